Source: an optimization exercise on an open RTL-to-GDS flow (aim: small area, a short achievable clock period and few clock cycles per item). Production flows keep margins and buffers that such runs may drop. RTL that was checked went through simulation tests only; none was proved equivalent to the original. Runs are listed by start time; runs that overlapped did not see each other's results, and the first one shown may already differ from the original design. The series may have gaps, and a smaller design here may also do less where the tests do not look. Function not checked in runs 6 to 15, 19, 24 and 27 to 30: the RTL went through the layout flow alone. Power figures rest on the tool's default switching activity, not on a simulated workload.

==> flow/design.v <==
package fft8_pkg;
  typedef logic signed [13-1:0] sample_t;
  typedef logic signed [16-1:0] result_t;
  typedef logic signed [8-1:0] twiddle_t;
  typedef logic [3-1:0] index_t;
  typedef enum logic [1:0] {
    IDLE,
    LOAD,
    CALC,
    DRAIN
  } frame_state_e;
  function automatic logic signed [8-1:0] twiddle_re(input logic [1:0] idx);
    case (idx)
      2'd0:    twiddle_re = 8'sd64;
      2'd1:    twiddle_re = 8'sd45;
      2'd2:    twiddle_re = 8'sd0;
      default: twiddle_re = -8'sd45;
    endcase
  endfunction
  function automatic logic signed [8-1:0] twiddle_im(input logic [1:0] idx);
    case (idx)
      2'd0:    twiddle_im = 8'sd0;
      2'd1:    twiddle_im = -8'sd45;
      2'd2:    twiddle_im = -8'sd64;
      default: twiddle_im = -8'sd45;
    endcase
  endfunction
endpackage
`timescale 1ns/1ns
module sample_counter (
  input  logic              clk,
  input  logic              rst_n,
  input  logic              clear,
  input  logic              advance,
  output fft8_pkg::index_t  count,
  output logic              last
);
  always_ff @(posedge clk or negedge rst_n) begin
    if (!rst_n) begin
      count <= '0;
    end else if (clear) begin
      count <= '0;
    end else if (advance) begin
      count <= count + 1'b1;
    end
  end
  assign last = (count == fft8_pkg::index_t'(8 - 1));
endmodule
`timescale 1ns/1ns
module frame_ctrl (
  input  logic clk,
  input  logic rst_n,
  input  logic valid_in,
  input  logic stage_valid,
  input  logic last,
  output logic ready,
  output logic accept,
  output logic count_clear,
  output logic count_advance,
  output logic write_en,
  output logic read_en
);
  fft8_pkg::frame_state_e state_q;
  fft8_pkg::frame_state_e state_d;
  logic         ready_q;
  assign accept = ((state_q == fft8_pkg::IDLE) && ready_q && valid_in) || (state_q == fft8_pkg::LOAD);
  assign count_clear   = (state_q == fft8_pkg::IDLE) && !accept;
  assign count_advance = accept || (state_q == fft8_pkg::DRAIN) || ((state_q == fft8_pkg::CALC) && stage_valid);
  assign write_en      = (state_q == fft8_pkg::CALC) && stage_valid;
  assign read_en       = (state_q == fft8_pkg::DRAIN);
  assign ready = ready_q;
  always_comb begin
    state_d = state_q;
    case (state_q)
      fft8_pkg::IDLE: begin
        if (accept) state_d = fft8_pkg::LOAD;
      end
      fft8_pkg::LOAD: begin
        if (last) state_d = fft8_pkg::CALC;
      end
      fft8_pkg::CALC: begin
        if (stage_valid && last) state_d = fft8_pkg::DRAIN;
      end
      fft8_pkg::DRAIN: begin
        if (last) state_d = fft8_pkg::IDLE;
      end
      default: state_d = fft8_pkg::IDLE;
    endcase
  end
  always_ff @(posedge clk or negedge rst_n) begin
    if (!rst_n) begin
      state_q <= fft8_pkg::IDLE;
      ready_q <= 1'b1;
    end else begin
      state_q <= state_d;
      ready_q <= (state_q == fft8_pkg::IDLE) && !accept;
    end
  end
endmodule
`timescale 1ns/1ns
module sdf_stage #(
  parameter int DEPTH = 4,
  parameter int IN_W  = 13
) (
  input  logic                   clk,
  input  logic                   rst_n,
  input  logic                   valid_in,
  input  logic signed [IN_W-1:0] in_re,
  input  logic signed [IN_W-1:0] in_im,
  output logic                   valid_out,
  output logic signed [IN_W:0]   out_re,
  output logic signed [IN_W:0]   out_im
);
  localparam int OUT_W    = IN_W + 1;
  localparam int CNT_W    = (DEPTH > 1) ? $clog2(DEPTH) : 1;
  localparam int TW_IDX_W = $clog2(8 / 2);
  localparam int TW_STEP  = (8 / 2) / DEPTH;
  localparam int PROD_W   = OUT_W + 8;
  typedef enum logic [1:0] {
    FILL,
    BFLY,
    ROT
  } phase_e;
  phase_e                  phase_q;
  phase_e                  phase_d;
  logic [CNT_W-1:0]        k_q;
  logic [CNT_W-1:0]        k_d;
  logic [CNT_W-1:0]        k_next;
  logic                    half_done;
  logic                    in_valid_q;
  logic signed [IN_W-1:0]  in_re_q;
  logic signed [IN_W-1:0]  in_im_q;
  logic signed [OUT_W-1:0] dl_re [DEPTH];
  logic signed [OUT_W-1:0] dl_im [DEPTH];
  logic signed [OUT_W-1:0] a_re;
  logic signed [OUT_W-1:0] a_im;
  logic signed [OUT_W-1:0] b_re;
  logic signed [OUT_W-1:0] b_im;
  logic signed [OUT_W-1:0] push_re;
  logic signed [OUT_W-1:0] push_im;
  logic                    shift_en;
  logic [TW_IDX_W-1:0]     tw_idx;
  fft8_pkg::twiddle_t                wr;
  fft8_pkg::twiddle_t                wi;
  logic signed [PROD_W-1:0] prod_re;
  logic signed [PROD_W-1:0] prod_im;
  logic signed [OUT_W-1:0] rot_re;
  logic signed [OUT_W-1:0] rot_im;
  logic                    out_valid_d;
  logic signed [OUT_W-1:0] out_re_d;
  logic signed [OUT_W-1:0] out_im_d;
  assign a_re = dl_re[DEPTH-1];
  assign a_im = dl_im[DEPTH-1];
  assign b_re = OUT_W'(in_re_q);
  assign b_im = OUT_W'(in_im_q);
  assign half_done = (k_q == CNT_W'(DEPTH - 1));
  assign k_next    = half_done ? '0 : k_q + 1'b1;
  assign tw_idx  = TW_IDX_W'(int'(k_q) * TW_STEP);
  assign wr      = fft8_pkg::twiddle_re(2'(tw_idx));
  assign wi      = fft8_pkg::twiddle_im(2'(tw_idx));
  assign prod_re = a_re * wr - a_im * wi;
  assign prod_im = a_re * wi + a_im * wr;
  assign rot_re  = OUT_W'(prod_re >>> 6);
  assign rot_im  = OUT_W'(prod_im >>> 6);
  always_comb begin
    phase_d     = phase_q;
    k_d         = k_q;
    shift_en    = 1'b0;
    push_re     = b_re;
    push_im     = b_im;
    out_valid_d = 1'b0;
    out_re_d    = rot_re;
    out_im_d    = rot_im;
    case (phase_q)
      FILL: begin
        if (in_valid_q) begin
          shift_en = 1'b1;
          k_d      = k_next;
          if (half_done) phase_d = BFLY;
        end
      end
      BFLY: begin
        if (in_valid_q) begin
          shift_en    = 1'b1;
          push_re     = a_re - b_re;
          push_im     = a_im - b_im;
          out_valid_d = 1'b1;
          out_re_d    = a_re + b_re;
          out_im_d    = a_im + b_im;
          k_d         = k_next;
          if (half_done) phase_d = ROT;
        end
      end
      ROT: begin
        shift_en    = 1'b1;
        out_valid_d = 1'b1;
        k_d         = k_next;
        if (!in_valid_q) begin
          push_re = '0;
          push_im = '0;
        end
        if (half_done) phase_d = in_valid_q ? BFLY : FILL;
      end
      default: phase_d = FILL;
    endcase
  end
  always_ff @(posedge clk or negedge rst_n) begin
    if (!rst_n) begin
      in_valid_q <= 1'b0;
      phase_q    <= FILL;
      k_q        <= '0;
      valid_out  <= 1'b0;
    end else begin
      in_valid_q <= valid_in;
      phase_q    <= phase_d;
      k_q        <= k_d;
      valid_out  <= out_valid_d;
    end
  end
  always_ff @(posedge clk) begin
    in_re_q <= in_re;
    in_im_q <= in_im;
    out_re  <= out_re_d;
    out_im  <= out_im_d;
    if (shift_en) begin
      dl_re[0] <= push_re;
      dl_im[0] <= push_im;
      for (int i = 1; i < DEPTH; i++) begin
        dl_re[i] <= dl_re[i-1];
        dl_im[i] <= dl_im[i-1];
      end
    end
  end
endmodule
`timescale 1ns/1ns
module reorder_buffer (
  input  logic              clk,
  input  logic              rst_n,
  input  logic              write_en,
  input  logic              read_en,
  input  fft8_pkg::index_t  count,
  input  fft8_pkg::result_t wr_re,
  input  fft8_pkg::result_t wr_im,
  output logic              valid_out,
  output fft8_pkg::result_t rd_re,
  output fft8_pkg::result_t rd_im
);
  fft8_pkg::result_t mem_re [8];
  fft8_pkg::result_t mem_im [8];
  fft8_pkg::index_t  wr_addr;
  assign wr_addr = {count[0], count[1], count[2]};
  always_ff @(posedge clk) begin
    if (write_en) begin
      mem_re[wr_addr] <= wr_re;
      mem_im[wr_addr] <= wr_im;
    end
    if (read_en) begin
      rd_re <= mem_re[count];
      rd_im <= mem_im[count];
    end
  end
  always_ff @(posedge clk or negedge rst_n) begin
    if (!rst_n) begin
      valid_out <= 1'b0;
    end else begin
      valid_out <= read_en;
    end
  end
endmodule
`timescale 1ns/1ns
module fft8_top (
  input  logic              clk,
  input  logic              rst_n,
  input  logic              valid_in,
  input  fft8_pkg::sample_t data_in_re,
  input  fft8_pkg::sample_t data_in_im,
  output logic              ready,
  output logic              valid_out,
  output fft8_pkg::result_t data_out_re,
  output fft8_pkg::result_t data_out_im
);
  logic                     accept;
  logic                     count_clear;
  logic                     count_advance;
  logic                     write_en;
  logic                     read_en;
  logic                     last;
  fft8_pkg::index_t                   count;
  logic                     s1_valid;
  logic signed [13:0]  s1_re;
  logic signed [13:0]  s1_im;
  logic                     s2_valid;
  logic signed [13+1:0] s2_re;
  logic signed [13+1:0] s2_im;
  logic                     s3_valid;
  fft8_pkg::result_t                  s3_re;
  fft8_pkg::result_t                  s3_im;
  frame_ctrl u_ctrl (
    .clk           (clk),
    .rst_n         (rst_n),
    .valid_in      (valid_in),
    .stage_valid   (s3_valid),
    .last          (last),
    .ready         (ready),
    .accept        (accept),
    .count_clear   (count_clear),
    .count_advance (count_advance),
    .write_en      (write_en),
    .read_en       (read_en)
  );
  sample_counter u_counter (
    .clk     (clk),
    .rst_n   (rst_n),
    .clear   (count_clear),
    .advance (count_advance),
    .count   (count),
    .last    (last)
  );
  sdf_stage #(.DEPTH(4), .IN_W(13)) u_stage1 (
    .clk       (clk),
    .rst_n     (rst_n),
    .valid_in  (accept),
    .in_re     (data_in_re),
    .in_im     (data_in_im),
    .valid_out (s1_valid),
    .out_re    (s1_re),
    .out_im    (s1_im)
  );
  sdf_stage #(.DEPTH(2), .IN_W(13 + 1)) u_stage2 (
    .clk       (clk),
    .rst_n     (rst_n),
    .valid_in  (s1_valid),
    .in_re     (s1_re),
    .in_im     (s1_im),
    .valid_out (s2_valid),
    .out_re    (s2_re),
    .out_im    (s2_im)
  );
  sdf_stage #(.DEPTH(1), .IN_W(13 + 2)) u_stage3 (
    .clk       (clk),
    .rst_n     (rst_n),
    .valid_in  (s2_valid),
    .in_re     (s2_re),
    .in_im     (s2_im),
    .valid_out (s3_valid),
    .out_re    (s3_re),
    .out_im    (s3_im)
  );
  reorder_buffer u_reorder (
    .clk       (clk),
    .rst_n     (rst_n),
    .write_en  (write_en),
    .read_en   (read_en),
    .count     (count),
    .wr_re     (s3_re),
    .wr_im     (s3_im),
    .valid_out (valid_out),
    .rd_re     (data_out_re),
    .rd_im     (data_out_im)
  );
endmodule
==> flow/run.sh <==
#!/bin/bash
# synth_recipe.tcl (not shown) runs the flow's synth.tcl, then flattens the netlist and writes it again
# the make line also repeats each setting of config.mk as NAME=value (left out here)
make -C /OpenROAD-flow-scripts/flow DESIGN_CONFIG=/design/flow/config.mk WORK_HOME=/design/flow/orfs CLKGATE_MAP_FILE= SYNTH_SCRIPT=/design/flow/synth_recipe.tcl finish
==> flow/config.mk <==
export PLATFORM = sky130hd
export DESIGN_NAME = fft8_top
export DESIGN_NICKNAME = fft8_top
export VERILOG_FILES = /design/flow/design.v
export SDC_FILE = /design/flow/constraint.sdc
export NUM_CORES = 4
export LEC_CHECK = 0
export CAP_MARGIN = 20
export CORE_MARGIN = 2
export CORE_UTILIZATION = 40
export SLEW_MARGIN = 20
==> flow/constraint.sdc <==
create_clock -name core_clock -period 8.0 [get_ports {clk}]
set_input_delay 1.6000 -clock core_clock [delete_from_list [all_inputs] [get_ports {clk}]]
set_output_delay 1.6000 -clock core_clock [all_outputs]
set_load 0.01 [all_outputs]
==> results of run 1 <==
## worst reg2reg max path: cells and delay by family (launching register included)
kind | cells | cell delay, ns
compound gates | 6 | 1.50
xor+xnor | 1 | 0.12
fa+ha+maj | 8 | 3.97
buf+inv | 4 | 0.38
flops | 1 | 0.44
mux | 1 | 0.08
simple gates | 3 | 0.38
## cells by family (layout without fill, tap and decap cells)
kind of cell	after synthesis	after routing	synth area share [%]
AO/OA/AOI/OAI	587	587	8.05
flip-flops	688	688	40.8
other	2	7	0.0163
buffers and inverters	794	907	6.52
AND/OR/NAND/NOR	920	920	9.49
adder cells (fa/ha/maj)	801	801	27.1
multiplexers	84	84	3.56
XOR/XNOR	235	235	4.50
## per-layer routing
layer | vias up | routed length (µm) | track usage [%]
li1 | 13800 | - | -
met1 | 14100 | 45300 | 22.7
met2 | 444 | 50200 | 31.2
met3 | 137 | 3400 | 2.39
met4 | 0 | 2380 | 4.67
met5 | - | 0 | 0
## stage by stage
stage,instance area (µm²),instances
floorplan,46100,4115
global placement,48400,5595
detailed placement,48400,5595
CTS,51100,5739
global route,51100,5740
finish,51100,5741
## cell usage after synthesis, drive strengths merged, types with 4 or more instances
cell type,n,area [µm²]
inv,661,2480
edfxtp,492,14800
ha,474,5930
nand2,353,1330
fa,326,6530
o21ai,204,1020
nor2,176,661
dfxtp,174,3480
xnor2,167,1460
a21oi,165,841
nor2b,113,707
clkbuf,107,402
xor2,67,587
mux4,64,1440
and2,57,359
nand2b,57,357
nor3,50,250
or3,29,181
a21o,27,203
nand3,26,135
buf,25,118
and3,24,150
o21a,24,180
o21bai,23,173
dfrtp,21,526
o211ai,21,163
o31ai,20,155
mux2i,19,190
or2,14,87.6
a31oi,11,68.8
o41ai,11,145
a211oi,10,80.1
a2111oi,7,73.8
a31o,7,61.3
a221oi,6,52.6
a22o,6,52.6
a32o,6,60.1
nor3b,6,45.0
o311ai,6,85.1
a211o,5,43.8
nor4,4,31.3
o22ai,4,25.0
o31a,4,35.0
## placed cells by master (no fill, tap or decap), types with 27 or more instances in the layout
cell	synthesis	routed
a21o_1	27	27
o21ai_0	199	199
nor3_1	50	50
and2_1	56	56
ha_1	474	471
fa_1	326	326
or3_1	29	29
nand2_1	353	351
nor2b_1	113	113
xor2_1	67	67
nor2_1	176	176
a21oi_1	161	158
inv_1	660	660
buf_4	4	38
xnor2_1	167	167
nand2b_1	57	57
mux4_2	64	64
dfxtp_1	174	174
clkdlybuf4s50_1	0	61
clkbuf_16	0	80
edfxtp_1	492	492
## flip-flops by register name, summed over array words and instances, names as in the netlist, 30 cells and up
register          count
u_reorder.mem_im    128
u_reorder.mem_re    128
u_stage1.dl_im       56
u_stage1.dl_re       56
u_stage2.dl_im       30
u_stage2.dl_re       30
## path summary, 6_finish.rpt
kind | start | end | slack [ns] | cells after the start
max | u_stage1.k_q[0]$_DFFE_PN0P_ | u_stage1.out_re[13]$_DFF_P_ | 1.02 | 23
min | u_stage2.out_re[4]$_DFF_P_ | u_stage3.in_re_q[4]$_DFF_P_ | 0.32 | 0
max reg2reg | u_stage1.k_q[0]$_DFFE_PN0P_ | u_stage1.out_re[13]$_DFF_P_ | 1.02 | 23
min reg2reg | u_stage2.out_re[4]$_DFF_P_ | u_stage3.in_re_q[4]$_DFF_P_ | 0.32 | 0
max in group asynchronous | rst_n | u_counter.count[0]$_DFFE_PN0P_ | 6.25 | 1
min in group asynchronous | rst_n | u_stage1.valid_out$_DFF_PN0_ | 1.07 | 1
## power groups by stage
| stage | Clock [W] | Combinational, W | Sequential [W] |
|---|---|---|---|
| global placement | 0 | 0.000193 | 0.00388 |
| floorplan | 0 | 0.000133 | 0.00387 |
| detailed placement | 0 | 0.000194 | 0.00388 |
| global route | 0.00380 | 0.000218 | 0.00380 |
| CTS | 0.00368 | 0.000196 | 0.00380 |
| finish | 0.00357 | 0.000195 | 0.00380 |
## layout make-up
cell class                 instances  share of cell area (%)
timing repair buffer             101                    1.79
clock buffer                     107                    4.31
antenna                            1                 0.00490
sequential                       688                    36.8
inverter                         662                    4.87
clock inverter                    37                   0.813
multi-input combinational       2633                    47.7
tap                             1512                    3.70
==> impl_metrics.ini, run 1 <==
[critical_path]
critPathArrivalTime_ns = 7.51
crit_type = reg -> reg
setup.worst_path.end_class = flip-flop
slowest_delay_ns = 0.70
cpLargestDelayFamily = adder cells
path_max_fanout = 31
worst-path-buf-inv = 4
cp_common_cell = fa_1
start_kind = flip-flop
cp.required_ns = 8.53
cpMaxStageDelayCell = ha_2
worstPathCellList = inv_1 > ha_2 > nor2b_1 > ha_1 > fa_1 > fa_1 > inv_1 > fa_1 > inv_1 > fa_1 > inv_1 > fa_1 > ha_1 > o21a_1 > o21a_1 > o21ai_0 > nor2_1 > a2111o_1 > nand2_1 > o211ai_2 > a21oi_2 > xnor2_1 > mux2i_1

[cells_and_area]
syn_to_final_growth_pct = 10.8
nets = 4992
seq_area_mm2 = 0.0188
multi_input_comb_area_mm2 = 0.0243
n_fill_cell = 10600
drive_above_1_share_pct = 6.69
final_util_pct = 44.7

[job]
cap_violations = 0

[placed_design]
hpwl_um = 76400
gp_congestion = 0.868
io_buffers = 62
dp_slack_ns = 1.01

[sta]
final-hold-violation-count = 0
worst_slew_pin_slew_ns = 1.05
slew_headroom_pct = 29.7
fin_skew_ns = 0.0356
setup_slack_ns = 1.02
setup_viol = 0
fmax_ghz = 0.143
slew_violations = 0
fin_hold_ws_ns = 0.324
finalCritPeriodShare_pct = 87.2
fin_setup_tns_ns = 0
rsz0062_at_grt = false
min_period_ns = 6.98

[logic_synthesis]
syn_avg_cell_area_um2 = 11.2
ys.flop_type = edfxtp_1
synth_edf_count = 492
ys_ff_latch = 688
syn_inst = 4111
ys_async_sr_fraction_pct = 3.20
seq_area_frac_synth_pct = 40.8
ys_types = 87
ys_warn_count = 12
synth_area_mm2 = 0.0461

[drt]
final_antenna_net_count = 0
wl_per_cell_um = 17.6
viasPerCell = 4.96
dr.pass1.iters = 5
drc = 0
vias = 28500
first_iter_violations = 1565
wirelength_um = 101000

[clock_network]
postCtsSetupBuffers = 0
ctsResizeCount = 0
cts.htree.levels = 3
clock_path_buffers = 3
clockRootBuffer = clkbuf_16
clkTransAtPathRegs_ns = 0.07
cts_buffers = 77
cts_tree = done
clock_sinks = 688
holdBufCountCts = 0
clkLatencyLatePin_ns = 0.65

[grt]
grt_max_degree = 75
grt_pass1_vias = 29900
antenna_found_initial = 1
grt_first_pass_wirelength_um = 164000
grt_overflow = 0
track_usage_pct = 17.7

[pwr]
p_int_w = 0.00596
pwr-share-clk_pct = 47.2
swShare_pct = 21.2
p_leak_nw = 22.4
p_per_area_mw_per_mm2 = 148
total_power_w = 0.00757
peakVddDrop_v = 0.000159
p_comb_share_pct = 2.6
p_seq_share_pct = 50.2
power_switching_w = 0.00161

[die]
die_h_um = 343
dieArea_mm2 = 0.118
rows = 124
coreArea_mm2 = 0.114
io_pins = 63
start_util_pct = 40.3
die_x_um = 343

[outcome]
status = no timing/DRC/antenna violations

[worst_hold_path]
min_path_type = reg -> reg
Testbench counts, summed over its fixed seeds: cycles 15,352, frames 512.
==> inputs of run 2 (changes only) <==
==> flow/design.v (replaced) <==
package fft8_pkg;
  typedef logic signed [13-1:0] sample_t;
  typedef logic signed [16-1:0] result_t;
  typedef logic [3-1:0] index_t;
endpackage
`timescale 1ns/1ns
module sample_counter (
  input  logic              clk,
  input  logic              rst_n,
  input  logic              hold,
  output fft8_pkg::index_t  count
);
  always_ff @(posedge clk or negedge rst_n) begin
    if (!rst_n) begin
      count <= '1;
    end else if (!hold) begin
      count <= count + 1'b1;
    end
  end
endmodule
`timescale 1ns/1ns
module frame_ctrl (
  input  logic             clk,
  input  logic             rst_n,
  input  logic             valid_in,
  input  fft8_pkg::index_t count,
  output logic             hold,
  output logic             ready,
  output logic             valid_out
);
  logic ready_q;
  logic act_q;     
  logic mid_q;     
  logic busy;
  logic accept;
  assign ready  = ready_q;
  assign accept = ready_q && valid_in;
  assign busy   = act_q || mid_q || valid_out;
  assign hold   = ready_q && !valid_in && !busy;
  always_ff @(posedge clk or negedge rst_n) begin
    if (!rst_n) begin
      ready_q   <= 1'b1;
      act_q     <= 1'b0;
      mid_q     <= 1'b0;
      valid_out <= 1'b0;
    end else begin
      ready_q <= (count == 3'd6) || hold;
      act_q   <= accept || (act_q && (count != 3'd7));
      if (count == 3'd4) begin
        mid_q     <= act_q;
        valid_out <= mid_q;
      end
    end
  end
endmodule
`timescale 1ns/1ns
module sdf_stage1 (
  input  logic                      clk,
  input  fft8_pkg::index_t          count,
  input  logic signed [13-1:0] in_re,
  input  logic signed [13-1:0] in_im,
  output logic signed [13:0]   out_re,
  output logic signed [13:0]   out_im
);
  localparam int W = 13 + 1;
  logic signed [13-1:0] b_re, b_im;
  logic signed [W-1:0]       dl_re [4];
  logic signed [W-1:0]       dl_im [4];
  logic signed [W-1:0]       a_re, a_im;
  logic signed [W-1:0]       e0, e1;
  logic signed [W:0]         s, t;
  logic signed [W+6:0]       ms, mt;
  logic signed [W-1:0]       push_re, push_im;
  logic signed [W-1:0]       nxt_re, nxt_im;
  logic                      bfly, swap, rot;
  assign bfly = count[2];
  assign swap = count[1];
  assign rot  = count[0];
  assign a_re = dl_re[3];
  assign a_im = dl_im[3];
  assign e0 = swap ? (W'(a_im) - W'(b_im)) : (W'(a_re) - W'(b_re));
  assign e1 = swap ? (W'(b_re) - W'(a_re)) : (W'(a_im) - W'(b_im));
  assign push_re = bfly ? e0 : W'(b_re);
  assign push_im = bfly ? e1 : W'(b_im);
  assign s  = (W+1)'(a_re) + (W+1)'(a_im);
  assign t  = (W+1)'(a_im) - (W+1)'(a_re);
  assign ms = (W+7)'(s) * 45;
  assign mt = (W+7)'(t) * 45;
  always_comb begin
    if (bfly) begin
      nxt_re = W'(a_re) + W'(b_re);
      nxt_im = W'(a_im) + W'(b_im);
    end else if (rot) begin
      nxt_re = ms[W+5:6];
      nxt_im = mt[W+5:6];
    end else begin
      nxt_re = a_re;
      nxt_im = a_im;
    end
  end
  always_ff @(posedge clk) begin
    b_re     <= in_re;
    b_im     <= in_im;
    dl_re[0] <= push_re;
    dl_im[0] <= push_im;
    for (int i = 1; i < 4; i++) begin
      dl_re[i] <= dl_re[i-1];
      dl_im[i] <= dl_im[i-1];
    end
    out_re <= nxt_re;
    out_im <= nxt_im;
  end
endmodule
module sdf_stage2 (
  input  logic                      clk,
  input  fft8_pkg::index_t          count,
  input  logic signed [13:0]   in_re,
  input  logic signed [13:0]   in_im,
  output logic signed [13+1:0] out_re,
  output logic signed [13+1:0] out_im
);
  localparam int W = 13 + 2;
  logic signed [W-1:0] dl_re [2];
  logic signed [W-1:0] dl_im [2];
  logic signed [W-1:0] a_re, a_im, b_re, b_im;
  logic                bfly, swap;
  assign bfly = (count[1] == count[0]);
  assign swap = (count[1:0] == 2'd0);
  assign a_re = dl_re[1];
  assign a_im = dl_im[1];
  assign b_re = W'(in_re);
  assign b_im = W'(in_im);
  always_ff @(posedge clk) begin
    if (bfly) begin
      dl_re[0] <= swap ? (a_im - b_im) : (a_re - b_re);
      dl_im[0] <= swap ? (b_re - a_re) : (a_im - b_im);
      out_re   <= a_re + b_re;
      out_im   <= a_im + b_im;
    end else begin
      dl_re[0] <= b_re;
      dl_im[0] <= b_im;
      out_re   <= a_re;
      out_im   <= a_im;
    end
    dl_re[1] <= dl_re[0];
    dl_im[1] <= dl_im[0];
  end
endmodule
module sdf_stage3 (
  input  logic                      clk,
  input  fft8_pkg::index_t          count,
  input  logic signed [13+1:0] in_re,
  input  logic signed [13+1:0] in_im,
  output fft8_pkg::result_t         out_re,
  output fft8_pkg::result_t         out_im
);
  localparam int W = 16;
  logic signed [W-1:0] dl_re, dl_im;
  logic signed [W-1:0] b_re, b_im;
  logic                bfly;
  assign bfly = count[0];
  assign b_re = W'(in_re);
  assign b_im = W'(in_im);
  assign out_re = bfly ? (dl_re + b_re) : dl_re;
  assign out_im = bfly ? (dl_im + b_im) : dl_im;
  always_ff @(posedge clk) begin
    dl_re <= bfly ? (dl_re - b_re) : b_re;
    dl_im <= bfly ? (dl_im - b_im) : b_im;
  end
endmodule
`timescale 1ns/1ns
module reorder_buffer (
  input  logic              clk,
  input  fft8_pkg::index_t  count,
  input  fft8_pkg::result_t wr_re,
  input  fft8_pkg::result_t wr_im,
  output fft8_pkg::result_t rd_re,
  output fft8_pkg::result_t rd_im
);
  fft8_pkg::result_t line_re [3];
  fft8_pkg::result_t line_im [3];
  logic              direct;
  assign direct = count[2] && count[0];
  always_ff @(posedge clk) begin
    line_re[0] <= direct ? line_re[2] : wr_re;
    line_im[0] <= direct ? line_im[2] : wr_im;
    line_re[1] <= line_re[0];
    line_im[1] <= line_im[0];
    line_re[2] <= line_re[1];
    line_im[2] <= line_im[1];
    rd_re      <= direct ? wr_re : line_re[2];
    rd_im      <= direct ? wr_im : line_im[2];
  end
endmodule
`timescale 1ns/1ns
module fft8_top (
  input  logic              clk,
  input  logic              rst_n,
  input  logic              valid_in,
  input  fft8_pkg::sample_t data_in_re,
  input  fft8_pkg::sample_t data_in_im,
  output logic              ready,
  output logic              valid_out,
  output fft8_pkg::result_t data_out_re,
  output fft8_pkg::result_t data_out_im
);
  fft8_pkg::index_t          count;
  logic                      hold;
  logic signed [13:0]   s1_re, s1_im;
  logic signed [13+1:0] s2_re, s2_im;
  fft8_pkg::result_t         s3_re, s3_im;
  sample_counter u_counter (
    .clk   (clk),
    .rst_n (rst_n),
    .hold  (hold),
    .count (count)
  );
  frame_ctrl u_ctrl (
    .clk       (clk),
    .rst_n     (rst_n),
    .valid_in  (valid_in),
    .count     (count),
    .hold      (hold),
    .ready     (ready),
    .valid_out (valid_out)
  );
  sdf_stage1 u_stage1 (
    .clk    (clk),
    .count  (count),
    .in_re  (data_in_re),
    .in_im  (data_in_im),
    .out_re (s1_re),
    .out_im (s1_im)
  );
  sdf_stage2 u_stage2 (
    .clk    (clk),
    .count  (count),
    .in_re  (s1_re),
    .in_im  (s1_im),
    .out_re (s2_re),
    .out_im (s2_im)
  );
  sdf_stage3 u_stage3 (
    .clk    (clk),
    .count  (count),
    .in_re  (s2_re),
    .in_im  (s2_im),
    .out_re (s3_re),
    .out_im (s3_im)
  );
  reorder_buffer u_reorder (
    .clk   (clk),
    .count (count),
    .wr_re (s3_re),
    .wr_im (s3_im),
    .rd_re (data_out_re),
    .rd_im (data_out_im)
  );
endmodule
==> impl_metrics.ini, run 2 <==
[outcome]
status = no timing/DRC/antenna violations

[sta]
rsz0062_at_grt = false
setup_viol = 0
slew_violations = 0
finalCritPeriodShare_pct = 81.4
fin_setup_tns_ns = 0
final-hold-violation-count = 0
slew_headroom_pct = 36.5
min_period_ns = 6.51
fin_skew_ns = 0.0481
fmax_ghz = 0.154
worst_slew_pin_slew_ns = 0.953

[critical_path]
worstPathCellList = inv_1 > ha_1 > nand2b_1 > a221oi_2 > o21ai_0 > o21bai_1 > xnor2_1 > ha_1 > ha_1 > fa_1 > inv_1 > fa_1 > inv_1 > ha_1 > and4_1 > a211oi_1 > o21ai_4 > a221oi_4 > a221oi_4 > nor3_2 > o21bai_1 > xnor3_1 > mux2i_1 > o21ai_1
cpLargestDelayFamily = adder cells
worst-path-buf-inv = 3
path_max_fanout = 6
crit_type = reg -> reg
setup.worst_path.end_class = flip-flop
critPathArrivalTime_ns = 6.99
slowest_delay_ns = 0.53
cpMaxStageDelayCell = fa_1
start_kind = flip-flop
cp_common_cell = ha_1
cp.required_ns = 8.48

[die]
die_x_um = 256
rows = 92
io_pins = 63
dieArea_mm2 = 0.0655
coreArea_mm2 = 0.0630
die_h_um = 256
start_util_pct = 40.3

[placed_design]
hpwl_um = 49400
io_buffers = 62
gp_congestion = 0.864

[grt]
antenna_found_initial = 6
grt_overflow = 0
grt_pass1_vias = 19000
grt_max_degree = 71
met1_usage_pct = 27.5
track_usage_pct = 19.7
met3_usage_pct = 3.57
grt_first_pass_wirelength_um = 103000
grtUsageMet2_pct = 30.4
grt_busiest_layer = met2

[clock_network]
clkTransAtPathRegs_ns = 0.06
ctsResizeCount = 0
holdBufCountCts = 0
clockRootBuffer = clkbuf_16
cts.htree.levels = 2
postCtsSetupBuffers = 0
cts_tree = done
clock_sinks = 423
clock_path_buffers = 3
clkLatencyLatePin_ns = 0.62
cts_buffers = 49

[cells_and_area]
drive_above_1_share_pct = 5.68
diodes = 0
mostFrequentLayoutCell = dfxtp_1
final_cell_mix = dfxtp_1 (416), inv_1 (354), ha_1 (318), a21oi_1 (225), nor2_1 (204)
nets = 3262
final_util_pct = 45.2
syn_to_final_growth_pct = 12.0
largestRegisters = u_stage1.dl_im: 56 flops, u_stage1.dl_re: 56 flops

[logic_synthesis]
synth_area_leaders = dfxtp_1 (33%), ha_1 (16%), inv_1 (5.2%), fa_1 (5.2%), xnor2_1 (5.0%)
ys_async_sr_fraction_pct = 1.65
synth_top_area_share_pct = 32.8
seq_area_frac_synth_pct = 33.5
synth_area_mm2 = 0.0254
ys_ff_latch = 423
ys_types = 97
syn_inst = 2840
synth_common_cells = dfxtp_1 (416), inv_1 (354), ha_1 (319)
ys.flop_type = dfxtp_1
ys_warn_count = 12
synth_most_common_cell = dfxtp_1
synth_edf_count = 0
syn_avg_cell_area_um2 = 8.95
yosys.area.top_type = dfxtp_1

[drt]
final_antenna_net_count = 0
dr.pass1.iters = 5
viasPerCell = 5.11
first_iter_violations = 1356
vias = 19100
wl_per_cell_um = 17.3
drc = 0
wirelength_um = 64700

[job]
cap_violations = 0

[worst_hold_path]
min_path_type = reg -> reg
-- run 2: changes by cell type after synthesis, moves of 52 or more --
cell,previous run,this run
ha_1,474,319
nor2b_1,113,41
o21ai_0,199,147
dfxtp_1,174,416
mux4_2,64,0
a21oi_1,161,225
nand2_1,353,162
inv_1,660,354
edfxtp_1,492,0
fa_1,326,66
and2_1,56,3
-- run 2: path summary, 6_finish.rpt --
| kind | from | to | slack, ns | cells past startpoint |
|---|---|---|---|---|
| worst max-delay path | u_stage1.dl_re[3][1]$_DFF_P_ | u_stage1.out_re[13]$_DFF_P_ | 1.49 | 24 |
| worst max register to register | u_stage1.dl_re[3][1]$_DFF_P_ | u_stage1.out_re[13]$_DFF_P_ | 1.49 | 24 |
| max in group asynchronous | rst_n | u_counter.count[1]$_DFFE_PN1N_ | 6.42 | 1 |
| worst min register to register | u_stage1.dl_im[0][8]$_DFF_P_ | u_stage1.dl_im[1][8]$_DFF_P_ | 0.30 | 0 |
| min in group asynchronous | rst_n | u_ctrl.valid_out$_DFFE_PN0N_ | 1.26 | 1 |
| worst min-delay path | u_stage1.dl_im[0][8]$_DFF_P_ | u_stage1.dl_im[1][8]$_DFF_P_ | 0.30 | 0 |
-- run 2: final cells by class --
type	count	area, µm²
fillers	6169	34500
flip-flops and latches	423	8520
clock buffers	67	1370
well taps	846	1060
clock inverters	21	362
repair buffers	72	693
multi-input cells	1945	15100
inverters	357	1340
-- run 2: metrics by stage --
step / instances / setup slack (ns) / cell area (µm²) / hold slack (ns)
after global routing: 3731 / 1.04 / 28400 / 0.300
after global placement: 3642 / 1.62 / 26700 / 0.310
after floorplan: 2840 / 2.19 / 25400 / 0.310
after CTS: 3730 / 1.48 / 28400 / 0.291
after detailed placement: 3642 / 1.44 / 26700 / 0.312
final: 3731 / 1.49 / 28400 / 0.296
-- run 2: cells by family (layout without fill, tap and decap cells) --
logic type                 Yosys count  after routing  share of synthesized area, %
xor gates and xnor gates           203            203                          7.11
AOI/OAI and AO/OA                  689            689                          17.6
buffers and inverters              472            517                          7.10
and+or+nand+nor                    601            601                          11.0
adders and majority gates          385            385                          20.9
DFF                                423            423                          33.5
muxes                               67             67                          2.79
-- run 2: layer usage --
metal / wire length (µm) / part of all wire, %
met2: 27600 / 43
met4: 2100 / 3.2
met5: 13 / 0.020
met1: 31300 / 48
met3: 3730 / 5.8
Testbench counts for the RTL of run 2, summed over its fixed seeds: cycles 4,200, frames 512.
Power of run 2 is not shown: default switching activity piles up to over one toggle a cycle in this logic, so the estimate is an artifact.
==> inputs of run 3 (changes only) <==
--- a/flow/design.v
+++ b/flow/design.v
@@ -9,11 +9,13 @@
   input  logic              rst_n,
   input  logic              hold,
-  output fft8_pkg::index_t  count
+  output fft8_pkg::index_t  count,
+  output fft8_pkg::index_t  count_d
 );
+  assign count_d = hold ? count : count + 1'b1;
   always_ff @(posedge clk or negedge rst_n) begin
     if (!rst_n) begin
       count <= '1;
-    end else if (!hold) begin
-      count <= count + 1'b1;
+    end else begin
+      count <= count_d;
     end
   end
@@ -55,7 +57,38 @@
 endmodule
 `timescale 1ns/1ns
+module bk_add #(
+  parameter int W = 16
+) (
+  input  logic [W-1:0] a,
+  input  logic [W-1:0] b,
+  input  logic         ci,
+  output logic [W-1:0] s
+);
+  logic [W-1:0] g, p, gg, pp;
+  always_comb begin
+    g  = a & b;
+    p  = a ^ b;
+    gg = g;
+    pp = p;
+    gg[0] = g[0] | (p[0] & ci);
+    for (int l = 0; (2 << l) <= W; l++) begin
+      for (int i = (2 << l) - 1; i < W; i += (2 << l)) begin
+        gg[i] = gg[i] | (pp[i] & gg[i - (1 << l)]);
+        pp[i] = pp[i] & pp[i - (1 << l)];
+      end
+    end
+    for (int l = 4; l >= 0; l--) begin
+      for (int i = 3 * (1 << l) - 1; i < W; i += (2 << l)) begin
+        gg[i] = gg[i] | (pp[i] & gg[i - (1 << l)]);
+        pp[i] = pp[i] & pp[i - (1 << l)];
+      end
+    end
+    s = p ^ {gg[W-2:0], ci};
+  end
+endmodule
 module sdf_stage1 (
   input  logic                      clk,
-  input  fft8_pkg::index_t          count,
+  input  logic                      rst_n,
+  input  fft8_pkg::index_t          count_d,
   input  logic signed [13-1:0] in_re,
   input  logic signed [13-1:0] in_im,
@@ -63,56 +96,74 @@
   output logic signed [13:0]   out_im
 );
-  localparam int W = 13 + 1;
+  localparam int W  = 13 + 1;
+  localparam int W1 = W + 1;
+  localparam int W2 = W + 2;
+  localparam int W3 = W + 3;
   logic signed [13-1:0] b_re, b_im;
   logic signed [W-1:0]       dl_re [4];
   logic signed [W-1:0]       dl_im [4];
-  logic signed [W-1:0]       a_re, a_im;
-  logic signed [W-1:0]       e0, e1;
-  logic signed [W:0]         s, t;
-  logic signed [W+6:0]       ms, mt;
-  logic signed [W-1:0]       push_re, push_im;
-  logic signed [W-1:0]       nxt_re, nxt_im;
-  logic                      bfly, swap, rot;
-  assign bfly = count[2];
-  assign swap = count[1];
-  assign rot  = count[0];
-  assign a_re = dl_re[3];
-  assign a_im = dl_im[3];
-  assign e0 = swap ? (W'(a_im) - W'(b_im)) : (W'(a_re) - W'(b_re));
-  assign e1 = swap ? (W'(b_re) - W'(a_re)) : (W'(a_im) - W'(b_im));
-  assign push_re = bfly ? e0 : W'(b_re);
-  assign push_im = bfly ? e1 : W'(b_im);
-  assign s  = (W+1)'(a_re) + (W+1)'(a_im);
-  assign t  = (W+1)'(a_im) - (W+1)'(a_re);
-  assign ms = (W+7)'(s) * 45;
-  assign mt = (W+7)'(t) * 45;
-  always_comb begin
-    if (bfly) begin
-      nxt_re = W'(a_re) + W'(b_re);
-      nxt_im = W'(a_im) + W'(b_im);
-    end else if (rot) begin
-      nxt_re = ms[W+5:6];
-      nxt_im = mt[W+5:6];
+  logic signed [W-1:0]       a_re, a_im, bw_re, bw_im;
+  logic [W-1:0]              sum_re, sum_im, dif_re, dif_im;
+  logic [W-1:0]              e0, e1;
+  logic                      bfly, swap, odd;
+  logic signed [W-1:0]       src_re, src_im;
+  logic [W:0]                ax, ay, as;
+  logic signed [W:0]         sa_q;
+  logic signed [W+3:0]       f_d, f_q;
+  logic [W+2:0]              m_d;
+  logic signed [W-1:0]       t_q;
+  always_ff @(posedge clk or negedge rst_n) begin
+    if (!rst_n) begin
+      {bfly, swap, odd} <= 3'b111;
     end else begin
-      nxt_re = a_re;
-      nxt_im = a_im;
+      {bfly, swap, odd} <= count_d;
     end
   end
+  assign a_re  = dl_re[3];
+  assign a_im  = dl_im[3];
+  assign bw_re = W'(b_re);
+  assign bw_im = W'(b_im);
+  bk_add #(W) u_sum_re (.a(a_re), .b(bw_re), .ci(1'b0), .s(sum_re));
+  bk_add #(W) u_sum_im (.a(a_im), .b(bw_im), .ci(1'b0), .s(sum_im));
+  bk_add #(W) u_dif_re (.a(a_re), .b(~bw_re), .ci(!swap), .s(dif_re));
+  bk_add #(W) u_dif_im (.a(a_im), .b(~bw_im), .ci(1'b1), .s(dif_im));
+  assign e0 = swap ? dif_im : dif_re;
+  assign e1 = swap ? ~dif_re : dif_im;
+  assign src_re = odd ? dl_re[1] : dl_re[0];
+  assign src_im = odd ? dl_im[1] : dl_im[0];
+  assign ax = odd ? ~(W1'(src_re)) : W1'(src_re);
+  assign ay = W1'(src_im);
+  bk_add #(W+1) u_st (.a(ax), .b(ay), .ci(odd), .s(as));
+  assign f_d[1:0] = sa_q[1:0];
+  bk_add #(W+2) u_x5 (.a(W2'(sa_q >>> 2)), .b(W2'(sa_q)), .ci(1'b0), .s(f_d[W+3:2]));
+  bk_add #(W+3) u_x9 (.a(W3'(f_q >>> 3)), .b(W3'(f_q)), .ci(1'b0), .s(m_d));
   always_ff @(posedge clk) begin
     b_re     <= in_re;
     b_im     <= in_im;
-    dl_re[0] <= push_re;
-    dl_im[0] <= push_im;
+    dl_re[0] <= bfly ? e0 : bw_re;
+    dl_im[0] <= bfly ? e1 : bw_im;
     for (int i = 1; i < 4; i++) begin
       dl_re[i] <= dl_re[i-1];
       dl_im[i] <= dl_im[i-1];
     end
-    out_re <= nxt_re;
-    out_im <= nxt_im;
+    sa_q <= as;
+    f_q  <= f_d;
+    t_q  <= m_d[W+2:3];
+    if (bfly) begin
+      out_re <= sum_re;
+      out_im <= sum_im;
+    end else if (odd) begin
+      out_re <= t_q;
+      out_im <= m_d[W+2:3];
+    end else begin
+      out_re <= a_re;
+      out_im <= a_im;
+    end
   end
 endmodule
 module sdf_stage2 (
   input  logic                      clk,
-  input  fft8_pkg::index_t          count,
+  input  logic                      rst_n,
+  input  fft8_pkg::index_t          count_d,
   input  logic signed [13:0]   in_re,
   input  logic signed [13:0]   in_im,
@@ -124,17 +175,29 @@
   logic signed [W-1:0] dl_im [2];
   logic signed [W-1:0] a_re, a_im, b_re, b_im;
+  logic [W-1:0]        sum_re, sum_im, dif_re, dif_im;
   logic                bfly, swap;
-  assign bfly = (count[1] == count[0]);
-  assign swap = (count[1:0] == 2'd0);
+  always_ff @(posedge clk or negedge rst_n) begin
+    if (!rst_n) begin
+      bfly <= 1'b1;
+      swap <= 1'b0;
+    end else begin
+      bfly <= (count_d[1] == count_d[0]);
+      swap <= (count_d[1:0] == 2'd0);
+    end
+  end
   assign a_re = dl_re[1];
   assign a_im = dl_im[1];
   assign b_re = W'(in_re);
   assign b_im = W'(in_im);
+  bk_add #(W) u_sum_re (.a(a_re), .b(b_re), .ci(1'b0), .s(sum_re));
+  bk_add #(W) u_sum_im (.a(a_im), .b(b_im), .ci(1'b0), .s(sum_im));
+  bk_add #(W) u_dif_re (.a(a_re), .b(~b_re), .ci(!swap), .s(dif_re));
+  bk_add #(W) u_dif_im (.a(a_im), .b(~b_im), .ci(1'b1), .s(dif_im));
   always_ff @(posedge clk) begin
     if (bfly) begin
-      dl_re[0] <= swap ? (a_im - b_im) : (a_re - b_re);
-      dl_im[0] <= swap ? (b_re - a_re) : (a_im - b_im);
-      out_re   <= a_re + b_re;
-      out_im   <= a_im + b_im;
+      dl_re[0] <= swap ? dif_im : dif_re;
+      dl_im[0] <= swap ? ~dif_re : dif_im;
+      out_re   <= sum_re;
+      out_im   <= sum_im;
     end else begin
       dl_re[0] <= b_re;
@@ -149,5 +212,6 @@
 module sdf_stage3 (
   input  logic                      clk,
-  input  fft8_pkg::index_t          count,
+  input  logic                      rst_n,
+  input  fft8_pkg::index_t          count_d,
   input  logic signed [13+1:0] in_re,
   input  logic signed [13+1:0] in_im,
@@ -158,13 +222,24 @@
   logic signed [W-1:0] dl_re, dl_im;
   logic signed [W-1:0] b_re, b_im;
+  logic [W-1:0]        sum_re, sum_im, dif_re, dif_im;
   logic                bfly;
-  assign bfly = count[0];
+  always_ff @(posedge clk or negedge rst_n) begin
+    if (!rst_n) begin
+      bfly <= 1'b1;
+    end else begin
+      bfly <= count_d[0];
+    end
+  end
   assign b_re = W'(in_re);
   assign b_im = W'(in_im);
-  assign out_re = bfly ? (dl_re + b_re) : dl_re;
-  assign out_im = bfly ? (dl_im + b_im) : dl_im;
+  bk_add #(W) u_sum_re (.a(dl_re), .b(b_re), .ci(1'b0), .s(sum_re));
+  bk_add #(W) u_sum_im (.a(dl_im), .b(b_im), .ci(1'b0), .s(sum_im));
+  bk_add #(W) u_dif_re (.a(dl_re), .b(~b_re), .ci(1'b1), .s(dif_re));
+  bk_add #(W) u_dif_im (.a(dl_im), .b(~b_im), .ci(1'b1), .s(dif_im));
+  assign out_re = bfly ? sum_re : dl_re;
+  assign out_im = bfly ? sum_im : dl_im;
   always_ff @(posedge clk) begin
-    dl_re <= bfly ? (dl_re - b_re) : b_re;
-    dl_im <= bfly ? (dl_im - b_im) : b_im;
+    dl_re <= bfly ? dif_re : b_re;
+    dl_im <= bfly ? dif_im : b_im;
   end
 endmodule
@@ -172,5 +247,6 @@
 module reorder_buffer (
   input  logic              clk,
-  input  fft8_pkg::index_t  count,
+  input  logic              rst_n,
+  input  fft8_pkg::index_t  count_d,
   input  fft8_pkg::result_t wr_re,
   input  fft8_pkg::result_t wr_im,
@@ -181,5 +257,11 @@
   fft8_pkg::result_t line_im [3];
   logic              direct;
-  assign direct = count[2] && count[0];
+  always_ff @(posedge clk or negedge rst_n) begin
+    if (!rst_n) begin
+      direct <= 1'b1;
+    end else begin
+      direct <= count_d[2] && count_d[0];
+    end
+  end
   always_ff @(posedge clk) begin
     line_re[0] <= direct ? line_re[2] : wr_re;
@@ -206,4 +288,5 @@
 );
   fft8_pkg::index_t          count;
+  fft8_pkg::index_t          count_d;
   logic                      hold;
   logic signed [13:0]   s1_re, s1_im;
@@ -214,5 +297,6 @@
     .rst_n (rst_n),
     .hold  (hold),
-    .count (count)
+    .count   (count),
+    .count_d (count_d)
   );
   frame_ctrl u_ctrl (
@@ -227,5 +311,6 @@
   sdf_stage1 u_stage1 (
     .clk    (clk),
-    .count  (count),
+    .rst_n  (rst_n),
+    .count_d(count_d),
     .in_re  (data_in_re),
     .in_im  (data_in_im),
@@ -235,5 +320,6 @@
   sdf_stage2 u_stage2 (
     .clk    (clk),
-    .count  (count),
+    .rst_n  (rst_n),
+    .count_d(count_d),
     .in_re  (s1_re),
     .in_im  (s1_im),
@@ -243,5 +329,6 @@
   sdf_stage3 u_stage3 (
     .clk    (clk),
-    .count  (count),
+    .rst_n  (rst_n),
+    .count_d(count_d),
     .in_re  (s2_re),
     .in_im  (s2_im),
@@ -250,6 +337,7 @@
   );
   reorder_buffer u_reorder (
-    .clk   (clk),
-    .count (count),
+    .clk    (clk),
+    .rst_n  (rst_n),
+    .count_d(count_d),
     .wr_re (s3_re),
     .wr_im (s3_im),
==> impl_metrics.ini, run 3 <==
[critical_path]
setup.worst_path.end_class = flip-flop
critPathArrivalTime_ns = 4.88
worst-path-buf-inv = 3
cpLargestDelayFamily = compound AO/OA/AOI/OAI gates
crit_start = u_counter.count[1]$_DFF_PN1_
start_kind = flip-flop
slowest_delay_ns = 0.51
worstPathCellList = buf_4 > inv_1 > buf_4 > a21o_1 > fa_1 > a21o_1 > a21oi_1 > o21bai_1 > a21o_1 > o22a_1 > a21boi_0 > o21ai_0 > fa_1 > xnor2_1 > nor2_1 > o21ai_0 > o21ai_0
cpMaxStageDelayCell = dfstp_2
path_max_fanout = 39
crit_type = reg -> reg
cp.required_ns = 8.43
r2r-start = u_counter.count[1]$_DFF_PN1_

[clock_network]
clkLatencyLatePin_ns = 0.58
cts_tree = done
clock_sinks = 473
clockRootBuffer = clkbuf_16
cts_buffers = 49
ctsResizeCount = 0
cts.htree.levels = 2
clock_path_buffers = 3
holdBufCountCts = 0
clkTransAtPathRegs_ns = 0.06
postCtsSetupBuffers = 0

[placed_design]
hpwl_um = 31100
io_buffers = 62
gp_congestion = 0.855

[drt]
vias = 13400
first_iter_violations = 561
final_antenna_net_count = 0
wl_per_cell_um = 14.7
viasPerCell = 4.75
dr.pass1.iters = 5
wirelength_um = 41500
drc = 0

[logic_synthesis]
synth_area_leaders = dfxtp_1 (43%), ha_1 (11%), fa_1 (10%), mux2i_1 (4.1%), inv_1 (3.6%)
synth_top_area_share_pct = 43.1
yosys.area.top_type = dfxtp_1
synth_most_common_cell = dfxtp_1
synth_edf_count = 0
syn_avg_cell_area_um2 = 10.5
ys.flop_type = dfxtp_1
synth_area_mm2 = 0.0215
syn_inst = 2046
ys_async_sr_fraction_pct = 2.11
seq_area_frac_synth_pct = 44.3
ys_ff_latch = 473
synth_common_cells = dfxtp_1 (463), inv_1 (208), ha_1 (193)
ys_types = 64
ys_warn_count = 18

[sta]
fin_setup_tns_ns = 0
fmax_ghz = 0.225
setup_viol = 0
rsz0062_at_grt = false
slew_headroom_pct = 40.6
fin_skew_ns = 0.0193
worst_slew_pin_slew_ns = 0.892
min_period_ns = 4.45
final-hold-violation-count = 0
slew_violations = 0
finalCritPeriodShare_pct = 55.6

[cells_and_area]
syn_to_final_growth_pct = 14.1
largestRegisters = u_stage1.dl_im: 56 flops, u_stage1.dl_re: 56 flops
n_fill_cell = 4857
diodes = 0
final_cell_mix = dfxtp_1 (463), inv_1 (208), ha_1 (193), a21oi_1 (142), nand2_1 (136)
drive_above_1_share_pct = 8.21
nets = 2422
mostFrequentLayoutCell = dfxtp_1

[grt]
grt_pass1_vias = 13600
grt_first_pass_wirelength_um = 69100
grt_max_degree = 96
track_usage_pct = 15.2
grt_overflow = 0
antenna_found_initial = 0

[die]
dieArea_mm2 = 0.0556
rows = 84
die_h_um = 236
io_pins = 63
die_x_um = 236
coreArea_mm2 = 0.0529
start_util_pct = 40.7

[job]
cap_violations = 0

[worst_hold_path]
worstHoldStart = u_stage1.dl_im[2][5]$_DFF_P_
min_path_type = reg -> reg

[outcome]
status = no timing/DRC/antenna violations
==> run 3: changes by cell type after synthesis, sizes merged, moves of 29 or more <==
cell	before	now
mux2	31	60
a21oi	230	142
inv	355	208
o21ai	174	116
nor2b	41	10
dfxtp	416	463
nor2	205	131
nor3	56	13
mux2i	36	89
xnor2	145	81
fa	66	108
ha	319	193
==> run 3: logic make-up after synthesis <==
family | count (synthesis) | share of synthesized area (%)
xor gates and xnor gates | 110 | 4.52
adders and majority gates | 301 | 21.3
and+or+nand+nor | 337 | 6.65
muxes | 149 | 7.29
buffers and inverters | 285 | 4.98
DFF | 473 | 44.3
AOI/OAI and AO/OA | 391 | 10.9
==> run 3: final timing paths <==
| path | endpoint | slack [ns] | depth (start not counted) |
|---|---|---|---|
| max in group asynchronous | u_counter.count[2]$_DFF_PN1_ | 6.30 | 1 |
| setup reg to reg | u_stage1.dl_im[0][13]$_DFF_P_ | 3.55 | 17 |
| hold reg to reg | u_stage1.dl_im[3][5]$_DFF_P_ | 0.31 | 0 |
| setup / recovery | u_stage1.dl_im[0][13]$_DFF_P_ | 3.55 | 17 |
| hold / removal | u_stage1.dl_im[3][5]$_DFF_P_ | 0.31 | 0 |
| min in group asynchronous | u_stage2.swap$_DFF_PN0_ | 1.35 | 1 |
==> run 3: per-layer routing <==
metal	wire length (µm)	vias up	global-route usage, %
met5	0	-	0
met4	930	0	4.57
met3	1350	66	2.42
met2	19400	177	25.6
met1	19800	6295	20.2
li1	-	6858	-
==> run 3: cell type report <==
cell class / instances / area [µm²] / area share (%)
Clock buffer: 66 / 1420 / 5.80
Timing Repair Buffer: 71 / 688 / 2.81
Inverter: 209 / 785 / 3.20
Multi-Input combinational cell: 1288 / 10900 / 44.4
Tap cell: 688 / 861 / 3.51
Sequential cell: 473 / 9540 / 38.9
Clock inverter: 24 / 338 / 1.38
==> run 3: worst register-to-register path, delay by kind of cell, from the launching register on <==
family | cells | cell delay (ns)
and+or+nand+nor | 1 | 0.06
adders and majority gates | 2 | 0.94
DFF | 1 | 0.51
AOI/OAI and AO/OA | 10 | 1.87
xor gates and xnor gates | 1 | 0.21
buffers and inverters | 3 | 0.72
==> run 3: per-stage QoR <==
step / utilization (%) / hold WS, ns / setup WS [ns] / instances / instance area [µm²]
floorplan: - / 0.310 / 3.85 / 2046 / 21500
global placement: 43.1 / 0.310 / 3.47 / 2729 / 22800
detailed placement: 43.1 / 0.312 / 3.51 / 2729 / 22800
CTS: 46.4 / 0.306 / 3.49 / 2819 / 24500
global route: 46.4 / 0.307 / 3.21 / 2819 / 24500
finish: 46.4 / 0.310 / 3.55 / 2819 / 24500
Testbench counts for the RTL of run 3, summed over its fixed seeds: cycles 4,200, frames 512.
Power of run 3 is left out for the same reason.
==> inputs of run 4 (changes only) <==
--- a/flow/config.mk
+++ b/flow/config.mk
@@ -8,4 +8,4 @@
 export CAP_MARGIN = 20
 export CORE_MARGIN = 2
-export CORE_UTILIZATION = 40
+export CORE_UTILIZATION = 65
 export SLEW_MARGIN = 20
==> impl_metrics.ini, run 4 <==
[logic_synthesis]
synth_edf_count = 0
ys.flop_type = dfxtp_1
ys_warn_count = 18
syn_inst = 2046
ys_async_sr_fraction_pct = 2.11
synth_area_mm2 = 0.0215
syn_avg_cell_area_um2 = 10.5
seq_area_frac_synth_pct = 44.3
ys_ff_latch = 473
synth_top_area_share_pct = 43.1
yosys.area.top_type = dfxtp_1
synth_most_common_cell = dfxtp_1
synth_common_cells = dfxtp_1 (463), inv_1 (208), ha_1 (193)
synth_area_leaders = dfxtp_1 (43%), ha_1 (11%), fa_1 (10%), mux2i_1 (4.1%), inv_1 (3.6%)
ys_types = 64

[sta]
finalCritPeriodShare_pct = 61.2
fin_skew_ns = 0.0166
worst_slew_pin_slew_ns = 0.931
fin_setup_tns_ns = 0
setup_viol = 0
slew_violations = 0
slew_headroom_pct = 38.0
fmax_ghz = 0.204
min_period_ns = 4.90
setup_slack_ns = 3.10
final-hold-violation-count = 0
rsz0062_at_grt = false

[cells_and_area]
final_area_mm2 = 0.0240
drive_above_1_share_pct = 7.76
nets = 2417
final_cells = 2567
final_cell_mix = dfxtp_1 (463), inv_1 (208), ha_1 (193), a21oi_1 (142), nand2_1 (136)
n_fill_cell = 2371
largestRegisters = u_stage1.dl_im: 56 flops, u_stage1.dl_re: 56 flops
mostFrequentLayoutCell = dfxtp_1
diodes = 0
syn_to_final_growth_pct = 11.9

[clock_network]
clock_path_buffers = 3
cts_buffers = 47
ctsResizeCount = 0
cts_tree = done
clkTransAtPathRegs_ns = 0.06
clkLatencyLatePin_ns = 0.57
holdBufCountCts = 0
cts.htree.levels = 2
clock_sinks = 473
clockRootBuffer = clkbuf_16
postCtsSetupBuffers = 0

[die]
coreArea_mm2 = 0.0325
die_x_um = 186
io_pins = 63
start_util_pct = 66.1
die_h_um = 186
rows = 66
dieArea_mm2 = 0.0345

[critical_path]
setup.worst_path.end_class = flip-flop
path_max_fanout = 39
start_kind = flip-flop
rr_worst_depth = 15
r2r-start = u_counter.count[1]$_DFF_PN1_
crit_start = u_counter.count[1]$_DFF_PN1_
critPathArrivalTime_ns = 5.31
crit_type = reg -> reg
reg2reg_setup_slack_ns = 3.10
cp.required_ns = 8.41
r2r-end = u_stage1.dl_im[0][13]$_DFF_P_

[grt]
antenna_found_initial = 0
grt_first_pass_wirelength_um = 65700
grt_pass1_vias = 13700
grt_overflow = 0
grt_max_degree = 115
track_usage_pct = 23.7

[drt]
final_antenna_net_count = 0
wirelength_um = 39700
dr.pass1.iters = 5
wl_per_cell_um = 15.5
drc = 0
vias = 13500
viasPerCell = 5.27
first_iter_violations = 596

[worst_hold_path]
hold_end = u_stage1.dl_im[3][11]$_DFF_P_
holdPathStages = 0
worstHoldStart = u_stage1.dl_im[2][11]$_DFF_P_
min_path_type = reg -> reg

[placed_design]
hpwl_um = 29400
dp_slack_ns = 3.07
gp_congestion = 0.836
place_inst = 2480
io_buffers = 62
place_area_mm2 = 0.0224

[outcome]
status = no timing/DRC/antenna violations

[job]
cap_violations = 0
==> run 4: cell counts after synthesis <==
Identical to the previous run, type by type.
==> run 4: final cells by class <==
class	count	area (µm²)	area share (%)
Clock inverter	21	239	0.994
Tap cell	442	553	2.30
Multi-Input combinational cell	1288	10900	45.3
Sequential cell	473	9540	39.7
Clock buffer	66	1370	5.69
Inverter	209	785	3.26
Timing Repair Buffer	68	666	2.77
==> run 4: routing by layer <==
| layer | share of wire [%] | global-route usage (%) | vias up |
|---|---|---|---|
| met2 | 49 | 41.2 | 168 |
| met3 | 2.9 | 3.25 | 76 |
| met5 | 0 | 0 | - |
| li1 | - | - | 6859 |
| met1 | 46 | 30.7 | 6434 |
| met4 | 2.7 | 7.59 | 0 |
==> run 4: kinds of logic (layout without fill, tap and decap cells) <==
logic type / after synthesis / count (layout) / synth area share, %
flops: 473 / 473 / 44.3
compound gates: 391 / 391 / 10.9
simple gates: 337 / 337 / 6.65
fa+ha+maj: 301 / 301 / 21.3
buf+inv: 285 / 364 / 4.98
mux: 149 / 149 / 7.29
xor+xnor: 110 / 110 / 4.52
==> run 4: per-stage QoR <==
stage	hold slack [ns]	utilization, %
after global placement	0.310	69.0
after CTS	0.322	73.9
after detailed placement	0.312	69.0
after global routing	0.328	73.9
final	0.321	73.9
after floorplan	0.310	-
==> run 4: how the worst max path moves through the flow <==
stage,slack [ns],to
floorplan,3.85,u_stage1.dl_im[0][13]$_DFF_P_
global placement,3.16,u_stage1.dl_im[0][13]$_DFF_P_
detailed placement,3.07,u_stage1.dl_im[0][13]$_DFF_P_
CTS,3.04,u_stage1.dl_im[0][13]$_DFF_P_
global route,2.70,u_stage1.dl_im[0][13]$_DFF_P_
finish,3.10,u_stage1.dl_im[0][13]$_DFF_P_
==> run 4: worst max-delay path: stages (launching register included) <==
cell and delay [ns]:
dfstp_2 1.03, inv_1 0.53, a21o_1 0.31, fa_1 0.48, a21o_1 0.18, a21oi_1 0.21
o21bai_1 0.09, a21o_1 0.22, o22a_1 0.26, a21boi_0 0.25, o21ai_0 0.18, fa_1 0.46
xnor2_1 0.23, nor2_1 0.06, o21ai_0 0.16, o21ai_0 0.10
Power of run 4 is left out for the same reason.
==> inputs of run 5 (changes only) <==
--- a/flow/config.mk
+++ b/flow/config.mk
@@ -9,3 +9,4 @@
 export CORE_MARGIN = 2
 export CORE_UTILIZATION = 65
+export SETUP_SLACK_MARGIN = 4.5
 export SLEW_MARGIN = 20
==> impl_metrics.ini, run 5 <==
[drt]
dr.pass1.iters = 5
first_iter_violations = 690
drc = 0
wirelength_um = 41300
vias = 13600
wl_per_cell_um = 15.9
viasPerCell = 5.27
final_antenna_net_count = 0

[grt]
grt_max_degree = 115
track_usage_pct = 24.9
grt_first_pass_wirelength_um = 68100
antenna_found_initial = 0
grt_overflow = 0
grt_pass1_vias = 13900

[die]
coreArea_mm2 = 0.0325
die_x_um = 186
io_pins = 63
rows = 66
die_h_um = 186
dieArea_mm2 = 0.0345
start_util_pct = 66.1

[critical_path]
path_max_fanout = 2
setup.worst_path.end_class = flip-flop
critPathArrivalTime_ns = 3.89
cp.required_ns = 8.48
start_kind = flip-flop
crit_type = reg -> reg

[logic_synthesis]
yosys.area.top_type = dfxtp_1
synth_area_mm2 = 0.0215
ys_ff_latch = 473
synth_area_leaders = dfxtp_1 (43%), ha_1 (11%), fa_1 (10%), mux2i_1 (4.1%), inv_1 (3.6%)
ys_async_sr_fraction_pct = 2.11
synth_most_common_cell = dfxtp_1
seq_area_frac_synth_pct = 44.3
synth_common_cells = dfxtp_1 (463), inv_1 (208), ha_1 (193)
ys.flop_type = dfxtp_1
ys_types = 64
syn_avg_cell_area_um2 = 10.5
synth_edf_count = 0
syn_inst = 2046
ys_warn_count = 18
synth_top_area_share_pct = 43.1

[sta]
fin_setup_tns_ns = 0
worst_slew_pin_slew_ns = 0.939
min_period_ns = 3.42
fmax_ghz = 0.293
fin_skew_ns = 0.0153
final-hold-violation-count = 0
slew_violations = 0
finalCritPeriodShare_pct = 42.7
slew_headroom_pct = 37.4
rsz0062_at_grt = true
setup_viol = 0
setup_slack_ns = 4.58

[clock_network]
clock_sinks = 473
cts.htree.levels = 2
holdBufCountCts = 0
clkTransAtPathRegs_ns = 0.06
cts_buffers = 47
cts_tree = done
clockRootBuffer = clkbuf_16
clkLatencyLatePin_ns = 0.58
clock_path_buffers = 3

[placed_design]
dp_slack_ns = 3.50
hpwl_um = 29300
place_area_mm2 = 0.0224
io_buffers = 62
gp_congestion = 0.871

[cells_and_area]
n_fill_cell = 2330
diodes = 0
drive_above_1_share_pct = 10.9
syn_to_final_growth_pct = 14.5
final_cell_mix = dfxtp_1 (463), inv_1 (205), ha_1 (191), a21oi_1 (138), nand2_1 (136)
largestRegisters = u_stage1.dl_im: 56 flops, u_stage1.dl_re: 56 flops
mostFrequentLayoutCell = dfxtp_1
nets = 2438
final_util_pct = 75.7
final_area_mm2 = 0.0246

[job]
cap_violations = 0

[worst_hold_path]
min_path_type = reg -> reg

[outcome]
status = no timing/DRC/antenna violations
run 5: cell counts after synthesis:
No cell type changed its count.
run 5: final cells by class:
class | instances | area (µm²) | area share [%]
repair buffers | 88 | 855 | 3.47
repair inverters | 1 | 5.00 | 0.0203
inverters | 209 | 792 | 3.22
well taps | 442 | 553 | 2.25
clock buffers | 58 | 1330 | 5.40
clock inverters | 30 | 438 | 1.78
flip-flops and latches | 473 | 9540 | 38.8
multi-input cells | 1288 | 11100 | 45.1
run 5: per-stage QoR:
step	std cells	hold WS, ns
floorplan	2046	0.310
global placement	2479	0.310
detailed placement	2479	0.312
CTS	2579	0.317
global route	2589	0.320
finish	2589	0.321
run 5: what timing repair did:
item,4_1_cts,5_1_grt
gates cloned,1,0
endpoints found under the setup margin,46,30
setup buffers,11,10
pin swaps,3,22
gates resized for setup,19,37
run 5: routing by layer:
metal,up-vias,part of all wire [%],GRT usage [%],routed length (µm)
met5,-,0,0,0
met4,0,2.7,8.47,1110
met3,84,3.9,4.58,1600
met2,256,49,43.2,20100
met1,6399,45,31.2,18500
li1,6908,-,-,-
run 5: cell families after synthesis:
group,count (synthesis),share of synthesized area [%]
xor+xnor,110,4.52
simple gates,337,6.65
fa+ha+maj,301,21.3
mux,149,7.29
buf+inv,285,4.98
compound gates,391,10.9
flops,473,44.3
run 5: worst paths after layout:
| path | from | endpoint | slack, ns | depth (start not counted) |
|---|---|---|---|---|
| min in group asynchronous | rst_n | u_ctrl.mid_q$_DFFE_PN0N_ | 1.35 | 1 |
| hold / removal | u_stage2.dl_re[0][9]$_DFF_P_ | u_stage2.dl_re[1][9]$_DFF_P_ | 0.32 | 0 |
| hold reg to reg | u_stage2.dl_re[0][9]$_DFF_P_ | u_stage2.dl_re[1][9]$_DFF_P_ | 0.32 | 0 |
| max in group asynchronous | rst_n | u_stage2.bfly$_DFF_PN1_ | 6.30 | 1 |
| setup reg to reg | u_counter.count[1]$_DFF_PN1_ | u_stage1.dl_re[0][13]$_DFF_P_ | 4.58 | 15 |
| setup / recovery | u_counter.count[1]$_DFF_PN1_ | u_stage1.dl_re[0][13]$_DFF_P_ | 4.58 | 15 |
run 5: critical path: stages, from the launching register on:
cell and delay (ns):
dfstp_4 0.64, clkinvlp_4 0.08, a21o_1 0.20, fa_2 0.39
a21o_1 0.18, a21oi_2 0.15, o21bai_1 0.08, a21o_1 0.19
o22a_1 0.24, a21boi_2 0.22, o21ai_2 0.08, fa_2 0.36
xnor2_2 0.15, buf_4 0.14, o211ai_1 0.15, nand2_1 0.07
Power of run 5 is left out for the same reason.
==> inputs of run 6 (changes only) <==
--- a/flow/design.v
+++ b/flow/design.v
@@ -90,4 +90,5 @@
   input  logic                      clk,
   input  logic                      rst_n,
+  input  logic                      hold,
   input  fft8_pkg::index_t          count_d,
   input  logic signed [13-1:0] in_re,
@@ -106,5 +107,5 @@
   logic [W-1:0]              sum_re, sum_im, dif_re, dif_im;
   logic [W-1:0]              e0, e1;
-  logic                      bfly, swap, odd;
+  logic                      bfly, bfly_n, swap, swap_n, odd, odd_n, odd_t;
   logic signed [W-1:0]       src_re, src_im;
   logic [W:0]                ax, ay, as;
@@ -115,7 +116,11 @@
   always_ff @(posedge clk or negedge rst_n) begin
     if (!rst_n) begin
-      {bfly, swap, odd} <= 3'b111;
+      {bfly, swap, odd}       <= 3'b111;
+      {bfly_n, swap_n, odd_n} <= 3'b000;
+      odd_t                   <= 1'b1;
     end else begin
-      {bfly, swap, odd} <= count_d;
+      {bfly, swap, odd}       <= count_d;
+      {bfly_n, swap_n, odd_n} <= ~count_d;
+      odd_t                   <= hold || !odd_t;
     end
   end
@@ -126,13 +131,13 @@
   bk_add #(W) u_sum_re (.a(a_re), .b(bw_re), .ci(1'b0), .s(sum_re));
   bk_add #(W) u_sum_im (.a(a_im), .b(bw_im), .ci(1'b0), .s(sum_im));
-  bk_add #(W) u_dif_re (.a(a_re), .b(~bw_re), .ci(!swap), .s(dif_re));
+  bk_add #(W) u_dif_re (.a(a_re), .b(~bw_re), .ci(swap_n), .s(dif_re));
   bk_add #(W) u_dif_im (.a(a_im), .b(~bw_im), .ci(1'b1), .s(dif_im));
   assign e0 = swap ? dif_im : dif_re;
-  assign e1 = swap ? ~dif_re : dif_im;
+  assign e1 = swap_n ? dif_im : ~dif_re;
   assign src_re = odd ? dl_re[1] : dl_re[0];
   assign src_im = odd ? dl_im[1] : dl_im[0];
-  assign ax = odd ? ~(W1'(src_re)) : W1'(src_re);
+  assign ax = odd_n ? W1'(src_re) : ~(W1'(src_re));
   assign ay = W1'(src_im);
-  bk_add #(W+1) u_st (.a(ax), .b(ay), .ci(odd), .s(as));
+  bk_add #(W+1) u_st (.a(ax), .b(ay), .ci(!odd_n), .s(as));
   assign f_d[1:0] = sa_q[1:0];
   bk_add #(W+2) u_x5 (.a(W2'(sa_q >>> 2)), .b(W2'(sa_q)), .ci(1'b0), .s(f_d[W+3:2]));
@@ -150,8 +155,8 @@
     f_q  <= f_d;
     t_q  <= m_d[W+2:3];
-    if (bfly) begin
+    if (!bfly_n) begin
       out_re <= sum_re;
       out_im <= sum_im;
-    end else if (odd) begin
+    end else if (odd_t) begin
       out_re <= t_q;
       out_im <= m_d[W+2:3];
@@ -165,4 +170,5 @@
   input  logic                      clk,
   input  logic                      rst_n,
+  input  logic                      hold,
   input  fft8_pkg::index_t          count_d,
   input  logic signed [13:0]   in_re,
@@ -176,12 +182,16 @@
   logic signed [W-1:0] a_re, a_im, b_re, b_im;
   logic [W-1:0]        sum_re, sum_im, dif_re, dif_im;
-  logic                bfly, swap;
+  logic                bfly, bfly_n, swap, swap_n;
   always_ff @(posedge clk or negedge rst_n) begin
     if (!rst_n) begin
-      bfly <= 1'b1;
-      swap <= 1'b0;
+      bfly   <= 1'b1;
+      bfly_n <= 1'b0;
+      swap   <= 1'b0;
+      swap_n <= 1'b1;
     end else begin
-      bfly <= (count_d[1] == count_d[0]);
-      swap <= (count_d[1:0] == 2'd0);
+      bfly   <= (count_d[1] == count_d[0]);
+      bfly_n <= (count_d[1] != count_d[0]);
+      swap   <= (count_d[1:0] == 2'd0);
+      swap_n <= (count_d[1:0] != 2'd0);
     end
   end
@@ -192,17 +202,20 @@
   bk_add #(W) u_sum_re (.a(a_re), .b(b_re), .ci(1'b0), .s(sum_re));
   bk_add #(W) u_sum_im (.a(a_im), .b(b_im), .ci(1'b0), .s(sum_im));
-  bk_add #(W) u_dif_re (.a(a_re), .b(~b_re), .ci(!swap), .s(dif_re));
+  bk_add #(W) u_dif_re (.a(a_re), .b(~b_re), .ci(swap_n), .s(dif_re));
   bk_add #(W) u_dif_im (.a(a_im), .b(~b_im), .ci(1'b1), .s(dif_im));
   always_ff @(posedge clk) begin
     if (bfly) begin
       dl_re[0] <= swap ? dif_im : dif_re;
-      dl_im[0] <= swap ? ~dif_re : dif_im;
-      out_re   <= sum_re;
-      out_im   <= sum_im;
+      dl_im[0] <= swap_n ? dif_im : ~dif_re;
     end else begin
       dl_re[0] <= b_re;
       dl_im[0] <= b_im;
+    end
+    if (bfly_n) begin
       out_re   <= a_re;
       out_im   <= a_im;
+    end else begin
+      out_re   <= sum_re;
+      out_im   <= sum_im;
     end
     dl_re[1] <= dl_re[0];
@@ -213,4 +226,5 @@
   input  logic                      clk,
   input  logic                      rst_n,
+  input  logic                      hold,
   input  fft8_pkg::index_t          count_d,
   input  logic signed [13+1:0] in_re,
@@ -223,10 +237,12 @@
   logic signed [W-1:0] b_re, b_im;
   logic [W-1:0]        sum_re, sum_im, dif_re, dif_im;
-  logic                bfly;
+  logic                bfly, bfly_n;
   always_ff @(posedge clk or negedge rst_n) begin
     if (!rst_n) begin
-      bfly <= 1'b1;
+      bfly   <= 1'b1;
+      bfly_n <= 1'b0;
     end else begin
-      bfly <= count_d[0];
+      bfly   <= hold || !bfly;
+      bfly_n <= !hold && !bfly_n;
     end
   end
@@ -240,6 +256,6 @@
   assign out_im = bfly ? sum_im : dl_im;
   always_ff @(posedge clk) begin
-    dl_re <= bfly ? dif_re : b_re;
-    dl_im <= bfly ? dif_im : b_im;
+    dl_re <= bfly_n ? b_re : dif_re;
+    dl_im <= bfly_n ? b_im : dif_im;
   end
 endmodule
@@ -256,10 +272,12 @@
   fft8_pkg::result_t line_re [3];
   fft8_pkg::result_t line_im [3];
-  logic              direct;
+  logic              direct, direct_n;
   always_ff @(posedge clk or negedge rst_n) begin
     if (!rst_n) begin
-      direct <= 1'b1;
+      direct   <= 1'b1;
+      direct_n <= 1'b0;
     end else begin
-      direct <= count_d[2] && count_d[0];
+      direct   <= count_d[2] && count_d[0];
+      direct_n <= !(count_d[2] && count_d[0]);
     end
   end
@@ -271,6 +289,6 @@
     line_re[2] <= line_re[1];
     line_im[2] <= line_im[1];
-    rd_re      <= direct ? wr_re : line_re[2];
-    rd_im      <= direct ? wr_im : line_im[2];
+    rd_re      <= direct_n ? line_re[2] : wr_re;
+    rd_im      <= direct_n ? line_im[2] : wr_im;
   end
 endmodule
@@ -312,4 +330,5 @@
     .clk    (clk),
     .rst_n  (rst_n),
+    .hold   (hold),
     .count_d(count_d),
     .in_re  (data_in_re),
@@ -321,4 +340,5 @@
     .clk    (clk),
     .rst_n  (rst_n),
+    .hold   (hold),
     .count_d(count_d),
     .in_re  (s1_re),
@@ -330,4 +350,5 @@
     .clk    (clk),
     .rst_n  (rst_n),
+    .hold   (hold),
     .count_d(count_d),
     .in_re  (s2_re),
--- a/flow/config.mk
+++ b/flow/config.mk
@@ -9,4 +9,4 @@
 export CORE_MARGIN = 2
 export CORE_UTILIZATION = 65
-export SETUP_SLACK_MARGIN = 4.5
+export SETUP_SLACK_MARGIN = 5.0
 export SLEW_MARGIN = 20
==> impl_metrics.ini, run 6 <==
[sta]
min_period_ns = 3.35
final-hold-violation-count = 0
fin_skew_ns = 0.0213
setup_viol = 0
worst_slew_pin_slew_ns = 1.09
finalCritPeriodShare_pct = 41.9
slew_violations = 0
slew_headroom_pct = 27.0
fin_setup_tns_ns = 0
rsz0062_at_grt = true
fmax_ghz = 0.298

[worst_hold_path]
hold_end = u_stage2.dl_re[1][7]$_DFF_P_
holdPathStages = 0
worstHoldStart = u_stage2.dl_re[0][7]$_DFF_P_
min_path_type = reg -> reg

[critical_path]
r2r-start = u_counter.count[0]$_DFF_PN1_
setup.worst_path.end_class = flip-flop
rr_worst_depth = 11
r2r-end = u_stage1.sa_q[13]$_DFF_P_
cp.required_ns = 8.47
crit_type = reg -> reg
reg2reg_setup_slack_ns = 4.65
critPathArrivalTime_ns = 3.82
start_kind = flip-flop
path_max_fanout = 7

[logic_synthesis]
yosys.area.top_type = dfxtp_1
ys_async_sr_fraction_pct = 3.94
synth_common_cells = dfxtp_1 (463), ha_1 (193), inv_1 (182)
syn_avg_cell_area_um2 = 10.5
synth_area_mm2 = 0.0219
synth_area_leaders = dfxtp_1 (42%), ha_1 (11%), fa_1 (10%), mux2i_1 (3.8%), o21ai_0 (3.7%)
ys.flop_type = dfxtp_1
synth_most_common_cell = dfxtp_1
ys_ff_latch = 482
ys_types = 57
syn_inst = 2075
ys_warn_count = 18
synth_edf_count = 0
seq_area_frac_synth_pct = 44.6
synth_top_area_share_pct = 42.4

[die]
die_x_um = 187
io_pins = 63
start_util_pct = 65.6
dieArea_mm2 = 0.0352
rows = 67
die_h_um = 187
coreArea_mm2 = 0.0334

[clock_network]
clockRootBuffer = clkbuf_16
clkLatencyLatePin_ns = 0.59
clock_path_buffers = 3
clkTransAtPathRegs_ns = 0.07
cts_buffers = 48
cts_tree = done
cts.htree.levels = 2
clock_sinks = 482

[drt]
wl_per_cell_um = 16.4
final_antenna_net_count = 0
dr.pass1.iters = 5
first_iter_violations = 732
vias = 14100
drc = 0
viasPerCell = 5.30
wirelength_um = 43700

[cells_and_area]
diodes = 0
largestRegisters = u_stage1.dl_im: 56 flops, u_stage1.dl_re: 56 flops
final_util_pct = 77.4
drive_above_1_share_pct = 17.1
nets = 2510
syn_to_final_growth_pct = 18.1
final_cell_mix = dfxtp_1 (446), ha_1 (188), inv_1 (179), nand2_1 (173), o21ai_0 (125)
mostFrequentLayoutCell = dfxtp_1
n_fill_cell = 2275

[placed_design]
hpwl_um = 30000
io_buffers = 62
gp_congestion = 0.863

[grt]
track_usage_pct = 25.4
grt_max_degree = 61
grt_first_pass_wirelength_um = 72100
grt_overflow = 0
antenna_found_initial = 0
grt_pass1_vias = 14600

[outcome]
status = no timing/DRC/antenna violations

[job]
cap_violations = 0
==> run 6: worst max path at each step <==
stage                                            start  depth (start not counted)  slack, ns                                to
final                     u_counter.count[0]$_DFF_PN1_                         11       4.65         u_stage1.sa_q[13]$_DFF_P_
after global routing      u_counter.count[0]$_DFF_PN1_                         11       4.51         u_stage1.sa_q[13]$_DFF_P_
after CTS                    u_stage3.dl_im[0]$_DFF_P_                         14       4.57       u_reorder.rd_im[15]$_DFF_P_
after global placement    u_counter.count[0]$_DFF_PN1_                         11       4.21         u_stage1.sa_q[13]$_DFF_P_
after floorplan              u_stage3.dl_im[0]$_DFF_P_                         14       4.67  u_reorder.line_im[0][15]$_DFF_P_
after detailed placement  u_counter.count[0]$_DFF_PN1_                         11       4.11         u_stage1.sa_q[13]$_DFF_P_
==> run 6: kinds of logic (layout without fill, tap and decap cells) <==
logic type	Yosys count	in the layout	share of synthesized area, %
and+or+nand+nor	377	377	7.36
xor gates and xnor gates	123	123	4.92
DFF	482	482	44.6
buffers and inverters	263	404	4.55
adders and majority gates	303	303	21.1
muxes	146	146	7.03
AOI/OAI and AO/OA	381	381	10.5
==> run 6: area by class of cell <==
class	count	area [µm²]	area share, %
flip-flops and latches	482	9810	38.0
repair buffers	133	1170	4.53
inverters	183	687	2.66
multi-input cells	1330	11900	46.0
clock inverters	21	307	1.19
well taps	448	561	2.17
clock buffers	67	1420	5.48
==> run 6: worst max-delay path, stage by stage, from the launching register on <==
cell	delay (ns)
dfstp_4	0.69
buf_4	0.20
mux2i_1	0.25
xor2_1	0.17
ha_1	0.30
o21a_1	0.19
o21ai_0	0.53
o31ai_2	0.14
nor3_2	0.19
a21oi_2	0.07
fa_2	0.34
xor2_1	0.16
==> run 6: through the flow <==
stage	area (µm²)	cells	hold slack (ns)	setup WS [ns]
floorplan	22000	2075	0.310	4.67
global placement	22900	2512	0.310	4.21
detailed placement	22900	2512	0.312	4.11
CTS	25300	2637	0.322	4.57
global route	25800	2664	0.323	4.51
finish	25800	2664	0.320	4.65
==> run 6: routing by layer <==
layer  track usage, %  part of all wire, %
met1             31.7                   44
met2             45.8                   51
met3             3.15                  2.9
met4             7.96                  2.2
met5                0                    0
==> run 6: repair_timing <==
| item | CTS | global route |
|---|---|---|
| pin swaps | 61 | 70 |
| resized for setup | 140 | 97 |
| hold buffers | 0 | 0 |
| hold endpoints to repair | 0 | 0 |
| endpoints found under the setup margin | 129 | 93 |
| setup buffers | 37 | 27 |
Power of run 6 is left out for the same reason.
==> inputs of run 7 (changes only) <==
--- a/flow/config.mk
+++ b/flow/config.mk
@@ -8,5 +8,5 @@
 export CAP_MARGIN = 20
 export CORE_MARGIN = 2
-export CORE_UTILIZATION = 65
+export CORE_UTILIZATION = 45
 export SETUP_SLACK_MARGIN = 5.0
 export SLEW_MARGIN = 20
==> impl_metrics.ini, run 7 <==
[drt]
met1_length_um = 20900
wl_per_cell_um = 15.8
first_iter_violations = 562
wirelength_um = 44600
vias = 13900
top_layer = met4
viasPerCell = 4.93
dr.pass1.iters = 5
drc = 0
dr_wl_met2_um = 21300
final_antenna_net_count = 0
wl_met3_um = 1270

[sta]
slew_headroom_pct = 30.3
rsz0062_at_grt = true
fin_skew_ns = 0.0236
worst_slew_pin_slew_ns = 1.05
finalCritPeriodShare_pct = 43.0
final-hold-violation-count = 0
slew_violations = 0
fmax_ghz = 0.291
min_period_ns = 3.44
setup_viol = 0
fin_setup_tns_ns = 0

[logic_synthesis]
synth_mux_area_share_pct = 7.03
syn_avg_cell_area_um2 = 10.5
ys_warn_count = 18
synth-simple-area-share_pct = 7.36
yosys.area.top_type = dfxtp_1
syn_inst = 2075
synth_common_cells = dfxtp_1 (463), ha_1 (193), inv_1 (182)
synth_most_common_cell = dfxtp_1
synth_edf_count = 0
ys_ff_latch = 482
yosys.area_share.adder_pct = 21.1
ys_types = 57
ys_async_sr_fraction_pct = 3.94
synth_xor_area_share_pct = 4.92
synth_top_area_share_pct = 42.4
synth_area_leaders = dfxtp_1 (42%), ha_1 (11%), fa_1 (10%), mux2i_1 (3.8%), o21ai_0 (3.7%)
ys.flop_type = dfxtp_1
synth_compound_area_share_pct = 10.5
seq_area_frac_synth_pct = 44.6
synth_comb_area_leader = adder cells
synth_area_mm2 = 0.0219

[grt]
grt_pass1_vias = 14400
grt_max_degree = 62
track_usage_pct = 18.1
grt_first_pass_wirelength_um = 73100
antenna_found_initial = 0
grt_overflow = 0

[clock_network]
cts_buffers = 51
clkTransAtPathRegs_ns = 0.06
holdBufCountCts = 0
clock_path_buffers = 3
clockRootBuffer = clkbuf_16
cts.htree.levels = 2
cts_tree = done
clock_sinks = 482
clkLatencyLatePin_ns = 0.61

[critical_path]
setup.worst_path.end_class = flip-flop
cp.required_ns = 8.49
crit_type = reg -> reg
cpMaxStageDelayCell = o41ai_4
cp_common_cell = fa_2
path_max_fanout = 2
slowest_delay_ns = 0.40
worstPathCellList = ha_4 > fa_2 > nor2b_4 > o21bai_4 > a21oi_4 > o41ai_4 > o31ai_4 > o31a_1 > a221o_1 > fa_2 > xor2_1 > nand2_1 > xnor2_2 > mux2_2
critPathArrivalTime_ns = 3.93
start_kind = flip-flop

[die]
dieArea_mm2 = 0.0504
io_pins = 63
coreArea_mm2 = 0.0478
start_util_pct = 45.7
rows = 80
die_x_um = 225
die_h_um = 225

[cells_and_area]
nets = 2499
multi_input_comb_area_mm2 = 0.0119
syn_to_final_growth_pct = 18.1
diodes = 0
drive_above_1_share_pct = 16.8
mostFrequentLayoutCell = dfxtp_1
largestRegisters = u_stage1.dl_im: 56 flops, u_stage1.dl_re: 56 flops
final_cell_mix = dfxtp_1 (445), ha_1 (188), inv_1 (179), nand2_1 (174), o21ai_0 (127)
final_cells = 2824
seq_area_mm2 = 0.00980
n_fill_cell = 4175

[placed_design]
hpwl_um = 31400
place_inst = 2679
gp_congestion = 0.833
io_buffers = 62

[job]
cap_violations = 0

[outcome]
status = no timing/DRC/antenna violations

[worst_hold_path]
min_path_type = reg -> reg
## run 7: layer usage
layer  GRT usage (%)  up-vias
li1                -     7032
met1            23.7     6644
met2            30.5      182
met3            2.43       78
met4            6.77        0
met5               0        -
## run 7: repair_timing
action / 4_1_cts / 5_1_grt
cloned: 1 / 0
setup endpoints to repair: 128 / 93
gates resized for setup: 158 / 73
setup buffers: 30 / 19
pin swaps: 71 / 57
## run 7: kinds of logic after synthesis
logic type      after synthesis
simple gates                377
mux                         146
flops                       482
compound gates              381
fa+ha+maj                   303
buf+inv                     263
xor+xnor                    123
## run 7: final cells by class
type / count / area share, %
Clock buffer: 74 / 5.81
Multi-Input combinational cell: 1330 / 45.9
Timing Repair Buffer: 119 / 4.11
Inverter: 183 / 2.66
Clock inverter: 21 / 0.610
Sequential cell: 482 / 37.9
Tap cell: 615 / 2.98
## run 7: path summary, 6_finish.rpt
check	from	endpoint	slack (ns)	cells past startpoint
worst max-delay path	u_stage2.out_im[0]$_DFF_P_	u_reorder.rd_im[15]$_DFF_P_	4.56	14
worst min-delay path	u_reorder.line_im[1][9]$_DFF_P_	u_reorder.line_im[2][9]$_DFF_P_	0.32	0
max in group asynchronous	rst_n	u_stage3.bfly_n$_DFF_PN0_	5.89	1
worst min register to register	u_reorder.line_im[1][9]$_DFF_P_	u_reorder.line_im[2][9]$_DFF_P_	0.32	0
min in group asynchronous	rst_n	u_ctrl.valid_out$_DFFE_PN0N_	1.48	1
worst max register to register	u_stage2.out_im[0]$_DFF_P_	u_reorder.rd_im[15]$_DFF_P_	4.56	14
## run 7: through the flow
stage	util [%]	setup WS [ns]	instance area, µm²	hold slack (ns)
6_report	54.0	4.56	25900	0.323
5_1_grt	54.0	4.41	25900	0.328
4_1_cts	53.1	4.53	25400	0.323
3_5_place_dp	48.3	4.23	23100	0.312
3_3_place_gp	48.3	4.25	23100	0.310
2_1_floorplan	-	4.67	22000	0.310
## run 7: worst max-delay path, delay by kind of cell (launching register included)
| family | cells | cell delay (ns) |
|---|---|---|
| adders and majority gates | 3 | 0.84 |
| xor gates and xnor gates | 2 | 0.33 |
| AOI/OAI and AO/OA | 6 | 1.34 |
| DFF | 1 | 0.33 |
| and+or+nand+nor | 2 | 0.24 |
| muxes | 1 | 0.25 |
Power of run 7 is left out for the same reason.
==> inputs of run 8 (changes only) <==
--- a/flow/design.v
+++ b/flow/design.v
@@ -107,5 +107,5 @@
   logic [W-1:0]              sum_re, sum_im, dif_re, dif_im;
   logic [W-1:0]              e0, e1;
-  logic                      bfly, bfly_n, swap, swap_n, odd, odd_n, odd_t;
+  logic                      bfly, bfly_n, swap, swap_n, odd, odd_n, odd_t, inj;
   logic signed [W-1:0]       src_re, src_im;
   logic [W:0]                ax, ay, as;
@@ -113,14 +113,14 @@
   logic signed [W+3:0]       f_d, f_q;
   logic [W+2:0]              m_d;
-  logic signed [W-1:0]       t_q;
+  always_ff @(posedge clk) begin
+    {bfly, swap, odd}       <= count_d;
+    {bfly_n, swap_n, odd_n} <= ~count_d;
+    inj                     <= !count_d[2] && !count_d[0];
+  end
   always_ff @(posedge clk or negedge rst_n) begin
     if (!rst_n) begin
-      {bfly, swap, odd}       <= 3'b111;
-      {bfly_n, swap_n, odd_n} <= 3'b000;
-      odd_t                   <= 1'b1;
+      odd_t <= 1'b1;
     end else begin
-      {bfly, swap, odd}       <= count_d;
-      {bfly_n, swap_n, odd_n} <= ~count_d;
-      odd_t                   <= hold || !odd_t;
+      odd_t <= hold || !odd_t;
     end
   end
@@ -148,19 +148,18 @@
     dl_re[0] <= bfly ? e0 : bw_re;
     dl_im[0] <= bfly ? e1 : bw_im;
-    for (int i = 1; i < 4; i++) begin
+    for (int i = 1; i < 3; i++) begin
       dl_re[i] <= dl_re[i-1];
       dl_im[i] <= dl_im[i-1];
     end
+    dl_re[3] <= inj ? m_d[W+2:3] : dl_re[2];
+    dl_im[3] <= dl_im[2];
     sa_q <= as;
     f_q  <= f_d;
-    t_q  <= m_d[W+2:3];
+    out_re <= bfly_n ? a_re : sum_re;
     if (!bfly_n) begin
-      out_re <= sum_re;
       out_im <= sum_im;
     end else if (odd_t) begin
-      out_re <= t_q;
       out_im <= m_d[W+2:3];
     end else begin
-      out_re <= a_re;
       out_im <= a_im;
     end
@@ -169,5 +168,4 @@
 module sdf_stage2 (
   input  logic                      clk,
-  input  logic                      rst_n,
   input  logic                      hold,
   input  fft8_pkg::index_t          count_d,
@@ -183,16 +181,9 @@
   logic [W-1:0]        sum_re, sum_im, dif_re, dif_im;
   logic                bfly, bfly_n, swap, swap_n;
-  always_ff @(posedge clk or negedge rst_n) begin
-    if (!rst_n) begin
-      bfly   <= 1'b1;
-      bfly_n <= 1'b0;
-      swap   <= 1'b0;
-      swap_n <= 1'b1;
-    end else begin
-      bfly   <= (count_d[1] == count_d[0]);
-      bfly_n <= (count_d[1] != count_d[0]);
-      swap   <= (count_d[1:0] == 2'd0);
-      swap_n <= (count_d[1:0] != 2'd0);
-    end
+  always_ff @(posedge clk) begin
+    bfly   <= (count_d[1] == count_d[0]);
+    bfly_n <= (count_d[1] != count_d[0]);
+    swap   <= (count_d[1:0] == 2'd0);
+    swap_n <= (count_d[1:0] != 2'd0);
   end
   assign a_re = dl_re[1];
@@ -263,5 +254,4 @@
 module reorder_buffer (
   input  logic              clk,
-  input  logic              rst_n,
   input  fft8_pkg::index_t  count_d,
   input  fft8_pkg::result_t wr_re,
@@ -273,12 +263,7 @@
   fft8_pkg::result_t line_im [3];
   logic              direct, direct_n;
-  always_ff @(posedge clk or negedge rst_n) begin
-    if (!rst_n) begin
-      direct   <= 1'b1;
-      direct_n <= 1'b0;
-    end else begin
-      direct   <= count_d[2] && count_d[0];
-      direct_n <= !(count_d[2] && count_d[0]);
-    end
+  always_ff @(posedge clk) begin
+    direct   <= count_d[2] && count_d[0];
+    direct_n <= !(count_d[2] && count_d[0]);
   end
   always_ff @(posedge clk) begin
@@ -339,5 +324,4 @@
   sdf_stage2 u_stage2 (
     .clk    (clk),
-    .rst_n  (rst_n),
     .hold   (hold),
     .count_d(count_d),
@@ -359,5 +343,4 @@
   reorder_buffer u_reorder (
     .clk    (clk),
-    .rst_n  (rst_n),
     .count_d(count_d),
     .wr_re (s3_re),
--- a/flow/config.mk
+++ b/flow/config.mk
@@ -8,5 +8,5 @@
 export CAP_MARGIN = 20
 export CORE_MARGIN = 2
-export CORE_UTILIZATION = 45
-export SETUP_SLACK_MARGIN = 5.0
+export CORE_UTILIZATION = 65
+export SETUP_SLACK_MARGIN = 4.5
 export SLEW_MARGIN = 20
==> impl_metrics.ini, run 8 <==
[die]
io_pins = 63
die_x_um = 187
die_h_um = 187
rows = 66
dieArea_mm2 = 0.0349
start_util_pct = 66.5
coreArea_mm2 = 0.0327

[cells_and_area]
largestRegisters = u_stage1.dl_im: 56 flops, u_stage1.dl_re: 56 flops
final_cell_mix = dfxtp_1 (450), ha_1 (191), inv_1 (188), nand2_1 (177), o21ai_0 (157)
final_util_pct = 75.5
final_cells = 2590
drive_above_1_share_pct = 11.4
nets = 2448
seq_area_mm2 = 0.00953
n_fill_cell = 2313
syn_to_final_growth_pct = 13.5
mostFrequentLayoutCell = dfxtp_1
multi_input_comb_area_mm2 = 0.0115
diodes = 0

[grt]
grt_overflow = 0
track_usage_pct = 25.6
antenna_found_initial = 0
grt_max_degree = 62
grt_first_pass_wirelength_um = 72300
grt_pass1_vias = 14500

[sta]
finalCritPeriodShare_pct = 42.6
fmax_ghz = 0.294
final-hold-violation-count = 0
fin_setup_tns_ns = 0
slew_headroom_pct = 24.2
min_period_ns = 3.40
worst_slew_pin_slew_ns = 1.14
slew_violations = 0
rsz0062_at_grt = true
setup_viol = 0
fin_skew_ns = 0.0136

[drt]
wirelength_um = 43900
first_iter_violations = 605
wl_per_cell_um = 17.0
viasPerCell = 5.39
final_antenna_net_count = 0
dr.pass1.iters = 5
drc = 0
vias = 13900

[placed_design]
place_inst = 2493
hpwl_um = 31900
io_buffers = 62
gp_congestion = 0.841

[clock_network]
clock_path_buffers = 3
clkLatencyLatePin_ns = 0.56
cts_tree = done
holdBufCountCts = 0
cts.htree.levels = 2
clkTransAtPathRegs_ns = 0.06
clock_sinks = 472
cts_buffers = 47
clockRootBuffer = clkbuf_16

[outcome]
status = no timing/DRC/antenna violations

[critical_path]
cpMaxStageDelayCell = fa_2
path_max_fanout = 2
slowest_delay_ns = 0.36
start_kind = flip-flop
critPathArrivalTime_ns = 3.83
cp_common_cell = a21o_1
worstPathCellList = buf_12 > fa_2 > fa_2 > a21o_1 > a21o_1 > a21o_1 > a21o_1 > o31a_1 > a31oi_4 > a21oi_2 > fa_2 > xnor2_2 > nor2_1 > o21ai_0 > o21ai_1
crit_type = reg -> reg
rr_worst_depth = 15
setup.worst_path.end_class = flip-flop
cp.required_ns = 8.43

[logic_synthesis]
seq_area_frac_synth_pct = 43.7
synth_most_common_cell = dfxtp_1
syn_inst = 2052
ys_ff_latch = 472
ys.flop_type = dfxtp_1
yosys.area.top_type = dfxtp_1
ys_async_sr_fraction_pct = 2.12
synth_edf_count = 0
ys_warn_count = 18
synth_top_area_share_pct = 42.6
ys_types = 64
syn_avg_cell_area_um2 = 10.6
synth_area_mm2 = 0.0217
synth_common_cells = dfxtp_1 (462), ha_1 (193), inv_1 (188)
synth_area_leaders = dfxtp_1 (43%), ha_1 (11%), fa_1 (10%), mux2_2 (4.0%), o21ai_0 (3.7%)

[worst_hold_path]
holdPathStages = 0
min_path_type = reg -> reg

[job]
cap_violations = 0
-- run 8: worst max-delay path: cells and delay by family, from the launching register on --
kind / cells / cell delay [ns]
AOI/OAI and AO/OA: 9 / 1.55
xor gates and xnor gates: 1 / 0.16
adders and majority gates: 3 / 1.05
buffers and inverters: 1 / 0.12
DFF: 1 / 0.35
and+or+nand+nor: 1 / 0.05
-- run 8: area by class of cell --
type                       count  area share (%)
timing repair buffer          86            3.44
sequential                   472            38.6
multi-input combinational   1320            46.7
tap                          442            2.24
clock inverter                12           0.487
clock buffer                  69            5.64
inverter                     189            2.87
-- run 8: metal layers --
metal / track usage, % / routed length, µm / share of wire (%)
met3: 3.30 / 1280 / 2.9
met4: 9.16 / 1440 / 3.3
met5: 0 / 0 / 0
met1: 32.4 / 19400 / 44
met2: 45.2 / 21800 / 50
-- run 8: path summary, 6_finish.rpt --
| check | startpoint | to | slack (ns) |
|---|---|---|---|
| min in group asynchronous | rst_n | u_ctrl.valid_out$_DFFE_PN0N_ | 1.36 |
| hold / removal | u_stage2.dl_re[0][5]$_DFF_P_ | u_stage2.dl_re[1][5]$_DFF_P_ | 0.32 |
| setup reg to reg | u_stage1.swap_n$_DFF_P_ | u_stage1.dl_im[0][13]$_DFF_P_ | 4.60 |
| setup / recovery | u_stage1.swap_n$_DFF_P_ | u_stage1.dl_im[0][13]$_DFF_P_ | 4.60 |
| max in group asynchronous | rst_n | u_counter.count[0]$_DFF_PN1_ | 6.29 |
| hold reg to reg | u_stage2.dl_re[0][5]$_DFF_P_ | u_stage2.dl_re[1][5]$_DFF_P_ | 0.32 |
-- run 8: repair_timing --
action	CTS	global route
cloned	1	0
gates resized for setup	40	34
setup endpoints to repair	45	40
setup buffers	8	7
pin swaps	21	21
-- run 8: stage by stage --
step                      setup WS [ns]  instance area (µm²)  hold WS [ns]
after CTS                          4.33                24500         0.322
after global routing               4.43                24700         0.327
after floorplan                    4.52                21700         0.310
final                              4.60                24700         0.322
after global placement             3.97                22700         0.310
after detailed placement           3.95                22700         0.312
-- run 8: cells by family (layout without fill, tap and decap cells) --
group                    Yosys count  count (layout)  share of synthesized area, %
multiplexers                     140             140                          6.90
flip-flops                       472             472                          43.7
AO/OA/AOI/OAI                    392             392                          11.3
AND/OR/NAND/NOR                  357             357                          7.16
adder cells (fa/ha/maj)          303             303                          21.2
buffers and inverters            260             356                          4.51
XOR/XNOR                         128             128                          5.16
Power of run 8 is left out for the same reason.
==> inputs of run 9 (changes only) <==
--- a/flow/config.mk
+++ b/flow/config.mk
@@ -9,4 +9,4 @@
 export CORE_MARGIN = 2
 export CORE_UTILIZATION = 65
-export SETUP_SLACK_MARGIN = 4.5
+export SETUP_SLACK_MARGIN = 5.0
 export SLEW_MARGIN = 20
==> impl_metrics.ini, run 9 <==
[logic_synthesis]
ys_ff_latch = 472
ys_types = 64
syn_inst = 2052
seq_area_frac_synth_pct = 43.7
synth_most_common_cell = dfxtp_1
ys_async_sr_fraction_pct = 2.12
yosys.area.top_type = dfxtp_1
synth_area_mm2 = 0.0217
synth_edf_count = 0
synth_common_cells = dfxtp_1 (462), ha_1 (193), inv_1 (188)
ys.flop_type = dfxtp_1
ys_warn_count = 18
synth_area_leaders = dfxtp_1 (43%), ha_1 (11%), fa_1 (10%), mux2_2 (4.0%), o21ai_0 (3.7%)
syn_avg_cell_area_um2 = 10.6
synth_top_area_share_pct = 42.6

[clock_network]
cts.htree.levels = 2
clockRootBuffer = clkbuf_16
clock_sinks = 472
clock_path_buffers = 3
cts_buffers = 48
clkTransAtPathRegs_ns = 0.06
cts_tree = done
holdBufCountCts = 0
clkLatencyLatePin_ns = 0.56

[grt]
grt_max_degree = 62
grt_first_pass_wirelength_um = 75000
track_usage_pct = 26.7
antenna_found_initial = 0
grt_pass1_vias = 14800
grt_overflow = 0

[critical_path]
cpMaxStageDelayCell = dfxtp_4
start_kind = flip-flop
critPathArrivalTime_ns = 3.96
worstPathCellList = ha_4 > fa_2 > nor2b_4 > o21bai_4 > a21oi_2 > o41ai_2 > buf_4 > o41ai_2 > o31a_1 > a221o_1 > fa_2 > xor2_1 > nand2_1 > xnor2_2 > mux2_2
cp.required_ns = 8.44
setup.worst_path.end_class = flip-flop
worst-path-buf-inv = 1
path_max_fanout = 2
crit_type = reg -> reg
slowest_delay_ns = 0.35
cpLargestDelayFamily = compound AO/OA/AOI/OAI gates

[drt]
first_iter_violations = 556
dr.pass1.iters = 7
final_antenna_net_count = 0
wirelength_um = 45900
drc = 0
wl_per_cell_um = 17.4
vias = 14200
viasPerCell = 5.39

[sta]
slew_headroom_pct = 28.9
fin_skew_ns = 0.0160
slew_violations = 0
fin_setup_tns_ns = 0
final-hold-violation-count = 0
rsz0062_at_grt = true
setup_viol = 0
worst_slew_pin_slew_ns = 1.06
fmax_ghz = 0.284
setup_slack_ns = 4.48
min_period_ns = 3.52
finalCritPeriodShare_pct = 44.0

[cells_and_area]
n_fill_cell = 2206
drive_above_1_share_pct = 18.4
mostFrequentLayoutCell = dfxtp_1
diodes = 0
largestRegisters = u_stage1.dl_im: 56 flops, u_stage1.dl_re: 56 flops
seq_area_mm2 = 0.00955
syn_to_final_growth_pct = 18.2
multi_input_comb_area_mm2 = 0.0120
nets = 2492
final_cell_mix = dfxtp_1 (436), inv_1 (183), ha_1 (183), nand2_1 (176), o21ai_0 (129)

[placed_design]
io_buffers = 62
dp_slack_ns = 4.24
hpwl_um = 32300
gp_congestion = 0.857

[outcome]
status = no timing/DRC/antenna violations

[die]
rows = 66
die_h_um = 187
die_x_um = 187
io_pins = 63
dieArea_mm2 = 0.0349
coreArea_mm2 = 0.0327
start_util_pct = 66.5

[job]
cap_violations = 0

[worst_hold_path]
min_path_type = reg -> reg
==> run 9: through the flow <==
stage / cells / utilization (%) / area (µm²) / hold slack [ns]
detailed placement: 2493 / 69.7 / 22800 / 0.312
floorplan: 2052 / - / 21800 / 0.310
global route: 2638 / 78.5 / 25700 / 0.330
global placement: 2493 / 69.7 / 22800 / 0.310
finish: 2638 / 78.5 / 25700 / 0.319
CTS: 2618 / 77.0 / 25200 / 0.322
==> run 9: final cells by class <==
class | count | area share, %
Multi-Input combinational cell | 1320 | 46.7
Clock buffer | 68 | 5.71
Inverter | 189 | 2.76
Timing Repair Buffer | 129 | 4.44
Sequential cell | 472 | 37.2
Clock inverter | 18 | 1.01
Tap cell | 442 | 2.15
==> run 9: final timing paths <==
| kind | startpoint | endpoint | slack, ns | cells after the start |
|---|---|---|---|---|
| max | u_stage2.out_re[0]$_DFF_P_ | u_reorder.rd_re[15]$_DFF_P_ | 4.48 | 15 |
| min | u_stage1.dl_im[2][11]$_DFF_P_ | u_stage1.dl_im[3][11]$_DFF_P_ | 0.32 | 0 |
| max reg2reg | u_stage2.out_re[0]$_DFF_P_ | u_reorder.rd_re[15]$_DFF_P_ | 4.48 | 15 |
| min reg2reg | u_stage1.dl_im[2][11]$_DFF_P_ | u_stage1.dl_im[3][11]$_DFF_P_ | 0.32 | 0 |
| max in group asynchronous | rst_n | u_stage1.odd_t$_DFF_PN1_ | 6.27 | 1 |
| min in group asynchronous | rst_n | u_stage3.bfly_n$_DFF_PN0_ | 1.37 | 1 |
==> run 9: logic make-up after synthesis <==
| logic type | count (synthesis) | share of synthesized area [%] |
|---|---|---|
| flops | 472 | 43.7 |
| compound gates | 392 | 11.3 |
| simple gates | 357 | 7.16 |
| fa+ha+maj | 303 | 21.2 |
| buf+inv | 260 | 4.51 |
| mux | 140 | 6.90 |
| xor+xnor | 128 | 5.16 |
==> run 9: timing repair <==
action / 4_1_cts / 5_1_grt
setup endpoints to repair: 120 / 99
gates cloned: 1 / 0
setup buffers: 38 / 20
pin swaps: 57 / 85
endpoints found under the hold margin: 0 / 0
resized for setup: 132 / 95
==> run 9: layer usage <==
metal	GRT usage [%]	vias up	share of wire, %
met4	10.6	0	3.5
met3	4.26	87	3.8
met1	32.5	6868	42
li1	-	7004	-
met2	47.5	253	51
met5	0	-	0
==> run 9: worst reg2reg max path, cell delays in order (launching register included) <==
cell and delay (ns):
dfxtp_4 0.35, ha_4 0.16, fa_2 0.34, nor2b_4 0.15, o21bai_4 0.12, a21oi_2 0.09, o41ai_2 0.19, buf_4 0.17
o41ai_2 0.07, o31a_1 0.32, a221o_1 0.34, fa_2 0.35, xor2_1 0.16, nand2_1 0.11, xnor2_2 0.19, mux2_2 0.28
Power of run 9 is left out for the same reason.
==> inputs of run 10 (changes only) <==
--- a/flow/design.v
+++ b/flow/design.v
@@ -72,14 +72,10 @@
     pp = p;
     gg[0] = g[0] | (p[0] & ci);
-    for (int l = 0; (2 << l) <= W; l++) begin
-      for (int i = (2 << l) - 1; i < W; i += (2 << l)) begin
-        gg[i] = gg[i] | (pp[i] & gg[i - (1 << l)]);
-        pp[i] = pp[i] & pp[i - (1 << l)];
-      end
-    end
-    for (int l = 4; l >= 0; l--) begin
-      for (int i = 3 * (1 << l) - 1; i < W; i += (2 << l)) begin
-        gg[i] = gg[i] | (pp[i] & gg[i - (1 << l)]);
-        pp[i] = pp[i] & pp[i - (1 << l)];
+    for (int l = 0; (1 << l) < W; l++) begin
+      for (int i = 0; i < W; i++) begin
+        if ((i >> l) & 1) begin
+          gg[i] = gg[i] | (pp[i] & gg[((i >> l) << l) - 1]);
+          pp[i] = pp[i] & pp[((i >> l) << l) - 1];
+        end
       end
     end
==> impl_metrics.ini, run 10 <==
[outcome]
status = no timing/DRC/antenna violations

[sta]
fin_setup_tns_ns = 0
slew_violations = 0
fmax_ghz = 0.320
worst_slew_pin_slew_ns = 1.04
slew_headroom_pct = 30.5
min_period_ns = 3.13
rsz0062_at_grt = true
finalCritPeriodShare_pct = 39.1
final-hold-violation-count = 0
fin_skew_ns = 0.0212
setup_viol = 0

[drt]
viasPerCell = 5.45
final_antenna_net_count = 0
dr.pass1.iters = 5
first_iter_violations = 911
vias = 15200
wirelength_um = 47800
wl_per_cell_um = 17.2
drc = 0

[grt]
grt_first_pass_wirelength_um = 77300
grt_max_degree = 57
antenna_found_initial = 0
track_usage_pct = 27.2
grt_pass1_vias = 15400
grt_overflow = 0

[cells_and_area]
final_cell_mix = dfxtp_1 (449), inv_1 (198), ha_1 (196), nand2_1 (166), o21ai_0 (135)
n_fill_cell = 2417
nets = 2590
diodes = 0
drive_above_1_share_pct = 13.3
mostFrequentLayoutCell = dfxtp_1
largestRegisters = u_stage1.dl_im: 56 flops, u_stage1.dl_re: 56 flops
syn_to_final_growth_pct = 15.0

[die]
dieArea_mm2 = 0.0353
die_x_um = 188
start_util_pct = 65.8
die_h_um = 188
coreArea_mm2 = 0.0334
rows = 67
io_pins = 63

[logic_synthesis]
ys_warn_count = 18
ys_ff_latch = 472
synth_edf_count = 0
synth_most_common_cell = dfxtp_1
synth_mux_area_share_pct = 5.84
ys_types = 80
ys.flop_type = dfxtp_1
syn_inst = 2213
synth_common_cells = dfxtp_1 (462), ha_1 (201), inv_1 (199)
syn_avg_cell_area_um2 = 9.92
yosys.area.top_type = dfxtp_1
ys_async_sr_fraction_pct = 2.12
yosys.area_share.adder_pct = 16.9
seq_area_frac_synth_pct = 43.3
synth_area_leaders = dfxtp_1 (42%), ha_1 (11%), fa_1 (5.5%), xnor2_1 (3.9%), inv_1 (3.4%)
synth_top_area_share_pct = 42.1
synth_xor_area_share_pct = 6.42
synth_compound_area_share_pct = 12.9
synth_area_mm2 = 0.0220
synth_comb_area_leader = adder cells
synth-simple-area-share_pct = 9.74

[clock_network]
clock_path_buffers = 3
cts.htree.levels = 2
cts_buffers = 47
holdBufCountCts = 0
clock_sinks = 472
clkLatencyLatePin_ns = 0.58
clockRootBuffer = clkbuf_16
cts_tree = done
clkTransAtPathRegs_ns = 0.06

[critical_path]
rr_worst_depth = 12
critPathArrivalTime_ns = 3.63
path_max_fanout = 2
setup.worst_path.end_class = flip-flop
start_kind = flip-flop
cp.required_ns = 8.50
crit_type = reg -> reg
reg2reg_setup_slack_ns = 4.87

[worst_hold_path]
min_path_type = reg -> reg
holdPathStages = 0

[job]
cap_violations = 0

[placed_design]
io_buffers = 62
hpwl_um = 34200
gp_congestion = 0.878
## run 10: kinds of logic after synthesis
logic type | count (synthesis)
xor+xnor | 161
fa+ha+maj | 261
mux | 120
compound gates | 455
flops | 472
simple gates | 464
buf+inv | 280
## run 10: repair_timing
| action | 4_1_cts | 5_1_grt |
|---|---|---|
| resized for setup | 105 | 51 |
| cloned | 2 | 0 |
| pin swaps | 30 | 57 |
| setup buffers | 27 | 19 |
| endpoints found under the setup margin | 107 | 54 |
## run 10: path summary, 6_finish.rpt
path / startpoint / end
max: u_stage2.swap_n$_DFF_P_ / u_stage2.dl_re[0][12]$_DFF_P_
min: u_stage2.dl_im[0][6]$_DFF_P_ / u_stage2.dl_im[1][6]$_DFF_P_
max reg2reg: u_stage2.swap_n$_DFF_P_ / u_stage2.dl_re[0][12]$_DFF_P_
min reg2reg: u_stage2.dl_im[0][6]$_DFF_P_ / u_stage2.dl_im[1][6]$_DFF_P_
max in group asynchronous: rst_n / u_ctrl.ready_q$_DFF_PN1_
min in group asynchronous: rst_n / u_stage3.bfly_n$_DFF_PN0_
## run 10: final cells by class
cell class / instances / area (µm²) / share of cell area [%]
well taps: 448 / 561 / 2.22
multi-input cells: 1461 / 11800 / 46.8
flip-flops and latches: 472 / 9540 / 37.7
repair buffers: 119 / 1110 / 4.38
clock buffers: 64 / 1350 / 5.35
inverters: 199 / 747 / 2.96
clock inverters: 19 / 144 / 0.570
## run 10: critical path, cell delays in order, from the launching register on
cell	delay [ns]
dfxtp_4	0.35
buf_12	0.12
fa_2	0.34
fa_2	0.40
a211oi_4	0.27
o21ai_2	0.11
a2111o_1	0.50
buf_6	0.15
a31oi_4	0.17
o21bai_1	0.10
xnor2_1	0.23
mux2i_1	0.10
a21oi_1	0.18
## run 10: metal layers
metal	part of all wire [%]	vias to the layer above	track usage (%)
met4	3.2	0	9.75
met3	3.1	95	3.29
met1	43	7178	33.0
li1	-	7614	-
met2	51	276	49.6
met5	0	-	0
## run 10: stage by stage
step / area [µm²] / worst slack, ns / util [%] / instances / hold slack (ns)
6_report: 25300 / 4.87 / 75.7 / 2782 / 0.316
5_1_grt: 25300 / 4.76 / 75.7 / 2782 / 0.324
4_1_cts: 24900 / 4.86 / 74.7 / 2762 / 0.315
3_5_place_dp: 22900 / 4.07 / 68.6 / 2650 / 0.312
3_3_place_gp: 22900 / 4.25 / 68.6 / 2650 / 0.309
2_1_floorplan: 22000 / 5.00 / - / 2213 / 0.310
Power of run 10 is left out for the same reason.
==> inputs of run 11 (changes only) <==
--- a/flow/config.mk
+++ b/flow/config.mk
@@ -9,4 +9,4 @@
 export CORE_MARGIN = 2
 export CORE_UTILIZATION = 65
-export SETUP_SLACK_MARGIN = 5.0
+export SETUP_SLACK_MARGIN = 4.5
 export SLEW_MARGIN = 20
==> impl_metrics.ini, run 11 <==
[die]
die_h_um = 188
start_util_pct = 65.8
die_x_um = 188
coreArea_mm2 = 0.0334
rows = 67
dieArea_mm2 = 0.0353
io_pins = 63

[cells_and_area]
final_cell_mix = dfxtp_1 (457), ha_1 (201), inv_1 (199), nand2_1 (167), o21ai_0 (142)
seq_area_mm2 = 0.00952
syn_to_final_growth_pct = 11.8
diodes = 0
n_fill_cell = 2496
mostFrequentLayoutCell = dfxtp_1
drive_above_1_share_pct = 8.57
largestRegisters = u_stage1.dl_im: 56 flops, u_stage1.dl_re: 56 flops
multi_input_comb_area_mm2 = 0.0114
nets = 2544

[sta]
setup_viol = 0
finalCritPeriodShare_pct = 41.7
fin_skew_ns = 0.0129
min_period_ns = 3.33
rsz0062_at_grt = false
fmax_ghz = 0.300
slew_violations = 0
slew_headroom_pct = 32.4
final-hold-violation-count = 0
fin_setup_tns_ns = 0
worst_slew_pin_slew_ns = 0.989

[job]
cap_violations = 0

[logic_synthesis]
ys_ff_latch = 472
syn_inst = 2213
synth_top_area_share_pct = 42.1
synth_area_mm2 = 0.0220
ys_async_sr_fraction_pct = 2.12
synth_edf_count = 0
synth_common_cells = dfxtp_1 (462), ha_1 (201), inv_1 (199)
yosys.area.top_type = dfxtp_1
ys_warn_count = 18
ys_types = 80
syn_avg_cell_area_um2 = 9.92
synth_area_leaders = dfxtp_1 (42%), ha_1 (11%), fa_1 (5.5%), xnor2_1 (3.9%), inv_1 (3.4%)
synth_most_common_cell = dfxtp_1
seq_area_frac_synth_pct = 43.3
ys.flop_type = dfxtp_1

[outcome]
status = no timing/DRC/antenna violations

[drt]
wl_per_cell_um = 16.6
drc = 0
vias = 14900
viasPerCell = 5.45
dr.pass1.iters = 7
first_iter_violations = 949
wirelength_um = 45500
final_antenna_net_count = 0

[critical_path]
start_kind = flip-flop
crit_start = u_stage2.swap_n$_DFF_P_
path_max_fanout = 21
critPathArrivalTime_ns = 3.79
setup.worst_path.end_class = flip-flop
r2r-start = u_stage2.swap_n$_DFF_P_
crit_type = reg -> reg
cp.required_ns = 8.45

[clock_network]
clockRootBuffer = clkbuf_16
cts_buffers = 47
clkTransAtPathRegs_ns = 0.07
clock_sinks = 472
clkLatencyLatePin_ns = 0.57
cts.htree.levels = 2
clock_path_buffers = 3
holdBufCountCts = 0
cts_tree = done

[placed_design]
gp_congestion = 0.906
hpwl_um = 33900
io_buffers = 62

[grt]
antenna_found_initial = 1
track_usage_pct = 26.4
grt_first_pass_wirelength_um = 75200
grt_overflow = 0
grt_max_degree = 57
grt_pass1_vias = 14900

[worst_hold_path]
min_path_type = reg -> reg
worstHoldStart = u_stage1.dl_im[2][3]$_DFF_P_
-- run 11: worst max-delay path, stage by stage (launching register included) --
cell and delay, ns:
dfxtp_1 0.30, buf_4 0.21, fa_2 0.40, fa_2 0.44, a211oi_4 0.28, o21ai_1 0.15, a2111o_1 0.46, nand2_2 0.12
o21ai_1 0.11, a311oi_2 0.41, mux2i_1 0.24, o211ai_1 0.10
-- run 11: logic make-up after synthesis --
group           count (synthesis)  share of synthesized area (%)
simple gates                  464                           9.74
buf+inv                       280                           4.86
flops                         472                           43.3
mux                           120                           5.84
compound gates                455                           12.9
xor+xnor                      161                           6.42
fa+ha+maj                     261                           16.9
-- run 11: worst paths after layout --
| check | end | slack, ns | depth (start not counted) |
|---|---|---|---|
| worst max-delay path | u_stage2.dl_re[0][14]$_DFF_P_ | 4.67 | 11 |
| min in group asynchronous | u_stage3.bfly_n$_DFF_PN0_ | 1.34 | 1 |
| worst min-delay path | u_stage1.dl_im[3][3]$_DFF_P_ | 0.32 | 0 |
| max in group asynchronous | u_stage1.odd_t$_DFF_PN1_ | 6.32 | 1 |
| worst min register to register | u_stage1.dl_im[3][3]$_DFF_P_ | 0.32 | 0 |
| worst max register to register | u_stage2.dl_re[0][14]$_DFF_P_ | 4.67 | 11 |
-- run 11: metrics by stage --
stage	cells	util, %	hold slack, ns	setup slack (ns)	area (µm²)
2_1_floorplan	2213	-	0.310	4.76	22000
3_3_place_gp	2652	68.6	0.310	4.24	22900
3_5_place_dp	2652	68.6	0.312	4.16	22900
4_1_cts	2735	73.5	0.325	4.51	24500
5_1_grt	2736	73.6	0.328	4.50	24600
6_report	2736	73.6	0.322	4.67	24600
-- run 11: timing repair --
action	4_1_cts	5_1_grt
endpoints found under the setup margin	13	7
setup buffers	0	1
endpoints found under the hold margin	0	0
gates resized for setup	6	10
cloned	0	0
pin swaps	1	4
-- run 11: final cells by class --
type	count	share of cell area (%)
multi-input cells	1461	46.6
clock inverters	17	0.826
inverters	199	3.04
well taps	448	2.28
repair buffers	73	2.89
clock buffers	66	5.61
flip-flops and latches	472	38.8
-- run 11: routing by layer --
metal  part of all wire (%)  up-vias  track usage (%)
li1                       -     7507                -
met1                     44     7011             32.8
met2                     49      300             46.6
met3                    3.9       84             4.62
met4                    3.2        0             8.99
met5                      0        -                0
Power of run 11 is left out for the same reason.
==> inputs of run 12 (changes only) <==
--- a/flow/design.v
+++ b/flow/design.v
@@ -10,12 +10,12 @@
   input  logic              hold,
   output fft8_pkg::index_t  count,
-  output fft8_pkg::index_t  count_d
+  output fft8_pkg::index_t  count_up
 );
-  assign count_d = hold ? count : count + 1'b1;
+  assign count_up = count + 1'b1;
   always_ff @(posedge clk or negedge rst_n) begin
     if (!rst_n) begin
       count <= '1;
-    end else begin
-      count <= count_d;
+    end else if (!hold) begin
+      count <= count_up;
     end
   end
@@ -85,7 +85,5 @@
 module sdf_stage1 (
   input  logic                      clk,
-  input  logic                      rst_n,
-  input  logic                      hold,
-  input  fft8_pkg::index_t          count_d,
+  input  fft8_pkg::index_t          count_up,
   input  logic signed [13-1:0] in_re,
   input  logic signed [13-1:0] in_im,
@@ -103,21 +101,15 @@
   logic [W-1:0]              sum_re, sum_im, dif_re, dif_im;
   logic [W-1:0]              e0, e1;
-  logic                      bfly, bfly_n, swap, swap_n, odd, odd_n, odd_t, inj;
-  logic signed [W-1:0]       src_re, src_im;
-  logic [W:0]                ax, ay, as;
+  logic                      bfly, swap, cin_n, odd, inj;
+  logic [W:0]                st_s, st_t;
   logic signed [W:0]         sa_q;
   logic signed [W+3:0]       f_d, f_q;
   logic [W+2:0]              m_d;
   always_ff @(posedge clk) begin
-    {bfly, swap, odd}       <= count_d;
-    {bfly_n, swap_n, odd_n} <= ~count_d;
-    inj                     <= !count_d[2] && !count_d[0];
-  end
-  always_ff @(posedge clk or negedge rst_n) begin
-    if (!rst_n) begin
-      odd_t <= 1'b1;
-    end else begin
-      odd_t <= hold || !odd_t;
-    end
+    bfly  <= count_up[2];
+    swap  <= count_up[1];
+    cin_n <= !count_up[1];
+    odd   <= count_up[0];
+    inj   <= !count_up[2] && !count_up[0];
   end
   assign a_re  = dl_re[3];
@@ -127,13 +119,10 @@
   bk_add #(W) u_sum_re (.a(a_re), .b(bw_re), .ci(1'b0), .s(sum_re));
   bk_add #(W) u_sum_im (.a(a_im), .b(bw_im), .ci(1'b0), .s(sum_im));
-  bk_add #(W) u_dif_re (.a(a_re), .b(~bw_re), .ci(swap_n), .s(dif_re));
+  bk_add #(W) u_dif_re (.a(a_re), .b(~bw_re), .ci(cin_n), .s(dif_re));
   bk_add #(W) u_dif_im (.a(a_im), .b(~bw_im), .ci(1'b1), .s(dif_im));
   assign e0 = swap ? dif_im : dif_re;
-  assign e1 = swap_n ? dif_im : ~dif_re;
-  assign src_re = odd ? dl_re[1] : dl_re[0];
-  assign src_im = odd ? dl_im[1] : dl_im[0];
-  assign ax = odd_n ? W1'(src_re) : ~(W1'(src_re));
-  assign ay = W1'(src_im);
-  bk_add #(W+1) u_st (.a(ax), .b(ay), .ci(!odd_n), .s(as));
+  assign e1 = swap ? ~dif_re : dif_im;
+  bk_add #(W+1) u_s (.a(W1'(dl_re[0])), .b(W1'(dl_im[0])), .ci(1'b0), .s(st_s));
+  bk_add #(W+1) u_t (.a(~(W1'(dl_re[1]))), .b(W1'(dl_im[1])), .ci(1'b1), .s(st_t));
   assign f_d[1:0] = sa_q[1:0];
   bk_add #(W+2) u_x5 (.a(W2'(sa_q >>> 2)), .b(W2'(sa_q)), .ci(1'b0), .s(f_d[W+3:2]));
@@ -150,10 +139,10 @@
     dl_re[3] <= inj ? m_d[W+2:3] : dl_re[2];
     dl_im[3] <= dl_im[2];
-    sa_q <= as;
-    f_q  <= f_d;
-    out_re <= bfly_n ? a_re : sum_re;
-    if (!bfly_n) begin
+    sa_q     <= odd ? st_t : st_s;
+    f_q      <= f_d;
+    out_re   <= bfly ? sum_re : a_re;
+    if (bfly) begin
       out_im <= sum_im;
-    end else if (odd_t) begin
+    end else if (odd) begin
       out_im <= m_d[W+2:3];
     end else begin
@@ -164,6 +153,5 @@
 module sdf_stage2 (
   input  logic                      clk,
-  input  logic                      hold,
-  input  fft8_pkg::index_t          count_d,
+  input  fft8_pkg::index_t          count_up,
   input  logic signed [13:0]   in_re,
   input  logic signed [13:0]   in_im,
@@ -176,10 +164,9 @@
   logic signed [W-1:0] a_re, a_im, b_re, b_im;
   logic [W-1:0]        sum_re, sum_im, dif_re, dif_im;
-  logic                bfly, bfly_n, swap, swap_n;
+  logic                bfly, swap, cin_n;
   always_ff @(posedge clk) begin
-    bfly   <= (count_d[1] == count_d[0]);
-    bfly_n <= (count_d[1] != count_d[0]);
-    swap   <= (count_d[1:0] == 2'd0);
-    swap_n <= (count_d[1:0] != 2'd0);
+    bfly  <= (count_up[1] == count_up[0]);
+    swap  <= (count_up[1:0] == 2'd0);
+    cin_n <= (count_up[1:0] != 2'd0);
   end
   assign a_re = dl_re[1];
@@ -189,20 +176,17 @@
   bk_add #(W) u_sum_re (.a(a_re), .b(b_re), .ci(1'b0), .s(sum_re));
   bk_add #(W) u_sum_im (.a(a_im), .b(b_im), .ci(1'b0), .s(sum_im));
-  bk_add #(W) u_dif_re (.a(a_re), .b(~b_re), .ci(swap_n), .s(dif_re));
+  bk_add #(W) u_dif_re (.a(a_re), .b(~b_re), .ci(cin_n), .s(dif_re));
   bk_add #(W) u_dif_im (.a(a_im), .b(~b_im), .ci(1'b1), .s(dif_im));
   always_ff @(posedge clk) begin
     if (bfly) begin
       dl_re[0] <= swap ? dif_im : dif_re;
-      dl_im[0] <= swap_n ? dif_im : ~dif_re;
+      dl_im[0] <= swap ? ~dif_re : dif_im;
+      out_re   <= sum_re;
+      out_im   <= sum_im;
     end else begin
       dl_re[0] <= b_re;
       dl_im[0] <= b_im;
-    end
-    if (bfly_n) begin
       out_re   <= a_re;
       out_im   <= a_im;
-    end else begin
-      out_re   <= sum_re;
-      out_im   <= sum_im;
     end
     dl_re[1] <= dl_re[0];
@@ -212,7 +196,5 @@
 module sdf_stage3 (
   input  logic                      clk,
-  input  logic                      rst_n,
-  input  logic                      hold,
-  input  fft8_pkg::index_t          count_d,
+  input  fft8_pkg::index_t          count_up,
   input  logic signed [13+1:0] in_re,
   input  logic signed [13+1:0] in_im,
@@ -224,13 +206,7 @@
   logic signed [W-1:0] b_re, b_im;
   logic [W-1:0]        sum_re, sum_im, dif_re, dif_im;
-  logic                bfly, bfly_n;
-  always_ff @(posedge clk or negedge rst_n) begin
-    if (!rst_n) begin
-      bfly   <= 1'b1;
-      bfly_n <= 1'b0;
-    end else begin
-      bfly   <= hold || !bfly;
-      bfly_n <= !hold && !bfly_n;
-    end
+  logic                pass;
+  always_ff @(posedge clk) begin
+    pass <= !count_up[0];
   end
   assign b_re = W'(in_re);
@@ -240,9 +216,9 @@
   bk_add #(W) u_dif_re (.a(dl_re), .b(~b_re), .ci(1'b1), .s(dif_re));
   bk_add #(W) u_dif_im (.a(dl_im), .b(~b_im), .ci(1'b1), .s(dif_im));
-  assign out_re = bfly ? sum_re : dl_re;
-  assign out_im = bfly ? sum_im : dl_im;
+  assign out_re = pass ? dl_re : sum_re;
+  assign out_im = pass ? dl_im : sum_im;
   always_ff @(posedge clk) begin
-    dl_re <= bfly_n ? b_re : dif_re;
-    dl_im <= bfly_n ? b_im : dif_im;
+    dl_re <= pass ? b_re : dif_re;
+    dl_im <= pass ? b_im : dif_im;
   end
 endmodule
@@ -250,5 +226,5 @@
 module reorder_buffer (
   input  logic              clk,
-  input  fft8_pkg::index_t  count_d,
+  input  fft8_pkg::index_t  count_up,
   input  fft8_pkg::result_t wr_re,
   input  fft8_pkg::result_t wr_im,
@@ -258,8 +234,7 @@
   fft8_pkg::result_t line_re [3];
   fft8_pkg::result_t line_im [3];
-  logic              direct, direct_n;
+  logic              direct;
   always_ff @(posedge clk) begin
-    direct   <= count_d[2] && count_d[0];
-    direct_n <= !(count_d[2] && count_d[0]);
+    direct <= count_up[2] && count_up[0];
   end
   always_ff @(posedge clk) begin
@@ -270,6 +245,6 @@
     line_re[2] <= line_re[1];
     line_im[2] <= line_im[1];
-    rd_re      <= direct_n ? line_re[2] : wr_re;
-    rd_im      <= direct_n ? line_im[2] : wr_im;
+    rd_re      <= direct ? wr_re : line_re[2];
+    rd_im      <= direct ? wr_im : line_im[2];
   end
 endmodule
@@ -287,5 +262,5 @@
 );
   fft8_pkg::index_t          count;
-  fft8_pkg::index_t          count_d;
+  fft8_pkg::index_t          count_up;
   logic                      hold;
   logic signed [13:0]   s1_re, s1_im;
@@ -296,6 +271,6 @@
     .rst_n (rst_n),
     .hold  (hold),
-    .count   (count),
-    .count_d (count_d)
+    .count    (count),
+    .count_up (count_up)
   );
   frame_ctrl u_ctrl (
@@ -309,8 +284,6 @@
   );
   sdf_stage1 u_stage1 (
-    .clk    (clk),
-    .rst_n  (rst_n),
-    .hold   (hold),
-    .count_d(count_d),
+    .clk      (clk),
+    .count_up (count_up),
     .in_re  (data_in_re),
     .in_im  (data_in_im),
@@ -319,7 +292,6 @@
   );
   sdf_stage2 u_stage2 (
-    .clk    (clk),
-    .hold   (hold),
-    .count_d(count_d),
+    .clk      (clk),
+    .count_up (count_up),
     .in_re  (s1_re),
     .in_im  (s1_im),
@@ -328,8 +300,6 @@
   );
   sdf_stage3 u_stage3 (
-    .clk    (clk),
-    .rst_n  (rst_n),
-    .hold   (hold),
-    .count_d(count_d),
+    .clk      (clk),
+    .count_up (count_up),
     .in_re  (s2_re),
     .in_im  (s2_im),
@@ -338,6 +308,6 @@
   );
   reorder_buffer u_reorder (
-    .clk    (clk),
-    .count_d(count_d),
+    .clk      (clk),
+    .count_up (count_up),
     .wr_re (s3_re),
     .wr_im (s3_im),
--- a/flow/config.mk
+++ b/flow/config.mk
@@ -9,4 +9,4 @@
 export CORE_MARGIN = 2
 export CORE_UTILIZATION = 65
-export SETUP_SLACK_MARGIN = 4.5
+export SETUP_SLACK_MARGIN = 5.0
 export SLEW_MARGIN = 20
==> impl_metrics.ini, run 12 <==
[sta]
slew_headroom_pct = 26.5
setup_viol = 0
fin_setup_tns_ns = 0
fin_skew_ns = 0.0202
rsz0062_at_grt = true
fmax_ghz = 0.317
final-hold-violation-count = 0
min_period_ns = 3.15
worst_slew_pin_slew_ns = 1.10
slew_violations = 0
finalCritPeriodShare_pct = 39.4

[die]
dieArea_mm2 = 0.0354
start_util_pct = 65.9
die_h_um = 188
die_x_um = 188
coreArea_mm2 = 0.0334
io_pins = 63
rows = 67

[drt]
drc = 0
first_iter_violations = 824
wl_per_cell_um = 15.8
wirelength_um = 44600
final_antenna_net_count = 0
dr.pass1.iters = 5
viasPerCell = 5.41
vias = 15200

[logic_synthesis]
synth_common_cells = dfxtp_1 (459), ha_1 (214), inv_1 (191)
synth_most_common_cell = dfxtp_1
yosys.area.top_type = dfxtp_1
ys.flop_type = dfxtp_1
ys_async_sr_fraction_pct = 1.50
ys_warn_count = 18
ys_ff_latch = 466
synth_edf_count = 0
syn_inst = 2275
seq_area_frac_synth_pct = 42.5
synth_top_area_share_pct = 41.7
syn_avg_cell_area_um2 = 9.69
synth_area_leaders = dfxtp_1 (42%), ha_1 (12%), fa_1 (5.8%), xnor2_1 (4.0%), a21oi_1 (3.4%)
synth_area_mm2 = 0.0220
ys_types = 73

[cells_and_area]
drive_above_1_share_pct = 10.4
multi_input_comb_area_mm2 = 0.0120
n_fill_cell = 2404
nets = 2640
mostFrequentLayoutCell = dfxtp_1
largestRegisters = u_stage1.dl_im: 56 flops, u_stage1.dl_re: 56 flops
syn_to_final_growth_pct = 13.4
seq_area_mm2 = 0.00939
final_cell_mix = dfxtp_1 (447), ha_1 (214), inv_1 (185), nor2_1 (174), nand2_1 (166)
diodes = 0

[worst_hold_path]
worstHoldStart = u_stage2.dl_re[0][9]$_DFF_P_
holdPathStages = 0
min_path_type = reg -> reg
hold_end = u_stage2.dl_re[1][9]$_DFF_P_

[critical_path]
reg2reg_setup_slack_ns = 4.85
r2r-start = u_stage1.dl_re[3][0]$_DFF_P_
r2r-end = u_stage1.dl_im[0][13]$_DFF_P_
rr_worst_depth = 12
setup.worst_path.end_class = flip-flop
start_kind = flip-flop
cp.required_ns = 8.45
slowest_delay_ns = 0.39
critPathArrivalTime_ns = 3.60
cpMaxStageDelayCell = o41a_1
worstPathCellList = inv_2 > fa_2 > inv_2 > fa_2 > a21o_1 > a221o_1 > o41a_1 > a211o_1 > a21o_1 > a21oi_2 > xnor2_2 > a311o_1
path_max_fanout = 2
worst-path-buf-inv = 2
crit_type = reg -> reg
cpLargestDelayFamily = compound AO/OA/AOI/OAI gates

[clock_network]
clockRootBuffer = clkbuf_16
cts_tree = done
cts.htree.levels = 2
clock_path_buffers = 3
clkLatencyLatePin_ns = 0.58
clkTransAtPathRegs_ns = 0.06
clock_sinks = 466
cts_buffers = 46

[grt]
grt_overflow = 0
track_usage_pct = 25.7
grt_max_degree = 100
grt_first_pass_wirelength_um = 74200
grt_pass1_vias = 15400
antenna_found_initial = 0

[job]
cap_violations = 0

[placed_design]
hpwl_um = 32300
gp_congestion = 0.886
io_buffers = 62

[outcome]
status = no timing/DRC/antenna violations
run 12: what timing repair did:
action | in CTS | in global routing
resized for setup | 53 | 59
pin swaps | 8 | 31
endpoints found under the setup margin | 74 | 58
hold buffers | 0 | 0
setup buffers | 7 | 12
run 12: routing by layer:
metal  wire (µm)  global-route usage, %  part of all wire [%]
met4        1120                   8.48                   2.5
met5           0                      0                     0
met2       22100                   45.9                    50
met3        1200                   3.26                   2.7
met1       20100                   32.2                    45
run 12: cells by family (layout without fill, tap and decap cells):
group	count (synthesis)	after routing	synth area share (%)
AND/OR/NAND/NOR	542	542	11.3
AO/OA/AOI/OAI	472	472	13.1
flip-flops	466	466	42.5
adder cells (fa/ha/maj)	278	278	18.0
buffers and inverters	274	368	4.67
XOR/XNOR	144	144	5.72
multiplexers	99	99	4.81
run 12: worst max path at each step:
stage | end | cells after the start | slack (ns) | startpoint
after floorplan | u_stage1.dl_im[0][13]$_DFF_P_ | 12 | 4.98 | u_stage1.dl_re[3][0]$_DFF_P_
after global placement | u_stage2.dl_re[0][14]$_DFF_P_ | 11 | 4.55 | u_stage1.out_re[0]$_DFF_P_
after detailed placement | u_stage2.dl_im[0][14]$_DFF_P_ | 11 | 4.52 | u_stage1.out_re[0]$_DFF_P_
after CTS | u_stage1.dl_im[0][13]$_DFF_P_ | 12 | 4.88 | u_stage1.cin_n$_DFF_P_
after global routing | u_stage1.dl_im[0][13]$_DFF_P_ | 12 | 4.79 | u_stage1.dl_re[3][0]$_DFF_P_
final | u_stage1.dl_im[0][13]$_DFF_P_ | 12 | 4.85 | u_stage1.dl_re[3][0]$_DFF_P_
run 12: area by class of cell:
class	count	share of cell area [%]
clock inverters	28	1.17
repair buffers	87	3.14
inverters	197	2.96
well taps	448	2.24
clock buffers	56	5.00
flip-flops and latches	466	37.6
multi-input cells	1535	47.9
run 12: stage by stage:
stage | std cells | cell area [µm²] | hold WS (ns) | util (%) | setup WS, ns
after global routing | 2817 | 25000 | 0.319 | 74.7 | 4.79
after floorplan | 2275 | 22000 | 0.310 | - | 4.98
after detailed placement | 2714 | 23000 | 0.312 | 68.8 | 4.52
final | 2817 | 25000 | 0.317 | 74.7 | 4.85
after global placement | 2714 | 23000 | 0.310 | 68.8 | 4.55
after CTS | 2805 | 24600 | 0.319 | 73.7 | 4.88
Power of run 12 is left out for the same reason.
==> inputs of run 13 (changes only) <==
--- a/flow/config.mk
+++ b/flow/config.mk
@@ -9,4 +9,4 @@
 export CORE_MARGIN = 2
 export CORE_UTILIZATION = 65
-export SETUP_SLACK_MARGIN = 5.0
+export SETUP_SLACK_MARGIN = 4.5
 export SLEW_MARGIN = 20
==> impl_metrics.ini, run 13 <==
[logic_synthesis]
ys_async_sr_fraction_pct = 1.50
synth_area_mm2 = 0.0220
ys_types = 73
yosys.area.top_type = dfxtp_1
syn_avg_cell_area_um2 = 9.69
ys_ff_latch = 466
synth_top_area_share_pct = 41.7
ys_warn_count = 18
synth_edf_count = 0
synth_most_common_cell = dfxtp_1
ys.flop_type = dfxtp_1
synth_area_leaders = dfxtp_1 (42%), ha_1 (12%), fa_1 (5.8%), xnor2_1 (4.0%), a21oi_1 (3.4%)
synth_common_cells = dfxtp_1 (459), ha_1 (214), inv_1 (191)
seq_area_frac_synth_pct = 42.5
syn_inst = 2275

[drt]
drc = 0
dr.pass1.iters = 7
wl_per_cell_um = 15.4
viasPerCell = 5.43
final_antenna_net_count = 0
wirelength_um = 43100
vias = 15200
first_iter_violations = 750

[outcome]
status = no timing/DRC/antenna violations

[critical_path]
path_depth = 12
cpMaxStageDelayCell = o41a_1
worstPathCellList = inv_1 > fa_1 > inv_1 > fa_2 > a21o_1 > a221o_1 > o41a_1 > a211o_1 > a21o_1 > a21oi_2 > xnor2_1 > a311o_1
r2r-end = u_stage1.dl_im[0][13]$_DFF_P_
slowest_delay_ns = 0.47
cpLargestDelayFamily = compound AO/OA/AOI/OAI gates
crit_type = reg -> reg
cp-endpoint = u_stage1.dl_im[0][13]$_DFF_P_
cp.required_ns = 8.45
critPathArrivalTime_ns = 3.82
worst-path-buf-inv = 2
path_max_fanout = 4
start_kind = flip-flop
reg2reg_setup_slack_ns = 4.63
r2r-start = u_stage1.dl_re[3][0]$_DFF_P_
setup.worst_path.end_class = flip-flop
rr_worst_depth = 12
crit_start = u_stage1.dl_re[3][0]$_DFF_P_

[clock_network]
clkTransAtPathRegs_ns = 0.06
clkLatencyLatePin_ns = 0.57
cts_tree = done
clockRootBuffer = clkbuf_16
cts.htree.levels = 2
clock_path_buffers = 3
cts_buffers = 47
clock_sinks = 466

[die]
dieArea_mm2 = 0.0354
coreArea_mm2 = 0.0334
die_x_um = 188
die_h_um = 188
rows = 67
start_util_pct = 65.9
io_pins = 63

[grt]
grt_first_pass_wirelength_um = 73000
antenna_found_initial = 1
track_usage_pct = 25.2
grt_max_degree = 107
grt_pass1_vias = 15500
grt_overflow = 0

[cells_and_area]
nets = 2624
final_cell_mix = dfxtp_1 (454), ha_1 (214), inv_1 (191), nor2_1 (176), nand2_1 (167)
largestRegisters = u_stage1.dl_im: 56 flops, u_stage1.dl_re: 56 flops
drive_above_1_share_pct = 6.94
mostFrequentLayoutCell = dfxtp_1
seq_area_mm2 = 0.00938
syn_to_final_growth_pct = 11.6
multi_input_comb_area_mm2 = 0.0117
n_fill_cell = 2528
diodes = 0

[worst_hold_path]
min_path_type = reg -> reg

[sta]
rsz0062_at_grt = false
fin_setup_tns_ns = 0
slew_violations = 0
fmax_ghz = 0.297
setup_viol = 0
final-hold-violation-count = 0
min_period_ns = 3.37
fin_skew_ns = 0.0181
slew_headroom_pct = 27.4
worst_slew_pin_slew_ns = 1.09
finalCritPeriodShare_pct = 42.1

[placed_design]
io_buffers = 62
hpwl_um = 31700
gp_congestion = 0.876

[job]
cap_violations = 0
==> run 13: cell type report <==
cell class	instances	share of cell area [%]
clock buffer	68	5.51
tap	448	2.28
multi-input combinational	1535	47.4
sequential	466	38.1
clock inverter	14	0.920
timing repair buffer	70	2.77
inverter	197	3.01
==> run 13: layer usage <==
layer	GRT usage [%]	vias to the layer above	wire length, µm
met5	0	-	0
met4	9.57	0	1330
met3	3.18	82	1350
met2	44.8	257	20900
met1	31.0	7105	19400
li1	-	7741	-
==> run 13: cells by family after synthesis <==
logic type	share of synthesized area (%)
DFF	42.5
AOI/OAI and AO/OA	13.1
adders and majority gates	18.0
muxes	4.81
and+or+nand+nor	11.3
buffers and inverters	4.67
xor gates and xnor gates	5.72
==> run 13: through the flow <==
step	setup WS [ns]	utilization [%]	instance area [µm²]	cells	hold slack [ns]
final	4.63	73.6	24600	2798	0.320
after global placement	4.54	68.7	23000	2713	0.310
after global routing	4.48	73.6	24600	2798	0.331
after CTS	4.59	73.5	24600	2795	0.322
after floorplan	4.88	-	22000	2275	0.310
after detailed placement	4.49	68.7	23000	2713	0.312
==> run 13: how the worst min path moves through the flow <==
stage | startpoint | end | slack, ns | depth (start not counted)
after detailed placement | u_reorder.line_re[0][3]$_DFF_P_ | u_reorder.line_re[1][3]$_DFF_P_ | 0.31 | 0
after CTS | u_reorder.line_re[0][11]$_DFF_P_ | u_reorder.line_re[1][11]$_DFF_P_ | 0.32 | 0
after global placement | u_reorder.line_im[0][1]$_DFF_P_ | u_reorder.line_im[1][1]$_DFF_P_ | 0.31 | 0
final | u_reorder.line_re[0][11]$_DFF_P_ | u_reorder.line_re[1][11]$_DFF_P_ | 0.32 | 0
after global routing | u_reorder.line_im[0][10]$_DFF_P_ | u_reorder.line_im[1][10]$_DFF_P_ | 0.33 | 0
after floorplan | u_reorder.line_im[0][0]$_DFF_P_ | u_reorder.line_im[1][0]$_DFF_P_ | 0.31 | 0
==> run 13: what timing repair did <==
action                     CTS  global route
setup buffers                0             3
hold buffers                 0             0
gates resized for setup      1             2
pin swaps                    0             4
setup endpoints to repair    2             3
==> run 13: worst reg2reg max path: cells and delay by family, from the launching register on <==
kind                       cells  cell delay [ns]
buffers and inverters          2             0.14
xor gates and xnor gates       1             0.10
DFF                            1             0.34
AOI/OAI and AO/OA              7             2.11
adders and majority gates      2             0.56
Power of run 13 is left out for the same reason.
==> inputs of run 14 (changes only) <==
--- a/flow/design.v
+++ b/flow/design.v
@@ -58,5 +58,6 @@
 `timescale 1ns/1ns
 module bk_add #(
-  parameter int W = 16
+  parameter int W       = 16,
+  parameter bit CI_LATE = 1'b0
 ) (
   input  logic [W-1:0] a,
@@ -65,5 +66,6 @@
   output logic [W-1:0] s
 );
-  logic [W-1:0] g, p, gg, pp;
+  localparam int LO = CI_LATE ? 0 : 1;
+  logic [W-1:0] g, p, gg, pp, c;
   always_comb begin
     g  = a & b;
@@ -71,14 +73,24 @@
     gg = g;
     pp = p;
-    gg[0] = g[0] | (p[0] & ci);
-    for (int l = 0; (1 << l) < W; l++) begin
-      for (int i = 0; i < W; i++) begin
-        if ((i >> l) & 1) begin
-          gg[i] = gg[i] | (pp[i] & gg[((i >> l) << l) - 1]);
-          pp[i] = pp[i] & pp[((i >> l) << l) - 1];
+    for (int l = 0; (1 << l) < W - LO; l++) begin
+      for (int i = LO; i < W; i++) begin
+        if (((i - LO) >> l) & 1) begin
+          gg[i] = gg[i] | (pp[i] & gg[(((i - LO) >> l) << l) + LO - 1]);
+          pp[i] = pp[i] & pp[(((i - LO) >> l) << l) + LO - 1];
         end
       end
     end
-    s = p ^ {gg[W-2:0], ci};
+    c[0] = ci;
+    if (CI_LATE) begin
+      for (int i = 1; i < W; i++) begin
+        c[i] = gg[i-1] | (pp[i-1] & ci);
+      end
+    end else begin
+      c[1] = g[0] | (p[0] & ci);
+      for (int i = 2; i < W; i++) begin
+        c[i] = gg[i-1] | (pp[i-1] & c[1]);
+      end
+    end
+    s = p ^ c;
   end
 endmodule
@@ -119,5 +131,5 @@
   bk_add #(W) u_sum_re (.a(a_re), .b(bw_re), .ci(1'b0), .s(sum_re));
   bk_add #(W) u_sum_im (.a(a_im), .b(bw_im), .ci(1'b0), .s(sum_im));
-  bk_add #(W) u_dif_re (.a(a_re), .b(~bw_re), .ci(cin_n), .s(dif_re));
+  bk_add #(W, 1'b1) u_dif_re (.a(a_re), .b(~bw_re), .ci(cin_n), .s(dif_re));
   bk_add #(W) u_dif_im (.a(a_im), .b(~bw_im), .ci(1'b1), .s(dif_im));
   assign e0 = swap ? dif_im : dif_re;
@@ -176,5 +188,5 @@
   bk_add #(W) u_sum_re (.a(a_re), .b(b_re), .ci(1'b0), .s(sum_re));
   bk_add #(W) u_sum_im (.a(a_im), .b(b_im), .ci(1'b0), .s(sum_im));
-  bk_add #(W) u_dif_re (.a(a_re), .b(~b_re), .ci(cin_n), .s(dif_re));
+  bk_add #(W, 1'b1) u_dif_re (.a(a_re), .b(~b_re), .ci(cin_n), .s(dif_re));
   bk_add #(W) u_dif_im (.a(a_im), .b(~b_im), .ci(1'b1), .s(dif_im));
   always_ff @(posedge clk) begin
--- a/flow/config.mk
+++ b/flow/config.mk
@@ -9,4 +9,4 @@
 export CORE_MARGIN = 2
 export CORE_UTILIZATION = 65
-export SETUP_SLACK_MARGIN = 4.5
+export SETUP_SLACK_MARGIN = 5.0
 export SLEW_MARGIN = 20
==> impl_metrics.ini, run 14 <==
[die]
io_pins = 63
start_util_pct = 66.3
die_x_um = 186
dieArea_mm2 = 0.0347
die_h_um = 186
coreArea_mm2 = 0.0326
rows = 66

[grt]
track_usage_pct = 24.8
grt_overflow = 0
antenna_found_initial = 0
grt_pass1_vias = 14800
grt_max_degree = 104
grt_first_pass_wirelength_um = 71400

[worst_hold_path]
min_path_type = reg -> reg

[logic_synthesis]
ys_warn_count = 20
synth_top_area_share_pct = 42.5
synth_common_cells = dfxtp_1 (459), ha_1 (229), nor2_1 (217)
syn_inst = 2280
yosys.area.top_type = dfxtp_1
ys_async_sr_fraction_pct = 1.50
ys_types = 76
synth-simple-area-share_pct = 10.3
synth_compound_area_share_pct = 14.8
synth_area_leaders = dfxtp_1 (42%), ha_1 (13%), xnor2_1 (5.3%), a21oi_1 (4.0%), nor2_1 (3.8%)
synth_comb_area_leader = compound AO/OA/AOI/OAI gates
synth_area_mm2 = 0.0216
synth_mux_area_share_pct = 5.17
synth_xor_area_share_pct = 7.33
seq_area_frac_synth_pct = 43.3
ys.flop_type = dfxtp_1
synth_edf_count = 0
yosys.area_share.adder_pct = 14.6
ys_ff_latch = 466
syn_avg_cell_area_um2 = 9.48
synth_most_common_cell = dfxtp_1

[sta]
slew_violations = 0
setup_viol = 0
fmax_ghz = 0.342
min_period_ns = 2.92
finalCritPeriodShare_pct = 36.5
slew_headroom_pct = 30.3
final-hold-violation-count = 0
fin_skew_ns = 0.0185
rsz0062_at_grt = true
fin_setup_tns_ns = 0
worst_slew_pin_slew_ns = 1.05

[cells_and_area]
largestRegisters = u_stage1.dl_im: 56 flops, u_stage1.dl_re: 56 flops
diodes = 0
mostFrequentLayoutCell = dfxtp_1
n_fill_cell = 2319
syn_to_final_growth_pct = 13.8
drive_above_1_share_pct = 9.93
final_cell_mix = dfxtp_1 (444), ha_1 (221), nor2_1 (217), inv_1 (174), a21oi_1 (172)
nets = 2603

[drt]
wl_per_cell_um = 15.4
drc = 0
wirelength_um = 43300
first_iter_violations = 794
final_antenna_net_count = 0
vias = 15100
dr.pass1.iters = 5
viasPerCell = 5.39

[critical_path]
crit_type = reg -> out
cpMaxStageDelayCell = dfstp_2
cpLargestDelayFamily = flip-flops
start_kind = flip-flop
worst-path-buf-inv = 1
setup.worst_path.end_class = primary output
critPathArrivalTime_ns = 1.32
slowest_delay_ns = 0.54
path_max_fanout = 3
cp.required_ns = 6.40
worstPathCellList = clkdlybuf4s15_1

[clock_network]
cts_buffers = 47
clkTransAtPathRegs_ns = 0.06
clkLatencyLatePin_ns = 0.56
clock_path_buffers = 3
cts_tree = done
clock_sinks = 466
cts.htree.levels = 2
clockRootBuffer = clkbuf_16
holdBufCountCts = 0

[placed_design]
gp_congestion = 0.858
hpwl_um = 31300
io_buffers = 62

[outcome]
status = no timing/DRC/antenna violations

[job]
cap_violations = 0
==> run 14: cell count changes in the layout (fill, tap and decap cells not counted), sizes merged, moves of 9 or more <==
cell / change
fa: -49
nor2: +41
clkdlybuf4s50: -34
dlygate4sd2: +31
xnor2: +29
a21oi: +24
inv: -19
nand2: -19
nand3: -16
ha: +15
o31ai: +12
a31oi: +11
buf: +9
nor3b: -9
==> run 14: timing repair <==
item,CTS,global route
pin swaps,7,19
hold endpoints to repair,0,0
setup buffers,3,7
resized for setup,56,35
setup endpoints to repair,42,16
==> run 14: final cells by class <==
| class | instances | area [µm²] | area share (%) |
|---|---|---|---|
| multi-input combinational | 1556 | 11600 | 47.0 |
| sequential | 466 | 9400 | 38.2 |
| clock buffer | 69 | 1430 | 5.82 |
| timing repair buffer | 79 | 714 | 2.90 |
| inverter | 180 | 681 | 2.77 |
| tap | 442 | 553 | 2.25 |
| clock inverter | 16 | 274 | 1.11 |
==> run 14: cell families after synthesis <==
group | Yosys count
AO/OA/AOI/OAI | 517
AND/OR/NAND/NOR | 510
flip-flops | 466
buffers and inverters | 258
adder cells (fa/ha/maj) | 244
XOR/XNOR | 181
multiplexers | 104
==> run 14: through the flow <==
step | setup WS, ns | instances | util [%] | cell area (µm²) | hold WS [ns]
after floorplan | 5.09 | 2280 | - | 21600 | 0.310
after global placement | 4.78 | 2713 | 69.2 | 22600 | 0.310
after detailed placement | 4.76 | 2713 | 69.2 | 22600 | 0.312
after CTS | 5.00 | 2801 | 74.7 | 24400 | 0.321
after global routing | 4.98 | 2808 | 75.4 | 24600 | 0.329
final | 5.08 | 2808 | 75.4 | 24600 | 0.317
==> run 14: layer usage <==
layer,track usage [%],part of all wire (%)
met5,0,0
met4,6.77,1.8
met3,3.54,3.0
met2,44.6,50
met1,31.1,46
==> run 14: final timing paths <==
| check | slack, ns | cells past startpoint | startpoint | endpoint |
|---|---|---|---|---|
| max in group asynchronous | 6.41 | 1 | rst_n | u_counter.count[0]$_DFFE_PN1N_ |
| min in group asynchronous | 1.30 | 1 | rst_n | u_ctrl.mid_q$_DFFE_PN0N_ |
| max reg2reg | 5.14 | 11 | u_stage2.out_re[1]$_DFF_P_ | u_reorder.line_re[0][15]$_DFF_P_ |
| min | 0.32 | 0 | u_stage1.dl_im[2][7]$_DFF_P_ | u_stage1.dl_im[3][7]$_DFF_P_ |
| min reg2reg | 0.32 | 0 | u_stage1.dl_im[2][7]$_DFF_P_ | u_stage1.dl_im[3][7]$_DFF_P_ |
| max | 5.08 | 1 | u_ctrl.ready_q$_DFF_PN1_ | ready |
Power of run 14 is left out for the same reason.
==> inputs of run 15 (changes only) <==
--- a/flow/config.mk
+++ b/flow/config.mk
@@ -6,4 +6,5 @@
 export NUM_CORES = 4
 export LEC_CHECK = 0
+export ABC_AREA = 1
 export CAP_MARGIN = 20
 export CORE_MARGIN = 2
==> impl_metrics.ini, run 15 <==
[outcome]
status = no timing/DRC/antenna violations

[cells_and_area]
final_cell_mix = nand2_1 (890), dfxtp_1 (455), inv_1 (364), nand3_1 (297), nor2_1 (242)
seq_area_mm2 = 0.00937
drive_above_1_share_pct = 4.34
diodes = 0
syn_to_final_growth_pct = 10.5
multi_input_comb_area_mm2 = 0.0124
largestRegisters = u_stage1.dl_im: 56 flops, u_stage1.dl_re: 56 flops
n_fill_cell = 2843
mostFrequentLayoutCell = nand2_1
nets = 3484

[logic_synthesis]
ys_async_sr_fraction_pct = 1.50
ys_ff_latch = 466
seq_area_frac_synth_pct = 39.7
synth_top_area_share_pct = 39.0
synth_comb_area_leader = simple AND/OR/NAND/NOR gates
synth_area_leaders = dfxtp_1 (39%), nand2_1 (14%), ha_1 (12%), nand3_1 (6.3%), inv_1 (5.8%)
ys_types = 51
ys.flop_type = dfxtp_1
synth_most_common_cell = nand2_1
syn_inst = 3177
synth_common_cells = nand2_1 (890), dfxtp_1 (459), inv_1 (365)
syn_avg_cell_area_um2 = 7.42
synth_mux_area_share_pct = 0.0478
synth_edf_count = 0
yosys.area.top_type = dfxtp_1
synth_xor_area_share_pct = 2.23
synth_area_mm2 = 0.0236
synth-simple-area-share_pct = 27.5
ys_warn_count = 20
synth_compound_area_share_pct = 9.49
yosys.area_share.adder_pct = 13.4

[critical_path]
path_max_fanout = 3
slowest_delay_ns = 0.54
cp.required_ns = 6.40
crit_type = reg -> out
worstPathCellList = clkdlybuf4s15_1
critPathArrivalTime_ns = 1.34
cpMaxStageDelayCell = dfstp_2
start_kind = flip-flop
worst-path-buf-inv = 1
setup.worst_path.end_class = primary output
cpLargestDelayFamily = flip-flops

[clock_network]
clock_sinks = 466
clkTransAtPathRegs_ns = 0.07
cts_buffers = 47
cts.htree.levels = 2
postCtsSetupBuffers = 0
clkLatencyLatePin_ns = 0.58
clockRootBuffer = clkbuf_16
clock_path_buffers = 3
cts_tree = done

[sta]
min_period_ns = 2.94
fmax_ghz = 0.340
setup_viol = 0
final-hold-violation-count = 0
finalCritPeriodShare_pct = 36.8
setup_slack_ns = 5.06
fin_skew_ns = 0.0163
fin_setup_tns_ns = 0
rsz0062_at_grt = false
slew_headroom_pct = 29.5
slew_violations = 0
worst_slew_pin_slew_ns = 1.06

[drt]
wirelength_um = 57800
drc = 0
final_antenna_net_count = 0
first_iter_violations = 1519
wl_per_cell_um = 15.6
dr.pass1.iters = 19
vias = 20400
viasPerCell = 5.51

[die]
io_pins = 63
rows = 69
die_h_um = 194
start_util_pct = 66.1
coreArea_mm2 = 0.0357
die_x_um = 194
dieArea_mm2 = 0.0378

[grt]
grt_first_pass_wirelength_um = 94500
grt_overflow = 0
track_usage_pct = 30.4
antenna_found_initial = 0
grt_max_degree = 70
grt_pass1_vias = 19900

[job]
cap_violations = 0

[placed_design]
hpwl_um = 43400
gp_congestion = 0.953
io_buffers = 62
dp_slack_ns = 5.35

[worst_hold_path]
min_path_type = reg -> reg
-- run 15: final cells by class --
type | count | share of cell area (%)
inverter | 371 | 5.35
tap | 461 | 2.21
sequential | 466 | 36.0
multi-input combinational | 2254 | 47.7
timing repair buffer | 71 | 2.48
clock buffer | 61 | 5.11
clock inverter | 25 | 1.20
-- run 15: path summary, 6_finish.rpt --
check	start	endpoint	slack (ns)	depth (start not counted)
max	u_ctrl.ready_q$_DFF_PN1_	ready	5.06	1
max in group asynchronous	rst_n	u_counter.count[2]$_DFFE_PN1N_	6.45	1
min in group asynchronous	rst_n	u_ctrl.valid_out$_DFFE_PN0N_	1.27	1
min	u_stage1.dl_im[2][11]$_DFF_P_	u_stage1.dl_im[3][11]$_DFF_P_	0.32	0
max reg2reg	u_stage3.pass$_DFF_P_	u_reorder.rd_im[8]$_DFF_P_	5.32	5
min reg2reg	u_stage1.dl_im[2][11]$_DFF_P_	u_stage1.dl_im[3][11]$_DFF_P_	0.32	0
-- run 15: kinds of logic after synthesis --
| kind of cell | after synthesis |
|---|---|
| multiplexers | 1 |
| buffers and inverters | 457 |
| adder cells (fa/ha/maj) | 244 |
| AND/OR/NAND/NOR | 1546 |
| AO/OA/AOI/OAI | 403 |
| XOR/XNOR | 60 |
| flip-flops | 466 |
-- run 15: per-layer routing --
layer / share of wire [%] / GRT usage, % / vias to the layer above
met2: 49 / 56.0 / 613
met3: 4.5 / 3.31 / 171
met5: 0 / 0 / -
met1: 41 / 35.0 / 9303
li1: - / - / 10300
met4: 4.7 / 14.6 / 0
-- run 15: metrics by stage --
step | util (%) | instance area [µm²] | hold WS, ns | std cells
finish | 73.1 | 26100 | 0.319 | 3709
global route | 73.1 | 26100 | 0.328 | 3709
CTS | 73.1 | 26100 | 0.322 | 3709
detailed placement | 68.6 | 24500 | 0.312 | 3623
global placement | 68.6 | 24500 | 0.310 | 3623
floorplan | - | 23600 | 0.310 | 3177
-- run 15: timing repair --
action,4_1_cts,5_1_grt
gates resized for setup,34,1
endpoints found under the setup margin,34,1
hold buffers,0,0
Power of run 15 is left out for the same reason.
==> inputs of run 16 (changes only) <==
--- a/flow/design.v
+++ b/flow/design.v
@@ -32,9 +32,10 @@
 );
   logic ready_q;
+  logic wait_q;    
   logic act_q;     
   logic mid_q;     
   logic busy;
   logic accept;
-  assign ready  = ready_q;
+  assign ready  = !wait_q;
   assign accept = ready_q && valid_in;
   assign busy   = act_q || mid_q || valid_out;
@@ -43,4 +44,5 @@
     if (!rst_n) begin
       ready_q   <= 1'b1;
+      wait_q    <= 1'b0;
       act_q     <= 1'b0;
       mid_q     <= 1'b0;
@@ -48,4 +50,5 @@
     end else begin
       ready_q <= (count == 3'd6) || hold;
+      wait_q  <= !((count == 3'd6) || hold);
       act_q   <= accept || (act_q && (count != 3'd7));
       if (count == 3'd4) begin
--- a/flow/config.mk
+++ b/flow/config.mk
@@ -6,8 +6,9 @@
 export NUM_CORES = 4
 export LEC_CHECK = 0
-export ABC_AREA = 1
 export CAP_MARGIN = 20
 export CORE_MARGIN = 2
 export CORE_UTILIZATION = 65
+export CTS_CLUSTER_DIAMETER = 100
+export CTS_CLUSTER_SIZE = 30
 export SETUP_SLACK_MARGIN = 5.0
 export SLEW_MARGIN = 20
==> impl_metrics.ini, run 16 <==
[cells_and_area]
seq_area_mm2 = 0.00942
n_fill_cell = 2679
syn_to_final_growth_pct = 6.88
mostFrequentLayoutCell = dfxtp_1
drive_above_1_share_pct = 6.22
nets = 2571
largestRegisters = u_stage1.dl_im: 56 flops, u_stage1.dl_re: 56 flops
multi_input_comb_area_mm2 = 0.0114
diodes = 0
final_cell_mix = dfxtp_1 (447), ha_1 (229), inv_1 (198), nor2_1 (196), a21oi_1 (174)

[logic_synthesis]
syn_inst = 2280
yosys.area.top_type = dfxtp_1
ys_types = 72
ys_ff_latch = 467
ys_async_sr_fraction_pct = 1.71
synth_area_mm2 = 0.0218
synth_area_leaders = dfxtp_1 (42%), ha_1 (13%), xnor2_1 (5.3%), a21oi_1 (4.0%), inv_1 (3.4%)
syn_avg_cell_area_um2 = 9.55
synth_common_cells = dfxtp_1 (459), ha_1 (229), inv_1 (198)
synth_top_area_share_pct = 42.2
ys.flop_type = dfxtp_1
seq_area_frac_synth_pct = 43.2
synth_most_common_cell = dfxtp_1
synth_edf_count = 0
ys_warn_count = 20

[die]
die_h_um = 187
dieArea_mm2 = 0.0350
io_pins = 63
coreArea_mm2 = 0.0333
rows = 67
die_x_um = 187
start_util_pct = 65.4

[critical_path]
rr_worst_depth = 10
r2r-end = u_stage2.dl_im[0][14]$_DFF_P_
start_kind = flip-flop
crit_type = reg -> reg
path_max_fanout = 6
critPathArrivalTime_ns = 3.34
r2r-start = u_stage1.out_re[5]$_DFF_P_
cp-endpoint = u_stage2.dl_im[0][14]$_DFF_P_
cp.required_ns = 8.49
crit_start = u_stage1.out_re[5]$_DFF_P_
reg2reg_setup_slack_ns = 5.15
setup.worst_path.end_class = flip-flop

[sta]
slew_violations = 0
fin_hold_ws_ns = 0.327
worst_slew_pin_slew_ns = 1.09
setup_viol = 0
fin_setup_tns_ns = 0
final-hold-violation-count = 0
finalCritPeriodShare_pct = 35.6
slew_headroom_pct = 27.5
fin_skew_ns = 0.0186
fmax_ghz = 0.351
min_period_ns = 2.85
rsz0062_at_grt = true

[drt]
wirelength_um = 42900
wl_per_cell_um = 15.6
drc = 0
final_antenna_net_count = 0
vias = 14900
first_iter_violations = 753
viasPerCell = 5.41
dr.pass1.iters = 4

[grt]
grt_pass1_vias = 14600
grt_max_degree = 106
grt_first_pass_wirelength_um = 70500
grt_overflow = 0
track_usage_pct = 24.3
antenna_found_initial = 0

[worst_hold_path]
min_path_type = reg -> reg

[clock_network]
clkTransAtPathRegs_ns = 0.12
cts_tree = done
clock_sinks = 467
clockRootBuffer = clkbuf_16
clkLatencyLatePin_ns = 0.55
cts_buffers = 19
clock_path_buffers = 3
cts.htree.levels = 1

[placed_design]
hpwl_um = 32500
io_buffers = 62
gp_congestion = 0.837

[outcome]
status = no timing/DRC/antenna violations

[job]
cap_violations = 0
==> run 16: cell types whose count changed after synthesis, moves of 26 or more <==
cell	previous run	this run
a21oi_1	134	176
inv_1	365	198
mux2_2	1	60
mux2i_1	0	56
nand2_1	890	130
nand3_1	297	19
nand4_1	55	6
nor2_1	242	197
nor2b_1	0	33
nor3_1	16	47
o21ai_0	153	115
o31ai_1	2	28
xnor2_1	13	131
==> run 16: per-stage QoR <==
step	setup slack, ns	util (%)	instance area [µm²]	std cells
2_1_floorplan	5.46	-	21800	2280
3_3_place_gp	5.14	68.3	22700	2721
3_5_place_dp	5.08	68.3	22700	2721
4_1_cts	4.88	69.7	23200	2745
5_1_grt	4.92	69.9	23300	2748
6_report	5.15	69.9	23300	2748
==> run 16: worst min-delay path by stage <==
| stage | cells past startpoint | end | from | slack (ns) |
|---|---|---|---|---|
| after floorplan | 0 | u_reorder.line_im[1][0]$_DFF_P_ | u_reorder.line_im[0][0]$_DFF_P_ | 0.31 |
| after detailed placement | 0 | u_reorder.line_im[2][15]$_DFF_P_ | u_reorder.line_im[1][15]$_DFF_P_ | 0.31 |
| final | 0 | u_stage2.dl_im[1][4]$_DFF_P_ | u_stage2.dl_im[0][4]$_DFF_P_ | 0.33 |
| after CTS | 0 | u_stage1.dl_im[3][0]$_DFF_P_ | u_stage1.dl_im[2][0]$_DFF_P_ | 0.33 |
| after global placement | 0 | u_stage2.dl_re[1][5]$_DFF_P_ | u_stage2.dl_re[0][5]$_DFF_P_ | 0.31 |
| after global routing | 0 | u_stage1.dl_im[3][0]$_DFF_P_ | u_stage1.dl_im[2][0]$_DFF_P_ | 0.33 |
==> run 16: repair_timing <==
item,in CTS,in global routing
pin swaps,0,10
resized for setup,33,17
hold buffers,0,0
endpoints found under the setup margin,32,22
setup buffers,1,3
==> run 16: logic make-up (layout without fill, tap and decap cells) <==
| family | after synthesis | after routing | share of synthesized area [%] |
|---|---|---|---|
| xor gates and xnor gates | 184 | 184 | 7.40 |
| DFF | 467 | 467 | 43.2 |
| buffers and inverters | 275 | 295 | 4.79 |
| and+or+nand+nor | 495 | 495 | 10.2 |
| AOI/OAI and AO/OA | 499 | 499 | 14.3 |
| adders and majority gates | 244 | 244 | 14.5 |
| muxes | 116 | 116 | 5.68 |
==> run 16: worst max-delay path: stages, from the launching register on <==
cell and delay (ns):
dfxtp_1 0.40, inv_1 0.08, ha_1 0.36, a211o_1 0.28, o31a_1 0.36, o41ai_4 0.43
o21ai_2 0.15, o31ai_4 0.24, xnor2_1 0.12, mux2_2 0.28, o21ai_2 0.10
==> run 16: per-layer routing <==
metal / part of all wire, % / wire length [µm] / track usage [%] / vias to the layer above
li1: - / - / - / 7702
met1: 46 / 19600 / 30.9 / 6904
met2: 49 / 21200 / 44.4 / 213
met3: 2.9 / 1260 / 2.51 / 50
met4: 2.0 / 872 / 5.92 / 0
met5: 0 / 0 / 0 / -
==> run 16: cell type report <==
class	count	area share, %
repair buffers	72	2.86
clock inverters	1	0.0699
flip-flops and latches	467	40.5
clock buffers	22	2.09
multi-input cells	1538	48.9
inverters	200	3.23
well taps	448	2.41
Testbench counts for the RTL of run 16, summed over its fixed seeds: cycles 4,200, frames 512.
Power of run 16 is left out for the same reason.
==> inputs of run 17 (changes only) <==
--- a/flow/config.mk
+++ b/flow/config.mk
@@ -9,6 +9,4 @@
 export CORE_MARGIN = 2
 export CORE_UTILIZATION = 65
-export CTS_CLUSTER_DIAMETER = 100
-export CTS_CLUSTER_SIZE = 30
 export SETUP_SLACK_MARGIN = 5.0
 export SLEW_MARGIN = 20
==> impl_metrics.ini, run 17 <==
[grt]
met3_usage_pct = 3.23
grtUsageMet2_pct = 44.9
grt_overflow = 0
grt_max_degree = 106
met1_usage_pct = 31.1
grt_pass1_vias = 15100
grt_first_pass_wirelength_um = 72400
track_usage_pct = 25.3
grt_busiest_layer = met2
antenna_found_initial = 0

[clock_network]
clock_path_buffers = 3
cts.htree.levels = 2
clkLatencyLatePin_ns = 0.58
clkTransAtPathRegs_ns = 0.06
clock_sinks = 467
clockRootBuffer = clkbuf_16
holdBufCountCts = 0
cts_tree = done
cts_buffers = 46

[sta]
fin_skew_ns = 0.0196
slew_violations = 0
finalCritPeriodShare_pct = 35.9
setup_viol = 0
setup_slack_ns = 5.13
min_period_ns = 2.87
fmax_ghz = 0.348
final-hold-violation-count = 0
worst_slew_pin_slew_ns = 1.06
fin_setup_tns_ns = 0
fin_hold_ws_ns = 0.313
rsz0062_at_grt = true
slew_headroom_pct = 29.5

[critical_path]
r2r-end = u_stage2.dl_im[0][14]$_DFF_P_
cp.required_ns = 8.50
start_kind = flip-flop
reg2reg_setup_slack_ns = 5.13
path_max_fanout = 6
slowest_delay_ns = 0.44
setup.worst_path.end_class = flip-flop
r2r-start = u_stage1.out_re[5]$_DFF_P_
cp_common_cell = o21ai_2
crit_type = reg -> reg
critPathArrivalTime_ns = 3.37
rr_worst_depth = 10
cpMaxStageDelayCell = o41ai_4
worstPathCellList = inv_1 > ha_1 > a211o_1 > o31a_1 > o41ai_4 > o21ai_2 > o31ai_4 > xnor2_1 > mux2_2 > o21ai_2

[logic_synthesis]
ys_ff_latch = 467
yosys.area.top_type = dfxtp_1
synth_most_common_cell = dfxtp_1
syn_avg_cell_area_um2 = 9.55
synth_top_area_share_pct = 42.2
synth_edf_count = 0
synth_area_leaders = dfxtp_1 (42%), ha_1 (13%), xnor2_1 (5.3%), a21oi_1 (4.0%), inv_1 (3.4%)
ys.flop_type = dfxtp_1
synth_area_mm2 = 0.0218
ys_types = 72
ys_warn_count = 20
seq_area_frac_synth_pct = 43.2
ys_async_sr_fraction_pct = 1.71
synth_common_cells = dfxtp_1 (459), ha_1 (229), inv_1 (198)
syn_inst = 2280

[cells_and_area]
diodes = 0
largestRegisters = u_stage1.dl_im: 56 flops, u_stage1.dl_re: 56 flops
syn_to_final_growth_pct = 12.2
multi_input_comb_area_mm2 = 0.0114
drive_above_1_share_pct = 8.47
n_fill_cell = 2547
final_cell_mix = dfxtp_1 (449), ha_1 (229), inv_1 (198), nor2_1 (196), a21oi_1 (174)
mostFrequentLayoutCell = dfxtp_1
nets = 2598
seq_area_mm2 = 0.00941

[drt]
wirelength_um = 44300
wl_per_cell_um = 15.8
dr.pass1.iters = 5
first_iter_violations = 717
vias = 15100
final_antenna_net_count = 0
drc = 0
viasPerCell = 5.38

[placed_design]
dp_slack_ns = 5.08
hpwl_um = 32500
gp_congestion = 0.837
io_buffers = 62

[worst_hold_path]
holdPathStages = 0
worstHoldStart = u_stage2.dl_im[0][4]$_DFF_P_
hold_end = u_stage2.dl_im[1][4]$_DFF_P_
min_path_type = reg -> reg

[die]
die_x_um = 187
rows = 67
coreArea_mm2 = 0.0333
start_util_pct = 65.4
io_pins = 63
dieArea_mm2 = 0.0350
die_h_um = 187

[outcome]
status = no timing/DRC/antenna violations

[job]
cap_violations = 0
## run 17: cell types whose count changed in the layout (fill, tap and decap cells not counted), sizes merged
cell / before / now
bufinv: 0 / 8
dlygate4sd2: 31 / 33
inv: 199 / 200
clkbuf: 22 / 61
dlymetal6s2s: 3 / 1
clkinvlp: 0 / 2
clkinv: 2 / 14
## run 17: worst max-delay path by stage
stage | from | end | slack (ns)
finish | u_stage1.out_re[5]$_DFF_P_ | u_stage2.dl_im[0][14]$_DFF_P_ | 5.13
global route | u_stage2.out_re[1]$_DFF_P_ | u_stage3.dl_re[15]$_DFF_P_ | 4.95
CTS | u_reorder.rd_re[14]$_DFF_P_ | data_out_re[14] | 4.85
detailed placement | u_stage2.out_re[1]$_DFF_P_ | u_stage3.dl_re[15]$_DFF_P_ | 5.08
global placement | valid_in | u_counter.count[2]$_DFFE_PN1N_ | 5.14
floorplan | u_stage2.out_im[1]$_DFF_P_ | u_stage3.dl_im[15]$_DFF_P_ | 5.46
## run 17: timing repair
item / CTS / global route
endpoints found under the setup margin: 34 / 20
setup buffers: 0 / 4
pin swaps: 0 / 10
resized for setup: 34 / 17
## run 17: layer usage
metal,vias to the layer above,share of wire (%)
met5,-,0
met4,0,3.1
met3,80,3.1
met2,258,49
met1,6972,45
li1,7804,-
## run 17: kinds of logic (layout without fill, tap and decap cells)
family,after synthesis,in the layout,synth area share [%]
adders and majority gates,244,244,14.5
and+or+nand+nor,495,495,10.2
AOI/OAI and AO/OA,499,499,14.3
xor gates and xnor gates,184,184,7.40
muxes,116,116,5.68
DFF,467,467,43.2
buffers and inverters,275,357,4.79
## run 17: worst max-delay path: cells and delay by family (launching register included)
| kind | cells | cell delay (ns) |
|---|---|---|
| flops | 1 | 0.39 |
| mux | 1 | 0.28 |
| xor+xnor | 1 | 0.12 |
| fa+ha+maj | 1 | 0.37 |
| buf+inv | 1 | 0.08 |
| compound gates | 6 | 1.57 |
## run 17: metrics by stage
stage,utilization (%),area [µm²],cells
after floorplan,-,21800,2280
after global placement,68.3,22700,2721
after detailed placement,68.3,22700,2721
after CTS,73.1,24300,2806
after global routing,73.4,24400,2810
final,73.4,24400,2810
## run 17: layout make-up
class                           count  share of cell area, %
Timing Repair Buffer               72                   2.69
Tap cell                          448                   2.30
Clock buffer                       61                   5.37
Sequential cell                   467                   38.6
Clock inverter                     24                   1.36
Inverter                          200                   3.07
Multi-Input combinational cell   1538                   46.7
Power of run 17 is left out for the same reason.
==> inputs of run 18 (changes only) <==
--- a/flow/config.mk
+++ b/flow/config.mk
@@ -9,4 +9,6 @@
 export CORE_MARGIN = 2
 export CORE_UTILIZATION = 65
+export CTS_CLUSTER_DIAMETER = 100
+export CTS_CLUSTER_SIZE = 24
 export SETUP_SLACK_MARGIN = 5.0
 export SLEW_MARGIN = 20
==> impl_metrics.ini, run 18 <==
[cells_and_area]
largestRegisters = u_stage1.dl_im: 56 flops, u_stage1.dl_re: 56 flops
syn_to_final_growth_pct = 7.41
n_fill_cell = 2645
mostFrequentLayoutCell = dfxtp_1
nets = 2575
final_area_mm2 = 0.0234
drive_above_1_share_pct = 6.60
diodes = 0
final_cell_mix = dfxtp_1 (447), ha_1 (229), inv_1 (198), nor2_1 (196), a21oi_1 (173)
final_cells = 2752

[logic_synthesis]
synth-simple-area-share_pct = 10.2
synth_xor_area_share_pct = 7.40
syn_avg_cell_area_um2 = 9.55
synth_mux_area_share_pct = 5.68
synth_edf_count = 0
ys_async_sr_fraction_pct = 1.71
synth_area_leaders = dfxtp_1 (42%), ha_1 (13%), xnor2_1 (5.3%), a21oi_1 (4.0%), inv_1 (3.4%)
synth_compound_area_share_pct = 14.3
ys.flop_type = dfxtp_1
yosys.area.top_type = dfxtp_1
ys_types = 72
syn_inst = 2280
synth_top_area_share_pct = 42.2
seq_area_frac_synth_pct = 43.2
ys_ff_latch = 467
ys_warn_count = 20
synth_area_mm2 = 0.0218
synth_most_common_cell = dfxtp_1
synth_common_cells = dfxtp_1 (459), ha_1 (229), inv_1 (198)
synth_comb_area_leader = adder cells
yosys.area_share.adder_pct = 14.5

[clock_network]
clock_sinks = 467
clkLatencyLatePin_ns = 0.57
clock_path_buffers = 3
cts_buffers = 23
cts.htree.levels = 1
cts_tree = done
clkTransAtPathRegs_ns = 0.10
clockRootBuffer = clkbuf_16

[sta]
finalCritPeriodShare_pct = 36.2
worst_slew_pin_slew_ns = 1.07
setup_viol = 0
min_period_ns = 2.89
final-hold-violation-count = 0
slew_headroom_pct = 28.4
slew_violations = 0
fin_hold_ws_ns = 0.328
fin_skew_ns = 0.0302
rsz0062_at_grt = true
fmax_ghz = 0.346
fin_setup_tns_ns = 0

[die]
dieArea_mm2 = 0.0350
die_x_um = 187
rows = 67
start_util_pct = 65.4
die_h_um = 187
io_pins = 63
coreArea_mm2 = 0.0333

[drt]
wirelength_um = 42800
final_antenna_net_count = 0
dr.pass1.iters = 5
viasPerCell = 5.41
vias = 14900
drc = 0
wl_per_cell_um = 15.5
first_iter_violations = 778

[critical_path]
setup.worst_path.end_class = flip-flop
cp_common_cell = o21ai_2
slowest_delay_ns = 0.43
path_max_fanout = 6
path_depth = 10
worstPathCellList = inv_1 > ha_1 > a211o_1 > o31a_1 > o41ai_4 > o21ai_2 > o31ai_4 > xnor2_1 > mux2_2 > o21ai_2
cp.required_ns = 8.49
critPathArrivalTime_ns = 3.39
worst-path-buf-inv = 1
cpMaxStageDelayCell = o41ai_4
cpLargestDelayFamily = compound AO/OA/AOI/OAI gates
crit_type = reg -> reg
start_kind = flip-flop
rr_worst_depth = 10

[placed_design]
hpwl_um = 32500
place_area_mm2 = 0.0227
place_inst = 2721
gp_congestion = 0.837
io_buffers = 62

[grt]
antenna_found_initial = 0
grt_first_pass_wirelength_um = 70400
grt_pass1_vias = 14700
grt_max_degree = 106
grt_overflow = 0
track_usage_pct = 24.3

[outcome]
status = no timing/DRC/antenna violations

[worst_hold_path]
holdPathStages = 0
min_path_type = reg -> reg

[job]
cap_violations = 0
-- run 18: changes by cell type in the layout (fill, tap and decap cells not counted), moves of 5 or more --
cell       change
clkbuf_1       -5
clkbuf_8       -6
clkinv_2      -12
clkbuf_16     -25
bufinv_16      -8
-- run 18: path summary, 6_finish.rpt --
check	from	end	slack (ns)
max in group asynchronous	rst_n	u_counter.count[1]$_DFFE_PN1N_	6.39
worst min-delay path	u_stage2.dl_im[0][4]$_DFF_P_	u_stage2.dl_im[1][4]$_DFF_P_	0.33
worst min register to register	u_stage2.dl_im[0][4]$_DFF_P_	u_stage2.dl_im[1][4]$_DFF_P_	0.33
worst max-delay path	u_stage1.out_re[5]$_DFF_P_	u_stage2.dl_im[0][14]$_DFF_P_	5.11
worst max register to register	u_stage1.out_re[5]$_DFF_P_	u_stage2.dl_im[0][14]$_DFF_P_	5.11
min in group asynchronous	rst_n	u_ctrl.act_q$_DFF_PN0_	1.30
-- run 18: worst reg2reg max path: stages (launching register included) --
cell	delay, ns
dfxtp_1	0.40
inv_1	0.08
ha_1	0.37
a211o_1	0.28
o31a_1	0.36
o41ai_4	0.43
o21ai_2	0.15
o31ai_4	0.25
xnor2_1	0.12
mux2_2	0.28
o21ai_2	0.10
-- run 18: cells by family after synthesis --
group                      count (synthesis)
DFF                                      467
AOI/OAI and AO/OA                        499
adders and majority gates                244
buffers and inverters                    275
and+or+nand+nor                          495
xor gates and xnor gates                 184
muxes                                    116
-- run 18: routing by layer --
layer  vias up  track usage, %  wire, µm
li1       7716               -         -
met1      6923            30.7     19600
met2       201            44.2     20900
met3        59            2.40      1220
met4         0            6.38      1010
met5         -               0         0
-- run 18: repair_timing --
action                                  4_1_cts  5_1_grt
gates resized for setup                      35       19
pin swaps                                     0       10
hold buffers                                  0        0
setup buffers                                 0        4
endpoints found under the setup margin       33       24
-- run 18: cell type report --
cell class	count	area, µm²	area share [%]
Inverter	200	751	3.21
Multi-Input combinational cell	1538	11400	48.7
Clock inverter	2	25.0	0.107
Tap cell	448	561	2.40
Timing Repair Buffer	72	657	2.81
Clock buffer	25	583	2.49
Sequential cell	467	9420	40.3
-- run 18: through the flow --
stage,util (%),setup slack [ns]
5_1_grt,70.3,4.98
6_report,70.3,5.11
4_1_cts,70.0,5.01
3_3_place_gp,68.3,5.14
3_5_place_dp,68.3,5.08
2_1_floorplan,-,5.46
Power of run 18 is left out for the same reason.
==> inputs of run 19 (changes only) <==
--- a/flow/design.v
+++ b/flow/design.v
@@ -117,5 +117,6 @@
   logic [W-1:0]              e0, e1;
   logic                      bfly, swap, cin_n, odd, inj;
-  logic [W:0]                st_s, st_t;
+  logic signed [W-1:0]       src_re, src_im;
+  logic [W:0]                ax, st;
   logic signed [W:0]         sa_q;
   logic signed [W+3:0]       f_d, f_q;
@@ -138,6 +139,8 @@
   assign e0 = swap ? dif_im : dif_re;
   assign e1 = swap ? ~dif_re : dif_im;
-  bk_add #(W+1) u_s (.a(W1'(dl_re[0])), .b(W1'(dl_im[0])), .ci(1'b0), .s(st_s));
-  bk_add #(W+1) u_t (.a(~(W1'(dl_re[1]))), .b(W1'(dl_im[1])), .ci(1'b1), .s(st_t));
+  assign src_re = odd ? dl_re[1] : dl_re[0];
+  assign src_im = odd ? dl_im[1] : dl_im[0];
+  assign ax     = odd ? ~(W1'(src_re)) : W1'(src_re);
+  bk_add #(W+1, 1'b1) u_st (.a(ax), .b(W1'(src_im)), .ci(odd), .s(st));
   assign f_d[1:0] = sa_q[1:0];
   bk_add #(W+2) u_x5 (.a(W2'(sa_q >>> 2)), .b(W2'(sa_q)), .ci(1'b0), .s(f_d[W+3:2]));
@@ -154,5 +157,5 @@
     dl_re[3] <= inj ? m_d[W+2:3] : dl_re[2];
     dl_im[3] <= dl_im[2];
-    sa_q     <= odd ? st_t : st_s;
+    sa_q     <= st;
     f_q      <= f_d;
     out_re   <= bfly ? sum_re : a_re;
==> impl_metrics.ini, run 19 <==
[logic_synthesis]
ys_ff_latch = 467
synth_area_mm2 = 0.0214
ys_async_sr_fraction_pct = 1.71
ys.flop_type = dfxtp_1
seq_area_frac_synth_pct = 43.9
ys_warn_count = 20
ys_types = 79
synth_top_area_share_pct = 43.0
syn_avg_cell_area_um2 = 9.58
synth_most_common_cell = dfxtp_1
synth_area_leaders = dfxtp_1 (43%), ha_1 (13%), xnor2_1 (5.3%), a21oi_1 (4.3%), nor2_1 (3.9%)
synth_common_cells = dfxtp_1 (459), nor2_1 (221), ha_1 (215)
synth_edf_count = 0
syn_inst = 2231
yosys.area.top_type = dfxtp_1

[sta]
final-hold-violation-count = 0
setup_viol = 0
fin_hold_ws_ns = 0.324
fin_setup_tns_ns = 0
finalCritPeriodShare_pct = 36.6
rsz0062_at_grt = true
slew_headroom_pct = 39.4
slew_violations = 0
fin_skew_ns = 0.0221
setup_slack_ns = 5.07
fmax_ghz = 0.341
min_period_ns = 2.93
worst_slew_pin_slew_ns = 0.908

[grt]
grt_overflow = 0
track_usage_pct = 24.0
grt_pass1_vias = 14200
grt_first_pass_wirelength_um = 67100
antenna_found_initial = 0
grt_max_degree = 90

[cells_and_area]
final_cell_mix = dfxtp_1 (443), nor2_1 (221), ha_1 (210), a21oi_1 (183), inv_1 (165)
drive_above_1_share_pct = 7.83
nets = 2517
largestRegisters = u_stage1.dl_im: 56 flops, u_stage1.dl_re: 56 flops
n_fill_cell = 2530
syn_to_final_growth_pct = 8.49
diodes = 0
mostFrequentLayoutCell = dfxtp_1

[clock_network]
clock_path_buffers = 3
cts_tree = done
clkTransAtPathRegs_ns = 0.10
holdBufCountCts = 0
clkLatencyLatePin_ns = 0.55
cts_buffers = 23
clock_sinks = 467
clockRootBuffer = clkbuf_16
cts.htree.levels = 1

[outcome]
status = no timing/DRC/antenna violations

[critical_path]
start_kind = flip-flop
worstPathCellList = inv_1 > ha_1 > nor2b_1 > o31a_1 > o211ai_2 > a21oi_1 > o2111ai_1 > nand4b_1 > o31ai_2 > mux2i_1 > xnor2_1
crit_type = reg -> reg
critPathArrivalTime_ns = 3.40
slowest_delay_ns = 0.40
cpMaxStageDelayCell = dfxtp_2
cp.required_ns = 8.47
rr_worst_depth = 11
path_max_fanout = 4
setup.worst_path.end_class = flip-flop

[drt]
first_iter_violations = 729
final_antenna_net_count = 0
drc = 0
wirelength_um = 40800
vias = 14600
wl_per_cell_um = 15.1
dr.pass1.iters = 5
viasPerCell = 5.40

[die]
start_util_pct = 65.9
io_pins = 63
die_x_um = 185
die_h_um = 185
rows = 66
dieArea_mm2 = 0.0344
coreArea_mm2 = 0.0325

[placed_design]
hpwl_um = 30400
dp_slack_ns = 4.41
gp_congestion = 0.879
io_buffers = 62

[job]
cap_violations = 0

[worst_hold_path]
holdPathStages = 0
min_path_type = reg -> reg
-- run 19: cell families after synthesis --
kind of cell | after synthesis | synth area share [%]
xor gates and xnor gates | 181 | 7.41
DFF | 467 | 43.9
buffers and inverters | 242 | 4.27
adders and majority gates | 228 | 13.8
muxes | 113 | 5.69
and+or+nand+nor | 501 | 10.2
AOI/OAI and AO/OA | 499 | 14.6
-- run 19: metrics by stage --
stage               util [%]  cell area (µm²)  cells
floorplan                  -            21400   2231
global placement        68.9            22300   2669
detailed placement      68.9            22300   2669
CTS                     70.9            23000   2697
global route            71.5            23200   2703
finish                  71.5            23200   2703
-- run 19: final timing paths --
path / startpoint / end / slack (ns)
max in group asynchronous: rst_n / u_counter.count[0]$_DFFE_PN1N_ / 6.37
hold / removal: u_reorder.line_im[0][11]$_DFF_P_ / u_reorder.line_im[1][11]$_DFF_P_ / 0.32
setup reg to reg: u_stage2.out_re[1]$_DFF_P_ / u_stage3.dl_re[15]$_DFF_P_ / 5.07
hold reg to reg: u_reorder.line_im[0][11]$_DFF_P_ / u_reorder.line_im[1][11]$_DFF_P_ / 0.32
setup / recovery: u_stage2.out_re[1]$_DFF_P_ / u_stage3.dl_re[15]$_DFF_P_ / 5.07
min in group asynchronous: rst_n / u_ctrl.wait_q$_DFF_PN0_ / 1.32
-- run 19: repair_timing --
item                       in CTS  in global routing
gates cloned                    2                  0
setup endpoints to repair      29                 34
setup buffers                   0                  6
resized for setup              31                 38
pin swaps                       2                 13
-- run 19: area by class of cell --
type	instances	area, µm²	share of cell area [%]
Clock buffer	25	583	2.51
Clock inverter	1	16.3	0.0701
Inverter	167	627	2.70
Multi-Input combinational cell	1522	11200	48.2
Sequential cell	467	9420	40.6
Tap cell	442	553	2.38
Timing Repair Buffer	79	810	3.49
-- run 19: worst max-delay path: cells and delay by family (launching register included) --
kind	cells	cell delay [ns]
multiplexers	1	0.26
flip-flops	1	0.40
buffers and inverters	1	0.08
XOR/XNOR	1	0.14
AO/OA/AOI/OAI	5	1.28
adder cells (fa/ha/maj)	1	0.31
AND/OR/NAND/NOR	2	0.40
-- run 19: routing by layer --
metal	track usage (%)	wire length [µm]	share of wire, %
met1	29.5	18500	45
met2	44.8	20400	50
met3	1.97	829	2.0
met4	6.35	1100	2.7
met5	0	0	0
Power of run 19 is left out for the same reason.
==> inputs of run 20 (changes only) <==
--- a/flow/design.v
+++ b/flow/design.v
@@ -117,6 +117,5 @@
   logic [W-1:0]              e0, e1;
   logic                      bfly, swap, cin_n, odd, inj;
-  logic signed [W-1:0]       src_re, src_im;
-  logic [W:0]                ax, st;
+  logic [W:0]                st_s, st_t;
   logic signed [W:0]         sa_q;
   logic signed [W+3:0]       f_d, f_q;
@@ -139,8 +138,6 @@
   assign e0 = swap ? dif_im : dif_re;
   assign e1 = swap ? ~dif_re : dif_im;
-  assign src_re = odd ? dl_re[1] : dl_re[0];
-  assign src_im = odd ? dl_im[1] : dl_im[0];
-  assign ax     = odd ? ~(W1'(src_re)) : W1'(src_re);
-  bk_add #(W+1, 1'b1) u_st (.a(ax), .b(W1'(src_im)), .ci(odd), .s(st));
+  bk_add #(W+1) u_s (.a(W1'(dl_re[0])), .b(W1'(dl_im[0])), .ci(1'b0), .s(st_s));
+  bk_add #(W+1) u_t (.a(~(W1'(dl_re[1]))), .b(W1'(dl_im[1])), .ci(1'b1), .s(st_t));
   assign f_d[1:0] = sa_q[1:0];
   bk_add #(W+2) u_x5 (.a(W2'(sa_q >>> 2)), .b(W2'(sa_q)), .ci(1'b0), .s(f_d[W+3:2]));
@@ -157,5 +154,5 @@
     dl_re[3] <= inj ? m_d[W+2:3] : dl_re[2];
     dl_im[3] <= dl_im[2];
-    sa_q     <= st;
+    sa_q     <= odd ? st_t : st_s;
     f_q      <= f_d;
     out_re   <= bfly ? sum_re : a_re;
--- a/flow/config.mk
+++ b/flow/config.mk
@@ -8,5 +8,5 @@
 export CAP_MARGIN = 20
 export CORE_MARGIN = 2
-export CORE_UTILIZATION = 65
+export CORE_UTILIZATION = 78
 export CTS_CLUSTER_DIAMETER = 100
 export CTS_CLUSTER_SIZE = 24
==> impl_metrics.ini, run 20 <==
[sta]
setup_slack_ns = 5.11
slew_violations = 0
fin_hold_ws_ns = 0.312
rsz0062_at_grt = true
min_period_ns = 2.89
fmax_ghz = 0.346
setup_viol = 0
slew_headroom_pct = 28.1
worst_slew_pin_slew_ns = 1.08
finalCritPeriodShare_pct = 36.1
final-hold-violation-count = 0
fin_setup_tns_ns = 0
fin_skew_ns = 0.0190

[critical_path]
setup.worst_path.end_class = flip-flop
cp.required_ns = 8.47
critPathArrivalTime_ns = 3.36
slowest_delay_ns = 0.40
cpMaxStageDelayCell = dfxtp_2
path_max_fanout = 5
start_kind = flip-flop
crit_type = reg -> reg
worstPathCellList = inv_1 > ha_1 > nor2b_1 > o31a_1 > o211ai_1 > a21oi_1 > o2111ai_1 > nand4b_1 > o31ai_2 > mux2i_1 > xnor2_1

[clock_network]
holdBufCountCts = 0
clock_sinks = 467
cts.htree.levels = 1
clkTransAtPathRegs_ns = 0.10
clockRootBuffer = clkbuf_16
cts_buffers = 23
cts_tree = done
clkLatencyLatePin_ns = 0.56
clock_path_buffers = 3

[logic_synthesis]
synth_most_common_cell = dfxtp_1
synth_common_cells = dfxtp_1 (459), ha_1 (229), inv_1 (198)
syn_inst = 2280
ys_warn_count = 20
ys_ff_latch = 467
syn_avg_cell_area_um2 = 9.55
synth_area_mm2 = 0.0218
synth_top_area_share_pct = 42.2
ys_async_sr_fraction_pct = 1.71
ys.flop_type = dfxtp_1
ys_types = 72
yosys.area.top_type = dfxtp_1
seq_area_frac_synth_pct = 43.2
synth_edf_count = 0
synth_area_leaders = dfxtp_1 (42%), ha_1 (13%), xnor2_1 (5.3%), a21oi_1 (4.0%), inv_1 (3.4%)

[placed_design]
dp_slack_ns = 5.09
gp_congestion = 0.913
hpwl_um = 33700
io_buffers = 62

[grt]
grt_overflow = 0
grt_first_pass_wirelength_um = 74400
track_usage_pct = 31.3
grt_max_degree = 106
grt_pass1_vias = 15500
antenna_found_initial = 0

[drt]
wl_per_cell_um = 17.2
vias = 15600
final_antenna_net_count = 0
first_iter_violations = 1222
viasPerCell = 5.80
wirelength_um = 46100
dr.pass1.iters = 6
drc = 0

[cells_and_area]
largestRegisters = u_stage1.dl_im: 56 flops, u_stage1.dl_re: 56 flops
nets = 2575
final_cell_mix = dfxtp_1 (448), ha_1 (229), inv_1 (198), nor2_1 (197), a21oi_1 (173)
syn_to_final_growth_pct = 7.26
final_util_pct = 84.5
mostFrequentLayoutCell = dfxtp_1
diodes = 0
drive_above_1_share_pct = 6.72

[die]
start_util_pct = 78.8
die_x_um = 171
coreArea_mm2 = 0.0276
io_pins = 63
dieArea_mm2 = 0.0293
die_h_um = 171
rows = 61

[job]
cap_violations = 0

[outcome]
status = no timing/DRC/antenna violations

[worst_hold_path]
min_path_type = reg -> reg
[run 20: cell count changes after synthesis, sizes merged, moves of 9 or more]
cell    previous run  this run
inv              166       199
nor2             221       198
ha               215       229
buf                8        19
clkbuf            67        56
mux2i             45        56
a21oi            186       177
[run 20: final cells by class]
class	count	area [µm²]
inverters	200	751
well taps	378	473
multi-input cells	1538	11400
clock inverters	2	25.0
repair buffers	72	668
clock buffers	26	587
fillers	1605	4280
flip-flops and latches	467	9410
[run 20: repair_timing]
| item | 4_1_cts | 5_1_grt |
|---|---|---|
| setup buffers | 0 | 4 |
| setup endpoints to repair | 31 | 36 |
| cloned | 0 | 0 |
| resized for setup | 32 | 26 |
| pin swaps | 0 | 7 |
[run 20: worst paths after layout]
path | cells after the start | from | slack (ns) | to
max in group asynchronous | 1 | rst_n | 6.38 | u_counter.count[0]$_DFFE_PN1N_
worst max-delay path | 11 | u_stage2.out_im[1]$_DFF_P_ | 5.11 | u_stage3.dl_im[15]$_DFF_P_
worst max register to register | 11 | u_stage2.out_im[1]$_DFF_P_ | 5.11 | u_stage3.dl_im[15]$_DFF_P_
worst min-delay path | 0 | u_stage1.dl_im[2][3]$_DFF_P_ | 0.31 | u_stage1.dl_im[3][3]$_DFF_P_
worst min register to register | 0 | u_stage1.dl_im[2][3]$_DFF_P_ | 0.31 | u_stage1.dl_im[3][3]$_DFF_P_
min in group asynchronous | 1 | rst_n | 1.31 | u_ctrl.valid_out$_DFFE_PN0N_
[run 20: worst max-delay path, delay by kind of cell, from the launching register on]
kind | cells | cell delay (ns)
flip-flops | 1 | 0.40
AND/OR/NAND/NOR | 2 | 0.38
AO/OA/AOI/OAI | 5 | 1.23
multiplexers | 1 | 0.27
adder cells (fa/ha/maj) | 1 | 0.30
XOR/XNOR | 1 | 0.15
buffers and inverters | 1 | 0.06
[run 20: per-stage QoR]
stage | std cells | cell area, µm²
floorplan | 2280 | 21800
global route | 2683 | 23300
CTS | 2679 | 23200
detailed placement | 2651 | 22600
finish | 2683 | 23300
global placement | 2651 | 22600
[run 20: metal layers]
layer | vias up | wire length (µm) | global-route usage (%)
li1 | 7700 | - | -
met4 | 0 | 1870 | 12.9
met1 | 7385 | 19500 | 37.8
met5 | - | 0 | 0
met2 | 362 | 23300 | 57.1
met3 | 120 | 1510 | 2.98
[run 20: logic make-up (layout without fill, tap and decap cells)]
kind of cell             Yosys count  count (layout)  share of synthesized area (%)
adder cells (fa/ha/maj)          244             244                           14.5
flip-flops                       467             467                           43.2
multiplexers                     116             116                           5.68
buffers and inverters            275             300                           4.79
AND/OR/NAND/NOR                  495             495                           10.2
XOR/XNOR                         184             184                           7.40
AO/OA/AOI/OAI                    499             499                           14.3
Testbench counts for the RTL of run 20, summed over its fixed seeds: cycles 4,200, frames 512.
Power of run 20 is left out for the same reason.
==> inputs of run 21 (changes only) <==
==> flow/flow/run.sh (new file) <==
#!/bin/bash
# Own flow: the standard flow (standard synthesis unchanged), with
# stronger port buffers and a deeper setup repair. Each tool's log is
# kept by ORFS under orfs/logs; make's own output goes to standard.log.
set -euo pipefail
bash standard.sh \
  "BUFFER_PORTS_ARGS=-buffer_cell sky130_fd_sc_hd__buf_4" \
  SETUP_SLACK_MARGIN=5.4 \
  finish > standard.log 2>&1
==> flow/standard.sh (new file) <==
#!/bin/bash
# synth_recipe.tcl (not shown) runs the flow's synth.tcl, then flattens the netlist and writes it again
# the make line also repeats each setting of config.mk as NAME=value (left out here)
make -C /OpenROAD-flow-scripts/flow DESIGN_CONFIG=/design/flow/config.mk WORK_HOME=/design/flow/orfs CLKGATE_MAP_FILE= SYNTH_SCRIPT=/design/flow/synth_recipe.tcl "${@:-finish}"
--- a/flow/config.mk
+++ b/flow/config.mk
@@ -8,5 +8,5 @@
 export CAP_MARGIN = 20
 export CORE_MARGIN = 2
-export CORE_UTILIZATION = 78
+export CORE_UTILIZATION = 65
 export CTS_CLUSTER_DIAMETER = 100
 export CTS_CLUSTER_SIZE = 24
removed: flow/run.sh
==> impl_metrics.ini, run 21 <==
[outcome]
status = no timing/DRC/antenna violations

[logic_synthesis]
ys_warn_count = 20
ys_async_sr_fraction_pct = 1.71
synth_most_common_cell = dfxtp_1
syn_inst = 2280
synth_common_cells = dfxtp_1 (459), ha_1 (229), inv_1 (198)
yosys.area_share.adder_pct = 14.5
synth_xor_area_share_pct = 7.40
synth-simple-area-share_pct = 10.2
ys_ff_latch = 467
syn_avg_cell_area_um2 = 9.55
synth_top_area_share_pct = 42.2
yosys.area.top_type = dfxtp_1
synth_edf_count = 0
synth_area_mm2 = 0.0218
synth_mux_area_share_pct = 5.68
synth_compound_area_share_pct = 14.3
synth_area_leaders = dfxtp_1 (42%), ha_1 (13%), xnor2_1 (5.3%), a21oi_1 (4.0%), inv_1 (3.4%)
ys.flop_type = dfxtp_1
seq_area_frac_synth_pct = 43.2
ys_types = 72
synth_comb_area_leader = adder cells

[clock_network]
clkTransAtPathRegs_ns = 0.10
clockRootBuffer = clkbuf_16
cts_tree = done
clock_path_buffers = 3
cts.htree.levels = 1
clock_sinks = 467
clkLatencyLatePin_ns = 0.56
cts_buffers = 23

[sta]
setup_viol = 0
fin_setup_tns_ns = 0
finalCritPeriodShare_pct = 33.6
final-hold-violation-count = 0
fin_skew_ns = 0.0181
worst_slew_pin_slew_ns = 1.10
slew_headroom_pct = 26.6
rsz0062_at_grt = true
min_period_ns = 2.69
fmax_ghz = 0.372
slew_violations = 0

[critical_path]
rr_worst_depth = 11
cpMaxStageDelayCell = dfrtp_1
crit_type = reg -> out
cp-endpoint = ready
critPathArrivalTime_ns = 1.09
path_depth = 2
path_max_fanout = 1
setup.worst_path.end_class = primary output
start_kind = flip-flop
crit_start = u_ctrl.wait_q$_DFF_PN0_
worstPathCellList = inv_1 > buf_4
r2r-end = u_stage1.dl_re[0][13]$_DFF_P_
r2r-start = u_stage1.b_re[0]$_DFF_P_
cp.required_ns = 6.40
worst-path-buf-inv = 2
slowest_delay_ns = 0.37
reg2reg_setup_slack_ns = 5.37
cpLargestDelayFamily = flip-flops

[die]
die_x_um = 187
die_h_um = 187
start_util_pct = 65.4
io_pins = 63
rows = 67
coreArea_mm2 = 0.0333
dieArea_mm2 = 0.0350

[grt]
grt_first_pass_wirelength_um = 73200
track_usage_pct = 25.2
grt_overflow = 0
grt_max_degree = 106
grt_pass1_vias = 15200
antenna_found_initial = 0

[cells_and_area]
drive_above_1_share_pct = 19.2
multi_input_comb_area_mm2 = 0.0124
diodes = 0
syn_to_final_growth_pct = 13.7
nets = 2615
largestRegisters = u_stage1.dl_im: 56 flops, u_stage1.dl_re: 56 flops
mostFrequentLayoutCell = dfxtp_1
seq_area_mm2 = 0.00952
final_cell_mix = dfxtp_1 (381), inv_1 (188), nor2_1 (188), ha_1 (185), a21oi_1 (152)
n_fill_cell = 2426

[drt]
wl_per_cell_um = 16.3
drc = 0
wirelength_um = 45500
final_antenna_net_count = 0
vias = 15200
first_iter_violations = 796
dr.pass1.iters = 7
viasPerCell = 5.46

[job]
cap_violations = 0

[placed_design]
io_buffers = 62
hpwl_um = 32300
gp_congestion = 0.824

[worst_hold_path]
worstHoldStart = u_stage1.dl_im[2][3]$_DFF_P_
min_path_type = reg -> reg
[run 21: cell families (layout without fill, tap and decap cells)]
group	count (synthesis)	count (layout)
compound gates	499	499
simple gates	495	495
flops	467	467
buf+inv	275	339
fa+ha+maj	244	244
xor+xnor	184	184
mux	116	116
[run 21: worst register-to-register path, cell delays in order (launching register included)]
cell and delay, ns:
dfxtp_2 0.35, inv_2 0.05, ha_4 0.23, a211oi_4 0.32, nor2_4 0.08, a211oi_4 0.32, nor3_2 0.08, a2111oi_2 0.38
xor2_1 0.30, buf_4 0.17, nand4_1 0.09, o211ai_1 0.18
[run 21: final cells by class]
type,count,share of cell area (%)
Clock inverter,2,0.101
Tap cell,448,2.26
Clock buffer,25,2.35
Sequential cell,467,38.4
Timing Repair Buffer,112,3.91
Inverter,200,3.04
Multi-Input combinational cell,1538,49.9
[run 21: stage by stage]
step | area (µm²) | setup slack [ns] | hold slack [ns] | util [%] | instances
final | 24800 | 5.31 | 0.331 | 74.4 | 2792
after detailed placement | 22600 | 5.13 | 0.312 | 67.8 | 2721
after global routing | 24800 | 5.27 | 0.332 | 74.4 | 2792
after floorplan | 21800 | 5.46 | 0.310 | - | 2280
after CTS | 23900 | 5.28 | 0.331 | 71.7 | 2770
after global placement | 22600 | 5.21 | 0.309 | 67.8 | 2721
[run 21: worst min path at each step]
stage	end	slack, ns	depth (start not counted)
finish	u_stage1.dl_im[3][3]$_DFF_P_	0.33	0
global route	u_stage1.dl_im[3][3]$_DFF_P_	0.33	0
global placement	u_reorder.line_im[1][1]$_DFF_P_	0.31	0
detailed placement	u_reorder.line_re[1][0]$_DFF_P_	0.31	0
CTS	u_stage1.dl_im[3][3]$_DFF_P_	0.33	0
floorplan	u_reorder.line_im[1][0]$_DFF_P_	0.31	0
[run 21: what timing repair did]
item                       in CTS  in global routing
setup buffers                  22                 22
hold buffers                    0                  0
resized for setup             126                183
setup endpoints to repair      98                117
pin swaps                      35                 86
[run 21: metal layers]
metal	part of all wire, %	GRT usage (%)	vias up
met5	0	0	-
met4	2.8	7.05	0
met3	2.8	2.72	81
met2	50	45.8	212
met1	45	31.6	7150
li1	-	-	7788
Power of run 21 is left out for the same reason.
==> inputs of run 22 (changes only) <==
--- a/flow/flow/run.sh
+++ b/flow/flow/run.sh
@@ -6,4 +6,4 @@
 bash standard.sh \
   "BUFFER_PORTS_ARGS=-buffer_cell sky130_fd_sc_hd__buf_4" \
-  SETUP_SLACK_MARGIN=5.4 \
+  SETUP_SLACK_MARGIN=5.2 \
   finish > standard.log 2>&1
==> impl_metrics.ini, run 22 <==
[cells_and_area]
syn_to_final_growth_pct = 8.50
final_cells = 2763
nets = 2586
drive_above_1_share_pct = 11.8
final_cell_mix = dfxtp_1 (439), ha_1 (214), inv_1 (198), nor2_1 (196), a21oi_1 (167)
largestRegisters = u_stage1.dl_im: 56 flops, u_stage1.dl_re: 56 flops
n_fill_cell = 2613
final_area_mm2 = 0.0236
mostFrequentLayoutCell = dfxtp_1
diodes = 0

[sta]
final-hold-violation-count = 0
fin_setup_tns_ns = 0
min_period_ns = 2.77
slew_violations = 0
setup_viol = 0
worst_slew_pin_slew_ns = 1.08
rsz0062_at_grt = true
finalCritPeriodShare_pct = 34.7
setup_slack_ns = 5.23
fin_skew_ns = 0.0170
fmax_ghz = 0.360
slew_headroom_pct = 27.7

[critical_path]
cpMaxStageDelayCell = dfxtp_1
cpLargestDelayFamily = flip-flops
worst-path-buf-inv = 1
cp.required_ns = 6.40
crit_type = reg -> out
critPathArrivalTime_ns = 1.17
setup.worst_path.end_class = primary output
path_max_fanout = 1
start_kind = flip-flop
slowest_delay_ns = 0.45
worstPathCellList = buf_4

[drt]
wirelength_um = 43600
dr.pass1.iters = 6
vias = 15000
drc = 0
viasPerCell = 5.42
final_antenna_net_count = 0
wl_per_cell_um = 15.8
first_iter_violations = 777

[grt]
grt_first_pass_wirelength_um = 71300
grt_busiest_layer = met2
antenna_found_initial = 0
met1_usage_pct = 31.2
grtUsageMet2_pct = 44.3
track_usage_pct = 24.5
met3_usage_pct = 2.42
grt_max_degree = 106
grt_pass1_vias = 14800
grt_overflow = 0

[placed_design]
hpwl_um = 32300
place_inst = 2721
dp_slack_ns = 5.13
place_area_mm2 = 0.0226
io_buffers = 62
gp_congestion = 0.824

[outcome]
status = no timing/DRC/antenna violations

[job]
cap_violations = 0

[logic_synthesis]
synth_top_area_share_pct = 42.2
syn_avg_cell_area_um2 = 9.55
yosys.area.top_type = dfxtp_1
seq_area_frac_synth_pct = 43.2
synth_area_mm2 = 0.0218
syn_inst = 2280
synth_edf_count = 0
synth_area_leaders = dfxtp_1 (42%), ha_1 (13%), xnor2_1 (5.3%), a21oi_1 (4.0%), inv_1 (3.4%)
synth_most_common_cell = dfxtp_1
ys_ff_latch = 467
ys_async_sr_fraction_pct = 1.71
ys_types = 72
ys_warn_count = 20
synth_common_cells = dfxtp_1 (459), ha_1 (229), inv_1 (198)
ys.flop_type = dfxtp_1

[die]
die_x_um = 187
die_h_um = 187
rows = 67
coreArea_mm2 = 0.0333
io_pins = 63
dieArea_mm2 = 0.0350
start_util_pct = 65.4

[clock_network]
clockRootBuffer = clkbuf_16
cts_buffers = 23
cts_tree = done
clock_sinks = 467
clock_path_buffers = 3
clkLatencyLatePin_ns = 0.56
clkTransAtPathRegs_ns = 0.09
cts.htree.levels = 1

[worst_hold_path]
min_path_type = reg -> reg
[run 22: cell counts after synthesis]
Identical to the previous run, type by type.
[run 22: repair_timing]
item                                   CTS  global route
hold buffers                             0             0
setup endpoints to repair                9            55
pin swaps                                5            29
setup buffers                            4            11
gates resized for setup                 10            66
endpoints found under the hold margin    0             0
[run 22: logic make-up after synthesis]
logic type               count (synthesis)  synth area share, %
multiplexers                           116                 5.68
buffers and inverters                  275                 4.79
AND/OR/NAND/NOR                        495                 10.2
XOR/XNOR                               184                 7.40
adder cells (fa/ha/maj)                244                 14.5
AO/OA/AOI/OAI                          499                 14.3
flip-flops                             467                 43.2
[run 22: stage by stage]
stage / hold slack, ns / utilization, %
after floorplan: 0.310 / -
after global placement: 0.309 / 67.8
after detailed placement: 0.312 / 67.8
after CTS: 0.331 / 69.8
after global routing: 0.332 / 71.0
final: 0.330 / 71.0
[run 22: cell type report]
cell class | count | area, µm² | area share (%)
Tap cell | 448 | 561 | 2.37
Clock inverter | 2 | 25.0 | 0.106
Inverter | 200 | 751 | 3.18
Clock buffer | 25 | 583 | 2.47
Sequential cell | 467 | 9430 | 39.9
Multi-Input combinational cell | 1538 | 11600 | 49.3
Timing Repair Buffer | 83 | 623 | 2.64
[run 22: worst paths after layout]
check	cells after the start	slack (ns)	startpoint	end
max	1	5.23	u_reorder.rd_re[14]$_DFF_P_	data_out_re[14]
min	0	0.33	u_stage1.dl_im[2][3]$_DFF_P_	u_stage1.dl_im[3][3]$_DFF_P_
max in group asynchronous	1	6.94	rst_n	u_ctrl.ready_q$_DFF_PN1_
min reg2reg	0	0.33	u_stage1.dl_im[2][3]$_DFF_P_	u_stage1.dl_im[3][3]$_DFF_P_
max reg2reg	11	5.25	u_stage2.out_im[1]$_DFF_P_	u_stage3.dl_im[15]$_DFF_P_
min in group asynchronous	1	0.84	rst_n	u_ctrl.valid_out$_DFFE_PN0N_
[run 22: routing by layer]
layer  wire, µm  vias up
met4       1220        0
met3       1090       77
met5          0        -
li1           -     7728
met2      21200      182
met1      20000     6984
Power of run 22 is left out for the same reason.
==> inputs of run 23 (changes only) <==
--- a/flow/flow/run.sh
+++ b/flow/flow/run.sh
@@ -6,4 +6,4 @@
 bash standard.sh \
   "BUFFER_PORTS_ARGS=-buffer_cell sky130_fd_sc_hd__buf_4" \
-  SETUP_SLACK_MARGIN=5.2 \
+  SETUP_SLACK_MARGIN=5.6 \
   finish > standard.log 2>&1
==> impl_metrics.ini, run 23 <==
[clock_network]
clock_path_buffers = 3
clkTransAtPathRegs_ns = 0.09
cts_buffers = 23
clkLatencyLatePin_ns = 0.56
clock_sinks = 467
clockRootBuffer = clkbuf_16
holdBufCountCts = 0
cts_tree = done
cts.htree.levels = 1

[cells_and_area]
final_cell_mix = dfxtp_1 (355), inv_1 (182), nor2_1 (180), ha_1 (167), a21oi_1 (135)
syn_to_final_growth_pct = 19.7
mostFrequentLayoutCell = dfxtp_1
drive_above_1_share_pct = 26.3
diodes = 0
nets = 2664
largestRegisters = u_stage1.dl_im: 56 flops, u_stage1.dl_re: 56 flops
n_fill_cell = 2197
final_util_pct = 78.3

[sta]
min_period_ns = 2.67
setup_viol = 0
fmax_ghz = 0.374
worst_slew_pin_slew_ns = 1.09
final-hold-violation-count = 0
finalCritPeriodShare_pct = 33.4
slew_headroom_pct = 27.6
fin_setup_tns_ns = 0
rsz0062_at_grt = true
fin_skew_ns = 0.0273
slew_violations = 0

[die]
io_pins = 63
die_x_um = 187
rows = 67
dieArea_mm2 = 0.0350
die_h_um = 187
start_util_pct = 65.4
coreArea_mm2 = 0.0333

[logic_synthesis]
synth_edf_count = 0
syn_inst = 2280
yosys.area.top_type = dfxtp_1
synth_compound_area_share_pct = 14.3
seq_area_frac_synth_pct = 43.2
ys_async_sr_fraction_pct = 1.71
synth_xor_area_share_pct = 7.40
synth_comb_area_leader = adder cells
synth_common_cells = dfxtp_1 (459), ha_1 (229), inv_1 (198)
syn_avg_cell_area_um2 = 9.55
synth_top_area_share_pct = 42.2
synth_area_mm2 = 0.0218
ys_warn_count = 20
ys_ff_latch = 467
ys.flop_type = dfxtp_1
ys_types = 72
synth_most_common_cell = dfxtp_1
synth-simple-area-share_pct = 10.2
synth_area_leaders = dfxtp_1 (42%), ha_1 (13%), xnor2_1 (5.3%), a21oi_1 (4.0%), inv_1 (3.4%)
synth_mux_area_share_pct = 5.68
yosys.area_share.adder_pct = 14.5

[drt]
first_iter_violations = 782
wl_per_cell_um = 16.5
final_antenna_net_count = 0
drc = 0
viasPerCell = 5.45
vias = 15500
wirelength_um = 46900
dr.pass1.iters = 5

[outcome]
status = no timing/DRC/antenna violations

[placed_design]
gp_congestion = 0.838
io_buffers = 62
hpwl_um = 32400

[grt]
grt_pass1_vias = 15500
grt_first_pass_wirelength_um = 75100
track_usage_pct = 25.7
grt_max_degree = 106
grt_overflow = 0
antenna_found_initial = 0

[job]
cap_violations = 0

[critical_path]
cpMaxStageDelayCell = dfrtp_1
critPathArrivalTime_ns = 1.07
worst-path-buf-inv = 2
start_kind = flip-flop
crit_type = reg -> out
path_max_fanout = 1
slowest_delay_ns = 0.38
cp.required_ns = 6.40
cpLargestDelayFamily = flip-flops
setup.worst_path.end_class = primary output
worstPathCellList = inv_2 > buf_6

[worst_hold_path]
min_path_type = reg -> reg
run 23: cell counts after synthesis:
No cell type changed its count.
run 23: path summary, 6_finish.rpt:
| kind | startpoint | end | slack [ns] | cells past startpoint |
|---|---|---|---|---|
| max | u_ctrl.wait_q$_DFF_PN0_ | ready | 5.33 | 2 |
| max in group asynchronous | rst_n | u_ctrl.ready_q$_DFF_PN1_ | 6.95 | 1 |
| min | u_reorder.line_re[1][9]$_DFF_P_ | u_reorder.line_re[2][9]$_DFF_P_ | 0.32 | 0 |
| min reg2reg | u_reorder.line_re[1][9]$_DFF_P_ | u_reorder.line_re[2][9]$_DFF_P_ | 0.32 | 0 |
| min in group asynchronous | rst_n | u_ctrl.wait_q$_DFF_PN0_ | 0.84 | 1 |
| max reg2reg | u_stage2.out_im[1]$_DFF_P_ | u_reorder.rd_im[14]$_DFF_P_ | 5.34 | 14 |
run 23: layout make-up:
type	count	area, µm²	area share, %
Clock buffer	27	591	2.27
Clock inverter	2	25.0	0.0960
Inverter	200	763	2.93
Multi-Input combinational cell	1538	13200	50.6
Sequential cell	467	9570	36.7
Tap cell	448	561	2.15
Timing Repair Buffer	161	1370	5.27
run 23: cells by family (layout without fill, tap and decap cells):
kind of cell    after synthesis  in the layout
fa+ha+maj                   244            244
xor+xnor                    184            184
compound gates              499            499
mux                         116            116
flops                       467            467
buf+inv                     275            390
simple gates                495            495
run 23: metrics by stage:
step	hold slack (ns)	instance area, µm²	setup slack [ns]	instances
2_1_floorplan	0.310	22000	5.57	2280
3_3_place_gp	0.310	22700	5.18	2721
3_5_place_dp	0.312	22700	5.17	2721
4_1_cts	0.324	24900	5.30	2799
5_1_grt	0.331	26100	5.22	2843
6_report	0.322	26100	5.33	2843
run 23: routing by layer:
layer	vias to the layer above	GRT usage (%)	share of wire [%]
li1	7885	-	-
met3	71	2.29	2.2
met2	195	48.2	52
met5	-	0	0
met1	7343	31.7	44
met4	0	6.44	2.5
run 23: what timing repair did:
action | CTS | global route
resized for setup | 274 | 208
endpoints found under the hold margin | 0 | 0
pin swaps | 98 | 111
setup endpoints to repair | 128 | 141
setup buffers | 49 | 44
Power of run 23 is left out for the same reason.
==> inputs of run 24 (changes only) <==
--- a/flow/design.v
+++ b/flow/design.v
@@ -117,5 +117,6 @@
   logic [W-1:0]              e0, e1;
   logic                      bfly, swap, cin_n, odd, inj;
-  logic [W:0]                st_s, st_t;
+  logic signed [W-1:0]       src_re, src_im;
+  logic [W:0]                ax, st;
   logic signed [W:0]         sa_q;
   logic signed [W+3:0]       f_d, f_q;
@@ -138,6 +139,8 @@
   assign e0 = swap ? dif_im : dif_re;
   assign e1 = swap ? ~dif_re : dif_im;
-  bk_add #(W+1) u_s (.a(W1'(dl_re[0])), .b(W1'(dl_im[0])), .ci(1'b0), .s(st_s));
-  bk_add #(W+1) u_t (.a(~(W1'(dl_re[1]))), .b(W1'(dl_im[1])), .ci(1'b1), .s(st_t));
+  assign src_re = odd ? dl_re[1] : dl_re[0];
+  assign src_im = odd ? dl_im[1] : dl_im[0];
+  assign ax     = odd ? ~(W1'(src_re)) : W1'(src_re);
+  bk_add #(W+1, 1'b1) u_st (.a(ax), .b(W1'(src_im)), .ci(odd), .s(st));
   assign f_d[1:0] = sa_q[1:0];
   bk_add #(W+2) u_x5 (.a(W2'(sa_q >>> 2)), .b(W2'(sa_q)), .ci(1'b0), .s(f_d[W+3:2]));
@@ -154,5 +157,5 @@
     dl_re[3] <= inj ? m_d[W+2:3] : dl_re[2];
     dl_im[3] <= dl_im[2];
-    sa_q     <= odd ? st_t : st_s;
+    sa_q     <= st;
     f_q      <= f_d;
     out_re   <= bfly ? sum_re : a_re;
--- a/flow/flow/run.sh
+++ b/flow/flow/run.sh
@@ -6,4 +6,4 @@
 bash standard.sh \
   "BUFFER_PORTS_ARGS=-buffer_cell sky130_fd_sc_hd__buf_4" \
-  SETUP_SLACK_MARGIN=5.6 \
+  SETUP_SLACK_MARGIN=5.3 \
   finish > standard.log 2>&1
==> impl_metrics.ini, run 24 <==
[die]
start_util_pct = 65.9
die_x_um = 185
die_h_um = 185
io_pins = 63
coreArea_mm2 = 0.0325
rows = 66
dieArea_mm2 = 0.0344

[logic_synthesis]
synth_edf_count = 0
ys.flop_type = dfxtp_1
yosys.area.top_type = dfxtp_1
seq_area_frac_synth_pct = 43.9
ys_warn_count = 20
synth_area_mm2 = 0.0214
synth_common_cells = dfxtp_1 (459), nor2_1 (221), ha_1 (215)
ys_types = 79
synth_most_common_cell = dfxtp_1
synth_area_leaders = dfxtp_1 (43%), ha_1 (13%), xnor2_1 (5.3%), a21oi_1 (4.3%), nor2_1 (3.9%)
ys_ff_latch = 467
ys_async_sr_fraction_pct = 1.71
synth_top_area_share_pct = 43.0
syn_avg_cell_area_um2 = 9.58
syn_inst = 2231

[sta]
min_period_ns = 2.69
fmax_ghz = 0.371
slew_violations = 0
worst_slew_pin_slew_ns = 1.07
slew_headroom_pct = 28.6
fin_skew_ns = 0.0199
final-hold-violation-count = 0
fin_setup_tns_ns = 0
finalCritPeriodShare_pct = 33.7
setup_viol = 0
rsz0062_at_grt = true

[clock_network]
clkTransAtPathRegs_ns = 0.09
clkLatencyLatePin_ns = 0.55
cts_tree = done
clockRootBuffer = clkbuf_16
clock_sinks = 467
cts_buffers = 23
holdBufCountCts = 0
cts.htree.levels = 1
clock_path_buffers = 3

[cells_and_area]
nets = 2555
final_cell_mix = dfxtp_1 (428), nor2_1 (218), ha_1 (185), a21oi_1 (169), inv_1 (160)
multi_input_comb_area_mm2 = 0.0118
largestRegisters = u_stage1.dl_im: 56 flops, u_stage1.dl_re: 56 flops
drive_above_1_share_pct = 16.4
final_util_pct = 74.0
seq_area_mm2 = 0.00945
n_fill_cell = 2394
mostFrequentLayoutCell = dfxtp_1
syn_to_final_growth_pct = 12.3

[drt]
wl_per_cell_um = 15.7
dr.pass1.iters = 8
wirelength_um = 43000
vias = 14900
drc = 0
viasPerCell = 5.44
first_iter_violations = 757
final_antenna_net_count = 0

[grt]
grt_pass1_vias = 14700
grt_max_degree = 105
grt_first_pass_wirelength_um = 69500
antenna_found_initial = 1
grt_overflow = 0
track_usage_pct = 24.8

[placed_design]
hpwl_um = 30200
gp_congestion = 0.895
io_buffers = 62

[critical_path]
worstPathCellList = buf_6
start_kind = flip-flop
setup.worst_path.end_class = primary output
cp.required_ns = 6.40
cpMaxStageDelayCell = dfrtp_1
cpLargestDelayFamily = flip-flops
crit_type = reg -> out
path_max_fanout = 2
slowest_delay_ns = 0.41
critPathArrivalTime_ns = 1.09
worst-path-buf-inv = 1

[job]
cap_violations = 0

[worst_hold_path]
min_path_type = reg -> reg

[outcome]
status = no timing/DRC/antenna violations
run 24: changes by cell type after synthesis, moves of 8 or more:
cell | before | now
a21oi_1 | 176 | 185
buf_1 | 16 | 6
clkbuf_1 | 56 | 67
ha_1 | 229 | 215
inv_1 | 198 | 165
mux2_2 | 60 | 68
mux2i_1 | 56 | 45
nor2_1 | 197 | 221
run 24: cell type report:
class / instances / share of cell area [%]
Tap cell: 442 / 2.30
Inverter: 167 / 2.62
Timing Repair Buffer: 117 / 4.01
Clock buffer: 25 / 2.43
Antenna cell: 1 / 0.0104
Clock inverter: 1 / 0.0678
Sequential cell: 467 / 39.4
Multi-Input combinational cell: 1522 / 49.2
run 24: worst paths after layout:
kind,slack (ns),endpoint,depth (start not counted),startpoint
worst max register to register,5.31,u_stage3.dl_im[15]$_DFF_P_,11,u_stage2.out_im[1]$_DFF_P_
max in group asynchronous,6.95,u_counter.count[1]$_DFFE_PN1N_,1,rst_n
worst min register to register,0.32,u_stage1.dl_im[3][2]$_DFF_P_,0,u_stage1.dl_im[2][2]$_DFF_P_
worst min-delay path,0.32,u_stage1.dl_im[3][2]$_DFF_P_,0,u_stage1.dl_im[2][2]$_DFF_P_
min in group asynchronous,0.85,u_ctrl.act_q$_DFF_PN0_,1,rst_n
worst max-delay path,5.31,valid_out,1,u_ctrl.valid_out$_DFFE_PN0N_
run 24: through the flow:
step,instances,hold WS (ns),worst slack [ns],area [µm²]
2_1_floorplan,2231,0.310,5.32,21400
3_5_place_dp,2667,0.312,4.53,22200
6_report,2742,0.319,5.31,24000
5_1_grt,2741,0.321,5.20,24000
4_1_cts,2728,0.318,5.29,23500
3_3_place_gp,2667,0.310,4.64,22200
run 24: layer usage:
layer  GRT usage, %  wire length, µm
met5              0                0
met4           7.78             1370
met3           2.52             1090
met1           30.8            19200
met2           45.2            21400
run 24: cell families (layout without fill, tap and decap cells):
family	Yosys count	after routing	share of synthesized area, %
other	0	1	0
XOR/XNOR	181	181	7.41
AO/OA/AOI/OAI	499	499	14.6
flip-flops	467	467	43.9
buffers and inverters	242	310	4.27
AND/OR/NAND/NOR	501	501	10.2
adder cells (fa/ha/maj)	228	228	13.8
multiplexers	113	113	5.69
run 24: repair_timing:
action	CTS	global route
resized for setup	93	76
gates cloned	2	0
setup endpoints to repair	55	56
endpoints found under the hold margin	0	0
setup buffers	33	13
pin swaps	48	52
Power of run 24 is left out for the same reason.
==> inputs of run 25 (changes only) <==
--- a/flow/design.v
+++ b/flow/design.v
@@ -115,6 +115,7 @@
   logic signed [W-1:0]       a_re, a_im, bw_re, bw_im;
   logic [W-1:0]              sum_re, sum_im, dif_re, dif_im;
-  logic [W-1:0]              e0, e1;
-  logic                      bfly, swap, cin_n, odd, inj;
+  logic                      bfly, cin_n, odd;
+  logic                      p_raw, p_dif, p_swp;    
+  logic                      o_sum, o_rot, o_hld;    
   logic signed [W-1:0]       src_re, src_im;
   logic [W:0]                ax, st;
@@ -124,8 +125,12 @@
   always_ff @(posedge clk) begin
     bfly  <= count_up[2];
-    swap  <= count_up[1];
     cin_n <= !count_up[1];
     odd   <= count_up[0];
-    inj   <= !count_up[2] && !count_up[0];
+    p_raw <= !count_up[2];
+    p_dif <= count_up[2] && !count_up[1];
+    p_swp <= count_up[2] && count_up[1];
+    o_sum <= count_up[2];
+    o_rot <= !count_up[2] && count_up[0];
+    o_hld <= !count_up[2] && !count_up[0];
   end
   assign a_re  = dl_re[3];
@@ -137,6 +142,4 @@
   bk_add #(W, 1'b1) u_dif_re (.a(a_re), .b(~bw_re), .ci(cin_n), .s(dif_re));
   bk_add #(W) u_dif_im (.a(a_im), .b(~bw_im), .ci(1'b1), .s(dif_im));
-  assign e0 = swap ? dif_im : dif_re;
-  assign e1 = swap ? ~dif_re : dif_im;
   assign src_re = odd ? dl_re[1] : dl_re[0];
   assign src_im = odd ? dl_im[1] : dl_im[0];
@@ -149,22 +152,16 @@
     b_re     <= in_re;
     b_im     <= in_im;
-    dl_re[0] <= bfly ? e0 : bw_re;
-    dl_im[0] <= bfly ? e1 : bw_im;
+    dl_re[0] <= ({W{p_raw}} & bw_re) | ({W{p_dif}} & dif_re) | ({W{p_swp}} & dif_im);
+    dl_im[0] <= ({W{p_raw}} & bw_im) | ({W{p_dif}} & dif_im) | ({W{p_swp}} & ~dif_re);
     for (int i = 1; i < 3; i++) begin
       dl_re[i] <= dl_re[i-1];
       dl_im[i] <= dl_im[i-1];
     end
-    dl_re[3] <= inj ? m_d[W+2:3] : dl_re[2];
+    dl_re[3] <= o_hld ? m_d[W+2:3] : dl_re[2];
     dl_im[3] <= dl_im[2];
     sa_q     <= st;
     f_q      <= f_d;
     out_re   <= bfly ? sum_re : a_re;
-    if (bfly) begin
-      out_im <= sum_im;
-    end else if (odd) begin
-      out_im <= m_d[W+2:3];
-    end else begin
-      out_im <= a_im;
-    end
+    out_im   <= ({W{o_sum}} & sum_im) | ({W{o_rot}} & m_d[W+2:3]) | ({W{o_hld}} & a_im);
   end
 endmodule
@@ -182,9 +179,12 @@
   logic signed [W-1:0] a_re, a_im, b_re, b_im;
   logic [W-1:0]        sum_re, sum_im, dif_re, dif_im;
-  logic                bfly, swap, cin_n;
+  logic                bfly, cin_n;
+  logic                p_raw, p_dif, p_swp;
   always_ff @(posedge clk) begin
     bfly  <= (count_up[1] == count_up[0]);
-    swap  <= (count_up[1:0] == 2'd0);
     cin_n <= (count_up[1:0] != 2'd0);
+    p_raw <= (count_up[1] != count_up[0]);
+    p_dif <= (count_up[1:0] == 2'd3);
+    p_swp <= (count_up[1:0] == 2'd0);
   end
   assign a_re = dl_re[1];
@@ -197,17 +197,10 @@
   bk_add #(W) u_dif_im (.a(a_im), .b(~b_im), .ci(1'b1), .s(dif_im));
   always_ff @(posedge clk) begin
-    if (bfly) begin
-      dl_re[0] <= swap ? dif_im : dif_re;
-      dl_im[0] <= swap ? ~dif_re : dif_im;
-      out_re   <= sum_re;
-      out_im   <= sum_im;
-    end else begin
-      dl_re[0] <= b_re;
-      dl_im[0] <= b_im;
-      out_re   <= a_re;
-      out_im   <= a_im;
-    end
+    dl_re[0] <= ({W{p_raw}} & b_re) | ({W{p_dif}} & dif_re) | ({W{p_swp}} & dif_im);
+    dl_im[0] <= ({W{p_raw}} & b_im) | ({W{p_dif}} & dif_im) | ({W{p_swp}} & ~dif_re);
     dl_re[1] <= dl_re[0];
     dl_im[1] <= dl_im[0];
+    out_re   <= bfly ? sum_re : a_re;
+    out_im   <= bfly ? sum_im : a_im;
   end
 endmodule
@@ -217,11 +210,12 @@
   input  logic signed [13+1:0] in_re,
   input  logic signed [13+1:0] in_im,
-  output fft8_pkg::result_t         out_re,
-  output fft8_pkg::result_t         out_im
+  output fft8_pkg::result_t         sum_re,
+  output fft8_pkg::result_t         sum_im,
+  output fft8_pkg::result_t         held_re,
+  output fft8_pkg::result_t         held_im
 );
   localparam int W = 16;
-  logic signed [W-1:0] dl_re, dl_im;
   logic signed [W-1:0] b_re, b_im;
-  logic [W-1:0]        sum_re, sum_im, dif_re, dif_im;
+  logic [W-1:0]        dif_re, dif_im;
   logic                pass;
   always_ff @(posedge clk) begin
@@ -230,13 +224,11 @@
   assign b_re = W'(in_re);
   assign b_im = W'(in_im);
-  bk_add #(W) u_sum_re (.a(dl_re), .b(b_re), .ci(1'b0), .s(sum_re));
-  bk_add #(W) u_sum_im (.a(dl_im), .b(b_im), .ci(1'b0), .s(sum_im));
-  bk_add #(W) u_dif_re (.a(dl_re), .b(~b_re), .ci(1'b1), .s(dif_re));
-  bk_add #(W) u_dif_im (.a(dl_im), .b(~b_im), .ci(1'b1), .s(dif_im));
-  assign out_re = pass ? dl_re : sum_re;
-  assign out_im = pass ? dl_im : sum_im;
+  bk_add #(W) u_sum_re (.a(held_re), .b(b_re), .ci(1'b0), .s(sum_re));
+  bk_add #(W) u_sum_im (.a(held_im), .b(b_im), .ci(1'b0), .s(sum_im));
+  bk_add #(W) u_dif_re (.a(held_re), .b(~b_re), .ci(1'b1), .s(dif_re));
+  bk_add #(W) u_dif_im (.a(held_im), .b(~b_im), .ci(1'b1), .s(dif_im));
   always_ff @(posedge clk) begin
-    dl_re <= pass ? b_re : dif_re;
-    dl_im <= pass ? b_im : dif_im;
+    held_re <= pass ? b_re : dif_re;
+    held_im <= pass ? b_im : dif_im;
   end
 endmodule
@@ -245,24 +237,29 @@
   input  logic              clk,
   input  fft8_pkg::index_t  count_up,
-  input  fft8_pkg::result_t wr_re,
-  input  fft8_pkg::result_t wr_im,
+  input  fft8_pkg::result_t sum_re,      
+  input  fft8_pkg::result_t sum_im,
+  input  fft8_pkg::result_t held_re,     
+  input  fft8_pkg::result_t held_im,
   output fft8_pkg::result_t rd_re,
   output fft8_pkg::result_t rd_im
 );
+  localparam int W = 16;
   fft8_pkg::result_t line_re [3];
   fft8_pkg::result_t line_im [3];
-  logic              direct;
+  logic              direct, l_sum, l_held;
   always_ff @(posedge clk) begin
     direct <= count_up[2] && count_up[0];
+    l_sum  <= !count_up[2] && count_up[0];
+    l_held <= !count_up[0];
   end
   always_ff @(posedge clk) begin
-    line_re[0] <= direct ? line_re[2] : wr_re;
-    line_im[0] <= direct ? line_im[2] : wr_im;
+    line_re[0] <= ({W{direct}} & line_re[2]) | ({W{l_sum}} & sum_re) | ({W{l_held}} & held_re);
+    line_im[0] <= ({W{direct}} & line_im[2]) | ({W{l_sum}} & sum_im) | ({W{l_held}} & held_im);
     line_re[1] <= line_re[0];
     line_im[1] <= line_im[0];
     line_re[2] <= line_re[1];
     line_im[2] <= line_im[1];
-    rd_re      <= direct ? wr_re : line_re[2];
-    rd_im      <= direct ? wr_im : line_im[2];
+    rd_re      <= direct ? sum_re : line_re[2];
+    rd_im      <= direct ? sum_im : line_im[2];
   end
 endmodule
@@ -284,5 +281,5 @@
   logic signed [13:0]   s1_re, s1_im;
   logic signed [13+1:0] s2_re, s2_im;
-  fft8_pkg::result_t         s3_re, s3_im;
+  fft8_pkg::result_t         s3_re, s3_im, h3_re, h3_im;
   sample_counter u_counter (
     .clk   (clk),
@@ -322,12 +319,16 @@
     .in_re  (s2_re),
     .in_im  (s2_im),
-    .out_re (s3_re),
-    .out_im (s3_im)
+    .sum_re  (s3_re),
+    .sum_im  (s3_im),
+    .held_re (h3_re),
+    .held_im (h3_im)
   );
   reorder_buffer u_reorder (
     .clk      (clk),
     .count_up (count_up),
-    .wr_re (s3_re),
-    .wr_im (s3_im),
+    .sum_re   (s3_re),
+    .sum_im   (s3_im),
+    .held_re  (h3_re),
+    .held_im  (h3_im),
     .rd_re (data_out_re),
     .rd_im (data_out_im)
==> impl_metrics.ini, run 25 <==
[outcome]
status = no timing/DRC/antenna violations

[cells_and_area]
mostFrequentLayoutCell = dfxtp_1
largestRegisters = u_stage1.dl_im: 56 flops, u_stage1.dl_re: 56 flops
final_cell_mix = dfxtp_1 (451), inv_1 (218), ha_1 (202), nor2_1 (168), a21oi_1 (160)
nets = 2526
drive_above_1_share_pct = 10.8
syn_to_final_growth_pct = 8.93
final_util_pct = 72.2
diodes = 0
n_fill_cell = 2499

[placed_design]
hpwl_um = 31900
gp_congestion = 0.862
io_buffers = 62

[worst_hold_path]
min_path_type = reg -> reg
holdPathStages = 0
worstHoldStart = u_stage1.dl_im[2][9]$_DFF_P_
hold_end = u_stage1.dl_im[3][9]$_DFF_P_

[sta]
worst_slew_pin_slew_ns = 1.15
min_period_ns = 2.69
fin_hold_ws_ns = 0.331
final-hold-violation-count = 0
finalCritPeriodShare_pct = 33.7
fin_skew_ns = 0.0193
fmax_ghz = 0.371
setup_viol = 0
fin_setup_tns_ns = 0
slew_headroom_pct = 23.0
slew_violations = 0
rsz0062_at_grt = true

[die]
die_x_um = 186
rows = 66
dieArea_mm2 = 0.0347
start_util_pct = 66.2
die_h_um = 186
io_pins = 63
coreArea_mm2 = 0.0326

[logic_synthesis]
synth_most_common_cell = dfxtp_1
synth_common_cells = dfxtp_1 (464), inv_1 (220), ha_1 (216)
synth_area_leaders = dfxtp_1 (43%), ha_1 (13%), xnor2_1 (5.4%), a21oi_1 (3.8%), inv_1 (3.8%)
synth_area_mm2 = 0.0216
ys_warn_count = 20
seq_area_frac_synth_pct = 43.9
ys_ff_latch = 472
syn_avg_cell_area_um2 = 9.65
synth_edf_count = 0
ys_async_sr_fraction_pct = 1.69
ys_types = 87
ys.flop_type = dfxtp_1
syn_inst = 2239
synth_top_area_share_pct = 43.0
yosys.area.top_type = dfxtp_1

[drt]
drc = 0
first_iter_violations = 1155
viasPerCell = 5.62
vias = 15200
wl_per_cell_um = 16.3
dr.pass1.iters = 6
wirelength_um = 44300
final_antenna_net_count = 0

[critical_path]
crit_type = reg -> out
rr_worst_depth = 10
critPathArrivalTime_ns = 1.09
start_kind = flip-flop
setup.worst_path.end_class = primary output
r2r-end = u_reorder.rd_im[15]$_DFF_P_
worst-path-buf-inv = 1
cp.required_ns = 6.40
cpLargestDelayFamily = flip-flops
worstPathCellList = buf_6
r2r-start = u_stage2.out_im[7]$_DFF_P_
slowest_delay_ns = 0.41
reg2reg_setup_slack_ns = 5.39
cpMaxStageDelayCell = dfrtp_1
path_depth = 1
path_max_fanout = 2

[clock_network]
clock_path_buffers = 3
holdBufCountCts = 0
clkLatencyLatePin_ns = 0.56
cts_buffers = 23
clkTransAtPathRegs_ns = 0.09
clock_sinks = 472
cts_tree = done
clockRootBuffer = clkbuf_16
cts.htree.levels = 1

[grt]
grt_pass1_vias = 15000
antenna_found_initial = 0
track_usage_pct = 25.2
grt_overflow = 0
grt_max_degree = 72
grt_first_pass_wirelength_um = 73000

[job]
cap_violations = 0
-- run 25: changes by cell type after synthesis, moves of 30 or more --
cell      before  now
inv_1        165  220
nor2_1       221  169
a22oi_1        1   37
a222oi_1       0   30
-- run 25: what timing repair did --
item                                    CTS  global route
cloned                                    2             0
resized for setup                        19            56
endpoints found under the setup margin   23            54
pin swaps                                 4            27
setup buffers                             1            12
-- run 25: cells by family after synthesis --
logic type,count (synthesis),share of synthesized area [%]
muxes,60,3.04
xor gates and xnor gates,176,7.13
adders and majority gates,229,13.7
AOI/OAI and AO/OA,536,16.7
DFF,472,43.9
and+or+nand+nor,461,10.1
buffers and inverters,305,5.37
-- run 25: worst max-delay path by stage --
stage                     slack, ns                            end                          from
final                          5.31                      valid_out  u_ctrl.valid_out$_DFFE_PN0N_
after CTS                      5.27  u_stage2.dl_re[0][14]$_DFF_P_    u_stage1.out_re[0]$_DFF_P_
after floorplan                5.30      u_stage1.sa_q[12]$_DFF_P_          u_stage1.odd$_DFF_P_
after global routing           5.24  u_stage1.dl_re[0][13]$_DFF_P_      u_stage1.b_im[1]$_DFF_P_
after detailed placement       4.81      u_stage1.sa_q[12]$_DFF_P_          u_stage1.odd$_DFF_P_
after global placement         4.90      u_stage1.sa_q[12]$_DFF_P_          u_stage1.odd$_DFF_P_
-- run 25: metal layers --
metal	routed length, µm	GRT usage (%)
met3	1480	2.13
met5	0	0
met1	19800	32.1
met4	1170	7.97
met2	21800	45.1
-- run 25: through the flow --
step | setup slack [ns] | std cells | area (µm²)
after global routing | 5.24 | 2713 | 23500
after CTS | 5.27 | 2700 | 23100
final | 5.31 | 2713 | 23500
after detailed placement | 4.81 | 2669 | 22400
after floorplan | 5.30 | 2239 | 21600
after global placement | 4.90 | 2669 | 22400
-- run 25: area by class of cell --
cell class / count / area [µm²] / area share [%]
Multi-Input combinational cell: 1462 / 11300 / 47.9
Inverter: 220 / 828 / 3.52
Sequential cell: 472 / 9520 / 40.4
Clock buffer: 27 / 591 / 2.51
Tap cell: 442 / 553 / 2.35
Clock inverter: 1 / 8.76 / 0.0372
Timing Repair Buffer: 89 / 754 / 3.21
Testbench counts for the RTL of run 25, summed over its fixed seeds: cycles 4,200, frames 512.
Power of run 25 is left out for the same reason.
==> inputs of run 26 (changes only) <==
--- a/flow/flow/run.sh
+++ b/flow/flow/run.sh
@@ -6,4 +6,4 @@
 bash standard.sh \
   "BUFFER_PORTS_ARGS=-buffer_cell sky130_fd_sc_hd__buf_4" \
-  SETUP_SLACK_MARGIN=5.3 \
+  SETUP_SLACK_MARGIN=5.5 \
   finish > standard.log 2>&1
==> impl_metrics.ini, run 26 <==
[outcome]
status = no timing/DRC/antenna violations

[logic_synthesis]
ys.flop_type = dfxtp_1
synth_edf_count = 0
synth_most_common_cell = dfxtp_1
synth_area_mm2 = 0.0216
yosys.area.top_type = dfxtp_1
synth_area_leaders = dfxtp_1 (43%), ha_1 (13%), xnor2_1 (5.4%), a21oi_1 (3.8%), inv_1 (3.8%)
ys_warn_count = 20
ys_async_sr_fraction_pct = 1.69
synth_top_area_share_pct = 43.0
syn_avg_cell_area_um2 = 9.65
synth_common_cells = dfxtp_1 (464), inv_1 (220), ha_1 (216)
ys_types = 87
syn_inst = 2239
seq_area_frac_synth_pct = 43.9
ys_ff_latch = 472

[sta]
fin_setup_tns_ns = 0
slew_headroom_pct = 25.2
min_period_ns = 2.71
setup_viol = 0
finalCritPeriodShare_pct = 33.9
worst_slew_pin_slew_ns = 1.12
rsz0062_at_grt = true
slew_violations = 0
fmax_ghz = 0.369
final-hold-violation-count = 0
fin_skew_ns = 0.0242

[drt]
wirelength_um = 46100
viasPerCell = 5.67
final_antenna_net_count = 0
first_iter_violations = 1145
vias = 15600
wl_per_cell_um = 16.8
dr.pass1.iters = 6
drc = 0

[cells_and_area]
n_fill_cell = 2297
diodes = 0
nets = 2559
largestRegisters = u_stage1.dl_im: 56 flops, u_stage1.dl_re: 56 flops
multi_input_comb_area_mm2 = 0.0118
final_util_pct = 75.0
final_cell_mix = dfxtp_1 (393), inv_1 (215), ha_1 (182), nor2_1 (165), a21oi_1 (144)
drive_above_1_share_pct = 17.5
seq_area_mm2 = 0.00961
final_area_mm2 = 0.0245
syn_to_final_growth_pct = 13.3
mostFrequentLayoutCell = dfxtp_1

[critical_path]
crit_type = reg -> out
worst-path-buf-inv = 1
cp.required_ns = 6.40
cpMaxStageDelayCell = dfrtp_1
cpLargestDelayFamily = flip-flops
slowest_delay_ns = 0.43
critPathArrivalTime_ns = 1.11
path_max_fanout = 3
start_kind = flip-flop
setup.worst_path.end_class = primary output
worstPathCellList = buf_6
reg2reg_setup_slack_ns = 5.50

[grt]
antenna_found_initial = 0
grt_overflow = 0
track_usage_pct = 25.7
grt_pass1_vias = 15400
grt_max_degree = 97
grt_first_pass_wirelength_um = 74200

[clock_network]
clkTransAtPathRegs_ns = 0.09
clockRootBuffer = clkbuf_16
clock_path_buffers = 3
cts_buffers = 23
clock_sinks = 472
cts.htree.levels = 1
cts_tree = done
clkLatencyLatePin_ns = 0.56

[die]
coreArea_mm2 = 0.0326
io_pins = 63
die_x_um = 186
rows = 66
dieArea_mm2 = 0.0347
start_util_pct = 66.2
die_h_um = 186

[placed_design]
gp_congestion = 0.862
io_buffers = 62
hpwl_um = 32100
place_area_mm2 = 0.0224

[job]
cap_violations = 0

[worst_hold_path]
min_path_type = reg -> reg
## run 26: layer usage
| metal | vias up | track usage, % | share of wire, % |
|---|---|---|---|
| met5 | - | 0 | 0 |
| met2 | 325 | 46.6 | 49 |
| met4 | 0 | 8.31 | 2.7 |
| met1 | 7368 | 31.9 | 44 |
| li1 | 7786 | - | - |
| met3 | 79 | 2.63 | 4.0 |
## run 26: worst paths after layout
| path | depth (start not counted) | start | end |
|---|---|---|---|
| setup / recovery | 1 | u_ctrl.valid_out$_DFFE_PN0N_ | valid_out |
| max in group asynchronous | 1 | rst_n | u_counter.count[0]$_DFFE_PN1N_ |
| setup reg to reg | 7 | u_stage1.out_re[13]$_DFF_P_ | u_stage2.dl_re[0][14]$_DFF_P_ |
| hold reg to reg | 0 | u_stage2.dl_im[0][6]$_DFF_P_ | u_stage2.dl_im[1][6]$_DFF_P_ |
| min in group asynchronous | 1 | rst_n | u_ctrl.wait_q$_DFF_PN0_ |
| hold / removal | 0 | u_stage2.dl_im[0][6]$_DFF_P_ | u_stage2.dl_im[1][6]$_DFF_P_ |
## run 26: cell type report
cell class	count	share of cell area, %
multi-input combinational	1462	48.2
sequential	472	39.2
timing repair buffer	122	4.50
inverter	220	3.38
clock buffer	25	2.38
tap	442	2.26
clock inverter	1	0.0358
## run 26: what timing repair did
action,CTS,global route
setup buffers,18,29
endpoints found under the setup margin,104,113
cloned,2,0
gates resized for setup,140,124
hold buffers,0,0
hold endpoints to repair,0,0
pin swaps,37,74
## run 26: cells by family after synthesis
| family | Yosys count | synth area share [%] |
|---|---|---|
| AOI/OAI and AO/OA | 536 | 16.7 |
| xor gates and xnor gates | 176 | 7.13 |
| muxes | 60 | 3.04 |
| DFF | 472 | 43.9 |
| adders and majority gates | 229 | 13.7 |
| and+or+nand+nor | 461 | 10.1 |
| buffers and inverters | 305 | 5.37 |
## run 26: stage by stage
step | instances | hold WS (ns) | worst slack [ns]
after global placement | 2669 | 0.310 | 5.06
after floorplan | 2239 | 0.310 | 5.53
final | 2744 | 0.325 | 5.29
after detailed placement | 2669 | 0.312 | 4.95
after global routing | 2744 | 0.327 | 5.25
after CTS | 2715 | 0.327 | 5.27
Power of run 26 is left out for the same reason.
==> inputs of run 27 (changes only) <==
--- a/flow/design.v
+++ b/flow/design.v
@@ -113,5 +113,5 @@
   logic signed [W-1:0]       dl_re [4];
   logic signed [W-1:0]       dl_im [4];
-  logic signed [W-1:0]       a_re, a_im, bw_re, bw_im;
+  logic signed [W-1:0]       a_re, a_im, bw_re, bw_im, ax_re, ax_im;
   logic [W-1:0]              sum_re, sum_im, dif_re, dif_im;
   logic                      bfly, cin_n, odd;
@@ -138,8 +138,10 @@
   assign bw_re = W'(b_re);
   assign bw_im = W'(b_im);
-  bk_add #(W) u_sum_re (.a(a_re), .b(bw_re), .ci(1'b0), .s(sum_re));
-  bk_add #(W) u_sum_im (.a(a_im), .b(bw_im), .ci(1'b0), .s(sum_im));
-  bk_add #(W, 1'b1) u_dif_re (.a(a_re), .b(~bw_re), .ci(cin_n), .s(dif_re));
-  bk_add #(W) u_dif_im (.a(a_im), .b(~bw_im), .ci(1'b1), .s(dif_im));
+  assign ax_re = W'($signed(a_re[13-1:0]));
+  assign ax_im = W'($signed(a_im[13-1:0]));
+  bk_add #(W) u_sum_re (.a(ax_re), .b(bw_re), .ci(1'b0), .s(sum_re));
+  bk_add #(W) u_sum_im (.a(ax_im), .b(bw_im), .ci(1'b0), .s(sum_im));
+  bk_add #(W, 1'b1) u_dif_re (.a(ax_re), .b(~bw_re), .ci(cin_n), .s(dif_re));
+  bk_add #(W) u_dif_im (.a(ax_im), .b(~bw_im), .ci(1'b1), .s(dif_im));
   assign src_re = odd ? dl_re[1] : dl_re[0];
   assign src_im = odd ? dl_im[1] : dl_im[0];
@@ -177,5 +179,5 @@
   logic signed [W-1:0] dl_re [2];
   logic signed [W-1:0] dl_im [2];
-  logic signed [W-1:0] a_re, a_im, b_re, b_im;
+  logic signed [W-1:0] a_re, a_im, b_re, b_im, ax_re, ax_im;
   logic [W-1:0]        sum_re, sum_im, dif_re, dif_im;
   logic                bfly, cin_n;
@@ -192,8 +194,10 @@
   assign b_re = W'(in_re);
   assign b_im = W'(in_im);
-  bk_add #(W) u_sum_re (.a(a_re), .b(b_re), .ci(1'b0), .s(sum_re));
-  bk_add #(W) u_sum_im (.a(a_im), .b(b_im), .ci(1'b0), .s(sum_im));
-  bk_add #(W, 1'b1) u_dif_re (.a(a_re), .b(~b_re), .ci(cin_n), .s(dif_re));
-  bk_add #(W) u_dif_im (.a(a_im), .b(~b_im), .ci(1'b1), .s(dif_im));
+  assign ax_re = W'($signed(a_re[13:0]));
+  assign ax_im = W'($signed(a_im[13:0]));
+  bk_add #(W) u_sum_re (.a(ax_re), .b(b_re), .ci(1'b0), .s(sum_re));
+  bk_add #(W) u_sum_im (.a(ax_im), .b(b_im), .ci(1'b0), .s(sum_im));
+  bk_add #(W, 1'b1) u_dif_re (.a(ax_re), .b(~b_re), .ci(cin_n), .s(dif_re));
+  bk_add #(W) u_dif_im (.a(ax_im), .b(~b_im), .ci(1'b1), .s(dif_im));
   always_ff @(posedge clk) begin
     dl_re[0] <= ({W{p_raw}} & b_re) | ({W{p_dif}} & dif_re) | ({W{p_swp}} & dif_im);
@@ -216,5 +220,5 @@
 );
   localparam int W = 16;
-  logic signed [W-1:0] b_re, b_im;
+  logic signed [W-1:0] b_re, b_im, ax_re, ax_im;
   logic [W-1:0]        dif_re, dif_im;
   logic                pass;
@@ -224,8 +228,10 @@
   assign b_re = W'(in_re);
   assign b_im = W'(in_im);
-  bk_add #(W) u_sum_re (.a(held_re), .b(b_re), .ci(1'b0), .s(sum_re));
-  bk_add #(W) u_sum_im (.a(held_im), .b(b_im), .ci(1'b0), .s(sum_im));
-  bk_add #(W) u_dif_re (.a(held_re), .b(~b_re), .ci(1'b1), .s(dif_re));
-  bk_add #(W) u_dif_im (.a(held_im), .b(~b_im), .ci(1'b1), .s(dif_im));
+  assign ax_re = W'($signed(held_re[13+1:0]));
+  assign ax_im = W'($signed(held_im[13+1:0]));
+  bk_add #(W) u_sum_re (.a(ax_re), .b(b_re), .ci(1'b0), .s(sum_re));
+  bk_add #(W) u_sum_im (.a(ax_im), .b(b_im), .ci(1'b0), .s(sum_im));
+  bk_add #(W) u_dif_re (.a(ax_re), .b(~b_re), .ci(1'b1), .s(dif_re));
+  bk_add #(W) u_dif_im (.a(ax_im), .b(~b_im), .ci(1'b1), .s(dif_im));
   always_ff @(posedge clk) begin
     held_re <= pass ? b_re : dif_re;
--- a/flow/flow/run.sh
+++ b/flow/flow/run.sh
@@ -6,4 +6,4 @@
 bash standard.sh \
   "BUFFER_PORTS_ARGS=-buffer_cell sky130_fd_sc_hd__buf_4" \
-  SETUP_SLACK_MARGIN=5.5 \
+  SETUP_SLACK_MARGIN=5.3 \
   finish > standard.log 2>&1
==> impl_metrics.ini, run 27 <==
[outcome]
status = no timing/DRC/antenna violations

[die]
dieArea_mm2 = 0.0344
die_h_um = 185
coreArea_mm2 = 0.0325
start_util_pct = 65.9
die_x_um = 185
io_pins = 63
rows = 66

[grt]
grt_overflow = 0
antenna_found_initial = 0
grt_max_degree = 92
grt_first_pass_wirelength_um = 75600
track_usage_pct = 27.5
grt_pass1_vias = 15100

[placed_design]
dp_slack_ns = 4.59
hpwl_um = 34900
io_buffers = 62
gp_congestion = 0.887

[sta]
finalCritPeriodShare_pct = 33.6
fmax_ghz = 0.372
setup_viol = 0
fin_hold_ws_ns = 0.320
min_period_ns = 2.69
final-hold-violation-count = 0
slew_headroom_pct = 24.2
fin_setup_tns_ns = 0
slew_violations = 0
rsz0062_at_grt = true
setup_slack_ns = 5.31
fin_skew_ns = 0.0162
worst_slew_pin_slew_ns = 1.13

[drt]
vias = 15500
first_iter_violations = 994
wirelength_um = 47900
viasPerCell = 5.75
final_antenna_net_count = 0
drc = 0
wl_per_cell_um = 17.8
dr.pass1.iters = 6

[critical_path]
start_kind = flip-flop
reg2reg_setup_slack_ns = 5.31
cpMaxStageDelayCell = dfrtp_1
worst-path-buf-inv = 1
cpLargestDelayFamily = flip-flops
worstPathCellList = buf_6
slowest_delay_ns = 0.41
cp.required_ns = 6.40
path_max_fanout = 2
setup.worst_path.end_class = primary output
critPathArrivalTime_ns = 1.09
rr_worst_depth = 9
r2r-end = u_stage1.sa_q[13]$_DFF_P_
r2r-start = u_stage1.odd$_DFF_P_
crit_type = reg -> out

[logic_synthesis]
synth_most_common_cell = dfxtp_1
ys_warn_count = 20
syn_avg_cell_area_um2 = 9.69
synth_edf_count = 0
ys_types = 75
syn_inst = 2208
synth_common_cells = dfxtp_1 (464), ha_1 (216), inv_1 (214)
ys.flop_type = dfxtp_1
synth_area_leaders = dfxtp_1 (43%), ha_1 (13%), xnor2_1 (4.4%), inv_1 (3.8%), a21oi_1 (3.2%)
yosys.area.top_type = dfxtp_1
ys_async_sr_fraction_pct = 1.69
synth_area_mm2 = 0.0214
seq_area_frac_synth_pct = 44.4
ys_ff_latch = 472
synth_top_area_share_pct = 43.4

[clock_network]
clockRootBuffer = clkbuf_16
clkTransAtPathRegs_ns = 0.10
clock_sinks = 472
cts_tree = done
clock_path_buffers = 3
cts.htree.levels = 1
clkLatencyLatePin_ns = 0.55
cts_buffers = 23

[worst_hold_path]
worstHoldStart = u_stage1.dl_im[2][11]$_DFF_P_
hold_end = u_stage1.dl_im[3][11]$_DFF_P_
min_path_type = reg -> reg
holdPathStages = 0

[cells_and_area]
diodes = 0
final_util_pct = 72.6
mostFrequentLayoutCell = dfxtp_1
drive_above_1_share_pct = 12.5
final_cell_mix = dfxtp_1 (449), inv_1 (213), ha_1 (201), nor2_1 (160), a21oi_1 (126)
largestRegisters = u_stage1.dl_im: 56 flops, u_stage1.dl_re: 56 flops
nets = 2502
syn_to_final_growth_pct = 10.1

[job]
cap_violations = 0
## run 27: worst max path at each step
| stage | start | cells past startpoint | slack [ns] | to |
|---|---|---|---|---|
| after detailed placement | u_stage1.odd$_DFF_P_ | 9 | 4.59 | u_stage1.sa_q[13]$_DFF_P_ |
| after global placement | u_stage1.odd$_DFF_P_ | 9 | 4.67 | u_stage1.sa_q[13]$_DFF_P_ |
| final | u_ctrl.valid_out$_DFFE_PN0N_ | 1 | 5.31 | valid_out |
| after CTS | u_stage1.odd$_DFF_P_ | 9 | 5.21 | u_stage1.sa_q[13]$_DFF_P_ |
| after global routing | u_stage1.odd$_DFF_P_ | 11 | 5.21 | u_stage1.sa_q[13]$_DFF_P_ |
| after floorplan | u_stage1.odd$_DFF_P_ | 12 | 5.31 | u_stage1.sa_q[13]$_DFF_P_ |
## run 27: metrics by stage
| stage | instance area, µm² | cells |
|---|---|---|
| 4_1_cts | 23100 | 2677 |
| 5_1_grt | 23600 | 2688 |
| 6_report | 23600 | 2688 |
| 3_3_place_gp | 22200 | 2631 |
| 3_5_place_dp | 22200 | 2631 |
| 2_1_floorplan | 21400 | 2208 |
## run 27: timing repair
action / 4_1_cts / 5_1_grt
pin swaps: 22 / 31
hold buffers: 0 / 0
setup buffers: 19 / 11
resized for setup: 40 / 71
setup endpoints to repair: 53 / 64
endpoints found under the hold margin: 0 / 0
## run 27: cell families after synthesis
family / after synthesis / share of synthesized area, %
buffers and inverters: 302 / 5.31
AOI/OAI and AO/OA: 534 / 17.3
DFF: 472 / 44.4
muxes: 51 / 2.62
xor gates and xnor gates: 157 / 6.43
adders and majority gates: 229 / 13.8
and+or+nand+nor: 463 / 10.1
## run 27: routing by layer
metal,global-route usage (%),wire [µm]
met1,34.4,20700
met2,49.7,23600
met3,2.62,1950
met4,9.21,1700
met5,0,0
## run 27: cell type report
cell class	instances	area [µm²]
multi-input cells	1434	11300
flip-flops and latches	472	9530
fillers	2480	8880
inverters	214	803
repair buffers	99	766
clock buffers	26	587
well taps	442	553
clock inverters	1	8.76
Power of run 27 is left out for the same reason.
==> inputs of run 28 (changes only) <==
==> flow/flow/run.sh (replaced) <==
#!/bin/bash
# Own flow: the standard flow (standard synthesis unchanged), with
# stronger port buffers, a deeper setup repair and a clock tree built
# without dummy loads. Each tool's log is kept by ORFS under orfs/logs;
# make's own output goes to standard.log.
set -euo pipefail
bash standard.sh \
  "BUFFER_PORTS_ARGS=-buffer_cell sky130_fd_sc_hd__buf_4" \
  SETUP_SLACK_MARGIN=5.3 \
  "CTS_ARGS=-sink_clustering_enable -repair_clock_nets -sink_clustering_size 24 -sink_clustering_max_diameter 100 -dont_use_dummy_load" \
  finish > standard.log 2>&1
==> impl_metrics.ini, run 28 <==
[sta]
slew_violations = 0
fmax_ghz = 0.371
fin_skew_ns = 0.0245
final-hold-violation-count = 0
fin_setup_tns_ns = 0
rsz0062_at_grt = true
finalCritPeriodShare_pct = 33.7
setup_viol = 0
slew_headroom_pct = 22.8
min_period_ns = 2.69
worst_slew_pin_slew_ns = 1.16

[critical_path]
setup.worst_path.end_class = flip-flop
cpMaxStageDelayCell = a2111oi_4
cp.required_ns = 8.48
start_kind = flip-flop
worstPathCellList = mux2_4 > ha_4 > a211o_1 > a2111oi_4 > o31ai_4 > a211oi_2 > o211ai_1 > a21oi_2 > xnor2_1
path_max_fanout = 4
slowest_delay_ns = 0.42
cpLargestDelayFamily = compound AO/OA/AOI/OAI gates
crit_type = reg -> reg
worst-path-buf-inv = 0
critPathArrivalTime_ns = 3.17

[logic_synthesis]
synth_area_mm2 = 0.0214
synth_area_leaders = dfxtp_1 (43%), ha_1 (13%), xnor2_1 (4.4%), inv_1 (3.8%), a21oi_1 (3.2%)
yosys.area.top_type = dfxtp_1
syn_avg_cell_area_um2 = 9.69
syn_inst = 2208
ys_ff_latch = 472
ys_types = 75
synth_edf_count = 0
ys_async_sr_fraction_pct = 1.69
ys_warn_count = 20
synth_common_cells = dfxtp_1 (464), ha_1 (216), inv_1 (214)
seq_area_frac_synth_pct = 44.4
synth_most_common_cell = dfxtp_1
synth_top_area_share_pct = 43.4
ys.flop_type = dfxtp_1

[drt]
viasPerCell = 5.77
drc = 0
wirelength_um = 48100
first_iter_violations = 1039
dr.pass1.iters = 7
wl_per_cell_um = 17.9
vias = 15500
final_antenna_net_count = 0

[clock_network]
clockRootBuffer = clkbuf_16
cts_buffers = 23
clock_path_buffers = 3
cts.htree.levels = 1
holdBufCountCts = 0
clkLatencyLatePin_ns = 0.55
clock_sinks = 472
clkTransAtPathRegs_ns = 0.10
cts_tree = done

[grt]
track_usage_pct = 27.6
grt_overflow = 0
grt_max_degree = 92
grt_pass1_vias = 15100
grt_first_pass_wirelength_um = 75700
antenna_found_initial = 0

[cells_and_area]
mostFrequentLayoutCell = dfxtp_1
diodes = 0
seq_area_mm2 = 0.00953
final_cell_mix = dfxtp_1 (449), inv_1 (213), ha_1 (201), nor2_1 (160), a21oi_1 (126)
largestRegisters = u_stage1.dl_im: 56 flops, u_stage1.dl_re: 56 flops
drive_above_1_share_pct = 12.5
nets = 2502
syn_to_final_growth_pct = 10.1
multi_input_comb_area_mm2 = 0.0113
n_fill_cell = 2479

[worst_hold_path]
min_path_type = reg -> reg

[die]
die_x_um = 185
coreArea_mm2 = 0.0325
die_h_um = 185
io_pins = 63
dieArea_mm2 = 0.0344
rows = 66
start_util_pct = 65.9

[placed_design]
hpwl_um = 34900
gp_congestion = 0.887
io_buffers = 62

[outcome]
status = no timing/DRC/antenna violations

[job]
cap_violations = 0
[run 28: cell counts after synthesis]
Identical to the previous run, type by type.
[run 28: path summary, 6_finish.rpt]
| path | start | end | slack, ns | depth (start not counted) |
|---|---|---|---|---|
| min in group asynchronous | rst_n | u_ctrl.valid_out$_DFFE_PN0N_ | 0.85 | 1 |
| max in group asynchronous | rst_n | u_counter.count[2]$_DFFE_PN1N_ | 6.94 | 1 |
| setup reg to reg | u_stage1.odd$_DFF_P_ | u_stage1.sa_q[13]$_DFF_P_ | 5.31 | 9 |
| setup / recovery | u_stage1.odd$_DFF_P_ | u_stage1.sa_q[13]$_DFF_P_ | 5.31 | 9 |
| hold / removal | u_stage1.dl_im[2][11]$_DFF_P_ | u_stage1.dl_im[3][11]$_DFF_P_ | 0.32 | 0 |
| hold reg to reg | u_stage1.dl_im[2][11]$_DFF_P_ | u_stage1.dl_im[3][11]$_DFF_P_ | 0.32 | 0 |
[run 28: cells by family (layout without fill, tap and decap cells)]
group	Yosys count	after routing	share of synthesized area (%)
compound gates	534	534	17.3
simple gates	463	463	10.1
buf+inv	302	336	5.31
flops	472	472	44.4
fa+ha+maj	229	229	13.8
xor+xnor	157	157	6.43
mux	51	51	2.62
[run 28: area by class of cell]
type,instances,area share [%]
multi-input combinational,1434,48.1
sequential,472,40.4
inverter,214,3.41
timing repair buffer,99,3.25
clock buffer,23,2.44
tap,442,2.35
[run 28: metrics by stage]
stage	cells	cell area, µm²	setup slack, ns	hold slack (ns)	utilization (%)
6_report	2684	23600	5.31	0.319	72.6
5_1_grt	2684	23600	5.21	0.336	72.6
4_1_cts	2673	23100	5.21	0.329	71.2
3_5_place_dp	2631	22200	4.59	0.312	68.3
3_3_place_gp	2631	22200	4.67	0.310	68.3
2_1_floorplan	2208	21400	5.31	0.310	-
[run 28: per-layer routing]
metal	vias up	GRT usage, %	routed length [µm]
li1	7672	-	-
met1	7333	34.5	20800
met2	375	49.7	23700
met3	98	2.60	1870
met4	0	9.11	1690
met5	-	0	0
[run 28: timing repair]
| action | 4_1_cts | 5_1_grt |
|---|---|---|
| setup endpoints to repair | 53 | 64 |
| pin swaps | 22 | 31 |
| setup buffers | 19 | 11 |
| resized for setup | 40 | 72 |
Power of run 28 is left out for the same reason.
==> inputs of run 29 (changes only) <==
--- a/flow/design.v
+++ b/flow/design.v
@@ -76,10 +76,14 @@
     gg = g;
     pp = p;
-    for (int l = 0; (1 << l) < W - LO; l++) begin
-      for (int i = LO; i < W; i++) begin
-        if (((i - LO) >> l) & 1) begin
-          gg[i] = gg[i] | (pp[i] & gg[(((i - LO) >> l) << l) + LO - 1]);
-          pp[i] = pp[i] & pp[(((i - LO) >> l) << l) + LO - 1];
-        end
+    for (int l = 0; (2 << l) <= W - LO; l++) begin
+      for (int j = (2 << l) - 1; j < W - LO; j += (2 << l)) begin
+        gg[j + LO] = gg[j + LO] | (pp[j + LO] & gg[j + LO - (1 << l)]);
+        pp[j + LO] = pp[j + LO] & pp[j + LO - (1 << l)];
+      end
+    end
+    for (int l = 4; l >= 0; l--) begin
+      for (int j = 3 * (1 << l) - 1; j < W - LO; j += (2 << l)) begin
+        gg[j + LO] = gg[j + LO] | (pp[j + LO] & gg[j + LO - (1 << l)]);
+        pp[j + LO] = pp[j + LO] & pp[j + LO - (1 << l)];
       end
     end
@@ -113,5 +117,5 @@
   logic signed [W-1:0]       dl_re [4];
   logic signed [W-1:0]       dl_im [4];
-  logic signed [W-1:0]       a_re, a_im, bw_re, bw_im, ax_re, ax_im;
+  logic signed [W-1:0]       a_re, a_im, bw_re, bw_im;
   logic [W-1:0]              sum_re, sum_im, dif_re, dif_im;
   logic                      bfly, cin_n, odd;
@@ -138,10 +142,8 @@
   assign bw_re = W'(b_re);
   assign bw_im = W'(b_im);
-  assign ax_re = W'($signed(a_re[13-1:0]));
-  assign ax_im = W'($signed(a_im[13-1:0]));
-  bk_add #(W) u_sum_re (.a(ax_re), .b(bw_re), .ci(1'b0), .s(sum_re));
-  bk_add #(W) u_sum_im (.a(ax_im), .b(bw_im), .ci(1'b0), .s(sum_im));
-  bk_add #(W, 1'b1) u_dif_re (.a(ax_re), .b(~bw_re), .ci(cin_n), .s(dif_re));
-  bk_add #(W) u_dif_im (.a(ax_im), .b(~bw_im), .ci(1'b1), .s(dif_im));
+  bk_add #(W) u_sum_re (.a(a_re), .b(bw_re), .ci(1'b0), .s(sum_re));
+  bk_add #(W) u_sum_im (.a(a_im), .b(bw_im), .ci(1'b0), .s(sum_im));
+  bk_add #(W, 1'b1) u_dif_re (.a(a_re), .b(~bw_re), .ci(cin_n), .s(dif_re));
+  bk_add #(W) u_dif_im (.a(a_im), .b(~bw_im), .ci(1'b1), .s(dif_im));
   assign src_re = odd ? dl_re[1] : dl_re[0];
   assign src_im = odd ? dl_im[1] : dl_im[0];
@@ -179,5 +181,5 @@
   logic signed [W-1:0] dl_re [2];
   logic signed [W-1:0] dl_im [2];
-  logic signed [W-1:0] a_re, a_im, b_re, b_im, ax_re, ax_im;
+  logic signed [W-1:0] a_re, a_im, b_re, b_im;
   logic [W-1:0]        sum_re, sum_im, dif_re, dif_im;
   logic                bfly, cin_n;
@@ -194,10 +196,8 @@
   assign b_re = W'(in_re);
   assign b_im = W'(in_im);
-  assign ax_re = W'($signed(a_re[13:0]));
-  assign ax_im = W'($signed(a_im[13:0]));
-  bk_add #(W) u_sum_re (.a(ax_re), .b(b_re), .ci(1'b0), .s(sum_re));
-  bk_add #(W) u_sum_im (.a(ax_im), .b(b_im), .ci(1'b0), .s(sum_im));
-  bk_add #(W, 1'b1) u_dif_re (.a(ax_re), .b(~b_re), .ci(cin_n), .s(dif_re));
-  bk_add #(W) u_dif_im (.a(ax_im), .b(~b_im), .ci(1'b1), .s(dif_im));
+  bk_add #(W) u_sum_re (.a(a_re), .b(b_re), .ci(1'b0), .s(sum_re));
+  bk_add #(W) u_sum_im (.a(a_im), .b(b_im), .ci(1'b0), .s(sum_im));
+  bk_add #(W, 1'b1) u_dif_re (.a(a_re), .b(~b_re), .ci(cin_n), .s(dif_re));
+  bk_add #(W) u_dif_im (.a(a_im), .b(~b_im), .ci(1'b1), .s(dif_im));
   always_ff @(posedge clk) begin
     dl_re[0] <= ({W{p_raw}} & b_re) | ({W{p_dif}} & dif_re) | ({W{p_swp}} & dif_im);
@@ -220,5 +220,5 @@
 );
   localparam int W = 16;
-  logic signed [W-1:0] b_re, b_im, ax_re, ax_im;
+  logic signed [W-1:0] b_re, b_im;
   logic [W-1:0]        dif_re, dif_im;
   logic                pass;
@@ -228,10 +228,8 @@
   assign b_re = W'(in_re);
   assign b_im = W'(in_im);
-  assign ax_re = W'($signed(held_re[13+1:0]));
-  assign ax_im = W'($signed(held_im[13+1:0]));
-  bk_add #(W) u_sum_re (.a(ax_re), .b(b_re), .ci(1'b0), .s(sum_re));
-  bk_add #(W) u_sum_im (.a(ax_im), .b(b_im), .ci(1'b0), .s(sum_im));
-  bk_add #(W) u_dif_re (.a(ax_re), .b(~b_re), .ci(1'b1), .s(dif_re));
-  bk_add #(W) u_dif_im (.a(ax_im), .b(~b_im), .ci(1'b1), .s(dif_im));
+  bk_add #(W) u_sum_re (.a(held_re), .b(b_re), .ci(1'b0), .s(sum_re));
+  bk_add #(W) u_sum_im (.a(held_im), .b(b_im), .ci(1'b0), .s(sum_im));
+  bk_add #(W) u_dif_re (.a(held_re), .b(~b_re), .ci(1'b1), .s(dif_re));
+  bk_add #(W) u_dif_im (.a(held_im), .b(~b_im), .ci(1'b1), .s(dif_im));
   always_ff @(posedge clk) begin
     held_re <= pass ? b_re : dif_re;
==> flow/flow/run.sh (replaced) <==
#!/bin/bash
# Own flow: the standard flow (standard synthesis unchanged), with
# stronger port buffers and a deeper setup repair. Each tool's log is
# kept by ORFS under orfs/logs; make's own output goes to standard.log.
set -euo pipefail
bash standard.sh \
  "BUFFER_PORTS_ARGS=-buffer_cell sky130_fd_sc_hd__buf_4" \
  SETUP_SLACK_MARGIN=5.3 \
  finish > standard.log 2>&1
==> impl_metrics.ini, run 29 <==
[drt]
final_antenna_net_count = 0
viasPerCell = 5.62
drc = 0
wirelength_um = 44300
vias = 15200
first_iter_violations = 1027
wl_per_cell_um = 16.3
dr.pass1.iters = 6

[placed_design]
gp_congestion = 0.874
hpwl_um = 32200
place_inst = 2641
place_area_mm2 = 0.0223
io_buffers = 62

[clock_network]
clkTransAtPathRegs_ns = 0.09
clockRootBuffer = clkbuf_16
clock_sinks = 472
clock_path_buffers = 3
cts.htree.levels = 1
clkLatencyLatePin_ns = 0.55
cts_tree = done
holdBufCountCts = 0
cts_buffers = 23

[cells_and_area]
syn_to_final_growth_pct = 10.5
final_cells = 2711
final_area_mm2 = 0.0237
nets = 2525
final_cell_mix = dfxtp_1 (440), inv_1 (211), ha_1 (197), nor2_1 (166), a21oi_1 (156)
largestRegisters = u_stage1.dl_im: 56 flops, u_stage1.dl_re: 56 flops
diodes = 0
mostFrequentLayoutCell = dfxtp_1
drive_above_1_share_pct = 13.4

[logic_synthesis]
synth-simple-area-share_pct = 9.50
synth_compound_area_share_pct = 16.8
syn_avg_cell_area_um2 = 9.70
synth_edf_count = 0
synth_common_cells = dfxtp_1 (464), inv_1 (217), ha_1 (216)
synth_mux_area_share_pct = 2.95
yosys.area_share.adder_pct = 13.8
ys_types = 74
ys_async_sr_fraction_pct = 1.69
synth_area_leaders = dfxtp_1 (43%), ha_1 (13%), xnor2_1 (5.7%), a21oi_1 (4.0%), inv_1 (3.8%)
synth_most_common_cell = dfxtp_1
synth_top_area_share_pct = 43.3
seq_area_frac_synth_pct = 44.2
synth_area_mm2 = 0.0215
synth_xor_area_share_pct = 7.47
synth_comb_area_leader = compound AO/OA/AOI/OAI gates
ys.flop_type = dfxtp_1
yosys.area.top_type = dfxtp_1
syn_inst = 2212
ys_warn_count = 20
ys_ff_latch = 472

[job]
cap_violations = 0

[sta]
rsz0062_at_grt = true
slew_violations = 0
fin_setup_tns_ns = 0
fin_hold_ws_ns = 0.320
fmax_ghz = 0.374
final-hold-violation-count = 0
finalCritPeriodShare_pct = 33.4
min_period_ns = 2.67
worst_slew_pin_slew_ns = 1.06
slew_headroom_pct = 29.5
fin_skew_ns = 0.0230
setup_viol = 0

[grt]
track_usage_pct = 25.6
grt_first_pass_wirelength_um = 71700
antenna_found_initial = 0
grt_pass1_vias = 14900
grt_max_degree = 81
grt_overflow = 0

[worst_hold_path]
min_path_type = reg -> reg
worstHoldStart = u_reorder.line_re[0][0]$_DFF_P_

[outcome]
status = no timing/DRC/antenna violations

[critical_path]
worstPathCellList = buf_6
path_max_fanout = 2
cp.required_ns = 6.40
r2r-start = u_stage1.odd$_DFF_P_
start_kind = flip-flop
slowest_delay_ns = 0.41
cpMaxStageDelayCell = dfrtp_1
worst-path-buf-inv = 1
cpLargestDelayFamily = flip-flops
setup.worst_path.end_class = primary output
critPathArrivalTime_ns = 1.07
crit_start = u_ctrl.valid_out$_DFFE_PN0N_
crit_type = reg -> out

[die]
die_x_um = 186
rows = 66
start_util_pct = 66.0
io_pins = 63
coreArea_mm2 = 0.0325
die_h_um = 186
dieArea_mm2 = 0.0345
run 29: layout make-up:
class	count	area, µm²
Multi-Input combinational cell	1438	11300
Sequential cell	472	9530
Fill cell	2454	8810
Timing Repair Buffer	115	942
Inverter	217	820
Clock buffer	26	587
Tap cell	442	553
Clock inverter	1	8.76
run 29: logic make-up after synthesis:
kind of cell | after synthesis
compound gates | 529
flops | 472
buf+inv | 302
mux | 58
simple gates | 439
xor+xnor | 183
fa+ha+maj | 229
run 29: path summary, 6_finish.rpt:
path,cells past startpoint,endpoint,slack (ns)
hold / removal,0,u_reorder.line_re[1][0]$_DFF_P_,0.32
setup reg to reg,12,u_stage1.sa_q[12]$_DFF_P_,5.34
min in group asynchronous,1,u_ctrl.act_q$_DFF_PN0_,0.85
setup / recovery,1,valid_out,5.33
max in group asynchronous,1,u_counter.count[0]$_DFFE_PN1N_,6.94
hold reg to reg,0,u_reorder.line_re[1][0]$_DFF_P_,0.32
run 29: through the flow:
| step | util (%) | setup WS [ns] |
|---|---|---|
| after floorplan | - | 5.31 |
| after global placement | 68.4 | 4.77 |
| after detailed placement | 68.4 | 4.72 |
| after CTS | 71.4 | 5.23 |
| after global routing | 72.9 | 5.16 |
| final | 72.9 | 5.33 |
run 29: timing repair:
item	4_1_cts	5_1_grt
pin swaps	22	45
endpoints found under the setup margin	47	63
setup buffers	19	22
cloned	2	0
resized for setup	34	83
run 29: layer usage:
| metal | vias to the layer above | part of all wire, % | track usage, % |
|---|---|---|---|
| met4 | 0 | 3.0 | 8.63 |
| met3 | 75 | 3.6 | 2.50 |
| met1 | 7180 | 46 | 32.7 |
| li1 | 7679 | - | - |
| met2 | 304 | 48 | 45.3 |
| met5 | - | 0 | 0 |
Power of run 29 is left out for the same reason.
==> inputs of run 30 (changes only) <==
--- a/flow/design.v
+++ b/flow/design.v
@@ -117,5 +117,5 @@
   logic signed [W-1:0]       dl_re [4];
   logic signed [W-1:0]       dl_im [4];
-  logic signed [W-1:0]       a_re, a_im, bw_re, bw_im;
+  logic signed [W-1:0]       a_re, a_im, bw_re, bw_im, ax_re, ax_im;
   logic [W-1:0]              sum_re, sum_im, dif_re, dif_im;
   logic                      bfly, cin_n, odd;
@@ -142,8 +142,10 @@
   assign bw_re = W'(b_re);
   assign bw_im = W'(b_im);
-  bk_add #(W) u_sum_re (.a(a_re), .b(bw_re), .ci(1'b0), .s(sum_re));
-  bk_add #(W) u_sum_im (.a(a_im), .b(bw_im), .ci(1'b0), .s(sum_im));
-  bk_add #(W, 1'b1) u_dif_re (.a(a_re), .b(~bw_re), .ci(cin_n), .s(dif_re));
-  bk_add #(W) u_dif_im (.a(a_im), .b(~bw_im), .ci(1'b1), .s(dif_im));
+  assign ax_re = W'($signed(a_re[13-1:0]));
+  assign ax_im = W'($signed(a_im[13-1:0]));
+  bk_add #(W) u_sum_re (.a(ax_re), .b(bw_re), .ci(1'b0), .s(sum_re));
+  bk_add #(W) u_sum_im (.a(ax_im), .b(bw_im), .ci(1'b0), .s(sum_im));
+  bk_add #(W, 1'b1) u_dif_re (.a(ax_re), .b(~bw_re), .ci(cin_n), .s(dif_re));
+  bk_add #(W) u_dif_im (.a(ax_im), .b(~bw_im), .ci(1'b1), .s(dif_im));
   assign src_re = odd ? dl_re[1] : dl_re[0];
   assign src_im = odd ? dl_im[1] : dl_im[0];
@@ -181,5 +183,5 @@
   logic signed [W-1:0] dl_re [2];
   logic signed [W-1:0] dl_im [2];
-  logic signed [W-1:0] a_re, a_im, b_re, b_im;
+  logic signed [W-1:0] a_re, a_im, b_re, b_im, ax_re, ax_im;
   logic [W-1:0]        sum_re, sum_im, dif_re, dif_im;
   logic                bfly, cin_n;
@@ -196,8 +198,10 @@
   assign b_re = W'(in_re);
   assign b_im = W'(in_im);
-  bk_add #(W) u_sum_re (.a(a_re), .b(b_re), .ci(1'b0), .s(sum_re));
-  bk_add #(W) u_sum_im (.a(a_im), .b(b_im), .ci(1'b0), .s(sum_im));
-  bk_add #(W, 1'b1) u_dif_re (.a(a_re), .b(~b_re), .ci(cin_n), .s(dif_re));
-  bk_add #(W) u_dif_im (.a(a_im), .b(~b_im), .ci(1'b1), .s(dif_im));
+  assign ax_re = W'($signed(a_re[13:0]));
+  assign ax_im = W'($signed(a_im[13:0]));
+  bk_add #(W) u_sum_re (.a(ax_re), .b(b_re), .ci(1'b0), .s(sum_re));
+  bk_add #(W) u_sum_im (.a(ax_im), .b(b_im), .ci(1'b0), .s(sum_im));
+  bk_add #(W, 1'b1) u_dif_re (.a(ax_re), .b(~b_re), .ci(cin_n), .s(dif_re));
+  bk_add #(W) u_dif_im (.a(ax_im), .b(~b_im), .ci(1'b1), .s(dif_im));
   always_ff @(posedge clk) begin
     dl_re[0] <= ({W{p_raw}} & b_re) | ({W{p_dif}} & dif_re) | ({W{p_swp}} & dif_im);
@@ -220,5 +224,5 @@
 );
   localparam int W = 16;
-  logic signed [W-1:0] b_re, b_im;
+  logic signed [W-1:0] b_re, b_im, ax_re, ax_im;
   logic [W-1:0]        dif_re, dif_im;
   logic                pass;
@@ -228,8 +232,10 @@
   assign b_re = W'(in_re);
   assign b_im = W'(in_im);
-  bk_add #(W) u_sum_re (.a(held_re), .b(b_re), .ci(1'b0), .s(sum_re));
-  bk_add #(W) u_sum_im (.a(held_im), .b(b_im), .ci(1'b0), .s(sum_im));
-  bk_add #(W) u_dif_re (.a(held_re), .b(~b_re), .ci(1'b1), .s(dif_re));
-  bk_add #(W) u_dif_im (.a(held_im), .b(~b_im), .ci(1'b1), .s(dif_im));
+  assign ax_re = W'($signed(held_re[13+1:0]));
+  assign ax_im = W'($signed(held_im[13+1:0]));
+  bk_add #(W) u_sum_re (.a(ax_re), .b(b_re), .ci(1'b0), .s(sum_re));
+  bk_add #(W) u_sum_im (.a(ax_im), .b(b_im), .ci(1'b0), .s(sum_im));
+  bk_add #(W) u_dif_re (.a(ax_re), .b(~b_re), .ci(1'b1), .s(dif_re));
+  bk_add #(W) u_dif_im (.a(ax_im), .b(~b_im), .ci(1'b1), .s(dif_im));
   always_ff @(posedge clk) begin
     held_re <= pass ? b_re : dif_re;
==> impl_metrics.ini, run 30 <==
[logic_synthesis]
syn_inst = 2097
ys_ff_latch = 472
synth_common_cells = dfxtp_1 (464), inv_1 (222), ha_1 (216)
ys.flop_type = dfxtp_1
synth_edf_count = 0
seq_area_frac_synth_pct = 45.6
synth_area_mm2 = 0.0208
ys_types = 82
yosys.area.top_type = dfxtp_1
ys_async_sr_fraction_pct = 1.69
synth_area_leaders = dfxtp_1 (45%), ha_1 (13%), xnor2_1 (4.9%), inv_1 (4.0%), a21oi_1 (3.4%)
ys_warn_count = 20
synth_top_area_share_pct = 44.6
synth_most_common_cell = dfxtp_1
syn_avg_cell_area_um2 = 9.93

[drt]
drc = 0
vias = 14500
first_iter_violations = 1078
wirelength_um = 42600
viasPerCell = 5.70
final_antenna_net_count = 0
wl_per_cell_um = 16.7
dr.pass1.iters = 8

[clock_network]
clkTransAtPathRegs_ns = 0.10
clkLatencyLatePin_ns = 0.56
cts_tree = done
clockRootBuffer = clkbuf_16
clock_path_buffers = 3
cts.htree.levels = 1
clock_sinks = 472
cts_buffers = 23
holdBufCountCts = 0

[critical_path]
crit_type = reg -> out
path_max_fanout = 2
worst-path-buf-inv = 1
setup.worst_path.end_class = primary output
slowest_delay_ns = 0.40
cpMaxStageDelayCell = dfrtp_1
critPathArrivalTime_ns = 1.08
cp.required_ns = 6.40
start_kind = flip-flop
cpLargestDelayFamily = flip-flops
worstPathCellList = buf_6

[grt]
grt_overflow = 0
antenna_found_initial = 2
grt_pass1_vias = 14200
grt_max_degree = 95
track_usage_pct = 25.0
grt_first_pass_wirelength_um = 68700

[die]
io_pins = 63
dieArea_mm2 = 0.0335
coreArea_mm2 = 0.0316
die_x_um = 183
rows = 65
start_util_pct = 66.0
die_h_um = 183

[sta]
min_period_ns = 2.68
slew_headroom_pct = 28.6
fmax_ghz = 0.373
final-hold-violation-count = 0
setup_viol = 0
worst_slew_pin_slew_ns = 1.07
finalCritPeriodShare_pct = 33.5
slew_violations = 0
fin_skew_ns = 0.0161
fin_setup_tns_ns = 0
rsz0062_at_grt = true

[cells_and_area]
final_cell_mix = dfxtp_1 (444), inv_1 (218), ha_1 (194), nor2_1 (166), a21oi_1 (128)
nets = 2401
syn_to_final_growth_pct = 10.7
drive_above_1_share_pct = 14.0
largestRegisters = u_stage1.dl_im: 56 flops, u_stage1.dl_re: 56 flops
mostFrequentLayoutCell = dfxtp_1

[placed_design]
io_buffers = 62
gp_congestion = 0.837
hpwl_um = 30700

[job]
cap_violations = 0

[worst_hold_path]
min_path_type = reg -> reg

[outcome]
status = no timing/DRC/antenna violations
==> run 30: what timing repair did <==
item                       4_1_cts  5_1_grt
pin swaps                        7       45
gates cloned                     2        0
setup endpoints to repair       27       53
setup buffers                    4       19
resized for setup               23       95
==> run 30: path summary, 6_finish.rpt <==
kind,endpoint,startpoint,depth (start not counted),slack (ns)
hold reg to reg,u_reorder.line_re[1][13]$_DFF_P_,u_reorder.line_re[0][13]$_DFF_P_,0,0.33
max in group asynchronous,u_counter.count[1]$_DFFE_PN1N_,rst_n,1,6.96
min in group asynchronous,u_ctrl.valid_out$_DFFE_PN0N_,rst_n,1,0.83
setup / recovery,valid_out,u_ctrl.valid_out$_DFFE_PN0N_,1,5.32
hold / removal,u_reorder.line_re[1][13]$_DFF_P_,u_reorder.line_re[0][13]$_DFF_P_,0,0.33
setup reg to reg,u_stage1.sa_q[14]$_DFF_P_,u_stage1.odd$_DFF_P_,11,5.33
==> run 30: area by class of cell <==
class / count / area (µm²)
antenna: 1 / 2.50
clock buffer: 25 / 583
clock inverter: 1 / 8.76
fill: 2303 / 8510
inverter: 223 / 837
multi-input combinational: 1328 / 10800
sequential: 472 / 9540
tap: 402 / 503
timing repair buffer: 95 / 783
==> run 30: metal layers <==
metal	routed length (µm)	share of wire (%)	vias to the layer above	GRT usage [%]
li1	-	-	7256	-
met1	19000	45	6895	32.0
met2	20900	49	280	44.6
met3	1690	4.0	76	2.94
met4	1050	2.5	2	7.04
met5	13	0.031	-	0
==> run 30: through the flow <==
stage	cells	hold WS (ns)	setup slack (ns)	instance area, µm²	util (%)
4_1_cts	2527	0.332	5.23	22400	70.9
3_3_place_gp	2495	0.309	4.96	21600	68.5
5_1_grt	2547	0.332	5.21	23000	73.0
3_5_place_dp	2495	0.312	4.92	21600	68.5
6_report	2547	0.328	5.32	23000	73.0
2_1_floorplan	2097	0.310	5.31	20900	-
==> run 30: logic make-up after synthesis <==
logic type               share of synthesized area [%]
AO/OA/AOI/OAI                                     16.4
XOR/XNOR                                          6.90
multiplexers                                      2.78
buffers and inverters                             5.40
adder cells (fa/ha/maj)                           14.2
AND/OR/NAND/NOR                                   8.72
flip-flops                                        45.6
Power of run 30 is left out for the same reason.
==> inputs of run 31 (changes only) <==
--- a/flow/design.v
+++ b/flow/design.v
@@ -142,6 +142,6 @@
   assign bw_re = W'(b_re);
   assign bw_im = W'(b_im);
-  assign ax_re = W'($signed(a_re[13-1:0]));
-  assign ax_im = W'($signed(a_im[13-1:0]));
+  assign ax_re = {a_re[13-1], a_re[13-1:0]};
+  assign ax_im = {a_im[13-1], a_im[13-1:0]};
   bk_add #(W) u_sum_re (.a(ax_re), .b(bw_re), .ci(1'b0), .s(sum_re));
   bk_add #(W) u_sum_im (.a(ax_im), .b(bw_im), .ci(1'b0), .s(sum_im));
@@ -198,6 +198,6 @@
   assign b_re = W'(in_re);
   assign b_im = W'(in_im);
-  assign ax_re = W'($signed(a_re[13:0]));
-  assign ax_im = W'($signed(a_im[13:0]));
+  assign ax_re = {a_re[13], a_re[13:0]};
+  assign ax_im = {a_im[13], a_im[13:0]};
   bk_add #(W) u_sum_re (.a(ax_re), .b(b_re), .ci(1'b0), .s(sum_re));
   bk_add #(W) u_sum_im (.a(ax_im), .b(b_im), .ci(1'b0), .s(sum_im));
@@ -232,6 +232,6 @@
   assign b_re = W'(in_re);
   assign b_im = W'(in_im);
-  assign ax_re = W'($signed(held_re[13+1:0]));
-  assign ax_im = W'($signed(held_im[13+1:0]));
+  assign ax_re = {held_re[13+1], held_re[13+1:0]};
+  assign ax_im = {held_im[13+1], held_im[13+1:0]};
   bk_add #(W) u_sum_re (.a(ax_re), .b(b_re), .ci(1'b0), .s(sum_re));
   bk_add #(W) u_sum_im (.a(ax_im), .b(b_im), .ci(1'b0), .s(sum_im));
==> impl_metrics.ini, run 31 <==
[clock_network]
clockRootBuffer = clkbuf_16
clkLatencyLatePin_ns = 0.56
holdBufCountCts = 0
cts_tree = done
cts_buffers = 23
clock_path_buffers = 3
clock_sinks = 472
cts.htree.levels = 1
clkTransAtPathRegs_ns = 0.10

[critical_path]
cp.required_ns = 6.40
cpMaxStageDelayCell = dfrtp_1
start_kind = flip-flop
crit_type = reg -> out
critPathArrivalTime_ns = 1.08
worst-path-buf-inv = 1
worstPathCellList = buf_6
slowest_delay_ns = 0.40
path_max_fanout = 2
setup.worst_path.end_class = primary output
cpLargestDelayFamily = flip-flops

[logic_synthesis]
synth_most_common_cell = dfxtp_1
ys_warn_count = 20
ys_async_sr_fraction_pct = 1.69
seq_area_frac_synth_pct = 45.6
synth_area_mm2 = 0.0208
syn_inst = 2097
yosys.area.top_type = dfxtp_1
synth_common_cells = dfxtp_1 (464), inv_1 (222), ha_1 (216)
syn_avg_cell_area_um2 = 9.93
synth_edf_count = 0
synth_area_leaders = dfxtp_1 (45%), ha_1 (13%), xnor2_1 (4.9%), inv_1 (4.0%), a21oi_1 (3.4%)
ys_ff_latch = 472
ys_types = 82
ys.flop_type = dfxtp_1
synth_top_area_share_pct = 44.6

[cells_and_area]
n_fill_cell = 2303
drive_above_1_share_pct = 14.0
syn_to_final_growth_pct = 10.7
nets = 2401
final_cell_mix = dfxtp_1 (444), inv_1 (218), ha_1 (194), nor2_1 (166), a21oi_1 (128)
mostFrequentLayoutCell = dfxtp_1
largestRegisters = u_stage1.dl_im: 56 flops, u_stage1.dl_re: 56 flops

[die]
coreArea_mm2 = 0.0316
dieArea_mm2 = 0.0335
io_pins = 63
die_x_um = 183
start_util_pct = 66.0
die_h_um = 183
rows = 65

[drt]
final_antenna_net_count = 0
drc = 0
wirelength_um = 42600
first_iter_violations = 1078
vias = 14500
viasPerCell = 5.70
dr.pass1.iters = 8
wl_per_cell_um = 16.7

[placed_design]
hpwl_um = 30700
io_buffers = 62
gp_congestion = 0.837

[sta]
min_period_ns = 2.68
setup_viol = 0
final-hold-violation-count = 0
finalCritPeriodShare_pct = 33.5
fin_skew_ns = 0.0161
slew_headroom_pct = 28.6
worst_slew_pin_slew_ns = 1.07
rsz0062_at_grt = true
fin_setup_tns_ns = 0
slew_violations = 0
fmax_ghz = 0.373

[grt]
antenna_found_initial = 2
grt_first_pass_wirelength_um = 68700
track_usage_pct = 25.0
grt_pass1_vias = 14200
grt_max_degree = 95
grt_overflow = 0

[outcome]
status = no timing/DRC/antenna violations

[job]
cap_violations = 0

[worst_hold_path]
min_path_type = reg -> reg
run 31: cell counts after synthesis:
Identical to the previous run, type by type.
run 31: worst paths after layout:
check / start / slack (ns) / end / cells after the start
max: u_ctrl.valid_out$_DFFE_PN0N_ / 5.32 / valid_out / 1
min: u_reorder.line_re[0][13]$_DFF_P_ / 0.33 / u_reorder.line_re[1][13]$_DFF_P_ / 0
max reg2reg: u_stage1.odd$_DFF_P_ / 5.33 / u_stage1.sa_q[14]$_DFF_P_ / 11
min reg2reg: u_reorder.line_re[0][13]$_DFF_P_ / 0.33 / u_reorder.line_re[1][13]$_DFF_P_ / 0
max in group asynchronous: rst_n / 6.96 / u_counter.count[1]$_DFFE_PN1N_ / 1
min in group asynchronous: rst_n / 0.83 / u_ctrl.valid_out$_DFFE_PN0N_ / 1
run 31: cell type report:
cell class	instances	area (µm²)	area share (%)
Clock inverter	1	8.76	0.0380
Tap cell	402	503	2.18
Sequential cell	472	9540	41.4
Inverter	223	837	3.63
Antenna cell	1	2.50	0.0109
Timing Repair Buffer	95	783	3.40
Clock buffer	25	583	2.53
Multi-Input combinational cell	1328	10800	46.8
run 31: layer usage:
metal / GRT usage, % / vias to the layer above / part of all wire [%]
met5: 0 / - / 0.031
met2: 44.6 / 280 / 49
li1: - / 7256 / -
met3: 2.94 / 76 / 4.0
met1: 32.0 / 6895 / 45
met4: 7.04 / 2 / 2.5
run 31: logic make-up after synthesis:
group / Yosys count / synth area share [%]
xor gates and xnor gates: 164 / 6.90
muxes: 52 / 2.78
and+or+nand+nor: 398 / 8.72
buffers and inverters: 297 / 5.40
adders and majority gates: 229 / 14.2
DFF: 472 / 45.6
AOI/OAI and AO/OA: 485 / 16.4
run 31: stage by stage:
stage	hold WS, ns	cells	worst slack (ns)	instance area (µm²)	util (%)
after global routing	0.332	2547	5.21	23000	73.0
final	0.328	2547	5.32	23000	73.0
after detailed placement	0.312	2495	4.92	21600	68.5
after CTS	0.332	2527	5.23	22400	70.9
after global placement	0.309	2495	4.96	21600	68.5
after floorplan	0.310	2097	5.31	20900	-
run 31: repair_timing:
item                       4_1_cts  5_1_grt
gates cloned                     2        0
gates resized for setup         23       95
setup endpoints to repair       27       53
setup buffers                    4       19
pin swaps                        7       45
hold endpoints to repair         0        0
Testbench counts for the RTL of run 31, summed over its fixed seeds: cycles 4,200, frames 512.
Power of run 31 is left out for the same reason.
==> inputs of run 32 (changes only) <==
==> flow/run.sh (new file) <==
#!/bin/bash
# synth_recipe.tcl (not shown) runs the flow's synth.tcl, then flattens the netlist and writes it again
# the make line also repeats each setting of config.mk as NAME=value (left out here)
make -C /OpenROAD-flow-scripts/flow DESIGN_CONFIG=/design/flow/config.mk WORK_HOME=/design/flow/orfs CLKGATE_MAP_FILE= SYNTH_SCRIPT=/design/flow/synth_recipe.tcl finish
removed: flow/flow/run.sh
removed: flow/standard.sh
==> impl_metrics.ini, run 32 <==
[critical_path]
worst-path-buf-inv = 1
critPathArrivalTime_ns = 3.39
path_max_fanout = 12
cpLargestDelayFamily = compound AO/OA/AOI/OAI gates
cp_common_cell = mux2_2
cpMaxStageDelayCell = dfxtp_4
crit_type = reg -> reg
worstPathCellList = buf_12 > mux2_2 > ha_1 > a211o_1 > a21oi_4 > o21ai_2 > a41oi_2 > a21oi_2 > a41o_1 > nor3_1 > mux2_2
cp.required_ns = 8.51
start_kind = flip-flop
setup.worst_path.end_class = flip-flop
slowest_delay_ns = 0.37

[clock_network]
holdBufCountCts = 0
clkLatencyLatePin_ns = 0.57
clkTransAtPathRegs_ns = 0.10
cts.htree.levels = 1
clock_sinks = 472
clockRootBuffer = clkbuf_16
clock_path_buffers = 3
cts_buffers = 23
cts_tree = done

[logic_synthesis]
ys_types = 82
synth_edf_count = 0
synth_common_cells = dfxtp_1 (464), inv_1 (222), ha_1 (216)
syn_avg_cell_area_um2 = 9.93
ys_async_sr_fraction_pct = 1.69
ys_ff_latch = 472
synth_area_mm2 = 0.0208
ys.flop_type = dfxtp_1
ys_warn_count = 20
synth_top_area_share_pct = 44.6
syn_inst = 2097
synth_most_common_cell = dfxtp_1
synth_area_leaders = dfxtp_1 (45%), ha_1 (13%), xnor2_1 (4.9%), inv_1 (4.0%), a21oi_1 (3.4%)
yosys.area.top_type = dfxtp_1
seq_area_frac_synth_pct = 45.6

[die]
die_x_um = 183
coreArea_mm2 = 0.0316
start_util_pct = 66.0
die_h_um = 183
io_pins = 63
rows = 65
dieArea_mm2 = 0.0335

[cells_and_area]
largestRegisters = u_stage1.dl_im: 56 flops, u_stage1.dl_re: 56 flops
final_cell_mix = dfxtp_1 (459), inv_1 (222), ha_1 (216), nor2_1 (167), a21oi_1 (140)
mostFrequentLayoutCell = dfxtp_1
seq_area_mm2 = 0.00950
syn_to_final_growth_pct = 7.85
nets = 2381
drive_above_1_share_pct = 6.63
n_fill_cell = 2472
multi_input_comb_area_mm2 = 0.0103
diodes = 0

[grt]
grt_max_degree = 95
antenna_found_initial = 0
track_usage_pct = 24.9
grt_pass1_vias = 14100
grt_overflow = 0
grt_first_pass_wirelength_um = 68500

[sta]
fmax_ghz = 0.348
fin_setup_tns_ns = 0
worst_slew_pin_slew_ns = 1.16
min_period_ns = 2.88
slew_violations = 0
fin_skew_ns = 0.0231
rsz0062_at_grt = false
slew_headroom_pct = 22.3
final-hold-violation-count = 0
setup_viol = 0
finalCritPeriodShare_pct = 36.0

[drt]
wl_per_cell_um = 16.6
wirelength_um = 42000
dr.pass1.iters = 6
vias = 14300
viasPerCell = 5.67
drc = 0
first_iter_violations = 1011
final_antenna_net_count = 0

[outcome]
status = no timing/DRC/antenna violations

[placed_design]
io_buffers = 62
hpwl_um = 30800
gp_congestion = 0.860

[job]
cap_violations = 0

[worst_hold_path]
min_path_type = reg -> reg
==> run 32: cell counts after synthesis <==
Identical to the previous run, type by type.
==> run 32: final timing paths <==
kind                                              startpoint                        endpoint  cells after the start  slack [ns]
worst max-delay path                    u_stage1.odd$_DFF_P_       u_stage1.sa_q[14]$_DFF_P_                     11        5.12
worst min-delay path            u_stage1.dl_im[2][5]$_DFF_P_    u_stage1.dl_im[3][5]$_DFF_P_                      0        0.32
worst max register to register          u_stage1.odd$_DFF_P_       u_stage1.sa_q[14]$_DFF_P_                     11        5.12
worst min register to register  u_stage1.dl_im[2][5]$_DFF_P_    u_stage1.dl_im[3][5]$_DFF_P_                      0        0.32
max in group asynchronous                              rst_n  u_counter.count[0]$_DFFE_PN1N_                      1        6.41
min in group asynchronous                              rst_n         u_ctrl.wait_q$_DFF_PN0_                      1        1.29
==> run 32: cells by family (layout without fill, tap and decap cells) <==
| kind of cell | after synthesis | count (layout) | synth area share, % |
|---|---|---|---|
| compound gates | 485 | 485 | 16.4 |
| xor+xnor | 164 | 164 | 6.90 |
| fa+ha+maj | 229 | 229 | 14.2 |
| buf+inv | 297 | 326 | 5.40 |
| flops | 472 | 472 | 45.6 |
| mux | 52 | 52 | 2.78 |
| simple gates | 398 | 398 | 8.72 |
==> run 32: final cells by class <==
class,instances,share of cell area [%]
Clock buffer,25,2.60
Clock inverter,3,0.0947
Inverter,223,3.73
Multi-Input combinational cell,1328,45.7
Sequential cell,472,42.3
Tap cell,402,2.24
Timing Repair Buffer,75,3.35
==> run 32: per-stage QoR <==
step	utilization, %	instance area, µm²	setup WS [ns]	std cells	hold WS (ns)
finish	71.2	22500	5.12	2528	0.325
global route	71.2	22500	5.01	2528	0.336
CTS	70.8	22300	4.92	2523	0.329
detailed placement	68.8	21700	4.57	2494	0.312
global placement	68.8	21700	4.63	2494	0.310
floorplan	-	20800	5.03	2097	0.310
==> run 32: what timing repair did <==
| item | CTS | global route |
|---|---|---|
| endpoints found under the setup margin | 33 | 22 |
| setup buffers | 1 | 3 |
| gates cloned | 0 | 2 |
| pin swaps | 1 | 3 |
| resized for setup | 32 | 17 |
==> run 32: metal layers <==
metal / routed length (µm) / global-route usage, % / up-vias
met5: 0 / 0 / -
met4: 1270 / 7.42 / 0
met3: 1350 / 2.22 / 66
met2: 20400 / 44.7 / 273
met1: 18900 / 32.0 / 6781
li1: - / - / 7219
Power of run 32 is left out for the same reason.
==> inputs of run 33 (changes only) <==
--- a/flow/design.v
+++ b/flow/design.v
@@ -31,29 +31,31 @@
   output logic             valid_out
 );
-  logic ready_q;
-  logic wait_q;    
+  logic ready_q;   
   logic act_q;     
   logic mid_q;     
+  logic tail_q;    
   logic busy;
   logic accept;
-  assign ready  = !wait_q;
+  logic park;
+  assign ready  = ready_q;
   assign accept = ready_q && valid_in;
-  assign busy   = act_q || mid_q || valid_out;
-  assign hold   = ready_q && !valid_in && !busy;
+  assign busy   = act_q || tail_q;
+  assign park   = (count == 3'd7) && !busy;
+  assign hold   = park && !accept;
   always_ff @(posedge clk or negedge rst_n) begin
     if (!rst_n) begin
-      ready_q   <= 1'b1;
-      wait_q    <= 1'b0;
+      ready_q   <= 1'b0;
       act_q     <= 1'b0;
       mid_q     <= 1'b0;
+      tail_q    <= 1'b0;
       valid_out <= 1'b0;
     end else begin
       ready_q <= (count == 3'd6) || hold;
-      wait_q  <= !((count == 3'd6) || hold);
       act_q   <= accept || (act_q && (count != 3'd7));
       if (count == 3'd4) begin
-        mid_q     <= act_q;
-        valid_out <= mid_q;
+        mid_q  <= act_q;
+        tail_q <= act_q || mid_q;
       end
+      valid_out <= (count == 3'd4) ? mid_q : valid_out;
     end
   end
==> flow/flow/run.sh (new file) <==
#!/bin/bash
# Own flow: the standard flow (standard synthesis unchanged), with
# stronger port buffers and a deeper setup repair. Each tool's log is
# kept by ORFS under orfs/logs; make's own output goes to standard.log.
set -euo pipefail
bash standard.sh \
  "BUFFER_PORTS_ARGS=-buffer_cell sky130_fd_sc_hd__buf_4" \
  SETUP_SLACK_MARGIN=5.37 \
  finish > standard.log 2>&1
==> flow/standard.sh (new file) <==
#!/bin/bash
# synth_recipe.tcl (not shown) runs the flow's synth.tcl, then flattens the netlist and writes it again
# the make line also repeats each setting of config.mk as NAME=value (left out here)
make -C /OpenROAD-flow-scripts/flow DESIGN_CONFIG=/design/flow/config.mk WORK_HOME=/design/flow/orfs CLKGATE_MAP_FILE= SYNTH_SCRIPT=/design/flow/synth_recipe.tcl "${@:-finish}"
removed: flow/run.sh
==> impl_metrics.ini, run 33 <==
[sta]
setup_slack_ns = 5.33
finalCritPeriodShare_pct = 33.4
slew_headroom_pct = 22.4
fin_setup_tns_ns = 0
rsz0062_at_grt = true
fmax_ghz = 0.374
fin_skew_ns = 0.0338
min_period_ns = 2.67
final-hold-violation-count = 0
slew_violations = 0
setup_viol = 0
worst_slew_pin_slew_ns = 1.16

[drt]
drc = 0
first_iter_violations = 1267
wl_per_cell_um = 16.2
viasPerCell = 5.62
final_antenna_net_count = 0
wirelength_um = 42800
dr.pass1.iters = 7
vias = 14800

[clock_network]
clock_path_buffers = 3
cts_tree = done
clkLatencyLatePin_ns = 0.56
holdBufCountCts = 0
clockRootBuffer = clkbuf_16
clock_sinks = 472
cts.htree.levels = 1
cts_buffers = 23
clkTransAtPathRegs_ns = 0.10

[grt]
grt_overflow = 0
grt_max_degree = 87
grt_first_pass_wirelength_um = 69400
grt_pass1_vias = 14200
track_usage_pct = 25.0
antenna_found_initial = 0

[critical_path]
worst-path-buf-inv = 1
path_max_fanout = 2
cpMaxStageDelayCell = dfrtp_1
slowest_delay_ns = 0.41
crit_type = reg -> out
setup.worst_path.end_class = primary output
cp.required_ns = 6.40
cpLargestDelayFamily = flip-flops
start_kind = flip-flop
worstPathCellList = buf_6
critPathArrivalTime_ns = 1.07

[die]
die_x_um = 184
start_util_pct = 65.4
rows = 66
dieArea_mm2 = 0.0340
coreArea_mm2 = 0.0323
die_h_um = 184
io_pins = 63

[logic_synthesis]
synth_area_leaders = dfxtp_1 (44%), ha_1 (13%), xnor2_1 (4.4%), inv_1 (3.9%), a21oi_1 (3.3%)
ys_ff_latch = 472
synth_area_mm2 = 0.0211
yosys.area.top_type = dfxtp_1
ys.flop_type = dfxtp_1
synth_edf_count = 0
synth_most_common_cell = dfxtp_1
seq_area_frac_synth_pct = 44.9
synth_common_cells = dfxtp_1 (464), inv_1 (218), ha_1 (216)
ys_types = 81
syn_inst = 2146
synth_top_area_share_pct = 44.0
ys_async_sr_fraction_pct = 1.69
ys_warn_count = 20
syn_avg_cell_area_um2 = 9.84

[placed_design]
place_inst = 2587
place_area_mm2 = 0.0220
hpwl_um = 31000
dp_slack_ns = 4.97
io_buffers = 62
gp_congestion = 0.837

[cells_and_area]
final_area_mm2 = 0.0231
syn_to_final_growth_pct = 9.49
largestRegisters = u_stage1.dl_im: 56 flops, u_stage1.dl_re: 56 flops
mostFrequentLayoutCell = dfxtp_1
final_cell_mix = dfxtp_1 (441), inv_1 (217), ha_1 (211), nor2_1 (163), a21oi_1 (129)
final_cells = 2637
diodes = 0
drive_above_1_share_pct = 11.9
nets = 2451

[worst_hold_path]
min_path_type = reg -> reg

[job]
cap_violations = 0

[outcome]
status = no timing/DRC/antenna violations
[run 33: changes by cell type after synthesis, moves of 5 or more]
cell / delta
buf_1: -7
nand2_1: +6
xnor2_1: -9
o211ai_1: +9
a31oi_1: +14
mux2i_1: +7
nor3_1: +8
a21o_1: +11
nand3_1: +15
a222oi_1: -5
a221oi_1: -9
o221ai_1: +7
clkbuf_1: +6
or4_1: +5
[run 33: per-layer routing]
metal	global-route usage [%]	up-vias	wire length [µm]
met2	44.2	306	20600
met1	32.6	6963	19500
li1	-	7485	-
met5	0	-	0
met3	2.21	70	1580
met4	7.26	0	1100
[run 33: kinds of logic (layout without fill, tap and decap cells)]
family	Yosys count	in the layout	share of synthesized area [%]
muxes	57	57	2.97
AOI/OAI and AO/OA	499	499	16.6
buffers and inverters	291	340	5.21
adders and majority gates	229	229	14.0
DFF	472	472	44.9
and+or+nand+nor	439	439	9.72
xor gates and xnor gates	159	159	6.59
[run 33: area by class of cell]
class / instances / area [µm²]
Clock buffer: 26 / 587
Fill cell: 2447 / 9160
Tap cell: 442 / 553
Sequential cell: 472 / 9530
Inverter: 218 / 818
Timing Repair Buffer: 95 / 830
Clock inverter: 1 / 8.76
Multi-Input combinational cell: 1383 / 10800
[run 33: through the flow]
step | hold WS [ns] | utilization (%)
2_1_floorplan | 0.310 | -
3_5_place_dp | 0.312 | 68.0
5_1_grt | 0.330 | 71.6
4_1_cts | 0.326 | 70.5
6_report | 0.317 | 71.6
3_3_place_gp | 0.309 | 68.0
[run 33: final timing paths]
check | cells past startpoint | endpoint | from | slack, ns
min reg2reg | 0 | u_stage1.dl_im[3][4]$_DFF_P_ | u_stage1.dl_im[2][4]$_DFF_P_ | 0.32
max | 1 | valid_out | u_ctrl.valid_out$_DFFE_PN0N_ | 5.33
min in group asynchronous | 1 | u_ctrl.act_q$_DFF_PN0_ | rst_n | 0.86
max reg2reg | 12 | u_stage1.sa_q[11]$_DFF_P_ | u_stage1.odd$_DFF_P_ | 5.38
min | 0 | u_stage1.dl_im[3][4]$_DFF_P_ | u_stage1.dl_im[2][4]$_DFF_P_ | 0.32
max in group asynchronous | 1 | u_counter.count[2]$_DFFE_PN1N_ | rst_n | 6.93
[run 33: what timing repair did]
item | in CTS | in global routing
pin swaps | 7 | 25
endpoints found under the setup margin | 26 | 68
cloned | 2 | 0
setup buffers | 7 | 14
resized for setup | 26 | 65
Testbench counts for the RTL of run 33, summed over its fixed seeds: cycles 4,200, frames 512.
Power of run 33 is left out for the same reason.
==> inputs of run 34 (changes only) <==
--- a/flow/flow/run.sh
+++ b/flow/flow/run.sh
@@ -6,4 +6,4 @@
 bash standard.sh \
   "BUFFER_PORTS_ARGS=-buffer_cell sky130_fd_sc_hd__buf_4" \
-  SETUP_SLACK_MARGIN=5.37 \
+  SETUP_SLACK_MARGIN=5.33 \
   finish > standard.log 2>&1
==> impl_metrics.ini, run 34 <==
[grt]
grt_max_degree = 87
antenna_found_initial = 0
grt_pass1_vias = 14200
grt_overflow = 0
grt_first_pass_wirelength_um = 69300
track_usage_pct = 25.0

[drt]
wirelength_um = 42700
dr.pass1.iters = 7
drc = 0
wl_per_cell_um = 16.2
vias = 14800
viasPerCell = 5.60
first_iter_violations = 1122
final_antenna_net_count = 0

[cells_and_area]
syn_to_final_growth_pct = 8.93
largestRegisters = u_stage1.dl_im: 56 flops, u_stage1.dl_re: 56 flops
multi_input_comb_area_mm2 = 0.0107
seq_area_mm2 = 0.00952
nets = 2449
n_fill_cell = 2462
mostFrequentLayoutCell = dfxtp_1
diodes = 0
final_cell_mix = dfxtp_1 (450), inv_1 (217), ha_1 (212), nor2_1 (163), a21oi_1 (133)
drive_above_1_share_pct = 11.0

[sta]
slew_violations = 0
fmax_ghz = 0.374
slew_headroom_pct = 23.3
min_period_ns = 2.67
fin_skew_ns = 0.0367
setup_slack_ns = 5.33
final-hold-violation-count = 0
worst_slew_pin_slew_ns = 1.15
fin_setup_tns_ns = 0
setup_viol = 0
finalCritPeriodShare_pct = 33.4
rsz0062_at_grt = true

[critical_path]
path_max_fanout = 2
cp.required_ns = 6.40
cpLargestDelayFamily = flip-flops
start_kind = flip-flop
setup.worst_path.end_class = primary output
worstPathCellList = buf_6
crit_type = reg -> out
critPathArrivalTime_ns = 1.07
cpMaxStageDelayCell = dfrtp_1
slowest_delay_ns = 0.41
worst-path-buf-inv = 1

[logic_synthesis]
ys_warn_count = 20
yosys.area.top_type = dfxtp_1
ys_types = 81
synth_edf_count = 0
seq_area_frac_synth_pct = 44.9
ys.flop_type = dfxtp_1
ys_ff_latch = 472
synth_area_leaders = dfxtp_1 (44%), ha_1 (13%), xnor2_1 (4.4%), inv_1 (3.9%), a21oi_1 (3.3%)
syn_inst = 2146
synth_most_common_cell = dfxtp_1
syn_avg_cell_area_um2 = 9.84
synth_area_mm2 = 0.0211
ys_async_sr_fraction_pct = 1.69
synth_common_cells = dfxtp_1 (464), inv_1 (218), ha_1 (216)
synth_top_area_share_pct = 44.0

[clock_network]
cts_tree = done
clkLatencyLatePin_ns = 0.56
cts_buffers = 23
clock_path_buffers = 3
cts.htree.levels = 1
clockRootBuffer = clkbuf_16
clkTransAtPathRegs_ns = 0.10
clock_sinks = 472

[worst_hold_path]
min_path_type = reg -> reg

[die]
die_x_um = 184
die_h_um = 184
rows = 66
start_util_pct = 65.4
coreArea_mm2 = 0.0323
dieArea_mm2 = 0.0340
io_pins = 63

[placed_design]
io_buffers = 62
dp_slack_ns = 4.97
gp_congestion = 0.837
hpwl_um = 31000

[job]
cap_violations = 0

[outcome]
status = no timing/DRC/antenna violations
[run 34: cell count changes in the layout (fill, tap and decap cells not counted), moves of 2 or more]
cell / previous run / this run
buf_6: 11 / 2
a21oi_1: 129 / 133
a21oi_2: 13 / 9
dfxtp_2: 20 / 11
o21ai_2: 4 / 2
o21ai_1: 6 / 8
buf_4: 80 / 86
ha_2: 3 / 1
dfxtp_1: 441 / 450
[run 34: final cells by class]
| class | count | share of cell area [%] |
|---|---|---|
| Timing Repair Buffer | 93 | 3.45 |
| Clock inverter | 1 | 0.0381 |
| Inverter | 218 | 3.56 |
| Sequential cell | 472 | 41.4 |
| Multi-Input combinational cell | 1383 | 46.6 |
| Clock buffer | 26 | 2.55 |
| Tap cell | 442 | 2.40 |
[run 34: path summary, 6_finish.rpt]
path | from | end | cells past startpoint | slack (ns)
worst max-delay path | u_ctrl.valid_out$_DFFE_PN0N_ | valid_out | 1 | 5.33
worst min-delay path | u_stage1.dl_im[2][4]$_DFF_P_ | u_stage1.dl_im[3][4]$_DFF_P_ | 0 | 0.31
worst max register to register | u_stage1.odd$_DFF_P_ | u_stage1.sa_q[14]$_DFF_P_ | 11 | 5.39
worst min register to register | u_stage1.dl_im[2][4]$_DFF_P_ | u_stage1.dl_im[3][4]$_DFF_P_ | 0 | 0.31
max in group asynchronous | rst_n | u_counter.count[2]$_DFFE_PN1N_ | 1 | 6.93
min in group asynchronous | rst_n | u_ctrl.act_q$_DFF_PN0_ | 1 | 0.86
[run 34: cells by family after synthesis]
| logic type | share of synthesized area [%] |
|---|---|
| buf+inv | 5.21 |
| mux | 2.97 |
| fa+ha+maj | 14.0 |
| compound gates | 16.6 |
| flops | 44.9 |
| simple gates | 9.72 |
| xor+xnor | 6.59 |
[run 34: timing repair]
item,in CTS,in global routing
hold buffers,0,0
gates cloned,2,0
endpoints found under the setup margin,19,60
setup buffers,6,13
gates resized for setup,14,45
pin swaps,5,20
[run 34: layer usage]
layer  wire (µm)  GRT usage, %  up-vias
met2       20500          44.2      294
met1       19600          32.6     6930
met4        1100          7.26        0
met3        1530          2.21       65
li1            -             -     7475
met5           0             0        -
[run 34: per-stage QoR]
step	util [%]	instances	area, µm²	hold slack, ns
final	71.3	2635	23000	0.315
after global routing	71.3	2635	23000	0.330
after CTS	70.4	2622	22700	0.326
after detailed placement	68.0	2587	22000	0.312
after global placement	68.0	2587	22000	0.309
after floorplan	-	2146	21200	0.310
Power of run 34 is left out for the same reason.

-- static timing again, ports no longer ideal --
In the flow no input, the clock included, has a driving cell. The finished layouts below were timed again as built, in two steps.
Step 1 assumes that a clkbuf_16 drives the clock port and a buf_2 every other input.
Step 2 moves the port delays by t, midway between the first and last clock arrival at a register: inputs arrive t later, outputs are due t later. That takes back most of the time a late clock gives input paths.
a / b / c = ideal ports / drivers / drivers and shift; a / b = the first two.
| run | t, ns | slack for setup (ns) | clock arrival spread, ns | worst data-port slew with drivers (ns) |
|---|---|---|---|---|
| run 1 | 0.707 | 1.022 / 1.022 / 1.022 | 0.041 / 0.042 | 0.04 |
| run 2 | 0.657 | 1.490 / 1.490 / 1.490 | 0.053 / 0.053 | 0.06 |
| run 3 | 0.629 | 3.554 / 3.554 / 3.554 | 0.019 / 0.019 | 0.05 |
| run 4 | 0.611 | 3.100 / 3.100 / 3.100 | 0.017 / 0.017 | 0.04 |
| run 5 | 0.631 | 4.583 / 4.583 / 4.583 | 0.020 / 0.020 | 0.04 |
| run 6 | 0.635 | 4.647 / 4.647 / 4.494 | 0.025 / 0.024 | 0.04 |
| run 7 | 0.645 | 4.562 / 4.562 / 4.512 | 0.025 / 0.025 | 0.04 |
| run 8 | 0.609 | 4.596 / 4.596 / 4.210 | 0.016 / 0.017 | 0.05 |
| run 9 | 0.613 | 4.479 / 4.479 / 4.479 | 0.019 / 0.018 | 0.06 |
| run 10 | 0.625 | 4.873 / 4.873 / 4.546 | 0.023 / 0.023 | 0.07 |
| run 11 | 0.621 | 4.666 / 4.666 / 4.282 | 0.015 / 0.015 | 0.08 |
| run 12 | 0.624 | 4.850 / 4.850 / 4.850 | 0.020 / 0.020 | 0.03 |
| run 13 | 0.619 | 4.633 / 4.633 / 4.633 | 0.018 / 0.018 | 0.03 |
| run 14 | 0.606 | 5.077 / 5.025 / 5.138 | 0.019 / 0.020 | 0.03 |
| run 15 | 0.629 | 5.056 / 5.002 / 5.315 | 0.016 / 0.016 | 0.05 |
| run 16 | 0.593 | 5.149 / 5.102 / 5.136 | 0.023 / 0.023 | 0.04 |
| run 17 | 0.628 | 5.129 / 5.096 / 5.126 | 0.020 / 0.020 | 0.04 |
| run 18 | 0.615 | 5.107 / 5.090 / 5.107 | 0.030 / 0.031 | 0.04 |
| run 19 | 0.587 | 5.071 / 5.071 / 5.071 | 0.027 / 0.027 | 0.04 |
| run 20 | 0.601 | 5.110 / 5.092 / 5.110 | 0.019 / 0.019 | 0.04 |
| run 21 | 0.615 | 5.315 / 5.255 / 5.368 | 0.022 / 0.022 | 0.04 |
| run 22 | 0.615 | 5.226 / 5.166 / 5.245 | 0.020 / 0.019 | 0.03 |
| run 23 | 0.602 | 5.327 / 5.273 / 5.339 | 0.030 / 0.030 | 0.04 |
| run 24 | 0.596 | 5.306 / 5.253 / 5.315 | 0.021 / 0.020 | 0.03 |
| run 25 | 0.603 | 5.308 / 5.252 / 5.393 | 0.020 / 0.019 | 0.04 |
| run 26 | 0.597 | 5.288 / 5.236 / 5.455 | 0.025 / 0.025 | 0.04 |
| run 27 | 0.602 | 5.308 / 5.252 / 5.311 | 0.018 / 0.018 | 0.11 |
| run 28 | 0.597 | 5.306 / 5.250 / 5.306 | 0.026 / 0.026 | 0.11 |
| run 29 | 0.590 | 5.326 / 5.274 / 5.338 | 0.024 / 0.024 | 0.03 |
| run 30 | 0.603 | 5.319 / 5.266 / 5.329 | 0.016 / 0.016 | 0.04 |
| run 31 | 0.603 | 5.319 / 5.266 / 5.329 | 0.016 / 0.016 | 0.04 |
| run 32 | 0.610 | 5.124 / 5.094 / 5.124 | 0.029 / 0.028 | 0.04 |
| run 33 | 0.593 | 5.325 / 5.275 / 5.377 | 0.034 / 0.034 | 0.05 |
| run 34 | 0.593 | 5.326 / 5.276 / 5.392 | 0.036 / 0.037 | 0.04 |
After both steps setup and hold are still met in every run listed. The setup slack of run 8, which loses most, moves by 0.000 ns with the drivers and by -0.386 ns with both steps.
